This design comes from an exercise in tuning for small area, a short achievable clock period and few clock cycles per item on the open sky130 flow, not from production work.
Where RTL was checked, it was by simulation tests only, not by an equivalence proof against the original.
Order is by start time. A run may have started before the one above it ended, and the first run may already hold edits.
Some runs may be left out. An edit can pass the tests and still lose a function that they never use.
Only the layout flow was run in runs 3 to 8, 12 to 21, 23, 25 and 26; the RTL was not checked for function there.
Power is estimated from default activity; no workload was simulated.

File: design.v
`default_nettype none
package recm_pkg;
  localparam int IMAGE_SIDE   = 64;
  localparam int LINE_AW      = $clog2(IMAGE_SIDE);
  localparam int FRAME_PIXELS = IMAGE_SIDE * IMAGE_SIDE;
  localparam int LAG          = IMAGE_SIDE + 1;
  localparam int ADV_LAST     = FRAME_PIXELS + IMAGE_SIDE;
  localparam int POS_W        = $clog2(ADV_LAST + 1);
  localparam int Q_W          = $clog2(FRAME_PIXELS);
  localparam int CNT_W        = $clog2(FRAME_PIXELS + 1);
  localparam int FLUSH_W      = $clog2(LAG);
  localparam int PIX_W        = 8;
  localparam int WIN_N        = 8;
  localparam int MQ_DEPTH     = 4;
  localparam int MQ_AW        = $clog2(MQ_DEPTH);
  localparam int MQ_CW        = $clog2(MQ_DEPTH + 1);
  localparam int OQ_DEPTH     = 8;
  localparam int OQ_AW        = $clog2(OQ_DEPTH);
  localparam int OQ_CW        = $clog2(OQ_DEPTH + 1);
  localparam int SORT_STAGES  = 3;
  localparam int SORT_CW      = $clog2(SORT_STAGES + 1);
  localparam int INFL_W       = $clog2(SORT_STAGES + 2);
  localparam logic MODE_PIXEL = 1'b0;
  localparam logic MODE_FLUSH = 1'b1;
  localparam int CFG_IDX_W = 3;
  localparam logic [CFG_IDX_W-1:0] CFG_RECT_LEFT   = 3'd0;
  localparam logic [CFG_IDX_W-1:0] CFG_RECT_TOP    = 3'd1;
  localparam logic [CFG_IDX_W-1:0] CFG_RECT_WIDTH  = 3'd2;
  localparam logic [CFG_IDX_W-1:0] CFG_RECT_HEIGHT = 3'd3;
  localparam logic [CFG_IDX_W-1:0] CFG_BG_MEAN     = 3'd4;
  localparam int CORNER_W = 6;
  localparam int LEN_W    = 7;
  typedef logic [PIX_W-1:0] pix_t;
  typedef struct packed {
    logic [CORNER_W-1:0] rect_left;
    logic [CORNER_W-1:0] rect_top;
    logic [LEN_W-1:0]    rect_width;
    logic [LEN_W-1:0]    rect_height;
    pix_t                background_mean;
  } cfg_t;
  typedef struct packed {
    logic has_result;
    pix_t pixel;
  } mid_item_t;
  typedef logic [WIN_N-1:0][PIX_W-1:0] win_t;
  typedef struct packed {
    logic               filt;
    pix_t               centre;
    logic               last;
    logic [LINE_AW-1:0] addr;
  } meta_t;
  typedef struct packed {
    logic  valid;
    meta_t meta;
    win_t  vals;
  } sort_req_t;
  typedef struct packed {
    logic  valid;
    meta_t meta;
    pix_t  lo;
    pix_t  hi;
  } sort_res_t;
  typedef struct packed {
    logic [CNT_W-1:0] in_count;
  } front_stat_t;
  typedef struct packed {
    logic [OQ_CW-1:0]  oq_count;
    logic [INFL_W-1:0] inflight;
  } back_stat_t;
endpackage
`default_nettype wire
`default_nettype none
module recm_front (
  input  wire logic              clk,
  input  wire logic              rst,
  input  wire logic              push,
  input  wire logic              mode,
  input  wire recm_pkg::pix_t    pixel_in,
  output logic                   full,
  output recm_pkg::mid_item_t    head,
  output logic                   head_valid,
  input  wire logic              head_pop,
  output recm_pkg::front_stat_t  stat
);
  logic [recm_pkg::CNT_W-1:0]   in_count;
  logic [recm_pkg::FLUSH_W-1:0] fl_count;
  logic [recm_pkg::PIX_W:0]     mq [0:recm_pkg::MQ_DEPTH-1];
  logic [recm_pkg::MQ_AW-1:0]   wp;
  logic [recm_pkg::MQ_AW-1:0]   rp;
  logic [recm_pkg::MQ_CW-1:0]   count;
  logic      accept;
  logic      keep;
  logic      frame_in;
  logic      enq;
  logic      deq;
  recm_pkg::mid_item_t item;
  assign full       = (count == recm_pkg::MQ_CW'(recm_pkg::MQ_DEPTH));
  assign accept     = push && !full;
  assign frame_in   = (in_count == recm_pkg::CNT_W'(recm_pkg::FRAME_PIXELS));
  assign head       = mq[rp];
  assign head_valid = (count != '0);
  assign deq        = head_pop && head_valid;
  assign enq        = accept && keep;
  assign stat.in_count = in_count;
  always_comb begin
    item.pixel = pixel_in;
    unique case (mode)
      recm_pkg::MODE_PIXEL: begin
        keep            = !frame_in;
        item.has_result = (in_count >= recm_pkg::CNT_W'(recm_pkg::LAG));
      end
      recm_pkg::MODE_FLUSH: begin
        keep            = frame_in;
        item.has_result = 1'b1;
      end
      default: begin
        keep            = 1'b0;
        item.has_result = 1'b0;
      end
    endcase
  end
  always_ff @(posedge clk) begin
    if (rst) begin
      in_count <= '0;
      fl_count <= '0;
    end else if (enq) begin
      if (mode == recm_pkg::MODE_PIXEL) begin
        in_count <= in_count + recm_pkg::CNT_W'(1);
      end else if (fl_count == recm_pkg::FLUSH_W'(recm_pkg::LAG - 1)) begin
        in_count <= '0;
        fl_count <= '0;
      end else begin
        fl_count <= fl_count + recm_pkg::FLUSH_W'(1);
      end
    end
  end
  always_ff @(posedge clk) begin
    if (rst) begin
      wp    <= '0;
      rp    <= '0;
      count <= '0;
    end else begin
      if (enq) begin
        wp <= wp + recm_pkg::MQ_AW'(1);
      end
      if (deq) begin
        rp <= rp + recm_pkg::MQ_AW'(1);
      end
      count <= count + recm_pkg::MQ_CW'(enq) - recm_pkg::MQ_CW'(deq);
    end
  end
  always_ff @(posedge clk) begin
    if (enq) begin
      mq[wp] <= item;
    end
  end
endmodule
`default_nettype wire
`default_nettype none
module recm_sort (
  input  wire logic                  clk,
  input  wire logic                  rst,
  input  wire recm_pkg::sort_req_t   req,
  output recm_pkg::sort_res_t        res,
  output logic [recm_pkg::SORT_CW-1:0] pending
);
  logic  va;
  logic  vb;
  logic  vc;
  logic [recm_pkg::WIN_N*recm_pkg::PIX_W-1:0] vals_a;
  logic [recm_pkg::WIN_N*recm_pkg::PIX_W-1:0] vals_b;
  logic [recm_pkg::WIN_N*recm_pkg::PIX_W-1:0] vals_c;
  recm_pkg::meta_t meta_a;
  recm_pkg::meta_t meta_b;
  recm_pkg::meta_t meta_c;
  function automatic logic [recm_pkg::WIN_N*recm_pkg::PIX_W-1:0] cas(input logic [recm_pkg::WIN_N*recm_pkg::PIX_W-1:0] a, input logic [2:0] i, input logic [2:0] j);
    logic [recm_pkg::WIN_N*recm_pkg::PIX_W-1:0] r;
    recm_pkg::pix_t ai;
    recm_pkg::pix_t aj;
    r  = a;
    ai = r[i*recm_pkg::PIX_W +: recm_pkg::PIX_W];
    aj = r[j*recm_pkg::PIX_W +: recm_pkg::PIX_W];
    if (ai > aj) begin
      r[i*recm_pkg::PIX_W +: recm_pkg::PIX_W] = aj;
      r[j*recm_pkg::PIX_W +: recm_pkg::PIX_W] = ai;
    end
    cas = r;
  endfunction
  function automatic logic [recm_pkg::WIN_N*recm_pkg::PIX_W-1:0] layers_a(input logic [recm_pkg::WIN_N*recm_pkg::PIX_W-1:0] a);
    logic [recm_pkg::WIN_N*recm_pkg::PIX_W-1:0] r;
    r = a;
    r = cas(r, 3'd0, 3'd1);
    r = cas(r, 3'd2, 3'd3);
    r = cas(r, 3'd4, 3'd5);
    r = cas(r, 3'd6, 3'd7);
    r = cas(r, 3'd0, 3'd2);
    r = cas(r, 3'd1, 3'd3);
    r = cas(r, 3'd4, 3'd6);
    r = cas(r, 3'd5, 3'd7);
    layers_a = r;
  endfunction
  function automatic logic [recm_pkg::WIN_N*recm_pkg::PIX_W-1:0] layers_b(input logic [recm_pkg::WIN_N*recm_pkg::PIX_W-1:0] a);
    logic [recm_pkg::WIN_N*recm_pkg::PIX_W-1:0] r;
    r = a;
    r = cas(r, 3'd1, 3'd2);
    r = cas(r, 3'd5, 3'd6);
    r = cas(r, 3'd0, 3'd4);
    r = cas(r, 3'd1, 3'd5);
    r = cas(r, 3'd2, 3'd6);
    r = cas(r, 3'd3, 3'd7);
    layers_b = r;
  endfunction
  function automatic logic [recm_pkg::WIN_N*recm_pkg::PIX_W-1:0] layers_c(input logic [recm_pkg::WIN_N*recm_pkg::PIX_W-1:0] a);
    logic [recm_pkg::WIN_N*recm_pkg::PIX_W-1:0] r;
    r = a;
    r = cas(r, 3'd2, 3'd4);
    r = cas(r, 3'd3, 3'd5);
    r = cas(r, 3'd1, 3'd2);
    r = cas(r, 3'd3, 3'd4);
    r = cas(r, 3'd5, 3'd6);
    layers_c = r;
  endfunction
  always_ff @(posedge clk) begin
    if (rst) begin
      va <= 1'b0;
      vb <= 1'b0;
      vc <= 1'b0;
    end else begin
      va <= req.valid;
      vb <= va;
      vc <= vb;
    end
  end
  always_ff @(posedge clk) begin
    vals_a <= layers_a(req.vals);
    meta_a <= req.meta;
    vals_b <= layers_b(vals_a);
    meta_b <= meta_a;
    vals_c <= layers_c(vals_b);
    meta_c <= meta_b;
  end
  assign res.valid = vc;
  assign res.meta  = meta_c;
  assign res.lo    = vals_c[3*recm_pkg::PIX_W +: recm_pkg::PIX_W];
  assign res.hi    = vals_c[4*recm_pkg::PIX_W +: recm_pkg::PIX_W];
  assign pending   = recm_pkg::SORT_CW'(va) + recm_pkg::SORT_CW'(vb) + recm_pkg::SORT_CW'(vc);
endmodule
`default_nettype wire
`default_nettype none
module recm_back (
  input  wire logic                clk,
  input  wire logic                rst,
  input  wire recm_pkg::cfg_t      cfg,
  input  wire recm_pkg::mid_item_t head,
  input  wire logic                head_valid,
  output logic                     head_pop,
  output recm_pkg::pix_t           pixel_out,
  output logic                     frame_last,
  output logic                     empty,
  input  wire logic                pop,
  output recm_pkg::back_stat_t     stat
);
  localparam int EDGE_W = recm_pkg::LEN_W + 2;
  logic [recm_pkg::POS_W-1:0]   adv_pos;
  logic [recm_pkg::POS_W-1:0]   adv_pos_next;
  logic [recm_pkg::POS_W-1:0]   q_full;
  logic               issue;
  logic               credit_ok;
  logic [recm_pkg::INFL_W-1:0]  inflight;
  logic [recm_pkg::SORT_CW-1:0] pending;
  recm_pkg::pix_t raw_mem  [0:recm_pkg::IMAGE_SIDE-1];
  recm_pkg::pix_t filt_mem [0:recm_pkg::IMAGE_SIDE-1];
  recm_pkg::pix_t raw_rd;
  recm_pkg::pix_t filt_rd;
  logic [recm_pkg::LINE_AW-1:0] rd_addr;
  logic [recm_pkg::LINE_AW-1:0] wr_addr;
  recm_pkg::pix_t top0;
  recm_pkg::pix_t top1;
  recm_pkg::pix_t top2;
  recm_pkg::pix_t mid_c;
  recm_pkg::pix_t mid_r;
  recm_pkg::pix_t bot0;
  recm_pkg::pix_t bot1;
  recm_pkg::pix_t bot2;
  logic           v0;
  logic [recm_pkg::Q_W-1:0] q0;
  logic [recm_pkg::LINE_AW-1:0] row;
  logic [recm_pkg::LINE_AW-1:0] col;
  logic      interior;
  logic      on_rect;
  recm_pkg::sort_req_t req;
  recm_pkg::sort_res_t res;
  recm_pkg::pix_t      last_v;
  recm_pkg::pix_t      med;
  recm_pkg::pix_t      result;
  recm_pkg::pix_t             oq_pix  [0:recm_pkg::OQ_DEPTH-1];
  logic             oq_last [0:recm_pkg::OQ_DEPTH-1];
  logic [recm_pkg::OQ_AW-1:0] oq_wp;
  logic [recm_pkg::OQ_AW-1:0] oq_rp;
  logic [recm_pkg::OQ_CW-1:0] oq_count;
  logic             oq_pop;
  function automatic logic on_edge(input logic [recm_pkg::LINE_AW-1:0] v,
                                   input logic [recm_pkg::CORNER_W-1:0] start,
                                   input logic [recm_pkg::LEN_W-1:0] len);
    logic [EDGE_W-1:0] vv;
    logic [EDGE_W-1:0] sv;
    logic [EDGE_W-1:0] far;
    vv  = EDGE_W'(v);
    sv  = EDGE_W'(start);
    far = sv + EDGE_W'(len);
    on_edge = (vv == sv) || (vv == sv + EDGE_W'(1)) ||
           (vv == far - EDGE_W'(1)) || (vv == far - EDGE_W'(2));
  endfunction
  assign inflight  = recm_pkg::INFL_W'(v0) + recm_pkg::INFL_W'(pending);
  assign credit_ok = ((recm_pkg::OQ_CW + 1)'(oq_count) + (recm_pkg::OQ_CW + 1)'(inflight)) <
                     (recm_pkg::OQ_CW + 1)'(recm_pkg::OQ_DEPTH);
  assign issue     = head_valid && (!head.has_result || credit_ok);
  assign head_pop  = issue;
  always_comb begin
    adv_pos_next = adv_pos;
    if (issue) begin
      if (adv_pos == recm_pkg::POS_W'(recm_pkg::ADV_LAST)) begin
        adv_pos_next = '0;
      end else begin
        adv_pos_next = adv_pos + recm_pkg::POS_W'(1);
      end
    end
  end
  assign q_full  = adv_pos - recm_pkg::POS_W'(recm_pkg::LAG);
  assign rd_addr = adv_pos_next[recm_pkg::LINE_AW-1:0];
  assign wr_addr = adv_pos[recm_pkg::LINE_AW-1:0];
  always_ff @(posedge clk) begin
    if (rst) begin
      adv_pos <= '0;
      v0      <= 1'b0;
    end else begin
      adv_pos <= adv_pos_next;
      v0      <= issue && head.has_result;
    end
  end
  always_ff @(posedge clk) begin
    raw_rd <= raw_mem[rd_addr];
    if (issue) begin
      raw_mem[wr_addr] <= head.pixel;
    end
  end
  always_ff @(posedge clk) begin
    filt_rd <= filt_mem[rd_addr];
    if (res.valid) begin
      filt_mem[res.meta.addr] <= result;
    end
  end
  always_ff @(posedge clk) begin
    if (issue) begin
      top0  <= top1;
      top1  <= top2;
      top2  <= filt_rd;
      mid_c <= mid_r;
      mid_r <= raw_rd;
      bot0  <= bot1;
      bot1  <= bot2;
      bot2  <= head.pixel;
      q0    <= q_full[recm_pkg::Q_W-1:0];
    end
  end
  assign row      = q0[recm_pkg::Q_W-1:recm_pkg::LINE_AW];
  assign col      = q0[recm_pkg::LINE_AW-1:0];
  assign interior = (row != '0) && (row != recm_pkg::LINE_AW'(recm_pkg::IMAGE_SIDE - 1)) &&
                    (col != '0) && (col != recm_pkg::LINE_AW'(recm_pkg::IMAGE_SIDE - 1));
  assign on_rect  = on_edge(row, cfg.rect_top, cfg.rect_height) ||
                    on_edge(col, cfg.rect_left, cfg.rect_width);
  always_comb begin
    req.valid       = v0;
    req.meta.filt   = interior && on_rect && (mid_c > cfg.background_mean);
    req.meta.centre = mid_c;
    req.meta.last   = (q0 == recm_pkg::Q_W'(recm_pkg::FRAME_PIXELS - 1));
    req.meta.addr   = q0[recm_pkg::LINE_AW-1:0];
    req.vals        = {bot2, bot1, bot0, mid_r, mid_c, top2, top1, top0};
  end
  recm_sort u_sort (
    .clk     (clk),
    .rst     (rst),
    .req     (req),
    .res     (res),
    .pending (pending)
  );
  always_comb begin
    if (last_v <= res.lo) begin
      med = res.lo;
    end else if (last_v >= res.hi) begin
      med = res.hi;
    end else begin
      med = last_v;
    end
    result = res.meta.filt ? med : res.meta.centre;
  end
  always_ff @(posedge clk) begin
    if (res.valid) begin
      last_v <= result;
    end
  end
  assign oq_pop     = pop && !empty;
  assign empty      = (oq_count == '0);
  assign pixel_out  = oq_pix[oq_rp];
  assign frame_last = oq_last[oq_rp];
  always_ff @(posedge clk) begin
    if (rst) begin
      oq_wp    <= '0;
      oq_rp    <= '0;
      oq_count <= '0;
    end else begin
      if (res.valid) begin
        oq_wp <= oq_wp + recm_pkg::OQ_AW'(1);
      end
      if (oq_pop) begin
        oq_rp <= oq_rp + recm_pkg::OQ_AW'(1);
      end
      oq_count <= oq_count + recm_pkg::OQ_CW'(res.valid) - recm_pkg::OQ_CW'(oq_pop);
    end
  end
  always_ff @(posedge clk) begin
    if (res.valid) begin
      oq_pix[oq_wp]  <= result;
      oq_last[oq_wp] <= res.meta.last;
    end
  end
  assign stat.oq_count = oq_count;
  assign stat.inflight = inflight;
endmodule
`default_nettype wire
`default_nettype none
module rect_edge_conditional_median_unit (
  input  wire logic                              clk,
  input  wire logic                              rst,
  input  wire logic                              push,
  input  wire logic                              mode,
  input  wire logic [recm_pkg::PIX_W-1:0]        pixel_in,
  output logic                                   full,
  output logic                                   empty,
  input  wire logic                              pop,
  output logic [recm_pkg::PIX_W-1:0]             pixel_out,
  output logic                                   frame_last,
  input  wire logic                              cfg_write,
  input  wire logic [recm_pkg::CFG_IDX_W-1:0]    cfg_index,
  input  wire logic [recm_pkg::PIX_W-1:0]        cfg_data
);
  recm_pkg::cfg_t        cfg;
  recm_pkg::mid_item_t   head;
  logic        head_valid;
  logic        head_pop;
  recm_pkg::front_stat_t front_st;
  recm_pkg::back_stat_t  back_st;
  always_ff @(posedge clk) begin
    if (rst) begin
      cfg <= '0;
    end else if (cfg_write) begin
      unique case (cfg_index)
        recm_pkg::CFG_RECT_LEFT:   cfg.rect_left       <= cfg_data[recm_pkg::CORNER_W-1:0];
        recm_pkg::CFG_RECT_TOP:    cfg.rect_top        <= cfg_data[recm_pkg::CORNER_W-1:0];
        recm_pkg::CFG_RECT_WIDTH:  cfg.rect_width      <= cfg_data[recm_pkg::LEN_W-1:0];
        recm_pkg::CFG_RECT_HEIGHT: cfg.rect_height     <= cfg_data[recm_pkg::LEN_W-1:0];
        recm_pkg::CFG_BG_MEAN:     cfg.background_mean <= cfg_data;
        default: begin
        end
      endcase
    end
  end
  recm_front u_front (
    .clk        (clk),
    .rst        (rst),
    .push       (push),
    .mode       (mode),
    .pixel_in   (pixel_in),
    .full       (full),
    .head       (head),
    .head_valid (head_valid),
    .head_pop   (head_pop),
    .stat       (front_st)
  );
  recm_back u_back (
    .clk        (clk),
    .rst        (rst),
    .cfg        (cfg),
    .head       (head),
    .head_valid (head_valid),
    .head_pop   (head_pop),
    .pixel_out  (pixel_out),
    .frame_last (frame_last),
    .empty      (empty),
    .pop        (pop),
    .stat       (back_st)
  );
endmodule
`default_nettype wire
File: run.sh
#!/bin/bash
# synth_recipe.tcl (not shown) runs the flow's synth.tcl, then flattens the netlist and writes it again
# the make line also repeats each setting of config.mk as NAME=value (left out here)
make -C /OpenROAD-flow-scripts/flow DESIGN_CONFIG=/design/flow/config.mk WORK_HOME=/design/flow/orfs CLKGATE_MAP_FILE= SYNTH_SCRIPT=/design/flow/synth_recipe.tcl finish
File: config.mk
export PLATFORM = sky130hd
export DESIGN_NAME = rect_edge_conditional_median_unit
export DESIGN_NICKNAME = rect_edge_conditional_median_unit
export VERILOG_FILES = /design/flow/design.v
export SDC_FILE = /design/flow/constraint.sdc
export NUM_CORES = 4
export LEC_CHECK = 0
export CAP_MARGIN = 20
export CORE_MARGIN = 2
export CORE_UTILIZATION = 40
export SLEW_MARGIN = 20
File: constraint.sdc
create_clock -name core_clock -period 4.5 [get_ports {clk}]
set_input_delay 0.9000 -clock core_clock [delete_from_list [all_inputs] [get_ports {clk}]]
set_output_delay 0.9000 -clock core_clock [all_outputs]
set_load 0.01 [all_outputs]
==> results of run 1 <==
## cell usage in the layout (no fill, tap or decap), types with 28 or more instances in the layout
master           count
a32oi_1             34
clkbuf_1            36
o21ai_0             73
xnor2_1             43
nor4_1              64
inv_1              198
mux2i_1            465
dfxtp_1            269
edfxtp_1          1216
nand2_1            301
buf_12              30
mux4_2              74
a31oi_1             47
nand2b_1            29
nor2_1             280
nand3_1            109
nor2b_1             91
a211oi_1            43
a21o_1              76
clkdlybuf4s50_1     34
o21a_1              28
buf_4              149
and3_1              41
a21oi_1            211
xor2_1              42
ha_1               201
a221o_1             94
clkbuf_16          168
## flip-flops by register name, indices dropped and copies added, names as in the netlist, 16 cells and up, named ones only
register,flops
u_back.filt_mem,512
u_back.raw_mem,512
u_back.oq_pix,64
u_back.u_sort.vals_a,64
u_front.mq,36
cfg,34
u_back.u_sort.vals_b,32
u_back.u_sort.meta_a,16
u_back.u_sort.meta_b,16
u_back.u_sort.meta_c,16
u_back.u_sort.vals_c,16
## through the flow
stage / TNS (ns) / hold slack, ns / power [mW]
final: 0 / 0.322 / 58.1
after global routing: -0.00776 / 0.326 / 61.5
after CTS: 0 / 0.322 / 58.4
after detailed placement: -0.280 / 0.312 / 45.4
after global placement: -0.194 / 0.312 / 45.0
after floorplan: 0 / 0.310 / 37.2
## cell usage after synthesis, types with 48 or more instances
cell type,n,area (µm²)
nor2b_1,91,569
a21o_1,76,571
a31oi_1,48,300
dfxtp_1,269,5390
a21oi_1,215,1080
ha_1,201,2510
mux2i_1,467,4670
inv_1,198,743
mux4_2,74,1670
nand2_1,302,1130
nor4_1,71,444
edfxtp_1,1216,36500
nand3_1,109,546
nor2_1,280,1050
a221o_1,94,941
clkbuf_1,120,450
o21ai_0,83,415
## worst reg2reg max path: stages, from the launching register on
cell and delay, ns:
dfxtp_1 0.33, fa_1 0.49, ha_1 0.32, a211oi_2 0.36
o31ai_4 0.19, o211a_4 0.28, nor2_4 0.16, buf_12 0.23
buf_16 0.29, mux4_2 0.64, nor2b_1 0.16, nor4_1 0.47
buf_4 0.20, nor4_1 0.04
## area by class of cell
class	instances	area share
Tap cell	2072	0.0357
Clock inverter	74	0.00989
Inverter	199	0.0103
Clock buffer	217	0.0622
Multi-Input combinational cell	2587	0.276
Timing Repair Buffer	217	0.0290
Sequential cell	1485	0.577
## cell families (layout without fill, tap and decap cells)
family,count (synthesis),in the layout
compound gates,707,707
xor+xnor,89,89
buf+inv,413,707
simple gates,1025,1025
fa+ha+maj,206,206
flops,1485,1485
mux,560,560
## layer usage
layer | routed length, µm | share of wire | vias to the layer above | GRT usage
met4 | 3960 | 0.026 | 0 | 0.0533
met2 | 73200 | 0.47 | 1071 | 0.306
met5 | 0 | 0 | - | 0
met3 | 8580 | 0.055 | 220 | 0.0300
met1 | 69100 | 0.45 | 18800 | 0.263
li1 | - | - | 17300 | -
## power groups by stage
stage / sequential, mW / combinational, mW / clock, mW
CTS: 19.6 / 25.6 / 13.2
detailed placement: 19.9 / 25.5 / 0
floorplan: 19.2 / 17.9 / 0
global placement: 19.9 / 25.1 / 0
global route: 19.7 / 28.0 / 13.7
finish: 19.6 / 25.6 / 13.0
## path summary, 6_finish.rpt
kind / start / to / slack (ns)
hold reg to reg: u_back.u_sort.meta_a[14]$_DFF_P_ / u_back.u_sort.meta_b[14]$_DFF_P_ / 0.32
setup reg to reg: u_back.oq_count[0]$_SDFF_PP0_ / u_back.raw_rd[7]$_DFF_P_ / 0.23
hold / removal: u_back.u_sort.meta_a[14]$_DFF_P_ / u_back.u_sort.meta_b[14]$_DFF_P_ / 0.32
setup / recovery: u_back.oq_count[0]$_SDFF_PP0_ / u_back.raw_rd[7]$_DFF_P_ / 0.23
## what timing repair did
item                                   CTS  global route
setup buffers                            0             1
endpoints found under the hold margin    0             0
gates resized for setup                  3            12
pin swaps                                0             2
setup endpoints to repair                3            45
gates cloned                             0             0
==> flow_metrics.py, run 1 <==
metrics = {
    "run_status": {
        "status": "timing/DRC/antenna clean",
    },
    "worst_setup_path": {
        "critPathTopFamily": "compound AO/OA/AOI/OAI gates",
        "critPathLaunchType": "register",
        "path_depth": 13,
        "ff2ff_path_depth": 13,
        "worstPathArrival_ns": 4.95,
        "endpoint_kind": "register",
        "path_buf_inv": 3,
        "path_max_fanout": 38,
        "cp_slowest_stage_delay_ns": 0.60,
        "critPathSlowestCell": "mux4_2",
        "criticalPathCategory": "register to register",
        "worst_path_most_repeated_cell": "nor4_1",
        "path_cells": "fa_1 -> ha_1 -> a211oi_2 -> o31ai_4 -> o211a_4 -> nor2_4 -> buf_12 -> buf_16 -> mux4_2 -> nor2b_1 -> nor4_1 -> buf_4 -> nor4_1",
        "crit_required_ns": 5.17,
    },
    "floorplanning": {
        "start_util": 0.402,
        "coreArea_um2": 158000,
        "io_pins": 36,
        "design.die.area_um2": 162000,
        "fp-row-count": 146,
        "die_w_um": 402,
        "dieHeight_um": 402,
    },
    "route": {
        "drc": 0,
        "via_count": 37400,
        "postRouteAntennaNets": 0,
        "viasPerCell": 5.46,
        "drt-initial-drc-count": 3371,
        "dr.pass1.iters": 6,
        "wirelength_mm": 155,
        "wl_per_cell_um": 22.6,
    },
    "sta": {
        "hold_violations": 0,
        "maxSlewHeadroom": 0.302,
        "final.period_utilization": 0.950,
        "timing.fmax_mhz": 234,
        "finalSetupViolCount": 0,
        "finalClockSkew_ns": 0.0338,
        "tightest_slew_ns": 1.04,
        "drv_slew": 0,
        "period_minus_slack_ns": 4.27,
        "finalWorstSetupSlack_ns": 0.225,
    },
    "logic_synthesis": {
        "seq_area_frac_synth": 0.660,
        "synth_area_um2": 63500,
        "synth_nets": 4716,
        "yosys_warnings": 4,
        "synth-simple-area-share": 0.0765,
        "synthXorXnorAreaFrac": 0.0128,
        "yosys-mux-area-fraction": 0.103,
        "netlist_instances": 4485,
        "synth-async-reset-ratio": 0,
        "synth_comb_area_leader": "multiplexers",
        "synth-edff-count": 1216,
        "synthAdderAreaFrac": 0.0412,
        "synthFlopType": "edfxtp_1",
        "synth_cell_types": 82,
        "ys_seq_elements": 1485,
        "synth_compound_area_frac": 0.0771,
        "avgSynthCellArea_um2": 14.2,
    },
    "global_routing": {
        "grt_antenna_before_repair": 1,
        "grt_pass1_wl_mm": 233,
        "grt_max_degree": 79,
        "grt_pass1_vias": 37000,
        "overflow": 0,
        "grt_util_all_layers": 0.189,
    },
    "worst_hold_path": {
        "hold_path_depth": 0,
        "hold_class": "register to register",
    },
    "finish": {
        "final_nets": 4878,
        "fillers": 13700,
        "diodes": 0,
        "final_util": 0.460,
        "final_area_um2": 72600,
        "final_cells": 6851,
        "multi_input_area_um2": 20000,
        "areaGrowthSynthToFinish_pct": 14.4,
        "drive_above_1_share": 0.119,
        "regArea_um2": 41900,
    },
    "power": {
        "netSwitchingFraction": 0.376,
        "vdd_drop_max_mv": 0.612,
        "powerDensity_nw_per_um2": 800,
        "internal-power_mw": 36.3,
        "leakage_nw": 26.8,
        "switching_power_mw": 21.9,
        "pwr-share-comb": 0.440,
        "power_frac_clock": 0.223,
        "power_frac_seq": 0.337,
    },
    "placement": {
        "gp_congestion": 0.851,
        "io_buffers": 35,
        "dp_cells": 6558,
        "place_ws_ns": -0.174,
        "dp_hpwl_mm": 101,
        "dpl_cell_area_um2": 67300,
    },
    "clock_network": {
        "htree_levels": 4,
        "clk_path_buf_depth": 3,
        "clock-root-buffer": "clkbuf_16",
        "cts.sinks": 1485,
        "tritoncts": "built",
        "clk_pin_slew_worst_paths_ns": 0.06,
        "hold_buffers": 0,
        "clk_latency_ns": 0.79,
        "numCtsBuffers": 157,
    },
    "flow_run": {
        "cap_viol_max_count": 0,
    },
}
Testbench counts, summed over its fixed seeds: cycles 33,312, items 32,768.
==> run 2: changes to the inputs <==
==> design.v (replaced) <==
`default_nettype none
package recm_pkg;
  localparam int IMAGE_SIDE   = 64;
  localparam int FRAME_PIXELS = IMAGE_SIDE * IMAGE_SIDE;
  localparam int LAG          = IMAGE_SIDE + 1;
  localparam int ADV_LAST     = FRAME_PIXELS + IMAGE_SIDE;
  localparam int PIX_W        = 8;
  localparam int CORNER_W     = 6;
  localparam int LEN_W        = 7;
  localparam int CFG_IDX_W    = 3;
  localparam int OQ_DEPTH     = 7;
  typedef logic [PIX_W-1:0] pix_t;
endpackage
`default_nettype wire
`default_nettype none
module recm_pair (
  input  wire logic [7:0] a,
  input  wire logic [7:0] b,
  output logic [7:0]      lo,
  output logic [7:0]      hi
);
  always_comb begin
    if (a > b) begin
      lo = b;
      hi = a;
    end else begin
      lo = a;
      hi = b;
    end
  end
endmodule
module recm_col3 (
  input  wire logic [7:0] plo,
  input  wire logic [7:0] phi,
  input  wire logic [7:0] m,
  output logic [7:0]      lo,
  output logic [7:0]      mid,
  output logic [7:0]      hi
);
  logic below;
  logic above;
  assign below = m < plo;
  assign above = m > phi;
  assign lo  = below ? m : plo;
  assign hi  = above ? m : phi;
  assign mid = below ? plo : (above ? phi : m);
endmodule
module recm_med3 (
  input  wire logic [7:0] a,
  input  wire logic [7:0] b,
  input  wire logic [7:0] c,
  output logic [7:0]      y
);
  logic ab;
  logic ac;
  logic bc;
  assign ab = a > b;
  assign ac = a > c;
  assign bc = b > c;
  always_comb begin
    if (ab == ac) begin
      y = (ab == bc) ? b : c;
    end else begin
      y = a;
    end
  end
endmodule
module recm_clamp (
  input  wire logic [7:0] x,
  input  wire logic [7:0] lo,
  input  wire logic [7:0] hi,
  output logic [7:0]      y
);
  assign y = (x < lo) ? lo : ((x > hi) ? hi : x);
endmodule
`default_nettype wire
`default_nettype none
module rect_edge_conditional_median_unit (
  input  wire logic                              clk,
  input  wire logic                              rst,
  input  wire logic                              push,
  input  wire logic                              mode,
  input  wire logic [recm_pkg::PIX_W-1:0]        pixel_in,
  output logic                                   full,
  output logic                                   empty,
  input  wire logic                              pop,
  output logic [recm_pkg::PIX_W-1:0]             pixel_out,
  output logic                                   frame_last,
  input  wire logic                              cfg_write,
  input  wire logic [recm_pkg::CFG_IDX_W-1:0]    cfg_index,
  input  wire logic [recm_pkg::PIX_W-1:0]        cfg_data
);
  localparam int D = recm_pkg::OQ_DEPTH;
  logic [5:0] cfg_left;
  logic [5:0] cfg_top;
  logic [6:0] cfg_width;
  logic [6:0] cfg_height;
  logic [7:0] cfg_mean;
  always_ff @(posedge clk) begin
    if (rst) begin
      cfg_left   <= '0;
      cfg_top    <= '0;
      cfg_width  <= '0;
      cfg_height <= '0;
      cfg_mean   <= '0;
    end else if (cfg_write) begin
      case (cfg_index)
        3'd0: cfg_left   <= cfg_data[5:0];
        3'd1: cfg_top    <= cfg_data[5:0];
        3'd2: cfg_width  <= cfg_data[6:0];
        3'd3: cfg_height <= cfg_data[6:0];
        3'd4: cfg_mean   <= cfg_data;
        default: begin
        end
      endcase
    end
  end
  logic       full_r;
  logic       acc_r;
  logic       mode_r;
  logic [7:0] pix_r;
  always_ff @(posedge clk) begin
    acc_r  <= push && !full_r && !rst;
    mode_r <= mode;
    pix_r  <= pixel_in;
  end
  logic [12:0] apos;
  logic        hres;       
  logic [11:0] qpos;       
  logic        adv;
  logic        rb;
  assign adv = acc_r && (mode_r == apos[12]);
  assign rb  = adv && hres;
  always_ff @(posedge clk) begin
    if (rst) begin
      apos <= '0;
      hres <= 1'b0;
      qpos <= '0;
    end else begin
      if (adv) begin
        if (apos == 13'(recm_pkg::ADV_LAST)) begin
          apos <= '0;
          hres <= 1'b0;
        end else begin
          apos <= apos + 13'd1;
          if (apos == 13'(recm_pkg::LAG - 1)) begin
            hres <= 1'b1;
          end
        end
      end
      if (rb) begin
        qpos <= qpos + 12'd1;
      end
    end
  end
  logic [7:0] R [1:65];
  always_ff @(posedge clk) begin
    if (adv) begin
      R[1] <= pix_r;
      for (int k = 2; k <= 65; k++) begin
        R[k] <= R[k-1];
      end
    end
  end
  logic [7:0] F [0:62];
  logic [7:0] res;
  logic       p1_v;
  logic       p2_v;
  logic       p3_v;
  always_ff @(posedge clk) begin
    if (p3_v) begin
      F[0] <= res;
      for (int j = 1; j <= 62; j++) begin
        F[j] <= F[j-1];
      end
    end
  end
  logic [1:0] k_infl;
  logic [7:0] t2;
  logic [7:0] tr1;
  logic [7:0] tr0;
  assign k_infl = 2'(p1_v) + 2'(p2_v) + 2'(p3_v);
  always_comb begin
    case (k_infl)
      2'd0:    t2 = F[62];
      2'd1:    t2 = F[61];
      2'd2:    t2 = F[60];
      default: t2 = F[59];
    endcase
  end
  always_ff @(posedge clk) begin
    if (adv) begin
      tr1 <= t2;
      tr0 <= tr1;
    end
  end
  function automatic logic on_edge(input logic [5:0] v, input logic [5:0] s,
                                   input logic [6:0] l);
    logic [8:0] vv;
    logic [8:0] sv;
    logic [8:0] far;
    vv  = 9'(v);
    sv  = 9'(s);
    far = sv + 9'(l);
    on_edge = (vv == sv) || (vv == sv + 9'd1) ||
              (vv == far - 9'd1) || (vv == far - 9'd2);
  endfunction
  logic [5:0] q_row;
  logic [5:0] q_col;
  logic       in_band;
  assign q_row   = qpos[11:6];
  assign q_col   = qpos[5:0];
  assign in_band = (q_row != 6'd0) && (q_row != 6'd63) &&
                   (q_col != 6'd0) && (q_col != 6'd63) &&
                   (on_edge(q_row, cfg_top, cfg_height) ||
                    on_edge(q_col, cfg_left, cfg_width));
  logic [7:0] c0_lo, c0_hi, c1_lo, c1_hi, c2_lo, c2_hi;
  logic [7:0] p1_c0lo, p1_c0hi, p1_c1lo, p1_c1hi, p1_c2lo, p1_c2hi;
  logic [7:0] p1_m1, p1_m2;
  logic       p1_band;
  recm_pair u_pc0 (.a(tr0), .b(R[2]),  .lo(c0_lo), .hi(c0_hi));
  recm_pair u_pc1 (.a(tr1), .b(R[1]),  .lo(c1_lo), .hi(c1_hi));
  recm_pair u_pc2 (.a(t2),  .b(pix_r), .lo(c2_lo), .hi(c2_hi));
  always_ff @(posedge clk) begin
    p1_c0lo <= c0_lo;
    p1_c0hi <= c0_hi;
    p1_c1lo <= c1_lo;
    p1_c1hi <= c1_hi;
    p1_c2lo <= c2_lo;
    p1_c2hi <= c2_hi;
    p1_m1   <= R[65];
    p1_m2   <= R[64];
    p1_band <= in_band;
  end
  logic [7:0] a1, m1, h1, a2, m2, h2;
  logic [7:0] s_lo, s_hi;
  logic [7:0] p2_a0, p2_h0, p2_A, p2_C, p2_s, p2_t, p2_c;
  logic       p2_filt;
  recm_col3 u_col1 (.plo(p1_c1lo), .phi(p1_c1hi), .m(p1_m1), .lo(a1), .mid(m1), .hi(h1));
  recm_col3 u_col2 (.plo(p1_c2lo), .phi(p1_c2hi), .m(p1_m2), .lo(a2), .mid(m2), .hi(h2));
  recm_pair u_pm   (.a(m1), .b(m2), .lo(s_lo), .hi(s_hi));
  always_ff @(posedge clk) begin
    p2_a0   <= p1_c0lo;
    p2_h0   <= p1_c0hi;
    p2_A    <= (a1 > a2) ? a1 : a2;
    p2_C    <= (h1 < h2) ? h1 : h2;
    p2_s    <= s_lo;
    p2_t    <= s_hi;
    p2_c    <= p1_m1;
    p2_filt <= p1_band && (p1_m1 > cfg_mean);
  end
  logic [7:0] x1, y1, x2, y2, a4, a5;
  logic [7:0] p3_lo, p3_hi;
  recm_clamp u_x1 (.x(p2_a0), .lo(p2_s), .hi(p2_t), .y(x1));
  recm_clamp u_y2 (.x(p2_h0), .lo(p2_s), .hi(p2_t), .y(y2));
  assign y1 = (p2_h0 < p2_C) ? p2_h0 : p2_C;
  assign x2 = (p2_a0 > p2_A) ? p2_a0 : p2_A;
  recm_med3 u_a4 (.a(p2_A), .b(x1), .c(y1), .y(a4));
  recm_med3 u_a5 (.a(x2), .b(y2), .c(p2_C), .y(a5));
  always_ff @(posedge clk) begin
    p3_lo <= p2_filt ? a4 : p2_c;
    p3_hi <= p2_filt ? a5 : p2_c;
  end
  recm_clamp u_res (.x(F[0]), .lo(p3_lo), .hi(p3_hi), .y(res));
  always_ff @(posedge clk) begin
    if (rst) begin
      p1_v <= 1'b0;
      p2_v <= 1'b0;
      p3_v <= 1'b0;
    end else begin
      p1_v <= rb;
      p2_v <= p1_v;
      p3_v <= p2_v;
    end
  end
  logic [2:0]  pend;
  logic        out_v;
  logic [7:0]  out_pix;
  logic        out_last;
  logic [11:0] opos;
  logic        load;
  logic        pop_ok;
  logic [7:0]  oldest;
  assign pop_ok = pop && out_v;
  assign load   = (pend != 3'd0) && (!out_v || pop);
  always_comb begin
    case (pend)
      3'd1:    oldest = F[0];
      3'd2:    oldest = F[1];
      3'd3:    oldest = F[2];
      3'd4:    oldest = F[3];
      3'd5:    oldest = F[4];
      3'd6:    oldest = F[5];
      default: oldest = F[6];
    endcase
  end
  always_ff @(posedge clk) begin
    if (rst) begin
      pend  <= '0;
      out_v <= 1'b0;
      opos  <= '0;
    end else begin
      pend  <= pend + 3'(p3_v) - 3'(load);
      out_v <= load || (out_v && !pop);
      if (load) begin
        opos <= opos + 12'd1;
      end
    end
  end
  always_ff @(posedge clk) begin
    if (load) begin
      out_pix  <= oldest;
      out_last <= (opos == 12'hfff);
    end
  end
  assign empty      = !out_v;
  assign pixel_out  = out_pix;
  assign frame_last = out_last;
  logic [3:0] owed;
  logic [3:0] owed_next;
  logic       nores;
  assign nores     = acc_r && !rb;
  assign owed_next = owed + 4'(push && !full_r) - 4'(pop_ok) - 4'(nores);
  always_ff @(posedge clk) begin
    if (rst) begin
      owed   <= '0;
      full_r <= 1'b0;
    end else begin
      owed   <= owed_next;
      full_r <= (owed_next >= 4'(D + 1));
    end
  end
  assign full = full_r;
endmodule
`default_nettype wire
==> run 2 against run 1 <==
Worst setup slack improved by 0.061 ns. Flip-flop and latch count fell by 205. Combinational power down 78%. First-iteration DRC count is 42% lower. Cell count shrank 30%.
==> flow_metrics.py, run 2 <==
metrics = {
    "worst_setup_path": {
        "worstPathArrival_ns": 4.82,
        "path_max_fanout": 6,
        "critPathLaunchType": "register",
        "path_buf_inv": 3,
        "cp_slowest_stage_delay_ns": 0.48,
        "path_cells": "inv_1 -> ha_1 -> nand4_1 -> or2_1 -> o21ai_4 -> buf_4 -> mux2_2 -> ha_1 -> a21o_1 -> a21o_1 -> a311oi_1 -> o221ai_2 -> o211ai_4 -> buf_12 -> mux2i_4 -> nor2b_4 -> a221oi_2",
        "critPathTopFamily": "compound AO/OA/AOI/OAI gates",
        "endpoint_kind": "register",
        "critPathSlowestCell": "dfxtp_1",
        "crit_required_ns": 5.11,
        "criticalPathCategory": "register to register",
        "r2r_slack_ns": 0.29,
    },
    "logic_synthesis": {
        "synthFlopType": "edfxtp_1",
        "synth-edff-count": 1049,
        "seq_area_frac_synth": 0.757,
        "avgSynthCellArea_um2": 16.3,
        "synth_area_leaders": "edfxtp_1 66%, dfxtp_1 9.7%, ha_1 5.6%",
        "netlist_instances": 2935,
        "synth_area_um2": 47700,
        "synth-async-reset-ratio": 0,
        "synth_cell_types": 94,
        "synth_nets": 3179,
        "synth_top_area_share": 0.660,
        "ys_seq_elements": 1280,
        "synth.most_common_cell": "edfxtp_1",
        "synth_commonest_cells": "1049 x edfxtp_1, 231 x dfxtp_1, 213 x ha_1, 200 x nor2_1, 172 x inv_1",
        "yosys_warnings": 7,
        "synth_top_area_cell": "edfxtp_1",
    },
    "worst_hold_path": {
        "hold_class": "register to register",
    },
    "sta": {
        "tightest_slew_ns": 1.03,
        "holdWs_ns": 0.295,
        "hold_violations": 0,
        "finalSetupViolCount": 0,
        "timing.fmax_mhz": 237,
        "drv_slew": 0,
        "finalWorstSetupSlack_ns": 0.286,
        "rsz0062_at_grt": "no",
        "maxSlewHeadroom": 0.310,
        "finalClockSkew_ns": 0.0783,
        "final.period_utilization": 0.936,
        "period_minus_slack_ns": 4.21,
    },
    "clock_network": {
        "clk_latency_ns": 0.76,
        "cts.sinks": 1280,
        "clock-root-buffer": "clkbuf_16",
        "clk_path_buf_depth": 3,
        "clk_pin_slew_worst_paths_ns": 0.07,
        "numCtsBuffers": 121,
        "tritoncts": "built",
        "htree_levels": 3,
    },
    "route": {
        "drt-initial-drc-count": 1949,
        "viasPerCell": 4.93,
        "wirelength_mm": 83.6,
        "wl_per_cell_um": 17.5,
        "drc": 0,
        "postRouteAntennaNets": 0,
        "dr.pass1.iters": 5,
        "via_count": 23500,
    },
    "placement": {
        "gp_congestion": 0.890,
        "io_buffers": 35,
        "dp_hpwl_mm": 53.7,
        "place_ws_ns": 0.00392,
    },
    "finish": {
        "final_util": 0.464,
        "regArea_um2": 36100,
        "largestRegisters": "R: 520 flops, F: 504 flops, apos: 13 flops",
        "regMostFlops": "R",
        "multi_input_area_um2": 10900,
        "final_nets": 3375,
        "final_cell_mix": "1049 x edfxtp_1, 223 x dfxtp_1, 212 x ha_1",
        "final_common_cell": "edfxtp_1",
        "drive_above_1_share": 0.127,
        "areaGrowthSynthToFinish_pct": 14.9,
        "largest_reg_flops": 520,
        "fillers": 10100,
    },
    "global_routing": {
        "overflow": 0,
        "grt_antenna_before_repair": 2,
        "grt_max_degree": 196,
        "grt_pass1_wl_mm": 131,
        "grt_pass1_vias": 22800,
        "grt_util_all_layers": 0.138,
    },
    "floorplanning": {
        "design.die.area_um2": 122000,
        "io_pins": 36,
        "dieHeight_um": 349,
        "fp-row-count": 126,
        "die_w_um": 349,
        "start_util": 0.404,
        "coreArea_um2": 118000,
    },
    "flow_run": {
        "cap_viol_max_count": 0,
    },
    "power": {
        "vdd_drop_max_mv": 0.515,
        "powerDensity_nw_per_um2": 537,
        "leakage_nw": 19.3,
    },
    "run_status": {
        "status": "timing/DRC/antenna clean",
    },
}
-- run 2: cell types whose count changed in the layout (fill, tap and decap cells not counted), sizes merged, moves of 70 or more --
cell / delta
nor2: -78
edfxtp: -167
clkbuf: -70
mux2i: -372
a221o: -93
nand2: -211
a21oi: -72
buf: -83
-- run 2: layer usage --
| metal | track usage | share of wire |
|---|---|---|
| met4 | 0.0391 | 0.022 |
| met3 | 0.0267 | 0.037 |
| met1 | 0.205 | 0.50 |
| met2 | 0.205 | 0.44 |
| met5 | 0 | 0 |
-- run 2: what timing repair did --
| item | CTS | global route |
|---|---|---|
| setup endpoints to repair | 0 | 39 |
| setup buffers | 0 | 4 |
| gates resized for setup | 0 | 20 |
| hold buffers | 0 | 0 |
-- run 2: path summary, 6_finish.rpt --
kind | depth (start not counted) | end | startpoint
setup / recovery | 17 | p3_hi[0]$_DFF_P_ | p2_A[6]$_DFF_P_
hold / removal | 0 | p2_a0[4]$_DFF_P_ | p1_c0lo[4]$_DFF_P_
setup reg to reg | 17 | p3_hi[0]$_DFF_P_ | p2_A[6]$_DFF_P_
hold reg to reg | 0 | p2_a0[4]$_DFF_P_ | p1_c0lo[4]$_DFF_P_
-- run 2: area by class of cell --
cell class	instances	area share
antenna	1	0.0000456
clock buffer	148	0.0580
multi-input combinational	1421	0.198
timing repair buffer	133	0.0214
clock inverter	81	0.0167
sequential	1280	0.659
inverter	174	0.0120
tap	1536	0.0350
-- run 2: logic make-up after synthesis --
family                     share of synthesized area
DFF                                            0.757
muxes                                         0.0345
and+or+nand+nor                               0.0513
AOI/OAI and AO/OA                             0.0629
buffers and inverters                         0.0185
adders and majority gates                     0.0586
xor gates and xnor gates                      0.0173
-- run 2: power breakdown --
part / internal, mW / leakage (nW) / switching [mW]
combinational: 2.43 / 6.36 / 3.16
clock: 5.82 / 1.97 / 4.41
sequential: 13.3 / 11.0 / 0.319
-- run 2: through the flow --
step                      power (mW)  cells  TNS [ns]  instance area [µm²]
after global placement          19.1   4540         0                50600
final                           29.4   4774         0                54800
after global routing            30.9   4773         0                54800
after detailed placement        19.2   4540         0                50600
after floorplan                 17.4   2935  -2567.87                47800
after CTS                       29.5   4769         0                54700
Testbench counts for the RTL of run 2, summed over its fixed seeds: cycles 33,312, items 32,768.
==> run 3: changes to the inputs <==
--- a/design.v
+++ b/design.v
@@ -14,4 +14,23 @@
 `default_nettype wire
 `default_nettype none
+function automatic logic recm_gt(input logic [7:0] a, input logic [7:0] b);
+  logic [7:0] g;
+  logic [7:0] e;
+  logic [3:0] g2;
+  logic [3:0] e2;
+  logic [1:0] g4;
+  logic [1:0] e4;
+  g = a & ~b;
+  e = ~(a ^ b);
+  for (int i = 0; i < 4; i++) begin
+    g2[i] = g[2*i+1] | (e[2*i+1] & g[2*i]);
+    e2[i] = e[2*i+1] & e[2*i];
+  end
+  for (int i = 0; i < 2; i++) begin
+    g4[i] = g2[2*i+1] | (e2[2*i+1] & g2[2*i]);
+    e4[i] = e2[2*i+1] & e2[2*i];
+  end
+  recm_gt = g4[1] | (e4[1] & g4[0]);
+endfunction
 module recm_pair (
   input  wire logic [7:0] a,
@@ -21,5 +40,5 @@
 );
   always_comb begin
-    if (a > b) begin
+    if (recm_gt(a, b)) begin
       lo = b;
       hi = a;
@@ -40,6 +59,6 @@
   logic below;
   logic above;
-  assign below = m < plo;
-  assign above = m > phi;
+  assign below = recm_gt(plo, m);
+  assign above = recm_gt(m, phi);
   assign lo  = below ? m : plo;
   assign hi  = above ? m : phi;
@@ -55,7 +74,7 @@
   logic ac;
   logic bc;
-  assign ab = a > b;
-  assign ac = a > c;
-  assign bc = b > c;
+  assign ab = recm_gt(a, b);
+  assign ac = recm_gt(a, c);
+  assign bc = recm_gt(b, c);
   always_comb begin
     if (ab == ac) begin
@@ -72,5 +91,5 @@
   output logic [7:0]      y
 );
-  assign y = (x < lo) ? lo : ((x > hi) ? hi : x);
+  assign y = recm_gt(lo, x) ? lo : (recm_gt(x, hi) ? hi : x);
 endmodule
 `default_nettype wire
@@ -243,10 +262,10 @@
     p2_a0   <= p1_c0lo;
     p2_h0   <= p1_c0hi;
-    p2_A    <= (a1 > a2) ? a1 : a2;
-    p2_C    <= (h1 < h2) ? h1 : h2;
+    p2_A    <= recm_gt(a1, a2) ? a1 : a2;
+    p2_C    <= recm_gt(h2, h1) ? h1 : h2;
     p2_s    <= s_lo;
     p2_t    <= s_hi;
     p2_c    <= p1_m1;
-    p2_filt <= p1_band && (p1_m1 > cfg_mean);
+    p2_filt <= p1_band && recm_gt(p1_m1, cfg_mean);
   end
   logic [7:0] x1, y1, x2, y2, a4, a5;
@@ -254,6 +273,6 @@
   recm_clamp u_x1 (.x(p2_a0), .lo(p2_s), .hi(p2_t), .y(x1));
   recm_clamp u_y2 (.x(p2_h0), .lo(p2_s), .hi(p2_t), .y(y2));
-  assign y1 = (p2_h0 < p2_C) ? p2_h0 : p2_C;
-  assign x2 = (p2_a0 > p2_A) ? p2_a0 : p2_A;
+  assign y1 = recm_gt(p2_C, p2_h0) ? p2_h0 : p2_C;
+  assign x2 = recm_gt(p2_a0, p2_A) ? p2_a0 : p2_A;
   recm_med3 u_a4 (.a(p2_A), .b(x1), .c(y1), .y(a4));
   recm_med3 u_a5 (.a(x2), .b(y2), .c(p2_C), .y(a5));
--- a/config.mk
+++ b/config.mk
@@ -9,3 +9,4 @@
 export CORE_MARGIN = 2
 export CORE_UTILIZATION = 40
+export SETUP_SLACK_MARGIN = 2.3
 export SLEW_MARGIN = 20
==> run 3 against run 2 <==
Still clean on timing, DRC and antenna. Hold slack better by 0.016 ns. Largest cell class unchanged. Critical path type unchanged. Wire length up 8.3%. Worst setup slack better by 0.39 ns. Count of clock-buffer cells in the layout up 8.
==> flow_metrics.py, run 3 <==
metrics = {
    "worst_setup_path": {
        "path_max_fanout": 6,
        "worstPathArrival_ns": 4.41,
        "crit_end": "p3_hi[5]$_DFF_P_",
        "r2r_end": "p3_hi[5]$_DFF_P_",
        "critPathSlowestCell": "dfxtp_4",
        "timing.rr.start": "p2_t[2]$_DFF_P_",
        "critPathTopFamily": "compound AO/OA/AOI/OAI gates",
        "path_buf_inv": 4,
        "cp_slowest_stage_delay_ns": 0.37,
        "ff2ff_path_depth": 18,
        "r2r_slack_ns": 0.67,
        "criticalPathCategory": "register to register",
        "endpoint_kind": "register",
        "crit_required_ns": 5.09,
        "worst_path_most_repeated_cell": "buf_4",
        "critPathLaunchType": "register",
        "critPathLaunch": "p2_t[2]$_DFF_P_",
        "path_cells": "inv_1 -> ha_4 -> nand4b_1 -> a211oi_2 -> nor3_4 -> buf_4 -> buf_4 -> mux2i_4 -> o21ai_1 -> buf_4 -> ha_1 -> and4_1 -> a221oi_2 -> o21a_1 -> nand2_2 -> o22ai_4 -> a221oi_4 -> a21o_1",
        "path_depth": 18,
    },
    "power": {
        "vdd_drop_max_mv": 0.391,
        "powerDensity_nw_per_um2": 528,
        "leakage_nw": 20.6,
    },
    "sta": {
        "period_minus_slack_ns": 3.83,
        "final.period_utilization": 0.850,
        "finalClockSkew_ns": 0.0554,
        "finalWorstSetupSlack_ns": 0.675,
        "rsz0062_at_grt": "yes",
        "drv_slew": 0,
        "finalSetupViolCount": 0,
        "maxSlewHeadroom": 0.421,
        "hold_violations": 0,
        "tightest_slew_ns": 0.867,
        "timing.fmax_mhz": 261,
    },
    "finish": {
        "final_cell_mix": "1049 x edfxtp_1, 172 x dfxtp_1, 160 x buf_4",
        "areaGrowthSynthToFinish_pct": 24.2,
        "regMostFlops": "R",
        "final_nets": 3467,
        "fillers": 9571,
        "final_area_um2": 58700,
        "largest_reg_flops": 520,
        "diodes": 0,
        "largestRegisters": "R: 520 flops, F: 504 flops, apos: 13 flops",
        "drive_above_1_share": 0.279,
        "final_common_cell": "edfxtp_1",
    },
    "global_routing": {
        "grt_util_all_layers": 0.146,
        "grt_pass1_wl_mm": 138,
        "overflow": 0,
        "grt_pass1_vias": 23900,
        "grt_max_degree": 95,
        "grt_antenna_before_repair": 0,
    },
    "logic_synthesis": {
        "synth_commonest_cells": "1049 x edfxtp_1, 231 x dfxtp_1, 195 x ha_1, 176 x inv_1, 171 x nor2_1",
        "netlist_instances": 2877,
        "synth_area_um2": 47200,
        "avgSynthCellArea_um2": 16.4,
        "synthFlopType": "edfxtp_1",
        "synth.most_common_cell": "edfxtp_1",
        "synth_cell_types": 79,
        "seq_area_frac_synth": 0.765,
        "ys_seq_elements": 1280,
        "synth-edff-count": 1049,
        "synth_area_leaders": "edfxtp_1 67%, dfxtp_1 9.8%, ha_1 5.2%",
        "synth_top_area_cell": "edfxtp_1",
        "synth_top_area_share": 0.667,
        "synth_nets": 3103,
        "synth-async-reset-ratio": 0,
        "yosys_warnings": 9,
    },
    "clock_network": {
        "hold_buffers": 0,
        "htree_levels": 3,
        "tritoncts": "built",
        "clk_latency_ns": 0.74,
        "clk_pin_slew_worst_paths_ns": 0.07,
        "clk_path_buf_depth": 3,
        "clock-root-buffer": "clkbuf_16",
        "numCtsBuffers": 121,
        "cts.sinks": 1280,
    },
    "placement": {
        "dpl_cell_area_um2": 50000,
        "dp_hpwl_mm": 52.1,
        "io_buffers": 35,
        "gp_congestion": 0.884,
        "place_ws_ns": 0.265,
    },
    "floorplanning": {
        "dieHeight_um": 348,
        "fp-row-count": 126,
        "start_util": 0.402,
        "die_w_um": 348,
        "design.die.area_um2": 121000,
        "io_pins": 36,
        "coreArea_um2": 118000,
    },
    "route": {
        "viasPerCell": 5.00,
        "postRouteAntennaNets": 0,
        "wirelength_mm": 90.6,
        "via_count": 24400,
        "wl_per_cell_um": 18.6,
        "drt-initial-drc-count": 2031,
        "drc": 0,
        "dr.pass1.iters": 8,
    },
    "worst_hold_path": {
        "hold_class": "register to register",
    },
    "flow_run": {
        "cap_viol_max_count": 0,
    },
    "run_status": {
        "status": "timing/DRC/antenna clean",
    },
}
-- run 3: cell count changes after synthesis, sizes merged, moves of 8 or more --
cell   change
mux2       +9
o31ai      +8
ha        -18
nor2      -31
nand3     -14
o22ai      -9
o221a     -10
o21ai     -12
nand4     -10
-- run 3: what timing repair did --
action	in CTS	in global routing
endpoints found under the setup margin	843	584
setup buffers	129	56
gates cloned	18	5
gates resized for setup	490	219
pin swaps	148	129
hold endpoints to repair	0	0
-- run 3: report_power, final --
part / switching [mW] / internal [mW]
clock: 4.52 / 5.92
sequential: 0.424 / 13.3
combinational: 3.57 / 3.23
-- run 3: cell type report --
class                   count  area (µm²)  share of cell area
repair inverters            5        73.8             0.00126
well taps                1536        1920              0.0328
clock buffers             156        3280              0.0560
multi-input cells        1365       12600               0.215
clock inverters            74         877              0.0150
flip-flops and latches   1280       36300               0.618
repair buffers            288        2880              0.0491
inverters                 180         727              0.0124
-- run 3: stage by stage --
stage / instances / util / TNS, ns / power [mW] / hold WS (ns)
2_1_floorplan: 2877 / - / -42.60 / 16.7 / 0.310
3_3_place_gp: 4446 / 0.425 / 0 / 18.2 / 0.315
3_5_place_dp: 4446 / 0.425 / 0 / 18.3 / 0.314
4_1_cts: 4823 / 0.485 / 0 / 30.3 / 0.304
5_1_grt: 4884 / 0.499 / 0 / 32.3 / 0.303
6_report: 4884 / 0.499 / 0 / 31.0 / 0.310
-- run 3: kinds of logic after synthesis --
kind of cell / share of synthesized area
DFF: 0.765
buffers and inverters: 0.0189
adders and majority gates: 0.0542
AOI/OAI and AO/OA: 0.0598
muxes: 0.0388
xor gates and xnor gates: 0.0161
and+or+nand+nor: 0.0473
-- run 3: worst min-delay path by stage --
stage	cells past startpoint	start	slack, ns	endpoint
6_report	0	p1_c0lo[6]$_DFF_P_	0.31	p2_a0[6]$_DFF_P_
5_1_grt	0	p1_c0lo[6]$_DFF_P_	0.30	p2_a0[6]$_DFF_P_
4_1_cts	0	p1_c0lo[6]$_DFF_P_	0.30	p2_a0[6]$_DFF_P_
3_5_place_dp	0	p1_c0lo[3]$_DFF_P_	0.31	p2_a0[3]$_DFF_P_
3_3_place_gp	0	p1_c0lo[0]$_DFF_P_	0.31	p2_a0[0]$_DFF_P_
2_1_floorplan	0	p1_c0lo[0]$_DFF_P_	0.31	p2_a0[0]$_DFF_P_
-- run 3: per-layer routing --
metal / GRT usage / vias to the layer above / wire (µm)
met1: 0.213 / 12100 / 42700
met4: 0.0491 / 0 / 3080
met2: 0.220 / 515 / 40900
li1: - / 11600 / -
met5: 0 / - / 0
met3: 0.0264 / 195 / 3960
==> run 4: changes to the inputs <==
--- a/config.mk
+++ b/config.mk
@@ -6,4 +6,5 @@
 export NUM_CORES = 4
 export LEC_CHECK = 0
+export ABC_CLOCK_PERIOD_IN_PS = 2000
 export CAP_MARGIN = 20
 export CORE_MARGIN = 2
==> run 4 against run 3 <==
Still clean on timing, DRC and antenna. Power stayed put. Wire length stayed put. Non-clock buffer count stayed put. Register-to-register slack hardly changed. Sequential share of layout area stayed put. Sequential power hardly changed. Clock skew stayed put. Die area stayed put. Core utilization stayed put. Clock power hardly changed. Critical endpoint unchanged. Largest cell class unchanged. Highest routed layer unchanged.
==> flow_metrics.py, run 4 <==
metrics = {
    "logic_synthesis": {
        "synth-async-reset-ratio": 0,
        "synth_top_area_share": 0.667,
        "synth_commonest_cells": "1049 x edfxtp_1, 231 x dfxtp_1, 195 x ha_1, 176 x inv_1, 171 x nor2_1",
        "ys_seq_elements": 1280,
        "synth_area_um2": 47200,
        "synth_nets": 3103,
        "synth_area_leaders": "edfxtp_1 67%, dfxtp_1 9.8%, ha_1 5.2%",
        "synth_top_area_cell": "edfxtp_1",
        "synthFlopType": "edfxtp_1",
        "yosys_warnings": 9,
        "synth_cell_types": 79,
        "seq_area_frac_synth": 0.765,
        "synth.most_common_cell": "edfxtp_1",
        "netlist_instances": 2877,
        "avgSynthCellArea_um2": 16.4,
        "synth-edff-count": 1049,
    },
    "route": {
        "drt-initial-drc-count": 2031,
        "drc": 0,
        "wl_met2_mm": 40.9,
        "dr.max_layer_used": "met4",
        "viasPerCell": 5.00,
        "via_count": 24400,
        "wirelength_mm": 90.6,
        "wl_per_cell_um": 18.6,
        "dr_wl_met3_mm": 3.96,
        "postRouteAntennaNets": 0,
        "wl_met1_mm": 42.7,
        "dr.pass1.iters": 8,
    },
    "sta": {
        "rsz0062_at_grt": "yes",
        "holdWs_ns": 0.310,
        "drv_slew": 0,
        "period_minus_slack_ns": 3.83,
        "finalClockSkew_ns": 0.0554,
        "final.period_utilization": 0.850,
        "hold_violations": 0,
        "timing.fmax_mhz": 261,
        "maxSlewHeadroom": 0.421,
        "tightest_slew_ns": 0.867,
        "finalSetupViolCount": 0,
    },
    "finish": {
        "diodes": 0,
        "final_area_um2": 58700,
        "largestRegisters": "R: 520 flops, F: 504 flops, apos: 13 flops",
        "final_common_cell": "edfxtp_1",
        "areaGrowthSynthToFinish_pct": 24.2,
        "final_nets": 3467,
        "drive_above_1_share": 0.279,
        "largest_reg_flops": 520,
        "final_cell_mix": "1049 x edfxtp_1, 172 x dfxtp_1, 160 x buf_4",
        "regMostFlops": "R",
    },
    "floorplanning": {
        "design.die.area_um2": 121000,
        "die_w_um": 348,
        "io_pins": 36,
        "fp-row-count": 126,
        "coreArea_um2": 118000,
        "start_util": 0.402,
        "dieHeight_um": 348,
    },
    "run_status": {
        "status": "timing/DRC/antenna clean",
    },
    "global_routing": {
        "grt_util_all_layers": 0.146,
        "grt_pass1_vias": 23900,
        "grt_antenna_before_repair": 0,
        "overflow": 0,
        "grt_max_degree": 95,
        "grt_pass1_wl_mm": 138,
    },
    "worst_setup_path": {
        "critPathSlowestCell": "dfxtp_4",
        "cp_slowest_stage_delay_ns": 0.37,
        "worst_path_most_repeated_cell": "buf_4",
        "r2r_end": "p3_hi[5]$_DFF_P_",
        "ff2ff_path_depth": 18,
        "path_cells": "inv_1 -> ha_4 -> nand4b_1 -> a211oi_2 -> nor3_4 -> buf_4 -> buf_4 -> mux2i_4 -> o21ai_1 -> buf_4 -> ha_1 -> and4_1 -> a221oi_2 -> o21a_1 -> nand2_2 -> o22ai_4 -> a221oi_4 -> a21o_1",
        "criticalPathCategory": "register to register",
        "crit_required_ns": 5.09,
        "endpoint_kind": "register",
        "critPathTopFamily": "compound AO/OA/AOI/OAI gates",
        "path_buf_inv": 4,
        "critPathLaunchType": "register",
        "worstPathArrival_ns": 4.41,
        "timing.rr.start": "p2_t[2]$_DFF_P_",
        "path_max_fanout": 6,
        "r2r_slack_ns": 0.67,
    },
    "clock_network": {
        "clk_pin_slew_worst_paths_ns": 0.07,
        "tritoncts": "built",
        "numCtsBuffers": 121,
        "cts.sinks": 1280,
        "clk_latency_ns": 0.74,
        "htree_levels": 3,
        "clk_path_buf_depth": 3,
        "clock-root-buffer": "clkbuf_16",
    },
    "placement": {
        "io_buffers": 35,
        "dpl_cell_area_um2": 50000,
        "dp_hpwl_mm": 52.1,
        "gp_congestion": 0.884,
    },
    "flow_run": {
        "cap_viol_max_count": 0,
    },
    "worst_hold_path": {
        "hold_start": "p1_c0lo[6]$_DFF_P_",
        "hold_path_depth": 0,
        "hold_class": "register to register",
        "hold_path_end": "p2_a0[6]$_DFF_P_",
    },
    "power": {
        "leakage_nw": 20.6,
        "vdd_drop_max_mv": 0.391,
        "powerDensity_nw_per_um2": 528,
    },
}
## run 4: cell counts in the layout (fill, tap and decap cells not counted)
Identical to the previous run, type by type.
## run 4: per-layer routing
metal,vias to the layer above,global-route usage
li1,11600,-
met1,12100,0.213
met2,515,0.220
met3,195,0.0264
met4,0,0.0491
met5,-,0
## run 4: worst reg2reg max path: cells and delay by family (launching register included)
kind                       cells  cell delay (ns)
buffers and inverters          4             0.55
AOI/OAI and AO/OA              7             1.57
DFF                            1             0.37
muxes                          1             0.21
adders and majority gates      2             0.56
and+or+nand+nor                4             0.46
## run 4: repair_timing
item	4_1_cts	5_1_grt
gates cloned	18	5
gates resized for setup	490	219
setup endpoints to repair	843	584
hold buffers	0	0
pin swaps	148	129
setup buffers	129	56
## run 4: kinds of logic (layout without fill, tap and decap cells)
family	Yosys count	count (layout)	share of synthesized area
DFF	1280	1280	0.765
and+or+nand+nor	469	469	0.0473
AOI/OAI and AO/OA	441	445	0.0598
buffers and inverters	236	703	0.0189
adders and majority gates	201	201	0.0542
muxes	164	164	0.0388
xor gates and xnor gates	86	86	0.0161
## run 4: stage by stage
step	power (mW)	util	cells	setup TNS, ns	setup WS [ns]
floorplan	16.7	-	2877	-42.60	-2.08
global placement	18.2	0.425	4446	0	0.326
detailed placement	18.3	0.425	4446	0	0.265
CTS	30.3	0.485	4823	0	0.759
global route	32.3	0.499	4884	0	0.519
finish	31.0	0.499	4884	0	0.675
## run 4: how the worst max path moves through the flow
stage / endpoint / depth (start not counted) / slack (ns) / from
after global routing: p3_hi[5]$_DFF_P_ / 20 / 0.52 / p2_t[2]$_DFF_P_
after floorplan: p1_c2hi[0]$_DFF_P_ / 10 / -2.08 / p3_v$_SDFF_PP0_
final: p3_hi[5]$_DFF_P_ / 18 / 0.67 / p2_t[2]$_DFF_P_
after detailed placement: p3_lo[7]$_DFF_P_ / 20 / 0.27 / p2_t[3]$_DFF_P_
after global placement: p3_hi[6]$_DFF_P_ / 20 / 0.33 / p2_A[1]$_DFF_P_
after CTS: p3_hi[4]$_DFF_P_ / 21 / 0.76 / p2_A[1]$_DFF_P_
## run 4: final cells by class
| type | count | area, µm² |
|---|---|---|
| Fill cell | 9571 | 59000 |
| Sequential cell | 1280 | 36300 |
| Multi-Input combinational cell | 1365 | 12600 |
| Clock buffer | 156 | 3280 |
| Tap cell | 1536 | 1920 |
| Clock inverter | 74 | 877 |
| Timing Repair inverter | 5 | 73.8 |
| Timing Repair Buffer | 288 | 2880 |
| Inverter | 180 | 727 |
## run 4: power by group
| part | internal [mW] | total [mW] | switching [mW] | leakage, nW |
|---|---|---|---|---|
| combinational | 3.23 | 6.80 | 3.57 | 7.53 |
| sequential | 13.3 | 13.7 | 0.424 | 11.1 |
| clock | 5.92 | 10.4 | 4.52 | 2.02 |
| total | 22.4 | 31.0 | 8.51 | 20.6 |
==> run 5: changes to the inputs <==
--- a/design.v
+++ b/design.v
@@ -9,5 +9,5 @@
   localparam int LEN_W        = 7;
   localparam int CFG_IDX_W    = 3;
-  localparam int OQ_DEPTH     = 7;
+  localparam int OQ_DEPTH     = 8;
   typedef logic [PIX_W-1:0] pix_t;
 endpackage
@@ -144,31 +144,32 @@
     pix_r  <= pixel_in;
   end
-  logic [12:0] apos;
-  logic        hres;       
-  logic [11:0] qpos;       
+  logic [11:0] cnt;
+  logic        hres;
+  logic        ffull;
   logic        adv;
   logic        rb;
-  assign adv = acc_r && (mode_r == apos[12]);
-  assign rb  = adv && hres;
+  logic        q_last;
+  assign adv    = acc_r && (mode_r == ffull);
+  assign rb     = adv && hres;
+  assign q_last = hres && (cnt == 12'hfff);
   always_ff @(posedge clk) begin
     if (rst) begin
-      apos <= '0;
-      hres <= 1'b0;
-      qpos <= '0;
-    end else begin
-      if (adv) begin
-        if (apos == 13'(recm_pkg::ADV_LAST)) begin
-          apos <= '0;
-          hres <= 1'b0;
-        end else begin
-          apos <= apos + 13'd1;
-          if (apos == 13'(recm_pkg::LAG - 1)) begin
-            hres <= 1'b1;
-          end
+      cnt   <= '0;
+      hres  <= 1'b0;
+      ffull <= 1'b0;
+    end else if (adv) begin
+      if (!hres && cnt == 12'(recm_pkg::LAG - 1)) begin
+        cnt  <= '0;
+        hres <= 1'b1;
+      end else if (q_last) begin
+        cnt   <= '0;
+        hres  <= 1'b0;
+        ffull <= 1'b0;
+      end else begin
+        cnt <= cnt + 12'd1;
+        if (hres && cnt == 12'(recm_pkg::FRAME_PIXELS - recm_pkg::LAG - 1)) begin
+          ffull <= 1'b1;
         end
       end
-      if (rb) begin
-        qpos <= qpos + 12'd1;
-      end
     end
   end
@@ -184,9 +185,7 @@
   logic [7:0] F [0:62];
   logic [7:0] res;
-  logic       p1_v;
-  logic       p2_v;
-  logic       p3_v;
+  logic       p1_v, p2_v, p3_v, p4_v, p5_v;
   always_ff @(posedge clk) begin
-    if (p3_v) begin
+    if (p5_v) begin
       F[0] <= res;
       for (int j = 1; j <= 62; j++) begin
@@ -195,15 +194,23 @@
     end
   end
-  logic [1:0] k_infl;
+  logic [2:0] kin;
   logic [7:0] t2;
   logic [7:0] tr1;
   logic [7:0] tr0;
-  assign k_infl = 2'(p1_v) + 2'(p2_v) + 2'(p3_v);
+  always_ff @(posedge clk) begin
+    if (rst) begin
+      kin <= '0;
+    end else begin
+      kin <= kin + 3'(rb) - 3'(p5_v);
+    end
+  end
   always_comb begin
-    case (k_infl)
-      2'd0:    t2 = F[62];
-      2'd1:    t2 = F[61];
-      2'd2:    t2 = F[60];
-      default: t2 = F[59];
+    case (kin)
+      3'd0:    t2 = F[62];
+      3'd1:    t2 = F[61];
+      3'd2:    t2 = F[60];
+      3'd3:    t2 = F[59];
+      3'd4:    t2 = F[58];
+      default: t2 = F[57];
     endcase
   end
@@ -225,17 +232,9 @@
               (vv == far - 9'd1) || (vv == far - 9'd2);
   endfunction
-  logic [5:0] q_row;
-  logic [5:0] q_col;
-  logic       in_band;
-  assign q_row   = qpos[11:6];
-  assign q_col   = qpos[5:0];
-  assign in_band = (q_row != 6'd0) && (q_row != 6'd63) &&
-                   (q_col != 6'd0) && (q_col != 6'd63) &&
-                   (on_edge(q_row, cfg_top, cfg_height) ||
-                    on_edge(q_col, cfg_left, cfg_width));
   logic [7:0] c0_lo, c0_hi, c1_lo, c1_hi, c2_lo, c2_hi;
   logic [7:0] p1_c0lo, p1_c0hi, p1_c1lo, p1_c1hi, p1_c2lo, p1_c2hi;
   logic [7:0] p1_m1, p1_m2;
-  logic       p1_band;
+  logic [5:0] p1_row, p1_col;
+  logic       p1_last;
   recm_pair u_pc0 (.a(tr0), .b(R[2]),  .lo(c0_lo), .hi(c0_hi));
   recm_pair u_pc1 (.a(tr1), .b(R[1]),  .lo(c1_lo), .hi(c1_hi));
@@ -250,36 +249,76 @@
     p1_m1   <= R[65];
     p1_m2   <= R[64];
-    p1_band <= in_band;
+    p1_row  <= cnt[11:6];
+    p1_col  <= cnt[5:0];
+    p1_last <= q_last;
   end
   logic [7:0] a1, m1, h1, a2, m2, h2;
-  logic [7:0] s_lo, s_hi;
-  logic [7:0] p2_a0, p2_h0, p2_A, p2_C, p2_s, p2_t, p2_c;
-  logic       p2_filt;
+  logic [7:0] p2_a0, p2_h0, p2_a1, p2_m1, p2_h1, p2_a2, p2_m2, p2_h2, p2_c;
+  logic       p2_band;
+  logic       p2_last;
   recm_col3 u_col1 (.plo(p1_c1lo), .phi(p1_c1hi), .m(p1_m1), .lo(a1), .mid(m1), .hi(h1));
   recm_col3 u_col2 (.plo(p1_c2lo), .phi(p1_c2hi), .m(p1_m2), .lo(a2), .mid(m2), .hi(h2));
-  recm_pair u_pm   (.a(m1), .b(m2), .lo(s_lo), .hi(s_hi));
   always_ff @(posedge clk) begin
     p2_a0   <= p1_c0lo;
     p2_h0   <= p1_c0hi;
-    p2_A    <= recm_gt(a1, a2) ? a1 : a2;
-    p2_C    <= recm_gt(h2, h1) ? h1 : h2;
-    p2_s    <= s_lo;
-    p2_t    <= s_hi;
+    p2_a1   <= a1;
+    p2_m1   <= m1;
+    p2_h1   <= h1;
+    p2_a2   <= a2;
+    p2_m2   <= m2;
+    p2_h2   <= h2;
     p2_c    <= p1_m1;
-    p2_filt <= p1_band && recm_gt(p1_m1, cfg_mean);
+    p2_band <= (p1_row != 6'd0) && (p1_row != 6'd63) &&
+               (p1_col != 6'd0) && (p1_col != 6'd63) &&
+               (on_edge(p1_row, cfg_top, cfg_height) ||
+                on_edge(p1_col, cfg_left, cfg_width));
+    p2_last <= p1_last;
   end
-  logic [7:0] x1, y1, x2, y2, a4, a5;
-  logic [7:0] p3_lo, p3_hi;
-  recm_clamp u_x1 (.x(p2_a0), .lo(p2_s), .hi(p2_t), .y(x1));
-  recm_clamp u_y2 (.x(p2_h0), .lo(p2_s), .hi(p2_t), .y(y2));
-  assign y1 = recm_gt(p2_C, p2_h0) ? p2_h0 : p2_C;
-  assign x2 = recm_gt(p2_a0, p2_A) ? p2_a0 : p2_A;
-  recm_med3 u_a4 (.a(p2_A), .b(x1), .c(y1), .y(a4));
-  recm_med3 u_a5 (.a(x2), .b(y2), .c(p2_C), .y(a5));
-  always_ff @(posedge clk) begin
-    p3_lo <= p2_filt ? a4 : p2_c;
-    p3_hi <= p2_filt ? a5 : p2_c;
+  logic [7:0] s_lo, s_hi;
+  logic [7:0] p3_a0, p3_h0, p3_A, p3_C, p3_s, p3_t, p3_c;
+  logic       p3_filt;
+  logic       p3_last;
+  recm_pair u_pm (.a(p2_m1), .b(p2_m2), .lo(s_lo), .hi(s_hi));
+  always_ff @(posedge clk) begin
+    p3_a0   <= p2_a0;
+    p3_h0   <= p2_h0;
+    p3_A    <= recm_gt(p2_a1, p2_a2) ? p2_a1 : p2_a2;
+    p3_C    <= recm_gt(p2_h2, p2_h1) ? p2_h1 : p2_h2;
+    p3_s    <= s_lo;
+    p3_t    <= s_hi;
+    p3_c    <= p2_c;
+    p3_filt <= p2_band && recm_gt(p2_c, cfg_mean);
+    p3_last <= p2_last;
+  end
+  logic [7:0] x1, y1, x2, y2;
+  logic [7:0] p4_A, p4_C, p4_x1, p4_y1, p4_x2, p4_y2, p4_c;
+  logic       p4_filt;
+  logic       p4_last;
+  recm_clamp u_x1 (.x(p3_a0), .lo(p3_s), .hi(p3_t), .y(x1));
+  recm_clamp u_y2 (.x(p3_h0), .lo(p3_s), .hi(p3_t), .y(y2));
+  assign y1 = recm_gt(p3_C, p3_h0) ? p3_h0 : p3_C;
+  assign x2 = recm_gt(p3_a0, p3_A) ? p3_a0 : p3_A;
+  always_ff @(posedge clk) begin
+    p4_A    <= p3_A;
+    p4_C    <= p3_C;
+    p4_x1   <= x1;
+    p4_y1   <= y1;
+    p4_x2   <= x2;
+    p4_y2   <= y2;
+    p4_c    <= p3_c;
+    p4_filt <= p3_filt;
+    p4_last <= p3_last;
+  end
+  logic [7:0] a4, a5;
+  logic [7:0] p5_lo, p5_hi;
+  logic       p5_last;
+  recm_med3 u_a4 (.a(p4_A), .b(p4_x1), .c(p4_y1), .y(a4));
+  recm_med3 u_a5 (.a(p4_x2), .b(p4_y2), .c(p4_C), .y(a5));
+  always_ff @(posedge clk) begin
+    p5_lo   <= p4_filt ? a4 : p4_c;
+    p5_hi   <= p4_filt ? a5 : p4_c;
+    p5_last <= p4_last;
   end
-  recm_clamp u_res (.x(F[0]), .lo(p3_lo), .hi(p3_hi), .y(res));
+  recm_clamp u_res (.x(F[0]), .lo(p5_lo), .hi(p5_hi), .y(res));
   always_ff @(posedge clk) begin
     if (rst) begin
@@ -287,41 +326,53 @@
       p2_v <= 1'b0;
       p3_v <= 1'b0;
+      p4_v <= 1'b0;
+      p5_v <= 1'b0;
     end else begin
       p1_v <= rb;
       p2_v <= p1_v;
       p3_v <= p2_v;
+      p4_v <= p3_v;
+      p5_v <= p4_v;
     end
   end
-  logic [2:0]  pend;
-  logic        out_v;
+  logic [3:0]  pend;
+  logic        empty_r;
   logic [7:0]  out_pix;
   logic        out_last;
-  logic [11:0] opos;
   logic        load;
-  logic        pop_ok;
   logic [7:0]  oldest;
-  assign pop_ok = pop && out_v;
-  assign load   = (pend != 3'd0) && (!out_v || pop);
+  logic        mk_v;
+  logic [3:0]  mk_idx;
+  logic        mk_hit;
+  assign load   = (pend != 4'd0) && (empty_r || pop);
+  assign mk_hit = mk_v && (mk_idx == pend - 4'd1);
   always_comb begin
     case (pend)
-      3'd1:    oldest = F[0];
-      3'd2:    oldest = F[1];
-      3'd3:    oldest = F[2];
-      3'd4:    oldest = F[3];
-      3'd5:    oldest = F[4];
-      3'd6:    oldest = F[5];
-      default: oldest = F[6];
+      4'd1:    oldest = F[0];
+      4'd2:    oldest = F[1];
+      4'd3:    oldest = F[2];
+      4'd4:    oldest = F[3];
+      4'd5:    oldest = F[4];
+      4'd6:    oldest = F[5];
+      4'd7:    oldest = F[6];
+      default: oldest = F[7];
     endcase
   end
   always_ff @(posedge clk) begin
     if (rst) begin
-      pend  <= '0;
-      out_v <= 1'b0;
-      opos  <= '0;
+      pend    <= '0;
+      empty_r <= 1'b1;
+      mk_v    <= 1'b0;
+      mk_idx  <= '0;
     end else begin
-      pend  <= pend + 3'(p3_v) - 3'(load);
-      out_v <= load || (out_v && !pop);
-      if (load) begin
-        opos <= opos + 12'd1;
+      pend    <= pend + 4'(p5_v) - 4'(load);
+      empty_r <= !load && (empty_r || pop);
+      if (p5_v) begin
+        mk_idx <= p5_last ? 4'd0 : mk_idx + 4'd1;
+      end
+      if (p5_v && p5_last) begin
+        mk_v <= 1'b1;
+      end else if (load && mk_hit) begin
+        mk_v <= 1'b0;
       end
     end
@@ -330,15 +381,21 @@
     if (load) begin
       out_pix  <= oldest;
-      out_last <= (opos == 12'hfff);
+      out_last <= mk_hit;
     end
   end
-  assign empty      = !out_v;
+  assign empty      = empty_r;
   assign pixel_out  = out_pix;
   assign frame_last = out_last;
   logic [3:0] owed;
-  logic [3:0] owed_next;
-  logic       nores;
-  assign nores     = acc_r && !rb;
-  assign owed_next = owed + 4'(push && !full_r) - 4'(pop_ok) - 4'(nores);
+  logic [3:0] owed_base;
+  logic [3:0] owed_up;
+  logic [3:0] owed_dn;
+  logic       take;
+  logic       give;
+  assign owed_base = owed - 4'(acc_r && !rb);
+  assign owed_up   = owed_base + 4'd1;
+  assign owed_dn   = owed_base - 4'd1;
+  assign take      = push && !full_r;
+  assign give      = pop && !empty_r;
   always_ff @(posedge clk) begin
     if (rst) begin
@@ -346,6 +403,18 @@
       full_r <= 1'b0;
     end else begin
-      owed   <= owed_next;
-      full_r <= (owed_next >= 4'(D + 1));
+      case ({take, give})
+        2'b10: begin
+          owed   <= owed_up;
+          full_r <= (owed_up >= 4'(D + 1));
+        end
+        2'b01: begin
+          owed   <= owed_dn;
+          full_r <= (owed_dn >= 4'(D + 1));
+        end
+        default: begin
+          owed   <= owed_base;
+          full_r <= (owed_base >= 4'(D + 1));
+        end
+      endcase
     end
   end
--- a/config.mk
+++ b/config.mk
@@ -6,8 +6,7 @@
 export NUM_CORES = 4
 export LEC_CHECK = 0
-export ABC_CLOCK_PERIOD_IN_PS = 2000
 export CAP_MARGIN = 20
 export CORE_MARGIN = 2
 export CORE_UTILIZATION = 40
-export SETUP_SLACK_MARGIN = 2.3
+export SETUP_SLACK_MARGIN = 1.5
 export SLEW_MARGIN = 20
==> run 5 against run 4 <==
Core utilization down 3.6 points. Worst setup slack gained 0.86 ns. Synthesized area rose by 6.2%. Non-clock buffer count down 222. Still clean. Design area shrank 2.0%. Via count fell by 4.7%. First-iteration DRC count shrank 4.0%. Combinational power shrank 53%. Critical path depth is 7 lower.
==> flow_metrics.py, run 5 <==
metrics = {
    "worst_setup_path": {
        "criticalPathCategory": "register to register",
        "r2r_slack_ns": 1.54,
        "path_max_fanout": 5,
        "critPathTopFamily": "adder cells",
        "cp_slowest_stage_delay_ns": 0.58,
        "path_cells": "ha_1 -> inv_1 -> fa_2 -> ha_2 -> nand2_1 -> mux2_2 -> nand2b_4 -> nor4bb_4 -> xnor2_1 -> or4_4 -> o221ai_2",
        "worstPathArrival_ns": 3.62,
        "path_depth": 11,
        "critPathSlowestCell": "fa_2",
        "crit_required_ns": 5.16,
        "path_buf_inv": 1,
        "ff2ff_path_depth": 11,
        "r2r_end": "p2_band$_DFF_P_",
        "timing.rr.start": "cfg_left[0]$_SDFFE_PP0P_",
        "critPathLaunch": "cfg_left[0]$_SDFFE_PP0P_",
        "endpoint_kind": "register",
        "crit_end": "p2_band$_DFF_P_",
        "critPathLaunchType": "register",
    },
    "route": {
        "wl_per_cell_um": 17.5,
        "drt-initial-drc-count": 1950,
        "postRouteAntennaNets": 0,
        "via_count": 23300,
        "dr.pass1.iters": 6,
        "wirelength_mm": 84.6,
        "viasPerCell": 4.80,
        "drc": 0,
    },
    "sta": {
        "timing.fmax_mhz": 337,
        "holdWs_ns": 0.323,
        "hold_violations": 0,
        "drv_slew": 0,
        "finalSetupTns_ns": 0,
        "period_minus_slack_ns": 2.96,
        "tightest_slew_ns": 1.11,
        "maxSlewHeadroom": 0.259,
        "finalSetupViolCount": 0,
        "final.period_utilization": 0.659,
        "rsz0062_at_grt": "yes",
        "finalClockSkew_ns": 0.0232,
        "finalWorstSetupSlack_ns": 1.54,
    },
    "run_status": {
        "status": "timing/DRC/antenna clean",
    },
    "floorplanning": {
        "dieHeight_um": 358,
        "coreArea_um2": 124000,
        "io_pins": 36,
        "fp-row-count": 129,
        "die_w_um": 358,
        "design.die.area_um2": 128000,
        "start_util": 0.404,
    },
    "finish": {
        "final_cell_mix": "1049 x edfxtp_1, 360 x dfxtp_1, 218 x ha_1",
        "final_common_cell": "edfxtp_1",
        "drive_above_1_share": 0.144,
        "final_cells": 4844,
        "largestRegisters": "R: 520 flops, F: 504 flops, cnt: 12 flops",
        "final_area_um2": 57500,
        "areaGrowthSynthToFinish_pct": 14.6,
        "multi_input_area_um2": 10600,
        "diodes": 0,
        "final_nets": 3339,
        "regArea_um2": 38800,
        "final_util": 0.463,
        "largest_reg_flops": 520,
        "regMostFlops": "R",
        "fillers": 10500,
    },
    "global_routing": {
        "grt_pass1_vias": 22700,
        "grt_max_degree": 169,
        "grt_util_all_layers": 0.134,
        "grt_pass1_wl_mm": 132,
        "grt_antenna_before_repair": 3,
        "overflow": 0,
    },
    "logic_synthesis": {
        "yosys_warnings": 9,
        "ys_seq_elements": 1414,
        "synth_cell_types": 83,
        "synth-async-reset-ratio": 0,
        "synth.most_common_cell": "edfxtp_1",
        "synth_top_area_share": 0.628,
        "seq_area_frac_synth": 0.774,
        "synth-edff-count": 1049,
        "synth_area_leaders": "edfxtp_1 63%, dfxtp_1 15%, ha_1 5.5%",
        "avgSynthCellArea_um2": 17.1,
        "synthFlopType": "edfxtp_1",
        "netlist_instances": 2927,
        "synth_area_um2": 50200,
        "synth_commonest_cells": "1049 x edfxtp_1, 365 x dfxtp_1, 220 x ha_1, 184 x inv_1, 153 x mux2_2",
        "synth_nets": 3176,
        "synth_top_area_cell": "edfxtp_1",
    },
    "placement": {
        "gp_congestion": 0.825,
        "dp_cells": 4575,
        "dp_hpwl_mm": 52.7,
        "io_buffers": 35,
        "place_ws_ns": 1.10,
        "dpl_cell_area_um2": 52700,
    },
    "flow_run": {
        "cap_viol_max_count": 0,
    },
    "clock_network": {
        "cts.sinks": 1414,
        "hold_buffers": 0,
        "clock-root-buffer": "clkbuf_16",
        "htree_levels": 4,
        "clk_latency_ns": 0.74,
        "tritoncts": "built",
        "numCtsBuffers": 144,
        "clk_path_buf_depth": 3,
        "clk_pin_slew_worst_paths_ns": 0.07,
    },
    "power": {
        "vdd_drop_max_mv": 0.406,
        "internal-power_mw": 22.8,
        "powerDensity_nw_per_um2": 521,
        "power_frac_clock": 0.384,
        "netSwitchingFraction": 0.240,
        "switching_power_mw": 7.18,
        "power_frac_seq": 0.508,
        "pwr-share-comb": 0.108,
        "leakage_nw": 20.1,
        "total_power_mw": 30.0,
    },
    "worst_hold_path": {
        "hold_class": "register to register",
    },
}
run 5: worst min-delay path by stage:
stage                  startpoint  cells past startpoint  slack [ns]          endpoint
2_1_floorplan  p1_c0lo[0]$_DFF_P_                      0        0.31  p2_a0[0]$_DFF_P_
3_3_place_gp   p1_c0lo[2]$_DFF_P_                      0        0.31  p2_a0[2]$_DFF_P_
3_5_place_dp     p2_a0[1]$_DFF_P_                      0        0.31  p3_a0[1]$_DFF_P_
4_1_cts          p2_a0[1]$_DFF_P_                      0        0.32  p3_a0[1]$_DFF_P_
5_1_grt        p1_c0lo[3]$_DFF_P_                      0        0.33  p2_a0[3]$_DFF_P_
6_report       p1_c0hi[1]$_DFF_P_                      0        0.32  p2_h0[1]$_DFF_P_
run 5: repair_timing:
action,in CTS,in global routing
gates resized for setup,17,17
endpoints found under the hold margin,0,0
pin swaps,3,1
cloned,0,1
endpoints found under the setup margin,17,35
setup buffers,4,0
run 5: power groups by stage:
stage	registers, mW	logic [mW]	clock network (mW)
final	15.2	3.23	11.5
after global placement	15.5	3.14	0
after CTS	15.2	3.23	11.9
after floorplan	15.3	2.33	0
after detailed placement	15.5	3.19	0
after global routing	15.3	3.68	12.4
run 5: per-layer routing:
| layer | vias to the layer above | GRT usage | wire length (µm) |
|---|---|---|---|
| met5 | - | 0 | 0 |
| met4 | 0 | 0.0497 | 2380 |
| met3 | 154 | 0.0283 | 3740 |
| met2 | 418 | 0.188 | 36000 |
| met1 | 11400 | 0.203 | 42500 |
| li1 | 11300 | - | - |
run 5: cell type report:
type / count / area share
clock inverter: 83 / 0.0140
inverter: 184 / 0.0121
clock buffer: 180 / 0.0664
multi-input combinational: 1280 / 0.185
sequential: 1414 / 0.675
tap: 1637 / 0.0356
timing repair buffer: 66 / 0.0116
run 5: cell families after synthesis:
group | Yosys count | share of synthesized area
xor gates and xnor gates | 67 | 0.0118
and+or+nand+nor | 393 | 0.0395
DFF | 1414 | 0.774
adders and majority gates | 224 | 0.0565
AOI/OAI and AO/OA | 354 | 0.0479
buffers and inverters | 234 | 0.0178
muxes | 241 | 0.0530
==> run 6: changes to the inputs <==
--- a/config.mk
+++ b/config.mk
@@ -9,4 +9,4 @@
 export CORE_MARGIN = 2
 export CORE_UTILIZATION = 40
-export SETUP_SLACK_MARGIN = 1.5
+export SETUP_SLACK_MARGIN = 2.6
 export SLEW_MARGIN = 20
==> run 6 against run 5 <==
Cell count is 3.1% higher. Count of clock-buffer cells in the layout stayed put. Sequential power hardly changed. Via count is 3.8% higher. First-iteration DRC count is 3.2% lower. Worst setup slack better by 0.11 ns. Wire length is 6.6% higher. Register-to-register slack better by 0.11 ns. Sequential share of layout area is 4.1 points lower. Clock power is 5% higher. Flip-flop and latch count stayed put. Critical path depth is 1 higher.
==> flow_metrics.py, run 6 <==
metrics = {
    "floorplanning": {
        "start_util": 0.404,
        "dieHeight_um": 358,
        "io_pins": 36,
        "die_w_um": 358,
        "fp-row-count": 129,
        "design.die.area_um2": 128000,
        "coreArea_um2": 124000,
    },
    "logic_synthesis": {
        "synth-edff-count": 1049,
        "synth-async-reset-ratio": 0,
        "synth_area_leaders": "edfxtp_1 63%, dfxtp_1 15%, ha_1 5.5%",
        "ys_seq_elements": 1414,
        "synth_top_area_share": 0.628,
        "netlist_instances": 2927,
        "synth_nets": 3176,
        "seq_area_frac_synth": 0.774,
        "synth_commonest_cells": "1049 x edfxtp_1, 365 x dfxtp_1, 220 x ha_1, 184 x inv_1, 153 x mux2_2",
        "synthFlopType": "edfxtp_1",
        "synth_area_um2": 50200,
        "synth_top_area_cell": "edfxtp_1",
        "synth_cell_types": 83,
        "yosys_warnings": 9,
        "synth.most_common_cell": "edfxtp_1",
        "avgSynthCellArea_um2": 17.1,
    },
    "sta": {
        "maxSlewHeadroom": 0.249,
        "tightest_slew_ns": 1.13,
        "final.period_utilization": 0.633,
        "rsz0062_at_grt": "yes",
        "timing.fmax_mhz": 351,
        "period_minus_slack_ns": 2.85,
        "finalWorstSetupSlack_ns": 1.65,
        "drv_slew": 0,
        "finalSetupViolCount": 0,
        "hold_violations": 0,
        "finalClockSkew_ns": 0.0215,
        "holdWs_ns": 0.321,
    },
    "finish": {
        "regArea_um2": 38900,
        "fillers": 10100,
        "final_area_um2": 61400,
        "multi_input_area_um2": 12500,
        "largest_reg_flops": 520,
        "largestRegisters": "R: 520 flops, F: 504 flops, cnt: 12 flops",
        "final_nets": 3484,
        "final_common_cell": "edfxtp_1",
        "drive_above_1_share": 0.267,
        "final_cell_mix": "1049 x edfxtp_1, 308 x dfxtp_1, 179 x ha_1",
        "regMostFlops": "R",
        "areaGrowthSynthToFinish_pct": 22.4,
    },
    "clock_network": {
        "clk_latency_ns": 0.76,
        "clk_path_buf_depth": 3,
        "htree_levels": 4,
        "cts.sinks": 1414,
        "numCtsBuffers": 144,
        "clock-root-buffer": "clkbuf_16",
        "tritoncts": "built",
        "clk_pin_slew_worst_paths_ns": 0.06,
    },
    "global_routing": {
        "grt_util_all_layers": 0.141,
        "grt_pass1_wl_mm": 140,
        "grt_max_degree": 210,
        "grt_pass1_vias": 23900,
        "overflow": 0,
        "grt_antenna_before_repair": 5,
    },
    "placement": {
        "dpl_cell_area_um2": 52700,
        "gp_congestion": 0.807,
        "place_ws_ns": 1.14,
        "dp_hpwl_mm": 52.9,
        "io_buffers": 35,
    },
    "route": {
        "postRouteAntennaNets": 0,
        "wl_per_cell_um": 18.1,
        "viasPerCell": 4.83,
        "dr.pass1.iters": 7,
        "drc": 0,
        "wirelength_mm": 90.2,
        "via_count": 24100,
        "drt-initial-drc-count": 1887,
    },
    "worst_setup_path": {
        "path_max_fanout": 4,
        "crit_required_ns": 5.19,
        "worstPathArrival_ns": 3.54,
        "critPathLaunchType": "register",
        "endpoint_kind": "register",
        "criticalPathCategory": "register to register",
    },
    "power": {
        "powerDensity_nw_per_um2": 526,
        "leakage_nw": 22.0,
        "total_power_mw": 32.3,
        "vdd_drop_max_mv": 0.438,
    },
    "run_status": {
        "status": "timing/DRC/antenna clean",
    },
    "flow_run": {
        "cap_viol_max_count": 0,
    },
    "worst_hold_path": {
        "hold_class": "register to register",
    },
}
run 6: cell counts after synthesis:
No cell type changed its count.
run 6: layout make-up:
class,instances,share of cell area
flip-flops and latches,1414,0.634
multi-input cells,1280,0.204
clock buffers,180,0.0641
repair buffers,209,0.0363
well taps,1637,0.0334
clock inverters,88,0.0158
inverters,184,0.0120
repair inverters,2,0.000285
diodes,1,0.0000408
run 6: per-stage QoR:
step           setup TNS [ns]   util  cells
4_1_cts                     0  0.488   4955
3_3_place_gp                0  0.424   4573
3_5_place_dp                0  0.424   4573
6_report                    0  0.495   4995
5_1_grt                     0  0.495   4994
2_1_floorplan           -3.40      -   2927
run 6: cell families (layout without fill, tap and decap cells):
family	after synthesis	in the layout	share of synthesized area
XOR/XNOR	67	67	0.0118
other	0	1	0
AO/OA/AOI/OAI	354	355	0.0479
AND/OR/NAND/NOR	393	393	0.0395
multiplexers	241	241	0.0530
flip-flops	1414	1414	0.774
buffers and inverters	234	663	0.0178
adder cells (fa/ha/maj)	224	224	0.0565
run 6: final timing paths:
kind,startpoint,slack (ns),cells after the start,end
worst min-delay path,p3_c[3]$_DFF_P_,0.32,0,p4_c[3]$_DFF_P_
worst max-delay path,cfg_left[0]$_SDFFE_PP0P_,1.65,12,p2_band$_DFF_P_
worst min register to register,p3_c[3]$_DFF_P_,0.32,0,p4_c[3]$_DFF_P_
worst max register to register,cfg_left[0]$_SDFFE_PP0P_,1.65,12,p2_band$_DFF_P_
run 6: timing repair:
action / 4_1_cts / 5_1_grt
gates resized for setup: 563 / 117
cloned: 13 / 1
hold buffers: 0 / 0
setup buffers: 101 / 38
hold endpoints to repair: 0 / 0
setup endpoints to repair: 986 / 371
pin swaps: 142 / 92
run 6: worst max-delay path, stage by stage, from the launching register on:
cell,delay (ns)
dfxtp_4,0.36
ha_4,0.13
inv_1,0.04
fa_2,0.36
and2b_2,0.30
o21ai_1,0.10
o211ai_1,0.12
o311ai_2,0.14
xnor2_1,0.14
or2_0,0.21
mux2_2,0.27
or4_4,0.48
o221ai_2,0.13
run 6: metal layers:
metal | vias up | wire length (µm) | global-route usage | share of wire
met5 | - | 0 | 0 | 0
met4 | 0 | 2440 | 0.0533 | 0.027
met3 | 157 | 3060 | 0.0259 | 0.034
met2 | 374 | 40000 | 0.207 | 0.44
met1 | 12000 | 44700 | 0.210 | 0.50
li1 | 11600 | - | - | -
run 6: report_power, final:
group / internal, mW / switching, mW / total [mW]
combinational: 2.48 / 2.38 / 4.86
clock: 7.06 / 5.08 / 12.1
sequential: 14.8 / 0.548 / 15.3
==> run 7: changes to the inputs <==
--- a/design.v
+++ b/design.v
@@ -93,4 +93,22 @@
   assign y = recm_gt(lo, x) ? lo : (recm_gt(x, hi) ? hi : x);
 endmodule
+module recm_sort3 (
+  input  wire logic [7:0] a,
+  input  wire logic [7:0] b,
+  input  wire logic [7:0] c,
+  output logic [7:0]      lo,
+  output logic [7:0]      mid,
+  output logic [7:0]      hi
+);
+  logic ab;
+  logic ac;
+  logic bc;
+  assign ab  = recm_gt(a, b);
+  assign ac  = recm_gt(a, c);
+  assign bc  = recm_gt(b, c);
+  assign lo  = (!ab && !ac) ? a : (bc ? c : b);
+  assign hi  = (ab && ac) ? a : (bc ? b : c);
+  assign mid = (ab == ac) ? ((ab == bc) ? b : c) : a;
+endmodule
 `default_nettype wire
 `default_nettype none
@@ -221,45 +239,44 @@
     end
   end
+  logic [7:0] sl_row;
+  logic [7:0] sl_col;
+  always_ff @(posedge clk) begin
+    sl_row <= 8'(cfg_top) + 8'(cfg_height);
+    sl_col <= 8'(cfg_left) + 8'(cfg_width);
+  end
   function automatic logic on_edge(input logic [5:0] v, input logic [5:0] s,
-                                   input logic [6:0] l);
-    logic [8:0] vv;
-    logic [8:0] sv;
-    logic [8:0] far;
-    vv  = 9'(v);
-    sv  = 9'(s);
-    far = sv + 9'(l);
-    on_edge = (vv == sv) || (vv == sv + 9'd1) ||
-              (vv == far - 9'd1) || (vv == far - 9'd2);
+                                   input logic [7:0] sl);
+    logic [6:0] d;
+    logic [8:0] e;
+    d = 7'(v) - 7'(s);
+    e = 9'(sl) - 9'(v);
+    on_edge = (d == 7'd0) || (d == 7'd1) || (e == 9'd1) || (e == 9'd2);
   endfunction
-  logic [7:0] c0_lo, c0_hi, c1_lo, c1_hi, c2_lo, c2_hi;
-  logic [7:0] p1_c0lo, p1_c0hi, p1_c1lo, p1_c1hi, p1_c2lo, p1_c2hi;
-  logic [7:0] p1_m1, p1_m2;
+  logic [7:0] p1_t0, p1_t1, p1_t2, p1_m1, p1_m2, p1_b0, p1_b1, p1_b2;
   logic [5:0] p1_row, p1_col;
   logic       p1_last;
-  recm_pair u_pc0 (.a(tr0), .b(R[2]),  .lo(c0_lo), .hi(c0_hi));
-  recm_pair u_pc1 (.a(tr1), .b(R[1]),  .lo(c1_lo), .hi(c1_hi));
-  recm_pair u_pc2 (.a(t2),  .b(pix_r), .lo(c2_lo), .hi(c2_hi));
-  always_ff @(posedge clk) begin
-    p1_c0lo <= c0_lo;
-    p1_c0hi <= c0_hi;
-    p1_c1lo <= c1_lo;
-    p1_c1hi <= c1_hi;
-    p1_c2lo <= c2_lo;
-    p1_c2hi <= c2_hi;
+  always_ff @(posedge clk) begin
+    p1_t0   <= tr0;
+    p1_t1   <= tr1;
+    p1_t2   <= t2;
     p1_m1   <= R[65];
     p1_m2   <= R[64];
+    p1_b0   <= R[2];
+    p1_b1   <= R[1];
+    p1_b2   <= pix_r;
     p1_row  <= cnt[11:6];
     p1_col  <= cnt[5:0];
     p1_last <= q_last;
   end
-  logic [7:0] a1, m1, h1, a2, m2, h2;
+  logic [7:0] c0_lo, c0_hi, a1, m1, h1, a2, m2, h2;
   logic [7:0] p2_a0, p2_h0, p2_a1, p2_m1, p2_h1, p2_a2, p2_m2, p2_h2, p2_c;
-  logic       p2_band;
+  logic       p2_filt;
   logic       p2_last;
-  recm_col3 u_col1 (.plo(p1_c1lo), .phi(p1_c1hi), .m(p1_m1), .lo(a1), .mid(m1), .hi(h1));
-  recm_col3 u_col2 (.plo(p1_c2lo), .phi(p1_c2hi), .m(p1_m2), .lo(a2), .mid(m2), .hi(h2));
+  recm_pair  u_col0 (.a(p1_t0), .b(p1_b0), .lo(c0_lo), .hi(c0_hi));
+  recm_sort3 u_col1 (.a(p1_t1), .b(p1_m1), .c(p1_b1), .lo(a1), .mid(m1), .hi(h1));
+  recm_sort3 u_col2 (.a(p1_t2), .b(p1_m2), .c(p1_b2), .lo(a2), .mid(m2), .hi(h2));
   always_ff @(posedge clk) begin
-    p2_a0   <= p1_c0lo;
-    p2_h0   <= p1_c0hi;
+    p2_a0   <= c0_lo;
+    p2_h0   <= c0_hi;
     p2_a1   <= a1;
     p2_m1   <= m1;
@@ -269,8 +286,9 @@
     p2_h2   <= h2;
     p2_c    <= p1_m1;
-    p2_band <= (p1_row != 6'd0) && (p1_row != 6'd63) &&
+    p2_filt <= (p1_row != 6'd0) && (p1_row != 6'd63) &&
                (p1_col != 6'd0) && (p1_col != 6'd63) &&
-               (on_edge(p1_row, cfg_top, cfg_height) ||
-                on_edge(p1_col, cfg_left, cfg_width));
+               (on_edge(p1_row, cfg_top, sl_row) ||
+                on_edge(p1_col, cfg_left, sl_col)) &&
+               recm_gt(p1_m1, cfg_mean);
     p2_last <= p1_last;
   end
@@ -288,5 +306,5 @@
     p3_t    <= s_hi;
     p3_c    <= p2_c;
-    p3_filt <= p2_band && recm_gt(p2_c, cfg_mean);
+    p3_filt <= p2_filt;
     p3_last <= p2_last;
   end
--- a/config.mk
+++ b/config.mk
@@ -9,4 +9,4 @@
 export CORE_MARGIN = 2
 export CORE_UTILIZATION = 40
-export SETUP_SLACK_MARGIN = 2.6
+export SETUP_SLACK_MARGIN = 2.0
 export SLEW_MARGIN = 20
==> run 7 against run 6 <==
Largest power group unchanged. First-iteration DRC count increased by 4.5%. Flip-flop and latch count increased by 16. Still clean. Synthesized cell count increased by 3.0%. Die area increased by 1.1%. Critical path depth decreased by 1. Combinational power decreased by 9.7%. Non-clock buffer count decreased by 141. Synthesized area increased by 1.1%. Cell count decreased by 1.1%.
==> flow_metrics.py, run 7 <==
metrics = {
    "logic_synthesis": {
        "synth_nets": 3290,
        "synth_comb_area_leader": "adder cells",
        "synth_area_leaders": "edfxtp_1 62%, dfxtp_1 15%, ha_1 6.0%",
        "netlist_instances": 3014,
        "ys_seq_elements": 1430,
        "synth-async-reset-ratio": 0,
        "synthAdderAreaFrac": 0.0631,
        "synth_top_area_cell": "edfxtp_1",
        "synth_cell_types": 80,
        "avgSynthCellArea_um2": 16.8,
        "synth_commonest_cells": "1049 x edfxtp_1, 381 x dfxtp_1, 243 x ha_1, 212 x inv_1, 130 x nand2_1",
        "seq_area_frac_synth": 0.772,
        "synthFlopType": "edfxtp_1",
        "synthXorXnorAreaFrac": 0.00804,
        "yosys_warnings": 9,
        "synth-edff-count": 1049,
        "yosys-mux-area-fraction": 0.0391,
        "synth_area_um2": 50700,
        "synth_compound_area_frac": 0.0559,
        "synth.most_common_cell": "edfxtp_1",
        "synth_top_area_share": 0.621,
        "synth-simple-area-share": 0.0416,
    },
    "clock_network": {
        "tritoncts": "built",
        "clk_path_buf_depth": 3,
        "numCtsBuffers": 142,
        "clk_latency_ns": 0.77,
        "clk_pin_slew_worst_paths_ns": 0.06,
        "htree_levels": 4,
        "cts.sinks": 1430,
        "clock-root-buffer": "clkbuf_16",
    },
    "sta": {
        "hold_violations": 0,
        "rsz0062_at_grt": "yes",
        "final.period_utilization": 0.537,
        "finalSetupTns_ns": 0,
        "finalSetupViolCount": 0,
        "period_minus_slack_ns": 2.42,
        "tightest_slew_ns": 0.981,
        "maxSlewHeadroom": 0.346,
        "timing.fmax_mhz": 414,
        "finalClockSkew_ns": 0.0299,
        "holdWs_ns": 0.322,
        "drv_slew": 0,
    },
    "worst_setup_path": {
        "criticalPathCategory": "register to register",
        "crit_required_ns": 5.16,
        "ff2ff_path_depth": 11,
        "r2r_end": "full_r$_SDFF_PP0_",
        "path_max_fanout": 7,
        "critPathLaunchType": "register",
        "r2r_slack_ns": 2.08,
        "timing.rr.start": "ffull$_SDFFE_PP0P_",
        "worstPathArrival_ns": 3.08,
        "critPathLaunch": "ffull$_SDFFE_PP0P_",
        "endpoint_kind": "register",
    },
    "floorplanning": {
        "io_pins": 36,
        "start_util": 0.403,
        "coreArea_um2": 126000,
        "fp-row-count": 130,
        "dieHeight_um": 360,
        "die_w_um": 360,
        "design.die.area_um2": 130000,
    },
    "finish": {
        "drive_above_1_share": 0.121,
        "areaGrowthSynthToFinish_pct": 15.0,
        "final_nets": 3442,
        "final_cells": 4938,
        "regMostFlops": "R",
        "largestRegisters": "R: 520 flops, F: 504 flops, cnt: 12 flops",
        "fillers": 10700,
        "final_area_um2": 58300,
        "largest_reg_flops": 520,
        "final_common_cell": "edfxtp_1",
        "final_cell_mix": "1049 x edfxtp_1, 369 x dfxtp_1, 234 x ha_1",
    },
    "worst_hold_path": {
        "hold_path_depth": 0,
        "hold_class": "register to register",
        "hold_path_end": "p4_last$_DFF_P_",
        "hold_start": "p3_last$_DFF_P_",
    },
    "route": {
        "wirelength_mm": 85.7,
        "wl_per_cell_um": 17.4,
        "drt-initial-drc-count": 1971,
        "dr.pass1.iters": 5,
        "wl_met2_mm": 37.1,
        "dr_wl_met3_mm": 3.21,
        "via_count": 23900,
        "wl_met1_mm": 42.6,
        "viasPerCell": 4.83,
        "drc": 0,
        "postRouteAntennaNets": 0,
        "dr.max_layer_used": "met4",
    },
    "power": {
        "total_power_mw": 31.9,
        "leakage_nw": 20.5,
        "powerDensity_nw_per_um2": 548,
        "vdd_drop_max_mv": 0.425,
    },
    "global_routing": {
        "grt_pass1_wl_mm": 134,
        "grt_util_all_layers": 0.132,
        "overflow": 0,
        "grt_pass1_vias": 23200,
        "grt_max_degree": 179,
        "grt_antenna_before_repair": 1,
    },
    "placement": {
        "dpl_cell_area_um2": 53100,
        "gp_congestion": 0.818,
        "io_buffers": 35,
        "dp_cells": 4660,
        "dp_hpwl_mm": 53.0,
    },
    "flow_run": {
        "cap_viol_max_count": 0,
    },
    "run_status": {
        "status": "timing/DRC/antenna clean",
    },
}
[run 7: changes by cell type in the layout (fill, tap and decap cells not counted), sizes merged, moves of 12 or more]
cell | previous run | this run
a2111oi | 3 | 15
o22a | 17 | 0
mux2 | 156 | 89
inv | 197 | 217
a21oi | 100 | 86
buf | 182 | 34
dfxtp | 365 | 381
mux2i | 81 | 98
nand2b | 26 | 11
xor2 | 28 | 14
nand2 | 100 | 130
ha | 220 | 243
o221a | 16 | 0
o221ai | 1 | 21
[run 7: worst max-delay path by stage]
stage | end | cells after the start
finish | full_r$_SDFF_PP0_ | 11
global route | full_r$_SDFF_PP0_ | 11
CTS | full_r$_SDFF_PP0_ | 11
detailed placement | pend[3]$_SDFF_PP0_ | 11
global placement | pend[3]$_SDFF_PP0_ | 11
floorplan | kin[2]$_SDFF_PP0_ | 8
[run 7: logic make-up (layout without fill, tap and decap cells)]
group | Yosys count | after routing
compound gates | 403 | 403
xor+xnor | 44 | 44
fa+ha+maj | 251 | 251
buf+inv | 273 | 546
flops | 1430 | 1430
mux | 187 | 187
other cells | 0 | 1
simple gates | 426 | 426
[run 7: cell type report]
type	count	area, µm²	area share
inverter	213	826	0.0142
antenna	1	2.50	0.0000429
sequential	1430	39100	0.671
clock buffer	189	4000	0.0686
clock inverter	76	857	0.0147
timing repair buffer	68	646	0.0111
multi-input combinational	1311	10800	0.185
tap	1650	2060	0.0354
[run 7: stage by stage]
step	setup WS, ns	utilization
6_report	2.08	0.464
5_1_grt	1.88	0.464
4_1_cts	1.93	0.462
3_5_place_dp	1.46	0.423
3_3_place_gp	1.45	0.423
2_1_floorplan	-0.820	-
[run 7: where the power goes]
part / internal (mW) / leakage (nW) / switching (mW)
logic: 1.94 / 5.83 / 2.45
clock network: 6.98 / 2.35 / 5.03
registers: 14.9 / 12.3 / 0.630
[run 7: worst max-delay path, cell delays in order, from the launching register on]
cell	delay, ns
dfxtp_1	0.33
xnor2_2	0.14
and3_4	0.19
nor2b_1	0.19
ha_1	0.19
ha_2	0.32
or2_2	0.30
nor2_1	0.16
nand3_1	0.09
o21ai_1	0.10
a21oi_1	0.08
a221oi_1	0.23
[run 7: what timing repair did]
action | CTS | global route
endpoints found under the setup margin | 78 | 96
hold buffers | 0 | 0
setup buffers | 0 | 12
gates resized for setup | 31 | 39
pin swaps | 1 | 6
[run 7: routing by layer]
metal	global-route usage	vias up
li1	-	11600
met1	0.195	11700
met2	0.190	382
met3	0.0277	182
met4	0.0547	0
met5	0	-
==> run 8: changes to the inputs <==
--- a/config.mk
+++ b/config.mk
@@ -9,4 +9,5 @@
 export CORE_MARGIN = 2
 export CORE_UTILIZATION = 40
+export CTS_BUF_LIST = sky130_fd_sc_hd__clkbuf_8
 export SETUP_SLACK_MARGIN = 2.0
 export SLEW_MARGIN = 20
==> run 8 against run 7 <==
Hold slack better by 0.00065 ns. Combinational power is 1% lower. Wire length is 1.0% higher. Critical path type unchanged. Largest power group unchanged.
==> flow_metrics.py, run 8 <==
metrics = {
    "clock_network": {
        "clk_pin_slew_worst_paths_ns": 0.06,
        "clk_latency_ns": 0.92,
        "tritoncts": "built",
        "htree_levels": 4,
        "clk_path_buf_depth": 3,
        "cts.sinks": 1430,
        "numCtsBuffers": 217,
        "hold_buffers": 0,
        "clock-root-buffer": "clkbuf_8",
    },
    "logic_synthesis": {
        "synthFlopType": "edfxtp_1",
        "synth-simple-area-share": 0.0416,
        "synth_area_um2": 50700,
        "synth_area_leaders": "edfxtp_1 62%, dfxtp_1 15%, ha_1 6.0%",
        "synth_compound_area_frac": 0.0559,
        "synth_commonest_cells": "1049 x edfxtp_1, 381 x dfxtp_1, 243 x ha_1, 212 x inv_1, 130 x nand2_1",
        "synth_comb_area_leader": "adder cells",
        "yosys-mux-area-fraction": 0.0391,
        "yosys_warnings": 9,
        "avgSynthCellArea_um2": 16.8,
        "synth_top_area_share": 0.621,
        "synth_cell_types": 80,
        "synth_nets": 3290,
        "netlist_instances": 3014,
        "synth-async-reset-ratio": 0,
        "synth-edff-count": 1049,
        "synthAdderAreaFrac": 0.0631,
        "seq_area_frac_synth": 0.772,
        "synth_top_area_cell": "edfxtp_1",
        "synthXorXnorAreaFrac": 0.00804,
        "ys_seq_elements": 1430,
        "synth.most_common_cell": "edfxtp_1",
    },
    "global_routing": {
        "grt_max_degree": 179,
        "grt_util_all_layers": 0.134,
        "grt_pass1_wl_mm": 136,
        "grt_pass1_vias": 24000,
        "overflow": 0,
        "grt_antenna_before_repair": 3,
    },
    "finish": {
        "final_cells": 5074,
        "largest_reg_flops": 520,
        "final_nets": 3514,
        "largestRegisters": "R: 520 flops, F: 504 flops, cnt: 12 flops",
        "drive_above_1_share": 0.144,
        "final_common_cell": "edfxtp_1",
        "multi_input_area_um2": 10800,
        "areaGrowthSynthToFinish_pct": 14.1,
        "regArea_um2": 39200,
        "final_area_um2": 57800,
        "regMostFlops": "R",
        "final_cell_mix": "1049 x edfxtp_1, 364 x dfxtp_1, 271 x inv_1",
        "fillers": 10800,
        "final_util": 0.460,
    },
    "flow_run": {
        "cap_viol_max_count": 0,
    },
    "run_status": {
        "status": "timing/DRC/antenna clean",
    },
    "sta": {
        "rsz0062_at_grt": "yes",
        "hold_violations": 0,
        "finalSetupViolCount": 0,
        "tightest_slew_ns": 0.964,
        "maxSlewHeadroom": 0.357,
        "drv_slew": 0,
        "timing.fmax_mhz": 419,
        "finalClockSkew_ns": 0.0528,
        "holdWs_ns": 0.323,
        "final.period_utilization": 0.531,
        "period_minus_slack_ns": 2.39,
    },
    "worst_setup_path": {
        "critPathTopFamily": "simple AND/OR/NAND/NOR gates",
        "critPathSlowestCell": "or3_4",
        "criticalPathCategory": "register to register",
        "path_buf_inv": 1,
        "path_cells": "inv_1 -> ha_1 -> a21oi_1 -> o21ai_0 -> or3_4 -> nor4_1 -> nor3_2 -> o221ai_1",
        "ff2ff_path_depth": 8,
        "cp_slowest_stage_delay_ns": 0.52,
        "path_depth": 8,
        "path_max_fanout": 22,
        "worstPathArrival_ns": 3.19,
        "endpoint_kind": "register",
        "critPathLaunchType": "register",
        "crit_required_ns": 5.30,
    },
    "floorplanning": {
        "coreArea_um2": 126000,
        "io_pins": 36,
        "dieHeight_um": 360,
        "design.die.area_um2": 130000,
        "die_w_um": 360,
        "start_util": 0.403,
        "fp-row-count": 130,
    },
    "power": {
        "leakage_nw": 20.6,
        "powerDensity_nw_per_um2": 526,
        "vdd_drop_max_mv": 0.345,
        "total_power_mw": 30.5,
    },
    "placement": {
        "dp_cells": 4660,
        "gp_congestion": 0.818,
        "dp_hpwl_mm": 53.0,
        "io_buffers": 35,
        "dpl_cell_area_um2": 53100,
    },
    "route": {
        "via_count": 24300,
        "postRouteAntennaNets": 0,
        "drt-initial-drc-count": 2018,
        "wl_per_cell_um": 17.1,
        "wirelength_mm": 86.6,
        "dr.pass1.iters": 6,
        "viasPerCell": 4.78,
        "drc": 0,
    },
    "worst_hold_path": {
        "hold_class": "register to register",
        "hold_path_depth": 0,
    },
}
## run 8: cell types whose count changed in the layout (fill, tap and decap cells not counted), moves of 4 or more
cell           previous run  this run
clkbuf_16               149         0
dfxtp_1                 369       364
clkinv_16                 5         1
buf_4                    27        22
clkbuf_1                 27         0
clkbuf_8                 12       238
inv_1                   211       271
dfxtp_2                  10        15
buf_2                     1         9
dlygate4sd2_1            11         0
clkinv_1                 23        46
clkinv_2                 17        28
## run 8: routing by layer
layer  global-route usage  wire [µm]  vias to the layer above
li1                     -          -                    11800
met1                0.196      43300                    11900
met2                0.191      37400                      418
met3               0.0314       3180                      179
met4               0.0563       2690                        0
met5                    0          0                        -
## run 8: cell type report
class	instances	share of cell area
clock inverter	164	0.0193
sequential	1430	0.677
inverter	213	0.0143
antenna	3	0.000130
tap	1650	0.0357
timing repair buffer	65	0.0104
clock buffer	238	0.0566
multi-input combinational	1311	0.187
## run 8: repair_timing
action / CTS / global route
cloned: 0 / 0
gates resized for setup: 69 / 41
endpoints found under the setup margin: 88 / 96
setup buffers: 1 / 8
pin swaps: 1 / 6
## run 8: report_power, final
part	total [mW]	internal [mW]	switching (mW)
Clock	10.6	5.52	5.04
Combinational	4.34	1.91	2.43
Sequential	15.6	14.9	0.627
## run 8: final timing paths
check	from	endpoint	slack (ns)
max	p4_C[7]$_DFF_P_	p5_hi[3]$_DFF_P_	2.11
min	p2_a0[3]$_DFF_P_	p3_a0[3]$_DFF_P_	0.32
max reg2reg	p4_C[7]$_DFF_P_	p5_hi[3]$_DFF_P_	2.11
min reg2reg	p2_a0[3]$_DFF_P_	p3_a0[3]$_DFF_P_	0.32
## run 8: logic make-up after synthesis
family                     Yosys count
muxes                              187
buffers and inverters              273
and+or+nand+nor                    426
DFF                               1430
AOI/OAI and AO/OA                  403
xor gates and xnor gates            44
adders and majority gates          251
## run 8: metrics by stage
step           worst slack (ns)  TNS [ns]
2_1_floorplan            -0.820     -2.77
3_3_place_gp               1.45         0
3_5_place_dp               1.46         0
4_1_cts                    1.88         0
5_1_grt                    1.92         0
6_report                   2.11         0
==> run 9: changes to the inputs <==
--- a/design.v
+++ b/design.v
@@ -192,9 +192,9 @@
     end
   end
-  logic [7:0] R [1:65];
+  logic [7:0] R [1:64];
   always_ff @(posedge clk) begin
     if (adv) begin
       R[1] <= pix_r;
-      for (int k = 2; k <= 65; k++) begin
+      for (int k = 2; k <= 64; k++) begin
         R[k] <= R[k-1];
       end
@@ -214,6 +214,4 @@
   logic [2:0] kin;
   logic [7:0] t2;
-  logic [7:0] tr1;
-  logic [7:0] tr0;
   always_ff @(posedge clk) begin
     if (rst) begin
@@ -233,10 +231,4 @@
     endcase
   end
-  always_ff @(posedge clk) begin
-    if (adv) begin
-      tr1 <= t2;
-      tr0 <= tr1;
-    end
-  end
   logic [7:0] sl_row;
   logic [7:0] sl_col;
@@ -254,17 +246,23 @@
   endfunction
   logic [7:0] p1_t0, p1_t1, p1_t2, p1_m1, p1_m2, p1_b0, p1_b1, p1_b2;
-  logic [5:0] p1_row, p1_col;
+  logic       p1_band;
   logic       p1_last;
   always_ff @(posedge clk) begin
-    p1_t0   <= tr0;
-    p1_t1   <= tr1;
-    p1_t2   <= t2;
-    p1_m1   <= R[65];
-    p1_m2   <= R[64];
+    if (adv) begin
+      p1_t2 <= t2;
+      p1_t1 <= p1_t2;
+      p1_t0 <= p1_t1;
+      p1_m2 <= R[64];
+      p1_m1 <= p1_m2;
+    end
+  end
+  always_ff @(posedge clk) begin
     p1_b0   <= R[2];
     p1_b1   <= R[1];
     p1_b2   <= pix_r;
-    p1_row  <= cnt[11:6];
-    p1_col  <= cnt[5:0];
+    p1_band <= (cnt[11:6] != 6'd0) && (cnt[11:6] != 6'd63) &&
+               (cnt[5:0] != 6'd0) && (cnt[5:0] != 6'd63) &&
+               (on_edge(cnt[11:6], cfg_top, sl_row) ||
+                on_edge(cnt[5:0], cfg_left, sl_col));
     p1_last <= q_last;
   end
@@ -286,30 +284,24 @@
     p2_h2   <= h2;
     p2_c    <= p1_m1;
-    p2_filt <= (p1_row != 6'd0) && (p1_row != 6'd63) &&
-               (p1_col != 6'd0) && (p1_col != 6'd63) &&
-               (on_edge(p1_row, cfg_top, sl_row) ||
-                on_edge(p1_col, cfg_left, sl_col)) &&
-               recm_gt(p1_m1, cfg_mean);
+    p2_filt <= p1_band && recm_gt(p1_m1, cfg_mean);
     p2_last <= p1_last;
   end
-  logic [7:0] s_lo, s_hi;
-  logic [7:0] p3_a0, p3_h0, p3_A, p3_C, p3_s, p3_t, p3_c;
-  logic       p3_filt;
+  logic [7:0] s_lo, s_hi, mx_a, mn_h;
+  logic [7:0] p3_a0, p3_h0, p3_A, p3_C, p3_s, p3_t;
   logic       p3_last;
   recm_pair u_pm (.a(p2_m1), .b(p2_m2), .lo(s_lo), .hi(s_hi));
+  assign mx_a = recm_gt(p2_a1, p2_a2) ? p2_a1 : p2_a2;
+  assign mn_h = recm_gt(p2_h2, p2_h1) ? p2_h1 : p2_h2;
   always_ff @(posedge clk) begin
-    p3_a0   <= p2_a0;
-    p3_h0   <= p2_h0;
-    p3_A    <= recm_gt(p2_a1, p2_a2) ? p2_a1 : p2_a2;
-    p3_C    <= recm_gt(p2_h2, p2_h1) ? p2_h1 : p2_h2;
-    p3_s    <= s_lo;
-    p3_t    <= s_hi;
-    p3_c    <= p2_c;
-    p3_filt <= p2_filt;
+    p3_a0   <= p2_filt ? p2_a0 : p2_c;
+    p3_h0   <= p2_filt ? p2_h0 : p2_c;
+    p3_A    <= p2_filt ? mx_a  : p2_c;
+    p3_C    <= p2_filt ? mn_h  : p2_c;
+    p3_s    <= p2_filt ? s_lo  : p2_c;
+    p3_t    <= p2_filt ? s_hi  : p2_c;
     p3_last <= p2_last;
   end
   logic [7:0] x1, y1, x2, y2;
-  logic [7:0] p4_A, p4_C, p4_x1, p4_y1, p4_x2, p4_y2, p4_c;
-  logic       p4_filt;
+  logic [7:0] p4_A, p4_C, p4_x1, p4_y1, p4_x2, p4_y2;
   logic       p4_last;
   recm_clamp u_x1 (.x(p3_a0), .lo(p3_s), .hi(p3_t), .y(x1));
@@ -324,6 +316,4 @@
     p4_x2   <= x2;
     p4_y2   <= y2;
-    p4_c    <= p3_c;
-    p4_filt <= p3_filt;
     p4_last <= p3_last;
   end
@@ -334,6 +324,6 @@
   recm_med3 u_a5 (.a(p4_x2), .b(p4_y2), .c(p4_C), .y(a5));
   always_ff @(posedge clk) begin
-    p5_lo   <= p4_filt ? a4 : p4_c;
-    p5_hi   <= p4_filt ? a5 : p4_c;
+    p5_lo   <= a4;
+    p5_hi   <= a5;
     p5_last <= p4_last;
   end
--- a/config.mk
+++ b/config.mk
@@ -10,4 +10,6 @@
 export CORE_UTILIZATION = 40
 export CTS_BUF_LIST = sky130_fd_sc_hd__clkbuf_8
+export CTS_CLUSTER_DIAMETER = 80
+export CTS_CLUSTER_SIZE = 18
 export SETUP_SLACK_MARGIN = 2.0
 export SLEW_MARGIN = 20
==> run 9 against run 8 <==
Synthesized area down 2.4%. Die area is 2.4% lower. Register-to-register slack worse by 0.04 ns. Sequential power shrank 6%. Core utilization is 2.0 points lower. Critical path depth is 1 higher. Worst setup slack worse by 0.041 ns. Still clean on timing, DRC and antenna. Via count is 5.8% lower. Flip-flop and latch count shrank 53. Wire length down 7.3%.
==> flow_metrics.py, run 9 <==
metrics = {
    "logic_synthesis": {
        "synth-async-reset-ratio": 0,
        "seq_area_frac_synth": 0.772,
        "synth.most_common_cell": "edfxtp_1",
        "avgSynthCellArea_um2": 16.6,
        "netlist_instances": 2978,
        "synth_area_leaders": "edfxtp_1 65%, dfxtp_1 13%, ha_1 6.1%",
        "synth_area_um2": 49500,
        "synthFlopType": "edfxtp_1",
        "synth_top_area_share": 0.646,
        "ys_seq_elements": 1377,
        "synth_nets": 3253,
        "synth_cell_types": 68,
        "synth_commonest_cells": "1065 x edfxtp_1, 312 x dfxtp_1, 242 x ha_1, 196 x inv_1, 168 x nand2_1",
        "yosys_warnings": 9,
        "synth_top_area_cell": "edfxtp_1",
        "synth-edff-count": 1065,
    },
    "finish": {
        "largest_reg_flops": 512,
        "drive_above_1_share": 0.104,
        "final_nets": 3389,
        "final_common_cell": "edfxtp_1",
        "regMostFlops": "R",
        "final_area_um2": 54200,
        "final_cells": 4816,
        "areaGrowthSynthToFinish_pct": 9.56,
        "largestRegisters": "R: 512 flops, F: 504 flops, cnt: 12 flops",
        "final_cell_mix": "1065 x edfxtp_1, 303 x dfxtp_1, 244 x inv_1",
    },
    "floorplanning": {
        "design.die.area_um2": 127000,
        "coreArea_um2": 123000,
        "fp-row-count": 129,
        "start_util": 0.401,
        "dieHeight_um": 356,
        "io_pins": 36,
        "die_w_um": 356,
    },
    "route": {
        "drt-initial-drc-count": 2031,
        "drc": 0,
        "dr.pass1.iters": 5,
        "postRouteAntennaNets": 0,
        "wirelength_mm": 80.2,
        "wl_per_cell_um": 16.7,
        "viasPerCell": 4.75,
        "via_count": 22900,
    },
    "clock_network": {
        "cts.sinks": 1377,
        "clk_pin_slew_worst_paths_ns": 0.12,
        "hold_buffers": 0,
        "clock-root-buffer": "clkbuf_8",
        "htree_levels": 3,
        "tritoncts": "built",
        "numCtsBuffers": 89,
        "clk_latency_ns": 0.79,
        "clk_path_buf_depth": 3,
    },
    "global_routing": {
        "top_usage_layer": "met1",
        "overflow": 0,
        "use_met3": 0.0228,
        "grt_util_met1": 0.193,
        "grt_util_met2": 0.184,
        "grt_antenna_before_repair": 4,
        "grt_pass1_vias": 22000,
        "grt_max_degree": 190,
        "grt_util_all_layers": 0.127,
        "grt_pass1_wl_mm": 126,
    },
    "power": {
        "leakage_nw": 18.9,
        "vdd_drop_max_mv": 0.317,
        "powerDensity_nw_per_um2": 431,
        "total_power_mw": 23.4,
    },
    "sta": {
        "finalSetupViolCount": 0,
        "maxSlewHeadroom": 0.290,
        "period_minus_slack_ns": 2.43,
        "tightest_slew_ns": 1.05,
        "hold_violations": 0,
        "final.period_utilization": 0.540,
        "timing.fmax_mhz": 412,
        "finalClockSkew_ns": 0.0590,
        "rsz0062_at_grt": "yes",
        "finalSetupTns_ns": 0,
        "drv_slew": 0,
    },
    "placement": {
        "io_buffers": 35,
        "dp_hpwl_mm": 49.7,
        "dp_cells": 4610,
        "dpl_cell_area_um2": 51900,
        "gp_congestion": 0.813,
    },
    "worst_setup_path": {
        "crit_required_ns": 5.09,
        "criticalPathCategory": "register to register",
        "path_max_fanout": 7,
        "worstPathArrival_ns": 3.02,
        "critPathLaunchType": "register",
        "endpoint_kind": "register",
    },
    "run_status": {
        "status": "timing/DRC/antenna clean",
    },
    "worst_hold_path": {
        "hold_class": "register to register",
    },
    "flow_run": {
        "cap_viol_max_count": 0,
    },
}
## run 9: cell count changes in the layout (fill, tap and decap cells not counted), moves of 16 or more
cell and change:
a21oi_1 +63, buf_4 +34, clkbuf_8 -147, clkinv_1 -45
clkinv_2 -25, dfxtp_1 -61, edfxtp_1 +16, inv_1 -27
nand2_1 +39, nor2_1 +56, o21ai_0 +19, o221ai_1 -20
## run 9: final cells by class
cell class                 instances  area (µm²)
sequential                      1377       38200
clock buffer                      91        1250
fill                           10900       69100
inverter                         198         743
multi-input combinational       1345       10600
tap                             1637        2050
antenna                            1        2.50
timing repair buffer             103         977
clock inverter                    64         373
## run 9: routing by layer
metal	vias up	share of wire	wire [µm]
met5	-	0	0
met3	128	0.041	3290
met2	337	0.43	34600
li1	11200	-	-
met1	11200	0.51	40700
met4	0	0.021	1720
## run 9: logic make-up (layout without fill, tap and decap cells)
kind of cell,after synthesis,count (layout),share of synthesized area
flops,1377,1377,0.772
simple gates,464,464,0.0428
compound gates,395,395,0.0495
buf+inv,256,456,0.0200
fa+ha+maj,250,250,0.0644
mux,189,189,0.0410
xor+xnor,47,47,0.0101
other cells,0,1,0
## run 9: worst max-delay path, stage by stage, from the launching register on
cell and delay, ns:
dfxtp_1 0.38, inv_1 0.06, ha_1 0.27, nand2_1 0.06, o21bai_1 0.15, a21o_1 0.15
a41oi_1 0.22, o21ai_4 0.35, mux2i_1 0.43, a21oi_1 0.17
## run 9: metrics by stage
| stage | util | hold slack, ns | setup slack (ns) |
|---|---|---|---|
| 3_3_place_gp | 0.421 | 0.312 | 1.56 |
| 4_1_cts | 0.436 | 0.317 | 1.81 |
| 2_1_floorplan | - | 0.310 | -0.782 |
| 5_1_grt | 0.440 | 0.315 | 1.89 |
| 3_5_place_dp | 0.421 | 0.312 | 1.56 |
| 6_report | 0.440 | 0.301 | 2.07 |
## run 9: power breakdown
part	internal, mW	leakage [nW]	switching [mW]
sequential	14.3	11.9	0.335
combinational	1.31	6.05	1.58
clock	2.01	1.01	3.87
## run 9: final timing paths
path                                        from                to  slack (ns)  cells after the start
worst min-delay path            pix_r[6]$_DFF_P_  p1_b2[6]$_DFF_P_        0.30                      0
worst max register to register  p2_a2[1]$_DFF_P_   p3_A[0]$_DFF_P_        2.07                      9
worst max-delay path            p2_a2[1]$_DFF_P_   p3_A[0]$_DFF_P_        2.07                      9
worst min register to register  pix_r[6]$_DFF_P_  p1_b2[6]$_DFF_P_        0.30                      0
## run 9: timing repair
action	in CTS	in global routing
gates resized for setup	39	48
setup endpoints to repair	109	132
setup buffers	15	35
pin swaps	6	12
Testbench counts for the RTL of run 9, summed over its fixed seeds: cycles 33,320, items 32,768.
==> run 10: changes to the inputs <==
--- a/config.mk
+++ b/config.mk
@@ -9,7 +9,7 @@
 export CORE_MARGIN = 2
 export CORE_UTILIZATION = 40
-export CTS_BUF_LIST = sky130_fd_sc_hd__clkbuf_8
-export CTS_CLUSTER_DIAMETER = 80
-export CTS_CLUSTER_SIZE = 18
+export CTS_BUF_LIST = sky130_fd_sc_hd__clkbuf_16
+export CTS_CLUSTER_DIAMETER = 100
+export CTS_CLUSTER_SIZE = 30
 export SETUP_SLACK_MARGIN = 2.0
 export SLEW_MARGIN = 20
==> run 10 against run 9 <==
Die area stayed put. Largest cell class unchanged. First-iteration DRC count is 6.6% higher. Largest power group unchanged. Worst setup slack better by 0.0060 ns. Critical path depth is 4 higher. Core utilization is 0.080 points higher.
==> flow_metrics.py, run 10 <==
metrics = {
    "run_status": {
        "status": "timing/DRC/antenna clean",
    },
    "worst_hold_path": {
        "hold_class": "register to register",
        "hold_path_end": "p4_last$_DFF_P_",
        "hold_start": "p3_last$_DFF_P_",
        "hold_path_depth": 0,
    },
    "global_routing": {
        "grt_util_met1": 0.193,
        "use_met3": 0.0176,
        "grt_max_degree": 190,
        "grt_util_all_layers": 0.124,
        "grt_antenna_before_repair": 3,
        "grt_util_met2": 0.183,
        "grt_pass1_vias": 21600,
        "grt_pass1_wl_mm": 125,
        "overflow": 0,
        "top_usage_layer": "met1",
    },
    "sta": {
        "finalSetupViolCount": 0,
        "rsz0062_at_grt": "yes",
        "tightest_slew_ns": 1.06,
        "maxSlewHeadroom": 0.283,
        "hold_violations": 0,
        "timing.fmax_mhz": 413,
        "holdWs_ns": 0.331,
        "finalClockSkew_ns": 0.0601,
        "final.period_utilization": 0.539,
        "period_minus_slack_ns": 2.42,
        "drv_slew": 0,
    },
    "finish": {
        "final_nets": 3354,
        "largest_reg_flops": 512,
        "final_common_cell": "edfxtp_1",
        "largestRegisters": "R: 512 flops, F: 504 flops, cnt: 12 flops",
        "areaGrowthSynthToFinish_pct": 9.76,
        "drive_above_1_share": 0.0921,
        "final_cell_mix": "1065 x edfxtp_1, 302 x dfxtp_1, 233 x ha_1",
        "diodes": 0,
        "final_area_um2": 54300,
        "regMostFlops": "R",
    },
    "route": {
        "drc": 0,
        "viasPerCell": 4.77,
        "via_count": 22700,
        "dr.pass1.iters": 6,
        "postRouteAntennaNets": 0,
        "wl_per_cell_um": 16.7,
        "drt-initial-drc-count": 2165,
        "wirelength_mm": 79.7,
    },
    "clock_network": {
        "cts.sinks": 1377,
        "htree_levels": 2,
        "clk_latency_ns": 0.72,
        "tritoncts": "built",
        "numCtsBuffers": 55,
        "clk_path_buf_depth": 3,
        "clock-root-buffer": "clkbuf_16",
        "clk_pin_slew_worst_paths_ns": 0.11,
        "hold_buffers": 0,
    },
    "power": {
        "vdd_drop_max_mv": 0.344,
        "pwr-share-comb": 0.124,
        "power_frac_seq": 0.617,
        "total_power_mw": 23.7,
        "powerDensity_nw_per_um2": 436,
        "switching_power_mw": 5.74,
        "power_frac_clock": 0.260,
        "internal-power_mw": 17.9,
        "leakage_nw": 18.9,
        "netSwitchingFraction": 0.242,
    },
    "worst_setup_path": {
        "worstPathArrival_ns": 3.04,
        "r2r_slack_ns": 2.08,
        "ff2ff_path_depth": 13,
        "critPathLaunchType": "register",
        "r2r_end": "full_r$_SDFF_PP0_",
        "path_max_fanout": 6,
        "crit_required_ns": 5.11,
        "criticalPathCategory": "register to register",
        "timing.rr.start": "ffull$_SDFFE_PP0P_",
        "endpoint_kind": "register",
    },
    "floorplanning": {
        "die_w_um": 356,
        "design.die.area_um2": 127000,
        "dieHeight_um": 356,
        "io_pins": 36,
        "fp-row-count": 129,
        "start_util": 0.401,
        "coreArea_um2": 123000,
    },
    "flow_run": {
        "cap_viol_max_count": 0,
    },
    "logic_synthesis": {
        "ys_seq_elements": 1377,
        "synth_commonest_cells": "1065 x edfxtp_1, 312 x dfxtp_1, 242 x ha_1, 196 x inv_1, 168 x nand2_1",
        "synth_cell_types": 68,
        "synth_nets": 3253,
        "synth_top_area_share": 0.646,
        "synth_area_leaders": "edfxtp_1 65%, dfxtp_1 13%, ha_1 6.1%",
        "seq_area_frac_synth": 0.772,
        "netlist_instances": 2978,
        "synth.most_common_cell": "edfxtp_1",
        "synth-async-reset-ratio": 0,
        "yosys_warnings": 9,
        "synthFlopType": "edfxtp_1",
        "synth-edff-count": 1065,
        "synth_top_area_cell": "edfxtp_1",
        "avgSynthCellArea_um2": 16.6,
        "synth_area_um2": 49500,
    },
    "placement": {
        "io_buffers": 35,
        "dpl_cell_area_um2": 51900,
        "dp_hpwl_mm": 49.7,
        "gp_congestion": 0.813,
    },
}
==> run 10: cell count changes in the layout (fill, tap and decap cells not counted), moves of 3 or more <==
cell | previous run | this run
clkbuf_16 | 0 | 55
inv_1 | 244 | 230
clkinv_2 | 3 | 0
buf_4 | 56 | 52
clkinvlp_4 | 0 | 3
clkbuf_8 | 91 | 0
==> run 10: final cells by class <==
| type | instances | area, µm² |
|---|---|---|
| Fill cell | 10900 | 69000 |
| Clock buffer | 55 | 1380 |
| Inverter | 198 | 747 |
| Sequential cell | 1377 | 38200 |
| Timing Repair Buffer | 102 | 1000 |
| Tap cell | 1637 | 2050 |
| Multi-Input combinational cell | 1345 | 10600 |
| Clock inverter | 49 | 334 |
==> run 10: worst max path at each step <==
stage                                  start                  to  slack (ns)  cells past startpoint
after floorplan              p5_v$_SDFF_PP0_   kin[2]$_SDFF_PP0_       -0.78                      8
final                     ffull$_SDFFE_PP0P_   full_r$_SDFF_PP0_        2.08                     13
after CTS                 ffull$_SDFFE_PP0P_   full_r$_SDFF_PP0_        1.81                     13
after detailed placement                 pop  pend[3]$_SDFF_PP0_        1.56                     10
after global routing      ffull$_SDFFE_PP0P_   full_r$_SDFF_PP0_        1.90                     13
after global placement    ffull$_SDFFE_PP0P_   full_r$_SDFF_PP0_        1.56                     10
==> run 10: kinds of logic (layout without fill, tap and decap cells) <==
kind of cell             Yosys count  count (layout)  synth area share
buffers and inverters            256             404            0.0200
XOR/XNOR                          47              47            0.0101
AND/OR/NAND/NOR                  464             464            0.0428
multiplexers                     189             189            0.0410
adder cells (fa/ha/maj)          250             250            0.0644
flip-flops                      1377            1377             0.772
AO/OA/AOI/OAI                    395             395            0.0495
==> run 10: worst max-delay path: stages (launching register included) <==
cell and delay (ns):
dfxtp_2 0.35, xnor2_2 0.17, and3_4 0.21, nor2b_1 0.05, ha_1 0.21, ha_4 0.31, inv_1 0.07, ha_1 0.21
nand2b_1 0.10, a21boi_0 0.17, o21ai_0 0.09, o21ai_0 0.10, a21oi_1 0.09, a221oi_1 0.23
==> run 10: timing repair <==
item / in CTS / in global routing
pin swaps: 6 / 11
endpoints found under the setup margin: 113 / 143
gates cloned: 0 / 0
endpoints found under the hold margin: 0 / 0
setup buffers: 12 / 37
gates resized for setup: 30 / 53
==> run 10: power by group through the flow <==
stage	Combinational (mW)	Clock (mW)	Sequential [mW]
2_1_floorplan	1.95	0	14.8
5_1_grt	3.27	6.86	14.7
4_1_cts	2.73	6.47	14.6
3_5_place_dp	2.64	0	14.9
6_report	2.93	6.15	14.6
3_3_place_gp	2.61	0	14.9
==> run 10: layer usage <==
layer | up-vias | share of wire
met2 | 317 | 0.44
met4 | 0 | 0.021
met1 | 11200 | 0.51
met3 | 85 | 0.034
li1 | 11100 | -
met5 | - | 0
==> run 10: per-stage QoR <==
stage                     setup TNS [ns]  instances  worst slack [ns]   util
after global routing                   0       4763              1.90  0.441
after floorplan                    -3.43       2978            -0.782      -
after global placement                 0       4610              1.56  0.421
after CTS                              0       4726              1.81  0.436
after detailed placement               0       4610              1.56  0.421
final                                  0       4763              2.08  0.441
==> run 11: changes to the inputs <==
--- a/config.mk
+++ b/config.mk
@@ -12,4 +12,4 @@
 export CTS_CLUSTER_DIAMETER = 100
 export CTS_CLUSTER_SIZE = 30
-export SETUP_SLACK_MARGIN = 2.0
+export SETUP_SLACK_MARGIN = 2.35
 export SLEW_MARGIN = 20
==> run 11 against run 10 <==
Largest cell class unchanged. Non-clock buffer count grew 77. Flip-flop and latch count unchanged. Still clean. Combinational power rose by about 30%. Design area is 4.4% higher. Highest routed layer unchanged. Sequential power hardly changed. Hold slack about the same. Wire length is 4.4% higher. Sequential share of layout area fell by 2.9 points.
==> flow_metrics.py, run 11 <==
metrics = {
    "route": {
        "postRouteAntennaNets": 0,
        "dr.pass1.iters": 9,
        "viasPerCell": 4.81,
        "wirelength_mm": 83.2,
        "wl_per_cell_um": 17.2,
        "drt-initial-drc-count": 1859,
        "drc": 0,
        "via_count": 23300,
    },
    "worst_setup_path": {
        "critPathLaunchType": "register",
        "r2r_end": "p2_m2[1]$_DFF_P_",
        "timing.rr.start": "p1_t2[1]$_DFFE_PP_",
        "critPathLaunch": "p1_t2[1]$_DFFE_PP_",
        "ff2ff_path_depth": 12,
        "criticalPathCategory": "register to register",
        "r2r_slack_ns": 2.12,
        "endpoint_kind": "register",
        "path_max_fanout": 7,
        "crit_end": "p2_m2[1]$_DFF_P_",
        "crit_required_ns": 5.14,
        "worstPathArrival_ns": 3.02,
    },
    "logic_synthesis": {
        "synth-simple-area-share": 0.0428,
        "avgSynthCellArea_um2": 16.6,
        "yosys_warnings": 9,
        "ys_seq_elements": 1377,
        "synth_compound_area_frac": 0.0495,
        "synth-async-reset-ratio": 0,
        "synth_comb_area_leader": "adder cells",
        "synth_commonest_cells": "1065 x edfxtp_1, 312 x dfxtp_1, 242 x ha_1, 196 x inv_1, 168 x nand2_1",
        "synth_nets": 3253,
        "synth_area_leaders": "edfxtp_1 65%, dfxtp_1 13%, ha_1 6.1%",
        "synthAdderAreaFrac": 0.0644,
        "synth_top_area_cell": "edfxtp_1",
        "synth-edff-count": 1065,
        "netlist_instances": 2978,
        "seq_area_frac_synth": 0.772,
        "synth_area_um2": 49500,
        "synthXorXnorAreaFrac": 0.0101,
        "synth_cell_types": 68,
        "synthFlopType": "edfxtp_1",
        "synth_top_area_share": 0.646,
        "yosys-mux-area-fraction": 0.0410,
        "synth.most_common_cell": "edfxtp_1",
    },
    "clock_network": {
        "clock-root-buffer": "clkbuf_16",
        "tritoncts": "built",
        "htree_levels": 2,
        "numCtsBuffers": 56,
        "clk_pin_slew_worst_paths_ns": 0.12,
        "clk_latency_ns": 0.70,
        "cts.sinks": 1377,
        "clk_path_buf_depth": 3,
        "hold_buffers": 0,
    },
    "global_routing": {
        "grt_max_degree": 189,
        "overflow": 0,
        "grt_util_all_layers": 0.129,
        "grt_antenna_before_repair": 1,
        "grt_pass1_vias": 22300,
        "grt_pass1_wl_mm": 129,
    },
    "sta": {
        "drv_slew": 0,
        "rsz0062_at_grt": "yes",
        "finalWorstSetupSlack_ns": 2.12,
        "final.period_utilization": 0.529,
        "timing.fmax_mhz": 420,
        "hold_violations": 0,
        "holdWs_ns": 0.331,
        "finalSetupViolCount": 0,
        "period_minus_slack_ns": 2.38,
        "maxSlewHeadroom": 0.253,
        "finalClockSkew_ns": 0.0476,
        "finalSetupTns_ns": 0,
        "tightest_slew_ns": 1.12,
    },
    "finish": {
        "final_nets": 3435,
        "largest_reg_flops": 512,
        "diodes": 0,
        "final_common_cell": "edfxtp_1",
        "final_cells": 4845,
        "final_cell_mix": "1065 x edfxtp_1, 263 x dfxtp_1, 205 x inv_1",
        "fillers": 10700,
        "areaGrowthSynthToFinish_pct": 14.6,
        "multi_input_area_um2": 12000,
        "final_util": 0.460,
        "drive_above_1_share": 0.190,
        "regMostFlops": "R",
        "largestRegisters": "R: 512 flops, F: 504 flops, cnt: 12 flops",
        "regArea_um2": 38300,
    },
    "power": {
        "pwr-share-comb": 0.153,
        "vdd_drop_max_mv": 0.374,
        "powerDensity_nw_per_um2": 436,
        "power_frac_seq": 0.592,
        "internal-power_mw": 18.6,
        "power_frac_clock": 0.255,
        "switching_power_mw": 6.12,
        "leakage_nw": 19.6,
        "netSwitchingFraction": 0.247,
    },
    "placement": {
        "dp_hpwl_mm": 49.6,
        "dp_cells": 4608,
        "io_buffers": 35,
        "gp_congestion": 0.803,
        "place_ws_ns": 1.58,
    },
    "floorplanning": {
        "die_w_um": 356,
        "fp-row-count": 129,
        "design.die.area_um2": 127000,
        "start_util": 0.401,
        "io_pins": 36,
        "coreArea_um2": 123000,
        "dieHeight_um": 356,
    },
    "flow_run": {
        "cap_viol_max_count": 0,
    },
    "run_status": {
        "status": "timing/DRC/antenna clean",
    },
    "worst_hold_path": {
        "hold_class": "register to register",
    },
}
==> run 11: cell types whose count changed in the layout (fill, tap and decap cells not counted), sizes merged <==
cell and change:
buf +86, dlygate4sd2 -10, inv -5, clkbuf +4
clkinv +3, o41a +2, bufbuf +1, clkinvlp +1
dlymetal6s2s -1, nand2b +1
==> run 11: kinds of logic (layout without fill, tap and decap cells) <==
| group | after synthesis | in the layout |
|---|---|---|
| buffers and inverters | 256 | 483 |
| xor gates and xnor gates | 47 | 47 |
| muxes | 189 | 189 |
| DFF | 1377 | 1377 |
| adders and majority gates | 250 | 250 |
| and+or+nand+nor | 464 | 465 |
| AOI/OAI and AO/OA | 395 | 397 |
==> run 11: per-stage QoR <==
| step | area, µm² | power (mW) |
|---|---|---|
| detailed placement | 51900 | 17.6 |
| CTS | 55600 | 24.6 |
| global route | 56800 | 25.9 |
| global placement | 51900 | 17.5 |
| finish | 56800 | 24.8 |
| floorplan | 49500 | 16.7 |
==> run 11: power groups by stage <==
stage / registers [mW] / logic [mW] / clock network, mW
after floorplan: 14.8 / 1.95 / 0
after global placement: 14.9 / 2.61 / 0
after detailed placement: 14.9 / 2.66 / 0
after CTS: 14.6 / 3.34 / 6.63
after global routing: 14.7 / 4.17 / 6.99
final: 14.7 / 3.80 / 6.31
==> run 11: layout make-up <==
type / instances / area share
Timing Repair Buffer: 179 / 0.0326
Multi-Input combinational cell: 1348 / 0.211
Sequential cell: 1377 / 0.675
Tap cell: 1637 / 0.0361
Clock buffer: 58 / 0.0256
Inverter: 198 / 0.0137
Clock inverter: 48 / 0.00617
==> run 11: per-layer routing <==
metal / GRT usage / up-vias / part of all wire
met4: 0.0310 / 0 / 0.018
met5: 0 / - / 0
li1: - / 11300 / -
met3: 0.0163 / 88 / 0.033
met2: 0.192 / 319 / 0.44
met1: 0.199 / 11600 / 0.51
==> run 11: what timing repair did <==
action / in CTS / in global routing
pin swaps: 125 / 87
setup buffers: 95 / 30
gates resized for setup: 319 / 212
gates cloned: 3 / 3
setup endpoints to repair: 496 / 629
==> run 11: worst max-delay path, stage by stage (launching register included) <==
cell and delay, ns:
edfxtp_1 0.46, ha_1 0.30, nand2_1 0.08, o21bai_1 0.09, a21o_1 0.16, a21o_1 0.18
a21oi_2 0.16, nor2b_2 0.06, o21a_1 0.20, ha_4 0.24, buf_12 0.14, buf_6 0.11
o21ai_4 0.14
==> run 11: worst min-delay path by stage <==
stage,depth (start not counted),to,slack [ns],startpoint
floorplan,0,p2_last$_DFF_P_,0.31,p1_last$_DFF_P_
global placement,0,p2_last$_DFF_P_,0.31,p1_last$_DFF_P_
detailed placement,0,p3_last$_DFF_P_,0.32,p2_last$_DFF_P_
CTS,0,p2_last$_DFF_P_,0.34,p1_last$_DFF_P_
global route,0,p2_last$_DFF_P_,0.35,p1_last$_DFF_P_
finish,0,p5_last$_DFF_P_,0.33,p4_last$_DFF_P_
==> run 12: changes to the inputs <==
--- a/design.v
+++ b/design.v
@@ -245,5 +245,6 @@
     on_edge = (d == 7'd0) || (d == 7'd1) || (e == 9'd1) || (e == 9'd2);
   endfunction
-  logic [7:0] p1_t0, p1_t1, p1_t2, p1_m1, p1_m2, p1_b0, p1_b1, p1_b2;
+  logic [7:0] p1_t0, p1_t1, p1_t2, p1_m1, p1_m2;
+  logic       p1_adv;
   logic       p1_band;
   logic       p1_last;
@@ -258,7 +259,11 @@
   end
   always_ff @(posedge clk) begin
-    p1_b0   <= R[2];
-    p1_b1   <= R[1];
-    p1_b2   <= pix_r;
+    if (rst) begin
+      p1_adv <= 1'b0;
+    end else begin
+      p1_adv <= adv;
+    end
+  end
+  always_ff @(posedge clk) begin
     p1_band <= (cnt[11:6] != 6'd0) && (cnt[11:6] != 6'd63) &&
                (cnt[5:0] != 6'd0) && (cnt[5:0] != 6'd63) &&
@@ -267,20 +272,23 @@
     p1_last <= q_last;
   end
-  logic [7:0] c0_lo, c0_hi, a1, m1, h1, a2, m2, h2;
+  logic [7:0] c0_lo, c0_hi, a2, m2, h2;
   logic [7:0] p2_a0, p2_h0, p2_a1, p2_m1, p2_h1, p2_a2, p2_m2, p2_h2, p2_c;
   logic       p2_filt;
   logic       p2_last;
-  recm_pair  u_col0 (.a(p1_t0), .b(p1_b0), .lo(c0_lo), .hi(c0_hi));
-  recm_sort3 u_col1 (.a(p1_t1), .b(p1_m1), .c(p1_b1), .lo(a1), .mid(m1), .hi(h1));
-  recm_sort3 u_col2 (.a(p1_t2), .b(p1_m2), .c(p1_b2), .lo(a2), .mid(m2), .hi(h2));
+  recm_pair  u_col0 (.a(p1_t0), .b(R[3]), .lo(c0_lo), .hi(c0_hi));
+  recm_sort3 u_col2 (.a(p1_t2), .b(p1_m2), .c(R[1]), .lo(a2), .mid(m2), .hi(h2));
+  always_ff @(posedge clk) begin
+    if (p1_adv) begin
+      p2_a2 <= a2;
+      p2_m2 <= m2;
+      p2_h2 <= h2;
+      p2_a1 <= p2_a2;
+      p2_m1 <= p2_m2;
+      p2_h1 <= p2_h2;
+    end
+  end
   always_ff @(posedge clk) begin
     p2_a0   <= c0_lo;
     p2_h0   <= c0_hi;
-    p2_a1   <= a1;
-    p2_m1   <= m1;
-    p2_h1   <= h1;
-    p2_a2   <= a2;
-    p2_m2   <= m2;
-    p2_h2   <= h2;
     p2_c    <= p1_m1;
     p2_filt <= p1_band && recm_gt(p1_m1, cfg_mean);
--- a/config.mk
+++ b/config.mk
@@ -12,4 +12,4 @@
 export CTS_CLUSTER_DIAMETER = 100
 export CTS_CLUSTER_SIZE = 30
-export SETUP_SLACK_MARGIN = 2.35
+export SETUP_SLACK_MARGIN = 2.0
 export SLEW_MARGIN = 20
==> run 12 against run 11 <==
Design area down 5.9%. Synthesized cell count is 5.4% lower. Flip-flop and latch count is 23 lower. Synthesized area down 1.7%. Via count shrank 6.6%. Combinational power fell by 32%. Global-route usage down 1.1 points. Clock power is 5.7% lower. Fmax shrank 4.6%. Sequential share of layout area grew 4.1 points. Die area fell by 1.6%. Non-clock buffer count fell by 67.
==> flow_metrics.py, run 12 <==
metrics = {
    "run_status": {
        "status": "timing/DRC/antenna clean",
    },
    "clock_network": {
        "numCtsBuffers": 53,
        "clock-root-buffer": "clkbuf_16",
        "clk_path_buf_depth": 3,
        "clk_latency_ns": 0.69,
        "tritoncts": "built",
        "clk_pin_slew_worst_paths_ns": 0.12,
        "cts.sinks": 1354,
        "htree_levels": 2,
    },
    "power": {
        "powerDensity_nw_per_um2": 430,
        "vdd_drop_max_mv": 0.361,
        "switching_power_mw": 5.35,
        "leakage_nw": 18.2,
        "netSwitchingFraction": 0.233,
        "pwr-share-comb": 0.113,
        "internal-power_mw": 17.6,
        "power_frac_clock": 0.259,
        "power_frac_seq": 0.628,
    },
    "floorplanning": {
        "start_util": 0.405,
        "fp-row-count": 127,
        "dieHeight_um": 353,
        "design.die.area_um2": 125000,
        "coreArea_um2": 120000,
        "io_pins": 36,
        "die_w_um": 353,
    },
    "worst_setup_path": {
        "endpoint_kind": "register",
        "criticalPathCategory": "register to register",
        "path_max_fanout": 6,
        "crit_required_ns": 5.09,
        "critPathSlowestCell": "dfxtp_1",
        "worstPathArrival_ns": 3.09,
        "critPathLaunchType": "register",
        "path_cells": "xnor2_2 -> and3_4 -> nor2b_2 -> ha_1 -> xnor2_2 -> inv_1 -> ha_1 -> nor4b_1 -> or3_1 -> o32ai_1",
        "cp_slowest_stage_delay_ns": 0.35,
    },
    "worst_hold_path": {
        "hold_class": "register to register",
    },
    "logic_synthesis": {
        "synth_area_leaders": "edfxtp_1 69%, dfxtp_1 9.9%, ha_1 5.6%",
        "synth_nets": 3069,
        "seq_area_frac_synth": 0.786,
        "synth_area_um2": 48700,
        "synthFlopType": "edfxtp_1",
        "synth_top_area_cell": "edfxtp_1",
        "avgSynthCellArea_um2": 17.3,
        "synth_commonest_cells": "1113 x edfxtp_1, 241 x dfxtp_1, 219 x ha_1, 186 x inv_1",
        "synth.most_common_cell": "edfxtp_1",
        "synth-edff-count": 1113,
        "ys_seq_elements": 1354,
        "synth_top_area_share": 0.686,
        "synth_cell_types": 73,
        "yosys_warnings": 9,
        "netlist_instances": 2817,
        "synth-async-reset-ratio": 0,
    },
    "route": {
        "wl_per_cell_um": 16.4,
        "postRouteAntennaNets": 0,
        "dr.pass1.iters": 5,
        "wirelength_mm": 75.1,
        "drc": 0,
        "via_count": 21800,
        "viasPerCell": 4.75,
        "drt-initial-drc-count": 1607,
    },
    "sta": {
        "maxSlewHeadroom": 0.278,
        "final.period_utilization": 0.555,
        "rsz0062_at_grt": "yes",
        "period_minus_slack_ns": 2.50,
        "hold_violations": 0,
        "timing.fmax_mhz": 400,
        "finalClockSkew_ns": 0.0437,
        "finalSetupViolCount": 0,
        "finalWorstSetupSlack_ns": 2.00,
        "finalSetupTns_ns": 0,
        "drv_slew": 0,
        "tightest_slew_ns": 1.08,
    },
    "finish": {
        "drive_above_1_share": 0.0942,
        "final_cell_mix": "1113 x edfxtp_1, 233 x dfxtp_1, 216 x inv_1",
        "final_common_cell": "edfxtp_1",
        "multi_input_area_um2": 9730,
        "largest_reg_flops": 512,
        "final_nets": 3181,
        "diodes": 0,
        "regMostFlops": "R",
        "final_area_um2": 53400,
        "areaGrowthSynthToFinish_pct": 9.75,
        "fillers": 10400,
        "regArea_um2": 38300,
        "largestRegisters": "R: 512 flops, F: 504 flops, cnt: 12 flops",
    },
    "placement": {
        "dp_hpwl_mm": 46.0,
        "io_buffers": 35,
        "place_ws_ns": 1.50,
        "dpl_cell_area_um2": 51100,
        "gp_congestion": 0.742,
    },
    "global_routing": {
        "grt_max_degree": 198,
        "overflow": 0,
        "grt_pass1_wl_mm": 117,
        "grt_pass1_vias": 20800,
        "grt_util_all_layers": 0.117,
        "grt_antenna_before_repair": 7,
    },
    "flow_run": {
        "cap_viol_max_count": 0,
    },
}
## run 12: worst max-delay path: cells and delay by family, from the launching register on
kind,cells,cell delay (ns)
buffers and inverters,1,0.14
AO/OA/AOI/OAI,1,0.26
AND/OR/NAND/NOR,4,0.83
adder cells (fa/ha/maj),2,0.46
XOR/XNOR,2,0.38
flip-flops,1,0.35
## run 12: kinds of logic after synthesis
kind of cell / Yosys count / synth area share
mux: 181 / 0.0390
fa+ha+maj: 227 / 0.0596
simple gates: 403 / 0.0385
compound gates: 360 / 0.0472
flops: 1354 / 0.786
xor+xnor: 50 / 0.0108
buf+inv: 242 / 0.0194
## run 12: cell type report
cell class	instances	area share
timing repair buffer	112	0.0198
tap	1612	0.0377
sequential	1354	0.716
multi-input combinational	1221	0.182
clock buffer	54	0.0253
clock inverter	44	0.00518
inverter	187	0.0137
## run 12: what timing repair did
item                                    4_1_cts  5_1_grt
setup buffers                                12       49
hold buffers                                  0        0
pin swaps                                     4       17
endpoints found under the setup margin       95      224
endpoints found under the hold margin         0        0
resized for setup                            37       34
## run 12: final timing paths
kind | start | end | slack [ns] | cells after the start
setup reg to reg | ffull$_SDFFE_PP0P_ | full_r$_SDFF_PP0_ | 2.00 | 10
setup / recovery | ffull$_SDFFE_PP0P_ | full_r$_SDFF_PP0_ | 2.00 | 10
hold reg to reg | p1_last$_DFF_P_ | p2_last$_DFF_P_ | 0.34 | 0
hold / removal | p1_last$_DFF_P_ | p2_last$_DFF_P_ | 0.34 | 0
## run 12: routing by layer
metal,part of all wire,vias up,GRT usage
met5,0,-,0
met4,0.018,0,0.0268
met3,0.038,89,0.0180
met2,0.44,269,0.177
met1,0.50,10800,0.178
li1,-,10700,-
## run 12: power by group through the flow
stage          Combinational (mW)  Clock [mW]  Sequential, mW
2_1_floorplan                1.69           0            14.6
3_3_place_gp                 2.29           0            14.7
3_5_place_dp                 2.31           0            14.7
4_1_cts                      2.38        6.24            14.5
5_1_grt                      2.88        6.63            14.5
6_report                     2.59        5.95            14.4
## run 12: stage by stage
stage	total power [mW]	instances	hold WS (ns)	utilization
4_1_cts	23.1	4535	0.338	0.440
3_3_place_gp	17.0	4425	0.313	0.424
3_5_place_dp	17.0	4425	0.314	0.424
2_1_floorplan	16.3	2817	0.310	-
6_report	23.0	4584	0.339	0.444
5_1_grt	24.0	4584	0.337	0.444
==> run 13: changes to the inputs <==
--- a/config.mk
+++ b/config.mk
@@ -12,4 +12,4 @@
 export CTS_CLUSTER_DIAMETER = 100
 export CTS_CLUSTER_SIZE = 30
-export SETUP_SLACK_MARGIN = 2.0
+export SETUP_SLACK_MARGIN = 1.8
 export SLEW_MARGIN = 20
==> run 13 against run 12 <==
Largest cell class unchanged. Combinational power shrank 9.3%. Power shrank 0.87%. Via count shrank 1.2%. Wire length shrank 0.73%. Core utilization shrank 0.50 points. Sequential share of layout area grew 0.80 points. Synthesized cell count is the same. Register-to-register slack lost 0.11 ns.
==> flow_metrics.py, run 13 <==
metrics = {
    "run_status": {
        "status": "timing/DRC/antenna clean",
    },
    "sta": {
        "hold_violations": 0,
        "final.period_utilization": 0.580,
        "timing.fmax_mhz": 383,
        "tightest_slew_ns": 1.05,
        "period_minus_slack_ns": 2.61,
        "maxSlewHeadroom": 0.289,
        "rsz0062_at_grt": "yes",
        "finalWorstSetupSlack_ns": 1.89,
        "finalClockSkew_ns": 0.0371,
        "drv_slew": 0,
        "finalSetupViolCount": 0,
    },
    "worst_setup_path": {
        "critPathLaunch": "ffull$_SDFFE_PP0P_",
        "endpoint_kind": "register",
        "crit_required_ns": 5.08,
        "path_max_fanout": 6,
        "criticalPathCategory": "register to register",
        "timing.rr.start": "ffull$_SDFFE_PP0P_",
        "worstPathArrival_ns": 3.19,
        "critPathLaunchType": "register",
    },
    "logic_synthesis": {
        "synth_nets": 3069,
        "synth_cell_types": 73,
        "synth_top_area_share": 0.686,
        "netlist_instances": 2817,
        "yosys_warnings": 9,
        "synth-edff-count": 1113,
        "synth_area_leaders": "edfxtp_1 69%, dfxtp_1 9.9%, ha_1 5.6%",
        "synth_top_area_cell": "edfxtp_1",
        "avgSynthCellArea_um2": 17.3,
        "synth_commonest_cells": "1113 x edfxtp_1, 241 x dfxtp_1, 219 x ha_1, 186 x inv_1",
        "synth.most_common_cell": "edfxtp_1",
        "ys_seq_elements": 1354,
        "synth_area_um2": 48700,
        "synth-async-reset-ratio": 0,
        "seq_area_frac_synth": 0.786,
        "synthFlopType": "edfxtp_1",
    },
    "clock_network": {
        "cts.sinks": 1354,
        "clock-root-buffer": "clkbuf_16",
        "clk_path_buf_depth": 3,
        "htree_levels": 2,
        "clk_pin_slew_worst_paths_ns": 0.10,
        "tritoncts": "built",
        "numCtsBuffers": 53,
        "clk_latency_ns": 0.69,
    },
    "finish": {
        "largest_reg_flops": 512,
        "diodes": 0,
        "regMostFlops": "R",
        "final_common_cell": "edfxtp_1",
        "areaGrowthSynthToFinish_pct": 8.50,
        "fillers": 10500,
        "final_cells": 4533,
        "drive_above_1_share": 0.0692,
        "final_cell_mix": "1113 x edfxtp_1, 239 x dfxtp_1, 220 x inv_1",
        "final_nets": 3128,
        "largestRegisters": "R: 512 flops, F: 504 flops, cnt: 12 flops",
    },
    "power": {
        "power_frac_seq": 0.634,
        "leakage_nw": 17.9,
        "powerDensity_nw_per_um2": 431,
        "pwr-share-comb": 0.103,
        "netSwitchingFraction": 0.232,
        "power_frac_clock": 0.263,
        "internal-power_mw": 17.5,
        "switching_power_mw": 5.29,
        "vdd_drop_max_mv": 0.331,
    },
    "floorplanning": {
        "die_w_um": 353,
        "start_util": 0.405,
        "io_pins": 36,
        "fp-row-count": 127,
        "design.die.area_um2": 125000,
        "dieHeight_um": 353,
        "coreArea_um2": 120000,
    },
    "route": {
        "drt-initial-drc-count": 1794,
        "wl_met2_mm": 32.7,
        "dr.pass1.iters": 6,
        "dr.max_layer_used": "met4",
        "wirelength_mm": 74.6,
        "wl_per_cell_um": 16.4,
        "via_count": 21500,
        "drc": 0,
        "viasPerCell": 4.75,
        "wl_met1_mm": 38.0,
        "dr_wl_met3_mm": 2.49,
        "postRouteAntennaNets": 0,
    },
    "global_routing": {
        "grt_antenna_before_repair": 2,
        "grt_util_all_layers": 0.118,
        "grt_pass1_wl_mm": 117,
        "grt_pass1_vias": 20500,
        "overflow": 0,
        "grt_max_degree": 161,
    },
    "worst_hold_path": {
        "hold_class": "register to register",
        "hold_start": "p4_last$_DFF_P_",
    },
    "placement": {
        "dp_hpwl_mm": 46.7,
        "dp_cells": 4429,
        "place_ws_ns": 1.56,
        "io_buffers": 35,
        "gp_congestion": 0.755,
    },
    "flow_run": {
        "cap_viol_max_count": 0,
    },
}
==> run 13: path summary, 6_finish.rpt <==
path / slack, ns / to / cells past startpoint
setup reg to reg: 1.89 / full_r$_SDFF_PP0_ / 10
setup / recovery: 1.89 / full_r$_SDFF_PP0_ / 10
hold reg to reg: 0.34 / p5_last$_DFF_P_ / 0
hold / removal: 0.34 / p5_last$_DFF_P_ / 0
==> run 13: power by group through the flow <==
stage	clock network, mW	logic [mW]	registers, mW
4_1_cts	6.30	2.34	14.5
2_1_floorplan	0	1.69	14.6
5_1_grt	6.69	2.63	14.5
6_report	5.99	2.35	14.4
3_3_place_gp	0	2.29	14.7
3_5_place_dp	0	2.32	14.7
==> run 13: cell families (layout without fill, tap and decap cells) <==
family / after synthesis / after routing / synth area share
xor gates and xnor gates: 50 / 50 / 0.0108
and+or+nand+nor: 403 / 403 / 0.0385
buffers and inverters: 242 / 346 / 0.0194
adders and majority gates: 227 / 227 / 0.0596
DFF: 1354 / 1354 / 0.786
AOI/OAI and AO/OA: 360 / 360 / 0.0472
muxes: 181 / 181 / 0.0390
==> run 13: repair_timing <==
item,4_1_cts,5_1_grt
gates resized for setup,5,15
setup buffers,0,4
endpoints found under the hold margin,0,0
hold buffers,0,0
pin swaps,0,2
setup endpoints to repair,20,206
==> run 13: final cells by class <==
cell class              instances  area, µm²  area share
clock inverters                45        277     0.00523
repair buffers                 59        599      0.0113
multi-input cells            1221       9580       0.181
well taps                    1612       2020      0.0382
flip-flops and latches       1354      38300       0.724
inverters                     187        728      0.0138
clock buffers                  55       1380      0.0261
==> run 13: critical path, cell delays in order, from the launching register on <==
cell     delay [ns]
dfxtp_1        0.34
xnor2_1        0.21
and3_4         0.30
nor2b_2        0.08
ha_1           0.21
xnor2_2        0.25
inv_2          0.12
ha_1           0.25
nor4b_1        0.15
or3_1          0.32
o32ai_1        0.29
==> run 13: metrics by stage <==
step	setup TNS [ns]	instance area [µm²]	utilization	hold slack [ns]	power (mW)
finish	0	52800	0.439	0.337	22.8
detailed placement	0	51100	0.424	0.313	17.0
CTS	0	52700	0.438	0.336	23.1
global route	0	52800	0.439	0.345	23.8
global placement	0	51100	0.424	0.313	17.0
floorplan	-3.42	48700	-	0.310	16.3
==> run 13: layer usage <==
layer	GRT usage	vias up
met4	0.0276	0
met1	0.183	10600
met5	0	-
met3	0.0174	78
met2	0.174	247
li1	-	10600
==> run 14: changes to the inputs <==
--- a/design.v
+++ b/design.v
@@ -16,20 +16,20 @@
 function automatic logic recm_gt(input logic [7:0] a, input logic [7:0] b);
   logic [7:0] g;
-  logic [7:0] e;
+  logic [7:0] p;
   logic [3:0] g2;
-  logic [3:0] e2;
+  logic [3:0] p2;
   logic [1:0] g4;
-  logic [1:0] e4;
+  logic [1:0] p4;
   g = a & ~b;
-  e = ~(a ^ b);
+  p = a | ~b;
   for (int i = 0; i < 4; i++) begin
-    g2[i] = g[2*i+1] | (e[2*i+1] & g[2*i]);
-    e2[i] = e[2*i+1] & e[2*i];
+    g2[i] = g[2*i+1] | (p[2*i+1] & g[2*i]);
+    p2[i] = p[2*i+1] & p[2*i];
   end
   for (int i = 0; i < 2; i++) begin
-    g4[i] = g2[2*i+1] | (e2[2*i+1] & g2[2*i]);
-    e4[i] = e2[2*i+1] & e2[2*i];
+    g4[i] = g2[2*i+1] | (p2[2*i+1] & g2[2*i]);
+    p4[i] = p2[2*i+1] & p2[2*i];
   end
-  recm_gt = g4[1] | (e4[1] & g4[0]);
+  recm_gt = g4[1] | (p4[1] & g4[0]);
 endfunction
 module recm_pair (
@@ -404,14 +404,16 @@
   assign frame_last = out_last;
   logic [3:0] owed;
-  logic [3:0] owed_base;
-  logic [3:0] owed_up;
-  logic [3:0] owed_dn;
+  logic [3:0] owed_m2;
+  logic [3:0] owed_m1;
+  logic [3:0] owed_p1;
   logic       take;
   logic       give;
-  assign owed_base = owed - 4'(acc_r && !rb);
-  assign owed_up   = owed_base + 4'd1;
-  assign owed_dn   = owed_base - 4'd1;
-  assign take      = push && !full_r;
-  assign give      = pop && !empty_r;
+  logic       nores;
+  assign owed_m2 = owed - 4'd2;
+  assign owed_m1 = owed - 4'd1;
+  assign owed_p1 = owed + 4'd1;
+  assign take    = push && !full_r;
+  assign give    = pop && !empty_r;
+  assign nores   = acc_r && !rb;
   always_ff @(posedge clk) begin
     if (rst) begin
@@ -419,16 +421,20 @@
       full_r <= 1'b0;
     end else begin
-      case ({take, give})
-        2'b10: begin
-          owed   <= owed_up;
-          full_r <= (owed_up >= 4'(D + 1));
+      case ({take, give, nores})
+        3'b100: begin
+          owed   <= owed_p1;
+          full_r <= (owed >= 4'(D));
         end
-        2'b01: begin
-          owed   <= owed_dn;
-          full_r <= (owed_dn >= 4'(D + 1));
+        3'b000, 3'b110, 3'b101: begin
+          owed   <= owed;
+          full_r <= (owed >= 4'(D + 1));
+        end
+        3'b010, 3'b001, 3'b111: begin
+          owed   <= owed_m1;
+          full_r <= (owed >= 4'(D + 2));
         end
         default: begin
-          owed   <= owed_base;
-          full_r <= (owed_base >= 4'(D + 1));
+          owed   <= owed_m2;
+          full_r <= (owed >= 4'(D + 3));
         end
       endcase
--- a/config.mk
+++ b/config.mk
@@ -12,4 +12,4 @@
 export CTS_CLUSTER_DIAMETER = 100
 export CTS_CLUSTER_SIZE = 30
-export SETUP_SLACK_MARGIN = 1.8
+export SETUP_SLACK_MARGIN = 2.0
 export SLEW_MARGIN = 20
==> run 14 against run 13 <==
Highest routed layer is now met5. Synthesized area down 2.9%. Non-clock buffer count up 76. Flip-flop and latch count unchanged. Sequential share of layout area down 0.21 points. Critical path depth rose by 2. Global-route usage is 1.1 points higher. Critical path type unchanged. Worst setup slack got worse by 0.98 ns.
==> flow_metrics.py, run 14 <==
metrics = {
    "logic_synthesis": {
        "netlist_instances": 2733,
        "seq_area_frac_synth": 0.809,
        "synth_commonest_cells": "1113 x edfxtp_1, 241 x dfxtp_1, 195 x inv_1, 148 x nor2_1, 119 x nand2_1",
        "synth_top_area_share": 0.707,
        "ys_seq_elements": 1354,
        "synth_nets": 2830,
        "synth-edff-count": 1113,
        "synth.most_common_cell": "edfxtp_1",
        "synth_area_leaders": "edfxtp_1 71%, dfxtp_1 10%, mux2i_1 1.9%",
        "synth_cell_types": 76,
        "avgSynthCellArea_um2": 17.3,
        "synth_top_area_cell": "edfxtp_1",
        "synth_area_um2": 47300,
        "yosys_warnings": 9,
        "synth-async-reset-ratio": 0,
        "synthFlopType": "edfxtp_1",
    },
    "sta": {
        "maxSlewHeadroom": 0.376,
        "finalSetupTns_ns": 0,
        "tightest_slew_ns": 0.935,
        "finalClockSkew_ns": 0.0384,
        "rsz0062_at_grt": "yes",
        "timing.fmax_mhz": 278,
        "hold_violations": 0,
        "period_minus_slack_ns": 3.59,
        "drv_slew": 0,
        "finalSetupViolCount": 0,
        "final.period_utilization": 0.798,
    },
    "floorplanning": {
        "dieHeight_um": 348,
        "design.die.area_um2": 121000,
        "io_pins": 36,
        "start_util": 0.402,
        "die_w_um": 348,
        "coreArea_um2": 118000,
        "fp-row-count": 126,
    },
    "route": {
        "viasPerCell": 4.98,
        "postRouteAntennaNets": 0,
        "dr.pass1.iters": 9,
        "dr_wl_met3_mm": 3.22,
        "drc": 0,
        "wl_met1_mm": 38.6,
        "wl_per_cell_um": 18.0,
        "via_count": 22200,
        "wl_met2_mm": 36.2,
        "dr.max_layer_used": "met5",
        "drt-initial-drc-count": 2094,
        "wirelength_mm": 80.1,
    },
    "clock_network": {
        "numCtsBuffers": 52,
        "clk_pin_slew_worst_paths_ns": 0.12,
        "tritoncts": "built",
        "clock-root-buffer": "clkbuf_16",
        "htree_levels": 2,
        "hold_buffers": 0,
        "clk_path_buf_depth": 3,
        "clk_latency_ns": 0.67,
        "cts.sinks": 1354,
    },
    "finish": {
        "final_nets": 2971,
        "drive_above_1_share": 0.145,
        "areaGrowthSynthToFinish_pct": 12.3,
        "regMostFlops": "R",
        "largest_reg_flops": 512,
        "diodes": 0,
        "final_cell_mix": "1113 x edfxtp_1, 221 x inv_1, 200 x dfxtp_1",
        "final_cells": 4452,
        "final_common_cell": "edfxtp_1",
        "largestRegisters": "R: 512 flops, F: 504 flops, cnt: 12 flops",
    },
    "power": {
        "vdd_drop_max_mv": 0.301,
        "leakage_nw": 17.7,
        "powerDensity_nw_per_um2": 409,
        "total_power_mw": 21.7,
    },
    "flow_run": {
        "cap_viol_max_count": 0,
    },
    "worst_hold_path": {
        "hold_class": "register to register",
    },
    "worst_setup_path": {
        "worstPathArrival_ns": 4.01,
        "critPathLaunchType": "register",
        "endpoint_kind": "register",
        "crit_required_ns": 4.92,
        "path_max_fanout": 7,
        "criticalPathCategory": "register to register",
    },
    "global_routing": {
        "grt_pass1_vias": 21600,
        "grt_pass1_wl_mm": 124,
        "overflow": 0,
        "grt_max_degree": 148,
        "grt_antenna_before_repair": 3,
        "grt_util_all_layers": 0.129,
    },
    "placement": {
        "gp_congestion": 0.814,
        "io_buffers": 35,
        "dp_hpwl_mm": 48.3,
        "dp_cells": 4273,
    },
    "run_status": {
        "status": "timing/DRC/antenna clean",
    },
}
[run 14: changes by cell type in the layout (fill, tap and decap cells not counted), moves of 29 or more]
cell     change
mux2i_1     -29
mux2_2      -58
buf_4       +57
dfxtp_1     -39
dfxtp_2     +32
maj3_2      +38
ha_1       -162
a21oi_1     -38
[run 14: layout make-up]
cell class | instances | area (µm²)
timing repair buffer | 135 | 1280
tap | 1536 | 1920
inverter | 197 | 785
multi-input combinational | 1134 | 9220
sequential | 1354 | 38300
clock buffer | 52 | 1300
clock inverter | 44 | 246
fill | 10100 | 64500
[run 14: final timing paths]
path                      start            endpoint  slack, ns  depth (start not counted)
max reg2reg  p1_t2[0]$_DFFE_PP_  p2_m2[2]$_DFFE_PP_       0.91                         12
min             p3_last$_DFF_P_     p4_last$_DFF_P_       0.33                          0
min reg2reg     p3_last$_DFF_P_     p4_last$_DFF_P_       0.33                          0
max          p1_t2[0]$_DFFE_PP_  p2_m2[2]$_DFFE_PP_       0.91                         12
[run 14: where the power goes]
part,switching [mW],total [mW],internal (mW)
combinational,0.971,1.79,0.821
sequential,0.253,14.1,13.9
clock,3.58,5.78,2.20
[run 14: cells by family (layout without fill, tap and decap cells)]
family	Yosys count	count (layout)	synth area share
compound gates	397	397	0.0580
xor+xnor	48	48	0.00889
fa+ha+maj	127	128	0.0325
buf+inv	246	428	0.0196
flops	1354	1354	0.809
mux	130	130	0.0295
simple gates	431	431	0.0425
[run 14: per-stage QoR]
stage,util,cell area (µm²),setup WS [ns],hold slack [ns]
finish,0.451,53100,0.908,0.331
floorplan,-,47400,-0.773,0.310
detailed placement,0.422,49700,0.766,0.317
CTS,0.444,52300,0.957,0.333
global route,0.451,53100,0.794,0.344
global placement,0.422,49700,0.663,0.320
[run 14: what timing repair did]
action,in CTS,in global routing
pin swaps,75,79
setup buffers,58,24
endpoints found under the setup margin,151,138
resized for setup,180,143
gates cloned,1,0
[run 14: worst max-delay path, stage by stage, from the launching register on]
cell and delay (ns):
edfxtp_1 0.44, nor2b_4 0.15, maj3_2 0.31, maj3_2 0.31, maj3_2 0.31, maj3_2 0.31
maj3_2 0.31, maj3_2 0.32, a21o_1 0.18, ha_4 0.33, buf_6 0.14, a211o_1 0.12
o311ai_2 0.10
[run 14: layer usage]
layer / global-route usage / vias up
met3: 0.0180 / 114
li1: - / 10500
met1: 0.191 / 11200
met5: 0 / -
met4: 0.0373 / 4
met2: 0.198 / 375
==> run 15: changes to the inputs <==
--- a/config.mk
+++ b/config.mk
@@ -12,4 +12,4 @@
 export CTS_CLUSTER_DIAMETER = 100
 export CTS_CLUSTER_SIZE = 30
-export SETUP_SLACK_MARGIN = 2.0
+export SETUP_SLACK_MARGIN = 2.15
 export SLEW_MARGIN = 20
==> run 15 against run 14 <==
Die area is the same. Core utilization grew 0.48 points. Largest power group unchanged. Worst setup slack gained 0.0092 ns. Highest routed layer is now met4. Largest cell class unchanged. Sequential power is essentially flat. Synthesized area is the same.
==> flow_metrics.py, run 15 <==
metrics = {
    "run_status": {
        "status": "timing/DRC/antenna clean",
    },
    "logic_synthesis": {
        "ys_seq_elements": 1354,
        "netlist_instances": 2733,
        "synth_area_um2": 47300,
        "synth_top_area_cell": "edfxtp_1",
        "synthFlopType": "edfxtp_1",
        "seq_area_frac_synth": 0.809,
        "synth_top_area_share": 0.707,
        "synth_commonest_cells": "1113 x edfxtp_1, 241 x dfxtp_1, 195 x inv_1, 148 x nor2_1, 119 x nand2_1",
        "yosys_warnings": 9,
        "avgSynthCellArea_um2": 17.3,
        "synth-async-reset-ratio": 0,
        "synth_cell_types": 76,
        "synth_area_leaders": "edfxtp_1 71%, dfxtp_1 10%, mux2i_1 1.9%",
        "synth_nets": 2830,
        "synth-edff-count": 1113,
        "synth.most_common_cell": "edfxtp_1",
    },
    "worst_setup_path": {
        "ff2ff_path_depth": 11,
        "critPathLaunchType": "register",
        "path_depth": 11,
        "path_max_fanout": 10,
        "criticalPathCategory": "register to register",
        "critPathSlowestCell": "edfxtp_1",
        "worst_path_most_repeated_cell": "maj3_2",
        "worstPathArrival_ns": 4.06,
        "path_cells": "nor2b_4 -> maj3_2 -> maj3_2 -> maj3_2 -> maj3_2 -> maj3_2 -> maj3_2 -> a21o_1 -> ha_4 -> buf_12 -> o311ai_0",
        "path_buf_inv": 1,
        "endpoint_kind": "register",
        "crit_required_ns": 4.98,
        "critPathTopFamily": "adder cells",
        "cp_slowest_stage_delay_ns": 0.44,
    },
    "worst_hold_path": {
        "hold_class": "register to register",
        "hold_path_depth": 0,
    },
    "finish": {
        "areaGrowthSynthToFinish_pct": 13.5,
        "final_area_um2": 53600,
        "largestRegisters": "R: 512 flops, F: 504 flops, cnt: 12 flops",
        "final_common_cell": "edfxtp_1",
        "final_nets": 2991,
        "diodes": 0,
        "largest_reg_flops": 512,
        "final_util": 0.456,
        "regMostFlops": "R",
        "final_cell_mix": "1113 x edfxtp_1, 220 x inv_1, 205 x dfxtp_1",
        "drive_above_1_share": 0.162,
    },
    "sta": {
        "maxSlewHeadroom": 0.258,
        "finalClockSkew_ns": 0.0429,
        "holdWs_ns": 0.321,
        "final.period_utilization": 0.796,
        "drv_slew": 0,
        "rsz0062_at_grt": "yes",
        "hold_violations": 0,
        "tightest_slew_ns": 1.10,
        "timing.fmax_mhz": 279,
        "period_minus_slack_ns": 3.58,
        "finalSetupTns_ns": 0,
        "finalSetupViolCount": 0,
    },
    "floorplanning": {
        "design.die.area_um2": 121000,
        "coreArea_um2": 118000,
        "dieHeight_um": 348,
        "fp-row-count": 126,
        "start_util": 0.402,
        "die_w_um": 348,
        "io_pins": 36,
    },
    "global_routing": {
        "grt_antenna_before_repair": 0,
        "grt_pass1_wl_mm": 127,
        "grt_pass1_vias": 22200,
        "grt_max_degree": 203,
        "grt_util_all_layers": 0.131,
        "overflow": 0,
    },
    "clock_network": {
        "numCtsBuffers": 53,
        "clock-root-buffer": "clkbuf_16",
        "clk_latency_ns": 0.68,
        "cts.sinks": 1354,
        "hold_buffers": 0,
        "clk_path_buf_depth": 3,
        "htree_levels": 2,
        "tritoncts": "built",
        "clk_pin_slew_worst_paths_ns": 0.12,
    },
    "route": {
        "via_count": 22500,
        "viasPerCell": 5.03,
        "wirelength_mm": 80.9,
        "postRouteAntennaNets": 0,
        "drt-initial-drc-count": 1961,
        "drc": 0,
        "wl_per_cell_um": 18.1,
        "dr.pass1.iters": 9,
    },
    "power": {
        "powerDensity_nw_per_um2": 409,
        "leakage_nw": 17.8,
        "vdd_drop_max_mv": 0.298,
    },
    "flow_run": {
        "cap_viol_max_count": 0,
    },
    "placement": {
        "io_buffers": 35,
        "dp_hpwl_mm": 48.5,
        "gp_congestion": 0.838,
        "dpl_cell_area_um2": 49700,
    },
}
-- run 15: cell counts after synthesis --
Identical to the previous run, type by type.
-- run 15: final cells by class --
class                           instances  area [µm²]
Clock buffer                           54        1350
Clock inverter                         45         269
Fill cell                            9973       64000
Inverter                              197         783
Multi-Input combinational cell       1133        9420
Sequential cell                      1354       38300
Tap cell                             1536        1920
Timing Repair Buffer                  155        1570
-- run 15: cell families (layout without fill, tap and decap cells) --
kind of cell,count (synthesis),count (layout),synth area share
flip-flops,1354,1354,0.809
buffers and inverters,246,451,0.0196
XOR/XNOR,48,48,0.00889
AND/OR/NAND/NOR,431,431,0.0425
AO/OA/AOI/OAI,397,397,0.0580
multiplexers,130,130,0.0295
adder cells (fa/ha/maj),127,127,0.0325
-- run 15: metrics by stage --
stage                     instances  total power, mW  setup WS [ns]
after floorplan                2733             15.4         -0.773
after global placement         4271             15.8          0.757
after detailed placement       4272             15.9          0.685
after CTS                      4451             22.1          0.939
after global routing           4474             22.9          0.855
final                          4474             22.0          0.917
-- run 15: what timing repair did --
| item | 4_1_cts | 5_1_grt |
|---|---|---|
| resized for setup | 235 | 158 |
| endpoints found under the setup margin | 289 | 324 |
| setup buffers | 79 | 21 |
| pin swaps | 100 | 102 |
| cloned | 1 | 2 |
-- run 15: worst paths after layout --
| kind | startpoint | end | slack (ns) |
|---|---|---|---|
| worst max register to register | p1_t2[0]$_DFFE_PP_ | p2_m2[4]$_DFFE_PP_ | 0.92 |
| worst max-delay path | p1_t2[0]$_DFFE_PP_ | p2_m2[4]$_DFFE_PP_ | 0.92 |
| worst min register to register | p4_last$_DFF_P_ | p5_last$_DFF_P_ | 0.32 |
| worst min-delay path | p4_last$_DFF_P_ | p5_last$_DFF_P_ | 0.32 |
-- run 15: worst reg2reg max path, stage by stage (launching register included) --
cell	delay [ns]
edfxtp_1	0.44
nor2b_4	0.15
maj3_2	0.32
maj3_2	0.31
maj3_2	0.30
maj3_2	0.30
maj3_2	0.30
maj3_2	0.33
a21o_1	0.22
ha_4	0.25
buf_12	0.14
o311ai_0	0.32
-- run 15: power by group --
group | internal, mW | switching (mW) | total, mW | leakage, nW
registers | 13.9 | 0.253 | 14.1 | 11.7
logic | 0.888 | 1.01 | 1.90 | 5.26
clock network | 2.32 | 3.62 | 5.94 | 0.913
total | 17.1 | 4.89 | 22.0 | 17.8
-- run 15: per-layer routing --
layer / share of wire / GRT usage / vias up
li1: - / - / 10600
met1: 0.47 / 0.191 / 11400
met2: 0.47 / 0.208 / 382
met3: 0.034 / 0.0166 / 107
met4: 0.021 / 0.0334 / 0
met5: 0 / 0 / -
==> run 16: changes to the inputs <==
--- a/design.v
+++ b/design.v
@@ -16,20 +16,20 @@
 function automatic logic recm_gt(input logic [7:0] a, input logic [7:0] b);
   logic [7:0] g;
-  logic [7:0] p;
+  logic [7:0] e;
   logic [3:0] g2;
-  logic [3:0] p2;
+  logic [3:0] e2;
   logic [1:0] g4;
-  logic [1:0] p4;
+  logic [1:0] e4;
   g = a & ~b;
-  p = a | ~b;
+  e = ~(a ^ b);
   for (int i = 0; i < 4; i++) begin
-    g2[i] = g[2*i+1] | (p[2*i+1] & g[2*i]);
-    p2[i] = p[2*i+1] & p[2*i];
+    g2[i] = g[2*i+1] | (e[2*i+1] & g[2*i]);
+    e2[i] = e[2*i+1] & e[2*i];
   end
   for (int i = 0; i < 2; i++) begin
-    g4[i] = g2[2*i+1] | (p2[2*i+1] & g2[2*i]);
-    p4[i] = p2[2*i+1] & p2[2*i];
+    g4[i] = g2[2*i+1] | (e2[2*i+1] & g2[2*i]);
+    e4[i] = e2[2*i+1] & e2[2*i];
   end
-  recm_gt = g4[1] | (p4[1] & g4[0]);
+  recm_gt = g4[1] | (e4[1] & g4[0]);
 endfunction
 module recm_pair (
--- a/config.mk
+++ b/config.mk
@@ -12,4 +12,4 @@
 export CTS_CLUSTER_DIAMETER = 100
 export CTS_CLUSTER_SIZE = 30
-export SETUP_SLACK_MARGIN = 2.15
+export SETUP_SLACK_MARGIN = 2.0
 export SLEW_MARGIN = 20
==> run 16 against run 15 <==
Via count fell by 0.64%. Non-clock buffer count shrank 40. Synthesized cell count grew 2.2%. Critical path type is now primary input to register. Still clean on timing, DRC and antenna.
==> flow_metrics.py, run 16 <==
metrics = {
    "logic_synthesis": {
        "synth_top_area_cell": "edfxtp_1",
        "synth_nets": 3042,
        "synthFlopType": "edfxtp_1",
        "seq_area_frac_synth": 0.788,
        "synth.most_common_cell": "edfxtp_1",
        "netlist_instances": 2792,
        "avgSynthCellArea_um2": 17.4,
        "synth_area_leaders": "edfxtp_1 69%, dfxtp_1 9.9%, ha_1 5.6%",
        "synth_top_area_share": 0.688,
        "ys_seq_elements": 1354,
        "synth_cell_types": 73,
        "synth_commonest_cells": "1113 x edfxtp_1, 241 x dfxtp_1, 216 x ha_1, 178 x inv_1, 138 x nor2_1",
        "yosys_warnings": 9,
        "synth-async-reset-ratio": 0,
        "synth_area_um2": 48600,
        "synth-edff-count": 1113,
    },
    "route": {
        "viasPerCell": 4.90,
        "drt-initial-drc-count": 1917,
        "wirelength_mm": 77.9,
        "via_count": 22300,
        "drc": 0,
        "postRouteAntennaNets": 0,
        "dr.pass1.iters": 5,
        "wl_per_cell_um": 17.1,
    },
    "global_routing": {
        "grt_pass1_wl_mm": 123,
        "grt_antenna_before_repair": 3,
        "grt_pass1_vias": 22100,
        "overflow": 0,
        "grt_util_all_layers": 0.122,
        "grt_max_degree": 203,
    },
    "worst_hold_path": {
        "hold_class": "register to register",
        "hold_path_end": "p3_last$_DFF_P_",
        "hold_start": "p2_last$_DFF_P_",
        "hold_path_depth": 0,
    },
    "power": {
        "vdd_drop_max_mv": 0.309,
        "leakage_nw": 18.2,
        "powerDensity_nw_per_um2": 417,
    },
    "finish": {
        "largestRegisters": "R: 512 flops, F: 504 flops, cnt: 12 flops",
        "largest_reg_flops": 512,
        "regMostFlops": "R",
        "final_nets": 3156,
        "final_area_um2": 53400,
        "diodes": 0,
        "drive_above_1_share": 0.103,
        "final_cell_mix": "1113 x edfxtp_1, 231 x dfxtp_1, 208 x inv_1, 208 x ha_1, 136 x nor2_1",
        "areaGrowthSynthToFinish_pct": 10.0,
        "final_common_cell": "edfxtp_1",
    },
    "floorplanning": {
        "dieHeight_um": 352,
        "start_util": 0.404,
        "die_w_um": 352,
        "io_pins": 36,
        "design.die.area_um2": 124000,
        "coreArea_um2": 120000,
        "fp-row-count": 127,
    },
    "worst_setup_path": {
        "timing.rr.start": "mode_r$_DFF_P_",
        "crit_required_ns": 5.02,
        "path_buf_inv": 1,
        "critPathSlowestCell": "clkdlybuf4s50_1",
        "ff2ff_path_depth": 12,
        "critPathTopFamily": "compound AO/OA/AOI/OAI gates",
        "endpoint_kind": "register",
        "critPathLaunchType": "primary input",
        "r2r_end": "owed[3]$_SDFFE_PP0N_",
        "worstPathArrival_ns": 3.13,
        "path_max_fanout": 5,
        "r2r_slack_ns": 1.90,
        "cp_slowest_stage_delay_ns": 0.53,
        "path_cells": "clkdlybuf4s50_1 -> nor2b_4 -> nand2_2 -> o21a_2 -> ha_4 -> a21o_1 -> a21oi_4 -> nor3_1 -> a21oi_1 -> a21oi_2 -> xnor2_1 -> nor2_1",
        "criticalPathCategory": "primary input to register",
    },
    "placement": {
        "dp_hpwl_mm": 48.1,
        "dpl_cell_area_um2": 50900,
        "gp_congestion": 0.832,
        "io_buffers": 35,
    },
    "clock_network": {
        "tritoncts": "built",
        "clk_pin_slew_worst_paths_ns": 0.10,
        "cts.sinks": 1354,
        "clk_latency_ns": 0.68,
        "htree_levels": 2,
        "clk_path_buf_depth": 3,
        "hold_buffers": 0,
        "clock-root-buffer": "clkbuf_16",
        "numCtsBuffers": 52,
    },
    "sta": {
        "rsz0062_at_grt": "yes",
        "finalClockSkew_ns": 0.0334,
        "timing.fmax_mhz": 383,
        "drv_slew": 0,
        "final.period_utilization": 0.579,
        "period_minus_slack_ns": 2.61,
        "maxSlewHeadroom": 0.324,
        "finalSetupTns_ns": 0,
        "hold_violations": 0,
        "finalSetupViolCount": 0,
        "tightest_slew_ns": 1.01,
    },
    "run_status": {
        "status": "timing/DRC/antenna clean",
    },
    "flow_run": {
        "cap_viol_max_count": 0,
    },
}
==> run 16: changes by cell type after synthesis, sizes merged, moves of 18 or more <==
cell    previous run  this run
mux2              35        73
ha                63       216
a222oi            30         6
a21oi            112       131
maj3              55         0
nand2b            43        18
nor2b             43        25
==> run 16: layout make-up <==
type	instances	area, µm²
fill	10400	66700
sequential	1354	38300
timing repair buffer	115	1100
clock buffer	53	1330
clock inverter	43	246
multi-input combinational	1203	9760
tap	1612	2020
inverter	180	706
==> run 16: timing repair <==
action / CTS / global route
setup buffers: 12 / 55
setup endpoints to repair: 93 / 111
gates cloned: 0 / 2
gates resized for setup: 31 / 66
pin swaps: 0 / 27
hold endpoints to repair: 0 / 0
==> run 16: worst max-delay path by stage <==
stage / startpoint / end / slack (ns) / cells after the start
after global placement: pop / owed[3]$_SDFFE_PP0N_ / 0.69 / 13
after global routing: mode_r$_DFF_P_ / owed[3]$_SDFFE_PP0N_ / 1.82 / 12
after detailed placement: pop / owed[3]$_SDFFE_PP0N_ / 0.52 / 13
after floorplan: p5_v$_SDFF_PP0_ / kin[2]$_SDFF_PP0_ / -0.78 / 8
after CTS: pop / owed[3]$_SDFFE_PP0N_ / 1.75 / 12
final: push / owed[3]$_SDFFE_PP0N_ / 1.89 / 12
==> run 16: kinds of logic after synthesis <==
group | after synthesis | share of synthesized area
xor gates and xnor gates | 46 | 0.00976
buffers and inverters | 236 | 0.0190
and+or+nand+nor | 394 | 0.0371
AOI/OAI and AO/OA | 355 | 0.0476
muxes | 182 | 0.0397
adders and majority gates | 225 | 0.0594
DFF | 1354 | 0.788
==> run 16: report_power, final <==
part           internal [mW]  leakage (nW)  switching [mW]
Combinational           1.03          5.61            1.24
Sequential              14.0          11.7           0.251
Clock                   2.22         0.893            3.58
==> run 16: layer usage <==
layer / wire (µm) / global-route usage / share of wire / up-vias
li1: - / - / - / 10600
met1: 36600 / 0.174 / 0.47 / 11200
met2: 36600 / 0.197 / 0.47 / 386
met3: 3170 / 0.0167 / 0.041 / 120
met4: 1570 / 0.0291 / 0.020 / 0
met5: 0 / 0 / 0 / -
==> run 16: per-stage QoR <==
stage / utilization / hold WS, ns / setup slack (ns) / cells / total power [mW]
global route: 0.445 / 0.360 / 1.82 / 4560 / 23.2
floorplan: - / 0.310 / -0.776 / 2792 / 15.8
detailed placement: 0.424 / 0.319 / 0.523 / 4395 / 16.5
global placement: 0.424 / 0.313 / 0.693 / 4395 / 16.4
CTS: 0.439 / 0.349 / 1.75 / 4503 / 22.3
finish: 0.445 / 0.342 / 1.89 / 4560 / 22.3
==> run 17: changes to the inputs <==
--- a/config.mk
+++ b/config.mk
@@ -8,5 +8,5 @@
 export CAP_MARGIN = 20
 export CORE_MARGIN = 2
-export CORE_UTILIZATION = 40
+export CORE_UTILIZATION = 60
 export CTS_BUF_LIST = sky130_fd_sc_hd__clkbuf_16
 export CTS_CLUSTER_DIAMETER = 100
==> run 17 against run 16 <==
Sequential share of layout area increased by 1.1 points. Highest routed layer is now met5. Clock skew decreased by 0.00064 ns. Hold slack got worse by 0.0059 ns. Still clean. Clock power decreased by 3%. Design area decreased by 1.5%. Combinational power decreased by 2%. Non-clock buffer count decreased by 14. Power decreased by 0.87%. Wire length decreased by 2.3%. Critical path type is now register to register.
==> flow_metrics.py, run 17 <==
metrics = {
    "clock_network": {
        "htree_levels": 2,
        "hold_buffers": 0,
        "numCtsBuffers": 51,
        "cts.sinks": 1354,
        "clk_pin_slew_worst_paths_ns": 0.12,
        "clk_path_buf_depth": 3,
        "tritoncts": "built",
        "clk_latency_ns": 0.66,
        "clock-root-buffer": "clkbuf_16",
    },
    "logic_synthesis": {
        "synth_commonest_cells": "1113 x edfxtp_1, 241 x dfxtp_1, 216 x ha_1, 178 x inv_1, 138 x nor2_1",
        "synth_top_area_cell": "edfxtp_1",
        "synth-simple-area-share": 0.0371,
        "netlist_instances": 2792,
        "synth.most_common_cell": "edfxtp_1",
        "synth-async-reset-ratio": 0,
        "synthXorXnorAreaFrac": 0.00976,
        "avgSynthCellArea_um2": 17.4,
        "ys_seq_elements": 1354,
        "synth_nets": 3042,
        "synth_area_um2": 48600,
        "synthFlopType": "edfxtp_1",
        "yosys-mux-area-fraction": 0.0397,
        "synth_top_area_share": 0.688,
        "synth_cell_types": 73,
        "synth-edff-count": 1113,
        "synthAdderAreaFrac": 0.0594,
        "synth_compound_area_frac": 0.0476,
        "synth_area_leaders": "edfxtp_1 69%, dfxtp_1 9.9%, ha_1 5.6%",
        "seq_area_frac_synth": 0.788,
        "yosys_warnings": 9,
        "synth_comb_area_leader": "adder cells",
    },
    "finish": {
        "final_util": 0.655,
        "drive_above_1_share": 0.0978,
        "regMostFlops": "R",
        "final_common_cell": "edfxtp_1",
        "areaGrowthSynthToFinish_pct": 8.34,
        "final_nets": 3141,
        "largest_reg_flops": 512,
        "final_cell_mix": "1113 x edfxtp_1, 230 x dfxtp_1, 207 x inv_1",
        "largestRegisters": "R: 512 flops, F: 504 flops, cnt: 12 flops",
    },
    "placement": {
        "gp_congestion": 0.863,
        "io_buffers": 35,
        "dp_hpwl_mm": 47.3,
    },
    "route": {
        "drt-initial-drc-count": 1751,
        "dr.pass1.iters": 7,
        "dr_wl_met3_mm": 3.71,
        "wirelength_mm": 76.1,
        "viasPerCell": 5.53,
        "drc": 0,
        "wl_per_cell_um": 19.0,
        "dr.max_layer_used": "met5",
        "wl_met1_mm": 36.8,
        "postRouteAntennaNets": 0,
        "via_count": 22100,
        "wl_met2_mm": 34.3,
    },
    "sta": {
        "final.period_utilization": 0.572,
        "period_minus_slack_ns": 2.57,
        "hold_violations": 0,
        "finalSetupViolCount": 0,
        "timing.fmax_mhz": 389,
        "finalClockSkew_ns": 0.0328,
        "holdWs_ns": 0.336,
        "tightest_slew_ns": 0.968,
        "maxSlewHeadroom": 0.355,
        "rsz0062_at_grt": "yes",
        "drv_slew": 0,
    },
    "floorplanning": {
        "fp-row-count": 104,
        "io_pins": 36,
        "start_util": 0.605,
        "coreArea_um2": 80300,
        "design.die.area_um2": 83200,
        "dieHeight_um": 289,
        "die_w_um": 289,
    },
    "global_routing": {
        "grt_max_degree": 217,
        "grt_util_all_layers": 0.183,
        "overflow": 0,
        "grt_pass1_vias": 21600,
        "grt_pass1_wl_mm": 119,
        "grt_antenna_before_repair": 2,
    },
    "worst_setup_path": {
        "path_cells": "xnor2_4 -> a21boi_4 -> xor2_2 -> o21a_1 -> ha_1 -> a21o_1 -> a21oi_2 -> nor3_2 -> a21oi_1 -> a21oi_1 -> xnor2_1 -> nor2_1",
        "cp_slowest_stage_delay_ns": 0.38,
        "path_buf_inv": 0,
        "worst_path_most_repeated_cell": "a21oi_1",
        "path_max_fanout": 8,
        "crit_required_ns": 5.02,
        "worstPathArrival_ns": 3.09,
        "critPathSlowestCell": "dfxtp_2",
        "critPathTopFamily": "compound AO/OA/AOI/OAI gates",
        "endpoint_kind": "register",
        "criticalPathCategory": "register to register",
        "critPathLaunchType": "register",
    },
    "power": {
        "vdd_drop_max_mv": 0.478,
        "powerDensity_nw_per_um2": 420,
        "leakage_nw": 18.1,
    },
    "run_status": {
        "status": "timing/DRC/antenna clean",
    },
    "flow_run": {
        "cap_viol_max_count": 0,
    },
    "worst_hold_path": {
        "hold_class": "register to register",
    },
}
-- run 17: cell counts after synthesis --
No cell type changed its count.
-- run 17: cell families after synthesis --
logic type / count (synthesis)
AND/OR/NAND/NOR: 394
XOR/XNOR: 46
AO/OA/AOI/OAI: 355
buffers and inverters: 236
adder cells (fa/ha/maj): 225
flip-flops: 1354
multiplexers: 182
-- run 17: area by class of cell --
cell class / instances / area (µm²)
Clock buffer: 52 / 1300
Sequential cell: 1354 / 38300
Clock inverter: 44 / 211
Multi-Input combinational cell: 1203 / 9740
Timing Repair Buffer: 101 / 1050
Fill cell: 5483 / 27700
Inverter: 180 / 712
Tap cell: 1060 / 1330
Antenna cell: 1 / 2.50
-- run 17: power by group --
group	total (mW)	switching (mW)	internal, mW
clock	5.65	3.47	2.18
sequential	14.2	0.261	14.0
combinational	2.22	1.19	1.02
-- run 17: repair_timing --
item,4_1_cts,5_1_grt
setup buffers,18,33
setup endpoints to repair,69,108
gates resized for setup,29,58
hold endpoints to repair,0,0
gates cloned,1,1
pin swaps,3,21
-- run 17: path summary, 6_finish.rpt --
kind / startpoint / slack, ns / cells past startpoint / endpoint
max: ffull$_SDFFE_PP0P_ / 1.93 / 12 / owed[3]$_SDFFE_PP0N_
min: p1_last$_DFF_P_ / 0.34 / 0 / p2_last$_DFF_P_
max reg2reg: ffull$_SDFFE_PP0P_ / 1.93 / 12 / owed[3]$_SDFFE_PP0N_
min reg2reg: p1_last$_DFF_P_ / 0.34 / 0 / p2_last$_DFF_P_
-- run 17: per-layer routing --
layer	GRT usage	vias to the layer above
li1	-	10600
met1	0.286	11000
met2	0.275	434
met3	0.0287	91
met4	0.0402	2
met5	0	-
-- run 17: per-stage QoR --
stage / total power, mW / TNS [ns] / instance area [µm²] / setup slack, ns / cells
6_report: 22.1 / 0 / 52600 / 1.93 / 3995
5_1_grt: 23.0 / 0 / 52600 / 1.79 / 3994
4_1_cts: 22.2 / 0 / 52000 / 1.68 / 3959
3_5_place_dp: 16.5 / 0 / 50200 / 0.789 / 3844
3_3_place_gp: 16.4 / 0 / 50200 / 0.922 / 3843
2_1_floorplan: 15.8 / -3.56 / 48600 / -0.776 / 2792
-- run 17: worst reg2reg max path: cells and delay by family, from the launching register on --
| family | cells | cell delay, ns |
|---|---|---|
| AOI/OAI and AO/OA | 6 | 1.21 |
| xor gates and xnor gates | 3 | 0.46 |
| DFF | 1 | 0.38 |
| adders and majority gates | 1 | 0.28 |
| and+or+nand+nor | 2 | 0.11 |
==> run 18: changes to the inputs <==
--- a/design.v
+++ b/design.v
@@ -403,40 +403,28 @@
   assign pixel_out  = out_pix;
   assign frame_last = out_last;
-  logic [3:0] owed;
-  logic [3:0] owed_m2;
-  logic [3:0] owed_m1;
-  logic [3:0] owed_p1;
-  logic       take;
-  logic       give;
-  logic       nores;
-  assign owed_m2 = owed - 4'd2;
-  assign owed_m1 = owed - 4'd1;
-  assign owed_p1 = owed + 4'd1;
-  assign take    = push && !full_r;
-  assign give    = pop && !empty_r;
-  assign nores   = acc_r && !rb;
+  logic [D+3:0] ow;
+  logic [D+3:0] ow_next;
+  logic         take;
+  logic         give;
+  logic         nores;
+  assign take  = push && !full_r;
+  assign give  = pop && !empty_r;
+  assign nores = acc_r && !rb;
+  always_comb begin
+    ow_next = ow;
+    case ({take, give, nores})
+      3'b100:                 ow_next = {ow[D+2:0], 1'b1};
+      3'b000, 3'b110, 3'b101: ow_next = ow;
+      3'b010, 3'b001, 3'b111: ow_next = {1'b0, ow[D+3:1]};
+      default:                ow_next = {2'b00, ow[D+3:2]};
+    endcase
+  end
   always_ff @(posedge clk) begin
     if (rst) begin
-      owed   <= '0;
+      ow     <= {{(D+3){1'b0}}, 1'b1};
       full_r <= 1'b0;
     end else begin
-      case ({take, give, nores})
-        3'b100: begin
-          owed   <= owed_p1;
-          full_r <= (owed >= 4'(D));
-        end
-        3'b000, 3'b110, 3'b101: begin
-          owed   <= owed;
-          full_r <= (owed >= 4'(D + 1));
-        end
-        3'b010, 3'b001, 3'b111: begin
-          owed   <= owed_m1;
-          full_r <= (owed >= 4'(D + 2));
-        end
-        default: begin
-          owed   <= owed_m2;
-          full_r <= (owed >= 4'(D + 3));
-        end
-      endcase
+      ow     <= ow_next;
+      full_r <= ow_next[D+1];
     end
   end
--- a/config.mk
+++ b/config.mk
@@ -8,5 +8,5 @@
 export CAP_MARGIN = 20
 export CORE_MARGIN = 2
-export CORE_UTILIZATION = 60
+export CORE_UTILIZATION = 40
 export CTS_BUF_LIST = sky130_fd_sc_hd__clkbuf_16
 export CTS_CLUSTER_DIAMETER = 100
==> run 18 against run 17 <==
Clock skew up 0.021 ns. Fmax up 6.5%. Largest power group unchanged. Still clean on timing, DRC and antenna. Flip-flop and latch count up 7. Die area up 50%. Highest routed layer is now met4.
==> flow_metrics.py, run 18 <==
metrics = {
    "run_status": {
        "status": "timing/DRC/antenna clean",
    },
    "route": {
        "via_count": 22100,
        "wl_per_cell_um": 16.3,
        "postRouteAntennaNets": 0,
        "viasPerCell": 4.80,
        "dr.pass1.iters": 5,
        "drt-initial-drc-count": 1833,
        "drc": 0,
        "wirelength_mm": 75.4,
    },
    "worst_hold_path": {
        "hold_class": "register to register",
        "hold_path_depth": 0,
        "hold_path_end": "p5_last$_DFF_P_",
        "hold_start": "p4_last$_DFF_P_",
    },
    "worst_setup_path": {
        "r2r_end": "p2_m2[6]$_DFFE_PP_",
        "crit_required_ns": 4.93,
        "criticalPathCategory": "register to register",
        "critPathLaunchType": "register",
        "worstPathArrival_ns": 2.85,
        "endpoint_kind": "register",
        "path_max_fanout": 8,
        "ff2ff_path_depth": 9,
        "r2r_slack_ns": 2.08,
        "timing.rr.start": "p1_m2[2]$_DFFE_PP_",
    },
    "power": {
        "vdd_drop_max_mv": 0.388,
        "leakage_nw": 18.1,
        "total_power_mw": 21.7,
        "powerDensity_nw_per_um2": 405,
    },
    "finish": {
        "fillers": 10600,
        "final_nets": 3200,
        "multi_input_area_um2": 9850,
        "largest_reg_flops": 512,
        "diodes": 0,
        "final_common_cell": "edfxtp_1",
        "areaGrowthSynthToFinish_pct": 9.45,
        "regMostFlops": "R",
        "regArea_um2": 38400,
        "largestRegisters": "R: 512 flops, F: 504 flops, cnt: 12 flops",
        "final_cells": 4615,
        "final_area_um2": 53500,
        "drive_above_1_share": 0.0933,
        "final_cell_mix": "1113 x edfxtp_1, 241 x dfxtp_1, 204 x ha_1",
    },
    "logic_synthesis": {
        "avgSynthCellArea_um2": 17.1,
        "yosys_warnings": 9,
        "synth_cell_types": 66,
        "synth_area_leaders": "edfxtp_1 68%, dfxtp_1 10%, ha_1 5.5%",
        "ys_seq_elements": 1361,
        "synth_top_area_share": 0.684,
        "synth.most_common_cell": "edfxtp_1",
        "synthFlopType": "edfxtp_1",
        "synth-edff-count": 1113,
        "synth_commonest_cells": "1113 x edfxtp_1, 248 x dfxtp_1, 213 x ha_1, 179 x inv_1, 152 x nor2_1",
        "synth_area_um2": 48900,
        "synth_top_area_cell": "edfxtp_1",
        "seq_area_frac_synth": 0.785,
        "synth-async-reset-ratio": 0,
        "synth_nets": 3098,
        "netlist_instances": 2852,
    },
    "global_routing": {
        "grt_pass1_wl_mm": 118,
        "use_met3": 0.0175,
        "top_usage_layer": "met1",
        "grt_util_met1": 0.180,
        "grt_util_all_layers": 0.118,
        "grt_util_met2": 0.178,
        "grt_antenna_before_repair": 2,
        "overflow": 0,
        "grt_pass1_vias": 21100,
        "grt_max_degree": 187,
    },
    "clock_network": {
        "htree_levels": 2,
        "clk_path_buf_depth": 3,
        "hold_buffers": 0,
        "clock-root-buffer": "clkbuf_16",
        "cts.sinks": 1361,
        "clk_pin_slew_worst_paths_ns": 0.12,
        "clk_latency_ns": 0.70,
        "numCtsBuffers": 53,
        "tritoncts": "built",
    },
    "placement": {
        "dp_hpwl_mm": 47.0,
        "io_buffers": 35,
        "dpl_cell_area_um2": 51300,
        "dp_cells": 4471,
        "gp_congestion": 0.791,
    },
    "floorplanning": {
        "fp-row-count": 128,
        "start_util": 0.402,
        "die_w_um": 354,
        "io_pins": 36,
        "dieHeight_um": 354,
        "design.die.area_um2": 125000,
        "coreArea_um2": 122000,
    },
    "sta": {
        "finalSetupViolCount": 0,
        "drv_slew": 0,
        "timing.fmax_mhz": 414,
        "hold_violations": 0,
        "maxSlewHeadroom": 0.260,
        "holdWs_ns": 0.333,
        "rsz0062_at_grt": "yes",
        "finalClockSkew_ns": 0.0541,
        "tightest_slew_ns": 1.10,
        "final.period_utilization": 0.537,
        "period_minus_slack_ns": 2.42,
    },
    "flow_run": {
        "cap_viol_max_count": 0,
    },
}
run 18: cell count changes after synthesis, sizes merged, moves of 6 or more:
cell    delta
a211oi    +10
a21oi      +7
a221oi     -7
a22o       -9
a22oi      +9
and3       -6
dfxtp      +7
mux2i      -6
nand2     +22
nand3      -7
nor2      +14
o21a       +8
o21ai      +7
o22ai     +14
run 18: power breakdown:
part           leakage [nW]  switching [mW]  internal [mW]
Sequential             11.7           0.175           13.9
Clock                 0.870            3.68           2.23
Combinational          5.50           0.937          0.799
run 18: critical path: stages, from the launching register on:
cell,delay [ns]
edfxtp_1,0.58
ha_1,0.38
nand4b_1,0.10
nand2_1,0.14
a21oi_2,0.08
o21ai_4,0.29
xor2_4,0.20
buf_12,0.16
mux2i_1,0.19
o21ai_1,0.07
run 18: cell families (layout without fill, tap and decap cells):
kind of cell / count (synthesis) / after routing / synth area share
mux: 179 / 179 / 0.0386
xor+xnor: 45 / 45 / 0.00952
simple gates: 422 / 422 / 0.0392
buf+inv: 237 / 375 / 0.0190
fa+ha+maj: 221 / 221 / 0.0578
flops: 1361 / 1361 / 0.785
compound gates: 387 / 387 / 0.0508
run 18: layout make-up:
cell class              count  area share
clock inverters            38     0.00503
well taps                1625      0.0380
clock buffers              53      0.0248
inverters                 181      0.0133
repair buffers            103      0.0173
multi-input cells        1254       0.184
flip-flops and latches   1361       0.718
run 18: how the worst max path moves through the flow:
stage / cells past startpoint / slack, ns / start / end
after floorplan: 8 / -0.86 / p5_v$_SDFF_PP0_ / kin[2]$_SDFF_PP0_
after global placement: 11 / 1.41 / pop / pend[3]$_SDFF_PP0_
after detailed placement: 7 / 1.26 / push / ow[2]$_SDFFE_PP0N_
after CTS: 9 / 2.00 / p1_t2[2]$_DFFE_PP_ / p2_m2[6]$_DFFE_PP_
after global routing: 9 / 1.97 / p4_y1[5]$_DFF_P_ / p5_lo[0]$_DFF_P_
final: 9 / 2.08 / p1_m2[2]$_DFFE_PP_ / p2_m2[6]$_DFFE_PP_
run 18: metrics by stage:
stage | utilization | worst slack, ns | setup TNS, ns
final | 0.440 | 2.08 | 0
after global routing | 0.440 | 1.97 | 0
after CTS | 0.436 | 2.00 | 0
after detailed placement | 0.422 | 1.26 | 0
after global placement | 0.422 | 1.41 | 0
after floorplan | - | -0.858 | -3.47
run 18: what timing repair did:
| action | in CTS | in global routing |
|---|---|---|
| gates resized for setup | 37 | 38 |
| setup buffers | 8 | 45 |
| endpoints found under the setup margin | 94 | 157 |
| pin swaps | 4 | 13 |
run 18: per-layer routing:
layer  vias to the layer above  part of all wire
met4                         0             0.019
met2                       285              0.44
met5                         -                 0
li1                      10800                 -
met3                        74             0.039
met1                     11000              0.50
==> run 19: changes to the inputs <==
--- a/config.mk
+++ b/config.mk
@@ -8,5 +8,5 @@
 export CAP_MARGIN = 20
 export CORE_MARGIN = 2
-export CORE_UTILIZATION = 40
+export CORE_UTILIZATION = 60
 export CTS_BUF_LIST = sky130_fd_sc_hd__clkbuf_16
 export CTS_CLUSTER_DIAMETER = 100
==> run 19 against run 18 <==
Still clean. Sequential share of layout area up 0.95 points. First-iteration DRC count up 2.6%. Synthesized area unchanged. Core utilization up 22 points. Hold slack better by 0.0073 ns. Non-clock buffer count down 4. Power down 0.46%. Sequential power about the same. Register-to-register slack worse by 0.06 ns. Wire length up 1.3%. Clock power down 3%. Critical path type unchanged. Largest cell class unchanged. Highest routed layer unchanged.
==> flow_metrics.py, run 19 <==
metrics = {
    "placement": {
        "dpl_cell_area_um2": 50500,
        "place_ws_ns": 1.33,
        "io_buffers": 35,
        "gp_congestion": 0.878,
        "dp_hpwl_mm": 47.5,
    },
    "finish": {
        "areaGrowthSynthToFinish_pct": 8.06,
        "final_nets": 3196,
        "drive_above_1_share": 0.0915,
        "diodes": 0,
        "final_area_um2": 52800,
        "final_cell_mix": "1113 x edfxtp_1, 239 x dfxtp_1, 213 x inv_1",
        "regMostFlops": "R",
        "largestRegisters": "R: 512 flops, F: 504 flops, cnt: 12 flops",
        "final_util": 0.656,
        "final_common_cell": "edfxtp_1",
        "largest_reg_flops": 512,
    },
    "global_routing": {
        "grt_pass1_vias": 21700,
        "grt_pass1_wl_mm": 119,
        "grt_max_degree": 210,
        "overflow": 0,
        "grt_util_all_layers": 0.180,
        "grt_antenna_before_repair": 3,
    },
    "sta": {
        "tightest_slew_ns": 1.06,
        "finalClockSkew_ns": 0.0300,
        "period_minus_slack_ns": 2.48,
        "finalSetupViolCount": 0,
        "timing.fmax_mhz": 404,
        "final.period_utilization": 0.550,
        "rsz0062_at_grt": "yes",
        "maxSlewHeadroom": 0.290,
        "hold_violations": 0,
        "holdWs_ns": 0.340,
        "finalWorstSetupSlack_ns": 2.02,
        "finalSetupTns_ns": 0,
        "drv_slew": 0,
    },
    "floorplanning": {
        "start_util": 0.607,
        "io_pins": 36,
        "design.die.area_um2": 83800,
        "dieHeight_um": 289,
        "fp-row-count": 104,
        "coreArea_um2": 80500,
        "die_w_um": 289,
    },
    "worst_hold_path": {
        "hold_path_depth": 0,
        "hold_class": "register to register",
        "hold_start": "p1_last$_DFF_P_",
        "hold_path_end": "p2_last$_DFF_P_",
    },
    "worst_setup_path": {
        "endpoint_kind": "register",
        "timing.rr.start": "p1_m2[2]$_DFFE_PP_",
        "ff2ff_path_depth": 11,
        "critPathLaunchType": "register",
        "crit_required_ns": 4.90,
        "path_max_fanout": 8,
        "r2r_end": "p2_m2[7]$_DFFE_PP_",
        "r2r_slack_ns": 2.02,
        "criticalPathCategory": "register to register",
        "worstPathArrival_ns": 2.88,
    },
    "flow_run": {
        "cap_viol_max_count": 0,
    },
    "run_status": {
        "status": "timing/DRC/antenna clean",
    },
    "logic_synthesis": {
        "ys_seq_elements": 1361,
        "synth_cell_types": 66,
        "synth.most_common_cell": "edfxtp_1",
        "synth-async-reset-ratio": 0,
        "synthFlopType": "edfxtp_1",
        "yosys_warnings": 9,
        "synth_area_um2": 48900,
        "synth_commonest_cells": "1113 x edfxtp_1, 248 x dfxtp_1, 213 x ha_1, 179 x inv_1, 152 x nor2_1",
        "synth-edff-count": 1113,
        "netlist_instances": 2852,
        "synth_top_area_cell": "edfxtp_1",
        "avgSynthCellArea_um2": 17.1,
        "synth_top_area_share": 0.684,
        "synth_nets": 3098,
        "synth_area_leaders": "edfxtp_1 68%, dfxtp_1 10%, ha_1 5.5%",
        "seq_area_frac_synth": 0.785,
    },
    "route": {
        "viasPerCell": 5.55,
        "postRouteAntennaNets": 0,
        "drt-initial-drc-count": 1880,
        "drc": 0,
        "dr.pass1.iters": 5,
        "wl_per_cell_um": 18.8,
        "via_count": 22500,
        "wirelength_mm": 76.4,
    },
    "clock_network": {
        "cts.sinks": 1361,
        "clock-root-buffer": "clkbuf_16",
        "htree_levels": 2,
        "clk_latency_ns": 0.65,
        "numCtsBuffers": 52,
        "tritoncts": "built",
        "clk_pin_slew_worst_paths_ns": 0.11,
        "hold_buffers": 0,
        "clk_path_buf_depth": 3,
    },
    "power": {
        "vdd_drop_max_mv": 0.348,
        "powerDensity_nw_per_um2": 409,
        "leakage_nw": 18.1,
    },
}
-- run 19: changes by cell type in the layout (fill, tap and decap cells not counted), moves of 3 or more --
cell / change
mux2i_1: -3
clkbuf_16: +3
inv_1: +13
buf_4: -8
clkdlybuf4s50_1: +8
dfxtp_4: +3
dlygate4sd2_1: -7
-- run 19: through the flow --
stage | instances | power, mW
after global routing | 4054 | 22.5
after floorplan | 2852 | 15.4
after global placement | 3906 | 15.9
after CTS | 4020 | 21.7
after detailed placement | 3906 | 16.0
final | 4054 | 21.6
-- run 19: repair_timing --
item,4_1_cts,5_1_grt
resized for setup,27,49
cloned,0,3
setup endpoints to repair,94,341
setup buffers,16,31
pin swaps,3,11
-- run 19: routing by layer --
metal	share of wire	global-route usage
met1	0.49	0.285
met2	0.45	0.270
met3	0.037	0.0205
met4	0.022	0.0464
met5	0	0
-- run 19: cell type report --
cell class              instances  area (µm²)
clock buffers                  54        1350
clock inverters                44         219
fillers                      5470       27700
inverters                     181         713
multi-input cells            1254        9850
flip-flops and latches       1361       38400
well taps                    1060        1330
repair buffers                 99         955
repair inverters                1        11.3
-- run 19: cells by family (layout without fill, tap and decap cells) --
group	count (synthesis)	count (layout)	share of synthesized area
buffers and inverters	237	379	0.0190
adder cells (fa/ha/maj)	221	221	0.0578
multiplexers	179	179	0.0386
XOR/XNOR	45	45	0.00952
AO/OA/AOI/OAI	387	387	0.0508
AND/OR/NAND/NOR	422	422	0.0392
flip-flops	1361	1361	0.785
-- run 19: worst max-delay path by stage --
stage | from | end | slack [ns]
floorplan | p5_v$_SDFF_PP0_ | kin[2]$_SDFF_PP0_ | -0.86
global placement | pop | pend[3]$_SDFF_PP0_ | 1.41
detailed placement | push | ow[3]$_SDFFE_PP0N_ | 1.33
CTS | pend[0]$_SDFF_PP0_ | pend[3]$_SDFF_PP0_ | 1.92
global route | pend[2]$_SDFF_PP0_ | pend[3]$_SDFF_PP0_ | 1.92
finish | p1_m2[2]$_DFFE_PP_ | p2_m2[7]$_DFFE_PP_ | 2.02
-- run 19: where the power goes --
part           total (mW)  switching (mW)  leakage (nW)  internal (mW)
combinational        1.77           0.955          5.49          0.816
clock                5.76            3.52         0.907           2.24
sequential           14.1           0.194          11.7           13.9
total                21.6            4.67          18.1           16.9
-- run 19: critical path, stage by stage, from the launching register on --
cell	delay (ns)
edfxtp_1	0.63
inv_2	0.07
ha_1	0.32
a21oi_2	0.13
nand2_1	0.09
a21oi_2	0.21
o21ai_4	0.11
buf_4	0.17
ha_4	0.24
buf_6	0.14
nand2_1	0.05
o21ai_1	0.07
==> run 20: changes to the inputs <==
--- a/config.mk
+++ b/config.mk
@@ -12,4 +12,4 @@
 export CTS_CLUSTER_DIAMETER = 100
 export CTS_CLUSTER_SIZE = 30
-export SETUP_SLACK_MARGIN = 2.0
+export SETUP_SLACK_MARGIN = 2.2
 export SLEW_MARGIN = 20
==> run 20 against run 19 <==
Flip-flop and latch count unchanged. Sequential share of layout area is 1.3 points lower. Largest power group unchanged. Clock skew grew 0.0042 ns. First-iteration DRC count down 0.59%. Still clean.
==> flow_metrics.py, run 20 <==
metrics = {
    "flow_run": {
        "cap_viol_max_count": 0,
    },
    "logic_synthesis": {
        "synth_cell_types": 66,
        "seq_area_frac_synth": 0.785,
        "netlist_instances": 2852,
        "synth_area_leaders": "edfxtp_1 68%, dfxtp_1 10%, ha_1 5.5%",
        "avgSynthCellArea_um2": 17.1,
        "ys_seq_elements": 1361,
        "synth_commonest_cells": "1113 x edfxtp_1, 248 x dfxtp_1, 213 x ha_1, 179 x inv_1, 152 x nor2_1",
        "synth-async-reset-ratio": 0,
        "synth.most_common_cell": "edfxtp_1",
        "yosys_warnings": 9,
        "synthFlopType": "edfxtp_1",
        "synth_area_um2": 48900,
        "synth_top_area_share": 0.684,
        "synth-edff-count": 1113,
        "synth_top_area_cell": "edfxtp_1",
        "synth_nets": 3098,
    },
    "sta": {
        "final.period_utilization": 0.550,
        "maxSlewHeadroom": 0.294,
        "finalSetupTns_ns": 0,
        "hold_violations": 0,
        "finalSetupViolCount": 0,
        "drv_slew": 0,
        "finalClockSkew_ns": 0.0341,
        "timing.fmax_mhz": 404,
        "holdWs_ns": 0.344,
        "rsz0062_at_grt": "yes",
        "tightest_slew_ns": 1.04,
        "period_minus_slack_ns": 2.48,
    },
    "finish": {
        "drive_above_1_share": 0.139,
        "final_cells": 4088,
        "final_util": 0.669,
        "final_area_um2": 53900,
        "final_cell_mix": "1113 x edfxtp_1, 222 x dfxtp_1, 205 x inv_1",
        "largestRegisters": "R: 512 flops, F: 504 flops, cnt: 12 flops",
        "final_nets": 3228,
        "largest_reg_flops": 512,
        "final_common_cell": "edfxtp_1",
        "regMostFlops": "R",
        "areaGrowthSynthToFinish_pct": 10.2,
    },
    "clock_network": {
        "cts.sinks": 1361,
        "clk_latency_ns": 0.66,
        "clk_path_buf_depth": 3,
        "clock-root-buffer": "clkbuf_16",
        "tritoncts": "built",
        "htree_levels": 2,
        "numCtsBuffers": 52,
        "clk_pin_slew_worst_paths_ns": 0.11,
    },
    "placement": {
        "dp_cells": 3905,
        "gp_congestion": 0.859,
        "io_buffers": 35,
        "dpl_cell_area_um2": 50500,
        "dp_hpwl_mm": 47.9,
    },
    "power": {
        "switching_power_mw": 4.75,
        "leakage_nw": 18.4,
        "powerDensity_nw_per_um2": 404,
        "pwr-share-comb": 0.087,
        "internal-power_mw": 17.0,
        "power_frac_clock": 0.266,
        "vdd_drop_max_mv": 0.335,
        "netSwitchingFraction": 0.218,
        "power_frac_seq": 0.647,
    },
    "route": {
        "via_count": 22800,
        "wl_per_cell_um": 19.3,
        "dr.pass1.iters": 5,
        "postRouteAntennaNets": 0,
        "drc": 0,
        "drt-initial-drc-count": 1869,
        "wirelength_mm": 79.0,
        "viasPerCell": 5.57,
    },
    "worst_setup_path": {
        "path_buf_inv": 1,
        "path_max_fanout": 7,
        "crit_required_ns": 4.91,
        "endpoint_kind": "register",
        "path_cells": "ha_1 -> a21oi_1 -> nor2_1 -> a211oi_2 -> o21ai_4 -> xor2_4 -> buf_12 -> mux2i_1 -> o21ai_1",
        "critPathTopFamily": "compound AO/OA/AOI/OAI gates",
        "criticalPathCategory": "register to register",
        "cp_slowest_stage_delay_ns": 0.57,
        "critPathLaunchType": "register",
        "worstPathArrival_ns": 2.88,
        "critPathSlowestCell": "edfxtp_1",
    },
    "floorplanning": {
        "die_w_um": 289,
        "design.die.area_um2": 83800,
        "io_pins": 36,
        "coreArea_um2": 80500,
        "start_util": 0.607,
        "fp-row-count": 104,
        "dieHeight_um": 289,
    },
    "global_routing": {
        "grt_pass1_wl_mm": 122,
        "overflow": 0,
        "top_usage_layer": "met1",
        "grt_util_met2": 0.283,
        "grt_antenna_before_repair": 2,
        "grt_util_all_layers": 0.186,
        "grt_util_met1": 0.291,
        "grt_max_degree": 173,
        "grt_pass1_vias": 22200,
        "use_met3": 0.0239,
    },
    "run_status": {
        "status": "timing/DRC/antenna clean",
    },
    "worst_hold_path": {
        "hold_class": "register to register",
    },
}
## run 20: cell counts after synthesis
No cell type changed its count.
## run 20: kinds of logic (layout without fill, tap and decap cells)
family	after synthesis	after routing	share of synthesized area
xor gates and xnor gates	45	45	0.00952
DFF	1361	1361	0.785
AOI/OAI and AO/OA	387	389	0.0508
muxes	179	179	0.0386
buffers and inverters	237	409	0.0190
and+or+nand+nor	422	422	0.0392
adders and majority gates	221	221	0.0578
other	0	2	0
## run 20: what timing repair did
item	4_1_cts	5_1_grt
hold endpoints to repair	0	0
hold buffers	0	0
setup buffers	53	25
endpoints found under the setup margin	519	361
pin swaps	30	58
gates resized for setup	128	147
gates cloned	2	3
## run 20: cell type report
class | instances | area (µm²)
Antenna cell | 2 | 5.00
Tap cell | 1060 | 1330
Clock buffer | 54 | 1350
Fill cell | 5334 | 26700
Timing Repair inverter | 1 | 11.3
Timing Repair Buffer | 129 | 1350
Sequential cell | 1361 | 38400
Inverter | 181 | 713
Multi-Input combinational cell | 1256 | 10400
Clock inverter | 44 | 234
## run 20: final timing paths
path	startpoint	depth (start not counted)	slack (ns)	to
setup reg to reg	p1_m2[5]$_DFFE_PP_	9	2.02	p2_m2[6]$_DFFE_PP_
setup / recovery	p1_m2[5]$_DFFE_PP_	9	2.02	p2_m2[6]$_DFFE_PP_
hold / removal	p4_last$_DFF_P_	0	0.34	p5_last$_DFF_P_
hold reg to reg	p4_last$_DFF_P_	0	0.34	p5_last$_DFF_P_
## run 20: metal layers
layer	vias up	wire length [µm]
met3	110	3300
met2	443	35700
met5	-	0
li1	10900	-
met1	11300	38300
met4	0	1600
## run 20: worst register-to-register path, stage by stage, from the launching register on
cell and delay [ns]:
edfxtp_1 0.57, ha_1 0.38, a21oi_1 0.18, nor2_1 0.07
a211oi_2 0.23, o21ai_4 0.15, xor2_4 0.23, buf_12 0.16
mux2i_1 0.18, o21ai_1 0.08
## run 20: power groups by stage
stage / logic (mW) / clock network, mW / registers (mW)
floorplan: 1.13 / 0 / 14.3
global placement: 1.55 / 0 / 14.4
detailed placement: 1.61 / 0 / 14.4
CTS: 1.75 / 6.01 / 14.1
global route: 2.08 / 6.43 / 14.1
finish: 1.90 / 5.79 / 14.1
## run 20: stage by stage
stage | worst slack, ns | total power, mW
final | 2.02 | 21.8
after global placement | 1.39 | 15.9
after detailed placement | 1.24 | 16.0
after CTS | 2.10 | 21.8
after global routing | 1.94 | 22.6
after floorplan | -0.858 | 15.4
==> run 21: changes to the inputs <==
--- a/design.v
+++ b/design.v
@@ -9,5 +9,5 @@
   localparam int LEN_W        = 7;
   localparam int CFG_IDX_W    = 3;
-  localparam int OQ_DEPTH     = 8;
+  localparam int OQ_DEPTH     = 7;
   typedef logic [PIX_W-1:0] pix_t;
 endpackage
@@ -203,5 +203,5 @@
   logic [7:0] F [0:62];
   logic [7:0] res;
-  logic       p1_v, p2_v, p3_v, p4_v, p5_v;
+  logic       p2_v, p3_v, p4_v, p5_v;
   always_ff @(posedge clk) begin
     if (p5_v) begin
@@ -213,71 +213,46 @@
   end
   logic [2:0] kin;
-  logic [7:0] t2;
+  logic [2:0] kin_rb;
+  logic [7:0] t2_r;
+  assign kin_rb = kin + 3'(rb);
   always_ff @(posedge clk) begin
     if (rst) begin
       kin <= '0;
     end else begin
-      kin <= kin + 3'(rb) - 3'(p5_v);
+      kin <= kin_rb - 3'(p5_v);
     end
   end
-  always_comb begin
-    case (kin)
-      3'd0:    t2 = F[62];
-      3'd1:    t2 = F[61];
-      3'd2:    t2 = F[60];
-      3'd3:    t2 = F[59];
-      3'd4:    t2 = F[58];
-      default: t2 = F[57];
-    endcase
-  end
-  logic [7:0] sl_row;
-  logic [7:0] sl_col;
   always_ff @(posedge clk) begin
-    sl_row <= 8'(cfg_top) + 8'(cfg_height);
-    sl_col <= 8'(cfg_left) + 8'(cfg_width);
+    case (kin_rb)
+      3'd0:    t2_r <= F[62];
+      3'd1:    t2_r <= F[61];
+      3'd2:    t2_r <= F[60];
+      3'd3:    t2_r <= F[59];
+      3'd4:    t2_r <= F[58];
+      default: t2_r <= F[57];
+    endcase
   end
   function automatic logic on_edge(input logic [5:0] v, input logic [5:0] s,
-                                   input logic [7:0] sl);
-    logic [6:0] d;
-    logic [8:0] e;
-    d = 7'(v) - 7'(s);
-    e = 9'(sl) - 9'(v);
-    on_edge = (d == 7'd0) || (d == 7'd1) || (e == 9'd1) || (e == 9'd2);
+                                   input logic [6:0] l);
+    logic [7:0] d;
+    logic [7:0] l1;
+    logic [7:0] l2;
+    d  = 8'(v) - 8'(s);
+    l1 = 8'(l) - 8'd1;
+    l2 = 8'(l) - 8'd2;
+    on_edge = (d == 8'd0) || (d == 8'd1) || (d == l1) || (d == l2);
   endfunction
-  logic [7:0] p1_t0, p1_t1, p1_t2, p1_m1, p1_m2;
-  logic       p1_adv;
-  logic       p1_band;
-  logic       p1_last;
-  always_ff @(posedge clk) begin
-    if (adv) begin
-      p1_t2 <= t2;
-      p1_t1 <= p1_t2;
-      p1_t0 <= p1_t1;
-      p1_m2 <= R[64];
-      p1_m1 <= p1_m2;
-    end
-  end
-  always_ff @(posedge clk) begin
-    if (rst) begin
-      p1_adv <= 1'b0;
-    end else begin
-      p1_adv <= adv;
-    end
-  end
-  always_ff @(posedge clk) begin
-    p1_band <= (cnt[11:6] != 6'd0) && (cnt[11:6] != 6'd63) &&
-               (cnt[5:0] != 6'd0) && (cnt[5:0] != 6'd63) &&
-               (on_edge(cnt[11:6], cfg_top, sl_row) ||
-                on_edge(cnt[5:0], cfg_left, sl_col));
-    p1_last <= q_last;
-  end
+  logic [7:0] pt0, pt1, pm;
   logic [7:0] c0_lo, c0_hi, a2, m2, h2;
   logic [7:0] p2_a0, p2_h0, p2_a1, p2_m1, p2_h1, p2_a2, p2_m2, p2_h2, p2_c;
   logic       p2_filt;
   logic       p2_last;
-  recm_pair  u_col0 (.a(p1_t0), .b(R[3]), .lo(c0_lo), .hi(c0_hi));
-  recm_sort3 u_col2 (.a(p1_t2), .b(p1_m2), .c(R[1]), .lo(a2), .mid(m2), .hi(h2));
+  recm_pair  u_col0 (.a(pt0), .b(R[2]), .lo(c0_lo), .hi(c0_hi));
+  recm_sort3 u_col2 (.a(t2_r), .b(R[64]), .c(pix_r), .lo(a2), .mid(m2), .hi(h2));
   always_ff @(posedge clk) begin
-    if (p1_adv) begin
+    if (adv) begin
+      pt1   <= t2_r;
+      pt0   <= pt1;
+      pm    <= R[64];
       p2_a2 <= a2;
       p2_m2 <= m2;
@@ -291,7 +266,11 @@
     p2_a0   <= c0_lo;
     p2_h0   <= c0_hi;
-    p2_c    <= p1_m1;
-    p2_filt <= p1_band && recm_gt(p1_m1, cfg_mean);
-    p2_last <= p1_last;
+    p2_c    <= pm;
+    p2_filt <= (cnt[11:6] != 6'd0) && (cnt[11:6] != 6'd63) &&
+               (cnt[5:0] != 6'd0) && (cnt[5:0] != 6'd63) &&
+               (on_edge(cnt[11:6], cfg_top, cfg_height) ||
+                on_edge(cnt[5:0], cfg_left, cfg_width)) &&
+               recm_gt(pm, cfg_mean);
+    p2_last <= q_last;
   end
   logic [7:0] s_lo, s_hi, mx_a, mn_h;
@@ -339,5 +318,4 @@
   always_ff @(posedge clk) begin
     if (rst) begin
-      p1_v <= 1'b0;
       p2_v <= 1'b0;
       p3_v <= 1'b0;
@@ -345,6 +323,5 @@
       p5_v <= 1'b0;
     end else begin
-      p1_v <= rb;
-      p2_v <= p1_v;
+      p2_v <= rb;
       p3_v <= p2_v;
       p4_v <= p3_v;
@@ -371,6 +348,5 @@
       4'd5:    oldest = F[4];
       4'd6:    oldest = F[5];
-      4'd7:    oldest = F[6];
-      default: oldest = F[7];
+      default: oldest = F[6];
     endcase
   end
--- a/config.mk
+++ b/config.mk
@@ -8,8 +8,8 @@
 export CAP_MARGIN = 20
 export CORE_MARGIN = 2
-export CORE_UTILIZATION = 60
+export CORE_UTILIZATION = 40
 export CTS_BUF_LIST = sky130_fd_sc_hd__clkbuf_16
 export CTS_CLUSTER_DIAMETER = 100
 export CTS_CLUSTER_SIZE = 30
-export SETUP_SLACK_MARGIN = 2.2
+export SETUP_SLACK_MARGIN = 2.0
 export SLEW_MARGIN = 20
==> run 21 against run 20 <==
Non-clock buffer count down 5. Clock power is 1% higher. Fmax fell by 9.3%. Worst setup slack got worse by 0.25 ns.
==> flow_metrics.py, run 21 <==
metrics = {
    "worst_setup_path": {
        "worstPathArrival_ns": 3.16,
        "path_max_fanout": 5,
        "r2r_slack_ns": 1.77,
        "crit_required_ns": 4.93,
        "r2r_end": "p2_m2[1]$_DFFE_PP_",
        "criticalPathCategory": "register to register",
        "critPathLaunchType": "register",
        "timing.rr.start": "R[64][1]$_DFFE_PP_",
        "ff2ff_path_depth": 12,
        "endpoint_kind": "register",
    },
    "finish": {
        "regArea_um2": 37700,
        "largestRegisters": "R: 512 flops, F: 504 flops, cnt: 12 flops",
        "final_cell_mix": "1097 x edfxtp_1, 215 x dfxtp_1, 184 x inv_1",
        "largest_reg_flops": 512,
        "final_nets": 3083,
        "final_common_cell": "edfxtp_1",
        "fillers": 10000,
        "drive_above_1_share": 0.127,
        "regMostFlops": "R",
        "areaGrowthSynthToFinish_pct": 11.5,
        "final_cells": 4443,
        "multi_input_area_um2": 9850,
        "diodes": 0,
    },
    "clock_network": {
        "cts.sinks": 1332,
        "clock-root-buffer": "clkbuf_16",
        "htree_levels": 2,
        "clk_latency_ns": 0.68,
        "hold_buffers": 0,
        "clk_path_buf_depth": 3,
        "numCtsBuffers": 53,
        "tritoncts": "built",
        "clk_pin_slew_worst_paths_ns": 0.12,
    },
    "logic_synthesis": {
        "synth_cell_types": 77,
        "synth_area_um2": 47500,
        "synthAdderAreaFrac": 0.0518,
        "synth_comb_area_leader": "compound AO/OA/AOI/OAI gates",
        "yosys-mux-area-fraction": 0.0338,
        "synth-simple-area-share": 0.0406,
        "synth-edff-count": 1097,
        "synth_area_leaders": "edfxtp_1 69%, dfxtp_1 9.9%, ha_1 5.1%",
        "seq_area_frac_synth": 0.792,
        "synthFlopType": "edfxtp_1",
        "synth_top_area_cell": "edfxtp_1",
        "synth_nets": 2952,
        "netlist_instances": 2732,
        "yosys_warnings": 9,
        "synth-async-reset-ratio": 0,
        "synth_commonest_cells": "1097 x edfxtp_1, 235 x dfxtp_1, 192 x ha_1, 158 x inv_1, 153 x nor2_1",
        "avgSynthCellArea_um2": 17.4,
        "ys_seq_elements": 1332,
        "synth_top_area_share": 0.693,
        "synth_compound_area_frac": 0.0537,
        "synth.most_common_cell": "edfxtp_1",
        "synthXorXnorAreaFrac": 0.0113,
    },
    "power": {
        "pwr-share-comb": 0.084,
        "total_power_mw": 21.4,
        "vdd_drop_max_mv": 0.429,
        "switching_power_mw": 4.79,
        "internal-power_mw": 16.6,
        "powerDensity_nw_per_um2": 405,
        "leakage_nw": 18.2,
        "netSwitchingFraction": 0.223,
        "power_frac_clock": 0.274,
        "power_frac_seq": 0.642,
    },
    "sta": {
        "rsz0062_at_grt": "yes",
        "finalClockSkew_ns": 0.0344,
        "holdWs_ns": 0.344,
        "maxSlewHeadroom": 0.271,
        "finalSetupViolCount": 0,
        "finalSetupTns_ns": 0,
        "drv_slew": 0,
        "tightest_slew_ns": 1.08,
        "timing.fmax_mhz": 366,
        "final.period_utilization": 0.606,
        "period_minus_slack_ns": 2.73,
        "finalWorstSetupSlack_ns": 1.77,
        "hold_violations": 0,
    },
    "route": {
        "drc": 0,
        "wirelength_mm": 79.3,
        "via_count": 22200,
        "viasPerCell": 5.00,
        "dr.pass1.iters": 7,
        "postRouteAntennaNets": 0,
        "drt-initial-drc-count": 1815,
        "wl_per_cell_um": 17.9,
    },
    "placement": {
        "dp_cells": 4274,
        "io_buffers": 35,
        "dp_hpwl_mm": 48.8,
        "place_ws_ns": 1.07,
        "gp_congestion": 0.840,
    },
    "global_routing": {
        "grt_antenna_before_repair": 5,
        "grt_max_degree": 179,
        "grt_pass1_wl_mm": 124,
        "grt_util_all_layers": 0.128,
        "grt_pass1_vias": 21900,
        "overflow": 0,
    },
    "floorplanning": {
        "design.die.area_um2": 122000,
        "coreArea_um2": 118000,
        "fp-row-count": 126,
        "die_w_um": 349,
        "start_util": 0.403,
        "io_pins": 36,
        "dieHeight_um": 349,
    },
    "worst_hold_path": {
        "hold_path_depth": 0,
        "hold_class": "register to register",
        "hold_start": "p2_last$_DFF_P_",
        "hold_path_end": "p3_last$_DFF_P_",
    },
    "flow_run": {
        "cap_viol_max_count": 0,
    },
    "run_status": {
        "status": "timing/DRC/antenna clean",
    },
}
run 21: how the worst max path moves through the flow:
stage	startpoint	end	slack, ns	depth (start not counted)
floorplan	p5_v$_SDFF_PP0_	pend[1]$_SDFF_PP0_	-0.43	4
global placement	pop	ow[7]$_SDFFE_PP0N_	1.38	7
detailed placement	pop	ow[7]$_SDFFE_PP0N_	1.07	7
CTS	cnt[0]$_SDFFE_PP0P_	p2_filt$_DFF_P_	1.78	12
global route	cnt[0]$_SDFFE_PP0P_	p2_filt$_DFF_P_	1.64	13
finish	R[64][1]$_DFFE_PP_	p2_m2[1]$_DFFE_PP_	1.77	12
run 21: stage by stage:
step / utilization / area, µm²
2_1_floorplan: - / 47600
5_1_grt: 0.449 / 53000
3_3_place_gp: 0.423 / 49900
4_1_cts: 0.442 / 52100
3_5_place_dp: 0.423 / 49900
6_report: 0.449 / 53000
run 21: area by class of cell:
type,instances,share of cell area
clock inverters,46,0.00550
clock buffers,53,0.0250
multi-input cells,1193,0.186
flip-flops and latches,1332,0.711
inverters,159,0.0116
well taps,1536,0.0363
repair buffers,124,0.0241
run 21: cells by family (layout without fill, tap and decap cells):
family / after synthesis / in the layout
fa+ha+maj: 195 / 195
simple gates: 416 / 416
flops: 1332 / 1332
xor+xnor: 51 / 51
compound gates: 384 / 384
mux: 147 / 147
buf+inv: 207 / 382
run 21: critical path, cell delays in order (launching register included):
cell      delay [ns]
edfxtp_1        0.45
buf_6           0.15
inv_4           0.05
ha_4            0.18
and3b_1         0.18
o21a_1          0.18
o21a_1          0.19
o211ai_1        0.26
a21oi_4         0.14
xnor2_4         0.21
buf_12          0.16
mux2i_1         0.22
o21ai_1         0.09
run 21: power groups by stage:
stage                     Combinational, mW  Sequential [mW]  Clock, mW
final                                  1.79             13.8       5.87
after global routing                   1.99             13.8       6.53
after CTS                              1.61             13.8       6.15
after detailed placement               1.53             14.1          0
after global placement                 1.48             14.0          0
after floorplan                        1.05             14.0          0
run 21: metal layers:
layer	global-route usage	up-vias	wire, µm
li1	-	10500	-
met5	0	-	0
met1	0.194	11200	38800
met2	0.192	384	35600
met3	0.0175	120	3120
met4	0.0327	0	1750
run 21: timing repair:
action / in CTS / in global routing
setup endpoints to repair: 497 / 310
gates resized for setup: 116 / 130
setup buffers: 28 / 40
pin swaps: 18 / 51
cloned: 1 / 1
==> run 22: changes to the inputs <==
--- a/design.v
+++ b/design.v
@@ -233,13 +233,17 @@
     endcase
   end
+  logic [7:0] sl_row;
+  logic [7:0] sl_col;
+  always_ff @(posedge clk) begin
+    sl_row <= 8'(cfg_top) + 8'(cfg_height);
+    sl_col <= 8'(cfg_left) + 8'(cfg_width);
+  end
   function automatic logic on_edge(input logic [5:0] v, input logic [5:0] s,
-                                   input logic [6:0] l);
-    logic [7:0] d;
-    logic [7:0] l1;
-    logic [7:0] l2;
-    d  = 8'(v) - 8'(s);
-    l1 = 8'(l) - 8'd1;
-    l2 = 8'(l) - 8'd2;
-    on_edge = (d == 8'd0) || (d == 8'd1) || (d == l1) || (d == l2);
+                                   input logic [7:0] sl);
+    logic [6:0] d;
+    logic [8:0] e;
+    d = 7'(v) - 7'(s);
+    e = 9'(sl) - 9'(v);
+    on_edge = (d == 7'd0) || (d == 7'd1) || (e == 9'd1) || (e == 9'd2);
   endfunction
   logic [7:0] pt0, pt1, pm;
@@ -269,6 +273,6 @@
     p2_filt <= (cnt[11:6] != 6'd0) && (cnt[11:6] != 6'd63) &&
                (cnt[5:0] != 6'd0) && (cnt[5:0] != 6'd63) &&
-               (on_edge(cnt[11:6], cfg_top, cfg_height) ||
-                on_edge(cnt[5:0], cfg_left, cfg_width)) &&
+               (on_edge(cnt[11:6], cfg_top, sl_row) ||
+                on_edge(cnt[5:0], cfg_left, sl_col)) &&
                recm_gt(pm, cfg_mean);
     p2_last <= q_last;
==> run 22 against run 21 <==
Still clean on timing, DRC and antenna. Hold slack got worse by 0.00059 ns. Combinational power decreased by 6%. Clock skew rose by 0.0032 ns. Clock power is 2% higher. Global-route usage shrank 0.098 points. Power up 0.79%. Count of clock-buffer cells in the layout grew 2. Critical path depth up 1. Sequential share of layout area up 0.81 points. Core utilization fell by 0.84 points. Highest routed layer unchanged.
==> flow_metrics.py, run 22 <==
metrics = {
    "clock_network": {
        "clock-root-buffer": "clkbuf_16",
        "clk_path_buf_depth": 3,
        "htree_levels": 2,
        "clk_pin_slew_worst_paths_ns": 0.12,
        "numCtsBuffers": 53,
        "cts.sinks": 1348,
        "tritoncts": "built",
        "clk_latency_ns": 0.69,
    },
    "power": {
        "vdd_drop_max_mv": 0.325,
        "powerDensity_nw_per_um2": 409,
        "leakage_nw": 17.9,
    },
    "logic_synthesis": {
        "synth.most_common_cell": "edfxtp_1",
        "synth_top_area_share": 0.683,
        "ys_seq_elements": 1348,
        "synth-async-reset-ratio": 0,
        "avgSynthCellArea_um2": 17.3,
        "seq_area_frac_synth": 0.787,
        "synthFlopType": "edfxtp_1",
        "synth_area_um2": 48300,
        "synth-edff-count": 1097,
        "synth_area_leaders": "edfxtp_1 68%, dfxtp_1 10%, ha_1 5.6%",
        "synth_top_area_cell": "edfxtp_1",
        "synth_commonest_cells": "1097 x edfxtp_1, 251 x dfxtp_1, 215 x ha_1, 177 x inv_1, 148 x nor2_1",
        "yosys_warnings": 9,
        "netlist_instances": 2788,
        "synth_cell_types": 72,
        "synth_nets": 3035,
    },
    "finish": {
        "areaGrowthSynthToFinish_pct": 9.41,
        "final_common_cell": "edfxtp_1",
        "final_cell_mix": "1097 x edfxtp_1, 237 x dfxtp_1, 210 x inv_1, 210 x ha_1, 147 x nor2_1",
        "final_cells": 4536,
        "regMostFlops": "R",
        "fillers": 10400,
        "largestRegisters": "R: 512 flops, F: 504 flops, cnt: 12 flops",
        "multi_input_area_um2": 9580,
        "diodes": 0,
        "drive_above_1_share": 0.0862,
        "regArea_um2": 38000,
        "final_area_um2": 52800,
        "final_nets": 3126,
        "largest_reg_flops": 512,
    },
    "placement": {
        "dp_hpwl_mm": 49.4,
        "dpl_cell_area_um2": 50600,
        "io_buffers": 35,
        "dp_cells": 4404,
        "gp_congestion": 0.863,
    },
    "sta": {
        "period_minus_slack_ns": 2.41,
        "finalSetupViolCount": 0,
        "hold_violations": 0,
        "finalClockSkew_ns": 0.0376,
        "final.period_utilization": 0.535,
        "rsz0062_at_grt": "no",
        "maxSlewHeadroom": 0.404,
        "drv_slew": 0,
        "tightest_slew_ns": 0.893,
        "timing.fmax_mhz": 416,
        "finalSetupTns_ns": 0,
    },
    "worst_setup_path": {
        "endpoint_kind": "register",
        "path_max_fanout": 8,
        "crit_required_ns": 4.96,
        "critPathLaunchType": "register",
        "criticalPathCategory": "register to register",
        "worstPathArrival_ns": 2.86,
    },
    "floorplanning": {
        "dieHeight_um": 351,
        "coreArea_um2": 120000,
        "io_pins": 36,
        "die_w_um": 351,
        "fp-row-count": 127,
        "start_util": 0.403,
        "design.die.area_um2": 123000,
    },
    "global_routing": {
        "overflow": 0,
        "grt_pass1_wl_mm": 124,
        "grt_max_degree": 165,
        "grt_antenna_before_repair": 1,
        "grt_util_all_layers": 0.127,
        "grt_pass1_vias": 21700,
    },
    "route": {
        "viasPerCell": 4.90,
        "wl_per_cell_um": 17.5,
        "postRouteAntennaNets": 0,
        "dr.pass1.iters": 6,
        "via_count": 22200,
        "wirelength_mm": 79.2,
        "drc": 0,
        "drt-initial-drc-count": 2169,
    },
    "worst_hold_path": {
        "hold_class": "register to register",
    },
    "flow_run": {
        "cap_viol_max_count": 0,
    },
    "run_status": {
        "status": "timing/DRC/antenna clean",
    },
}
[run 22: cell types whose count changed in the layout (fill, tap and decap cells not counted), sizes merged, moves of 18 or more]
| cell | delta |
|---|---|
| a221o | -18 |
| buf | -40 |
| ha | +23 |
| nand2 | +23 |
| o21a | -21 |
| o21ai | +23 |
[run 22: report_power, final]
group	switching (mW)	internal [mW]	total [mW]	leakage, nW
Combinational	0.938	0.745	1.68	5.33
Sequential	0.194	13.7	13.9	11.6
Clock	3.66	2.32	5.99	0.941
[run 22: area by class of cell]
type                       count  area share
sequential                  1348       0.720
timing repair buffer          84      0.0157
clock inverter                45     0.00576
inverter                     180      0.0134
multi-input combinational   1212       0.181
tap                         1612      0.0382
clock buffer                  55      0.0261
[run 22: repair_timing]
action                                  in CTS  in global routing
cloned                                       0                  0
endpoints found under the setup margin      70                297
pin swaps                                    1                 10
endpoints found under the hold margin        0                  0
gates resized for setup                     26                 42
hold buffers                                 0                  0
setup buffers                                3                 29
[run 22: metal layers]
| metal | share of wire | GRT usage | vias up |
|---|---|---|---|
| li1 | - | - | 10600 |
| met1 | 0.50 | 0.195 | 11200 |
| met2 | 0.45 | 0.190 | 371 |
| met3 | 0.040 | 0.0179 | 98 |
| met4 | 0.019 | 0.0292 | 0 |
| met5 | 0 | 0 | - |
[run 22: critical path: stages, from the launching register on]
cell and delay [ns]:
dfxtp_4 0.40, inv_2 0.06, ha_1 0.29, nand2_1 0.07, o21bai_1 0.07, a21o_1 0.20
a21o_1 0.18, a21oi_2 0.12, nor2b_1 0.06, o21a_1 0.20, ha_4 0.24, buf_12 0.13
nand2_1 0.06, o21ai_1 0.08
[run 22: logic make-up after synthesis]
group	Yosys count	share of synthesized area
mux	182	0.0411
flops	1348	0.787
fa+ha+maj	222	0.0586
compound gates	352	0.0474
buf+inv	228	0.0185
simple gates	415	0.0386
xor+xnor	41	0.00907
[run 22: final timing paths]
check	slack, ns	start	cells after the start	endpoint
worst min register to register	0.34	p3_last$_DFF_P_	0	p4_last$_DFF_P_
worst min-delay path	0.34	p3_last$_DFF_P_	0	p4_last$_DFF_P_
worst max register to register	2.09	pix_r[1]$_DFF_P_	13	p2_m2[4]$_DFFE_PP_
worst max-delay path	2.09	pix_r[1]$_DFF_P_	13	p2_m2[4]$_DFFE_PP_
[run 22: through the flow]
stage          setup slack (ns)  power (mW)  utilization  hold WS, ns
4_1_cts                    2.00        21.8        0.437        0.342
3_5_place_dp               1.37        15.8        0.423        0.320
5_1_grt                    1.99        22.5        0.441        0.344
3_3_place_gp               1.56        15.7        0.423        0.321
6_report                   2.09        21.6        0.441        0.343
2_1_floorplan            -0.428        15.3            -        0.310
Testbench counts for the RTL of run 22, summed over its fixed seeds: cycles 33,316, items 32,768.
==> run 23: changes to the inputs <==
--- a/design.v
+++ b/design.v
@@ -383,28 +383,27 @@
   assign pixel_out  = out_pix;
   assign frame_last = out_last;
-  logic [D+3:0] ow;
-  logic [D+3:0] ow_next;
-  logic         take;
-  logic         give;
-  logic         nores;
+  logic [D:0] ow;
+  logic [D:0] ow_next;
+  logic       take;
+  logic       give;
+  logic       nores;
   assign take  = push && !full_r;
   assign give  = pop && !empty_r;
   assign nores = acc_r && !rb;
   always_comb begin
-    ow_next = ow;
     case ({take, give, nores})
-      3'b100:                 ow_next = {ow[D+2:0], 1'b1};
+      3'b100:                 ow_next = {ow[D-1:0], 1'b1};
       3'b000, 3'b110, 3'b101: ow_next = ow;
-      3'b010, 3'b001, 3'b111: ow_next = {1'b0, ow[D+3:1]};
-      default:                ow_next = {2'b00, ow[D+3:2]};
+      3'b010, 3'b001, 3'b111: ow_next = {1'b0, ow[D:1]};
+      default:                ow_next = {2'b00, ow[D:2]};
     endcase
   end
   always_ff @(posedge clk) begin
     if (rst) begin
-      ow     <= {{(D+3){1'b0}}, 1'b1};
+      ow     <= '0;
       full_r <= 1'b0;
     end else begin
       ow     <= ow_next;
-      full_r <= ow_next[D+1];
+      full_r <= ow_next[D];
     end
   end
==> run 23 against run 22 <==
Still clean. Non-clock buffer count grew 2. Flip-flop and latch count is 3 lower. Global-route usage fell by 0.060 points. Clock power decreased by 2%. Critical path type unchanged. Largest power group unchanged.
==> flow_metrics.py, run 23 <==
metrics = {
    "run_status": {
        "status": "timing/DRC/antenna clean",
    },
    "clock_network": {
        "htree_levels": 2,
        "numCtsBuffers": 52,
        "clk_path_buf_depth": 3,
        "clock-root-buffer": "clkbuf_16",
        "tritoncts": "built",
        "cts.sinks": 1345,
        "clk_latency_ns": 0.70,
        "clk_pin_slew_worst_paths_ns": 0.11,
    },
    "floorplanning": {
        "dieHeight_um": 351,
        "fp-row-count": 127,
        "design.die.area_um2": 123000,
        "die_w_um": 351,
        "start_util": 0.402,
        "coreArea_um2": 120000,
        "io_pins": 36,
    },
    "logic_synthesis": {
        "ys_seq_elements": 1345,
        "synth.most_common_cell": "edfxtp_1",
        "yosys_warnings": 9,
        "synth_commonest_cells": "1097 x edfxtp_1, 248 x dfxtp_1, 215 x ha_1, 175 x inv_1, 149 x nor2_1",
        "synthFlopType": "edfxtp_1",
        "synth_nets": 3016,
        "synth_top_area_share": 0.685,
        "avgSynthCellArea_um2": 17.4,
        "synth_cell_types": 72,
        "synth_area_um2": 48100,
        "synth-edff-count": 1097,
        "seq_area_frac_synth": 0.788,
        "synth-async-reset-ratio": 0,
        "netlist_instances": 2769,
        "synth_top_area_cell": "edfxtp_1",
        "synth_area_leaders": "edfxtp_1 68%, dfxtp_1 10%, ha_1 5.6%",
    },
    "finish": {
        "final_nets": 3108,
        "final_cell_mix": "1097 x edfxtp_1, 228 x dfxtp_1, 209 x inv_1",
        "final_util": 0.441,
        "final_common_cell": "edfxtp_1",
        "fillers": 10200,
        "areaGrowthSynthToFinish_pct": 9.59,
        "regMostFlops": "R",
        "drive_above_1_share": 0.0971,
        "diodes": 0,
        "largest_reg_flops": 512,
        "largestRegisters": "R: 512 flops, F: 504 flops, cnt: 12 flops",
        "final_area_um2": 52700,
        "final_cells": 4517,
    },
    "route": {
        "wirelength_mm": 78.1,
        "drt-initial-drc-count": 1893,
        "dr.pass1.iters": 7,
        "wl_per_cell_um": 17.3,
        "postRouteAntennaNets": 0,
        "via_count": 21900,
        "viasPerCell": 4.85,
        "drc": 0,
    },
    "worst_setup_path": {
        "crit_required_ns": 4.94,
        "cp_slowest_stage_delay_ns": 0.52,
        "critPathSlowestCell": "edfxtp_1",
        "timing.rr.start": "R[64][5]$_DFFE_PP_",
        "endpoint_kind": "register",
        "ff2ff_path_depth": 11,
        "r2r_slack_ns": 2.05,
        "worstPathArrival_ns": 2.89,
        "r2r_end": "p2_m2[1]$_DFFE_PP_",
        "path_max_fanout": 8,
        "critPathLaunchType": "register",
        "path_cells": "buf_6 -> inv_1 -> ha_1 -> a21oi_1 -> nor2_1 -> a211oi_2 -> o21ai_4 -> xor2_4 -> buf_12 -> mux2i_1 -> o21ai_1",
        "criticalPathCategory": "register to register",
    },
    "flow_run": {
        "cap_viol_max_count": 0,
    },
    "sta": {
        "final.period_utilization": 0.545,
        "finalSetupViolCount": 0,
        "rsz0062_at_grt": "yes",
        "maxSlewHeadroom": 0.383,
        "holdWs_ns": 0.346,
        "finalClockSkew_ns": 0.0476,
        "tightest_slew_ns": 0.920,
        "finalWorstSetupSlack_ns": 2.05,
        "period_minus_slack_ns": 2.45,
        "drv_slew": 0,
        "hold_violations": 0,
        "timing.fmax_mhz": 408,
    },
    "placement": {
        "place_ws_ns": 1.27,
        "dp_cells": 4390,
        "dpl_cell_area_um2": 50600,
        "io_buffers": 35,
        "dp_hpwl_mm": 49.9,
        "gp_congestion": 0.832,
    },
    "worst_hold_path": {
        "hold_path_end": "p3_last$_DFF_P_",
        "hold_class": "register to register",
        "hold_path_depth": 0,
        "hold_start": "p2_last$_DFF_P_",
    },
    "global_routing": {
        "grt_antenna_before_repair": 0,
        "grt_util_all_layers": 0.126,
        "overflow": 0,
        "grt_max_degree": 130,
        "grt_pass1_vias": 21800,
        "grt_pass1_wl_mm": 123,
    },
    "power": {
        "leakage_nw": 17.9,
        "vdd_drop_max_mv": 0.298,
        "powerDensity_nw_per_um2": 406,
    },
}
==> run 23: cell types whose count changed in the layout (fill, tap and decap cells not counted), moves of 5 or more <==
cell / change
a211oi_1: -8
inv_8: +5
and3_1: +5
dfxtp_1: -9
nand2_1: -11
buf_12: +5
nor3_1: -8
==> run 23: worst max-delay path by stage <==
stage	startpoint	endpoint	slack, ns	cells past startpoint
CTS	out_last$_DFFE_PP_	frame_last	1.90	1
detailed placement	pop	ow[5]$_SDFFE_PP0N_	1.27	7
floorplan	p5_v$_SDFF_PP0_	pend[1]$_SDFF_PP0_	-0.43	4
global placement	pop	pend[3]$_SDFF_PP0_	1.36	11
global route	R[64][5]$_DFFE_PP_	p2_m2[3]$_DFFE_PP_	1.94	11
finish	R[64][5]$_DFFE_PP_	p2_m2[1]$_DFFE_PP_	2.05	11
==> run 23: what timing repair did <==
action	CTS	global route
cloned	0	1
setup buffers	7	21
gates resized for setup	44	49
hold buffers	0	0
setup endpoints to repair	77	110
pin swaps	3	12
==> run 23: cells by family (layout without fill, tap and decap cells) <==
group | count (synthesis) | in the layout | synth area share
AOI/OAI and AO/OA | 340 | 340 | 0.0451
xor gates and xnor gates | 45 | 45 | 0.00967
adders and majority gates | 222 | 222 | 0.0588
buffers and inverters | 226 | 362 | 0.0184
DFF | 1345 | 1345 | 0.788
muxes | 183 | 183 | 0.0415
and+or+nand+nor | 408 | 408 | 0.0387
==> run 23: area by class of cell <==
class / count / area (µm²) / area share
clock buffers: 52 / 1300 / 0.0247
clock inverters: 46 / 304 / 0.00577
inverters: 178 / 668 / 0.0127
multi-input cells: 1198 / 9600 / 0.182
flip-flops and latches: 1345 / 37900 / 0.720
well taps: 1612 / 2020 / 0.0383
repair buffers: 86 / 890 / 0.0169
==> run 23: stage by stage <==
| step | TNS (ns) | power [mW] |
|---|---|---|
| final | 0 | 21.4 |
| after global routing | 0 | 22.3 |
| after CTS | 0 | 21.6 |
| after detailed placement | 0 | 15.7 |
| after global placement | 0 | 15.7 |
| after floorplan | -1.83 | 15.2 |
==> run 23: worst max-delay path: cells and delay by family, from the launching register on <==
family                   cells  cell delay, ns
AO/OA/AOI/OAI                4            0.58
buffers and inverters        3            0.42
XOR/XNOR                     1            0.17
flip-flops                   1            0.52
AND/OR/NAND/NOR              1            0.06
adder cells (fa/ha/maj)      1            0.26
multiplexers                 1            0.21
==> run 23: per-layer routing <==
layer,vias up,global-route usage,share of wire
met5,-,0,0
met4,0,0.0318,0.019
met3,104,0.0171,0.035
met2,321,0.197,0.46
met1,11000,0.186,0.49
li1,10500,-,-
==> run 23: where the power goes <==
group	internal (mW)	switching, mW
clock network	2.25	3.60
logic	0.727	0.929
registers	13.7	0.193
total	16.7	4.73
==> run 24: changes to the inputs <==
--- a/design.v
+++ b/design.v
@@ -383,27 +383,28 @@
   assign pixel_out  = out_pix;
   assign frame_last = out_last;
-  logic [D:0] ow;
-  logic [D:0] ow_next;
-  logic       take;
-  logic       give;
-  logic       nores;
+  logic [D+3:0] ow;
+  logic [D+3:0] ow_next;
+  logic         take;
+  logic         give;
+  logic         nores;
   assign take  = push && !full_r;
   assign give  = pop && !empty_r;
   assign nores = acc_r && !rb;
   always_comb begin
+    ow_next = ow;
     case ({take, give, nores})
-      3'b100:                 ow_next = {ow[D-1:0], 1'b1};
+      3'b100:                 ow_next = {ow[D+2:0], 1'b1};
       3'b000, 3'b110, 3'b101: ow_next = ow;
-      3'b010, 3'b001, 3'b111: ow_next = {1'b0, ow[D:1]};
-      default:                ow_next = {2'b00, ow[D:2]};
+      3'b010, 3'b001, 3'b111: ow_next = {1'b0, ow[D+3:1]};
+      default:                ow_next = {2'b00, ow[D+3:2]};
     endcase
   end
   always_ff @(posedge clk) begin
     if (rst) begin
-      ow     <= '0;
+      ow     <= {{(D+3){1'b0}}, 1'b1};
       full_r <= 1'b0;
     end else begin
       ow     <= ow_next;
-      full_r <= ow_next[D];
+      full_r <= ow_next[D+1];
     end
   end
--- a/config.mk
+++ b/config.mk
@@ -14,2 +14,3 @@
 export SETUP_SLACK_MARGIN = 2.0
 export SLEW_MARGIN = 20
+export TNS_END_PERCENT = 20
==> run 24 against run 23 <==
Worst setup slack worse by 0.26 ns. Count of clock-buffer cells in the layout unchanged. Global-route usage about the same. Still clean. Synthesized area up 0.31%. Sequential share of layout area up 0.52 points. Wire length down 0.23%.
==> flow_metrics.py, run 24 <==
metrics = {
    "worst_setup_path": {
        "path_cells": "xnor2_1 -> nand2_1 -> clkinv_16 -> buf_12",
        "path_buf_inv": 2,
        "criticalPathCategory": "register to register",
        "worstPathArrival_ns": 3.03,
        "critPathLaunchType": "register",
        "critPathSlowestCell": "buf_12",
        "endpoint_kind": "register",
        "path_max_fanout": 167,
        "crit_required_ns": 4.82,
        "critPathTopFamily": "buffers and inverters",
        "cp_slowest_stage_delay_ns": 0.50,
    },
    "sta": {
        "timing.fmax_mhz": 369,
        "finalWorstSetupSlack_ns": 1.79,
        "maxSlewHeadroom": 0.339,
        "rsz0062_at_grt": "yes",
        "final.period_utilization": 0.602,
        "holdWs_ns": 0.339,
        "hold_violations": 0,
        "finalClockSkew_ns": 0.0534,
        "period_minus_slack_ns": 2.71,
        "finalSetupViolCount": 0,
        "tightest_slew_ns": 0.991,
        "drv_slew": 0,
        "finalSetupTns_ns": 0,
    },
    "logic_synthesis": {
        "synth.most_common_cell": "edfxtp_1",
        "netlist_instances": 2788,
        "synth_nets": 3035,
        "synth-edff-count": 1097,
        "synth_cell_types": 72,
        "synth_top_area_cell": "edfxtp_1",
        "synth-async-reset-ratio": 0,
        "ys_seq_elements": 1348,
        "synth_top_area_share": 0.683,
        "synth_commonest_cells": "1097 x edfxtp_1, 251 x dfxtp_1, 215 x ha_1, 177 x inv_1, 148 x nor2_1",
        "seq_area_frac_synth": 0.787,
        "synth_area_um2": 48300,
        "synth_area_leaders": "edfxtp_1 68%, dfxtp_1 10%, ha_1 5.6%",
        "yosys_warnings": 9,
        "synthFlopType": "edfxtp_1",
        "avgSynthCellArea_um2": 17.3,
    },
    "finish": {
        "largestRegisters": "R: 512 flops, F: 504 flops, cnt: 12 flops",
        "areaGrowthSynthToFinish_pct": 8.58,
        "drive_above_1_share": 0.0704,
        "final_area_um2": 52400,
        "largest_reg_flops": 512,
        "final_cell_mix": "1097 x edfxtp_1, 243 x dfxtp_1, 211 x inv_1, 211 x ha_1",
        "regMostFlops": "R",
        "final_nets": 3100,
        "final_common_cell": "edfxtp_1",
    },
    "floorplanning": {
        "io_pins": 36,
        "start_util": 0.403,
        "design.die.area_um2": 123000,
        "coreArea_um2": 120000,
        "die_w_um": 351,
        "dieHeight_um": 351,
        "fp-row-count": 127,
    },
    "clock_network": {
        "htree_levels": 2,
        "clk_pin_slew_worst_paths_ns": 0.11,
        "cts.sinks": 1348,
        "clock-root-buffer": "clkbuf_16",
        "clk_path_buf_depth": 3,
        "tritoncts": "built",
        "numCtsBuffers": 52,
        "clk_latency_ns": 0.70,
    },
    "global_routing": {
        "grt_util_met1": 0.188,
        "grt_pass1_wl_mm": 124,
        "top_usage_layer": "met2",
        "overflow": 0,
        "grt_util_met2": 0.190,
        "grt_max_degree": 167,
        "grt_antenna_before_repair": 4,
        "grt_pass1_vias": 21900,
        "grt_util_all_layers": 0.126,
        "use_met3": 0.0216,
    },
    "route": {
        "wirelength_mm": 78.0,
        "dr.pass1.iters": 7,
        "postRouteAntennaNets": 0,
        "drt-initial-drc-count": 1772,
        "viasPerCell": 4.90,
        "drc": 0,
        "wl_per_cell_um": 17.3,
        "via_count": 22100,
    },
    "flow_run": {
        "cap_viol_max_count": 0,
    },
    "power": {
        "power_frac_clock": 0.273,
        "pwr-share-comb": 0.076,
        "power_frac_seq": 0.651,
        "switching_power_mw": 4.71,
        "vdd_drop_max_mv": 0.309,
        "total_power_mw": 21.4,
        "internal-power_mw": 16.7,
        "leakage_nw": 17.7,
        "netSwitchingFraction": 0.220,
        "powerDensity_nw_per_um2": 408,
    },
    "worst_hold_path": {
        "hold_class": "register to register",
    },
    "placement": {
        "place_ws_ns": 1.43,
        "gp_congestion": 0.851,
        "io_buffers": 35,
        "dp_hpwl_mm": 49.7,
        "dpl_cell_area_um2": 50600,
    },
    "run_status": {
        "status": "timing/DRC/antenna clean",
    },
}
[run 24: logic make-up (layout without fill, tap and decap cells)]
group / after synthesis / in the layout / share of synthesized area
DFF: 1348 / 1348 / 0.787
AOI/OAI and AO/OA: 352 / 352 / 0.0474
buffers and inverters: 228 / 337 / 0.0185
other: 0 / 1 / 0
xor gates and xnor gates: 41 / 41 / 0.00907
muxes: 182 / 182 / 0.0411
adders and majority gates: 222 / 222 / 0.0586
and+or+nand+nor: 415 / 415 / 0.0386
[run 24: final cells by class]
type | count | area, µm²
inverter | 180 | 702
clock buffer | 52 | 1300
timing repair buffer | 59 | 643
tap | 1612 | 2020
antenna | 1 | 2.50
fill | 10400 | 67400
clock inverter | 46 | 289
sequential | 1348 | 38000
multi-input combinational | 1212 | 9460
[run 24: routing by layer]
layer	wire, µm	up-vias
li1	-	10500
met1	37500	11100
met2	35100	368
met3	3590	106
met4	1730	2
met5	9	-
[run 24: stage by stage]
step                      std cells   util
after floorplan                2788      -
after global placement         4404  0.423
after detailed placement       4404  0.423
after CTS                      4508  0.437
after global routing           4509  0.437
final                          4510  0.437
[run 24: timing repair]
| item | in CTS | in global routing |
|---|---|---|
| gates resized for setup | 17 | 8 |
| pin swaps | 3 | 0 |
| gates cloned | 0 | 1 |
| setup buffers | 6 | 0 |
| hold buffers | 0 | 0 |
| endpoints found under the setup margin | 296 | 541 |
[run 24: worst reg2reg max path: stages, from the launching register on]
cell and delay, ns:
dfxtp_1 0.36, xnor2_1 0.26, nand2_1 0.37, clkinv_16 0.32, buf_12 0.94
[run 24: power by group through the flow]
stage	Combinational (mW)	Clock [mW]	Sequential [mW]
after CTS	1.63	6.11	13.9
after detailed placement	1.60	0	14.2
after global routing	1.81	6.49	14.0
after floorplan	1.11	0	14.2
final	1.62	5.83	13.9
after global placement	1.54	0	14.2
[run 24: final timing paths]
path | to | slack, ns | depth (start not counted) | startpoint
setup / recovery | R[47][1]$_DFFE_PP_ | 1.79 | 4 | ffull$_SDFFE_PP0P_
hold / removal | p3_last$_DFF_P_ | 0.34 | 0 | p2_last$_DFF_P_
setup reg to reg | R[47][1]$_DFFE_PP_ | 1.79 | 4 | ffull$_SDFFE_PP0P_
hold reg to reg | p3_last$_DFF_P_ | 0.34 | 0 | p2_last$_DFF_P_
Testbench counts for the RTL of run 24, summed over its fixed seeds: cycles 33,316, items 32,768.
==> run 25: changes to the inputs <==
--- a/design.v
+++ b/design.v
@@ -14,23 +14,42 @@
 `default_nettype wire
 `default_nettype none
-function automatic logic recm_gt(input logic [7:0] a, input logic [7:0] b);
-  logic [7:0] g;
-  logic [7:0] e;
+module recm_gt2 (
+  input  wire logic [1:0] a,
+  input  wire logic [1:0] b,
+  output logic            g,
+  output logic            e
+);
+  assign g = (a[1] & ~b[1]) | (~(a[1] ^ b[1]) & a[0] & ~b[0]);
+  assign e = ~(a[1] ^ b[1]) & ~(a[0] ^ b[0]);
+endmodule
+module recm_gtc (
+  input  wire logic gh,
+  input  wire logic eh,
+  input  wire logic gl,
+  input  wire logic el,
+  output logic      g,
+  output logic      e
+);
+  assign g = gh | (eh & gl);
+  assign e = eh & el;
+endmodule
+module recm_gt8 (
+  input  wire logic [7:0] a,
+  input  wire logic [7:0] b,
+  output logic            gt
+);
   logic [3:0] g2;
   logic [3:0] e2;
   logic [1:0] g4;
   logic [1:0] e4;
-  g = a & ~b;
-  e = ~(a ^ b);
-  for (int i = 0; i < 4; i++) begin
-    g2[i] = g[2*i+1] | (e[2*i+1] & g[2*i]);
-    e2[i] = e[2*i+1] & e[2*i];
-  end
-  for (int i = 0; i < 2; i++) begin
-    g4[i] = g2[2*i+1] | (e2[2*i+1] & g2[2*i]);
-    e4[i] = e2[2*i+1] & e2[2*i];
-  end
-  recm_gt = g4[1] | (e4[1] & g4[0]);
-endfunction
+  logic       e8;
+  recm_gt2 u_b0 (.a(a[1:0]), .b(b[1:0]), .g(g2[0]), .e(e2[0]));
+  recm_gt2 u_b1 (.a(a[3:2]), .b(b[3:2]), .g(g2[1]), .e(e2[1]));
+  recm_gt2 u_b2 (.a(a[5:4]), .b(b[5:4]), .g(g2[2]), .e(e2[2]));
+  recm_gt2 u_b3 (.a(a[7:6]), .b(b[7:6]), .g(g2[3]), .e(e2[3]));
+  recm_gtc u_n0 (.gh(g2[1]), .eh(e2[1]), .gl(g2[0]), .el(e2[0]), .g(g4[0]), .e(e4[0]));
+  recm_gtc u_n1 (.gh(g2[3]), .eh(e2[3]), .gl(g2[2]), .el(e2[2]), .g(g4[1]), .e(e4[1]));
+  recm_gtc u_n2 (.gh(g4[1]), .eh(e4[1]), .gl(g4[0]), .el(e4[0]), .g(gt), .e(e8));
+endmodule
 module recm_pair (
   input  wire logic [7:0] a,
@@ -39,29 +58,8 @@
   output logic [7:0]      hi
 );
-  always_comb begin
-    if (recm_gt(a, b)) begin
-      lo = b;
-      hi = a;
-    end else begin
-      lo = a;
-      hi = b;
-    end
-  end
-endmodule
-module recm_col3 (
-  input  wire logic [7:0] plo,
-  input  wire logic [7:0] phi,
-  input  wire logic [7:0] m,
-  output logic [7:0]      lo,
-  output logic [7:0]      mid,
-  output logic [7:0]      hi
-);
-  logic below;
-  logic above;
-  assign below = recm_gt(plo, m);
-  assign above = recm_gt(m, phi);
-  assign lo  = below ? m : plo;
-  assign hi  = above ? m : phi;
-  assign mid = below ? plo : (above ? phi : m);
+  logic swap;
+  recm_gt8 u_c (.a(a), .b(b), .gt(swap));
+  assign lo = swap ? b : a;
+  assign hi = swap ? a : b;
 endmodule
 module recm_med3 (
@@ -74,7 +72,7 @@
   logic ac;
   logic bc;
-  assign ab = recm_gt(a, b);
-  assign ac = recm_gt(a, c);
-  assign bc = recm_gt(b, c);
+  recm_gt8 u_ab (.a(a), .b(b), .gt(ab));
+  recm_gt8 u_ac (.a(a), .b(c), .gt(ac));
+  recm_gt8 u_bc (.a(b), .b(c), .gt(bc));
   always_comb begin
     if (ab == ac) begin
@@ -91,5 +89,9 @@
   output logic [7:0]      y
 );
-  assign y = recm_gt(lo, x) ? lo : (recm_gt(x, hi) ? hi : x);
+  logic below;
+  logic above;
+  recm_gt8 u_lo (.a(lo), .b(x), .gt(below));
+  recm_gt8 u_hi (.a(x), .b(hi), .gt(above));
+  assign y = below ? lo : (above ? hi : x);
 endmodule
 module recm_sort3 (
@@ -104,11 +106,29 @@
   logic ac;
   logic bc;
-  assign ab  = recm_gt(a, b);
-  assign ac  = recm_gt(a, c);
-  assign bc  = recm_gt(b, c);
+  recm_gt8 u_ab (.a(a), .b(b), .gt(ab));
+  recm_gt8 u_ac (.a(a), .b(c), .gt(ac));
+  recm_gt8 u_bc (.a(b), .b(c), .gt(bc));
   assign lo  = (!ab && !ac) ? a : (bc ? c : b);
   assign hi  = (ab && ac) ? a : (bc ? b : c);
   assign mid = (ab == ac) ? ((ab == bc) ? b : c) : a;
 endmodule
+module recm_max (
+  input  wire logic [7:0] a,
+  input  wire logic [7:0] b,
+  output logic [7:0]      y
+);
+  logic agt;
+  recm_gt8 u_c (.a(a), .b(b), .gt(agt));
+  assign y = agt ? a : b;
+endmodule
+module recm_min (
+  input  wire logic [7:0] a,
+  input  wire logic [7:0] b,
+  output logic [7:0]      y
+);
+  logic agt;
+  recm_gt8 u_c (.a(a), .b(b), .gt(agt));
+  assign y = agt ? b : a;
+endmodule
 `default_nettype wire
 `default_nettype none
@@ -252,4 +272,6 @@
   logic       p2_filt;
   logic       p2_last;
+  logic bright;
+  recm_gt8   u_bright (.a(pm), .b(cfg_mean), .gt(bright));
   recm_pair  u_col0 (.a(pt0), .b(R[2]), .lo(c0_lo), .hi(c0_hi));
   recm_sort3 u_col2 (.a(t2_r), .b(R[64]), .c(pix_r), .lo(a2), .mid(m2), .hi(h2));
@@ -275,5 +297,5 @@
                (on_edge(cnt[11:6], cfg_top, sl_row) ||
                 on_edge(cnt[5:0], cfg_left, sl_col)) &&
-               recm_gt(pm, cfg_mean);
+               bright;
     p2_last <= q_last;
   end
@@ -282,6 +304,6 @@
   logic       p3_last;
   recm_pair u_pm (.a(p2_m1), .b(p2_m2), .lo(s_lo), .hi(s_hi));
-  assign mx_a = recm_gt(p2_a1, p2_a2) ? p2_a1 : p2_a2;
-  assign mn_h = recm_gt(p2_h2, p2_h1) ? p2_h1 : p2_h2;
+  recm_max u_mx_a (.a(p2_a1), .b(p2_a2), .y(mx_a));
+  recm_min u_mn_h (.a(p2_h1), .b(p2_h2), .y(mn_h));
   always_ff @(posedge clk) begin
     p3_a0   <= p2_filt ? p2_a0 : p2_c;
@@ -298,6 +320,6 @@
   recm_clamp u_x1 (.x(p3_a0), .lo(p3_s), .hi(p3_t), .y(x1));
   recm_clamp u_y2 (.x(p3_h0), .lo(p3_s), .hi(p3_t), .y(y2));
-  assign y1 = recm_gt(p3_C, p3_h0) ? p3_h0 : p3_C;
-  assign x2 = recm_gt(p3_a0, p3_A) ? p3_a0 : p3_A;
+  recm_min u_y1 (.a(p3_h0), .b(p3_C), .y(y1));
+  recm_max u_x2 (.a(p3_a0), .b(p3_A), .y(x2));
   always_ff @(posedge clk) begin
     p4_A    <= p3_A;
--- a/config.mk
+++ b/config.mk
@@ -14,3 +14,4 @@
 export SETUP_SLACK_MARGIN = 2.0
 export SLEW_MARGIN = 20
-export TNS_END_PERCENT = 20
+export SYNTH_HIERARCHICAL = 1
+export SYNTH_MINIMUM_KEEP_SIZE = 0
==> run 25 against run 24 <==
Critical path depth is the same. Count of clock-buffer cells in the layout grew 4. Wire length shrank 1.1%. Fmax grew 14%. Power grew 3.7%. First-iteration DRC count grew 11%. Sequential share of layout area shrank 2.1 points. Worst setup slack gained 0.34 ns. Core utilization shrank 0.058 points. Via count grew 2.8%. Clock power grew 5.8%. Sequential power is essentially flat. Critical endpoint is now R[38][6]$_DFFE_PP_.
==> flow_metrics.py, run 25 <==
metrics = {
    "power": {
        "power_frac_clock": 0.278,
        "vdd_drop_max_mv": 0.322,
        "switching_power_mw": 5.05,
        "leakage_nw": 18.7,
        "netSwitchingFraction": 0.228,
        "powerDensity_nw_per_um2": 411,
        "power_frac_seq": 0.635,
        "pwr-share-comb": 0.087,
        "internal-power_mw": 17.1,
    },
    "sta": {
        "rsz0062_at_grt": "yes",
        "finalSetupViolCount": 0,
        "finalClockSkew_ns": 0.0381,
        "maxSlewHeadroom": 0.309,
        "period_minus_slack_ns": 2.37,
        "drv_slew": 0,
        "finalSetupTns_ns": 0,
        "hold_violations": 0,
        "tightest_slew_ns": 1.04,
        "final.period_utilization": 0.528,
        "holdWs_ns": 0.339,
        "timing.fmax_mhz": 421,
    },
    "clock_network": {
        "numCtsBuffers": 54,
        "clk_path_buf_depth": 3,
        "htree_levels": 2,
        "clk_pin_slew_worst_paths_ns": 0.11,
        "clock-root-buffer": "clkbuf_16",
        "cts.sinks": 1348,
        "clk_latency_ns": 0.70,
        "hold_buffers": 0,
        "tritoncts": "built",
    },
    "route": {
        "postRouteAntennaNets": 0,
        "viasPerCell": 4.79,
        "wl_met1_mm": 39.7,
        "via_count": 22700,
        "dr.max_layer_used": "met4",
        "wirelength_mm": 77.1,
        "dr.pass1.iters": 5,
        "drc": 0,
        "wl_per_cell_um": 16.2,
        "wl_met2_mm": 33.7,
        "dr_wl_met3_mm": 1.96,
        "drt-initial-drc-count": 1960,
    },
    "finish": {
        "diodes": 0,
        "drive_above_1_share": 0.107,
        "final_cells": 4745,
        "final_common_cell": "edfxtp_1",
        "final_cell_mix": "1097 x edfxtp_1, 270 x inv_1, 236 x dfxtp_1",
        "largestRegisters": "R: 512 flops, F: 504 flops, cnt: 12 flops",
        "largest_reg_flops": 512,
        "final_nets": 3243,
        "areaGrowthSynthToFinish_pct": 8.44,
        "regMostFlops": "R",
    },
    "global_routing": {
        "grt_pass1_vias": 21600,
        "grt_max_degree": 146,
        "overflow": 0,
        "grt_pass1_wl_mm": 122,
        "grt_util_all_layers": 0.120,
        "grt_antenna_before_repair": 4,
    },
    "floorplanning": {
        "dieHeight_um": 357,
        "design.die.area_um2": 127000,
        "start_util": 0.403,
        "io_pins": 36,
        "coreArea_um2": 124000,
        "die_w_um": 357,
        "fp-row-count": 129,
    },
    "worst_setup_path": {
        "r2r_end": "R[38][6]$_DFFE_PP_",
        "crit_required_ns": 4.87,
        "worst_path_most_repeated_cell": "buf_12",
        "r2r_slack_ns": 2.13,
        "timing.rr.start": "ffull$_SDFFE_PP0P_",
        "cp_slowest_stage_delay_ns": 0.77,
        "critPathSlowestCell": "nor2_4",
        "ff2ff_path_depth": 4,
        "worstPathArrival_ns": 2.74,
        "criticalPathCategory": "register to register",
        "critPathLaunchType": "register",
        "endpoint_kind": "register",
        "critPathTopFamily": "simple AND/OR/NAND/NOR gates",
        "path_max_fanout": 73,
        "path_cells": "xor2_4 -> nor2_4 -> buf_12 -> buf_12",
        "path_buf_inv": 2,
    },
    "logic_synthesis": {
        "netlist_instances": 2998,
        "synth_nets": 3179,
        "avgSynthCellArea_um2": 16.6,
        "yosys_warnings": 12,
        "synth_area_um2": 49800,
    },
    "placement": {
        "io_buffers": 35,
        "dp_hpwl_mm": 48.2,
        "gp_congestion": 0.784,
        "dp_cells": 4628,
    },
    "run_status": {
        "status": "timing/DRC/antenna clean",
    },
    "worst_hold_path": {
        "hold_path_depth": 0,
        "hold_path_end": "p4_last$_DFF_P_",
        "hold_start": "p3_last$_DFF_P_",
        "hold_class": "register to register",
    },
    "flow_run": {
        "cap_viol_max_count": 0,
    },
}
-- run 25: how the worst max path moves through the flow --
stage,endpoint,depth (start not counted),startpoint
2_1_floorplan,pend[2]$_SDFF_PP0_,5,p5_v$_SDFF_PP0_
3_3_place_gp,pend[3]$_SDFF_PP0_,10,pop
3_5_place_dp,p2_m2[1]$_DFFE_PP_,7,R[64][1]$_DFFE_PP_
4_1_cts,p2_h2[2]$_DFFE_PP_,7,t2_r[1]$_DFF_P_
5_1_grt,pend[2]$_SDFF_PP0_,10,pend[1]$_SDFF_PP0_
6_report,R[38][6]$_DFFE_PP_,4,ffull$_SDFFE_PP0P_
-- run 25: worst register-to-register path: cells and delay by family (launching register included) --
kind | cells | cell delay [ns]
xor+xnor | 1 | 0.22
buf+inv | 2 | 0.65
simple gates | 1 | 0.77
flops | 1 | 0.36
-- run 25: power groups by stage --
stage               Clock [mW]  Sequential, mW  Combinational [mW]
finish                    6.17            14.1                1.93
global route              6.84            14.1                2.15
CTS                       6.47            14.1                1.92
detailed placement           0            14.4                1.93
global placement             0            14.4                1.89
floorplan                    0            14.3                1.48
-- run 25: stage by stage --
stage	worst slack, ns	instance area [µm²]	utilization	total power, mW
3_3_place_gp	1.60	52000	0.421	16.3
3_5_place_dp	1.56	52000	0.421	16.3
2_1_floorplan	-0.477	49800	-	15.8
5_1_grt	1.97	54000	0.437	23.1
4_1_cts	2.00	53900	0.436	22.5
6_report	2.13	54000	0.437	22.2
-- run 25: what timing repair did --
action                                  in CTS  in global routing
endpoints found under the setup margin      64                164
pin swaps                                    2                  1
resized for setup                           27                 23
setup buffers                                5                 10
-- run 25: metal layers --
layer | vias to the layer above | global-route usage
met5 | - | 0
met4 | 0 | 0.0307
met3 | 88 | 0.0161
met2 | 224 | 0.178
met1 | 11300 | 0.186
li1 | 11100 | -
-- run 25: area by class of cell --
class | instances | area (µm²)
well taps | 1637 | 2050
fillers | 11000 | 69600
multi-input cells | 1342 | 10600
repair buffers | 79 | 766
clock buffers | 56 | 1400
inverters | 237 | 890
flip-flops and latches | 1348 | 38000
clock inverters | 46 | 349
==> run 26: changes to the inputs <==
--- a/config.mk
+++ b/config.mk
@@ -14,4 +14,2 @@
 export SETUP_SLACK_MARGIN = 2.0
 export SLEW_MARGIN = 20
-export SYNTH_HIERARCHICAL = 1
-export SYNTH_MINIMUM_KEEP_SIZE = 0
==> run 26 against run 25 <==
Still clean. Fmax fell by 4.9%. Via count decreased by 3.3%. Wire length grew 0.48%. Synthesized cell count shrank 8.6%. First-iteration DRC count down 8.2%. Core utilization rose by 0.78 points. Clock skew increased by 0.018 ns. Cell count fell by 6.9%.
==> flow_metrics.py, run 26 <==
metrics = {
    "run_status": {
        "status": "timing/DRC/antenna clean",
    },
    "global_routing": {
        "grt_util_all_layers": 0.126,
        "grt_antenna_before_repair": 1,
        "overflow": 0,
        "grt_pass1_vias": 21800,
        "grt_max_degree": 191,
        "grt_pass1_wl_mm": 123,
    },
    "finish": {
        "final_util": 0.445,
        "fillers": 10100,
        "largestRegisters": "R: 512 flops, F: 504 flops, cnt: 12 flops",
        "final_cell_mix": "1097 x edfxtp_1, 230 x dfxtp_1, 207 x inv_1",
        "regMostFlops": "R",
        "areaGrowthSynthToFinish_pct": 10.0,
        "final_common_cell": "edfxtp_1",
        "regArea_um2": 38000,
        "diodes": 0,
        "final_area_um2": 52600,
        "drive_above_1_share": 0.0958,
        "final_nets": 3016,
        "largest_reg_flops": 512,
        "final_cells": 4417,
        "multi_input_area_um2": 9470,
    },
    "worst_setup_path": {
        "critPathLaunchType": "register",
        "critPathSlowestCell": "dfxtp_1",
        "cp_slowest_stage_delay_ns": 0.45,
        "worstPathArrival_ns": 3.08,
        "ff2ff_path_depth": 8,
        "crit_required_ns": 5.09,
        "criticalPathCategory": "register to register",
        "endpoint_kind": "register",
        "timing.rr.start": "p4_A[5]$_DFF_P_",
        "path_cells": "ha_4 -> a31o_2 -> maj3_2 -> a221oi_4 -> or2_4 -> mux2i_4 -> buf_12 -> a221oi_4",
        "r2r_slack_ns": 2.00,
        "path_max_fanout": 8,
        "worst_path_most_repeated_cell": "a221oi_4",
        "r2r_end": "p5_lo[2]$_DFF_P_",
    },
    "logic_synthesis": {
        "netlist_instances": 2740,
        "synth.most_common_cell": "edfxtp_1",
        "avgSynthCellArea_um2": 17.4,
        "seq_area_frac_synth": 0.795,
        "synthXorXnorAreaFrac": 0.0127,
        "synth-async-reset-ratio": 0,
        "synth-edff-count": 1097,
        "synthAdderAreaFrac": 0.0445,
        "ys_seq_elements": 1348,
        "synth_area_leaders": "edfxtp_1 69%, dfxtp_1 11%, ha_1 3.9%",
        "yosys-mux-area-fraction": 0.0367,
        "synth_area_um2": 47800,
        "synth_top_area_share": 0.690,
        "synth_nets": 2920,
        "synth_top_area_cell": "edfxtp_1",
        "yosys_warnings": 6,
        "synth_cell_types": 79,
        "synth_compound_area_frac": 0.0535,
        "synthFlopType": "edfxtp_1",
        "synth_commonest_cells": "1097 x edfxtp_1, 251 x dfxtp_1, 175 x inv_1, 148 x ha_1, 134 x nor2_1",
        "synth-simple-area-share": 0.0400,
        "synth_comb_area_leader": "compound AO/OA/AOI/OAI gates",
    },
    "sta": {
        "finalWorstSetupSlack_ns": 2.00,
        "drv_slew": 0,
        "timing.fmax_mhz": 401,
        "maxSlewHeadroom": 0.345,
        "finalSetupTns_ns": 0,
        "hold_violations": 0,
        "rsz0062_at_grt": "yes",
        "finalSetupViolCount": 0,
        "finalClockSkew_ns": 0.0564,
        "final.period_utilization": 0.555,
        "holdWs_ns": 0.338,
        "period_minus_slack_ns": 2.50,
        "tightest_slew_ns": 0.982,
    },
    "floorplanning": {
        "dieHeight_um": 350,
        "start_util": 0.404,
        "io_pins": 36,
        "design.die.area_um2": 122000,
        "die_w_um": 350,
        "coreArea_um2": 118000,
        "fp-row-count": 126,
    },
    "placement": {
        "io_buffers": 35,
        "dp_cells": 4281,
        "dpl_cell_area_um2": 50100,
        "gp_congestion": 0.829,
        "dp_hpwl_mm": 48.4,
        "place_ws_ns": 0.645,
    },
    "route": {
        "postRouteAntennaNets": 0,
        "via_count": 22000,
        "wirelength_mm": 77.4,
        "wl_per_cell_um": 17.5,
        "dr.pass1.iters": 8,
        "drc": 0,
        "viasPerCell": 4.97,
        "drt-initial-drc-count": 1800,
    },
    "power": {
        "leakage_nw": 17.6,
        "vdd_drop_max_mv": 0.302,
        "powerDensity_nw_per_um2": 408,
        "total_power_mw": 21.5,
    },
    "clock_network": {
        "htree_levels": 2,
        "clk_pin_slew_worst_paths_ns": 0.11,
        "cts.sinks": 1348,
        "tritoncts": "built",
        "hold_buffers": 0,
        "clk_path_buf_depth": 3,
        "clk_latency_ns": 0.70,
        "numCtsBuffers": 53,
        "clock-root-buffer": "clkbuf_16",
    },
    "flow_run": {
        "cap_viol_max_count": 0,
    },
    "worst_hold_path": {
        "hold_path_depth": 0,
        "hold_class": "register to register",
        "hold_start": "p2_last$_DFF_P_",
        "hold_path_end": "p3_last$_DFF_P_",
    },
}
[run 26: worst max-delay path, delay by kind of cell (launching register included)]
kind	cells	cell delay, ns
adder cells (fa/ha/maj)	2	0.58
flip-flops	1	0.45
AND/OR/NAND/NOR	1	0.20
multiplexers	1	0.07
AO/OA/AOI/OAI	3	0.91
buffers and inverters	1	0.16
[run 26: power by group]
part	switching (mW)	internal, mW	total [mW]
Clock	3.64	2.31	5.95
Combinational	0.907	0.678	1.59
Sequential	0.205	13.7	13.9
[run 26: metal layers]
| metal | vias to the layer above | global-route usage | part of all wire |
|---|---|---|---|
| met2 | 361 | 0.197 | 0.46 |
| li1 | 10400 | - | - |
| met3 | 95 | 0.0180 | 0.037 |
| met1 | 11100 | 0.184 | 0.48 |
| met4 | 0 | 0.0323 | 0.021 |
| met5 | - | 0 | 0 |
[run 26: cell families after synthesis]
kind of cell               after synthesis
adders and majority gates              168
buffers and inverters                  222
xor gates and xnor gates                66
AOI/OAI and AO/OA                      368
DFF                                   1348
and+or+nand+nor                        407
muxes                                  161
[run 26: timing repair]
item                       in CTS  in global routing
resized for setup              62                 55
setup buffers                  24                 11
setup endpoints to repair     118                326
cloned                          0                  1
pin swaps                      14                 18
[run 26: how the worst max path moves through the flow]
stage / from / end / slack [ns] / depth (start not counted)
after floorplan: p5_v$_SDFF_PP0_ / pend[1]$_SDFF_PP0_ / -0.43 / 4
after global placement: pop / pend[3]$_SDFF_PP0_ / 0.66 / 10
after detailed placement: pop / pend[3]$_SDFF_PP0_ / 0.64 / 10
after CTS: p4_C[5]$_DFF_P_ / p5_hi[4]$_DFF_P_ / 1.95 / 9
after global routing: ffull$_SDFFE_PP0P_ / pm[6]$_DFFE_PP_ / 1.90 / 4
final: p4_A[5]$_DFF_P_ / p5_lo[2]$_DFF_P_ / 2.00 / 8
[run 26: final cells by class]
cell class / count / area share
Clock buffer: 53 / 0.0252
Clock inverter: 47 / 0.00650
Inverter: 179 / 0.0133
Multi-Input combinational cell: 1171 / 0.180
Sequential cell: 1348 / 0.723
Tap cell: 1536 / 0.0366
Timing Repair Buffer: 83 / 0.0153
==> run 27: changes to the inputs <==
--- a/design.v
+++ b/design.v
@@ -175,20 +175,31 @@
   logic       full_r;
   logic       acc_r;
-  logic       mode_r;
+  logic       adv_r;
   logic [7:0] pix_r;
-  always_ff @(posedge clk) begin
-    acc_r  <= push && !full_r && !rst;
-    mode_r <= mode;
-    pix_r  <= pixel_in;
-  end
   logic [11:0] cnt;
   logic        hres;
   logic        ffull;
+  logic        ffull_next;
   logic        adv;
   logic        rb;
   logic        q_last;
-  assign adv    = acc_r && (mode_r == ffull);
+  assign adv    = adv_r;
   assign rb     = adv && hres;
   assign q_last = hres && (cnt == 12'hfff);
+  always_comb begin
+    ffull_next = ffull;
+    if (adv) begin
+      if (q_last) begin
+        ffull_next = 1'b0;
+      end else if (hres && cnt == 12'(recm_pkg::FRAME_PIXELS - recm_pkg::LAG - 1)) begin
+        ffull_next = 1'b1;
+      end
+    end
+  end
+  always_ff @(posedge clk) begin
+    acc_r <= push && !full_r && !rst;
+    adv_r <= push && !full_r && !rst && (mode == ffull_next);
+    pix_r <= pixel_in;
+  end
   always_ff @(posedge clk) begin
     if (rst) begin
@@ -196,16 +207,15 @@
       hres  <= 1'b0;
       ffull <= 1'b0;
-    end else if (adv) begin
-      if (!hres && cnt == 12'(recm_pkg::LAG - 1)) begin
-        cnt  <= '0;
-        hres <= 1'b1;
-      end else if (q_last) begin
-        cnt   <= '0;
-        hres  <= 1'b0;
-        ffull <= 1'b0;
-      end else begin
-        cnt <= cnt + 12'd1;
-        if (hres && cnt == 12'(recm_pkg::FRAME_PIXELS - recm_pkg::LAG - 1)) begin
-          ffull <= 1'b1;
+    end else begin
+      ffull <= ffull_next;
+      if (adv) begin
+        if (!hres && cnt == 12'(recm_pkg::LAG - 1)) begin
+          cnt  <= '0;
+          hres <= 1'b1;
+        end else if (q_last) begin
+          cnt  <= '0;
+          hres <= 1'b0;
+        end else begin
+          cnt <= cnt + 12'd1;
         end
       end
--- a/config.mk
+++ b/config.mk
@@ -14,2 +14,4 @@
 export SETUP_SLACK_MARGIN = 2.0
 export SLEW_MARGIN = 20
+export SYNTH_HIERARCHICAL = 1
+export SYNTH_MINIMUM_KEEP_SIZE = 0
==> run 27 against run 26 <==
Non-clock buffer count decreased by 23. Worst setup slack improved by 0.10 ns. Combinational power grew 9%. Register-to-register slack improved by 0.10 ns. Critical endpoint is now p2_a2[1]$_DFFE_PP_. Design area rose by 2.6%. Highest routed layer unchanged. Critical path type unchanged. Die area up 4.3%. Largest power group unchanged. Count of clock-buffer cells in the layout rose by 2. Flip-flop and latch count is the same. Power grew 1.5%. Core utilization fell by 0.84 points.
==> flow_metrics.py, run 27 <==
metrics = {
    "worst_hold_path": {
        "hold_path_end": "p5_last$_DFF_P_",
        "hold_start": "p4_last$_DFF_P_",
        "hold_class": "register to register",
        "hold_path_depth": 0,
    },
    "logic_synthesis": {
        "synth_area_um2": 49800,
        "avgSynthCellArea_um2": 16.4,
        "synth_nets": 3219,
        "netlist_instances": 3039,
        "yosys_warnings": 12,
    },
    "placement": {
        "io_buffers": 35,
        "gp_congestion": 0.773,
        "dp_hpwl_mm": 48.3,
    },
    "worst_setup_path": {
        "worstPathArrival_ns": 2.79,
        "timing.rr.start": "t2_r[3]$_DFF_P_",
        "critPathSlowestCell": "dfxtp_1",
        "critPathLaunchType": "register",
        "r2r_slack_ns": 2.11,
        "path_buf_inv": 1,
        "worst_path_most_repeated_cell": "a21o_1",
        "critPathTopFamily": "compound AO/OA/AOI/OAI gates",
        "cp_slowest_stage_delay_ns": 0.55,
        "path_cells": "ha_1 -> a31o_2 -> a21o_1 -> a21o_1 -> inv_1 -> ha_2 -> o21ai_0",
        "criticalPathCategory": "register to register",
        "r2r_end": "p2_a2[1]$_DFFE_PP_",
        "endpoint_kind": "register",
        "crit_required_ns": 4.90,
        "ff2ff_path_depth": 7,
        "path_max_fanout": 16,
    },
    "floorplanning": {
        "dieHeight_um": 357,
        "fp-row-count": 129,
        "start_util": 0.403,
        "coreArea_um2": 124000,
        "die_w_um": 357,
        "io_pins": 36,
        "design.die.area_um2": 127000,
    },
    "sta": {
        "timing.fmax_mhz": 418,
        "tightest_slew_ns": 1.07,
        "finalSetupViolCount": 0,
        "maxSlewHeadroom": 0.278,
        "drv_slew": 0,
        "period_minus_slack_ns": 2.39,
        "finalClockSkew_ns": 0.0440,
        "holdWs_ns": 0.351,
        "rsz0062_at_grt": "no",
        "finalSetupTns_ns": 0,
        "hold_violations": 0,
        "final.period_utilization": 0.531,
    },
    "global_routing": {
        "grt_pass1_wl_mm": 122,
        "grt_util_all_layers": 0.120,
        "grt_max_degree": 208,
        "grt_antenna_before_repair": 7,
        "grt_pass1_vias": 21700,
        "overflow": 0,
    },
    "finish": {
        "largestRegisters": "R: 512 flops, F: 504 flops, cnt: 12 flops",
        "final_nets": 3264,
        "final_common_cell": "edfxtp_1",
        "drive_above_1_share": 0.101,
        "largest_reg_flops": 512,
        "areaGrowthSynthToFinish_pct": 8.18,
        "regMostFlops": "R",
        "final_cell_mix": "1097 x edfxtp_1, 265 x inv_1, 246 x dfxtp_1",
        "fillers": 11000,
    },
    "power": {
        "vdd_drop_max_mv": 0.329,
        "powerDensity_nw_per_um2": 404,
        "leakage_nw": 18.6,
    },
    "route": {
        "drt-initial-drc-count": 1831,
        "via_count": 22900,
        "viasPerCell": 4.80,
        "wl_per_cell_um": 16.2,
        "dr.pass1.iters": 8,
        "wirelength_mm": 77.2,
        "postRouteAntennaNets": 0,
        "drc": 0,
    },
    "clock_network": {
        "clk_latency_ns": 0.70,
        "clk_path_buf_depth": 3,
        "tritoncts": "built",
        "hold_buffers": 0,
        "clk_pin_slew_worst_paths_ns": 0.11,
        "clock-root-buffer": "clkbuf_16",
        "numCtsBuffers": 54,
        "cts.sinks": 1348,
        "htree_levels": 2,
    },
    "run_status": {
        "status": "timing/DRC/antenna clean",
    },
    "flow_run": {
        "cap_viol_max_count": 0,
    },
}
[run 27: changes by cell type in the layout (fill, tap and decap cells not counted), sizes merged, moves of 39 or more]
cell,change
a31o,+76
mux2i,-46
nand2,+103
and2,+91
inv,+56
a21oi,-39
xnor2,+44
a21o,+60
[run 27: worst max path at each step]
stage                   startpoint                 end  cells past startpoint
2_1_floorplan        adv_r$_DFF_P_     t2_r[1]$_DFF_P_                      9
3_3_place_gp                   pop  pend[3]$_SDFF_PP0_                     10
3_5_place_dp                  push  ow[7]$_SDFFE_PP0N_                      6
4_1_cts         pend[1]$_SDFF_PP0_  pend[3]$_SDFF_PP0_                     10
5_1_grt        cnt[1]$_SDFFE_PP0P_     p2_filt$_DFF_P_                      8
6_report           t2_r[3]$_DFF_P_  p2_a2[1]$_DFFE_PP_                      7
[run 27: final cells by class]
class / instances / area [µm²] / area share
Antenna cell: 1 / 2.50 / 0.0000464
Clock buffer: 55 / 1380 / 0.0255
Clock inverter: 47 / 334 / 0.00620
Inverter: 233 / 875 / 0.0162
Multi-Input combinational cell: 1387 / 10700 / 0.198
Sequential cell: 1348 / 38000 / 0.704
Tap cell: 1637 / 2050 / 0.0380
Timing Repair Buffer: 60 / 639 / 0.0119
[run 27: timing repair]
action	4_1_cts	5_1_grt
endpoints found under the hold margin	0	0
resized for setup	24	10
setup buffers	2	7
pin swaps	1	0
endpoints found under the setup margin	273	227
gates cloned	0	1
[run 27: power breakdown]
part,total [mW],internal [mW],switching [mW],leakage [nW]
Combinational,1.74,0.781,0.963,6.15
Sequential,14.0,13.7,0.224,11.5
Clock,6.07,2.34,3.73,0.948
[run 27: worst reg2reg max path: stages, from the launching register on]
cell     delay [ns]
dfxtp_1        0.55
ha_1           0.32
a31o_2         0.20
a21o_1         0.18
a21o_1         0.27
inv_1          0.09
ha_2           0.35
o21ai_0        0.18
[run 27: metrics by stage]
step / cells / power (mW) / worst slack (ns) / area [µm²] / utilization
after global placement: 4655 / 16.0 / 1.59 / 52000 / 0.421
final: 4768 / 21.8 / 2.11 / 53900 / 0.436
after floorplan: 3039 / 15.6 / -1.58 / 50000 / -
after detailed placement: 4655 / 16.0 / 1.59 / 52000 / 0.421
after CTS: 4759 / 22.1 / 2.00 / 53800 / 0.435
after global routing: 4767 / 22.7 / 2.00 / 53900 / 0.436
[run 27: per-layer routing]
metal  vias up  global-route usage  part of all wire
li1      11200                   -                 -
met4         0              0.0266             0.018
met2       219               0.181              0.44
met1     11300               0.184              0.51
met3        84              0.0156             0.028
met5         -                   0                 0
Testbench counts for the RTL of run 27, summed over its fixed seeds: cycles 33,316, items 32,768.
==> run 28: changes to the inputs <==
--- a/config.mk
+++ b/config.mk
@@ -12,5 +12,5 @@
 export CTS_CLUSTER_DIAMETER = 100
 export CTS_CLUSTER_SIZE = 30
-export SETUP_SLACK_MARGIN = 2.0
+export SETUP_SLACK_MARGIN = 2.25
 export SLEW_MARGIN = 20
 export SYNTH_HIERARCHICAL = 1
==> run 28 against run 27 <==
Power is 0.74% higher. Fmax is 3.7% higher. Cell count is 0.86% higher. Non-clock buffer count is 31 higher. Synthesized area stayed put. Count of clock-buffer cells in the layout stayed put. Via count is 1.7% higher. Wire length is 3.0% higher. Register-to-register slack better by 0.08 ns. Combinational power is 9% higher. Design area is 1.3% higher. Critical path type unchanged.
==> flow_metrics.py, run 28 <==
metrics = {
    "global_routing": {
        "overflow": 0,
        "grt_antenna_before_repair": 7,
        "grt_max_degree": 166,
        "grt_pass1_vias": 22000,
        "grt_pass1_wl_mm": 124,
        "grt_util_all_layers": 0.122,
    },
    "power": {
        "vdd_drop_max_mv": 0.328,
        "total_power_mw": 22.0,
        "leakage_nw": 18.9,
        "powerDensity_nw_per_um2": 402,
    },
    "floorplanning": {
        "start_util": 0.403,
        "fp-row-count": 129,
        "die_w_um": 357,
        "coreArea_um2": 124000,
        "io_pins": 36,
        "dieHeight_um": 357,
        "design.die.area_um2": 127000,
    },
    "sta": {
        "hold_violations": 0,
        "final.period_utilization": 0.513,
        "period_minus_slack_ns": 2.31,
        "tightest_slew_ns": 1.06,
        "maxSlewHeadroom": 0.286,
        "timing.fmax_mhz": 434,
        "finalSetupViolCount": 0,
        "rsz0062_at_grt": "yes",
        "drv_slew": 0,
        "finalClockSkew_ns": 0.0423,
    },
    "worst_setup_path": {
        "timing.rr.start": "R[64][7]$_DFFE_PP_",
        "criticalPathCategory": "register to register",
        "endpoint_kind": "register",
        "crit_required_ns": 4.97,
        "worstPathArrival_ns": 2.78,
        "ff2ff_path_depth": 8,
        "r2r_slack_ns": 2.19,
        "path_max_fanout": 7,
        "r2r_end": "p2_m2[3]$_DFFE_PP_",
        "path_cells": "ha_1 -> a31o_2 -> a21o_1 -> a21o_4 -> xnor2_4 -> buf_12 -> mux2i_1 -> o21ai_1",
        "critPathLaunchType": "register",
        "critPathSlowestCell": "edfxtp_1",
        "cp_slowest_stage_delay_ns": 0.49,
    },
    "finish": {
        "fillers": 10900,
        "areaGrowthSynthToFinish_pct": 9.58,
        "largestRegisters": "R: 512 flops, F: 504 flops, cnt: 12 flops",
        "final_common_cell": "edfxtp_1",
        "final_nets": 3305,
        "final_area_um2": 54600,
        "largest_reg_flops": 512,
        "drive_above_1_share": 0.137,
        "final_cell_mix": "1097 x edfxtp_1, 262 x inv_1, 224 x nand2_1",
        "regMostFlops": "R",
    },
    "clock_network": {
        "numCtsBuffers": 54,
        "clk_latency_ns": 0.70,
        "cts.sinks": 1348,
        "htree_levels": 2,
        "clk_path_buf_depth": 3,
        "clk_pin_slew_worst_paths_ns": 0.12,
        "clock-root-buffer": "clkbuf_16",
        "tritoncts": "built",
    },
    "logic_synthesis": {
        "yosys_warnings": 12,
        "avgSynthCellArea_um2": 16.4,
        "synth_area_um2": 49800,
        "synth_nets": 3219,
        "netlist_instances": 3039,
    },
    "route": {
        "postRouteAntennaNets": 0,
        "drc": 0,
        "wl_per_cell_um": 16.5,
        "via_count": 23300,
        "dr.pass1.iters": 5,
        "viasPerCell": 4.84,
        "wirelength_mm": 79.5,
        "drt-initial-drc-count": 1790,
    },
    "worst_hold_path": {
        "hold_path_depth": 0,
        "hold_path_end": "p5_last$_DFF_P_",
        "hold_start": "p4_last$_DFF_P_",
        "hold_class": "register to register",
    },
    "placement": {
        "gp_congestion": 0.773,
        "dpl_cell_area_um2": 52000,
        "io_buffers": 35,
        "dp_hpwl_mm": 48.3,
    },
    "flow_run": {
        "cap_viol_max_count": 0,
    },
    "run_status": {
        "status": "timing/DRC/antenna clean",
    },
}
==> run 28: worst max path at each step <==
stage                  startpoint  slack, ns                 end
2_1_floorplan       adv_r$_DFF_P_      -1.58     t2_r[1]$_DFF_P_
3_3_place_gp                  pop       1.59  pend[3]$_SDFF_PP0_
3_5_place_dp                 push       1.59  ow[7]$_SDFFE_PP0N_
4_1_cts             adv_r$_DFF_P_       2.20  R[31][2]$_DFFE_PP_
5_1_grt        R[64][7]$_DFFE_PP_       2.12  p2_m2[3]$_DFFE_PP_
6_report       R[64][7]$_DFFE_PP_       2.19  p2_m2[3]$_DFFE_PP_
==> run 28: final cells by class <==
type | count | area, µm² | share of cell area
well taps | 1637 | 2050 | 0.0375
repair buffers | 91 | 931 | 0.0170
clock buffers | 55 | 1380 | 0.0252
inverters | 233 | 875 | 0.0160
flip-flops and latches | 1348 | 38000 | 0.696
diodes | 1 | 2.50 | 0.0000458
clock inverters | 47 | 334 | 0.00612
multi-input cells | 1397 | 11000 | 0.202
==> run 28: per-layer routing <==
metal	vias up	routed length, µm	global-route usage
met2	283	35100	0.185
met1	11600	40300	0.188
met5	-	0	0
met3	86	2570	0.0157
li1	11300	-	-
met4	0	1510	0.0283
==> run 28: report_power, final <==
group	leakage, nW	switching (mW)	internal, mW	total, mW
Combinational	6.38	1.03	0.873	1.90
Clock	0.948	3.73	2.34	6.07
Sequential	11.5	0.222	13.8	14.0
==> run 28: timing repair <==
item                                    CTS  global route
gates cloned                              7             4
setup buffers                            12            28
hold buffers                              0             0
endpoints found under the setup margin  373           145
resized for setup                        93            64
pin swaps                                 5            17
==> run 28: critical path: cells and delay by family, from the launching register on <==
| kind | cells | cell delay (ns) |
|---|---|---|
| compound gates | 4 | 0.67 |
| buf+inv | 1 | 0.15 |
| flops | 1 | 0.49 |
| fa+ha+maj | 1 | 0.35 |
| xor+xnor | 1 | 0.19 |
| mux | 1 | 0.21 |
==> run 28: metrics by stage <==
stage	util	setup WS (ns)	cells	hold WS, ns	setup TNS, ns
floorplan	-	-1.58	3039	0.310	-174.59
global placement	0.421	1.59	4655	0.317	0
detailed placement	0.421	1.59	4655	0.326	0
CTS	0.438	2.20	4776	0.355	0
global route	0.442	2.12	4808	0.352	0
finish	0.442	2.19	4809	0.348	0
==> run 29: changes to the inputs <==
--- a/config.mk
+++ b/config.mk
@@ -12,5 +12,5 @@
 export CTS_CLUSTER_DIAMETER = 100
 export CTS_CLUSTER_SIZE = 30
-export SETUP_SLACK_MARGIN = 2.25
+export SETUP_SLACK_MARGIN = 2.4
 export SLEW_MARGIN = 20
 export SYNTH_HIERARCHICAL = 1
==> run 29 against run 28 <==
Clock skew rose by 0.0030 ns. Critical path type unchanged. Flip-flop and latch count did not move. Still clean. Non-clock buffer count rose by 39. Power rose by 1.0%. Sequential power barely moved. Critical path depth rose by 1. Sequential share of layout area fell by 1.1 points.
==> flow_metrics.py, run 29 <==
metrics = {
    "route": {
        "drc": 0,
        "wl_per_cell_um": 16.7,
        "postRouteAntennaNets": 0,
        "viasPerCell": 4.84,
        "drt-initial-drc-count": 1946,
        "via_count": 23500,
        "wirelength_mm": 81.0,
        "dr.pass1.iters": 6,
    },
    "sta": {
        "period_minus_slack_ns": 2.26,
        "maxSlewHeadroom": 0.380,
        "finalSetupViolCount": 0,
        "finalClockSkew_ns": 0.0453,
        "hold_violations": 0,
        "drv_slew": 0,
        "finalSetupTns_ns": 0,
        "tightest_slew_ns": 0.931,
        "timing.fmax_mhz": 442,
        "rsz0062_at_grt": "yes",
        "final.period_utilization": 0.503,
    },
    "power": {
        "vdd_drop_max_mv": 0.330,
        "leakage_nw": 19.1,
        "powerDensity_nw_per_um2": 399,
    },
    "finish": {
        "largestRegisters": "R: 512 flops, F: 504 flops, cnt: 12 flops",
        "largest_reg_flops": 512,
        "fillers": 10800,
        "final_nets": 3347,
        "regMostFlops": "R",
        "areaGrowthSynthToFinish_pct": 11.4,
        "final_cell_mix": "1097 x edfxtp_1, 255 x inv_1, 220 x nand2_1",
        "drive_above_1_share": 0.175,
        "final_cells": 4851,
        "final_common_cell": "edfxtp_1",
    },
    "logic_synthesis": {
        "synth_nets": 3219,
        "yosys_warnings": 12,
        "netlist_instances": 3039,
        "avgSynthCellArea_um2": 16.4,
        "synth_area_um2": 49800,
    },
    "clock_network": {
        "clk_latency_ns": 0.71,
        "htree_levels": 2,
        "clk_path_buf_depth": 3,
        "clk_pin_slew_worst_paths_ns": 0.11,
        "numCtsBuffers": 54,
        "cts.sinks": 1348,
        "tritoncts": "built",
        "clock-root-buffer": "clkbuf_16",
    },
    "floorplanning": {
        "start_util": 0.403,
        "fp-row-count": 129,
        "dieHeight_um": 357,
        "coreArea_um2": 124000,
        "design.die.area_um2": 127000,
        "die_w_um": 357,
        "io_pins": 36,
    },
    "worst_setup_path": {
        "endpoint_kind": "register",
        "critPathLaunchType": "register",
        "crit_required_ns": 4.96,
        "path_max_fanout": 7,
        "worstPathArrival_ns": 2.72,
        "path_cells": "inv_1 -> ha_1 -> a31o_2 -> a21o_1 -> a21o_4 -> xnor2_4 -> buf_12 -> mux2i_1 -> o21ai_1",
        "cp_slowest_stage_delay_ns": 0.45,
        "critPathSlowestCell": "edfxtp_1",
        "criticalPathCategory": "register to register",
        "critPathTopFamily": "compound AO/OA/AOI/OAI gates",
        "path_buf_inv": 2,
    },
    "placement": {
        "dp_cells": 4655,
        "dp_hpwl_mm": 48.3,
        "gp_congestion": 0.773,
        "io_buffers": 35,
    },
    "global_routing": {
        "grt_util_all_layers": 0.124,
        "grt_antenna_before_repair": 6,
        "overflow": 0,
        "grt_pass1_wl_mm": 126,
        "grt_max_degree": 166,
        "grt_pass1_vias": 22400,
    },
    "run_status": {
        "status": "timing/DRC/antenna clean",
    },
    "worst_hold_path": {
        "hold_class": "register to register",
    },
    "flow_run": {
        "cap_viol_max_count": 0,
    },
}
[run 29: worst register-to-register path, delay by kind of cell (launching register included)]
family | cells | cell delay (ns)
fa+ha+maj | 1 | 0.22
xor+xnor | 1 | 0.19
flops | 1 | 0.45
compound gates | 4 | 0.72
mux | 1 | 0.18
buf+inv | 2 | 0.25
[run 29: repair_timing]
item                       in CTS  in global routing
pin swaps                      40                 35
gates resized for setup       184                123
setup buffers                  52                 27
setup endpoints to repair     407                131
hold buffers                    0                  0
cloned                         11                  3
[run 29: path summary, 6_finish.rpt]
| path | startpoint | to | slack (ns) | cells past startpoint |
|---|---|---|---|---|
| setup / recovery | R[64][1]$_DFFE_PP_ | p2_m2[1]$_DFFE_PP_ | 2.24 | 9 |
| hold / removal | p4_last$_DFF_P_ | p5_last$_DFF_P_ | 0.35 | 0 |
| setup reg to reg | R[64][1]$_DFFE_PP_ | p2_m2[1]$_DFFE_PP_ | 2.24 | 9 |
| hold reg to reg | p4_last$_DFF_P_ | p5_last$_DFF_P_ | 0.35 | 0 |
[run 29: cell type report]
| class | instances | area (µm²) | area share |
|---|---|---|---|
| repair buffers | 130 | 1250 | 0.0225 |
| clock inverters | 47 | 334 | 0.00602 |
| diodes | 1 | 2.50 | 0.0000451 |
| flip-flops and latches | 1348 | 38100 | 0.686 |
| clock buffers | 55 | 1380 | 0.0248 |
| inverters | 233 | 877 | 0.0158 |
| multi-input cells | 1400 | 11600 | 0.208 |
| well taps | 1637 | 2050 | 0.0369 |
[run 29: per-layer routing]
layer,vias up,GRT usage,share of wire,wire (µm)
met1,11700,0.191,0.50,40800
met4,0,0.0269,0.019,1520
met2,281,0.190,0.45,36100
met5,-,0,0,0
met3,91,0.0156,0.031,2540
li1,11400,-,-,-
[run 29: where the power goes]
| group | internal [mW] | switching (mW) | total (mW) | leakage [nW] |
|---|---|---|---|---|
| clock | 2.34 | 3.74 | 6.09 | 0.948 |
| sequential | 13.8 | 0.222 | 14.0 | 11.5 |
| combinational | 0.991 | 1.12 | 2.11 | 6.65 |
[run 29: metrics by stage]
step                hold WS, ns  power (mW)  setup slack (ns)  utilization  area (µm²)
floorplan                 0.310        15.6             -1.58            -       50000
global placement          0.317        16.0              1.59        0.421       52000
detailed placement        0.326        16.0              1.59        0.421       52000
CTS                       0.355        22.3              2.26        0.443       54700
global route              0.352        23.1              2.16        0.449       55500
finish                    0.351        22.2              2.24        0.449       55500
==> run 30: changes to the inputs <==
--- a/config.mk
+++ b/config.mk
@@ -12,6 +12,4 @@
 export CTS_CLUSTER_DIAMETER = 100
 export CTS_CLUSTER_SIZE = 30
-export SETUP_SLACK_MARGIN = 2.4
+export SETUP_SLACK_MARGIN = 2.2
 export SLEW_MARGIN = 20
-export SYNTH_HIERARCHICAL = 1
-export SYNTH_MINIMUM_KEEP_SIZE = 0
==> run 30 against run 29 <==
Global-route usage grew 0.52 points. Still clean on timing, DRC and antenna. Combinational power shrank 14%. Wire length shrank 0.50%. Clock power shrank 5.1%. Sequential power is essentially flat. Synthesized area shrank 4.2%. Via count shrank 5.0%.
==> flow_metrics.py, run 30 <==
metrics = {
    "finish": {
        "final_util": 0.454,
        "regMostFlops": "R",
        "regArea_um2": 38100,
        "diodes": 0,
        "final_nets": 3056,
        "largestRegisters": "R: 512 flops, F: 504 flops, cnt: 12 flops",
        "fillers": 9971,
        "largest_reg_flops": 512,
        "multi_input_area_um2": 10100,
        "final_cells": 4453,
        "final_common_cell": "edfxtp_1",
        "drive_above_1_share": 0.150,
        "final_cell_mix": "1097 x edfxtp_1, 198 x dfxtp_1, 189 x inv_1",
        "areaGrowthSynthToFinish_pct": 12.5,
    },
    "logic_synthesis": {
        "synth_area_leaders": "edfxtp_1 69%, dfxtp_1 11%, ha_1 3.9%",
        "synth_top_area_share": 0.690,
        "synthFlopType": "edfxtp_1",
        "synth_nets": 2919,
        "synth.most_common_cell": "edfxtp_1",
        "avgSynthCellArea_um2": 17.4,
        "synth-edff-count": 1097,
        "synth_cell_types": 79,
        "synth_top_area_cell": "edfxtp_1",
        "seq_area_frac_synth": 0.795,
        "synth_commonest_cells": "1097 x edfxtp_1, 251 x dfxtp_1, 174 x inv_1, 149 x ha_1, 124 x nor2_1",
        "netlist_instances": 2738,
        "ys_seq_elements": 1348,
        "synth_area_um2": 47700,
        "synth-async-reset-ratio": 0,
        "yosys_warnings": 6,
    },
    "floorplanning": {
        "start_util": 0.404,
        "design.die.area_um2": 122000,
        "fp-row-count": 126,
        "io_pins": 36,
        "die_w_um": 349,
        "dieHeight_um": 349,
        "coreArea_um2": 118000,
    },
    "worst_setup_path": {
        "critPathLaunchType": "register",
        "r2r_slack_ns": 2.12,
        "worstPathArrival_ns": 2.81,
        "criticalPathCategory": "register to register",
        "critPathTopFamily": "simple AND/OR/NAND/NOR gates",
        "critPathSlowestCell": "edfxtp_1",
        "path_max_fanout": 8,
        "crit_required_ns": 4.93,
        "endpoint_kind": "register",
        "path_cells": "ha_1 -> and3b_2 -> a2111oi_4 -> nor3_2 -> nor2_4 -> xnor2_4 -> buf_12 -> mux2i_1 -> o21ai_1",
        "cp_slowest_stage_delay_ns": 0.45,
        "path_buf_inv": 1,
    },
    "route": {
        "dr.pass1.iters": 8,
        "drc": 0,
        "drt-initial-drc-count": 1769,
        "viasPerCell": 5.02,
        "wirelength_mm": 80.6,
        "postRouteAntennaNets": 0,
        "via_count": 22300,
        "wl_per_cell_um": 18.1,
    },
    "global_routing": {
        "grt_max_degree": 180,
        "grt_pass1_wl_mm": 127,
        "grt_util_all_layers": 0.130,
        "grt_antenna_before_repair": 0,
        "grt_pass1_vias": 22300,
        "overflow": 0,
    },
    "clock_network": {
        "clk_pin_slew_worst_paths_ns": 0.11,
        "htree_levels": 2,
        "numCtsBuffers": 52,
        "clock-root-buffer": "clkbuf_16",
        "tritoncts": "built",
        "clk_path_buf_depth": 3,
        "cts.sinks": 1348,
        "clk_latency_ns": 0.67,
    },
    "placement": {
        "io_buffers": 35,
        "dp_hpwl_mm": 49.4,
        "gp_congestion": 0.861,
        "dp_cells": 4277,
    },
    "sta": {
        "timing.fmax_mhz": 420,
        "rsz0062_at_grt": "yes",
        "final.period_utilization": 0.529,
        "period_minus_slack_ns": 2.38,
        "finalSetupViolCount": 0,
        "maxSlewHeadroom": 0.324,
        "tightest_slew_ns": 1.01,
        "finalClockSkew_ns": 0.0360,
        "holdWs_ns": 0.335,
        "drv_slew": 0,
        "hold_violations": 0,
    },
    "power": {
        "vdd_drop_max_mv": 0.313,
        "powerDensity_nw_per_um2": 401,
        "leakage_nw": 18.0,
    },
    "flow_run": {
        "cap_viol_max_count": 0,
    },
    "worst_hold_path": {
        "hold_class": "register to register",
    },
    "run_status": {
        "status": "timing/DRC/antenna clean",
    },
}
==> run 30: cell count changes in the layout (fill, tap and decap cells not counted), sizes merged, moves of 22 or more <==
cell / previous run / this run
mux2i: 67 / 112
mux2: 71 / 44
nand2b: 13 / 35
nand3b: 37 / 9
inv: 276 / 213
xnor2: 96 / 50
nor2: 101 / 127
and2: 91 / 0
a21oi: 71 / 119
a21o: 85 / 12
a31o: 88 / 11
nand2: 227 / 119
==> run 30: metrics by stage <==
stage / total power [mW] / worst slack [ns] / area, µm² / setup TNS (ns)
6_report: 21.5 / 2.12 / 53700 / 0
5_1_grt: 22.4 / 2.08 / 53700 / 0
4_1_cts: 21.6 / 2.08 / 52700 / 0
3_5_place_dp: 15.7 / 1.02 / 50100 / 0
3_3_place_gp: 15.6 / 1.12 / 50100 / 0
2_1_floorplan: 15.2 / -2.13 / 47900 / -174.74
==> run 30: cells by family (layout without fill, tap and decap cells) <==
family,after synthesis,after routing,share of synthesized area
buf+inv,225,402,0.0182
mux,161,161,0.0364
fa+ha+maj,169,169,0.0448
flops,1348,1348,0.795
xor+xnor,67,67,0.0127
simple gates,396,397,0.0392
compound gates,372,373,0.0535
==> run 30: metal layers <==
layer / part of all wire / global-route usage
met3: 0.037 / 0.0174
met4: 0.023 / 0.0345
met1: 0.48 / 0.193
met5: 0 / 0
met2: 0.46 / 0.200
==> run 30: where the power goes <==
group / switching [mW] / total [mW] / internal (mW) / leakage (nW)
Combinational: 1.01 / 1.82 / 0.819 / 5.55
Sequential: 0.207 / 13.9 / 13.7 / 11.6
Clock: 3.55 / 5.78 / 2.24 / 0.891
==> run 30: path summary, 6_finish.rpt <==
check,start,to,cells past startpoint
setup / recovery,R[64][1]$_DFFE_PP_,p2_m2[5]$_DFFE_PP_,9
hold / removal,p3_last$_DFF_P_,p4_last$_DFF_P_,0
setup reg to reg,R[64][1]$_DFFE_PP_,p2_m2[5]$_DFFE_PP_,9
hold reg to reg,p3_last$_DFF_P_,p4_last$_DFF_P_,0
==> run 30: final cells by class <==
cell class / instances / share of cell area
Inverter: 177 / 0.0129
Timing Repair Buffer: 129 / 0.0248
Sequential cell: 1348 / 0.709
Clock inverter: 42 / 0.00405
Clock buffer: 54 / 0.0252
Tap cell: 1536 / 0.0358
Multi-Input combinational cell: 1167 / 0.188
==> run 30: timing repair <==
| action | CTS | global route |
|---|---|---|
| pin swaps | 43 | 61 |
| setup endpoints to repair | 507 | 621 |
| gates resized for setup | 176 | 162 |
| setup buffers | 43 | 33 |
| cloned | 1 | 3 |
| hold buffers | 0 | 0 |
==> run 31: changes to the inputs <==
--- a/config.mk
+++ b/config.mk
@@ -8,8 +8,10 @@
 export CAP_MARGIN = 20
 export CORE_MARGIN = 2
-export CORE_UTILIZATION = 40
+export CORE_UTILIZATION = 55
 export CTS_BUF_LIST = sky130_fd_sc_hd__clkbuf_16
 export CTS_CLUSTER_DIAMETER = 100
 export CTS_CLUSTER_SIZE = 30
-export SETUP_SLACK_MARGIN = 2.2
+export SETUP_SLACK_MARGIN = 2.25
 export SLEW_MARGIN = 20
+export SYNTH_HIERARCHICAL = 1
+export SYNTH_MINIMUM_KEEP_SIZE = 0
==> run 31 against run 30 <==
Synthesized area is 4.4% higher. Critical path depth is 1 lower. Largest cell class unchanged. First-iteration DRC count is 7.8% higher. Wire length is 0.71% higher. Sequential share of layout area is 0.67 points lower. Largest power group unchanged. Core utilization is 15 points higher.
==> flow_metrics.py, run 31 <==
metrics = {
    "power": {
        "total_power_mw": 21.8,
        "vdd_drop_max_mv": 0.336,
        "leakage_nw": 18.9,
        "powerDensity_nw_per_um2": 402,
    },
    "route": {
        "wl_per_cell_um": 18.6,
        "drc": 0,
        "drt-initial-drc-count": 1907,
        "via_count": 23700,
        "dr.pass1.iters": 8,
        "postRouteAntennaNets": 0,
        "viasPerCell": 5.43,
        "wirelength_mm": 81.2,
    },
    "sta": {
        "final.period_utilization": 0.502,
        "tightest_slew_ns": 0.997,
        "drv_slew": 0,
        "holdWs_ns": 0.341,
        "hold_violations": 0,
        "rsz0062_at_grt": "yes",
        "finalClockSkew_ns": 0.0460,
        "maxSlewHeadroom": 0.333,
        "timing.fmax_mhz": 443,
        "period_minus_slack_ns": 2.26,
        "finalSetupViolCount": 0,
    },
    "worst_setup_path": {
        "crit_required_ns": 4.91,
        "endpoint_kind": "register",
        "path_max_fanout": 4,
        "critPathLaunchType": "register",
        "criticalPathCategory": "register to register",
        "worstPathArrival_ns": 2.67,
    },
    "finish": {
        "largest_reg_flops": 512,
        "regArea_um2": 38100,
        "largestRegisters": "R: 512 flops, F: 504 flops, cnt: 12 flops",
        "drive_above_1_share": 0.142,
        "multi_input_area_um2": 11100,
        "final_common_cell": "edfxtp_1",
        "fillers": 6717,
        "final_cell_mix": "1097 x edfxtp_1, 260 x inv_1, 224 x nand2_1",
        "regMostFlops": "R",
        "areaGrowthSynthToFinish_pct": 8.73,
        "final_nets": 3317,
    },
    "global_routing": {
        "grt_max_degree": 169,
        "grt_util_all_layers": 0.173,
        "grt_pass1_wl_mm": 129,
        "grt_antenna_before_repair": 2,
        "grt_pass1_vias": 23100,
        "overflow": 0,
    },
    "clock_network": {
        "cts.sinks": 1348,
        "htree_levels": 2,
        "tritoncts": "built",
        "clock-root-buffer": "clkbuf_16",
        "hold_buffers": 0,
        "clk_pin_slew_worst_paths_ns": 0.12,
        "clk_path_buf_depth": 3,
        "clk_latency_ns": 0.66,
        "numCtsBuffers": 52,
    },
    "logic_synthesis": {
        "yosys_warnings": 12,
        "avgSynthCellArea_um2": 16.4,
        "synth_area_um2": 49800,
        "synth_nets": 3219,
        "netlist_instances": 3039,
    },
    "floorplanning": {
        "start_util": 0.555,
        "fp-row-count": 110,
        "die_w_um": 305,
        "coreArea_um2": 89900,
        "dieHeight_um": 305,
        "design.die.area_um2": 93100,
        "io_pins": 36,
    },
    "flow_run": {
        "cap_viol_max_count": 0,
    },
    "run_status": {
        "status": "timing/DRC/antenna clean",
    },
    "placement": {
        "gp_congestion": 0.806,
        "io_buffers": 35,
        "dp_hpwl_mm": 49.6,
    },
    "worst_hold_path": {
        "hold_class": "register to register",
    },
}
-- run 31: timing repair --
action                                  4_1_cts  5_1_grt
setup buffers                                20       35
resized for setup                            88       83
gates cloned                                  8        1
pin swaps                                    10       32
endpoints found under the setup margin      373      316
-- run 31: worst max-delay path, stage by stage, from the launching register on --
cell	delay, ns
edfxtp_1	0.45
ha_1	0.29
a31o_2	0.21
a21o_1	0.19
a21o_4	0.26
xnor2_4	0.19
buf_6	0.15
mux2i_1	0.19
o21ai_1	0.08
-- run 31: metal layers --
layer  track usage  wire length [µm]  up-vias
li1              -                 -    11300
met1         0.268             39800    11800
met2         0.266             36700      371
met3        0.0181              3070      109
met4        0.0395              1620        0
met5             0                 0        -
-- run 31: power by group --
| part | internal (mW) | total, mW | switching (mW) | leakage [nW] |
|---|---|---|---|---|
| Clock | 2.22 | 5.79 | 3.57 | 0.891 |
| Combinational | 0.934 | 2.03 | 1.09 | 6.49 |
| Sequential | 13.8 | 14.0 | 0.223 | 11.5 |
-- run 31: layout make-up --
type                            instances  area share
Clock buffer                           53      0.0245
Timing Repair Buffer                  107      0.0199
Antenna cell                            2   0.0000923
Multi-Input combinational cell       1395       0.206
Clock inverter                         44     0.00450
Tap cell                             1176      0.0271
Inverter                              233      0.0161
Sequential cell                      1348       0.702
-- run 31: final timing paths --
check	startpoint	to	slack [ns]	depth (start not counted)
worst max-delay path	R[64][1]$_DFFE_PP_	p2_m2[0]$_DFFE_PP_	2.24	8
worst min-delay path	p2_last$_DFF_P_	p3_last$_DFF_P_	0.34	0
worst max register to register	R[64][1]$_DFFE_PP_	p2_m2[0]$_DFFE_PP_	2.24	8
worst min register to register	p2_last$_DFF_P_	p3_last$_DFF_P_	0.34	0
-- run 31: stage by stage --
stage | setup WS, ns | setup TNS (ns) | util | instance area, µm² | instances
detailed placement | 1.44 | 0 | 0.573 | 51500 | 4195
CTS | 2.24 | 0 | 0.596 | 53500 | 4320
global placement | 1.44 | 0 | 0.573 | 51500 | 4195
floorplan | -1.58 | -174.59 | - | 50000 | 3039
finish | 2.24 | 0 | 0.603 | 54200 | 4358
global route | 2.14 | 0 | 0.603 | 54200 | 4356
==> run 32: changes to the inputs <==
--- a/config.mk
+++ b/config.mk
@@ -8,5 +8,5 @@
 export CAP_MARGIN = 20
 export CORE_MARGIN = 2
-export CORE_UTILIZATION = 55
+export CORE_UTILIZATION = 65
 export CTS_BUF_LIST = sky130_fd_sc_hd__clkbuf_16
 export CTS_CLUSTER_DIAMETER = 100
==> run 32 against run 31 <==
Still clean. Flip-flop and latch count did not move. First-iteration DRC count rose by 12%. Clock skew fell by 0.025 ns. Synthesized area did not move. Clock power fell by 4.3%. Critical path depth did not move. Wire length fell by 4.0%. Core utilization rose by 10 points. Largest power group unchanged. Highest routed layer unchanged.
==> flow_metrics.py, run 32 <==
metrics = {
    "worst_setup_path": {
        "critPathLaunchType": "register",
        "path_cells": "ha_1 -> a31o_2 -> a21o_1 -> a21o_4 -> xnor2_4 -> buf_12 -> mux2i_1 -> o21ai_1",
        "endpoint_kind": "register",
        "worstPathArrival_ns": 2.65,
        "path_max_fanout": 8,
        "ff2ff_path_depth": 8,
        "crit_required_ns": 4.91,
        "critPathSlowestCell": "edfxtp_1",
        "criticalPathCategory": "register to register",
        "cp_slowest_stage_delay_ns": 0.46,
    },
    "finish": {
        "largest_reg_flops": 512,
        "final_cell_mix": "1097 x edfxtp_1, 265 x inv_1, 224 x nand2_1",
        "diodes": 0,
        "regMostFlops": "R",
        "final_area_um2": 53500,
        "final_common_cell": "edfxtp_1",
        "final_cells": 4192,
        "fillers": 4943,
        "final_nets": 3301,
        "final_util": 0.705,
        "areaGrowthSynthToFinish_pct": 7.39,
        "drive_above_1_share": 0.127,
        "largestRegisters": "R: 512 flops, F: 504 flops, cnt: 12 flops",
    },
    "sta": {
        "maxSlewHeadroom": 0.400,
        "rsz0062_at_grt": "yes",
        "tightest_slew_ns": 0.900,
        "finalClockSkew_ns": 0.0212,
        "finalSetupViolCount": 0,
        "final.period_utilization": 0.498,
        "timing.fmax_mhz": 446,
        "hold_violations": 0,
        "drv_slew": 0,
        "period_minus_slack_ns": 2.24,
    },
    "floorplanning": {
        "design.die.area_um2": 78900,
        "start_util": 0.656,
        "fp-row-count": 101,
        "io_pins": 36,
        "die_w_um": 281,
        "coreArea_um2": 75900,
        "dieHeight_um": 281,
    },
    "route": {
        "postRouteAntennaNets": 0,
        "wirelength_mm": 77.9,
        "dr.pass1.iters": 9,
        "wl_per_cell_um": 18.6,
        "via_count": 23700,
        "drt-initial-drc-count": 2128,
        "drc": 0,
        "viasPerCell": 5.67,
    },
    "global_routing": {
        "overflow": 0,
        "grt_pass1_vias": 22900,
        "grt_antenna_before_repair": 2,
        "grt_util_all_layers": 0.197,
        "grt_pass1_wl_mm": 123,
        "grt_max_degree": 196,
    },
    "placement": {
        "dpl_cell_area_um2": 51300,
        "dp_cells": 4051,
        "io_buffers": 35,
        "gp_congestion": 0.830,
        "dp_hpwl_mm": 48.1,
    },
    "logic_synthesis": {
        "avgSynthCellArea_um2": 16.4,
        "synth_nets": 3219,
        "synth_area_um2": 49800,
        "yosys_warnings": 12,
        "netlist_instances": 3039,
    },
    "clock_network": {
        "htree_levels": 2,
        "clk_path_buf_depth": 3,
        "tritoncts": "built",
        "cts.sinks": 1348,
        "clk_latency_ns": 0.65,
        "hold_buffers": 0,
        "clock-root-buffer": "clkbuf_16",
        "numCtsBuffers": 51,
        "clk_pin_slew_worst_paths_ns": 0.11,
    },
    "power": {
        "leakage_nw": 18.8,
        "vdd_drop_max_mv": 0.345,
        "powerDensity_nw_per_um2": 401,
    },
    "worst_hold_path": {
        "hold_path_depth": 0,
        "hold_class": "register to register",
    },
    "run_status": {
        "status": "timing/DRC/antenna clean",
    },
    "flow_run": {
        "cap_viol_max_count": 0,
    },
}
## run 32: metrics by stage
step,hold slack (ns),worst slack [ns],power [mW],TNS [ns]
after global placement,0.311,1.42,16.0,0
after CTS,0.342,2.25,21.6,0
after detailed placement,0.314,1.44,16.0,0
after floorplan,0.310,-1.58,15.6,-174.59
final,0.339,2.26,21.5,0
after global routing,0.352,2.15,22.3,0
## run 32: area by class of cell
class / count / area (µm²) / share of cell area
flip-flops and latches: 1348 / 38000 / 0.710
multi-input cells: 1397 / 10900 / 0.204
clock buffers: 52 / 1300 / 0.0243
well taps: 1030 / 1290 / 0.0241
repair buffers: 90 / 902 / 0.0169
inverters: 233 / 875 / 0.0163
clock inverters: 42 / 209 / 0.00390
## run 32: where the power goes
part / switching (mW) / total, mW / internal (mW)
clock: 3.39 / 5.54 / 2.15
sequential: 0.222 / 14.0 / 13.8
combinational: 1.06 / 1.94 / 0.878
## run 32: layer usage
layer,track usage,share of wire,vias up
li1,-,-,11300
met1,0.306,0.49,11900
met2,0.303,0.45,419
met3,0.0217,0.035,121
met4,0.0494,0.022,0
met5,0,0,-
## run 32: path summary, 6_finish.rpt
kind                      startpoint            endpoint  slack [ns]
setup / recovery  R[64][3]$_DFFE_PP_  p2_m2[7]$_DFFE_PP_        2.26
hold / removal       p3_last$_DFF_P_     p4_last$_DFF_P_        0.34
setup reg to reg  R[64][3]$_DFFE_PP_  p2_m2[7]$_DFFE_PP_        2.26
hold reg to reg      p3_last$_DFF_P_     p4_last$_DFF_P_        0.34
## run 32: critical path: cells and delay by family (launching register included)
family                     cells  cell delay (ns)
AOI/OAI and AO/OA              4             0.70
xor gates and xnor gates       1             0.15
adders and majority gates      1             0.32
buffers and inverters          1             0.16
DFF                            1             0.46
muxes                          1             0.21
## run 32: timing repair
action                     in CTS  in global routing
setup buffers                  11                 24
pin swaps                       8                  8
gates cloned                    5                  7
setup endpoints to repair     492                253
hold endpoints to repair        0                  0
resized for setup              76                 41

separate check: timing with driven ports:
The results above use ideal ports. As a check the final layouts listed here were re-extracted and re-timed, cells and wires unchanged.
Step 1 assumes that a clkbuf_16 drives the clock port and a buf_2 every other input.
Step 2 also shifts input and output timing later by t, the mid clock arrival at the registers, as if the neighbouring blocks saw the same clock.
Slacks: ideal / step 1 / step 2; pairs: ideal / step 1.
| run | t, ns | slack for setup (ns) | latest minus earliest clock arrival (ns) | pins driven straight from the clock port |
|---|---|---|---|---|
| run 1 | 0.855 | 0.225 / 0.225 / 0.225 | 0.041 / 0.041 | 1 |
| run 2 | 0.795 | 0.286 / 0.286 / 0.286 | 0.102 / 0.103 | 1 |
| run 3 | 0.776 | 0.675 / 0.675 / 0.675 | 0.057 / 0.057 | 1 |
| run 4 | 0.776 | 0.675 / 0.675 / 0.675 | 0.057 / 0.057 | 1 |
| run 5 | 0.792 | 1.537 / 1.537 / 1.386 | 0.039 / 0.039 | 1 |
| run 6 | 0.822 | 1.649 / 1.649 / 1.649 | 0.029 / 0.029 | 1 |
| run 7 | 0.829 | 2.085 / 2.064 / 1.515 | 0.031 / 0.031 | 1 |
| run 8 | 0.954 | 2.111 / 2.076 / 1.477 | 0.070 / 0.070 | 1 |
| run 9 | 0.831 | 2.070 / 2.065 / 1.647 | 0.062 / 0.062 | 1 |
| run 10 | 0.756 | 2.076 / 2.044 / 1.641 | 0.068 / 0.068 | 1 |
| run 11 | 0.747 | 2.118 / 2.118 / 1.737 | 0.051 / 0.050 | 1 |
| run 12 | 0.728 | 2.002 / 2.002 / 1.570 | 0.056 / 0.056 | 1 |
| run 13 | 0.741 | 1.892 / 1.840 / 1.580 | 0.046 / 0.046 | 1 |
| run 14 | 0.717 | 0.908 / 0.908 / 0.908 | 0.040 / 0.040 | 1 |
| run 15 | 0.718 | 0.917 / 0.917 / 0.917 | 0.054 / 0.053 | 1 |
| run 16 | 0.731 | 1.892 / 1.904 / 1.194 | 0.039 / 0.038 | 1 |
| run 17 | 0.709 | 1.927 / 1.927 / 1.262 | 0.033 / 0.032 | 1 |
| run 18 | 0.746 | 2.084 / 2.084 / 1.446 | 0.064 / 0.064 | 1 |
| run 19 | 0.695 | 2.023 / 2.007 / 1.421 | 0.037 / 0.038 | 1 |
| run 20 | 0.712 | 2.025 / 2.025 / 1.617 | 0.034 / 0.034 | 1 |
| run 21 | 0.726 | 1.771 / 1.771 / 1.514 | 0.041 / 0.040 | 1 |
| run 22 | 0.739 | 2.094 / 2.094 / 1.473 | 0.043 / 0.042 | 1 |
| run 23 | 0.733 | 2.049 / 2.049 / 1.385 | 0.050 / 0.050 | 1 |
| run 24 | 0.743 | 1.789 / 1.789 / 1.389 | 0.054 / 0.054 | 1 |
| run 25 | 0.742 | 2.126 / 2.126 / 1.621 | 0.044 / 0.044 | 1 |
| run 26 | 0.746 | 2.004 / 2.004 / 1.376 | 0.069 / 0.069 | 1 |
| run 27 | 0.746 | 2.109 / 2.109 / 1.555 | 0.050 / 0.051 | 1 |
| run 28 | 0.746 | 2.194 / 2.194 / 1.611 | 0.052 / 0.052 | 1 |
| run 29 | 0.748 | 2.238 / 2.238 / 1.830 | 0.055 / 0.056 | 1 |
| run 30 | 0.722 | 2.121 / 2.121 / 1.603 | 0.038 / 0.038 | 1 |
| run 31 | 0.700 | 2.242 / 2.236 / 1.729 | 0.049 / 0.049 | 1 |
| run 32 | 0.704 | 2.259 / 2.240 / 1.713 | 0.031 / 0.032 | 1 |
After both steps setup and hold are still met in every run listed. The setup slack of run 16, which loses most, moves by +0.012 ns with the drivers and by -0.698 ns with both steps.
